From an optimization exercise on the open Yosys and OpenROAD flow, aimed at small area and a short achievable clock period; shortcuts taken in it are not production practice. Only simulation tests tie the RTL to the original design; equivalence was not proved. Runs are listed by start time; runs that overlapped did not see each other's results, and the first one shown may already differ from the original design. Some runs may be left out. An edit can pass the tests and still lose a function that they never use.

File: flow/config.mk
export PLATFORM = sky130hd
export DESIGN_NAME = mult_sched
export DESIGN_NICKNAME = mult_sched
export VERILOG_FILES = /design/flow/design.v
export SDC_FILE = /design/flow/constraint.sdc
export NUM_CORES = 4
export LEC_CHECK = 0
export CAP_MARGIN = 20
export CORE_MARGIN = 2
export CORE_UTILIZATION = 40
export SLEW_MARGIN = 20
File: flow/constraint.sdc
create_clock -name core_clock -period 15.0 [get_ports {pclk}]
set_input_delay 3.0000 -clock core_clock [delete_from_list [all_inputs] [get_ports {pclk}]]
set_output_delay 3.0000 -clock core_clock [all_outputs]
set_load 0.01 [all_outputs]
File: flow/design.v
package mult_sched_pkg;
    localparam int A_W     = 28;
    localparam int B_W     = 32;
    localparam int P_W     = 60;
    localparam int MAX_REQ = 8;
    localparam int PTR_W   = 3;
    function automatic logic [MAX_REQ-1:0] rr_pick(input logic [MAX_REQ-1:0] eligible,
                                                   input logic [PTR_W-1:0]   ptr,
                                                   input int                 nreq);
        logic [MAX_REQ-1:0] grant;
        logic               found;
        int                 idx;
        grant = '0;
        found = 1'b0;
        for (int k = 0; k < MAX_REQ; k++) begin
            idx = (int'(ptr) + k) % nreq;
            if ((k < nreq) && !found && eligible[idx]) begin
                grant[idx] = 1'b1;
                found      = 1'b1;
            end
        end
        rr_pick = grant;
    endfunction
endpackage
import mult_sched_pkg::*;
module mult_pipe
#(
    parameter int LAT = 1
) (
    input  logic                  pclk,
    input  logic                  reset,
    input  logic [LAT-1:0]        en,
    input  logic signed [A_W-1:0] a,
    input  logic signed [B_W-1:0] b,
    output logic signed [P_W-1:0] p
);
    logic signed [P_W-1:0] prod_s;
    logic signed [P_W-1:0] stage_r [LAT];
    always_comb begin
        prod_s = $signed({{(P_W-A_W){a[A_W-1]}}, a}) * $signed({{(P_W-B_W){b[B_W-1]}}, b});
    end
    always_ff @(posedge pclk or posedge reset) begin
        if (reset) begin
            for (int k = 0; k < LAT; k++) begin
                stage_r[k] <= '0;
            end
        end else begin
            if (en[0]) begin
                stage_r[0] <= prod_s;
            end
            for (int k = 1; k < LAT; k++) begin
                if (en[k]) begin
                    stage_r[k] <= stage_r[k-1];
                end
            end
        end
    end
    assign p = stage_r[LAT-1];
endmodule
import mult_sched_pkg::*;
module mult_sched
#(
    parameter int NREQ = 4,
    parameter int LAT  = 1
) (
    input  logic                      pclk,
    input  logic                      reset,
    input  logic [NREQ-1:0]           req_valid,
    output logic [NREQ-1:0]           req_ready,
    input  logic [NREQ*A_W-1:0]       req_a,
    input  logic [NREQ*B_W-1:0]       req_b,
    input  logic [NREQ-1:0]           req_mask,
    output logic                      rsp_valid,
    output logic [$clog2(NREQ)-1:0]   rsp_id,
    output logic [P_W-1:0]            rsp_data,
    output logic                      busy
);
    localparam int IDW = $clog2(NREQ);
    logic [NREQ-1:0]       elig_s;
    logic [NREQ-1:0]       grant_s;
    logic [MAX_REQ-1:0]    pick_s;
    logic                  unused_pick_s;
    logic                  accept_s;
    logic [IDW-1:0]        g_idx_s;
    logic [IDW-1:0]        ptr_next_s;
    logic [IDW-1:0]        rr_ptr_r;
    logic signed [A_W-1:0] a_sel_s;
    logic signed [B_W-1:0] b_sel_s;
    logic signed [P_W-1:0] prod_s;
    logic [LAT-1:0]        stage_en_s;
    logic                  busy_next_s;
    logic                  busy_r;
    logic                  v_r  [LAT];
    logic [IDW-1:0]        id_r [LAT];
    always_comb begin
        elig_s   = req_valid & ~req_mask;
        pick_s   = mult_sched_pkg::rr_pick(MAX_REQ'(elig_s), PTR_W'(rr_ptr_r), NREQ);
        grant_s  = pick_s[NREQ-1:0];
        accept_s = |grant_s;
        g_idx_s  = '0;
        for (int i = 0; i < NREQ; i++) begin
            if (grant_s[i]) begin
                g_idx_s = IDW'(i);
            end else begin
                g_idx_s = g_idx_s;
            end
        end
        if (g_idx_s == IDW'(NREQ-1)) begin
            ptr_next_s = '0;
        end else begin
            ptr_next_s = g_idx_s + IDW'(1);
        end
        a_sel_s = req_a[g_idx_s*A_W +: A_W];
        b_sel_s = req_b[g_idx_s*B_W +: B_W];
        stage_en_s[0] = accept_s;
        for (int k = 1; k < LAT; k++) begin
            stage_en_s[k] = v_r[k-1];
        end
        busy_next_s = accept_s;
        for (int k = 0; k < LAT-1; k++) begin
            busy_next_s = busy_next_s | v_r[k];
        end
    end
    assign unused_pick_s = ^pick_s;
    mult_pipe #(.LAT(LAT)) u_mult (
        .pclk  (pclk),
        .reset (reset),
        .en    (stage_en_s),
        .a     (a_sel_s),
        .b     (b_sel_s),
        .p     (prod_s)
    );
    always_ff @(posedge pclk or posedge reset) begin
        if (reset) begin
            rr_ptr_r <= '0;
            busy_r   <= 1'b0;
            for (int k = 0; k < LAT; k++) begin
                v_r[k]  <= 1'b0;
                id_r[k] <= '0;
            end
        end else begin
            if (accept_s) begin
                rr_ptr_r <= ptr_next_s;
            end
            busy_r  <= busy_next_s;
            v_r[0]  <= accept_s;
            id_r[0] <= g_idx_s;
            for (int k = 1; k < LAT; k++) begin
                v_r[k]  <= v_r[k-1];
                id_r[k] <= id_r[k-1];
            end
        end
    end
    assign req_ready = reset ? '0 : grant_s;
    assign rsp_valid = v_r[LAT-1];
    assign rsp_id    = id_r[LAT-1];
    assign rsp_data  = prod_s;
    assign busy      = busy_r;
endmodule
File: flow/run.sh
#!/bin/bash
# synth_recipe.tcl (not shown) runs the flow's synth.tcl, then flattens the netlist and writes it again
# the make line also repeats each setting of config.mk as NAME=value (left out here)
make -C /OpenROAD-flow-scripts/flow DESIGN_CONFIG=/design/flow/config.mk WORK_HOME=/design/flow/orfs CLKGATE_MAP_FILE= SYNTH_SCRIPT=/design/flow/synth_recipe.tcl finish
==> summary.txt, run 1 <==
Die
  • Die area: ~94,000 sq um
  • Die width: 307 um
  • Die Y: roughly 310 um
  • Row count: ~110
  • Core ar.: a little over 90,000 sq um
  • IO Pins: ~320
  • Initial core utilization: 40.2%

Logic synthesis
  • Yosys top cell area share: 50.5%
  • Post-synthesis area per instance: 9.12 sq um
  • Syn Inst Count: 4,032
  • Synth Warn #: 5
  • Post-synth EDFFs: 0
  • Seq/Total Area, Yosys: 4.43%
  • Seq cells post-synth: 65
  • FFs w/ async S/R, synth: 100%
  • Distinct cells, synth: 72
  • Leading area contributor after synthesis: fa_1
  • Synthesized area: 36,800 sq um
  • Top_reg_cell synth: dfrtp_1
  • Syn Nets: 5,410
  • Top cells by area, synth: fa_1 50%, inv_1 9.0%, ha_1 6.8%

Worst setup path
  • R2R depth: 32
  • Worst setup EP type: register
  • WS Path Type: in2reg
  • Worst path required time: 15.23 ns
  • Most frequent CP cell: fa_1
  • CP max-delay cell: mux2i_4
  • Worst Path Max Fanout: 22
  • R2R Path End: u_mult.stage_r[0][58]
  • Reg-to-reg slack, setup: 3.16 ns
  • FF-to-FF Start: rr_ptr_r[0]
  • Crit-path max cell delay: approximately 0.66 ns
  • Startpoint types: input port
  • Arrival time at the worst endpoint: 14.39 ns

Routing
  • DR WL met2: 60.1 mm
  • Routed via count: 29,290
  • Post-Route WL: ~130 mm
  • Antenna viol nets, final: 0
  • Per-cell routed wire length: 23.9 um
  • Vias per std cell: 5.35
  • Top Metal Used: met5
  • Initial DRC count: around 2,100
  • DR DRC count: 0
  • Metal1 wirelength: 50.6 mm
  • First-pass iteration count of the detailed router: 6
  • WL met3: about 12 mm

Clock network
  • Total number of H-tree levels: 3
  • CTS tree: built
  • Clock transition at path regs: 0.06 ns
  • Clock root buffer: clkbuf_16
  • Post-CTS Setup Repair Bufs: 0
  • CTS resizes: 0
  • Max Buffers Root-to-Sink: 2
  • CTS Hold Bufs: 0
  • TritonCTS Buffers: 9
  • Worst-skew pair later-pin latency: 0.36 ns
  • Clk sink count: 65

Status
  • Status: no timing/DRC/antenna violations

Min path
  • Hold path startpoint: u_mult.stage_r[0][5]
  • Hold path depth: 2
  • Hold endpoint: u_mult.stage_r[0][5]
  • Hold crit path type: reg2reg

Finish
  • Commonest non-fill, non-tap cell in the layout: fa_1
  • Layout Nets: 5,661
  • Commonest cells after routing, fill and taps aside: 927 x fa_1, 878 x inv_1, 583 x nor2_1, 500 x nand2_1, 317 x clkdlybuf4s50_1
  • Fill count: 8,957
  • Synthesis-to-finish area growth: 13.2%
  • Post-layout instance area: 41,600 sq um
  • Share of cells above drive strength 1: ~6.4%

GRT
  • Vias in the first global route: 31,242
  • GRT Util Overall: 28.4%
  • First-pass GRT wire length: 196 mm
  • Antenna violations before repair: 2
  • Grt ovf: 0
  • Largest net degree at the start of global routing: 75

Timing
  • Setup Skew: slightly above 0.01 ns
  • Highest clock rate: slightly above 70 MHz
  • Rel. slew slack: 24.7%
  • Least-Margin Pin Slew: 1.11 ns
  • Final setup viols: 0
  • Final Hold Fails: 0
  • TNS Setup: 0 ns
  • Tmin final: 14.16 ns
  • Final Slew Violations: 0
  • Ratio of final minimum period to clock period: 94.4%
  • RSZ-0062 raised after global routing: no

Placement
  • Dpl cell area: 41,300 sq um
  • Port bufs: 317
  • Hpwl dp: between 100 and 150 mm
  • Gpl congestion: 0.997

Flow run
  • Max cap viols: 0
-- cell families after synthesis --
group | count (synthesis) | synth area share (%)
compound gates | 314 | 5.71
xor+xnor | 58 | 1.38
fa+ha+maj | 1128 | 57.3
buf+inv | 1086 | 12.4
flops | 65 | 4.43
mux | 168 | 5.40
simple gates | 1213 | 13.3
-- flip-flops by register name, summed over array words and instances (netlist names) --
name / flops
u_mult.stage_r: 60
id_r: 2
rr_ptr_r: 2
busy_r: 1
-- per-stage QoR --
stage                     hold WS (ns)  setup WS, ns  utilization, %  std cells
after detailed placement         0.460         0.765            45.2       5458
after global placement           0.450         0.916            45.2       5458
after floorplan                  0.505          2.58               -       4032
final                            0.477         0.843            45.5       5475
after CTS                        0.477          1.07            45.5       5474
after global routing             0.505         0.312            45.5       5474
-- cells in the mapped netlist, types with 16 or more instances --
| library cell | instances |
|---|---|
| buf_4 | 56 |
| o21ai_0 | 40 |
| xor2_1 | 26 |
| fa_1 | 927 |
| dfrtp_1 | 65 |
| xnor2_1 | 32 |
| mux2_2 | 39 |
| mux2i_1 | 93 |
| o21ai_2 | 29 |
| nor2_1 | 583 |
| ha_1 | 201 |
| nand2b_1 | 35 |
| nand2_1 | 500 |
| a21o_1 | 40 |
| clkbuf_1 | 27 |
| o21ai_1 | 27 |
| nand3_1 | 18 |
| buf_6 | 16 |
| inv_1 | 879 |
| buf_2 | 97 |
| a21oi_1 | 85 |
-- how the worst max path moves through the flow --
| stage | start | endpoint | slack (ns) | cells after the start |
|---|---|---|---|---|
| after floorplan | req_valid[3] | u_mult.stage_r[0][58] | 2.58 | 37 |
| after global placement | req_valid[2] | u_mult.stage_r[0][58] | 0.92 | 35 |
| after detailed placement | req_valid[2] | u_mult.stage_r[0][58] | 0.76 | 33 |
| after CTS | req_valid[2] | u_mult.stage_r[0][58] | 1.07 | 33 |
| after global routing | req_valid[2] | u_mult.stage_r[0][58] | 0.31 | 33 |
| final | req_valid[2] | u_mult.stage_r[0][58] | 0.84 | 33 |
-- critical path, delay by kind of cell --
kind | cells | cell delay, ns
adder cells (fa/ha/maj) | 9 | 4.18
AND/OR/NAND/NOR | 6 | 1.20
buffers and inverters | 6 | 1.35
AO/OA/AOI/OAI | 10 | 3.72
multiplexers | 2 | 0.88
-- area by class of cell --
type                    count  area (sq um)  share of cell area (%)
well taps                1186          1480                    3.57
clock inverters             4          28.8                  0.0691
multi-input cells        2881         30700                    73.8
flip-flops and latches     65          1630                    3.91
repair buffers            444          4210                    10.1
inverters                 882          3310                    7.96
diodes                      1          2.50                 0.00601
clock buffers              12           246                   0.592
-- routing by layer --
layer,global-route usage (%),vias up
met5,0,-
met4,14.2,2
met3,6.27,335
met2,45.4,1306
met1,36.3,15187
li1,-,12460
Power of run 1 is not shown: default switching activity piles up to over one toggle a cycle in this logic, so the estimate is an artifact.
==> run 2, diff against run 1 <==
==> flow/design.v (replaced) <==
package mult_sched_pkg;
    localparam int A_W = 28;
    localparam int B_W = 32;
    localparam int P_W = 60;
endpackage
import mult_sched_pkg::*;
module mult_pipe (
    input  logic                  pclk,
    input  logic                  reset,
    input  logic                  en,
    input  logic signed [A_W-1:0] a,
    input  logic signed [B_W-1:0] b,
    output logic signed [P_W-1:0] p
);
    wire one0 = a[0] ^ 1'b0;
    wire two0 = (a[1] & ~a[0] & ~1'b0) | (~a[1] & a[0] & 1'b0);
    wire neg0 = a[1];
    wire [32:0] pp0;
    assign pp0[0] = ((one0 & b[0]) | (two0 & 1'b0)) ^ neg0;
    assign pp0[1] = ((one0 & b[1]) | (two0 & b[0])) ^ neg0;
    assign pp0[2] = ((one0 & b[2]) | (two0 & b[1])) ^ neg0;
    assign pp0[3] = ((one0 & b[3]) | (two0 & b[2])) ^ neg0;
    assign pp0[4] = ((one0 & b[4]) | (two0 & b[3])) ^ neg0;
    assign pp0[5] = ((one0 & b[5]) | (two0 & b[4])) ^ neg0;
    assign pp0[6] = ((one0 & b[6]) | (two0 & b[5])) ^ neg0;
    assign pp0[7] = ((one0 & b[7]) | (two0 & b[6])) ^ neg0;
    assign pp0[8] = ((one0 & b[8]) | (two0 & b[7])) ^ neg0;
    assign pp0[9] = ((one0 & b[9]) | (two0 & b[8])) ^ neg0;
    assign pp0[10] = ((one0 & b[10]) | (two0 & b[9])) ^ neg0;
    assign pp0[11] = ((one0 & b[11]) | (two0 & b[10])) ^ neg0;
    assign pp0[12] = ((one0 & b[12]) | (two0 & b[11])) ^ neg0;
    assign pp0[13] = ((one0 & b[13]) | (two0 & b[12])) ^ neg0;
    assign pp0[14] = ((one0 & b[14]) | (two0 & b[13])) ^ neg0;
    assign pp0[15] = ((one0 & b[15]) | (two0 & b[14])) ^ neg0;
    assign pp0[16] = ((one0 & b[16]) | (two0 & b[15])) ^ neg0;
    assign pp0[17] = ((one0 & b[17]) | (two0 & b[16])) ^ neg0;
    assign pp0[18] = ((one0 & b[18]) | (two0 & b[17])) ^ neg0;
    assign pp0[19] = ((one0 & b[19]) | (two0 & b[18])) ^ neg0;
    assign pp0[20] = ((one0 & b[20]) | (two0 & b[19])) ^ neg0;
    assign pp0[21] = ((one0 & b[21]) | (two0 & b[20])) ^ neg0;
    assign pp0[22] = ((one0 & b[22]) | (two0 & b[21])) ^ neg0;
    assign pp0[23] = ((one0 & b[23]) | (two0 & b[22])) ^ neg0;
    assign pp0[24] = ((one0 & b[24]) | (two0 & b[23])) ^ neg0;
    assign pp0[25] = ((one0 & b[25]) | (two0 & b[24])) ^ neg0;
    assign pp0[26] = ((one0 & b[26]) | (two0 & b[25])) ^ neg0;
    assign pp0[27] = ((one0 & b[27]) | (two0 & b[26])) ^ neg0;
    assign pp0[28] = ((one0 & b[28]) | (two0 & b[27])) ^ neg0;
    assign pp0[29] = ((one0 & b[29]) | (two0 & b[28])) ^ neg0;
    assign pp0[30] = ((one0 & b[30]) | (two0 & b[29])) ^ neg0;
    assign pp0[31] = ((one0 & b[31]) | (two0 & b[30])) ^ neg0;
    assign pp0[32] = ((one0 & b[31]) | (two0 & b[31])) ^ neg0;
    wire one1 = a[2] ^ a[1];
    wire two1 = (a[3] & ~a[2] & ~a[1]) | (~a[3] & a[2] & a[1]);
    wire neg1 = a[3];
    wire [32:0] pp1;
    assign pp1[0] = ((one1 & b[0]) | (two1 & 1'b0)) ^ neg1;
    assign pp1[1] = ((one1 & b[1]) | (two1 & b[0])) ^ neg1;
    assign pp1[2] = ((one1 & b[2]) | (two1 & b[1])) ^ neg1;
    assign pp1[3] = ((one1 & b[3]) | (two1 & b[2])) ^ neg1;
    assign pp1[4] = ((one1 & b[4]) | (two1 & b[3])) ^ neg1;
    assign pp1[5] = ((one1 & b[5]) | (two1 & b[4])) ^ neg1;
    assign pp1[6] = ((one1 & b[6]) | (two1 & b[5])) ^ neg1;
    assign pp1[7] = ((one1 & b[7]) | (two1 & b[6])) ^ neg1;
    assign pp1[8] = ((one1 & b[8]) | (two1 & b[7])) ^ neg1;
    assign pp1[9] = ((one1 & b[9]) | (two1 & b[8])) ^ neg1;
    assign pp1[10] = ((one1 & b[10]) | (two1 & b[9])) ^ neg1;
    assign pp1[11] = ((one1 & b[11]) | (two1 & b[10])) ^ neg1;
    assign pp1[12] = ((one1 & b[12]) | (two1 & b[11])) ^ neg1;
    assign pp1[13] = ((one1 & b[13]) | (two1 & b[12])) ^ neg1;
    assign pp1[14] = ((one1 & b[14]) | (two1 & b[13])) ^ neg1;
    assign pp1[15] = ((one1 & b[15]) | (two1 & b[14])) ^ neg1;
    assign pp1[16] = ((one1 & b[16]) | (two1 & b[15])) ^ neg1;
    assign pp1[17] = ((one1 & b[17]) | (two1 & b[16])) ^ neg1;
    assign pp1[18] = ((one1 & b[18]) | (two1 & b[17])) ^ neg1;
    assign pp1[19] = ((one1 & b[19]) | (two1 & b[18])) ^ neg1;
    assign pp1[20] = ((one1 & b[20]) | (two1 & b[19])) ^ neg1;
    assign pp1[21] = ((one1 & b[21]) | (two1 & b[20])) ^ neg1;
    assign pp1[22] = ((one1 & b[22]) | (two1 & b[21])) ^ neg1;
    assign pp1[23] = ((one1 & b[23]) | (two1 & b[22])) ^ neg1;
    assign pp1[24] = ((one1 & b[24]) | (two1 & b[23])) ^ neg1;
    assign pp1[25] = ((one1 & b[25]) | (two1 & b[24])) ^ neg1;
    assign pp1[26] = ((one1 & b[26]) | (two1 & b[25])) ^ neg1;
    assign pp1[27] = ((one1 & b[27]) | (two1 & b[26])) ^ neg1;
    assign pp1[28] = ((one1 & b[28]) | (two1 & b[27])) ^ neg1;
    assign pp1[29] = ((one1 & b[29]) | (two1 & b[28])) ^ neg1;
    assign pp1[30] = ((one1 & b[30]) | (two1 & b[29])) ^ neg1;
    assign pp1[31] = ((one1 & b[31]) | (two1 & b[30])) ^ neg1;
    assign pp1[32] = ((one1 & b[31]) | (two1 & b[31])) ^ neg1;
    wire one2 = a[4] ^ a[3];
    wire two2 = (a[5] & ~a[4] & ~a[3]) | (~a[5] & a[4] & a[3]);
    wire neg2 = a[5];
    wire [32:0] pp2;
    assign pp2[0] = ((one2 & b[0]) | (two2 & 1'b0)) ^ neg2;
    assign pp2[1] = ((one2 & b[1]) | (two2 & b[0])) ^ neg2;
    assign pp2[2] = ((one2 & b[2]) | (two2 & b[1])) ^ neg2;
    assign pp2[3] = ((one2 & b[3]) | (two2 & b[2])) ^ neg2;
    assign pp2[4] = ((one2 & b[4]) | (two2 & b[3])) ^ neg2;
    assign pp2[5] = ((one2 & b[5]) | (two2 & b[4])) ^ neg2;
    assign pp2[6] = ((one2 & b[6]) | (two2 & b[5])) ^ neg2;
    assign pp2[7] = ((one2 & b[7]) | (two2 & b[6])) ^ neg2;
    assign pp2[8] = ((one2 & b[8]) | (two2 & b[7])) ^ neg2;
    assign pp2[9] = ((one2 & b[9]) | (two2 & b[8])) ^ neg2;
    assign pp2[10] = ((one2 & b[10]) | (two2 & b[9])) ^ neg2;
    assign pp2[11] = ((one2 & b[11]) | (two2 & b[10])) ^ neg2;
    assign pp2[12] = ((one2 & b[12]) | (two2 & b[11])) ^ neg2;
    assign pp2[13] = ((one2 & b[13]) | (two2 & b[12])) ^ neg2;
    assign pp2[14] = ((one2 & b[14]) | (two2 & b[13])) ^ neg2;
    assign pp2[15] = ((one2 & b[15]) | (two2 & b[14])) ^ neg2;
    assign pp2[16] = ((one2 & b[16]) | (two2 & b[15])) ^ neg2;
    assign pp2[17] = ((one2 & b[17]) | (two2 & b[16])) ^ neg2;
    assign pp2[18] = ((one2 & b[18]) | (two2 & b[17])) ^ neg2;
    assign pp2[19] = ((one2 & b[19]) | (two2 & b[18])) ^ neg2;
    assign pp2[20] = ((one2 & b[20]) | (two2 & b[19])) ^ neg2;
    assign pp2[21] = ((one2 & b[21]) | (two2 & b[20])) ^ neg2;
    assign pp2[22] = ((one2 & b[22]) | (two2 & b[21])) ^ neg2;
    assign pp2[23] = ((one2 & b[23]) | (two2 & b[22])) ^ neg2;
    assign pp2[24] = ((one2 & b[24]) | (two2 & b[23])) ^ neg2;
    assign pp2[25] = ((one2 & b[25]) | (two2 & b[24])) ^ neg2;
    assign pp2[26] = ((one2 & b[26]) | (two2 & b[25])) ^ neg2;
    assign pp2[27] = ((one2 & b[27]) | (two2 & b[26])) ^ neg2;
    assign pp2[28] = ((one2 & b[28]) | (two2 & b[27])) ^ neg2;
    assign pp2[29] = ((one2 & b[29]) | (two2 & b[28])) ^ neg2;
    assign pp2[30] = ((one2 & b[30]) | (two2 & b[29])) ^ neg2;
    assign pp2[31] = ((one2 & b[31]) | (two2 & b[30])) ^ neg2;
    assign pp2[32] = ((one2 & b[31]) | (two2 & b[31])) ^ neg2;
    wire one3 = a[6] ^ a[5];
    wire two3 = (a[7] & ~a[6] & ~a[5]) | (~a[7] & a[6] & a[5]);
    wire neg3 = a[7];
    wire [32:0] pp3;
    assign pp3[0] = ((one3 & b[0]) | (two3 & 1'b0)) ^ neg3;
    assign pp3[1] = ((one3 & b[1]) | (two3 & b[0])) ^ neg3;
    assign pp3[2] = ((one3 & b[2]) | (two3 & b[1])) ^ neg3;
    assign pp3[3] = ((one3 & b[3]) | (two3 & b[2])) ^ neg3;
    assign pp3[4] = ((one3 & b[4]) | (two3 & b[3])) ^ neg3;
    assign pp3[5] = ((one3 & b[5]) | (two3 & b[4])) ^ neg3;
    assign pp3[6] = ((one3 & b[6]) | (two3 & b[5])) ^ neg3;
    assign pp3[7] = ((one3 & b[7]) | (two3 & b[6])) ^ neg3;
    assign pp3[8] = ((one3 & b[8]) | (two3 & b[7])) ^ neg3;
    assign pp3[9] = ((one3 & b[9]) | (two3 & b[8])) ^ neg3;
    assign pp3[10] = ((one3 & b[10]) | (two3 & b[9])) ^ neg3;
    assign pp3[11] = ((one3 & b[11]) | (two3 & b[10])) ^ neg3;
    assign pp3[12] = ((one3 & b[12]) | (two3 & b[11])) ^ neg3;
    assign pp3[13] = ((one3 & b[13]) | (two3 & b[12])) ^ neg3;
    assign pp3[14] = ((one3 & b[14]) | (two3 & b[13])) ^ neg3;
    assign pp3[15] = ((one3 & b[15]) | (two3 & b[14])) ^ neg3;
    assign pp3[16] = ((one3 & b[16]) | (two3 & b[15])) ^ neg3;
    assign pp3[17] = ((one3 & b[17]) | (two3 & b[16])) ^ neg3;
    assign pp3[18] = ((one3 & b[18]) | (two3 & b[17])) ^ neg3;
    assign pp3[19] = ((one3 & b[19]) | (two3 & b[18])) ^ neg3;
    assign pp3[20] = ((one3 & b[20]) | (two3 & b[19])) ^ neg3;
    assign pp3[21] = ((one3 & b[21]) | (two3 & b[20])) ^ neg3;
    assign pp3[22] = ((one3 & b[22]) | (two3 & b[21])) ^ neg3;
    assign pp3[23] = ((one3 & b[23]) | (two3 & b[22])) ^ neg3;
    assign pp3[24] = ((one3 & b[24]) | (two3 & b[23])) ^ neg3;
    assign pp3[25] = ((one3 & b[25]) | (two3 & b[24])) ^ neg3;
    assign pp3[26] = ((one3 & b[26]) | (two3 & b[25])) ^ neg3;
    assign pp3[27] = ((one3 & b[27]) | (two3 & b[26])) ^ neg3;
    assign pp3[28] = ((one3 & b[28]) | (two3 & b[27])) ^ neg3;
    assign pp3[29] = ((one3 & b[29]) | (two3 & b[28])) ^ neg3;
    assign pp3[30] = ((one3 & b[30]) | (two3 & b[29])) ^ neg3;
    assign pp3[31] = ((one3 & b[31]) | (two3 & b[30])) ^ neg3;
    assign pp3[32] = ((one3 & b[31]) | (two3 & b[31])) ^ neg3;
    wire one4 = a[8] ^ a[7];
    wire two4 = (a[9] & ~a[8] & ~a[7]) | (~a[9] & a[8] & a[7]);
    wire neg4 = a[9];
    wire [32:0] pp4;
    assign pp4[0] = ((one4 & b[0]) | (two4 & 1'b0)) ^ neg4;
    assign pp4[1] = ((one4 & b[1]) | (two4 & b[0])) ^ neg4;
    assign pp4[2] = ((one4 & b[2]) | (two4 & b[1])) ^ neg4;
    assign pp4[3] = ((one4 & b[3]) | (two4 & b[2])) ^ neg4;
    assign pp4[4] = ((one4 & b[4]) | (two4 & b[3])) ^ neg4;
    assign pp4[5] = ((one4 & b[5]) | (two4 & b[4])) ^ neg4;
    assign pp4[6] = ((one4 & b[6]) | (two4 & b[5])) ^ neg4;
    assign pp4[7] = ((one4 & b[7]) | (two4 & b[6])) ^ neg4;
    assign pp4[8] = ((one4 & b[8]) | (two4 & b[7])) ^ neg4;
    assign pp4[9] = ((one4 & b[9]) | (two4 & b[8])) ^ neg4;
    assign pp4[10] = ((one4 & b[10]) | (two4 & b[9])) ^ neg4;
    assign pp4[11] = ((one4 & b[11]) | (two4 & b[10])) ^ neg4;
    assign pp4[12] = ((one4 & b[12]) | (two4 & b[11])) ^ neg4;
    assign pp4[13] = ((one4 & b[13]) | (two4 & b[12])) ^ neg4;
    assign pp4[14] = ((one4 & b[14]) | (two4 & b[13])) ^ neg4;
    assign pp4[15] = ((one4 & b[15]) | (two4 & b[14])) ^ neg4;
    assign pp4[16] = ((one4 & b[16]) | (two4 & b[15])) ^ neg4;
    assign pp4[17] = ((one4 & b[17]) | (two4 & b[16])) ^ neg4;
    assign pp4[18] = ((one4 & b[18]) | (two4 & b[17])) ^ neg4;
    assign pp4[19] = ((one4 & b[19]) | (two4 & b[18])) ^ neg4;
    assign pp4[20] = ((one4 & b[20]) | (two4 & b[19])) ^ neg4;
    assign pp4[21] = ((one4 & b[21]) | (two4 & b[20])) ^ neg4;
    assign pp4[22] = ((one4 & b[22]) | (two4 & b[21])) ^ neg4;
    assign pp4[23] = ((one4 & b[23]) | (two4 & b[22])) ^ neg4;
    assign pp4[24] = ((one4 & b[24]) | (two4 & b[23])) ^ neg4;
    assign pp4[25] = ((one4 & b[25]) | (two4 & b[24])) ^ neg4;
    assign pp4[26] = ((one4 & b[26]) | (two4 & b[25])) ^ neg4;
    assign pp4[27] = ((one4 & b[27]) | (two4 & b[26])) ^ neg4;
    assign pp4[28] = ((one4 & b[28]) | (two4 & b[27])) ^ neg4;
    assign pp4[29] = ((one4 & b[29]) | (two4 & b[28])) ^ neg4;
    assign pp4[30] = ((one4 & b[30]) | (two4 & b[29])) ^ neg4;
    assign pp4[31] = ((one4 & b[31]) | (two4 & b[30])) ^ neg4;
    assign pp4[32] = ((one4 & b[31]) | (two4 & b[31])) ^ neg4;
    wire one5 = a[10] ^ a[9];
    wire two5 = (a[11] & ~a[10] & ~a[9]) | (~a[11] & a[10] & a[9]);
    wire neg5 = a[11];
    wire [32:0] pp5;
    assign pp5[0] = ((one5 & b[0]) | (two5 & 1'b0)) ^ neg5;
    assign pp5[1] = ((one5 & b[1]) | (two5 & b[0])) ^ neg5;
    assign pp5[2] = ((one5 & b[2]) | (two5 & b[1])) ^ neg5;
    assign pp5[3] = ((one5 & b[3]) | (two5 & b[2])) ^ neg5;
    assign pp5[4] = ((one5 & b[4]) | (two5 & b[3])) ^ neg5;
    assign pp5[5] = ((one5 & b[5]) | (two5 & b[4])) ^ neg5;
    assign pp5[6] = ((one5 & b[6]) | (two5 & b[5])) ^ neg5;
    assign pp5[7] = ((one5 & b[7]) | (two5 & b[6])) ^ neg5;
    assign pp5[8] = ((one5 & b[8]) | (two5 & b[7])) ^ neg5;
    assign pp5[9] = ((one5 & b[9]) | (two5 & b[8])) ^ neg5;
    assign pp5[10] = ((one5 & b[10]) | (two5 & b[9])) ^ neg5;
    assign pp5[11] = ((one5 & b[11]) | (two5 & b[10])) ^ neg5;
    assign pp5[12] = ((one5 & b[12]) | (two5 & b[11])) ^ neg5;
    assign pp5[13] = ((one5 & b[13]) | (two5 & b[12])) ^ neg5;
    assign pp5[14] = ((one5 & b[14]) | (two5 & b[13])) ^ neg5;
    assign pp5[15] = ((one5 & b[15]) | (two5 & b[14])) ^ neg5;
    assign pp5[16] = ((one5 & b[16]) | (two5 & b[15])) ^ neg5;
    assign pp5[17] = ((one5 & b[17]) | (two5 & b[16])) ^ neg5;
    assign pp5[18] = ((one5 & b[18]) | (two5 & b[17])) ^ neg5;
    assign pp5[19] = ((one5 & b[19]) | (two5 & b[18])) ^ neg5;
    assign pp5[20] = ((one5 & b[20]) | (two5 & b[19])) ^ neg5;
    assign pp5[21] = ((one5 & b[21]) | (two5 & b[20])) ^ neg5;
    assign pp5[22] = ((one5 & b[22]) | (two5 & b[21])) ^ neg5;
    assign pp5[23] = ((one5 & b[23]) | (two5 & b[22])) ^ neg5;
    assign pp5[24] = ((one5 & b[24]) | (two5 & b[23])) ^ neg5;
    assign pp5[25] = ((one5 & b[25]) | (two5 & b[24])) ^ neg5;
    assign pp5[26] = ((one5 & b[26]) | (two5 & b[25])) ^ neg5;
    assign pp5[27] = ((one5 & b[27]) | (two5 & b[26])) ^ neg5;
    assign pp5[28] = ((one5 & b[28]) | (two5 & b[27])) ^ neg5;
    assign pp5[29] = ((one5 & b[29]) | (two5 & b[28])) ^ neg5;
    assign pp5[30] = ((one5 & b[30]) | (two5 & b[29])) ^ neg5;
    assign pp5[31] = ((one5 & b[31]) | (two5 & b[30])) ^ neg5;
    assign pp5[32] = ((one5 & b[31]) | (two5 & b[31])) ^ neg5;
    wire one6 = a[12] ^ a[11];
    wire two6 = (a[13] & ~a[12] & ~a[11]) | (~a[13] & a[12] & a[11]);
    wire neg6 = a[13];
    wire [32:0] pp6;
    assign pp6[0] = ((one6 & b[0]) | (two6 & 1'b0)) ^ neg6;
    assign pp6[1] = ((one6 & b[1]) | (two6 & b[0])) ^ neg6;
    assign pp6[2] = ((one6 & b[2]) | (two6 & b[1])) ^ neg6;
    assign pp6[3] = ((one6 & b[3]) | (two6 & b[2])) ^ neg6;
    assign pp6[4] = ((one6 & b[4]) | (two6 & b[3])) ^ neg6;
    assign pp6[5] = ((one6 & b[5]) | (two6 & b[4])) ^ neg6;
    assign pp6[6] = ((one6 & b[6]) | (two6 & b[5])) ^ neg6;
    assign pp6[7] = ((one6 & b[7]) | (two6 & b[6])) ^ neg6;
    assign pp6[8] = ((one6 & b[8]) | (two6 & b[7])) ^ neg6;
    assign pp6[9] = ((one6 & b[9]) | (two6 & b[8])) ^ neg6;
    assign pp6[10] = ((one6 & b[10]) | (two6 & b[9])) ^ neg6;
    assign pp6[11] = ((one6 & b[11]) | (two6 & b[10])) ^ neg6;
    assign pp6[12] = ((one6 & b[12]) | (two6 & b[11])) ^ neg6;
    assign pp6[13] = ((one6 & b[13]) | (two6 & b[12])) ^ neg6;
    assign pp6[14] = ((one6 & b[14]) | (two6 & b[13])) ^ neg6;
    assign pp6[15] = ((one6 & b[15]) | (two6 & b[14])) ^ neg6;
    assign pp6[16] = ((one6 & b[16]) | (two6 & b[15])) ^ neg6;
    assign pp6[17] = ((one6 & b[17]) | (two6 & b[16])) ^ neg6;
    assign pp6[18] = ((one6 & b[18]) | (two6 & b[17])) ^ neg6;
    assign pp6[19] = ((one6 & b[19]) | (two6 & b[18])) ^ neg6;
    assign pp6[20] = ((one6 & b[20]) | (two6 & b[19])) ^ neg6;
    assign pp6[21] = ((one6 & b[21]) | (two6 & b[20])) ^ neg6;
    assign pp6[22] = ((one6 & b[22]) | (two6 & b[21])) ^ neg6;
    assign pp6[23] = ((one6 & b[23]) | (two6 & b[22])) ^ neg6;
    assign pp6[24] = ((one6 & b[24]) | (two6 & b[23])) ^ neg6;
    assign pp6[25] = ((one6 & b[25]) | (two6 & b[24])) ^ neg6;
    assign pp6[26] = ((one6 & b[26]) | (two6 & b[25])) ^ neg6;
    assign pp6[27] = ((one6 & b[27]) | (two6 & b[26])) ^ neg6;
    assign pp6[28] = ((one6 & b[28]) | (two6 & b[27])) ^ neg6;
    assign pp6[29] = ((one6 & b[29]) | (two6 & b[28])) ^ neg6;
    assign pp6[30] = ((one6 & b[30]) | (two6 & b[29])) ^ neg6;
    assign pp6[31] = ((one6 & b[31]) | (two6 & b[30])) ^ neg6;
    assign pp6[32] = ((one6 & b[31]) | (two6 & b[31])) ^ neg6;
    wire one7 = a[14] ^ a[13];
    wire two7 = (a[15] & ~a[14] & ~a[13]) | (~a[15] & a[14] & a[13]);
    wire neg7 = a[15];
    wire [32:0] pp7;
    assign pp7[0] = ((one7 & b[0]) | (two7 & 1'b0)) ^ neg7;
    assign pp7[1] = ((one7 & b[1]) | (two7 & b[0])) ^ neg7;
    assign pp7[2] = ((one7 & b[2]) | (two7 & b[1])) ^ neg7;
    assign pp7[3] = ((one7 & b[3]) | (two7 & b[2])) ^ neg7;
    assign pp7[4] = ((one7 & b[4]) | (two7 & b[3])) ^ neg7;
    assign pp7[5] = ((one7 & b[5]) | (two7 & b[4])) ^ neg7;
    assign pp7[6] = ((one7 & b[6]) | (two7 & b[5])) ^ neg7;
    assign pp7[7] = ((one7 & b[7]) | (two7 & b[6])) ^ neg7;
    assign pp7[8] = ((one7 & b[8]) | (two7 & b[7])) ^ neg7;
    assign pp7[9] = ((one7 & b[9]) | (two7 & b[8])) ^ neg7;
    assign pp7[10] = ((one7 & b[10]) | (two7 & b[9])) ^ neg7;
    assign pp7[11] = ((one7 & b[11]) | (two7 & b[10])) ^ neg7;
    assign pp7[12] = ((one7 & b[12]) | (two7 & b[11])) ^ neg7;
    assign pp7[13] = ((one7 & b[13]) | (two7 & b[12])) ^ neg7;
    assign pp7[14] = ((one7 & b[14]) | (two7 & b[13])) ^ neg7;
    assign pp7[15] = ((one7 & b[15]) | (two7 & b[14])) ^ neg7;
    assign pp7[16] = ((one7 & b[16]) | (two7 & b[15])) ^ neg7;
    assign pp7[17] = ((one7 & b[17]) | (two7 & b[16])) ^ neg7;
    assign pp7[18] = ((one7 & b[18]) | (two7 & b[17])) ^ neg7;
    assign pp7[19] = ((one7 & b[19]) | (two7 & b[18])) ^ neg7;
    assign pp7[20] = ((one7 & b[20]) | (two7 & b[19])) ^ neg7;
    assign pp7[21] = ((one7 & b[21]) | (two7 & b[20])) ^ neg7;
    assign pp7[22] = ((one7 & b[22]) | (two7 & b[21])) ^ neg7;
    assign pp7[23] = ((one7 & b[23]) | (two7 & b[22])) ^ neg7;
    assign pp7[24] = ((one7 & b[24]) | (two7 & b[23])) ^ neg7;
    assign pp7[25] = ((one7 & b[25]) | (two7 & b[24])) ^ neg7;
    assign pp7[26] = ((one7 & b[26]) | (two7 & b[25])) ^ neg7;
    assign pp7[27] = ((one7 & b[27]) | (two7 & b[26])) ^ neg7;
    assign pp7[28] = ((one7 & b[28]) | (two7 & b[27])) ^ neg7;
    assign pp7[29] = ((one7 & b[29]) | (two7 & b[28])) ^ neg7;
    assign pp7[30] = ((one7 & b[30]) | (two7 & b[29])) ^ neg7;
    assign pp7[31] = ((one7 & b[31]) | (two7 & b[30])) ^ neg7;
    assign pp7[32] = ((one7 & b[31]) | (two7 & b[31])) ^ neg7;
    wire one8 = a[16] ^ a[15];
    wire two8 = (a[17] & ~a[16] & ~a[15]) | (~a[17] & a[16] & a[15]);
    wire neg8 = a[17];
    wire [32:0] pp8;
    assign pp8[0] = ((one8 & b[0]) | (two8 & 1'b0)) ^ neg8;
    assign pp8[1] = ((one8 & b[1]) | (two8 & b[0])) ^ neg8;
    assign pp8[2] = ((one8 & b[2]) | (two8 & b[1])) ^ neg8;
    assign pp8[3] = ((one8 & b[3]) | (two8 & b[2])) ^ neg8;
    assign pp8[4] = ((one8 & b[4]) | (two8 & b[3])) ^ neg8;
    assign pp8[5] = ((one8 & b[5]) | (two8 & b[4])) ^ neg8;
    assign pp8[6] = ((one8 & b[6]) | (two8 & b[5])) ^ neg8;
    assign pp8[7] = ((one8 & b[7]) | (two8 & b[6])) ^ neg8;
    assign pp8[8] = ((one8 & b[8]) | (two8 & b[7])) ^ neg8;
    assign pp8[9] = ((one8 & b[9]) | (two8 & b[8])) ^ neg8;
    assign pp8[10] = ((one8 & b[10]) | (two8 & b[9])) ^ neg8;
    assign pp8[11] = ((one8 & b[11]) | (two8 & b[10])) ^ neg8;
    assign pp8[12] = ((one8 & b[12]) | (two8 & b[11])) ^ neg8;
    assign pp8[13] = ((one8 & b[13]) | (two8 & b[12])) ^ neg8;
    assign pp8[14] = ((one8 & b[14]) | (two8 & b[13])) ^ neg8;
    assign pp8[15] = ((one8 & b[15]) | (two8 & b[14])) ^ neg8;
    assign pp8[16] = ((one8 & b[16]) | (two8 & b[15])) ^ neg8;
    assign pp8[17] = ((one8 & b[17]) | (two8 & b[16])) ^ neg8;
    assign pp8[18] = ((one8 & b[18]) | (two8 & b[17])) ^ neg8;
    assign pp8[19] = ((one8 & b[19]) | (two8 & b[18])) ^ neg8;
    assign pp8[20] = ((one8 & b[20]) | (two8 & b[19])) ^ neg8;
    assign pp8[21] = ((one8 & b[21]) | (two8 & b[20])) ^ neg8;
    assign pp8[22] = ((one8 & b[22]) | (two8 & b[21])) ^ neg8;
    assign pp8[23] = ((one8 & b[23]) | (two8 & b[22])) ^ neg8;
    assign pp8[24] = ((one8 & b[24]) | (two8 & b[23])) ^ neg8;
    assign pp8[25] = ((one8 & b[25]) | (two8 & b[24])) ^ neg8;
    assign pp8[26] = ((one8 & b[26]) | (two8 & b[25])) ^ neg8;
    assign pp8[27] = ((one8 & b[27]) | (two8 & b[26])) ^ neg8;
    assign pp8[28] = ((one8 & b[28]) | (two8 & b[27])) ^ neg8;
    assign pp8[29] = ((one8 & b[29]) | (two8 & b[28])) ^ neg8;
    assign pp8[30] = ((one8 & b[30]) | (two8 & b[29])) ^ neg8;
    assign pp8[31] = ((one8 & b[31]) | (two8 & b[30])) ^ neg8;
    assign pp8[32] = ((one8 & b[31]) | (two8 & b[31])) ^ neg8;
    wire one9 = a[18] ^ a[17];
    wire two9 = (a[19] & ~a[18] & ~a[17]) | (~a[19] & a[18] & a[17]);
    wire neg9 = a[19];
    wire [32:0] pp9;
    assign pp9[0] = ((one9 & b[0]) | (two9 & 1'b0)) ^ neg9;
    assign pp9[1] = ((one9 & b[1]) | (two9 & b[0])) ^ neg9;
    assign pp9[2] = ((one9 & b[2]) | (two9 & b[1])) ^ neg9;
    assign pp9[3] = ((one9 & b[3]) | (two9 & b[2])) ^ neg9;
    assign pp9[4] = ((one9 & b[4]) | (two9 & b[3])) ^ neg9;
    assign pp9[5] = ((one9 & b[5]) | (two9 & b[4])) ^ neg9;
    assign pp9[6] = ((one9 & b[6]) | (two9 & b[5])) ^ neg9;
    assign pp9[7] = ((one9 & b[7]) | (two9 & b[6])) ^ neg9;
    assign pp9[8] = ((one9 & b[8]) | (two9 & b[7])) ^ neg9;
    assign pp9[9] = ((one9 & b[9]) | (two9 & b[8])) ^ neg9;
    assign pp9[10] = ((one9 & b[10]) | (two9 & b[9])) ^ neg9;
    assign pp9[11] = ((one9 & b[11]) | (two9 & b[10])) ^ neg9;
    assign pp9[12] = ((one9 & b[12]) | (two9 & b[11])) ^ neg9;
    assign pp9[13] = ((one9 & b[13]) | (two9 & b[12])) ^ neg9;
    assign pp9[14] = ((one9 & b[14]) | (two9 & b[13])) ^ neg9;
    assign pp9[15] = ((one9 & b[15]) | (two9 & b[14])) ^ neg9;
    assign pp9[16] = ((one9 & b[16]) | (two9 & b[15])) ^ neg9;
    assign pp9[17] = ((one9 & b[17]) | (two9 & b[16])) ^ neg9;
    assign pp9[18] = ((one9 & b[18]) | (two9 & b[17])) ^ neg9;
    assign pp9[19] = ((one9 & b[19]) | (two9 & b[18])) ^ neg9;
    assign pp9[20] = ((one9 & b[20]) | (two9 & b[19])) ^ neg9;
    assign pp9[21] = ((one9 & b[21]) | (two9 & b[20])) ^ neg9;
    assign pp9[22] = ((one9 & b[22]) | (two9 & b[21])) ^ neg9;
    assign pp9[23] = ((one9 & b[23]) | (two9 & b[22])) ^ neg9;
    assign pp9[24] = ((one9 & b[24]) | (two9 & b[23])) ^ neg9;
    assign pp9[25] = ((one9 & b[25]) | (two9 & b[24])) ^ neg9;
    assign pp9[26] = ((one9 & b[26]) | (two9 & b[25])) ^ neg9;
    assign pp9[27] = ((one9 & b[27]) | (two9 & b[26])) ^ neg9;
    assign pp9[28] = ((one9 & b[28]) | (two9 & b[27])) ^ neg9;
    assign pp9[29] = ((one9 & b[29]) | (two9 & b[28])) ^ neg9;
    assign pp9[30] = ((one9 & b[30]) | (two9 & b[29])) ^ neg9;
    assign pp9[31] = ((one9 & b[31]) | (two9 & b[30])) ^ neg9;
    assign pp9[32] = ((one9 & b[31]) | (two9 & b[31])) ^ neg9;
    wire one10 = a[20] ^ a[19];
    wire two10 = (a[21] & ~a[20] & ~a[19]) | (~a[21] & a[20] & a[19]);
    wire neg10 = a[21];
    wire [32:0] pp10;
    assign pp10[0] = ((one10 & b[0]) | (two10 & 1'b0)) ^ neg10;
    assign pp10[1] = ((one10 & b[1]) | (two10 & b[0])) ^ neg10;
    assign pp10[2] = ((one10 & b[2]) | (two10 & b[1])) ^ neg10;
    assign pp10[3] = ((one10 & b[3]) | (two10 & b[2])) ^ neg10;
    assign pp10[4] = ((one10 & b[4]) | (two10 & b[3])) ^ neg10;
    assign pp10[5] = ((one10 & b[5]) | (two10 & b[4])) ^ neg10;
    assign pp10[6] = ((one10 & b[6]) | (two10 & b[5])) ^ neg10;
    assign pp10[7] = ((one10 & b[7]) | (two10 & b[6])) ^ neg10;
    assign pp10[8] = ((one10 & b[8]) | (two10 & b[7])) ^ neg10;
    assign pp10[9] = ((one10 & b[9]) | (two10 & b[8])) ^ neg10;
    assign pp10[10] = ((one10 & b[10]) | (two10 & b[9])) ^ neg10;
    assign pp10[11] = ((one10 & b[11]) | (two10 & b[10])) ^ neg10;
    assign pp10[12] = ((one10 & b[12]) | (two10 & b[11])) ^ neg10;
    assign pp10[13] = ((one10 & b[13]) | (two10 & b[12])) ^ neg10;
    assign pp10[14] = ((one10 & b[14]) | (two10 & b[13])) ^ neg10;
    assign pp10[15] = ((one10 & b[15]) | (two10 & b[14])) ^ neg10;
    assign pp10[16] = ((one10 & b[16]) | (two10 & b[15])) ^ neg10;
    assign pp10[17] = ((one10 & b[17]) | (two10 & b[16])) ^ neg10;
    assign pp10[18] = ((one10 & b[18]) | (two10 & b[17])) ^ neg10;
    assign pp10[19] = ((one10 & b[19]) | (two10 & b[18])) ^ neg10;
    assign pp10[20] = ((one10 & b[20]) | (two10 & b[19])) ^ neg10;
    assign pp10[21] = ((one10 & b[21]) | (two10 & b[20])) ^ neg10;
    assign pp10[22] = ((one10 & b[22]) | (two10 & b[21])) ^ neg10;
    assign pp10[23] = ((one10 & b[23]) | (two10 & b[22])) ^ neg10;
    assign pp10[24] = ((one10 & b[24]) | (two10 & b[23])) ^ neg10;
    assign pp10[25] = ((one10 & b[25]) | (two10 & b[24])) ^ neg10;
    assign pp10[26] = ((one10 & b[26]) | (two10 & b[25])) ^ neg10;
    assign pp10[27] = ((one10 & b[27]) | (two10 & b[26])) ^ neg10;
    assign pp10[28] = ((one10 & b[28]) | (two10 & b[27])) ^ neg10;
    assign pp10[29] = ((one10 & b[29]) | (two10 & b[28])) ^ neg10;
    assign pp10[30] = ((one10 & b[30]) | (two10 & b[29])) ^ neg10;
    assign pp10[31] = ((one10 & b[31]) | (two10 & b[30])) ^ neg10;
    assign pp10[32] = ((one10 & b[31]) | (two10 & b[31])) ^ neg10;
    wire one11 = a[22] ^ a[21];
    wire two11 = (a[23] & ~a[22] & ~a[21]) | (~a[23] & a[22] & a[21]);
    wire neg11 = a[23];
    wire [32:0] pp11;
    assign pp11[0] = ((one11 & b[0]) | (two11 & 1'b0)) ^ neg11;
    assign pp11[1] = ((one11 & b[1]) | (two11 & b[0])) ^ neg11;
    assign pp11[2] = ((one11 & b[2]) | (two11 & b[1])) ^ neg11;
    assign pp11[3] = ((one11 & b[3]) | (two11 & b[2])) ^ neg11;
    assign pp11[4] = ((one11 & b[4]) | (two11 & b[3])) ^ neg11;
    assign pp11[5] = ((one11 & b[5]) | (two11 & b[4])) ^ neg11;
    assign pp11[6] = ((one11 & b[6]) | (two11 & b[5])) ^ neg11;
    assign pp11[7] = ((one11 & b[7]) | (two11 & b[6])) ^ neg11;
    assign pp11[8] = ((one11 & b[8]) | (two11 & b[7])) ^ neg11;
    assign pp11[9] = ((one11 & b[9]) | (two11 & b[8])) ^ neg11;
    assign pp11[10] = ((one11 & b[10]) | (two11 & b[9])) ^ neg11;
    assign pp11[11] = ((one11 & b[11]) | (two11 & b[10])) ^ neg11;
    assign pp11[12] = ((one11 & b[12]) | (two11 & b[11])) ^ neg11;
    assign pp11[13] = ((one11 & b[13]) | (two11 & b[12])) ^ neg11;
    assign pp11[14] = ((one11 & b[14]) | (two11 & b[13])) ^ neg11;
    assign pp11[15] = ((one11 & b[15]) | (two11 & b[14])) ^ neg11;
    assign pp11[16] = ((one11 & b[16]) | (two11 & b[15])) ^ neg11;
    assign pp11[17] = ((one11 & b[17]) | (two11 & b[16])) ^ neg11;
    assign pp11[18] = ((one11 & b[18]) | (two11 & b[17])) ^ neg11;
    assign pp11[19] = ((one11 & b[19]) | (two11 & b[18])) ^ neg11;
    assign pp11[20] = ((one11 & b[20]) | (two11 & b[19])) ^ neg11;
    assign pp11[21] = ((one11 & b[21]) | (two11 & b[20])) ^ neg11;
    assign pp11[22] = ((one11 & b[22]) | (two11 & b[21])) ^ neg11;
    assign pp11[23] = ((one11 & b[23]) | (two11 & b[22])) ^ neg11;
    assign pp11[24] = ((one11 & b[24]) | (two11 & b[23])) ^ neg11;
    assign pp11[25] = ((one11 & b[25]) | (two11 & b[24])) ^ neg11;
    assign pp11[26] = ((one11 & b[26]) | (two11 & b[25])) ^ neg11;
    assign pp11[27] = ((one11 & b[27]) | (two11 & b[26])) ^ neg11;
    assign pp11[28] = ((one11 & b[28]) | (two11 & b[27])) ^ neg11;
    assign pp11[29] = ((one11 & b[29]) | (two11 & b[28])) ^ neg11;
    assign pp11[30] = ((one11 & b[30]) | (two11 & b[29])) ^ neg11;
    assign pp11[31] = ((one11 & b[31]) | (two11 & b[30])) ^ neg11;
    assign pp11[32] = ((one11 & b[31]) | (two11 & b[31])) ^ neg11;
    wire one12 = a[24] ^ a[23];
    wire two12 = (a[25] & ~a[24] & ~a[23]) | (~a[25] & a[24] & a[23]);
    wire neg12 = a[25];
    wire [32:0] pp12;
    assign pp12[0] = ((one12 & b[0]) | (two12 & 1'b0)) ^ neg12;
    assign pp12[1] = ((one12 & b[1]) | (two12 & b[0])) ^ neg12;
    assign pp12[2] = ((one12 & b[2]) | (two12 & b[1])) ^ neg12;
    assign pp12[3] = ((one12 & b[3]) | (two12 & b[2])) ^ neg12;
    assign pp12[4] = ((one12 & b[4]) | (two12 & b[3])) ^ neg12;
    assign pp12[5] = ((one12 & b[5]) | (two12 & b[4])) ^ neg12;
    assign pp12[6] = ((one12 & b[6]) | (two12 & b[5])) ^ neg12;
    assign pp12[7] = ((one12 & b[7]) | (two12 & b[6])) ^ neg12;
    assign pp12[8] = ((one12 & b[8]) | (two12 & b[7])) ^ neg12;
    assign pp12[9] = ((one12 & b[9]) | (two12 & b[8])) ^ neg12;
    assign pp12[10] = ((one12 & b[10]) | (two12 & b[9])) ^ neg12;
    assign pp12[11] = ((one12 & b[11]) | (two12 & b[10])) ^ neg12;
    assign pp12[12] = ((one12 & b[12]) | (two12 & b[11])) ^ neg12;
    assign pp12[13] = ((one12 & b[13]) | (two12 & b[12])) ^ neg12;
    assign pp12[14] = ((one12 & b[14]) | (two12 & b[13])) ^ neg12;
    assign pp12[15] = ((one12 & b[15]) | (two12 & b[14])) ^ neg12;
    assign pp12[16] = ((one12 & b[16]) | (two12 & b[15])) ^ neg12;
    assign pp12[17] = ((one12 & b[17]) | (two12 & b[16])) ^ neg12;
    assign pp12[18] = ((one12 & b[18]) | (two12 & b[17])) ^ neg12;
    assign pp12[19] = ((one12 & b[19]) | (two12 & b[18])) ^ neg12;
    assign pp12[20] = ((one12 & b[20]) | (two12 & b[19])) ^ neg12;
    assign pp12[21] = ((one12 & b[21]) | (two12 & b[20])) ^ neg12;
    assign pp12[22] = ((one12 & b[22]) | (two12 & b[21])) ^ neg12;
    assign pp12[23] = ((one12 & b[23]) | (two12 & b[22])) ^ neg12;
    assign pp12[24] = ((one12 & b[24]) | (two12 & b[23])) ^ neg12;
    assign pp12[25] = ((one12 & b[25]) | (two12 & b[24])) ^ neg12;
    assign pp12[26] = ((one12 & b[26]) | (two12 & b[25])) ^ neg12;
    assign pp12[27] = ((one12 & b[27]) | (two12 & b[26])) ^ neg12;
    assign pp12[28] = ((one12 & b[28]) | (two12 & b[27])) ^ neg12;
    assign pp12[29] = ((one12 & b[29]) | (two12 & b[28])) ^ neg12;
    assign pp12[30] = ((one12 & b[30]) | (two12 & b[29])) ^ neg12;
    assign pp12[31] = ((one12 & b[31]) | (two12 & b[30])) ^ neg12;
    assign pp12[32] = ((one12 & b[31]) | (two12 & b[31])) ^ neg12;
    wire one13 = a[26] ^ a[25];
    wire two13 = (a[27] & ~a[26] & ~a[25]) | (~a[27] & a[26] & a[25]);
    wire neg13 = a[27];
    wire [32:0] pp13;
    assign pp13[0] = ((one13 & b[0]) | (two13 & 1'b0)) ^ neg13;
    assign pp13[1] = ((one13 & b[1]) | (two13 & b[0])) ^ neg13;
    assign pp13[2] = ((one13 & b[2]) | (two13 & b[1])) ^ neg13;
    assign pp13[3] = ((one13 & b[3]) | (two13 & b[2])) ^ neg13;
    assign pp13[4] = ((one13 & b[4]) | (two13 & b[3])) ^ neg13;
    assign pp13[5] = ((one13 & b[5]) | (two13 & b[4])) ^ neg13;
    assign pp13[6] = ((one13 & b[6]) | (two13 & b[5])) ^ neg13;
    assign pp13[7] = ((one13 & b[7]) | (two13 & b[6])) ^ neg13;
    assign pp13[8] = ((one13 & b[8]) | (two13 & b[7])) ^ neg13;
    assign pp13[9] = ((one13 & b[9]) | (two13 & b[8])) ^ neg13;
    assign pp13[10] = ((one13 & b[10]) | (two13 & b[9])) ^ neg13;
    assign pp13[11] = ((one13 & b[11]) | (two13 & b[10])) ^ neg13;
    assign pp13[12] = ((one13 & b[12]) | (two13 & b[11])) ^ neg13;
    assign pp13[13] = ((one13 & b[13]) | (two13 & b[12])) ^ neg13;
    assign pp13[14] = ((one13 & b[14]) | (two13 & b[13])) ^ neg13;
    assign pp13[15] = ((one13 & b[15]) | (two13 & b[14])) ^ neg13;
    assign pp13[16] = ((one13 & b[16]) | (two13 & b[15])) ^ neg13;
    assign pp13[17] = ((one13 & b[17]) | (two13 & b[16])) ^ neg13;
    assign pp13[18] = ((one13 & b[18]) | (two13 & b[17])) ^ neg13;
    assign pp13[19] = ((one13 & b[19]) | (two13 & b[18])) ^ neg13;
    assign pp13[20] = ((one13 & b[20]) | (two13 & b[19])) ^ neg13;
    assign pp13[21] = ((one13 & b[21]) | (two13 & b[20])) ^ neg13;
    assign pp13[22] = ((one13 & b[22]) | (two13 & b[21])) ^ neg13;
    assign pp13[23] = ((one13 & b[23]) | (two13 & b[22])) ^ neg13;
    assign pp13[24] = ((one13 & b[24]) | (two13 & b[23])) ^ neg13;
    assign pp13[25] = ((one13 & b[25]) | (two13 & b[24])) ^ neg13;
    assign pp13[26] = ((one13 & b[26]) | (two13 & b[25])) ^ neg13;
    assign pp13[27] = ((one13 & b[27]) | (two13 & b[26])) ^ neg13;
    assign pp13[28] = ((one13 & b[28]) | (two13 & b[27])) ^ neg13;
    assign pp13[29] = ((one13 & b[29]) | (two13 & b[28])) ^ neg13;
    assign pp13[30] = ((one13 & b[30]) | (two13 & b[29])) ^ neg13;
    assign pp13[31] = ((one13 & b[31]) | (two13 & b[30])) ^ neg13;
    assign pp13[32] = ((one13 & b[31]) | (two13 & b[31])) ^ neg13;
    wire s1 = pp0[24] ^ pp1[22];
    wire c2 = pp0[24] & pp1[22];
    wire s3 = pp0[25] ^ pp1[23];
    wire c4 = pp0[25] & pp1[23];
    wire s5 = pp0[26] ^ pp1[24] ^ pp2[22];
    wire c6 = (pp0[26] & pp1[24]) | (pp2[22] & (pp0[26] ^ pp1[24]));
    wire s7 = pp3[20] ^ pp4[18];
    wire c8 = pp3[20] & pp4[18];
    wire s9 = pp0[27] ^ pp1[25] ^ pp2[23];
    wire c10 = (pp0[27] & pp1[25]) | (pp2[23] & (pp0[27] ^ pp1[25]));
    wire s11 = pp3[21] ^ pp4[19];
    wire c12 = pp3[21] & pp4[19];
    wire s13 = pp0[28] ^ pp1[26] ^ pp2[24];
    wire c14 = (pp0[28] & pp1[26]) | (pp2[24] & (pp0[28] ^ pp1[26]));
    wire s15 = pp3[22] ^ pp4[20];
    wire c16 = pp3[22] & pp4[20];
    wire s17 = pp0[29] ^ pp1[27] ^ pp2[25];
    wire c18 = (pp0[29] & pp1[27]) | (pp2[25] & (pp0[29] ^ pp1[27]));
    wire s19 = pp3[23] ^ pp4[21];
    wire c20 = pp3[23] & pp4[21];
    wire s21 = pp0[30] ^ pp1[28] ^ pp2[26];
    wire c22 = (pp0[30] & pp1[28]) | (pp2[26] & (pp0[30] ^ pp1[28]));
    wire s23 = pp3[24] ^ pp4[22];
    wire c24 = pp3[24] & pp4[22];
    wire s25 = pp0[31] ^ pp1[29] ^ pp2[27];
    wire c26 = (pp0[31] & pp1[29]) | (pp2[27] & (pp0[31] ^ pp1[29]));
    wire s27 = pp3[25] ^ pp4[23];
    wire c28 = pp3[25] & pp4[23];
    wire s29 = pp0[32] ^ pp1[30] ^ pp2[28];
    wire c30 = (pp0[32] & pp1[30]) | (pp2[28] & (pp0[32] ^ pp1[30]));
    wire s31 = pp3[26] ^ pp4[24];
    wire c32 = pp3[26] & pp4[24];
    wire s33 = pp0[32] ^ pp1[31] ^ pp2[29];
    wire c34 = (pp0[32] & pp1[31]) | (pp2[29] & (pp0[32] ^ pp1[31]));
    wire s35 = pp3[27] ^ pp4[25];
    wire c36 = pp3[27] & pp4[25];
    wire s37 = ~pp0[32] ^ ~pp1[32] ^ pp2[30];
    wire c38 = (~pp0[32] & ~pp1[32]) | (pp2[30] & (~pp0[32] ^ ~pp1[32]));
    wire s39 = pp3[28] ^ pp4[26];
    wire c40 = pp3[28] & pp4[26];
    wire s41 = 1'b1 ^ pp2[31] ^ pp3[29];
    wire c42 = (1'b1 & pp2[31]) | (pp3[29] & (1'b1 ^ pp2[31]));
    wire s43 = pp0[16] ^ pp1[14];
    wire c44 = pp0[16] & pp1[14];
    wire s45 = pp0[17] ^ pp1[15];
    wire c46 = pp0[17] & pp1[15];
    wire s47 = pp0[18] ^ pp1[16] ^ pp2[14];
    wire c48 = (pp0[18] & pp1[16]) | (pp2[14] & (pp0[18] ^ pp1[16]));
    wire s49 = pp3[12] ^ pp4[10];
    wire c50 = pp3[12] & pp4[10];
    wire s51 = pp0[19] ^ pp1[17] ^ pp2[15];
    wire c52 = (pp0[19] & pp1[17]) | (pp2[15] & (pp0[19] ^ pp1[17]));
    wire s53 = pp3[13] ^ pp4[11];
    wire c54 = pp3[13] & pp4[11];
    wire s55 = pp0[20] ^ pp1[18] ^ pp2[16];
    wire c56 = (pp0[20] & pp1[18]) | (pp2[16] & (pp0[20] ^ pp1[18]));
    wire s57 = pp3[14] ^ pp4[12] ^ pp5[10];
    wire c58 = (pp3[14] & pp4[12]) | (pp5[10] & (pp3[14] ^ pp4[12]));
    wire s59 = pp6[8] ^ pp7[6];
    wire c60 = pp6[8] & pp7[6];
    wire s61 = pp0[21] ^ pp1[19] ^ pp2[17];
    wire c62 = (pp0[21] & pp1[19]) | (pp2[17] & (pp0[21] ^ pp1[19]));
    wire s63 = pp3[15] ^ pp4[13] ^ pp5[11];
    wire c64 = (pp3[15] & pp4[13]) | (pp5[11] & (pp3[15] ^ pp4[13]));
    wire s65 = pp6[9] ^ pp7[7];
    wire c66 = pp6[9] & pp7[7];
    wire s67 = pp0[22] ^ pp1[20] ^ pp2[18];
    wire c68 = (pp0[22] & pp1[20]) | (pp2[18] & (pp0[22] ^ pp1[20]));
    wire s69 = pp3[16] ^ pp4[14] ^ pp5[12];
    wire c70 = (pp3[16] & pp4[14]) | (pp5[12] & (pp3[16] ^ pp4[14]));
    wire s71 = pp6[10] ^ pp7[8] ^ pp8[6];
    wire c72 = (pp6[10] & pp7[8]) | (pp8[6] & (pp6[10] ^ pp7[8]));
    wire s73 = pp9[4] ^ pp10[2];
    wire c74 = pp9[4] & pp10[2];
    wire s75 = pp0[23] ^ pp1[21] ^ pp2[19];
    wire c76 = (pp0[23] & pp1[21]) | (pp2[19] & (pp0[23] ^ pp1[21]));
    wire s77 = pp3[17] ^ pp4[15] ^ pp5[13];
    wire c78 = (pp3[17] & pp4[15]) | (pp5[13] & (pp3[17] ^ pp4[15]));
    wire s79 = pp6[11] ^ pp7[9] ^ pp8[7];
    wire c80 = (pp6[11] & pp7[9]) | (pp8[7] & (pp6[11] ^ pp7[9]));
    wire s81 = pp9[5] ^ pp10[3];
    wire c82 = pp9[5] & pp10[3];
    wire s83 = s1 ^ pp2[20] ^ pp3[18];
    wire c84 = (s1 & pp2[20]) | (pp3[18] & (s1 ^ pp2[20]));
    wire s85 = pp4[16] ^ pp5[14] ^ pp6[12];
    wire c86 = (pp4[16] & pp5[14]) | (pp6[12] & (pp4[16] ^ pp5[14]));
    wire s87 = pp7[10] ^ pp8[8] ^ pp9[6];
    wire c88 = (pp7[10] & pp8[8]) | (pp9[6] & (pp7[10] ^ pp8[8]));
    wire s89 = pp10[4] ^ pp11[2] ^ pp12[0];
    wire c90 = (pp10[4] & pp11[2]) | (pp12[0] & (pp10[4] ^ pp11[2]));
    wire s91 = c2 ^ s3 ^ pp2[21];
    wire c92 = (c2 & s3) | (pp2[21] & (c2 ^ s3));
    wire s93 = pp3[19] ^ pp4[17] ^ pp5[15];
    wire c94 = (pp3[19] & pp4[17]) | (pp5[15] & (pp3[19] ^ pp4[17]));
    wire s95 = pp6[13] ^ pp7[11] ^ pp8[9];
    wire c96 = (pp6[13] & pp7[11]) | (pp8[9] & (pp6[13] ^ pp7[11]));
    wire s97 = pp9[7] ^ pp10[5] ^ pp11[3];
    wire c98 = (pp9[7] & pp10[5]) | (pp11[3] & (pp9[7] ^ pp10[5]));
    wire s99 = c4 ^ s5 ^ s7;
    wire c100 = (c4 & s5) | (s7 & (c4 ^ s5));
    wire s101 = pp5[16] ^ pp6[14] ^ pp7[12];
    wire c102 = (pp5[16] & pp6[14]) | (pp7[12] & (pp5[16] ^ pp6[14]));
    wire s103 = pp8[10] ^ pp9[8] ^ pp10[6];
    wire c104 = (pp8[10] & pp9[8]) | (pp10[6] & (pp8[10] ^ pp9[8]));
    wire s105 = pp11[4] ^ pp12[2] ^ pp13[0];
    wire c106 = (pp11[4] & pp12[2]) | (pp13[0] & (pp11[4] ^ pp12[2]));
    wire s107 = c6 ^ c8 ^ s9;
    wire c108 = (c6 & c8) | (s9 & (c6 ^ c8));
    wire s109 = s11 ^ pp5[17] ^ pp6[15];
    wire c110 = (s11 & pp5[17]) | (pp6[15] & (s11 ^ pp5[17]));
    wire s111 = pp7[13] ^ pp8[11] ^ pp9[9];
    wire c112 = (pp7[13] & pp8[11]) | (pp9[9] & (pp7[13] ^ pp8[11]));
    wire s113 = pp10[7] ^ pp11[5] ^ pp12[3];
    wire c114 = (pp10[7] & pp11[5]) | (pp12[3] & (pp10[7] ^ pp11[5]));
    wire s115 = c10 ^ c12 ^ s13;
    wire c116 = (c10 & c12) | (s13 & (c10 ^ c12));
    wire s117 = s15 ^ pp5[18] ^ pp6[16];
    wire c118 = (s15 & pp5[18]) | (pp6[16] & (s15 ^ pp5[18]));
    wire s119 = pp7[14] ^ pp8[12] ^ pp9[10];
    wire c120 = (pp7[14] & pp8[12]) | (pp9[10] & (pp7[14] ^ pp8[12]));
    wire s121 = pp10[8] ^ pp11[6] ^ pp12[4];
    wire c122 = (pp10[8] & pp11[6]) | (pp12[4] & (pp10[8] ^ pp11[6]));
    wire s123 = c14 ^ c16 ^ s17;
    wire c124 = (c14 & c16) | (s17 & (c14 ^ c16));
    wire s125 = s19 ^ pp5[19] ^ pp6[17];
    wire c126 = (s19 & pp5[19]) | (pp6[17] & (s19 ^ pp5[19]));
    wire s127 = pp7[15] ^ pp8[13] ^ pp9[11];
    wire c128 = (pp7[15] & pp8[13]) | (pp9[11] & (pp7[15] ^ pp8[13]));
    wire s129 = pp10[9] ^ pp11[7] ^ pp12[5];
    wire c130 = (pp10[9] & pp11[7]) | (pp12[5] & (pp10[9] ^ pp11[7]));
    wire s131 = c18 ^ c20 ^ s21;
    wire c132 = (c18 & c20) | (s21 & (c18 ^ c20));
    wire s133 = s23 ^ pp5[20] ^ pp6[18];
    wire c134 = (s23 & pp5[20]) | (pp6[18] & (s23 ^ pp5[20]));
    wire s135 = pp7[16] ^ pp8[14] ^ pp9[12];
    wire c136 = (pp7[16] & pp8[14]) | (pp9[12] & (pp7[16] ^ pp8[14]));
    wire s137 = pp10[10] ^ pp11[8] ^ pp12[6];
    wire c138 = (pp10[10] & pp11[8]) | (pp12[6] & (pp10[10] ^ pp11[8]));
    wire s139 = c22 ^ c24 ^ s25;
    wire c140 = (c22 & c24) | (s25 & (c22 ^ c24));
    wire s141 = s27 ^ pp5[21] ^ pp6[19];
    wire c142 = (s27 & pp5[21]) | (pp6[19] & (s27 ^ pp5[21]));
    wire s143 = pp7[17] ^ pp8[15] ^ pp9[13];
    wire c144 = (pp7[17] & pp8[15]) | (pp9[13] & (pp7[17] ^ pp8[15]));
    wire s145 = pp10[11] ^ pp11[9] ^ pp12[7];
    wire c146 = (pp10[11] & pp11[9]) | (pp12[7] & (pp10[11] ^ pp11[9]));
    wire s147 = c26 ^ c28 ^ s29;
    wire c148 = (c26 & c28) | (s29 & (c26 ^ c28));
    wire s149 = s31 ^ pp5[22] ^ pp6[20];
    wire c150 = (s31 & pp5[22]) | (pp6[20] & (s31 ^ pp5[22]));
    wire s151 = pp7[18] ^ pp8[16] ^ pp9[14];
    wire c152 = (pp7[18] & pp8[16]) | (pp9[14] & (pp7[18] ^ pp8[16]));
    wire s153 = pp10[12] ^ pp11[10] ^ pp12[8];
    wire c154 = (pp10[12] & pp11[10]) | (pp12[8] & (pp10[12] ^ pp11[10]));
    wire s155 = c30 ^ c32 ^ s33;
    wire c156 = (c30 & c32) | (s33 & (c30 ^ c32));
    wire s157 = s35 ^ pp5[23] ^ pp6[21];
    wire c158 = (s35 & pp5[23]) | (pp6[21] & (s35 ^ pp5[23]));
    wire s159 = pp7[19] ^ pp8[17] ^ pp9[15];
    wire c160 = (pp7[19] & pp8[17]) | (pp9[15] & (pp7[19] ^ pp8[17]));
    wire s161 = pp10[13] ^ pp11[11] ^ pp12[9];
    wire c162 = (pp10[13] & pp11[11]) | (pp12[9] & (pp10[13] ^ pp11[11]));
    wire s163 = c34 ^ c36 ^ s37;
    wire c164 = (c34 & c36) | (s37 & (c34 ^ c36));
    wire s165 = s39 ^ pp5[24] ^ pp6[22];
    wire c166 = (s39 & pp5[24]) | (pp6[22] & (s39 ^ pp5[24]));
    wire s167 = pp7[20] ^ pp8[18] ^ pp9[16];
    wire c168 = (pp7[20] & pp8[18]) | (pp9[16] & (pp7[20] ^ pp8[18]));
    wire s169 = pp10[14] ^ pp11[12] ^ pp12[10];
    wire c170 = (pp10[14] & pp11[12]) | (pp12[10] & (pp10[14] ^ pp11[12]));
    wire s171 = c38 ^ c40 ^ s41;
    wire c172 = (c38 & c40) | (s41 & (c38 ^ c40));
    wire s173 = pp4[27] ^ pp5[25] ^ pp6[23];
    wire c174 = (pp4[27] & pp5[25]) | (pp6[23] & (pp4[27] ^ pp5[25]));
    wire s175 = pp7[21] ^ pp8[19] ^ pp9[17];
    wire c176 = (pp7[21] & pp8[19]) | (pp9[17] & (pp7[21] ^ pp8[19]));
    wire s177 = pp10[15] ^ pp11[13] ^ pp12[11];
    wire c178 = (pp10[15] & pp11[13]) | (pp12[11] & (pp10[15] ^ pp11[13]));
    wire s179 = c42 ^ ~pp2[32] ^ pp3[30];
    wire c180 = (c42 & ~pp2[32]) | (pp3[30] & (c42 ^ ~pp2[32]));
    wire s181 = pp4[28] ^ pp5[26] ^ pp6[24];
    wire c182 = (pp4[28] & pp5[26]) | (pp6[24] & (pp4[28] ^ pp5[26]));
    wire s183 = pp7[22] ^ pp8[20] ^ pp9[18];
    wire c184 = (pp7[22] & pp8[20]) | (pp9[18] & (pp7[22] ^ pp8[20]));
    wire s185 = pp10[16] ^ pp11[14] ^ pp12[12];
    wire c186 = (pp10[16] & pp11[14]) | (pp12[12] & (pp10[16] ^ pp11[14]));
    wire s187 = 1'b1 ^ pp3[31] ^ pp4[29];
    wire c188 = (1'b1 & pp3[31]) | (pp4[29] & (1'b1 ^ pp3[31]));
    wire s189 = pp5[27] ^ pp6[25] ^ pp7[23];
    wire c190 = (pp5[27] & pp6[25]) | (pp7[23] & (pp5[27] ^ pp6[25]));
    wire s191 = pp8[21] ^ pp9[19] ^ pp10[17];
    wire c192 = (pp8[21] & pp9[19]) | (pp10[17] & (pp8[21] ^ pp9[19]));
    wire s193 = pp11[15] ^ pp12[13];
    wire c194 = pp11[15] & pp12[13];
    wire s195 = ~pp3[32] ^ pp4[30] ^ pp5[28];
    wire c196 = (~pp3[32] & pp4[30]) | (pp5[28] & (~pp3[32] ^ pp4[30]));
    wire s197 = pp6[26] ^ pp7[24] ^ pp8[22];
    wire c198 = (pp6[26] & pp7[24]) | (pp8[22] & (pp6[26] ^ pp7[24]));
    wire s199 = pp9[20] ^ pp10[18] ^ pp11[16];
    wire c200 = (pp9[20] & pp10[18]) | (pp11[16] & (pp9[20] ^ pp10[18]));
    wire s201 = 1'b1 ^ pp4[31] ^ pp5[29];
    wire c202 = (1'b1 & pp4[31]) | (pp5[29] & (1'b1 ^ pp4[31]));
    wire s203 = pp6[27] ^ pp7[25] ^ pp8[23];
    wire c204 = (pp6[27] & pp7[25]) | (pp8[23] & (pp6[27] ^ pp7[25]));
    wire s205 = pp9[21] ^ pp10[19];
    wire c206 = pp9[21] & pp10[19];
    wire s207 = ~pp4[32] ^ pp5[30] ^ pp6[28];
    wire c208 = (~pp4[32] & pp5[30]) | (pp6[28] & (~pp4[32] ^ pp5[30]));
    wire s209 = pp7[26] ^ pp8[24] ^ pp9[22];
    wire c210 = (pp7[26] & pp8[24]) | (pp9[22] & (pp7[26] ^ pp8[24]));
    wire s211 = 1'b1 ^ pp5[31] ^ pp6[29];
    wire c212 = (1'b1 & pp5[31]) | (pp6[29] & (1'b1 ^ pp5[31]));
    wire s213 = pp7[27] ^ pp8[25];
    wire c214 = pp7[27] & pp8[25];
    wire s215 = ~pp5[32] ^ pp6[30] ^ pp7[28];
    wire c216 = (~pp5[32] & pp6[30]) | (pp7[28] & (~pp5[32] ^ pp6[30]));
    wire s217 = 1'b1 ^ pp6[31];
    wire c218 = 1'b1 & pp6[31];
    wire s219 = pp0[10] ^ pp1[8];
    wire c220 = pp0[10] & pp1[8];
    wire s221 = pp0[11] ^ pp1[9];
    wire c222 = pp0[11] & pp1[9];
    wire s223 = pp0[12] ^ pp1[10] ^ pp2[8];
    wire c224 = (pp0[12] & pp1[10]) | (pp2[8] & (pp0[12] ^ pp1[10]));
    wire s225 = pp3[6] ^ pp4[4];
    wire c226 = pp3[6] & pp4[4];
    wire s227 = pp0[13] ^ pp1[11] ^ pp2[9];
    wire c228 = (pp0[13] & pp1[11]) | (pp2[9] & (pp0[13] ^ pp1[11]));
    wire s229 = pp3[7] ^ pp4[5];
    wire c230 = pp3[7] & pp4[5];
    wire s231 = pp0[14] ^ pp1[12] ^ pp2[10];
    wire c232 = (pp0[14] & pp1[12]) | (pp2[10] & (pp0[14] ^ pp1[12]));
    wire s233 = pp3[8] ^ pp4[6] ^ pp5[4];
    wire c234 = (pp3[8] & pp4[6]) | (pp5[4] & (pp3[8] ^ pp4[6]));
    wire s235 = pp6[2] ^ pp7[0];
    wire c236 = pp6[2] & pp7[0];
    wire s237 = pp0[15] ^ pp1[13] ^ pp2[11];
    wire c238 = (pp0[15] & pp1[13]) | (pp2[11] & (pp0[15] ^ pp1[13]));
    wire s239 = pp3[9] ^ pp4[7] ^ pp5[5];
    wire c240 = (pp3[9] & pp4[7]) | (pp5[5] & (pp3[9] ^ pp4[7]));
    wire s241 = pp6[3] ^ pp7[1];
    wire c242 = pp6[3] & pp7[1];
    wire s243 = s43 ^ pp2[12] ^ pp3[10];
    wire c244 = (s43 & pp2[12]) | (pp3[10] & (s43 ^ pp2[12]));
    wire s245 = pp4[8] ^ pp5[6] ^ pp6[4];
    wire c246 = (pp4[8] & pp5[6]) | (pp6[4] & (pp4[8] ^ pp5[6]));
    wire s247 = pp7[2] ^ pp8[0] ^ neg8;
    wire c248 = (pp7[2] & pp8[0]) | (neg8 & (pp7[2] ^ pp8[0]));
    wire s249 = c44 ^ s45 ^ pp2[13];
    wire c250 = (c44 & s45) | (pp2[13] & (c44 ^ s45));
    wire s251 = pp3[11] ^ pp4[9] ^ pp5[7];
    wire c252 = (pp3[11] & pp4[9]) | (pp5[7] & (pp3[11] ^ pp4[9]));
    wire s253 = pp6[5] ^ pp7[3] ^ pp8[1];
    wire c254 = (pp6[5] & pp7[3]) | (pp8[1] & (pp6[5] ^ pp7[3]));
    wire s255 = c46 ^ s47 ^ s49;
    wire c256 = (c46 & s47) | (s49 & (c46 ^ s47));
    wire s257 = pp5[8] ^ pp6[6] ^ pp7[4];
    wire c258 = (pp5[8] & pp6[6]) | (pp7[4] & (pp5[8] ^ pp6[6]));
    wire s259 = pp8[2] ^ pp9[0] ^ neg9;
    wire c260 = (pp8[2] & pp9[0]) | (neg9 & (pp8[2] ^ pp9[0]));
    wire s261 = c48 ^ c50 ^ s51;
    wire c262 = (c48 & c50) | (s51 & (c48 ^ c50));
    wire s263 = s53 ^ pp5[9] ^ pp6[7];
    wire c264 = (s53 & pp5[9]) | (pp6[7] & (s53 ^ pp5[9]));
    wire s265 = pp7[5] ^ pp8[3] ^ pp9[1];
    wire c266 = (pp7[5] & pp8[3]) | (pp9[1] & (pp7[5] ^ pp8[3]));
    wire s267 = c52 ^ c54 ^ s55;
    wire c268 = (c52 & c54) | (s55 & (c52 ^ c54));
    wire s269 = s57 ^ s59 ^ pp8[4];
    wire c270 = (s57 & s59) | (pp8[4] & (s57 ^ s59));
    wire s271 = pp9[2] ^ pp10[0] ^ neg10;
    wire c272 = (pp9[2] & pp10[0]) | (neg10 & (pp9[2] ^ pp10[0]));
    wire s273 = c56 ^ c58 ^ c60;
    wire c274 = (c56 & c58) | (c60 & (c56 ^ c58));
    wire s275 = s61 ^ s63 ^ s65;
    wire c276 = (s61 & s63) | (s65 & (s61 ^ s63));
    wire s277 = pp8[5] ^ pp9[3] ^ pp10[1];
    wire c278 = (pp8[5] & pp9[3]) | (pp10[1] & (pp8[5] ^ pp9[3]));
    wire s279 = c62 ^ c64 ^ c66;
    wire c280 = (c62 & c64) | (c66 & (c62 ^ c64));
    wire s281 = s67 ^ s69 ^ s71;
    wire c282 = (s67 & s69) | (s71 & (s67 ^ s69));
    wire s283 = s73 ^ pp11[0] ^ neg11;
    wire c284 = (s73 & pp11[0]) | (neg11 & (s73 ^ pp11[0]));
    wire s285 = c68 ^ c70 ^ c72;
    wire c286 = (c68 & c70) | (c72 & (c68 ^ c70));
    wire s287 = c74 ^ s75 ^ s77;
    wire c288 = (c74 & s75) | (s77 & (c74 ^ s75));
    wire s289 = s79 ^ s81 ^ pp11[1];
    wire c290 = (s79 & s81) | (pp11[1] & (s79 ^ s81));
    wire s291 = c76 ^ c78 ^ c80;
    wire c292 = (c76 & c78) | (c80 & (c76 ^ c78));
    wire s293 = c82 ^ s83 ^ s85;
    wire c294 = (c82 & s83) | (s85 & (c82 ^ s83));
    wire s295 = s87 ^ s89 ^ neg12;
    wire c296 = (s87 & s89) | (neg12 & (s87 ^ s89));
    wire s297 = c84 ^ c86 ^ c88;
    wire c298 = (c84 & c86) | (c88 & (c84 ^ c86));
    wire s299 = c90 ^ s91 ^ s93;
    wire c300 = (c90 & s91) | (s93 & (c90 ^ s91));
    wire s301 = s95 ^ s97 ^ pp12[1];
    wire c302 = (s95 & s97) | (pp12[1] & (s95 ^ s97));
    wire s303 = c92 ^ c94 ^ c96;
    wire c304 = (c92 & c94) | (c96 & (c92 ^ c94));
    wire s305 = c98 ^ s99 ^ s101;
    wire c306 = (c98 & s99) | (s101 & (c98 ^ s99));
    wire s307 = s103 ^ s105 ^ neg13;
    wire c308 = (s103 & s105) | (neg13 & (s103 ^ s105));
    wire s309 = c100 ^ c102 ^ c104;
    wire c310 = (c100 & c102) | (c104 & (c100 ^ c102));
    wire s311 = c106 ^ s107 ^ s109;
    wire c312 = (c106 & s107) | (s109 & (c106 ^ s107));
    wire s313 = s111 ^ s113 ^ pp13[1];
    wire c314 = (s111 & s113) | (pp13[1] & (s111 ^ s113));
    wire s315 = c108 ^ c110 ^ c112;
    wire c316 = (c108 & c110) | (c112 & (c108 ^ c110));
    wire s317 = c114 ^ s115 ^ s117;
    wire c318 = (c114 & s115) | (s117 & (c114 ^ s115));
    wire s319 = s119 ^ s121 ^ pp13[2];
    wire c320 = (s119 & s121) | (pp13[2] & (s119 ^ s121));
    wire s321 = c116 ^ c118 ^ c120;
    wire c322 = (c116 & c118) | (c120 & (c116 ^ c118));
    wire s323 = c122 ^ s123 ^ s125;
    wire c324 = (c122 & s123) | (s125 & (c122 ^ s123));
    wire s325 = s127 ^ s129 ^ pp13[3];
    wire c326 = (s127 & s129) | (pp13[3] & (s127 ^ s129));
    wire s327 = c124 ^ c126 ^ c128;
    wire c328 = (c124 & c126) | (c128 & (c124 ^ c126));
    wire s329 = c130 ^ s131 ^ s133;
    wire c330 = (c130 & s131) | (s133 & (c130 ^ s131));
    wire s331 = s135 ^ s137 ^ pp13[4];
    wire c332 = (s135 & s137) | (pp13[4] & (s135 ^ s137));
    wire s333 = c132 ^ c134 ^ c136;
    wire c334 = (c132 & c134) | (c136 & (c132 ^ c134));
    wire s335 = c138 ^ s139 ^ s141;
    wire c336 = (c138 & s139) | (s141 & (c138 ^ s139));
    wire s337 = s143 ^ s145 ^ pp13[5];
    wire c338 = (s143 & s145) | (pp13[5] & (s143 ^ s145));
    wire s339 = c140 ^ c142 ^ c144;
    wire c340 = (c140 & c142) | (c144 & (c140 ^ c142));
    wire s341 = c146 ^ s147 ^ s149;
    wire c342 = (c146 & s147) | (s149 & (c146 ^ s147));
    wire s343 = s151 ^ s153 ^ pp13[6];
    wire c344 = (s151 & s153) | (pp13[6] & (s151 ^ s153));
    wire s345 = c148 ^ c150 ^ c152;
    wire c346 = (c148 & c150) | (c152 & (c148 ^ c150));
    wire s347 = c154 ^ s155 ^ s157;
    wire c348 = (c154 & s155) | (s157 & (c154 ^ s155));
    wire s349 = s159 ^ s161 ^ pp13[7];
    wire c350 = (s159 & s161) | (pp13[7] & (s159 ^ s161));
    wire s351 = c156 ^ c158 ^ c160;
    wire c352 = (c156 & c158) | (c160 & (c156 ^ c158));
    wire s353 = c162 ^ s163 ^ s165;
    wire c354 = (c162 & s163) | (s165 & (c162 ^ s163));
    wire s355 = s167 ^ s169 ^ pp13[8];
    wire c356 = (s167 & s169) | (pp13[8] & (s167 ^ s169));
    wire s357 = c164 ^ c166 ^ c168;
    wire c358 = (c164 & c166) | (c168 & (c164 ^ c166));
    wire s359 = c170 ^ s171 ^ s173;
    wire c360 = (c170 & s171) | (s173 & (c170 ^ s171));
    wire s361 = s175 ^ s177 ^ pp13[9];
    wire c362 = (s175 & s177) | (pp13[9] & (s175 ^ s177));
    wire s363 = c172 ^ c174 ^ c176;
    wire c364 = (c172 & c174) | (c176 & (c172 ^ c174));
    wire s365 = c178 ^ s179 ^ s181;
    wire c366 = (c178 & s179) | (s181 & (c178 ^ s179));
    wire s367 = s183 ^ s185 ^ pp13[10];
    wire c368 = (s183 & s185) | (pp13[10] & (s183 ^ s185));
    wire s369 = c180 ^ c182 ^ c184;
    wire c370 = (c180 & c182) | (c184 & (c180 ^ c182));
    wire s371 = c186 ^ s187 ^ s189;
    wire c372 = (c186 & s187) | (s189 & (c186 ^ s187));
    wire s373 = s191 ^ s193 ^ pp13[11];
    wire c374 = (s191 & s193) | (pp13[11] & (s191 ^ s193));
    wire s375 = c188 ^ c190 ^ c192;
    wire c376 = (c188 & c190) | (c192 & (c188 ^ c190));
    wire s377 = c194 ^ s195 ^ s197;
    wire c378 = (c194 & s195) | (s197 & (c194 ^ s195));
    wire s379 = s199 ^ pp12[14] ^ pp13[12];
    wire c380 = (s199 & pp12[14]) | (pp13[12] & (s199 ^ pp12[14]));
    wire s381 = c196 ^ c198 ^ c200;
    wire c382 = (c196 & c198) | (c200 & (c196 ^ c198));
    wire s383 = s201 ^ s203 ^ s205;
    wire c384 = (s201 & s203) | (s205 & (s201 ^ s203));
    wire s385 = pp11[17] ^ pp12[15] ^ pp13[13];
    wire c386 = (pp11[17] & pp12[15]) | (pp13[13] & (pp11[17] ^ pp12[15]));
    wire s387 = c202 ^ c204 ^ c206;
    wire c388 = (c202 & c204) | (c206 & (c202 ^ c204));
    wire s389 = s207 ^ s209 ^ pp10[20];
    wire c390 = (s207 & s209) | (pp10[20] & (s207 ^ s209));
    wire s391 = pp11[18] ^ pp12[16] ^ pp13[14];
    wire c392 = (pp11[18] & pp12[16]) | (pp13[14] & (pp11[18] ^ pp12[16]));
    wire s393 = c208 ^ c210 ^ s211;
    wire c394 = (c208 & c210) | (s211 & (c208 ^ c210));
    wire s395 = s213 ^ pp9[23] ^ pp10[21];
    wire c396 = (s213 & pp9[23]) | (pp10[21] & (s213 ^ pp9[23]));
    wire s397 = pp11[19] ^ pp12[17] ^ pp13[15];
    wire c398 = (pp11[19] & pp12[17]) | (pp13[15] & (pp11[19] ^ pp12[17]));
    wire s399 = c212 ^ c214 ^ s215;
    wire c400 = (c212 & c214) | (s215 & (c212 ^ c214));
    wire s401 = pp8[26] ^ pp9[24] ^ pp10[22];
    wire c402 = (pp8[26] & pp9[24]) | (pp10[22] & (pp8[26] ^ pp9[24]));
    wire s403 = pp11[20] ^ pp12[18] ^ pp13[16];
    wire c404 = (pp11[20] & pp12[18]) | (pp13[16] & (pp11[20] ^ pp12[18]));
    wire s405 = c216 ^ s217 ^ pp7[29];
    wire c406 = (c216 & s217) | (pp7[29] & (c216 ^ s217));
    wire s407 = pp8[27] ^ pp9[25] ^ pp10[23];
    wire c408 = (pp8[27] & pp9[25]) | (pp10[23] & (pp8[27] ^ pp9[25]));
    wire s409 = pp11[21] ^ pp12[19] ^ pp13[17];
    wire c410 = (pp11[21] & pp12[19]) | (pp13[17] & (pp11[21] ^ pp12[19]));
    wire s411 = c218 ^ ~pp6[32] ^ pp7[30];
    wire c412 = (c218 & ~pp6[32]) | (pp7[30] & (c218 ^ ~pp6[32]));
    wire s413 = pp8[28] ^ pp9[26] ^ pp10[24];
    wire c414 = (pp8[28] & pp9[26]) | (pp10[24] & (pp8[28] ^ pp9[26]));
    wire s415 = pp11[22] ^ pp12[20] ^ pp13[18];
    wire c416 = (pp11[22] & pp12[20]) | (pp13[18] & (pp11[22] ^ pp12[20]));
    wire s417 = 1'b1 ^ pp7[31] ^ pp8[29];
    wire c418 = (1'b1 & pp7[31]) | (pp8[29] & (1'b1 ^ pp7[31]));
    wire s419 = pp9[27] ^ pp10[25] ^ pp11[23];
    wire c420 = (pp9[27] & pp10[25]) | (pp11[23] & (pp9[27] ^ pp10[25]));
    wire s421 = pp12[21] ^ pp13[19];
    wire c422 = pp12[21] & pp13[19];
    wire s423 = ~pp7[32] ^ pp8[30] ^ pp9[28];
    wire c424 = (~pp7[32] & pp8[30]) | (pp9[28] & (~pp7[32] ^ pp8[30]));
    wire s425 = pp10[26] ^ pp11[24] ^ pp12[22];
    wire c426 = (pp10[26] & pp11[24]) | (pp12[22] & (pp10[26] ^ pp11[24]));
    wire s427 = 1'b1 ^ pp8[31] ^ pp9[29];
    wire c428 = (1'b1 & pp8[31]) | (pp9[29] & (1'b1 ^ pp8[31]));
    wire s429 = pp10[27] ^ pp11[25];
    wire c430 = pp10[27] & pp11[25];
    wire s431 = ~pp8[32] ^ pp9[30] ^ pp10[28];
    wire c432 = (~pp8[32] & pp9[30]) | (pp10[28] & (~pp8[32] ^ pp9[30]));
    wire s433 = 1'b1 ^ pp9[31];
    wire c434 = 1'b1 & pp9[31];
    wire s435 = pp0[6] ^ pp1[4];
    wire c436 = pp0[6] & pp1[4];
    wire s437 = pp0[7] ^ pp1[5];
    wire c438 = pp0[7] & pp1[5];
    wire s439 = pp0[8] ^ pp1[6] ^ pp2[4];
    wire c440 = (pp0[8] & pp1[6]) | (pp2[4] & (pp0[8] ^ pp1[6]));
    wire s441 = pp3[2] ^ pp4[0];
    wire c442 = pp3[2] & pp4[0];
    wire s443 = pp0[9] ^ pp1[7] ^ pp2[5];
    wire c444 = (pp0[9] & pp1[7]) | (pp2[5] & (pp0[9] ^ pp1[7]));
    wire s445 = pp3[3] ^ pp4[1];
    wire c446 = pp3[3] & pp4[1];
    wire s447 = s219 ^ pp2[6] ^ pp3[4];
    wire c448 = (s219 & pp2[6]) | (pp3[4] & (s219 ^ pp2[6]));
    wire s449 = pp4[2] ^ pp5[0] ^ neg5;
    wire c450 = (pp4[2] & pp5[0]) | (neg5 & (pp4[2] ^ pp5[0]));
    wire s451 = c220 ^ s221 ^ pp2[7];
    wire c452 = (c220 & s221) | (pp2[7] & (c220 ^ s221));
    wire s453 = pp3[5] ^ pp4[3] ^ pp5[1];
    wire c454 = (pp3[5] & pp4[3]) | (pp5[1] & (pp3[5] ^ pp4[3]));
    wire s455 = c222 ^ s223 ^ s225;
    wire c456 = (c222 & s223) | (s225 & (c222 ^ s223));
    wire s457 = pp5[2] ^ pp6[0] ^ neg6;
    wire c458 = (pp5[2] & pp6[0]) | (neg6 & (pp5[2] ^ pp6[0]));
    wire s459 = c224 ^ c226 ^ s227;
    wire c460 = (c224 & c226) | (s227 & (c224 ^ c226));
    wire s461 = s229 ^ pp5[3] ^ pp6[1];
    wire c462 = (s229 & pp5[3]) | (pp6[1] & (s229 ^ pp5[3]));
    wire s463 = c228 ^ c230 ^ s231;
    wire c464 = (c228 & c230) | (s231 & (c228 ^ c230));
    wire s465 = s233 ^ s235 ^ neg7;
    wire c466 = (s233 & s235) | (neg7 & (s233 ^ s235));
    wire s467 = c232 ^ c234 ^ c236;
    wire c468 = (c232 & c234) | (c236 & (c232 ^ c234));
    wire s469 = s237 ^ s239 ^ s241;
    wire c470 = (s237 & s239) | (s241 & (s237 ^ s239));
    wire s471 = c238 ^ c240 ^ c242;
    wire c472 = (c238 & c240) | (c242 & (c238 ^ c240));
    wire s473 = s243 ^ s245 ^ s247;
    wire c474 = (s243 & s245) | (s247 & (s243 ^ s245));
    wire s475 = c244 ^ c246 ^ c248;
    wire c476 = (c244 & c246) | (c248 & (c244 ^ c246));
    wire s477 = s249 ^ s251 ^ s253;
    wire c478 = (s249 & s251) | (s253 & (s249 ^ s251));
    wire s479 = c250 ^ c252 ^ c254;
    wire c480 = (c250 & c252) | (c254 & (c250 ^ c252));
    wire s481 = s255 ^ s257 ^ s259;
    wire c482 = (s255 & s257) | (s259 & (s255 ^ s257));
    wire s483 = c256 ^ c258 ^ c260;
    wire c484 = (c256 & c258) | (c260 & (c256 ^ c258));
    wire s485 = s261 ^ s263 ^ s265;
    wire c486 = (s261 & s263) | (s265 & (s261 ^ s263));
    wire s487 = c262 ^ c264 ^ c266;
    wire c488 = (c262 & c264) | (c266 & (c262 ^ c264));
    wire s489 = s267 ^ s269 ^ s271;
    wire c490 = (s267 & s269) | (s271 & (s267 ^ s269));
    wire s491 = c268 ^ c270 ^ c272;
    wire c492 = (c268 & c270) | (c272 & (c268 ^ c270));
    wire s493 = s273 ^ s275 ^ s277;
    wire c494 = (s273 & s275) | (s277 & (s273 ^ s275));
    wire s495 = c274 ^ c276 ^ c278;
    wire c496 = (c274 & c276) | (c278 & (c274 ^ c276));
    wire s497 = s279 ^ s281 ^ s283;
    wire c498 = (s279 & s281) | (s283 & (s279 ^ s281));
    wire s499 = c280 ^ c282 ^ c284;
    wire c500 = (c280 & c282) | (c284 & (c280 ^ c282));
    wire s501 = s285 ^ s287 ^ s289;
    wire c502 = (s285 & s287) | (s289 & (s285 ^ s287));
    wire s503 = c286 ^ c288 ^ c290;
    wire c504 = (c286 & c288) | (c290 & (c286 ^ c288));
    wire s505 = s291 ^ s293 ^ s295;
    wire c506 = (s291 & s293) | (s295 & (s291 ^ s293));
    wire s507 = c292 ^ c294 ^ c296;
    wire c508 = (c292 & c294) | (c296 & (c292 ^ c294));
    wire s509 = s297 ^ s299 ^ s301;
    wire c510 = (s297 & s299) | (s301 & (s297 ^ s299));
    wire s511 = c298 ^ c300 ^ c302;
    wire c512 = (c298 & c300) | (c302 & (c298 ^ c300));
    wire s513 = s303 ^ s305 ^ s307;
    wire c514 = (s303 & s305) | (s307 & (s303 ^ s305));
    wire s515 = c304 ^ c306 ^ c308;
    wire c516 = (c304 & c306) | (c308 & (c304 ^ c306));
    wire s517 = s309 ^ s311 ^ s313;
    wire c518 = (s309 & s311) | (s313 & (s309 ^ s311));
    wire s519 = c310 ^ c312 ^ c314;
    wire c520 = (c310 & c312) | (c314 & (c310 ^ c312));
    wire s521 = s315 ^ s317 ^ s319;
    wire c522 = (s315 & s317) | (s319 & (s315 ^ s317));
    wire s523 = c316 ^ c318 ^ c320;
    wire c524 = (c316 & c318) | (c320 & (c316 ^ c318));
    wire s525 = s321 ^ s323 ^ s325;
    wire c526 = (s321 & s323) | (s325 & (s321 ^ s323));
    wire s527 = c322 ^ c324 ^ c326;
    wire c528 = (c322 & c324) | (c326 & (c322 ^ c324));
    wire s529 = s327 ^ s329 ^ s331;
    wire c530 = (s327 & s329) | (s331 & (s327 ^ s329));
    wire s531 = c328 ^ c330 ^ c332;
    wire c532 = (c328 & c330) | (c332 & (c328 ^ c330));
    wire s533 = s333 ^ s335 ^ s337;
    wire c534 = (s333 & s335) | (s337 & (s333 ^ s335));
    wire s535 = c334 ^ c336 ^ c338;
    wire c536 = (c334 & c336) | (c338 & (c334 ^ c336));
    wire s537 = s339 ^ s341 ^ s343;
    wire c538 = (s339 & s341) | (s343 & (s339 ^ s341));
    wire s539 = c340 ^ c342 ^ c344;
    wire c540 = (c340 & c342) | (c344 & (c340 ^ c342));
    wire s541 = s345 ^ s347 ^ s349;
    wire c542 = (s345 & s347) | (s349 & (s345 ^ s347));
    wire s543 = c346 ^ c348 ^ c350;
    wire c544 = (c346 & c348) | (c350 & (c346 ^ c348));
    wire s545 = s351 ^ s353 ^ s355;
    wire c546 = (s351 & s353) | (s355 & (s351 ^ s353));
    wire s547 = c352 ^ c354 ^ c356;
    wire c548 = (c352 & c354) | (c356 & (c352 ^ c354));
    wire s549 = s357 ^ s359 ^ s361;
    wire c550 = (s357 & s359) | (s361 & (s357 ^ s359));
    wire s551 = c358 ^ c360 ^ c362;
    wire c552 = (c358 & c360) | (c362 & (c358 ^ c360));
    wire s553 = s363 ^ s365 ^ s367;
    wire c554 = (s363 & s365) | (s367 & (s363 ^ s365));
    wire s555 = c364 ^ c366 ^ c368;
    wire c556 = (c364 & c366) | (c368 & (c364 ^ c366));
    wire s557 = s369 ^ s371 ^ s373;
    wire c558 = (s369 & s371) | (s373 & (s369 ^ s371));
    wire s559 = c370 ^ c372 ^ c374;
    wire c560 = (c370 & c372) | (c374 & (c370 ^ c372));
    wire s561 = s375 ^ s377 ^ s379;
    wire c562 = (s375 & s377) | (s379 & (s375 ^ s377));
    wire s563 = c376 ^ c378 ^ c380;
    wire c564 = (c376 & c378) | (c380 & (c376 ^ c378));
    wire s565 = s381 ^ s383 ^ s385;
    wire c566 = (s381 & s383) | (s385 & (s381 ^ s383));
    wire s567 = c382 ^ c384 ^ c386;
    wire c568 = (c382 & c384) | (c386 & (c382 ^ c384));
    wire s569 = s387 ^ s389 ^ s391;
    wire c570 = (s387 & s389) | (s391 & (s387 ^ s389));
    wire s571 = c388 ^ c390 ^ c392;
    wire c572 = (c388 & c390) | (c392 & (c388 ^ c390));
    wire s573 = s393 ^ s395 ^ s397;
    wire c574 = (s393 & s395) | (s397 & (s393 ^ s395));
    wire s575 = c394 ^ c396 ^ c398;
    wire c576 = (c394 & c396) | (c398 & (c394 ^ c396));
    wire s577 = s399 ^ s401 ^ s403;
    wire c578 = (s399 & s401) | (s403 & (s399 ^ s401));
    wire s579 = c400 ^ c402 ^ c404;
    wire c580 = (c400 & c402) | (c404 & (c400 ^ c402));
    wire s581 = s405 ^ s407 ^ s409;
    wire c582 = (s405 & s407) | (s409 & (s405 ^ s407));
    wire s583 = c406 ^ c408 ^ c410;
    wire c584 = (c406 & c408) | (c410 & (c406 ^ c408));
    wire s585 = s411 ^ s413 ^ s415;
    wire c586 = (s411 & s413) | (s415 & (s411 ^ s413));
    wire s587 = c412 ^ c414 ^ c416;
    wire c588 = (c412 & c414) | (c416 & (c412 ^ c414));
    wire s589 = s417 ^ s419 ^ s421;
    wire c590 = (s417 & s419) | (s421 & (s417 ^ s419));
    wire s591 = c418 ^ c420 ^ c422;
    wire c592 = (c418 & c420) | (c422 & (c418 ^ c420));
    wire s593 = s423 ^ s425 ^ pp13[20];
    wire c594 = (s423 & s425) | (pp13[20] & (s423 ^ s425));
    wire s595 = c424 ^ c426 ^ s427;
    wire c596 = (c424 & c426) | (s427 & (c424 ^ c426));
    wire s597 = s429 ^ pp12[23] ^ pp13[21];
    wire c598 = (s429 & pp12[23]) | (pp13[21] & (s429 ^ pp12[23]));
    wire s599 = c428 ^ c430 ^ s431;
    wire c600 = (c428 & c430) | (s431 & (c428 ^ c430));
    wire s601 = pp11[26] ^ pp12[24] ^ pp13[22];
    wire c602 = (pp11[26] & pp12[24]) | (pp13[22] & (pp11[26] ^ pp12[24]));
    wire s603 = c432 ^ s433 ^ pp10[29];
    wire c604 = (c432 & s433) | (pp10[29] & (c432 ^ s433));
    wire s605 = pp11[27] ^ pp12[25] ^ pp13[23];
    wire c606 = (pp11[27] & pp12[25]) | (pp13[23] & (pp11[27] ^ pp12[25]));
    wire s607 = c434 ^ ~pp9[32] ^ pp10[30];
    wire c608 = (c434 & ~pp9[32]) | (pp10[30] & (c434 ^ ~pp9[32]));
    wire s609 = pp11[28] ^ pp12[26] ^ pp13[24];
    wire c610 = (pp11[28] & pp12[26]) | (pp13[24] & (pp11[28] ^ pp12[26]));
    wire s611 = 1'b1 ^ pp10[31] ^ pp11[29];
    wire c612 = (1'b1 & pp10[31]) | (pp11[29] & (1'b1 ^ pp10[31]));
    wire s613 = pp12[27] ^ pp13[25];
    wire c614 = pp12[27] & pp13[25];
    wire s615 = ~pp10[32] ^ pp11[30] ^ pp12[28];
    wire c616 = (~pp10[32] & pp11[30]) | (pp12[28] & (~pp10[32] ^ pp11[30]));
    wire s617 = 1'b1 ^ pp11[31];
    wire c618 = 1'b1 & pp11[31];
    wire s619 = pp0[4] ^ pp1[2];
    wire c620 = pp0[4] & pp1[2];
    wire s621 = pp0[5] ^ pp1[3];
    wire c622 = pp0[5] & pp1[3];
    wire s623 = s435 ^ pp2[2] ^ pp3[0];
    wire c624 = (s435 & pp2[2]) | (pp3[0] & (s435 ^ pp2[2]));
    wire s625 = c436 ^ s437 ^ pp2[3];
    wire c626 = (c436 & s437) | (pp2[3] & (c436 ^ s437));
    wire s627 = c438 ^ s439 ^ s441;
    wire c628 = (c438 & s439) | (s441 & (c438 ^ s439));
    wire s629 = c440 ^ c442 ^ s443;
    wire c630 = (c440 & c442) | (s443 & (c440 ^ c442));
    wire s631 = c444 ^ c446 ^ s447;
    wire c632 = (c444 & c446) | (s447 & (c444 ^ c446));
    wire s633 = c448 ^ c450 ^ s451;
    wire c634 = (c448 & c450) | (s451 & (c448 ^ c450));
    wire s635 = c452 ^ c454 ^ s455;
    wire c636 = (c452 & c454) | (s455 & (c452 ^ c454));
    wire s637 = c456 ^ c458 ^ s459;
    wire c638 = (c456 & c458) | (s459 & (c456 ^ c458));
    wire s639 = c460 ^ c462 ^ s463;
    wire c640 = (c460 & c462) | (s463 & (c460 ^ c462));
    wire s641 = c464 ^ c466 ^ s467;
    wire c642 = (c464 & c466) | (s467 & (c464 ^ c466));
    wire s643 = c468 ^ c470 ^ s471;
    wire c644 = (c468 & c470) | (s471 & (c468 ^ c470));
    wire s645 = c472 ^ c474 ^ s475;
    wire c646 = (c472 & c474) | (s475 & (c472 ^ c474));
    wire s647 = c476 ^ c478 ^ s479;
    wire c648 = (c476 & c478) | (s479 & (c476 ^ c478));
    wire s649 = c480 ^ c482 ^ s483;
    wire c650 = (c480 & c482) | (s483 & (c480 ^ c482));
    wire s651 = c484 ^ c486 ^ s487;
    wire c652 = (c484 & c486) | (s487 & (c484 ^ c486));
    wire s653 = c488 ^ c490 ^ s491;
    wire c654 = (c488 & c490) | (s491 & (c488 ^ c490));
    wire s655 = c492 ^ c494 ^ s495;
    wire c656 = (c492 & c494) | (s495 & (c492 ^ c494));
    wire s657 = c496 ^ c498 ^ s499;
    wire c658 = (c496 & c498) | (s499 & (c496 ^ c498));
    wire s659 = c500 ^ c502 ^ s503;
    wire c660 = (c500 & c502) | (s503 & (c500 ^ c502));
    wire s661 = c504 ^ c506 ^ s507;
    wire c662 = (c504 & c506) | (s507 & (c504 ^ c506));
    wire s663 = c508 ^ c510 ^ s511;
    wire c664 = (c508 & c510) | (s511 & (c508 ^ c510));
    wire s665 = c512 ^ c514 ^ s515;
    wire c666 = (c512 & c514) | (s515 & (c512 ^ c514));
    wire s667 = c516 ^ c518 ^ s519;
    wire c668 = (c516 & c518) | (s519 & (c516 ^ c518));
    wire s669 = c520 ^ c522 ^ s523;
    wire c670 = (c520 & c522) | (s523 & (c520 ^ c522));
    wire s671 = c524 ^ c526 ^ s527;
    wire c672 = (c524 & c526) | (s527 & (c524 ^ c526));
    wire s673 = c528 ^ c530 ^ s531;
    wire c674 = (c528 & c530) | (s531 & (c528 ^ c530));
    wire s675 = c532 ^ c534 ^ s535;
    wire c676 = (c532 & c534) | (s535 & (c532 ^ c534));
    wire s677 = c536 ^ c538 ^ s539;
    wire c678 = (c536 & c538) | (s539 & (c536 ^ c538));
    wire s679 = c540 ^ c542 ^ s543;
    wire c680 = (c540 & c542) | (s543 & (c540 ^ c542));
    wire s681 = c544 ^ c546 ^ s547;
    wire c682 = (c544 & c546) | (s547 & (c544 ^ c546));
    wire s683 = c548 ^ c550 ^ s551;
    wire c684 = (c548 & c550) | (s551 & (c548 ^ c550));
    wire s685 = c552 ^ c554 ^ s555;
    wire c686 = (c552 & c554) | (s555 & (c552 ^ c554));
    wire s687 = c556 ^ c558 ^ s559;
    wire c688 = (c556 & c558) | (s559 & (c556 ^ c558));
    wire s689 = c560 ^ c562 ^ s563;
    wire c690 = (c560 & c562) | (s563 & (c560 ^ c562));
    wire s691 = c564 ^ c566 ^ s567;
    wire c692 = (c564 & c566) | (s567 & (c564 ^ c566));
    wire s693 = c568 ^ c570 ^ s571;
    wire c694 = (c568 & c570) | (s571 & (c568 ^ c570));
    wire s695 = c572 ^ c574 ^ s575;
    wire c696 = (c572 & c574) | (s575 & (c572 ^ c574));
    wire s697 = c576 ^ c578 ^ s579;
    wire c698 = (c576 & c578) | (s579 & (c576 ^ c578));
    wire s699 = c580 ^ c582 ^ s583;
    wire c700 = (c580 & c582) | (s583 & (c580 ^ c582));
    wire s701 = c584 ^ c586 ^ s587;
    wire c702 = (c584 & c586) | (s587 & (c584 ^ c586));
    wire s703 = c588 ^ c590 ^ s591;
    wire c704 = (c588 & c590) | (s591 & (c588 ^ c590));
    wire s705 = c592 ^ c594 ^ s595;
    wire c706 = (c592 & c594) | (s595 & (c592 ^ c594));
    wire s707 = c596 ^ c598 ^ s599;
    wire c708 = (c596 & c598) | (s599 & (c596 ^ c598));
    wire s709 = c600 ^ c602 ^ s603;
    wire c710 = (c600 & c602) | (s603 & (c600 ^ c602));
    wire s711 = c604 ^ c606 ^ s607;
    wire c712 = (c604 & c606) | (s607 & (c604 ^ c606));
    wire s713 = c608 ^ c610 ^ s611;
    wire c714 = (c608 & c610) | (s611 & (c608 ^ c610));
    wire s715 = c612 ^ c614 ^ s615;
    wire c716 = (c612 & c614) | (s615 & (c612 ^ c614));
    wire s717 = c616 ^ s617 ^ pp12[29];
    wire c718 = (c616 & s617) | (pp12[29] & (c616 ^ s617));
    wire s719 = c618 ^ ~pp11[32] ^ pp12[30];
    wire c720 = (c618 & ~pp11[32]) | (pp12[30] & (c618 ^ ~pp11[32]));
    wire s721 = 1'b1 ^ pp12[31];
    wire c722 = 1'b1 & pp12[31];
    wire s723 = pp0[2] ^ pp1[0];
    wire c724 = pp0[2] & pp1[0];
    wire s725 = pp0[3] ^ pp1[1];
    wire c726 = pp0[3] & pp1[1];
    wire s727 = s619 ^ pp2[0] ^ neg2;
    wire c728 = (s619 & pp2[0]) | (neg2 & (s619 ^ pp2[0]));
    wire s729 = c620 ^ s621 ^ pp2[1];
    wire c730 = (c620 & s621) | (pp2[1] & (c620 ^ s621));
    wire s731 = c622 ^ s623 ^ neg3;
    wire c732 = (c622 & s623) | (neg3 & (c622 ^ s623));
    wire s733 = c624 ^ s625 ^ pp3[1];
    wire c734 = (c624 & s625) | (pp3[1] & (c624 ^ s625));
    wire s735 = c626 ^ s627 ^ neg4;
    wire c736 = (c626 & s627) | (neg4 & (c626 ^ s627));
    wire s737 = c628 ^ s629 ^ s445;
    wire c738 = (c628 & s629) | (s445 & (c628 ^ s629));
    wire s739 = c630 ^ s631 ^ s449;
    wire c740 = (c630 & s631) | (s449 & (c630 ^ s631));
    wire s741 = c632 ^ s633 ^ s453;
    wire c742 = (c632 & s633) | (s453 & (c632 ^ s633));
    wire s743 = c634 ^ s635 ^ s457;
    wire c744 = (c634 & s635) | (s457 & (c634 ^ s635));
    wire s745 = c636 ^ s637 ^ s461;
    wire c746 = (c636 & s637) | (s461 & (c636 ^ s637));
    wire s747 = c638 ^ s639 ^ s465;
    wire c748 = (c638 & s639) | (s465 & (c638 ^ s639));
    wire s749 = c640 ^ s641 ^ s469;
    wire c750 = (c640 & s641) | (s469 & (c640 ^ s641));
    wire s751 = c642 ^ s643 ^ s473;
    wire c752 = (c642 & s643) | (s473 & (c642 ^ s643));
    wire s753 = c644 ^ s645 ^ s477;
    wire c754 = (c644 & s645) | (s477 & (c644 ^ s645));
    wire s755 = c646 ^ s647 ^ s481;
    wire c756 = (c646 & s647) | (s481 & (c646 ^ s647));
    wire s757 = c648 ^ s649 ^ s485;
    wire c758 = (c648 & s649) | (s485 & (c648 ^ s649));
    wire s759 = c650 ^ s651 ^ s489;
    wire c760 = (c650 & s651) | (s489 & (c650 ^ s651));
    wire s761 = c652 ^ s653 ^ s493;
    wire c762 = (c652 & s653) | (s493 & (c652 ^ s653));
    wire s763 = c654 ^ s655 ^ s497;
    wire c764 = (c654 & s655) | (s497 & (c654 ^ s655));
    wire s765 = c656 ^ s657 ^ s501;
    wire c766 = (c656 & s657) | (s501 & (c656 ^ s657));
    wire s767 = c658 ^ s659 ^ s505;
    wire c768 = (c658 & s659) | (s505 & (c658 ^ s659));
    wire s769 = c660 ^ s661 ^ s509;
    wire c770 = (c660 & s661) | (s509 & (c660 ^ s661));
    wire s771 = c662 ^ s663 ^ s513;
    wire c772 = (c662 & s663) | (s513 & (c662 ^ s663));
    wire s773 = c664 ^ s665 ^ s517;
    wire c774 = (c664 & s665) | (s517 & (c664 ^ s665));
    wire s775 = c666 ^ s667 ^ s521;
    wire c776 = (c666 & s667) | (s521 & (c666 ^ s667));
    wire s777 = c668 ^ s669 ^ s525;
    wire c778 = (c668 & s669) | (s525 & (c668 ^ s669));
    wire s779 = c670 ^ s671 ^ s529;
    wire c780 = (c670 & s671) | (s529 & (c670 ^ s671));
    wire s781 = c672 ^ s673 ^ s533;
    wire c782 = (c672 & s673) | (s533 & (c672 ^ s673));
    wire s783 = c674 ^ s675 ^ s537;
    wire c784 = (c674 & s675) | (s537 & (c674 ^ s675));
    wire s785 = c676 ^ s677 ^ s541;
    wire c786 = (c676 & s677) | (s541 & (c676 ^ s677));
    wire s787 = c678 ^ s679 ^ s545;
    wire c788 = (c678 & s679) | (s545 & (c678 ^ s679));
    wire s789 = c680 ^ s681 ^ s549;
    wire c790 = (c680 & s681) | (s549 & (c680 ^ s681));
    wire s791 = c682 ^ s683 ^ s553;
    wire c792 = (c682 & s683) | (s553 & (c682 ^ s683));
    wire s793 = c684 ^ s685 ^ s557;
    wire c794 = (c684 & s685) | (s557 & (c684 ^ s685));
    wire s795 = c686 ^ s687 ^ s561;
    wire c796 = (c686 & s687) | (s561 & (c686 ^ s687));
    wire s797 = c688 ^ s689 ^ s565;
    wire c798 = (c688 & s689) | (s565 & (c688 ^ s689));
    wire s799 = c690 ^ s691 ^ s569;
    wire c800 = (c690 & s691) | (s569 & (c690 ^ s691));
    wire s801 = c692 ^ s693 ^ s573;
    wire c802 = (c692 & s693) | (s573 & (c692 ^ s693));
    wire s803 = c694 ^ s695 ^ s577;
    wire c804 = (c694 & s695) | (s577 & (c694 ^ s695));
    wire s805 = c696 ^ s697 ^ s581;
    wire c806 = (c696 & s697) | (s581 & (c696 ^ s697));
    wire s807 = c698 ^ s699 ^ s585;
    wire c808 = (c698 & s699) | (s585 & (c698 ^ s699));
    wire s809 = c700 ^ s701 ^ s589;
    wire c810 = (c700 & s701) | (s589 & (c700 ^ s701));
    wire s811 = c702 ^ s703 ^ s593;
    wire c812 = (c702 & s703) | (s593 & (c702 ^ s703));
    wire s813 = c704 ^ s705 ^ s597;
    wire c814 = (c704 & s705) | (s597 & (c704 ^ s705));
    wire s815 = c706 ^ s707 ^ s601;
    wire c816 = (c706 & s707) | (s601 & (c706 ^ s707));
    wire s817 = c708 ^ s709 ^ s605;
    wire c818 = (c708 & s709) | (s605 & (c708 ^ s709));
    wire s819 = c710 ^ s711 ^ s609;
    wire c820 = (c710 & s711) | (s609 & (c710 ^ s711));
    wire s821 = c712 ^ s713 ^ s613;
    wire c822 = (c712 & s713) | (s613 & (c712 ^ s713));
    wire s823 = c714 ^ s715 ^ pp13[26];
    wire c824 = (c714 & s715) | (pp13[26] & (c714 ^ s715));
    wire s825 = c716 ^ s717 ^ pp13[27];
    wire c826 = (c716 & s717) | (pp13[27] & (c716 ^ s717));
    wire s827 = c718 ^ s719 ^ pp13[28];
    wire c828 = (c718 & s719) | (pp13[28] & (c718 ^ s719));
    wire s829 = c720 ^ s721 ^ pp13[29];
    wire c830 = (c720 & s721) | (pp13[29] & (c720 ^ s721));
    wire s831 = c722 ^ ~pp12[32] ^ pp13[30];
    wire c832 = (c722 & ~pp12[32]) | (pp13[30] & (c722 ^ ~pp12[32]));
    wire s833 = 1'b1 ^ pp13[31];
    wire c834 = 1'b1 & pp13[31];
    wire [P_W-1:0] s_d = {1'b1, c834, c832, c830, c828, c826, c824, c822, c820, c818, c816, c814, c812, c810, c808, c806, c804, c802, c800, c798, c796, c794, c792, c790, c788, c786, c784, c782, c780, c778, c776, c774, c772, c770, c768, c766, c764, c762, c760, c758, c756, c754, c752, c750, c748, c746, c744, c742, c740, c738, c736, c734, c732, c730, c728, c726, c724, s723, pp0[1], pp0[0]};
    wire [P_W-1:0] c_d = {1'b0, ~pp13[32], s833, s831, s829, s827, s825, s823, s821, s819, s817, s815, s813, s811, s809, s807, s805, s803, s801, s799, s797, s795, s793, s791, s789, s787, s785, s783, s781, s779, s777, s775, s773, s771, s769, s767, s765, s763, s761, s759, s757, s755, s753, s751, s749, s747, s745, s743, s741, s739, s737, s735, s733, s731, s729, s727, s725, neg1, 1'b0, neg0};
    logic [P_W-1:0] s_r, c_r;
    always_ff @(posedge pclk or posedge reset) begin
        if (reset) begin
            s_r <= '0;
            c_r <= '0;
        end else if (en) begin
            s_r <= s_d;
            c_r <= c_d;
        end
    end
    assign p = s_r + c_r;
endmodule
import mult_sched_pkg::*;
module mult_sched
#(
    parameter int NREQ = 4,
    parameter int LAT  = 1
) (
    input  logic                      pclk,
    input  logic                      reset,
    input  logic [NREQ-1:0]           req_valid,
    output logic [NREQ-1:0]           req_ready,
    input  logic [NREQ*A_W-1:0]       req_a,
    input  logic [NREQ*B_W-1:0]       req_b,
    input  logic [NREQ-1:0]           req_mask,
    output logic                      rsp_valid,
    output logic [$clog2(NREQ)-1:0]   rsp_id,
    output logic [P_W-1:0]            rsp_data,
    output logic                      busy
);
    logic [3:0]            elig_s;
    logic [3:0]            grant_s;
    logic                  accept_s;
    logic [1:0]            g_idx_s;
    logic [1:0]            rr_ptr_r;
    logic signed [A_W-1:0] a_sel_s;
    logic signed [B_W-1:0] b_sel_s;
    logic                  v_r;
    logic [1:0]            id_r;
    always_comb begin
        elig_s = req_valid & ~req_mask;
        case (rr_ptr_r)
            2'd0: grant_s = elig_s[0] ? 4'b0001 : elig_s[1] ? 4'b0010 : elig_s[2] ? 4'b0100 :
                            elig_s[3] ? 4'b1000 : 4'b0000;
            2'd1: grant_s = elig_s[1] ? 4'b0010 : elig_s[2] ? 4'b0100 : elig_s[3] ? 4'b1000 :
                            elig_s[0] ? 4'b0001 : 4'b0000;
            2'd2: grant_s = elig_s[2] ? 4'b0100 : elig_s[3] ? 4'b1000 : elig_s[0] ? 4'b0001 :
                            elig_s[1] ? 4'b0010 : 4'b0000;
            default: grant_s = elig_s[3] ? 4'b1000 : elig_s[0] ? 4'b0001 : elig_s[1] ? 4'b0010 :
                               elig_s[2] ? 4'b0100 : 4'b0000;
        endcase
        accept_s = |grant_s;
        g_idx_s  = {grant_s[3] | grant_s[2], grant_s[3] | grant_s[1]};
        a_sel_s = '0;
        b_sel_s = '0;
        for (int i = 0; i < NREQ; i++) begin
            a_sel_s = a_sel_s | (req_a[i*A_W +: A_W] & {A_W{grant_s[i]}});
            b_sel_s = b_sel_s | (req_b[i*B_W +: B_W] & {B_W{grant_s[i]}});
        end
    end
    mult_pipe u_mult (
        .pclk  (pclk),
        .reset (reset),
        .en    (accept_s),
        .a     (a_sel_s),
        .b     (b_sel_s),
        .p     (rsp_data)
    );
    always_ff @(posedge pclk or posedge reset) begin
        if (reset) begin
            rr_ptr_r <= '0;
            v_r      <= 1'b0;
            id_r     <= '0;
        end else begin
            if (accept_s) begin
                rr_ptr_r <= g_idx_s + 2'd1;
            end
            v_r  <= accept_s;
            id_r <= g_idx_s;
        end
    end
    assign req_ready = reset ? '0 : grant_s;
    assign rsp_valid = v_r;
    assign rsp_id    = id_r;
    assign busy      = v_r;
endmodule
--- a/flow/config.mk
+++ b/flow/config.mk
@@ -5,6 +5,7 @@
 export SDC_FILE = /design/flow/constraint.sdc
 export NUM_CORES = 4
 export LEC_CHECK = 0
+export ABC_AREA = 1
 export CAP_MARGIN = 20
 export CORE_MARGIN = 2
 export CORE_UTILIZATION = 40
==> run 2 against run 1 <==
  * Clock-buffer cell count grew 6
  * Sequential share of layout area up 4.8 points
  * Hold slack better by 0.0048 ns
  * Synthesized area is 15% lower
  * Worst setup slack improved by 4.0 ns
  * Synthesized cell count grew 19%
  * Flip-flop and latch count increased by 58
  * Via count rose by 14%
  * Non-clock buffer count fell by 52
  * Maximum frequency grew 39%
  * Critical path depth is 8 lower
  * First-iteration DRC count up 68%
  * Largest cell class unchanged
==> summary.txt, run 2 <==
Worst setup path
  • Worst path depth: 25 (was 33)
  • WS Path Type: in2reg (unchanged)
  • Most frequent CP cell: nand2_1 (was fa_1)
  • Arrival time at the worst endpoint: 10.58 ns (was 14.39 ns)
  • Crit-path max cell delay: 0.66 ns (about the same)
  • Buf+Inv Stages, Crit Path: 7 (was 6)
  • Worst Setup EP: u_mult.c_r[31] (was u_mult.stage_r[0][58])
  • Reg-to-reg slack, setup: 7.64 ns (was 3.16 ns)
  • CP max-delay cell: nor2_1 (was mux2i_4)
  • R2R depth: 28 (was 32)
  • Critical path's top delay family: adder cells (unchanged)
  • Critical Path Start: req_valid[2] (unchanged)
  • Worst Path Max Fanout: 44 (was 22)
  • Worst path required time: 15.38 ns (was 15.23 ns)
  • Startpoint types: input port (unchanged)
  • Worst setup EP type: register (unchanged)
  • FF-to-FF Start: rr_ptr_r[0] (unchanged)
  • R2R Path End: u_mult.c_r[31] (was u_mult.stage_r[0][58])

Finish
  • Share of cells above drive strength 1: 4.68% (was 6.37%)
  • Top flop regs: u_mult.s_r (60), u_mult.c_r (58) (was u_mult.stage_r (60), id_r (2), rr_ptr_r (2))
  • Post-Layout Cell Count: 5,998 (was 5,475)
  • Post-route core utilization: 45.7% (was 45.5%)
  • Max FFs per register: 60 (unchanged)
  • Commonest non-fill, non-tap cell in the layout: nand2_1 (was fa_1)
  • Synthesis-to-finish area growth: 13.3% (was 13.2%)
  • Largest Register: u_mult.s_r (was u_mult.stage_r)
  • Layout Nets: 5,657 (was 5,661)
  • Commonest cells after routing, fill and taps aside: 1,922 x nand2_1, 508 x inv_1, 489 x nand3_1, 359 x fa_1, 317 x clkdlybuf4s50_1 (was 927 x fa_1, 878 x inv_1, 583 x nor2_1, 500 x nand2_1, 317 x clkdlybuf4s50_1)
  • Fill count: 8,164 (was 8,957)

Routing
  • Initial DRC count: 3,585 (was 2,128)
  • Per-cell routed wire length: 22.9 um (was 23.9 um)
  • Antenna viol nets, final: 0 (unchanged)
  • DR DRC count: 0 (unchanged)
  • First-pass iteration count of the detailed router: 6 (unchanged)
  • Routed via count: 33,254 (was 29,290)
  • Post-Route WL: 137 mm (was 131 mm)
  • Vias per std cell: 5.54 (was 5.35)

Clock network
  • Max Buffers Root-to-Sink: 2 (unchanged)
  • TritonCTS Buffers: 17 (was 9)
  • Clk sink count: 123 (was 65)
  • CTS Hold Bufs: 0 (unchanged)
  • Clock transition at path regs: 0.06 ns (about the same)
  • Total number of H-tree levels: 4 (was 3)
  • Worst-skew pair later-pin latency: 0.46 ns (was 0.36 ns)
  • Clock root buffer: clkbuf_16 (unchanged)
  • Post-CTS Setup Repair Bufs: 0 (unchanged)
  • CTS resizes: 0 (unchanged)
  • CTS tree: built (unchanged)

Timing
  • Ratio of final minimum period to clock period: 68.0% (was 94.4%)
  • RSZ-0062 raised after global routing: no (unchanged)
  • Least-Margin Pin Slew: 1.09 ns (was 1.11 ns)
  • TNS Setup: 0 ns (unchanged)
  • Highest clock rate: 98.1 MHz (was 70.6 MHz)
  • Final Slew Violations: 0 (unchanged)
  • Setup Skew: 0.0219 ns (was 0.0101 ns)
  • Rel. slew slack: 26.9% (was 24.7%)
  • Final Hold Fails: 0 (unchanged)
  • Tmin final: 10.20 ns (was 14.16 ns)
  • Post-route worst setup slack: 4.81 ns (was 0.843 ns)
  • Final setup viols: 0 (unchanged)

GRT
  • GRT Util Overall: 33.9% (was 28.4%)
  • Grt ovf: 0 (unchanged)
  • Largest net degree at the start of global routing: 100 (was 75)
  • Antenna violations before repair: 2 (unchanged)
  • First-pass GRT wire length: 206 mm (was 196 mm)
  • Vias in the first global route: 32,752 (was 31,242)

Logic synthesis
  • Yosys top cell area share: 23.1% (was 50.5%)
  • Most frequent cell after synthesis: nand2_1 (was fa_1)
  • Top_reg_cell synth: dfrtp_1 (unchanged)
  • Distinct cells, synth: 48 (was 72)
  • Syn Inst Count: 4,814 (was 4,032)
  • Seq/Total Area, Yosys: 9.86% (was 4.43%)
  • Synthesized area: 31,200 sq um (was 36,800 sq um)
  • Commonest cells post-synth: 1,923 x nand2_1, 510 x inv_1, 489 x nand3_1, 359 x fa_1, 269 x xor2_1 (was 927 x fa_1, 879 x inv_1, 583 x nor2_1, 500 x nand2_1, 201 x ha_1)
  • Post-synthesis area per instance: 6.48 sq um (was 9.12 sq um)
  • Top cells by area, synth: nand2_1 23%, fa_1 23%, dfrtp_1 9.9% (was fa_1 50%, inv_1 9.0%, ha_1 6.8%)
  • Post-synth EDFFs: 0 (unchanged)
  • Syn Nets: 5,528 (was 5,410)
  • Synth Warn #: 2 (was 5)
  • FFs w/ async S/R, synth: 100% (unchanged)
  • Leading area contributor after synthesis: nand2_1 (was fa_1)
  • Seq cells post-synth: 123 (was 65)

Placement
  • Placed Instances: 5,964 (was 5,458)
  • Port bufs: 317 (unchanged)
  • Worst slack, placed: 4.46 ns (was 0.765 ns)
  • Hpwl dp: 101 mm (was 110 mm)
  • Gpl congestion: 1.01 (was 0.997)

Min path
  • Hold path startpoint: u_mult.c_r[0] (was u_mult.stage_r[0][5])
  • Hold crit path type: reg2reg (unchanged)
  • Hold path depth: 2 (unchanged)

Die
  • Die Y: 283 um (was 307 um)
  • Die width: 283 um (was 307 um)
  • IO Pins: 318 (unchanged)
  • Row count: 102 (was 111)
  • Core ar.: 77,300 sq um (was 91,400 sq um)
  • Initial core utilization: 40.4% (was 40.2%)
  • Die area: 80,300 sq um (was 94,300 sq um)

Status
  • Status: no timing/DRC/antenna violations (unchanged)

Flow run
  • Max cap viols: 0 (unchanged)
-- run 2: how the worst min path moves through the flow --
stage                                end  slack, ns
after floorplan            u_mult.c_r[0]       0.45
after global placement     u_mult.s_r[3]       0.47
after detailed placement   u_mult.c_r[0]       0.47
after CTS                  u_mult.c_r[0]       0.49
after global routing      u_mult.c_r[27]       0.50
final                      u_mult.c_r[0]       0.48
-- run 2: metal layers --
layer | up-vias | global-route usage, % | wire length [um]
met1 | 15510 | 43.1 | 52500
met3 | 401 | 9.95 | 17900
li1 | 15187 | - | -
met2 | 2154 | 51.8 | 58700
met4 | 2 | 17.9 | 8300
met5 | - | 0 | 16
-- run 2: cells by family after synthesis --
kind of cell	synth area share [%]
AO/OA/AOI/OAI	7.74
XOR/XNOR	8.05
adder cells (fa/ha/maj)	27.2
buffers and inverters	11.5
flip-flops	9.86
AND/OR/NAND/NOR	35.6
-- run 2: cell type report --
type | instances | area [sq um] | share of cell area (%)
Clock inverter | 14 | 161 | 0.456
Tap cell | 1040 | 1300 | 3.68
Clock buffer | 18 | 429 | 1.21
Antenna cell | 2 | 5.00 | 0.0141
Timing Repair Buffer | 392 | 3740 | 10.6
Sequential cell | 123 | 3080 | 8.70
Multi-Input combinational cell | 3857 | 24600 | 69.5
Inverter | 552 | 2080 | 5.87
-- run 2: per-stage QoR --
step | hold WS [ns] | cell area (sq um)
after global routing | 0.497 | 35400
after CTS | 0.486 | 35400
after global placement | 0.468 | 34800
after floorplan | 0.448 | 31200
final | 0.482 | 35400
after detailed placement | 0.470 | 34800
-- run 2: worst min-delay path, stage by stage, from the launching register on --
cell and delay [ns]:
dfrtp_1 0.35, nand2_1 0.06, nand2_1 0.05
Power of run 2 is left out for the same reason.
==> run 3, diff against run 2 <==
==> flow/flow/run.sh (new file) <==
#!/bin/bash
# Layout: the standard flow (standard.sh), with two changes to how it is made:
# synthesis maps logic with an area-oriented ABC script (flow/abc_area.script, used
# through ABC_AREA=1), and timing repair aims for a larger setup margin.
# Each tool's output goes to its own log under orfs/logs/; make's output to run_make.log.
set -euo pipefail
rm -rf scripts_own
cp -r "$FLOW_HOME/scripts" scripts_own
cp flow/abc_area.script scripts_own/abc_area.script
bash standard.sh SCRIPTS_DIR="$PWD/scripts_own" SETUP_SLACK_MARGIN=6 > run_make.log 2>&1
==> flow/flow/abc_area.script (new file) <==
strash
dch
amap
topo
stime -c
buffer -c
upsize -c
dnsize -c
==> flow/standard.sh (new file) <==
#!/bin/bash
# synth_recipe.tcl (not shown) runs the flow's synth.tcl, then flattens the netlist and writes it again
# the make line also repeats each setting of config.mk as NAME=value (left out here)
make -C /OpenROAD-flow-scripts/flow DESIGN_CONFIG=/design/flow/config.mk WORK_HOME=/design/flow/orfs CLKGATE_MAP_FILE= SYNTH_SCRIPT=/design/flow/synth_recipe.tcl "${@:-finish}"
removed: flow/run.sh
==> run 3 against run 2 <==
  * Still clean on timing, DRC and antenna
  * Flip-flop and latch count stayed put
  * First-iteration DRC count up 0.53%
  * Final area fell by 7.6%
  * Clock skew fell by 0.0057 ns
  * Die area shrank 15%
  * Critical path depth is 2 lower
  * Via count decreased by 16%
  * Critical path type unchanged
  * Largest cell class unchanged
  * Highest routed layer unchanged
==> summary.txt, run 3 <==
Clock network
  • Clk sink count: 123 (unchanged)
  • TritonCTS Buffers: 17 (unchanged)
  • CTS Hold Bufs: 0 (unchanged)
  • Clock transition at path regs: 0.06 ns (about the same)
  • Worst-skew pair later-pin latency: 0.46 ns (about the same)
  • Max Buffers Root-to-Sink: 2 (unchanged)
  • CTS tree: built (unchanged)
  • Total number of H-tree levels: 4 (unchanged)
  • Clock root buffer: clkbuf_16 (unchanged)

Min path
  • Hold crit path type: reg2reg (unchanged)
  • Hold endpoint: u_mult.c_r[0] (unchanged)
  • Hold path startpoint: u_mult.c_r[0] (unchanged)
  • Hold path depth: 2 (unchanged)

Worst setup path
  • Buf+Inv Stages, Crit Path: 6 (was 7)
  • CP max-delay cell: fa_1 (was nor2_1)
  • Crit-path max cell delay: 0.66 ns (about the same)
  • R2R depth: 22 (was 28)
  • Worst path cell trace: clkdlybuf4s50_1, nor2b_4, o31a_2, nor3_1, o21ai_2, inv_4, buf_12, a22o_1, a221oi_4, clkbuf_16, nand2_1, o21ai_2, buf_6, o22ai_1, nor2_1, a21oi_1, fa_1, fa_1, fa_1, fa_1, inv_1, fa_1, a22o_1
  • Startpoint types: input port (unchanged)
  • Worst Path Max Fanout: 37 (was 44)
  • Worst setup EP type: register (unchanged)
  • FF-to-FF Start: rr_ptr_r[1] (was rr_ptr_r[0])
  • Critical path's top delay family: adder cells (unchanged)
  • Reg-to-reg slack, setup: 8.80 ns (was 7.64 ns)
  • Arrival time at the worst endpoint: 9.17 ns (was 10.58 ns)
  • Worst path required time: 15.33 ns (was 15.38 ns)
  • R2R Path End: u_mult.c_r[22] (was u_mult.c_r[31])
  • Most frequent CP cell: fa_1 (was nand2_1)
  • WS Path Type: in2reg (unchanged)

Status
  • Status: no timing/DRC/antenna violations (unchanged)

Flow run
  • Max cap viols: 0 (unchanged)

Logic synthesis
  • Distinct cells, synth: 63 (was 48)
  • Post-synthesis area per instance: 7.75 sq um (was 6.48 sq um)
  • Post-synth EDFFs: 0 (unchanged)
  • Top_reg_cell synth: dfrtp_1 (unchanged)
  • Yosys top cell area share: 27.1% (was 23.1%)
  • Top cells by area, synth: fa_1 27%, dfrtp_1 12%, o22ai_1 11% (was nand2_1 23%, fa_1 23%, dfrtp_1 9.9%)
  • Most frequent cell after synthesis: o22ai_1 (was nand2_1)
  • Synthesized area: 26,500 sq um (was 31,200 sq um)
  • Seq cells post-synth: 123 (unchanged)
  • Syn Nets: 4,140 (was 5,528)
  • Syn Inst Count: 3,426 (was 4,814)
  • Seq/Total Area, Yosys: 11.6% (was 9.86%)
  • Synth Warn #: 2 (unchanged)
  • Leading area contributor after synthesis: fa_1 (was nand2_1)
  • FFs w/ async S/R, synth: 100% (unchanged)
  • Commonest cells post-synth: 451 x o22ai_1, 439 x nor2_1, 424 x a21oi_1, 359 x fa_1, 354 x inv_1 (was 1,923 x nand2_1, 510 x inv_1, 489 x nand3_1, 359 x fa_1, 269 x xor2_1)

Finish
  • Post-route core utilization: 49.7% (was 45.7%)
  • Commonest cells after routing, fill and taps aside: 434 x nor2_1, 433 x o22ai_1, 411 x a21oi_1, 357 x fa_1, 350 x inv_1 (was 1,922 x nand2_1, 508 x inv_1, 489 x nand3_1, 359 x fa_1, 317 x clkdlybuf4s50_1)
  • Max FFs per register: 60 (unchanged)
  • Synthesis-to-finish area growth: 23.1% (was 13.3%)
  • Top flop regs: u_mult.s_r (60), u_mult.c_r (58) (unchanged)
  • Fill count: 6,274 (was 8,164)
  • Layout Nets: 4,306 (was 5,657)
  • Share of cells above drive strength 1: 9.63% (was 4.68%)
  • Largest Register: u_mult.s_r (unchanged)
  • Commonest non-fill, non-tap cell in the layout: nor2_1 (was nand2_1)

GRT
  • Grt ovf: 0 (unchanged)
  • GRT Util Overall: 31.2% (was 33.9%)
  • Vias in the first global route: 26,738 (was 32,752)
  • First-pass GRT wire length: 163 mm (was 206 mm)
  • Antenna violations before repair: 1 (was 2)
  • Largest net degree at the start of global routing: 90 (was 100)

Timing
  • Final setup viols: 0 (unchanged)
  • RSZ-0062 raised after global routing: no (unchanged)
  • Rel. slew slack: 34.5% (was 26.9%)
  • Setup Skew: 0.0162 ns (was 0.0219 ns)
  • Tmin final: 8.84 ns (was 10.20 ns)
  • Final Hold Fails: 0 (unchanged)
  • Least-Margin Pin Slew: 0.976 ns (was 1.09 ns)
  • Ratio of final minimum period to clock period: 58.9% (was 68.0%)
  • Highest clock rate: 113 MHz (was 98.1 MHz)
  • Fin Hold WS: 0.481 ns (was 0.482 ns)
  • TNS Setup: 0 ns (unchanged)
  • Final Slew Violations: 0 (unchanged)

Routing
  • Vias per std cell: 6.27 (was 5.54)
  • Per-cell routed wire length: 25.7 um (was 22.9 um)
  • Antenna viol nets, final: 0 (unchanged)
  • Post-Route WL: 115 mm (was 137 mm)
  • Initial DRC count: 3,604 (was 3,585)
  • DR DRC count: 0 (unchanged)
  • Routed via count: 28,021 (was 33,254)
  • First-pass iteration count of the detailed router: 10 (was 6)

Die
  • IO Pins: 318 (unchanged)
  • Row count: 94 (was 102)
  • Die width: 262 um (was 283 um)
  • Die Y: 262 um (was 283 um)
  • Core ar.: 65,700 sq um (was 77,300 sq um)
  • Initial core utilization: 40.4% (about the same)
  • Die area: 68,400 sq um (was 80,300 sq um)

Placement
  • Port bufs: 317 (unchanged)
  • Gpl congestion: 0.934 (was 1.01)
  • Hpwl dp: 72.0 mm (was 101 mm)
-- run 3: cell types whose count changed after synthesis, moves of 160 or more --
cell,previous run,this run
xor2_1,269,1
a22o_1,0,160
o22ai_1,31,451
a21oi_1,91,424
nand2_1,1923,233
nand3_1,489,1
nor2_1,181,439
-- run 3: stage by stage --
| stage | cell area, sq um | std cells | worst slack [ns] |
|---|---|---|---|
| global placement | 30500 | 4361 | 4.83 |
| detailed placement | 30500 | 4361 | 4.82 |
| CTS | 31400 | 4404 | 6.00 |
| finish | 32700 | 4469 | 6.16 |
| global route | 32700 | 4468 | 5.96 |
| floorplan | 26500 | 3426 | 6.52 |
-- run 3: routing by layer --
layer | vias up | wire length (um) | global-route usage, %
met5 | - | 14 | 0
met4 | 2 | 5510 | 11.7
met3 | 356 | 15800 | 9.69
met2 | 1996 | 49700 | 48.1
met1 | 13131 | 43800 | 41.2
li1 | 12536 | - | -
-- run 3: area by class of cell --
| class | instances | area, sq um | area share, % |
|---|---|---|---|
| multi-input cells | 2622 | 21700 | 66.3 |
| repair buffers | 463 | 4920 | 15.0 |
| well taps | 864 | 1080 | 3.31 |
| flip-flops and latches | 123 | 3080 | 9.42 |
| diodes | 1 | 2.50 | 0.00766 |
| clock inverters | 10 | 72.6 | 0.222 |
| clock buffers | 21 | 450 | 1.38 |
| inverters | 365 | 1420 | 4.34 |
-- run 3: worst max path at each step --
stage / from / slack [ns] / to / cells past startpoint
6_report: req_valid[1] / 6.16 / u_mult.c_r[22] / 23
3_5_place_dp: req_valid[1] / 4.82 / u_mult.c_r[27] / 25
4_1_cts: req_valid[1] / 6.00 / u_mult.c_r[43] / 23
3_3_place_gp: req_valid[1] / 4.83 / u_mult.c_r[47] / 21
2_1_floorplan: req_valid[2] / 6.52 / u_mult.c_r[27] / 23
5_1_grt: req_valid[1] / 5.96 / u_mult.c_r[31] / 24
-- run 3: kinds of logic after synthesis --
group           Yosys count  synth area share [%]
flops                   123                  11.6
compound gates         1399                  34.3
fa+ha+maj               464                  32.0
xor+xnor                  1                0.0330
buf+inv                 689                  10.6
simple gates            750                  11.4
-- run 3: tightest hold or removal path, delay by kind of cell (launching register included) --
family,cells,cell delay [ns]
and+or+nand+nor,2,0.10
DFF,1,0.35
-- run 3: timing repair --
action,in CTS,in global routing
resized for setup,64,124
setup endpoints to repair,69,54
setup buffers,7,40
cloned,5,24
pin swaps,3,14
Power of run 3 is left out for the same reason.
==> run 4: too many edits to list; what changed since run 3 <==
flow/design.v: 1454 -> 1672 lines; modules unchanged: 1
  mult_pipe: edited, 1374 -> 1592 lines, shown in part
==> module mult_pipe as of run 4, first 34 of 1592 lines <==
module mult_pipe (
    input  logic                  pclk,
    input  logic                  reset,
    input  logic                  en,
    input  logic signed [A_W-1:0] a,
    input  logic signed [B_W-1:0] b,
    output logic signed [P_W-1:0] p
);
    wire one0 = a[0] ^ 1'b0;
    wire two0 = (a[1] & ~a[0] & ~1'b0) | (~a[1] & a[0] & 1'b0);
    wire neg0 = a[1];
    wire [32:0] pp0;
    assign pp0[0] = ((one0 & b[0]) | (two0 & 1'b0)) ^ neg0;
    assign pp0[1] = ((one0 & b[1]) | (two0 & b[0])) ^ neg0;
    assign pp0[2] = ((one0 & b[2]) | (two0 & b[1])) ^ neg0;
    assign pp0[3] = ((one0 & b[3]) | (two0 & b[2])) ^ neg0;
    assign pp0[4] = ((one0 & b[4]) | (two0 & b[3])) ^ neg0;
    assign pp0[5] = ((one0 & b[5]) | (two0 & b[4])) ^ neg0;
    assign pp0[6] = ((one0 & b[6]) | (two0 & b[5])) ^ neg0;
    assign pp0[7] = ((one0 & b[7]) | (two0 & b[6])) ^ neg0;
    assign pp0[8] = ((one0 & b[8]) | (two0 & b[7])) ^ neg0;
    assign pp0[9] = ((one0 & b[9]) | (two0 & b[8])) ^ neg0;
    assign pp0[10] = ((one0 & b[10]) | (two0 & b[9])) ^ neg0;
    assign pp0[11] = ((one0 & b[11]) | (two0 & b[10])) ^ neg0;
    assign pp0[12] = ((one0 & b[12]) | (two0 & b[11])) ^ neg0;
    assign pp0[13] = ((one0 & b[13]) | (two0 & b[12])) ^ neg0;
    assign pp0[14] = ((one0 & b[14]) | (two0 & b[13])) ^ neg0;
    assign pp0[15] = ((one0 & b[15]) | (two0 & b[14])) ^ neg0;
    assign pp0[16] = ((one0 & b[16]) | (two0 & b[15])) ^ neg0;
    assign pp0[17] = ((one0 & b[17]) | (two0 & b[16])) ^ neg0;
    assign pp0[18] = ((one0 & b[18]) | (two0 & b[17])) ^ neg0;
    assign pp0[19] = ((one0 & b[19]) | (two0 & b[18])) ^ neg0;
    assign pp0[20] = ((one0 & b[20]) | (two0 & b[19])) ^ neg0;
    assign pp0[21] = ((one0 & b[21]) | (two0 & b[20])) ^ neg0;
==> flow/flow/run.sh (replaced) <==
#!/bin/bash
# Layout: the standard flow (standard.sh) with three changes to how it is made:
#  - synthesis maps logic with an area-oriented ABC script (flow/abc_area.script, picked
#    through ABC_AREA=1 from a copy of the ORFS scripts folder);
#  - the port buffers that placement inserts on every input and output are buf_1 cells;
#  - timing repair aims for a larger setup margin.
# Each tool's output goes to its own log under orfs/logs/; make's output to run_make.log.
set -euo pipefail
rm -rf scripts_own
cp -r "$FLOW_HOME/scripts" scripts_own
cp flow/abc_area.script scripts_own/abc_area.script
bash standard.sh SCRIPTS_DIR="$PWD/scripts_own" SETUP_SLACK_MARGIN=6.5 \
    "BUFFER_PORTS_ARGS=-buffer_cell sky130_fd_sc_hd__buf_1" > run_make.log 2>&1
==> run 4 against run 3 <==
  * Still clean
  * Utilization is 0.95 points lower
  * Final area is 4.3% lower
  * Worst setup slack better by 0.43 ns
  * Synthesized cell count is 6.2% lower
  * Maximum frequency is 5.1% higher
  * Highest routed layer is now met4
==> summary.txt, run 4 <==
GRT
  • Largest net degree at the start of global routing: 74 (was 90)
  • GRT Util Overall: 29.7% (was 31.2%)
  • Antenna violations before repair: 4 (was 1)
  • Vias in the first global route: 24,979 (was 26,738)
  • Grt ovf: 0 (unchanged)
  • First-pass GRT wire length: 151 mm (was 163 mm)

Logic synthesis
  • Post-synthesis area per instance: 8.02 sq um (was 7.75 sq um)
  • Top cells by area, synth: fa_1 30%, dfrtp_1 12%, o22ai_1 11% (was fa_1 27%, dfrtp_1 12%, o22ai_1 11%)
  • Synthesized area: 25,800 sq um (was 26,500 sq um)
  • Syn Nets: 3,954 (was 4,140)
  • Syn Inst Count: 3,214 (was 3,426)
  • Leading area contributor after synthesis: fa_1 (unchanged)
  • Top_reg_cell synth: dfrtp_1 (unchanged)
  • Post-synth EDFFs: 0 (unchanged)
  • FFs w/ async S/R, synth: 100% (unchanged)
  • Yosys top cell area share: 30.0% (was 27.1%)
  • Most frequent cell after synthesis: o22ai_1 (unchanged)
  • Synth Warn #: 2 (unchanged)
  • Seq/Total Area, Yosys: 11.5% (was 11.6%)
  • Seq cells post-synth: 119 (was 123)
  • Commonest cells post-synth: 440 x o22ai_1, 415 x nor2_1, 408 x inv_1, 391 x a21oi_1, 387 x fa_1 (was 451 x o22ai_1, 439 x nor2_1, 424 x a21oi_1, 359 x fa_1, 354 x inv_1)
  • Distinct cells, synth: 54 (was 63)

Clock network
  • Clk sink count: 119 (was 123)
  • CTS tree: built (unchanged)
  • Max Buffers Root-to-Sink: 2 (unchanged)
  • Clock transition at path regs: 0.06 ns (about the same)
  • Clock root buffer: clkbuf_16 (unchanged)
  • TritonCTS Buffers: 17 (unchanged)
  • Total number of H-tree levels: 4 (unchanged)
  • Worst-skew pair later-pin latency: 0.47 ns (was 0.46 ns)

Placement
  • Dpl cell area: 27,700 sq um (was 30,500 sq um)
  • Port bufs: 317 (unchanged)
  • Placed Instances: 4,173 (was 4,361)
  • Hpwl dp: 67.5 mm (was 72.0 mm)
  • Gpl congestion: 0.937 (was 0.934)

Worst setup path
  • WS Path Type: in2reg (unchanged)
  • Reg-to-reg slack, setup: 8.79 ns (was 8.80 ns)
  • Arrival time at the worst endpoint: 8.76 ns (was 9.17 ns)
  • FF-to-FF Start: rr_ptr_r[1] (unchanged)
  • R2R depth: 26 (was 22)
  • Startpoint types: input port (unchanged)
  • Worst path required time: 15.35 ns (was 15.33 ns)
  • Most frequent CP cell: fa_1 (unchanged)
  • Worst Path Max Fanout: 8 (was 37)
  • CP max-delay cell: fa_1 (unchanged)
  • Worst setup EP type: register (unchanged)
  • R2R Path End: u_mult.c_r[30] (was u_mult.c_r[22])
  • Crit-path max cell delay: 0.54 ns (was 0.66 ns)

Status
  • Status: no timing/DRC/antenna violations (unchanged)

Min path
  • Hold path depth: 2 (unchanged)
  • Hold path startpoint: u_mult.l_r[4] (was u_mult.c_r[0])
  • Hold crit path type: reg2reg (unchanged)
  • Hold endpoint: u_mult.l_r[4] (was u_mult.c_r[0])

Routing
  • Vias per std cell: 6.00 (was 6.27)
  • Initial DRC count: 2,755 (was 3,604)
  • Routed via count: 26,047 (was 28,021)
  • DR DRC count: 0 (unchanged)
  • Antenna viol nets, final: 0 (unchanged)
  • Post-Route WL: 104 mm (was 115 mm)
  • First-pass iteration count of the detailed router: 6 (was 10)
  • Per-cell routed wire length: 23.9 um (was 25.7 um)

Timing
  • Tmin final: 8.41 ns (was 8.84 ns)
  • Setup Skew: 0.0160 ns (was 0.0162 ns)
  • Rel. slew slack: 40.5% (was 34.5%)
  • Fin Hold WS: 0.482 ns (was 0.481 ns)
  • Ratio of final minimum period to clock period: 56.1% (was 58.9%)
  • RSZ-0062 raised after global routing: yes (was no)
  • TNS Setup: 0 ns (unchanged)
  • Final Hold Fails: 0 (unchanged)
  • Final Slew Violations: 0 (unchanged)
  • Least-Margin Pin Slew: 0.893 ns (was 0.976 ns)
  • Final setup viols: 0 (unchanged)
  • Highest clock rate: 119 MHz (was 113 MHz)

Die
  • Row count: 93 (was 94)
  • Initial core utilization: 40.2% (was 40.4%)
  • Die area: 66,500 sq um (was 68,400 sq um)
  • Die Y: 258 um (was 262 um)
  • Die width: 258 um (was 262 um)
  • IO Pins: 318 (unchanged)
  • Core ar.: 64,100 sq um (was 65,700 sq um)

Finish
  • Post-layout instance area: 31,300 sq um (was 32,700 sq um)
  • Commonest non-fill, non-tap cell in the layout: o22ai_1 (was nor2_1)
  • Largest Register: u_mult.s_r (unchanged)
  • Top flop regs: u_mult.s_r (54), u_mult.c_r (53), u_mult.l_r (6) (was u_mult.s_r (60), u_mult.c_r (58))
  • Synthesis-to-finish area growth: 21.2% (was 23.1%)
  • Share of cells above drive strength 1: 13.6% (was 9.63%)
  • Layout Nets: 4,208 (was 4,306)
  • Commonest cells after routing, fill and taps aside: 409 x o22ai_1, 401 x inv_1, 399 x nor2_1, 364 x a21oi_1, 364 x fa_1 (was 434 x nor2_1, 433 x o22ai_1, 411 x a21oi_1, 357 x fa_1, 350 x inv_1)
  • Max FFs per register: 54 (was 60)
  • Post-Layout Cell Count: 4,339 (was 4,469)

Flow run
  • Max cap viols: 0 (unchanged)
[run 4: cell types whose count changed after synthesis, sizes merged, moves of 20 or more]
cell,delta
inv,+55
nand2,-47
clkbuf,-45
o21ai,-33
o21a,-32
a21oi,-31
fa,+28
nor2,-25
nand4,-24
buf,+20
[run 4: cell type report]
class	count	area, sq um
repair buffers	530	3910
well taps	855	1070
fillers	6157	32900
multi-input cells	2378	21000
inverters	420	1650
clock inverters	7	116
clock buffers	24	502
repair inverters	2	17.5
flip-flops and latches	119	2980
diodes	4	10.0
[run 4: worst max-delay path: cells and delay by family]
| family | cells | cell delay (ns) |
|---|---|---|
| adder cells (fa/ha/maj) | 6 | 2.65 |
| AND/OR/NAND/NOR | 4 | 0.46 |
| buffers and inverters | 9 | 1.12 |
| AO/OA/AOI/OAI | 8 | 1.53 |
[run 4: cells by family (layout without fill, tap and decap cells)]
logic type | count (synthesis) | count (layout) | synth area share [%]
compound gates | 1241 | 1243 | 31.9
simple gates | 645 | 645 | 9.96
flops | 119 | 119 | 11.5
buf+inv | 719 | 983 | 11.6
fa+ha+maj | 490 | 490 | 35.0
other cells | 0 | 4 | 0
[run 4: layer usage]
metal	up-vias	track usage [%]	share of wire, %
met2	1732	45.0	44
met5	-	0	0
met4	0	17.2	6.6
met1	12211	39.3	39
li1	11744	-	-
met3	360	6.33	11
[run 4: through the flow]
| step | setup slack [ns] | util [%] |
|---|---|---|
| finish | 6.59 | 48.8 |
| global route | 6.39 | 48.8 |
| CTS | 6.51 | 45.9 |
| detailed placement | 4.74 | 43.2 |
| global placement | 4.77 | 43.2 |
| floorplan | 6.61 | - |
[run 4: repair_timing]
| item | in CTS | in global routing |
|---|---|---|
| gates cloned | 13 | 20 |
| endpoints found under the setup margin | 87 | 55 |
| pin swaps | 12 | 58 |
| hold buffers | 0 | 0 |
| setup buffers | 39 | 59 |
| gates resized for setup | 98 | 183 |
[run 4: how the worst max path moves through the flow]
stage | from | endpoint | slack, ns | cells past startpoint
after detailed placement | req_mask[3] | u_mult.c_r[23] | 4.74 | 24
after floorplan | req_mask[3] | u_mult.c_r[29] | 6.61 | 21
after global placement | req_mask[3] | u_mult.c_r[23] | 4.77 | 24
after CTS | req_valid[1] | u_mult.c_r[22] | 6.51 | 26
after global routing | req_mask[1] | u_mult.c_r[20] | 6.39 | 27
final | req_mask[1] | u_mult.c_r[30] | 6.59 | 27
Power of run 4 is left out for the same reason.
==> run 5, diff against run 4 <==
--- a/flow/design.v
+++ b/flow/design.v
@@ -1362,239 +1362,249 @@
     wire c830 = (c720 & ~pp12[32]) | (pp13[30] & (c720 ^ ~pp12[32]));
     wire s831 = pp13[31] ^ 1'b1;
     wire c832 = pp13[31] & 1'b1;
-    wire s833 = pp0[0] ^ neg0;
-    wire c834 = pp0[0] & neg0;
-    wire s835 = pp0[1] ^ c834;
-    wire c836 = pp0[1] & c834;
-    wire s837 = s721 ^ neg1 ^ c836;
-    wire c838 = (s721 & neg1) | (c836 & (s721 ^ neg1));
-    wire s839 = c722 ^ s723 ^ c838;
-    wire c840 = (c722 & s723) | (c838 & (c722 ^ s723));
-    wire s841 = c724 ^ s725 ^ c840;
-    wire c842 = (c724 & s725) | (c840 & (c724 ^ s725));
-    wire s843 = c726 ^ s727 ^ c842;
-    wire c844 = (c726 & s727) | (c842 & (c726 ^ s727));
-    wire [53:0] s_d = {1'b1, c832, c830, c828, c826, c824, c822, c820, c818, c816, c814, c812, c810, c808, c806, c804, c802, c800, c798, c796, c794, c792, c790, c788, c786, c784, c782, c780, c778, c776, c774, c772, c770, c768, c766, c764, c762, c760, c758, c756, c754, c752, c750, c748, c746, c744, c742, c740, c738, c736, c734, c732, c730, c728};
-    wire [53:0] c_d = {1'b0, ~pp13[32], s831, s829, s827, s825, s823, s821, s819, s817, s815, s813, s811, s809, s807, s805, s803, s801, s799, s797, s795, s793, s791, s789, s787, s785, s783, s781, s779, s777, s775, s773, s771, s769, s767, s765, s763, s761, s759, s757, s755, s753, s751, s749, s747, s745, s743, s741, s739, s737, s735, s733, s731, s729};
-    logic [53:0] s_r, c_r;
-    wire [5:0] l_d = {s843, s841, s839, s837, s835, s833};
-    wire ci_d = c844;
-    logic [5:0] l_r;
-    logic ci_r;
+    wire [11:0] la_g = {(c738 & s739), (c736 & s737), (c734 & s735), (c732 & s733), (c730 & s731), (c728 & s729), (c726 & s727), (c724 & s725), (c722 & s723), (s721 & neg1), (pp0[1] & 1'b0), (pp0[0] & neg0)};
+    wire [11:0] la_p = {(c738 ^ s739), (c736 ^ s737), (c734 ^ s735), (c732 ^ s733), (c730 ^ s731), (c728 ^ s729), (c726 ^ s727), (c724 ^ s725), (c722 ^ s723), (s721 ^ neg1), (pp0[1] ^ 1'b0), (pp0[0] ^ neg0)};
+    wire la_G1 = la_g[1] | (la_p[1] & la_g[0]);
+    wire la_P1 = la_p[1] & la_p[0];
+    wire la_G2 = la_g[3] | (la_p[3] & la_g[2]);
+    wire la_P2 = la_p[3] & la_p[2];
+    wire la_G3 = la_g[5] | (la_p[5] & la_g[4]);
+    wire la_P3 = la_p[5] & la_p[4];
+    wire la_G4 = la_g[7] | (la_p[7] & la_g[6]);
+    wire la_P4 = la_p[7] & la_p[6];
+    wire la_G5 = la_g[9] | (la_p[9] & la_g[8]);
+    wire la_P5 = la_p[9] & la_p[8];
+    wire la_G6 = la_g[11] | (la_p[11] & la_g[10]);
+    wire la_P6 = la_p[11] & la_p[10];
+    wire la_G7 = la_g[2] | (la_p[2] & la_G1);
+    wire la_P7 = la_p[2] & la_P1;
+    wire la_G8 = la_G2 | (la_P2 & la_G1);
+    wire la_P8 = la_P2 & la_P1;
+    wire la_G9 = la_g[6] | (la_p[6] & la_G3);
+    wire la_P9 = la_p[6] & la_P3;
+    wire la_G10 = la_G4 | (la_P4 & la_G3);
+    wire la_P10 = la_P4 & la_P3;
+    wire la_G11 = la_g[10] | (la_p[10] & la_G5);
+    wire la_P11 = la_p[10] & la_P5;
+    wire la_G12 = la_G6 | (la_P6 & la_G5);
+    wire la_P12 = la_P6 & la_P5;
+    wire la_G13 = la_g[4] | (la_p[4] & la_G8);
+    wire la_P13 = la_p[4] & la_P8;
+    wire la_G14 = la_G3 | (la_P3 & la_G8);
+    wire la_P14 = la_P3 & la_P8;
+    wire la_G15 = la_G9 | (la_P9 & la_G8);
+    wire la_P15 = la_P9 & la_P8;
+    wire la_G16 = la_G10 | (la_P10 & la_G8);
+    wire la_P16 = la_P10 & la_P8;
+    wire la_G17 = la_g[8] | (la_p[8] & la_G16);
+    wire la_P17 = la_p[8] & la_P16;
+    wire la_G18 = la_G5 | (la_P5 & la_G16);
+    wire la_P18 = la_P5 & la_P16;
+    wire la_G19 = la_G11 | (la_P11 & la_G16);
+    wire la_P19 = la_P11 & la_P16;
+    wire la_G20 = la_G12 | (la_P12 & la_G16);
+    wire la_P20 = la_P12 & la_P16;
+    wire [7:0] ta_g = {(1'b1 & 1'b0), (c832 & ~pp13[32]), (c830 & s831), (c828 & s829), (c826 & s827), (c824 & s825), (c822 & s823), (c820 & s821)};
+    wire [7:0] ta_p = {(1'b1 ^ 1'b0), (c832 ^ ~pp13[32]), (c830 ^ s831), (c828 ^ s829), (c826 ^ s827), (c824 ^ s825), (c822 ^ s823), (c820 ^ s821)};
+    wire ta_G1 = ta_g[1] | (ta_p[1] & ta_g[0]);
+    wire ta_P1 = ta_p[1] & ta_p[0];
+    wire ta_G2 = ta_g[3] | (ta_p[3] & ta_g[2]);
+    wire ta_P2 = ta_p[3] & ta_p[2];
+    wire ta_G3 = ta_g[5] | (ta_p[5] & ta_g[4]);
+    wire ta_P3 = ta_p[5] & ta_p[4];
+    wire ta_G4 = ta_g[7] | (ta_p[7] & ta_g[6]);
+    wire ta_P4 = ta_p[7] & ta_p[6];
+    wire ta_G5 = ta_g[2] | (ta_p[2] & ta_G1);
+    wire ta_P5 = ta_p[2] & ta_P1;
+    wire ta_G6 = ta_G2 | (ta_P2 & ta_G1);
+    wire ta_P6 = ta_P2 & ta_P1;
+    wire ta_G7 = ta_g[6] | (ta_p[6] & ta_G3);
+    wire ta_P7 = ta_p[6] & ta_P3;
+    wire ta_G8 = ta_G4 | (ta_P4 & ta_G3);
+    wire ta_P8 = ta_P4 & ta_P3;
+    wire ta_G9 = ta_g[4] | (ta_p[4] & ta_G6);
+    wire ta_P9 = ta_p[4] & ta_P6;
+    wire ta_G10 = ta_G3 | (ta_P3 & ta_G6);
+    wire ta_P10 = ta_P3 & ta_P6;
+    wire ta_G11 = ta_G7 | (ta_P7 & ta_G6);
+    wire ta_P11 = ta_P7 & ta_P6;
+    wire ta_G12 = ta_G8 | (ta_P8 & ta_G6);
+    wire ta_P12 = ta_P8 & ta_P6;
+    wire [11:0] l_d = {(la_p[11] ^ la_G19), (la_p[10] ^ la_G18), (la_p[9] ^ la_G17), (la_p[8] ^ la_G16), (la_p[7] ^ la_G15), (la_p[6] ^ la_G14), (la_p[5] ^ la_G13), (la_p[4] ^ la_G8), (la_p[3] ^ la_G7), (la_p[2] ^ la_G1), (la_p[1] ^ la_g[0]), la_p[0]};
+    logic [11:0] l_r;
+    wire lc_d = la_G20;
+    logic lc_r;
+    wire [39:0] s_d = {c818, c816, c814, c812, c810, c808, c806, c804, c802, c800, c798, c796, c794, c792, c790, c788, c786, c784, c782, c780, c778, c776, c774, c772, c770, c768, c766, c764, c762, c760, c758, c756, c754, c752, c750, c748, c746, c744, c742, c740};
+    logic [39:0] s_r;
+    wire [39:0] c_d = {s819, s817, s815, s813, s811, s809, s807, s805, s803, s801, s799, s797, s795, s793, s791, s789, s787, s785, s783, s781, s779, s777, s775, s773, s771, s769, s767, s765, s763, s761, s759, s757, s755, s753, s751, s749, s747, s745, s743, s741};
+    logic [39:0] c_r;
+    wire [7:0] t_d = {(ta_p[7] ^ ta_G11), (ta_p[6] ^ ta_G10), (ta_p[5] ^ ta_G9), (ta_p[4] ^ ta_G6), (ta_p[3] ^ ta_G5), (ta_p[2] ^ ta_G1), (ta_p[1] ^ ta_g[0]), ta_p[0]};
+    logic [7:0] t_r;
     always_ff @(posedge pclk or posedge reset) begin
         if (reset) begin
+            l_r <= '0;
+            lc_r <= '0;
             s_r <= '0;
             c_r <= '0;
-            l_r <= '0;
-            ci_r <= 1'b0;
+            t_r <= '0;
         end else if (en) begin
+            l_r <= l_d;
+            lc_r <= lc_d;
             s_r <= s_d;
             c_r <= c_d;
-            l_r <= l_d;
-            ci_r <= ci_d;
+            t_r <= t_d;
         end
     end
-    wire [53:0] g0 = s_r & c_r;
-    wire [53:0] p0 = s_r ^ c_r;
-    wire gc0 = g0[0] | (p0[0] & ci_r);
-    wire gn1 = g0[1] | (p0[1] & gc0);
-    wire pn1 = p0[1] & p0[0];
-    wire gn2 = g0[3] | (p0[3] & g0[2]);
-    wire pn2 = p0[3] & p0[2];
-    wire gn3 = g0[5] | (p0[5] & g0[4]);
-    wire pn3 = p0[5] & p0[4];
-    wire gn4 = g0[7] | (p0[7] & g0[6]);
-    wire pn4 = p0[7] & p0[6];
-    wire gn5 = g0[9] | (p0[9] & g0[8]);
-    wire pn5 = p0[9] & p0[8];
-    wire gn6 = g0[11] | (p0[11] & g0[10]);
-    wire pn6 = p0[11] & p0[10];
-    wire gn7 = g0[13] | (p0[13] & g0[12]);
-    wire pn7 = p0[13] & p0[12];
-    wire gn8 = g0[15] | (p0[15] & g0[14]);
-    wire pn8 = p0[15] & p0[14];
-    wire gn9 = g0[17] | (p0[17] & g0[16]);
-    wire pn9 = p0[17] & p0[16];
-    wire gn10 = g0[19] | (p0[19] & g0[18]);
-    wire pn10 = p0[19] & p0[18];
-    wire gn11 = g0[21] | (p0[21] & g0[20]);
-    wire pn11 = p0[21] & p0[20];
-    wire gn12 = g0[23] | (p0[23] & g0[22]);
-    wire pn12 = p0[23] & p0[22];
-    wire gn13 = g0[25] | (p0[25] & g0[24]);
-    wire pn13 = p0[25] & p0[24];
-    wire gn14 = g0[27] | (p0[27] & g0[26]);
-    wire pn14 = p0[27] & p0[26];
-    wire gn15 = g0[29] | (p0[29] & g0[28]);
-    wire pn15 = p0[29] & p0[28];
-    wire gn16 = g0[31] | (p0[31] & g0[30]);
-    wire pn16 = p0[31] & p0[30];
-    wire gn17 = g0[33] | (p0[33] & g0[32]);
-    wire pn17 = p0[33] & p0[32];
-    wire gn18 = g0[35] | (p0[35] & g0[34]);
-    wire pn18 = p0[35] & p0[34];
-    wire gn19 = g0[37] | (p0[37] & g0[36]);
-    wire pn19 = p0[37] & p0[36];
-    wire gn20 = g0[39] | (p0[39] & g0[38]);
-    wire pn20 = p0[39] & p0[38];
-    wire gn21 = g0[41] | (p0[41] & g0[40]);
-    wire pn21 = p0[41] & p0[40];
-    wire gn22 = g0[43] | (p0[43] & g0[42]);
-    wire pn22 = p0[43] & p0[42];
-    wire gn23 = g0[45] | (p0[45] & g0[44]);
-    wire pn23 = p0[45] & p0[44];
-    wire gn24 = g0[47] | (p0[47] & g0[46]);
-    wire pn24 = p0[47] & p0[46];
-    wire gn25 = g0[49] | (p0[49] & g0[48]);
-    wire pn25 = p0[49] & p0[48];
-    wire gn26 = g0[51] | (p0[51] & g0[50]);
-    wire pn26 = p0[51] & p0[50];
-    wire gn27 = g0[53] | (p0[53] & g0[52]);
-    wire pn27 = p0[53] & p0[52];
-    wire gn28 = gn2 | (pn2 & gn1);
-    wire pn28 = pn2 & pn1;
-    wire gn29 = gn4 | (pn4 & gn3);
-    wire pn29 = pn4 & pn3;
-    wire gn30 = gn6 | (pn6 & gn5);
-    wire pn30 = pn6 & pn5;
-    wire gn31 = gn8 | (pn8 & gn7);
-    wire pn31 = pn8 & pn7;
-    wire gn32 = gn10 | (pn10 & gn9);
-    wire pn32 = pn10 & pn9;
-    wire gn33 = gn12 | (pn12 & gn11);
-    wire pn33 = pn12 & pn11;
-    wire gn34 = gn14 | (pn14 & gn13);
-    wire pn34 = pn14 & pn13;
-    wire gn35 = gn16 | (pn16 & gn15);
-    wire pn35 = pn16 & pn15;
-    wire gn36 = gn18 | (pn18 & gn17);
-    wire pn36 = pn18 & pn17;
-    wire gn37 = gn20 | (pn20 & gn19);
-    wire pn37 = pn20 & pn19;
-    wire gn38 = gn22 | (pn22 & gn21);
-    wire pn38 = pn22 & pn21;
-    wire gn39 = gn24 | (pn24 & gn23);
-    wire pn39 = pn24 & pn23;
-    wire gn40 = gn26 | (pn26 & gn25);
-    wire pn40 = pn26 & pn25;
-    wire gn41 = gn29 | (pn29 & gn28);
-    wire pn41 = pn29 & pn28;
-    wire gn42 = gn31 | (pn31 & gn30);
-    wire pn42 = pn31 & pn30;
-    wire gn43 = gn33 | (pn33 & gn32);
-    wire pn43 = pn33 & pn32;
-    wire gn44 = gn35 | (pn35 & gn34);
-    wire pn44 = pn35 & pn34;
-    wire gn45 = gn37 | (pn37 & gn36);
-    wire pn45 = pn37 & pn36;
-    wire gn46 = gn39 | (pn39 & gn38);
-    wire pn46 = pn39 & pn38;
-    wire gn47 = gn42 | (pn42 & gn41);
-    wire pn47 = pn42 & pn41;
-    wire gn48 = gn44 | (pn44 & gn43);
-    wire pn48 = pn44 & pn43;
-    wire gn49 = gn46 | (pn46 & gn45);
-    wire pn49 = pn46 & pn45;
-    wire gn50 = gn48 | (pn48 & gn47);
-    wire pn50 = pn48 & pn47;
-    wire gn51 = gn49 | (pn49 & gn50);
-    wire pn51 = pn49 & pn50;
-    wire gn52 = gn43 | (pn43 & gn47);
-    wire pn52 = pn43 & pn47;
-    wire gn53 = gn45 | (pn45 & gn50);
-    wire pn53 = pn45 & pn50;
-    wire gn54 = gn30 | (pn30 & gn41);
-    wire pn54 = pn30 & pn41;
-    wire gn55 = gn32 | (pn32 & gn47);
-    wire pn55 = pn32 & pn47;
-    wire gn56 = gn34 | (pn34 & gn52);
-    wire pn56 = pn34 & pn52;
-    wire gn57 = gn36 | (pn36 & gn50);
-    wire pn57 = pn36 & pn50;
-    wire gn58 = gn38 | (pn38 & gn53);
-    wire pn58 = pn38 & pn53;
-    wire gn59 = gn40 | (pn40 & gn51);
-    wire pn59 = pn40 & pn51;
-    wire gn60 = gn3 | (pn3 & gn28);
-    wire pn60 = pn3 & pn28;
-    wire gn61 = gn5 | (pn5 & gn41);
-    wire pn61 = pn5 & pn41;
-    wire gn62 = gn7 | (pn7 & gn54);
-    wire pn62 = pn7 & pn54;
-    wire gn63 = gn9 | (pn9 & gn47);
-    wire pn63 = pn9 & pn47;
-    wire gn64 = gn11 | (pn11 & gn55);
-    wire pn64 = pn11 & pn55;
-    wire gn65 = gn13 | (pn13 & gn52);
-    wire pn65 = pn13 & pn52;
-    wire gn66 = gn15 | (pn15 & gn56);
-    wire pn66 = pn15 & pn56;
-    wire gn67 = gn17 | (pn17 & gn50);
-    wire pn67 = pn17 & pn50;
-    wire gn68 = gn19 | (pn19 & gn57);
-    wire pn68 = pn19 & pn57;
-    wire gn69 = gn21 | (pn21 & gn53);
-    wire pn69 = pn21 & pn53;
-    wire gn70 = gn23 | (pn23 & gn58);
-    wire pn70 = pn23 & pn58;
-    wire gn71 = gn25 | (pn25 & gn51);
-    wire pn71 = pn25 & pn51;
-    wire gn72 = gn27 | (pn27 & gn59);
-    wire pn72 = pn27 & pn59;
-    wire gn73 = g0[2] | (p0[2] & gn1);
-    wire pn73 = p0[2] & pn1;
-    wire gn74 = g0[4] | (p0[4] & gn28);
-    wire pn74 = p0[4] & pn28;
-    wire gn75 = g0[6] | (p0[6] & gn60);
-    wire pn75 = p0[6] & pn60;
-    wire gn76 = g0[8] | (p0[8] & gn41);
-    wire pn76 = p0[8] & pn41;
-    wire gn77 = g0[10] | (p0[10] & gn61);
-    wire pn77 = p0[10] & pn61;
-    wire gn78 = g0[12] | (p0[12] & gn54);
-    wire pn78 = p0[12] & pn54;
-    wire gn79 = g0[14] | (p0[14] & gn62);
-    wire pn79 = p0[14] & pn62;
-    wire gn80 = g0[16] | (p0[16] & gn47);
-    wire pn80 = p0[16] & pn47;
-    wire gn81 = g0[18] | (p0[18] & gn63);
-    wire pn81 = p0[18] & pn63;
-    wire gn82 = g0[20] | (p0[20] & gn55);
-    wire pn82 = p0[20] & pn55;
-    wire gn83 = g0[22] | (p0[22] & gn64);
-    wire pn83 = p0[22] & pn64;
-    wire gn84 = g0[24] | (p0[24] & gn52);
-    wire pn84 = p0[24] & pn52;
-    wire gn85 = g0[26] | (p0[26] & gn65);
-    wire pn85 = p0[26] & pn65;
-    wire gn86 = g0[28] | (p0[28] & gn56);
-    wire pn86 = p0[28] & pn56;
-    wire gn87 = g0[30] | (p0[30] & gn66);
-    wire pn87 = p0[30] & pn66;
-    wire gn88 = g0[32] | (p0[32] & gn50);
-    wire pn88 = p0[32] & pn50;
-    wire gn89 = g0[34] | (p0[34] & gn67);
-    wire pn89 = p0[34] & pn67;
-    wire gn90 = g0[36] | (p0[36] & gn57);
-    wire pn90 = p0[36] & pn57;
-    wire gn91 = g0[38] | (p0[38] & gn68);
-    wire pn91 = p0[38] & pn68;
-    wire gn92 = g0[40] | (p0[40] & gn53);
-    wire pn92 = p0[40] & pn53;
-    wire gn93 = g0[42] | (p0[42] & gn69);
-    wire pn93 = p0[42] & pn69;
-    wire gn94 = g0[44] | (p0[44] & gn58);
-    wire pn94 = p0[44] & pn58;
-    wire gn95 = g0[46] | (p0[46] & gn70);
-    wire pn95 = p0[46] & pn70;
-    wire gn96 = g0[48] | (p0[48] & gn51);
-    wire pn96 = p0[48] & pn51;
-    wire gn97 = g0[50] | (p0[50] & gn71);
-    wire pn97 = p0[50] & pn71;
-    wire gn98 = g0[52] | (p0[52] & gn59);
-    wire pn98 = p0[52] & pn59;
-    wire [53:0] hs = {(p0[53] ^ gn98), (p0[52] ^ gn59), (p0[51] ^ gn97), (p0[50] ^ gn71), (p0[49] ^ gn96), (p0[48] ^ gn51), (p0[47] ^ gn95), (p0[46] ^ gn70), (p0[45] ^ gn94), (p0[44] ^ gn58), (p0[43] ^ gn93), (p0[42] ^ gn69), (p0[41] ^ gn92), (p0[40] ^ gn53), (p0[39] ^ gn91), (p0[38] ^ gn68), (p0[37] ^ gn90), (p0[36] ^ gn57), (p0[35] ^ gn89), (p0[34] ^ gn67), (p0[33] ^ gn88), (p0[32] ^ gn50), (p0[31] ^ gn87), (p0[30] ^ gn66), (p0[29] ^ gn86), (p0[28] ^ gn56), (p0[27] ^ gn85), (p0[26] ^ gn65), (p0[25] ^ gn84), (p0[24] ^ gn52), (p0[23] ^ gn83), (p0[22] ^ gn64), (p0[21] ^ gn82), (p0[20] ^ gn55), (p0[19] ^ gn81), (p0[18] ^ gn63), (p0[17] ^ gn80), (p0[16] ^ gn47), (p0[15] ^ gn79), (p0[14] ^ gn62), (p0[13] ^ gn78), (p0[12] ^ gn54), (p0[11] ^ gn77), (p0[10] ^ gn61), (p0[9] ^ gn76), (p0[8] ^ gn41), (p0[7] ^ gn75), (p0[6] ^ gn60), (p0[5] ^ gn74), (p0[4] ^ gn28), (p0[3] ^ gn73), (p0[2] ^ gn1), (p0[1] ^ gc0), (p0[0] ^ ci_r)};
-    assign p = {hs, l_r};
+    wire [39:0] ma_g = {(s_r[39] & c_r[39]), (s_r[38] & c_r[38]), (s_r[37] & c_r[37]), (s_r[36] & c_r[36]), (s_r[35] & c_r[35]), (s_r[34] & c_r[34]), (s_r[33] & c_r[33]), (s_r[32] & c_r[32]), (s_r[31] & c_r[31]), (s_r[30] & c_r[30]), (s_r[29] & c_r[29]), (s_r[28] & c_r[28]), (s_r[27] & c_r[27]), (s_r[26] & c_r[26]), (s_r[25] & c_r[25]), (s_r[24] & c_r[24]), (s_r[23] & c_r[23]), (s_r[22] & c_r[22]), (s_r[21] & c_r[21]), (s_r[20] & c_r[20]), (s_r[19] & c_r[19]), (s_r[18] & c_r[18]), (s_r[17] & c_r[17]), (s_r[16] & c_r[16]), (s_r[15] & c_r[15]), (s_r[14] & c_r[14]), (s_r[13] & c_r[13]), (s_r[12] & c_r[12]), (s_r[11] & c_r[11]), (s_r[10] & c_r[10]), (s_r[9] & c_r[9]), (s_r[8] & c_r[8]), (s_r[7] & c_r[7]), (s_r[6] & c_r[6]), (s_r[5] & c_r[5]), (s_r[4] & c_r[4]), (s_r[3] & c_r[3]), (s_r[2] & c_r[2]), (s_r[1] & c_r[1]), (s_r[0] & c_r[0])};
+    wire [39:0] ma_p = {(s_r[39] ^ c_r[39]), (s_r[38] ^ c_r[38]), (s_r[37] ^ c_r[37]), (s_r[36] ^ c_r[36]), (s_r[35] ^ c_r[35]), (s_r[34] ^ c_r[34]), (s_r[33] ^ c_r[33]), (s_r[32] ^ c_r[32]), (s_r[31] ^ c_r[31]), (s_r[30] ^ c_r[30]), (s_r[29] ^ c_r[29]), (s_r[28] ^ c_r[28]), (s_r[27] ^ c_r[27]), (s_r[26] ^ c_r[26]), (s_r[25] ^ c_r[25]), (s_r[24] ^ c_r[24]), (s_r[23] ^ c_r[23]), (s_r[22] ^ c_r[22]), (s_r[21] ^ c_r[21]), (s_r[20] ^ c_r[20]), (s_r[19] ^ c_r[19]), (s_r[18] ^ c_r[18]), (s_r[17] ^ c_r[17]), (s_r[16] ^ c_r[16]), (s_r[15] ^ c_r[15]), (s_r[14] ^ c_r[14]), (s_r[13] ^ c_r[13]), (s_r[12] ^ c_r[12]), (s_r[11] ^ c_r[11]), (s_r[10] ^ c_r[10]), (s_r[9] ^ c_r[9]), (s_r[8] ^ c_r[8]), (s_r[7] ^ c_r[7]), (s_r[6] ^ c_r[6]), (s_r[5] ^ c_r[5]), (s_r[4] ^ c_r[4]), (s_r[3] ^ c_r[3]), (s_r[2] ^ c_r[2]), (s_r[1] ^ c_r[1]), (s_r[0] ^ c_r[0])};
+    wire ma_gc = ma_g[0] | (ma_p[0] & lc_r);
+    wire ma_G1 = ma_g[1] | (ma_p[1] & ma_gc);
+    wire ma_P1 = ma_p[1] & ma_p[0];
+    wire ma_G2 = ma_g[3] | (ma_p[3] & ma_g[2]);
+    wire ma_P2 = ma_p[3] & ma_p[2];
+    wire ma_G3 = ma_g[5] | (ma_p[5] & ma_g[4]);
+    wire ma_P3 = ma_p[5] & ma_p[4];
+    wire ma_G4 = ma_g[7] | (ma_p[7] & ma_g[6]);
+    wire ma_P4 = ma_p[7] & ma_p[6];
+    wire ma_G5 = ma_g[9] | (ma_p[9] & ma_g[8]);
+    wire ma_P5 = ma_p[9] & ma_p[8];
+    wire ma_G6 = ma_g[11] | (ma_p[11] & ma_g[10]);
+    wire ma_P6 = ma_p[11] & ma_p[10];
+    wire ma_G7 = ma_g[13] | (ma_p[13] & ma_g[12]);
+    wire ma_P7 = ma_p[13] & ma_p[12];
+    wire ma_G8 = ma_g[15] | (ma_p[15] & ma_g[14]);
+    wire ma_P8 = ma_p[15] & ma_p[14];
+    wire ma_G9 = ma_g[17] | (ma_p[17] & ma_g[16]);
+    wire ma_P9 = ma_p[17] & ma_p[16];
+    wire ma_G10 = ma_g[19] | (ma_p[19] & ma_g[18]);
+    wire ma_P10 = ma_p[19] & ma_p[18];
+    wire ma_G11 = ma_g[21] | (ma_p[21] & ma_g[20]);
+    wire ma_P11 = ma_p[21] & ma_p[20];
+    wire ma_G12 = ma_g[23] | (ma_p[23] & ma_g[22]);
+    wire ma_P12 = ma_p[23] & ma_p[22];
+    wire ma_G13 = ma_g[25] | (ma_p[25] & ma_g[24]);
+    wire ma_P13 = ma_p[25] & ma_p[24];
+    wire ma_G14 = ma_g[27] | (ma_p[27] & ma_g[26]);
+    wire ma_P14 = ma_p[27] & ma_p[26];
+    wire ma_G15 = ma_g[29] | (ma_p[29] & ma_g[28]);
+    wire ma_P15 = ma_p[29] & ma_p[28];
+    wire ma_G16 = ma_g[31] | (ma_p[31] & ma_g[30]);
+    wire ma_P16 = ma_p[31] & ma_p[30];
+    wire ma_G17 = ma_g[33] | (ma_p[33] & ma_g[32]);
+    wire ma_P17 = ma_p[33] & ma_p[32];
+    wire ma_G18 = ma_g[35] | (ma_p[35] & ma_g[34]);
+    wire ma_P18 = ma_p[35] & ma_p[34];
+    wire ma_G19 = ma_g[37] | (ma_p[37] & ma_g[36]);
+    wire ma_P19 = ma_p[37] & ma_p[36];
+    wire ma_G20 = ma_g[39] | (ma_p[39] & ma_g[38]);
+    wire ma_P20 = ma_p[39] & ma_p[38];
+    wire ma_G21 = ma_G2 | (ma_P2 & ma_G1);
+    wire ma_P21 = ma_P2 & ma_P1;
+    wire ma_G22 = ma_G4 | (ma_P4 & ma_G3);
+    wire ma_P22 = ma_P4 & ma_P3;
+    wire ma_G23 = ma_G6 | (ma_P6 & ma_G5);
+    wire ma_P23 = ma_P6 & ma_P5;
+    wire ma_G24 = ma_G8 | (ma_P8 & ma_G7);
+    wire ma_P24 = ma_P8 & ma_P7;
+    wire ma_G25 = ma_G10 | (ma_P10 & ma_G9);
+    wire ma_P25 = ma_P10 & ma_P9;
+    wire ma_G26 = ma_G12 | (ma_P12 & ma_G11);
+    wire ma_P26 = ma_P12 & ma_P11;
+    wire ma_G27 = ma_G14 | (ma_P14 & ma_G13);
+    wire ma_P27 = ma_P14 & ma_P13;
+    wire ma_G28 = ma_G16 | (ma_P16 & ma_G15);
+    wire ma_P28 = ma_P16 & ma_P15;
+    wire ma_G29 = ma_G18 | (ma_P18 & ma_G17);
+    wire ma_P29 = ma_P18 & ma_P17;
+    wire ma_G30 = ma_G20 | (ma_P20 & ma_G19);
+    wire ma_P30 = ma_P20 & ma_P19;
+    wire ma_G31 = ma_G22 | (ma_P22 & ma_G21);
+    wire ma_P31 = ma_P22 & ma_P21;
+    wire ma_G32 = ma_G24 | (ma_P24 & ma_G23);
+    wire ma_P32 = ma_P24 & ma_P23;
+    wire ma_G33 = ma_G26 | (ma_P26 & ma_G25);
+    wire ma_P33 = ma_P26 & ma_P25;
+    wire ma_G34 = ma_G28 | (ma_P28 & ma_G27);
+    wire ma_P34 = ma_P28 & ma_P27;
+    wire ma_G35 = ma_G30 | (ma_P30 & ma_G29);
+    wire ma_P35 = ma_P30 & ma_P29;
+    wire ma_G36 = ma_G32 | (ma_P32 & ma_G31);
+    wire ma_P36 = ma_P32 & ma_P31;
+    wire ma_G37 = ma_G34 | (ma_P34 & ma_G33);
+    wire ma_P37 = ma_P34 & ma_P33;
+    wire ma_G38 = ma_G37 | (ma_P37 & ma_G36);
+    wire ma_P38 = ma_P37 & ma_P36;
+    wire ma_G39 = ma_G33 | (ma_P33 & ma_G36);
+    wire ma_P39 = ma_P33 & ma_P36;
+    wire ma_G40 = ma_G35 | (ma_P35 & ma_G38);
+    wire ma_P40 = ma_P35 & ma_P38;
+    wire ma_G41 = ma_G23 | (ma_P23 & ma_G31);
+    wire ma_P41 = ma_P23 & ma_P31;
+    wire ma_G42 = ma_G25 | (ma_P25 & ma_G36);
+    wire ma_P42 = ma_P25 & ma_P36;
+    wire ma_G43 = ma_G27 | (ma_P27 & ma_G39);
+    wire ma_P43 = ma_P27 & ma_P39;
+    wire ma_G44 = ma_G29 | (ma_P29 & ma_G38);
+    wire ma_P44 = ma_P29 & ma_P38;
+    wire ma_G45 = ma_G3 | (ma_P3 & ma_G21);
+    wire ma_P45 = ma_P3 & ma_P21;
+    wire ma_G46 = ma_G5 | (ma_P5 & ma_G31);
+    wire ma_P46 = ma_P5 & ma_P31;
+    wire ma_G47 = ma_G7 | (ma_P7 & ma_G41);
+    wire ma_P47 = ma_P7 & ma_P41;
+    wire ma_G48 = ma_G9 | (ma_P9 & ma_G36);
+    wire ma_P48 = ma_P9 & ma_P36;
+    wire ma_G49 = ma_G11 | (ma_P11 & ma_G42);
+    wire ma_P49 = ma_P11 & ma_P42;
+    wire ma_G50 = ma_G13 | (ma_P13 & ma_G39);
+    wire ma_P50 = ma_P13 & ma_P39;
+    wire ma_G51 = ma_G15 | (ma_P15 & ma_G43);
+    wire ma_P51 = ma_P15 & ma_P43;
+    wire ma_G52 = ma_G17 | (ma_P17 & ma_G38);
+    wire ma_P52 = ma_P17 & ma_P38;
+    wire ma_G53 = ma_G19 | (ma_P19 & ma_G44);
+    wire ma_P53 = ma_P19 & ma_P44;
+    wire ma_G54 = ma_g[2] | (ma_p[2] & ma_G1);
+    wire ma_P54 = ma_p[2] & ma_P1;
+    wire ma_G55 = ma_g[4] | (ma_p[4] & ma_G21);
+    wire ma_P55 = ma_p[4] & ma_P21;
+    wire ma_G56 = ma_g[6] | (ma_p[6] & ma_G45);
+    wire ma_P56 = ma_p[6] & ma_P45;
+    wire ma_G57 = ma_g[8] | (ma_p[8] & ma_G31);
+    wire ma_P57 = ma_p[8] & ma_P31;
+    wire ma_G58 = ma_g[10] | (ma_p[10] & ma_G46);
+    wire ma_P58 = ma_p[10] & ma_P46;
+    wire ma_G59 = ma_g[12] | (ma_p[12] & ma_G41);
+    wire ma_P59 = ma_p[12] & ma_P41;
+    wire ma_G60 = ma_g[14] | (ma_p[14] & ma_G47);
+    wire ma_P60 = ma_p[14] & ma_P47;
+    wire ma_G61 = ma_g[16] | (ma_p[16] & ma_G36);
+    wire ma_P61 = ma_p[16] & ma_P36;
+    wire ma_G62 = ma_g[18] | (ma_p[18] & ma_G48);
+    wire ma_P62 = ma_p[18] & ma_P48;
+    wire ma_G63 = ma_g[20] | (ma_p[20] & ma_G42);
+    wire ma_P63 = ma_p[20] & ma_P42;
+    wire ma_G64 = ma_g[22] | (ma_p[22] & ma_G49);
+    wire ma_P64 = ma_p[22] & ma_P49;
+    wire ma_G65 = ma_g[24] | (ma_p[24] & ma_G39);
+    wire ma_P65 = ma_p[24] & ma_P39;
+    wire ma_G66 = ma_g[26] | (ma_p[26] & ma_G50);
+    wire ma_P66 = ma_p[26] & ma_P50;
+    wire ma_G67 = ma_g[28] | (ma_p[28] & ma_G43);
+    wire ma_P67 = ma_p[28] & ma_P43;
+    wire ma_G68 = ma_g[30] | (ma_p[30] & ma_G51);
+    wire ma_P68 = ma_p[30] & ma_P51;
+    wire ma_G69 = ma_g[32] | (ma_p[32] & ma_G38);
+    wire ma_P69 = ma_p[32] & ma_P38;
+    wire ma_G70 = ma_g[34] | (ma_p[34] & ma_G52);
+    wire ma_P70 = ma_p[34] & ma_P52;
+    wire ma_G71 = ma_g[36] | (ma_p[36] & ma_G44);
+    wire ma_P71 = ma_p[36] & ma_P44;
+    wire ma_G72 = ma_g[38] | (ma_p[38] & ma_G53);
+    wire ma_P72 = ma_p[38] & ma_P53;
+    wire [39:0] m_sum = {(ma_p[39] ^ ma_G72), (ma_p[38] ^ ma_G53), (ma_p[37] ^ ma_G71), (ma_p[36] ^ ma_G44), (ma_p[35] ^ ma_G70), (ma_p[34] ^ ma_G52), (ma_p[33] ^ ma_G69), (ma_p[32] ^ ma_G38), (ma_p[31] ^ ma_G68), (ma_p[30] ^ ma_G51), (ma_p[29] ^ ma_G67), (ma_p[28] ^ ma_G43), (ma_p[27] ^ ma_G66), (ma_p[26] ^ ma_G50), (ma_p[25] ^ ma_G65), (ma_p[24] ^ ma_G39), (ma_p[23] ^ ma_G64), (ma_p[22] ^ ma_G49), (ma_p[21] ^ ma_G63), (ma_p[20] ^ ma_G42), (ma_p[19] ^ ma_G62), (ma_p[18] ^ ma_G48), (ma_p[17] ^ ma_G61), (ma_p[16] ^ ma_G36), (ma_p[15] ^ ma_G60), (ma_p[14] ^ ma_G47), (ma_p[13] ^ ma_G59), (ma_p[12] ^ ma_G41), (ma_p[11] ^ ma_G58), (ma_p[10] ^ ma_G46), (ma_p[9] ^ ma_G57), (ma_p[8] ^ ma_G31), (ma_p[7] ^ ma_G56), (ma_p[6] ^ ma_G45), (ma_p[5] ^ ma_G55), (ma_p[4] ^ ma_G21), (ma_p[3] ^ ma_G54), (ma_p[2] ^ ma_G1), (ma_p[1] ^ ma_gc), (ma_p[0] ^ lc_r)};
+    wire [7:0] t_sum = {(t_r[7] ^ (ma_G40 & (&t_r[6:0]))), (t_r[6] ^ (ma_G40 & (&t_r[5:0]))), (t_r[5] ^ (ma_G40 & (&t_r[4:0]))), (t_r[4] ^ (ma_G40 & (&t_r[3:0]))), (t_r[3] ^ (ma_G40 & (&t_r[2:0]))), (t_r[2] ^ (ma_G40 & (&t_r[1:0]))), (t_r[1] ^ (ma_G40 & (&t_r[0:0]))), (t_r[0] ^ ma_G40)};
+    assign p = {t_sum, m_sum, l_r};
 endmodule
 import mult_sched_pkg::*;
 module mult_sched
==> run 5 against run 4 <==
  * Clock skew is 0.0056 ns higher
  * Maximum frequency is 0.95% lower
  * Critical endpoint is now u_mult.c_r[23]
  * Clock-buffer cell count is 12 lower
  * Hold slack better by 0.0083 ns
  * Wire length is 0.61% higher
  * Synthesized cell count is 1.2% lower
  * Still clean on timing, DRC and antenna
  * Final cell count is 1.5% lower
  * Highest routed layer is now met5
  * Worst setup slack worse by 0.081 ns
  * Final area is 3.1% lower
  * Die area is 2.5% lower
  * Largest cell class unchanged
==> summary.txt, run 5 <==
Logic synthesis
  • Commonest cells post-synth: 444 x o22ai_1, 411 x nor2_1, 397 x inv_1, 382 x a21oi_1, 382 x fa_1 (was 440 x o22ai_1, 415 x nor2_1, 408 x inv_1, 391 x a21oi_1, 387 x fa_1)
  • Distinct cells, synth: 56 (was 54)
  • Post-synthesis area per instance: 7.91 sq um (was 8.02 sq um)
  • Top cells by area, synth: fa_1 30%, o22ai_1 11%, dfrtp_1 11% (was fa_1 30%, dfrtp_1 12%, o22ai_1 11%)
  • Seq cells post-synth: 106 (was 119)
  • Synthesized area: 25,100 sq um (was 25,800 sq um)
  • Most frequent cell after synthesis: o22ai_1 (unchanged)
  • Seq/Total Area, Yosys: 10.6% (was 11.5%)
  • Syn Nets: 3,917 (was 3,954)
  • Top_reg_cell synth: dfrtp_1 (unchanged)
  • Leading area contributor after synthesis: fa_1 (unchanged)
  • Syn Inst Count: 3,177 (was 3,214)
  • Yosys top cell area share: 30.4% (was 30.0%)
  • FFs w/ async S/R, synth: 100% (unchanged)
  • Synth Warn #: 2 (unchanged)
  • Post-synth EDFFs: 0 (unchanged)

Timing
  • Final setup viols: 0 (unchanged)
  • Final Slew Violations: 0 (unchanged)
  • Least-Margin Pin Slew: 1.14 ns (was 0.893 ns)
  • Rel. slew slack: 23.4% (was 40.5%)
  • TNS Setup: 0 ns (unchanged)
  • Final Hold Fails: 0 (unchanged)
  • Highest clock rate: 118 MHz (was 119 MHz)
  • Ratio of final minimum period to clock period: 56.6% (was 56.1%)
  • Tmin final: 8.49 ns (was 8.41 ns)
  • Setup Skew: 0.0216 ns (was 0.0160 ns)
  • RSZ-0062 raised after global routing: yes (unchanged)

Worst setup path
  • R2R Path End: u_mult.c_r[23] (was u_mult.c_r[30])
  • Worst Path Max Fanout: 17 (was 8)
  • Worst setup EP type: register (unchanged)
  • Startpoint types: input port (unchanged)
  • Critical Path Start: req_valid[3] (was req_mask[1])
  • FF-to-FF Start: rr_ptr_r[1] (unchanged)
  • Reg-to-reg slack, setup: 8.70 ns (was 8.79 ns)
  • Worst Setup EP: u_mult.c_r[23] (was u_mult.c_r[30])
  • Worst path required time: 15.30 ns (was 15.35 ns)
  • Arrival time at the worst endpoint: 8.79 ns (was 8.76 ns)
  • WS Path Type: in2reg (unchanged)
  • R2R depth: 25 (was 26)

Routing
  • Antenna viol nets, final: 0 (unchanged)
  • DR DRC count: 0 (unchanged)
  • Post-Route WL: 104 mm (about the same)
  • Routed via count: 25,988 (was 26,047)
  • First-pass iteration count of the detailed router: 8 (was 6)
  • Vias per std cell: 6.08 (was 6.00)
  • Per-cell routed wire length: 24.4 um (was 23.9 um)
  • Initial DRC count: 3,152 (was 2,755)

Placement
  • Port bufs: 317 (unchanged)
  • Hpwl dp: 66.4 mm (was 67.5 mm)
  • Gpl congestion: 0.926 (was 0.937)

Min path
  • Hold path depth: 2 (unchanged)
  • Hold crit path type: reg2reg (unchanged)

GRT
  • Antenna violations before repair: 3 (was 4)
  • Grt ovf: 0 (unchanged)
  • Vias in the first global route: 24,949 (was 24,979)
  • First-pass GRT wire length: 150 mm (was 151 mm)
  • Largest net degree at the start of global routing: 66 (was 74)
  • GRT Util Overall: 30.7% (was 29.7%)

Die
  • Die area: 64,800 sq um (was 66,500 sq um)
  • Die Y: 255 um (was 258 um)
  • Initial core utilization: 40.6% (was 40.2%)
  • IO Pins: 318 (unchanged)
  • Die width: 255 um (was 258 um)
  • Core ar.: 61,900 sq um (was 64,100 sq um)
  • Row count: 91 (was 93)

Flow run
  • Max cap viols: 0 (unchanged)

Finish
  • Storage element area: 2650 sq um (was 2980 sq um)
  • Fill count: 5,977 (was 6,157)
  • Top flop regs: u_mult.c_r (40), u_mult.s_r (40), u_mult.l_r (12) (was u_mult.s_r (54), u_mult.c_r (53), u_mult.l_r (6))
  • Commonest cells after routing, fill and taps aside: 418 x o22ai_1, 399 x nor2_1, 388 x inv_1, 374 x fa_1, 367 x a21oi_1 (was 409 x o22ai_1, 401 x inv_1, 399 x nor2_1, 364 x a21oi_1, 364 x fa_1)
  • Post-route core utilization: 48.9% (was 48.8%)
  • Commonest non-fill, non-tap cell in the layout: o22ai_1 (unchanged)
  • Share of cells above drive strength 1: 12.3% (was 13.6%)
  • Footprint of the multi-input gates: 20,700 sq um (was 21,000 sq um)
  • Layout Nets: 4,169 (was 4,208)
  • Synthesis-to-finish area growth: 20.6% (was 21.2%)

Clock network
  • Total number of H-tree levels: 3 (was 4)
  • TritonCTS Buffers: 9 (was 17)
  • Clock transition at path regs: 0.09 ns (was 0.06 ns)
  • Clock root buffer: clkbuf_16 (unchanged)
  • Clk sink count: 106 (was 119)
  • Worst-skew pair later-pin latency: 0.41 ns (was 0.47 ns)
  • CTS Hold Bufs: 0 (unchanged)
  • Max Buffers Root-to-Sink: 2 (unchanged)
  • CTS tree: built (unchanged)

Status
  • Status: no timing/DRC/antenna violations (unchanged)
run 5: routing by layer:
layer | global-route usage, % | vias up | part of all wire, %
li1 | - | 11631 | -
met1 | 39.3 | 12065 | 37
met2 | 47.5 | 1858 | 44
met3 | 8.10 | 430 | 13
met4 | 16.1 | 4 | 6.5
met5 | 0 | - | 0.022
run 5: per-stage QoR:
step | worst slack, ns | instances | cell area, sq um | hold slack, ns
6_report | 6.51 | 4272 | 30300 | 0.490
3_5_place_dp | 4.57 | 4127 | 27200 | 0.480
2_1_floorplan | 6.50 | 3177 | 25100 | 0.456
4_1_cts | 6.48 | 4191 | 28700 | 0.497
5_1_grt | 6.31 | 4272 | 30300 | 0.521
3_3_place_gp | 4.69 | 4126 | 27200 | 0.475
run 5: cells by family after synthesis:
kind of cell | synth area share (%)
AOI/OAI and AO/OA | 31.8
and+or+nand+nor | 10.3
buffers and inverters | 11.5
DFF | 10.6
adders and majority gates | 35.8
run 5: what timing repair did:
item | CTS | global route
setup buffers | 33 | 60
gates cloned | 15 | 20
endpoints found under the setup margin | 95 | 59
pin swaps | 9 | 25
endpoints found under the hold margin | 0 | 0
gates resized for setup | 138 | 145
run 5: cell type report:
cell class                 count  area share (%)
clock inverter                 4           0.107
sequential                   106            8.76
timing repair buffer         525            12.8
inverter                     408            5.41
timing repair inverter         4           0.132
clock buffer                  12           0.880
tap                          837            3.46
antenna                        1         0.00826
multi-input combinational   2375            68.4
run 5: how the worst min path moves through the flow:
stage / start / endpoint / slack, ns
global placement: u_mult.l_r[6] / u_mult.l_r[6] / 0.47
CTS: u_mult.l_r[6] / u_mult.l_r[6] / 0.50
floorplan: u_mult.c_r[35] / u_mult.c_r[35] / 0.46
detailed placement: u_mult.l_r[6] / u_mult.l_r[6] / 0.48
global route: u_mult.s_r[13] / u_mult.s_r[13] / 0.52
finish: u_mult.l_r[7] / u_mult.l_r[7] / 0.49
run 5: worst max-delay path, stage by stage:
cell and delay [ns]:
buf_1 0.07, nor2b_4 0.14, o21ai_1 0.24, inv_1 0.07, o21a_2 0.23, nor2_4 0.23
buf_12 0.20, a22o_1 0.20, a221oi_4 0.05, buf_6 0.14, nand2_2 0.12, nor2_4 0.06
a21oi_4 0.15, buf_12 0.19, o22ai_2 0.10, nand2_1 0.10, o21ai_1 0.11, fa_1 0.60
inv_1 0.07, fa_1 0.44, fa_1 0.53, fa_1 0.46, fa_1 0.51, inv_1 0.05
fa_1 0.48, a22o_1 0.19
Power of run 5 is left out for the same reason.
==> run 6, diff against run 5 <==
==> flow/flow/run.sh (replaced) <==
#!/bin/bash
# Layout: the standard flow (standard.sh) with these changes to how it is made:
#  - synthesis maps logic with an area-oriented ABC script (flow/abc_area.script, picked
#    through ABC_AREA=1 from a copy of the ORFS scripts folder);
#  - the port buffers that placement inserts on every input and output are buf_1 cells;
#  - timing repair aims for a larger setup margin up to clock tree synthesis, and a
#    smaller one after global routing.
# Each tool's output goes to its own log under orfs/logs/; make's output to run_make*.log.
set -euo pipefail
rm -rf scripts_own
cp -r "$FLOW_HOME/scripts" scripts_own
cp flow/abc_area.script scripts_own/abc_area.script
BUF="BUFFER_PORTS_ARGS=-buffer_cell sky130_fd_sc_hd__buf_1"
bash standard.sh SCRIPTS_DIR="$PWD/scripts_own" SETUP_SLACK_MARGIN=6.5 "$BUF" cts > run_make_cts.log 2>&1
bash standard.sh SCRIPTS_DIR="$PWD/scripts_own" SETUP_SLACK_MARGIN=6.0 "$BUF" > run_make.log 2>&1
==> run 6 against run 5 <==
  * Critical endpoint is now u_mult.s_r[16]
  * Highest routed layer unchanged
  * Clock-buffer cell count is the same
  * Clock skew grew 0.0022 ns
  * Worst setup slack lost 0.14 ns
  * Synthesized cell count is the same
  * Non-clock buffer count shrank 78
  * Largest cell class unchanged
  * Via count shrank 3.4%
  * Utilization shrank 2.6 points
  * Die area is the same
  * Flip-flop and latch count is the same
  * First-iteration DRC count shrank 17%
  * Wire length shrank 5.0%
  * Final cell count shrank 1.9%
  * Still clean
==> summary.txt, run 6 <==
Finish
  • Commonest cells after routing, fill and taps aside: 438 x o22ai_1, 407 x nor2_1, 391 x inv_1, 380 x fa_1, 373 x a21oi_1 (was 418 x o22ai_1, 399 x nor2_1, 388 x inv_1, 374 x fa_1, 367 x a21oi_1)
  • Commonest non-fill, non-tap cell in the layout: o22ai_1 (unchanged)
  • Top flop regs: u_mult.c_r (40), u_mult.s_r (40), u_mult.l_r (12) (unchanged)
  • Fill count: 6,174 (was 5,977)
  • Storage element area: 2650 sq um (unchanged)
  • Share of cells above drive strength 1: 8.23% (was 12.3%)
  • Synthesis-to-finish area growth: 14.2% (was 20.6%)
  • Layout Nets: 4,089 (was 4,169)
  • Post-Layout Cell Count: 4,192 (was 4,272)
  • Footprint of the multi-input gates: 20,300 sq um (was 20,700 sq um)

Worst setup path
  • WS Path Type: in2reg (unchanged)
  • Worst path required time: 15.26 ns (was 15.30 ns)
  • Worst Path Max Fanout: 61 (was 17)
  • Reg-to-reg slack, setup: 8.62 ns (was 8.70 ns)
  • Startpoint types: input port (unchanged)
  • Arrival time at the worst endpoint: 8.90 ns (was 8.79 ns)
  • FF-to-FF Start: rr_ptr_r[1] (unchanged)
  • Worst setup EP type: register (unchanged)
  • Critical Path Start: req_valid[1] (was req_valid[3])

Logic synthesis
  • FFs w/ async S/R, synth: 100% (unchanged)
  • Synthesized area: 25,100 sq um (unchanged)
  • Top cells by area, synth: fa_1 30%, o22ai_1 11%, dfrtp_1 11% (unchanged)
  • Yosys top cell area share: 30.4% (unchanged)
  • Distinct cells, synth: 56 (unchanged)
  • Post-synthesis area per instance: 7.91 sq um (unchanged)
  • Post-synth EDFFs: 0 (unchanged)
  • Syn Inst Count: 3,177 (unchanged)
  • Top_reg_cell synth: dfrtp_1 (unchanged)
  • Commonest cells post-synth: 444 x o22ai_1, 411 x nor2_1, 397 x inv_1, 382 x a21oi_1, 382 x fa_1 (unchanged)
  • Syn Nets: 3,917 (unchanged)
  • Most frequent cell after synthesis: o22ai_1 (unchanged)
  • Seq/Total Area, Yosys: 10.6% (unchanged)
  • Synth Warn #: 2 (unchanged)
  • Seq cells post-synth: 106 (unchanged)
  • Leading area contributor after synthesis: fa_1 (unchanged)

Clock network
  • Clock transition at path regs: 0.08 ns (was 0.09 ns)
  • Total number of H-tree levels: 3 (unchanged)
  • CTS tree: built (unchanged)
  • Worst-skew pair later-pin latency: 0.41 ns (about the same)
  • CTS Hold Bufs: 0 (unchanged)
  • Clock root buffer: clkbuf_16 (unchanged)
  • TritonCTS Buffers: 9 (unchanged)
  • Clk sink count: 106 (unchanged)
  • Max Buffers Root-to-Sink: 2 (unchanged)

Timing
  • RSZ-0062 raised after global routing: no (was yes)
  • TNS Setup: 0 ns (unchanged)
  • Tmin final: 8.63 ns (was 8.49 ns)
  • Highest clock rate: 116 MHz (was 118 MHz)
  • Final Slew Violations: 0 (unchanged)
  • Final setup viols: 0 (unchanged)
  • Fin Hold WS: 0.490 ns (about the same)
  • Ratio of final minimum period to clock period: 57.6% (was 56.6%)
  • Setup Skew: 0.0238 ns (was 0.0216 ns)
  • Least-Margin Pin Slew: 1.12 ns (was 1.14 ns)
  • Final Hold Fails: 0 (unchanged)
  • Rel. slew slack: 24.7% (was 23.4%)

Placement
  • Port bufs: 317 (unchanged)
  • Hpwl dp: 66.4 mm (unchanged)
  • Gpl congestion: 0.926 (unchanged)
  • Placed Instances: 4,127 (unchanged)

Die
  • Die width: 255 um (unchanged)
  • Die area: 64,800 sq um (unchanged)
  • IO Pins: 318 (unchanged)
  • Initial core utilization: 40.6% (unchanged)
  • Die Y: 255 um (unchanged)
  • Core ar.: 61,900 sq um (unchanged)
  • Row count: 91 (unchanged)

Routing
  • Routed via count: 25,107 (was 25,988)
  • DR DRC count: 0 (unchanged)
  • Antenna viol nets, final: 0 (unchanged)
  • Initial DRC count: 2,616 (was 3,152)
  • Vias per std cell: 5.99 (was 6.08)
  • Per-cell routed wire length: 23.6 um (was 24.4 um)
  • First-pass iteration count of the detailed router: 10 (was 8)
  • Post-Route WL: 99.1 mm (was 104 mm)

Min path
  • Hold path startpoint: u_mult.l_r[7] (unchanged)
  • Hold crit path type: reg2reg (unchanged)

GRT
  • First-pass GRT wire length: 150 mm (unchanged)
  • M3 GR Usage: 8.10% (unchanged)
  • Grt ovf: 0 (unchanged)
  • Met1 Usage GRT: 39.3% (unchanged)
  • GRT Util Overall: 30.7% (unchanged)
  • Met2 Use GR: 47.5% (unchanged)
  • Vias in the first global route: 24,949 (unchanged)
  • Largest net degree at the start of global routing: 66 (unchanged)
  • Antenna violations before repair: 2 (was 3)
  • GR peak layer: met2 (unchanged)

Status
  • Status: no timing/DRC/antenna violations (unchanged)

Flow run
  • Max cap viols: 0 (unchanged)
run 6: cell counts after synthesis:
No cell type changed its count.
run 6: layer usage:
metal  up-vias  share of wire [%]
met5         -              0.013
met4         2                5.7
met3       315                 11
met2      1578                 44
met1     11744                 39
li1      11468                  -
run 6: critical path: stages:
cell      delay (ns)
buf_1           0.06
nor2b_2         0.16
o31a_1          0.27
nor3_1          0.19
o21ai_2         0.10
inv_2           0.08
buf_12          0.25
a222oi_1        0.17
nand2_2         0.22
inv_8           0.14
nor2_2          0.47
or2_0           0.17
buf_4           0.44
o22ai_1         0.17
nor2_1          0.13
a21oi_1         0.07
fa_1            0.57
inv_1           0.06
fa_1            0.50
inv_1           0.06
fa_1            0.37
inv_1           0.08
fa_1            0.44
fa_1            0.49
nand2_1         0.08
o21ai_0         0.08
run 6: timing repair:
item,4_1_cts,5_1_grt
setup buffers,33,0
endpoints found under the setup margin,95,1
hold endpoints to repair,0,0
pin swaps,9,0
resized for setup,138,1
gates cloned,15,0
run 6: through the flow:
stage                     util, %  setup WS (ns)  cell area (sq um)
after global placement       43.8           4.69              27200
final                        46.3           6.37              28700
after floorplan                 -           6.50              25100
after detailed placement     43.9           4.57              27200
after CTS                    46.3           6.48              28700
after global routing         46.3           6.02              28700
run 6: layout make-up:
class | count | area share, %
multi-input cells | 2375 | 70.8
repair buffers | 447 | 9.65
flip-flops and latches | 106 | 9.25
inverters | 408 | 5.58
well taps | 837 | 3.65
clock buffers | 12 | 0.929
clock inverters | 4 | 0.113
repair inverters | 2 | 0.0611
diodes | 1 | 0.00872
run 6: worst paths after layout:
check	end	cells past startpoint
max in group asynchronous	u_mult.s_r[11]	3
min in group asynchronous	rr_ptr_r[0]	2
worst min register to register	u_mult.l_r[7]	2
worst max-delay path	u_mult.s_r[16]	26
worst max register to register	u_mult.t_r[5]	26
worst min-delay path	u_mult.l_r[7]	2
run 6: kinds of logic (layout without fill, tap and decap cells):
kind of cell | Yosys count | in the layout | share of synthesized area (%)
AND/OR/NAND/NOR | 654 | 655 | 10.3
adder cells (fa/ha/maj) | 490 | 490 | 35.8
other | 0 | 1 | 0
buffers and inverters | 699 | 873 | 11.5
AO/OA/AOI/OAI | 1228 | 1230 | 31.8
flip-flops | 106 | 106 | 10.6
Power of run 6 is left out for the same reason.
## Run 7: large edit since run 6, in outline
flow/design.v: 1682 -> 1701 lines; modules unchanged: 1
  mult_pipe: edited, 1602 -> 1602 lines, shown in part
  mult_fa: new, 10 lines
  mult_ha: new, 9 lines
==> module mult_pipe as of run 7, first 34 of 1602 lines <==
module mult_pipe (
    input  logic                  pclk,
    input  logic                  reset,
    input  logic                  en,
    input  logic signed [A_W-1:0] a,
    input  logic signed [B_W-1:0] b,
    output logic signed [P_W-1:0] p
);
    wire one0 = a[0] ^ 1'b0;
    wire two0 = (a[1] & ~a[0] & ~1'b0) | (~a[1] & a[0] & 1'b0);
    wire neg0 = a[1];
    wire [32:0] pp0;
    assign pp0[0] = ((one0 & b[0]) | (two0 & 1'b0)) ^ neg0;
    assign pp0[1] = ((one0 & b[1]) | (two0 & b[0])) ^ neg0;
    assign pp0[2] = ((one0 & b[2]) | (two0 & b[1])) ^ neg0;
    assign pp0[3] = ((one0 & b[3]) | (two0 & b[2])) ^ neg0;
    assign pp0[4] = ((one0 & b[4]) | (two0 & b[3])) ^ neg0;
    assign pp0[5] = ((one0 & b[5]) | (two0 & b[4])) ^ neg0;
    assign pp0[6] = ((one0 & b[6]) | (two0 & b[5])) ^ neg0;
    assign pp0[7] = ((one0 & b[7]) | (two0 & b[6])) ^ neg0;
    assign pp0[8] = ((one0 & b[8]) | (two0 & b[7])) ^ neg0;
    assign pp0[9] = ((one0 & b[9]) | (two0 & b[8])) ^ neg0;
    assign pp0[10] = ((one0 & b[10]) | (two0 & b[9])) ^ neg0;
    assign pp0[11] = ((one0 & b[11]) | (two0 & b[10])) ^ neg0;
    assign pp0[12] = ((one0 & b[12]) | (two0 & b[11])) ^ neg0;
    assign pp0[13] = ((one0 & b[13]) | (two0 & b[12])) ^ neg0;
    assign pp0[14] = ((one0 & b[14]) | (two0 & b[13])) ^ neg0;
    assign pp0[15] = ((one0 & b[15]) | (two0 & b[14])) ^ neg0;
    assign pp0[16] = ((one0 & b[16]) | (two0 & b[15])) ^ neg0;
    assign pp0[17] = ((one0 & b[17]) | (two0 & b[16])) ^ neg0;
    assign pp0[18] = ((one0 & b[18]) | (two0 & b[17])) ^ neg0;
    assign pp0[19] = ((one0 & b[19]) | (two0 & b[18])) ^ neg0;
    assign pp0[20] = ((one0 & b[20]) | (two0 & b[19])) ^ neg0;
    assign pp0[21] = ((one0 & b[21]) | (two0 & b[20])) ^ neg0;
==> module mult_fa as of run 7 <==
module mult_fa (
    input  logic a,
    input  logic b,
    input  logic c,
    output logic s,
    output logic co
);
    assign s  = a ^ b ^ c;
    assign co = (a & b) | (c & (a ^ b));
endmodule
==> module mult_ha as of run 7 <==
module mult_ha (
    input  logic a,
    input  logic b,
    output logic s,
    output logic co
);
    assign s  = a ^ b;
    assign co = a & b;
endmodule
--- a/flow/config.mk
+++ b/flow/config.mk
@@ -10,3 +10,5 @@
 export CORE_MARGIN = 2
 export CORE_UTILIZATION = 40
 export SLEW_MARGIN = 20
+export SYNTH_HIERARCHICAL = 1
+export SYNTH_MINIMUM_KEEP_SIZE = 0
==> run 7 against run 6 <==
  * Synthesized area down 4.9%
  * Clock skew decreased by 0.0079 ns
  * Critical path depth is 5 lower
  * Synthesized cell count shrank 5.7%
  * Register-to-register slack better by 0.05 ns
  * Utilization increased by 1.5 points
  * Wire length rose by 5.5%
  * Maximum frequency rose by 0.17%
  * Clock-buffer cell count stayed put
  * Sequential share of layout area rose by 0.16 points
  * Largest cell class unchanged
==> summary.txt, run 7 <==
Clock network
  • Worst-skew pair later-pin latency: 0.41 ns (about the same)
  • CTS tree: built (unchanged)
  • Max Buffers Root-to-Sink: 2 (unchanged)
  • TritonCTS Buffers: 9 (unchanged)
  • Total number of H-tree levels: 3 (unchanged)
  • Clock root buffer: clkbuf_16 (unchanged)
  • CTS Hold Bufs: 0 (unchanged)
  • Clk sink count: 106 (unchanged)
  • Clock transition at path regs: 0.08 ns (about the same)

Flow run
  • Max cap viols: 0 (unchanged)

Die
  • Die area: 61,700 sq um (was 64,800 sq um)
  • Core ar.: 59,000 sq um (was 61,900 sq um)
  • Die Y: 248 um (was 255 um)
  • Initial core utilization: 40.5% (was 40.6%)
  • Row count: 89 (was 91)
  • IO Pins: 318 (unchanged)
  • Die width: 248 um (was 255 um)

Worst setup path
  • Worst Path Max Fanout: 17 (was 61)
  • Critical path's top delay family: adder cells (unchanged)
  • Crit-path max cell delay: 0.57 ns (about the same)
  • Most frequent CP cell: fa_1 (unchanged)
  • Worst path required time: 15.29 ns (was 15.26 ns)
  • FF-to-FF Start: rr_ptr_r[1] (unchanged)
  • Startpoint types: input port (unchanged)
  • Worst path depth: 21 (was 26)
  • Buf+Inv Stages, Crit Path: 3 (was 8)
  • Critical Path Start: req_mask[3] (was req_valid[1])
  • Arrival time at the worst endpoint: 8.91 ns (was 8.90 ns)
  • Worst path cell trace: buf_1, and2b_4, nor2_4, nor2_1, o21a_1, nor2_4, bufbuf_16, a222oi_1, o21ai_1, nor2b_2, o22ai_4, buf_4, o22ai_1, nor2_1, a21oi_1, fa_1, fa_1, fa_1, fa_1, fa_1, a22o_1
  • Worst setup EP type: register (unchanged)
  • CP max-delay cell: fa_1 (unchanged)
  • WS Path Type: in2reg (unchanged)
  • R2R depth: 23 (was 26)

Timing
  • Tmin final: 8.62 ns (was 8.63 ns)
  • Final setup viols: 0 (unchanged)
  • Final Hold Fails: 0 (unchanged)
  • Ratio of final minimum period to clock period: 57.5% (was 57.6%)
  • Final Slew Violations: 0 (unchanged)
  • Highest clock rate: 116 MHz (about the same)
  • Least-Margin Pin Slew: 0.853 ns (was 1.12 ns)
  • RSZ-0062 raised after global routing: no (unchanged)
  • Post-route worst setup slack: 6.38 ns (was 6.37 ns)
  • Rel. slew slack: 43.1% (was 24.7%)
  • Setup Skew: 0.0158 ns (was 0.0238 ns)
  • TNS Setup: 0 ns (unchanged)

Finish
  • Layout Nets: 3,929 (was 4,089)
  • Ant diodes: 0 (was 1)
  • Commonest non-fill, non-tap cell in the layout: nor2_1 (was o22ai_1)
  • Fill count: 5,647 (was 6,174)
  • Commonest cells after routing, fill and taps aside: 498 x nor2_1, 463 x a21oi_1, 424 x o22ai_1, 362 x fa_1, 317 x buf_1 (was 438 x o22ai_1, 407 x nor2_1, 391 x inv_1, 380 x fa_1, 373 x a21oi_1)
  • Synthesis-to-finish area growth: 18.0% (was 14.2%)
  • Top flop regs: u_mult.c_r (40), u_mult.s_r (40), u_mult.l_r (12) (unchanged)
  • Share of cells above drive strength 1: 11.5% (was 8.23%)

Logic synthesis
  • Distinct cells, synth: 55 (was 56)
  • Synth Warn #: 8 (was 2)
  • Yosys top cell area share: 32.6% (was 30.4%)
  • Seq/Total Area, Yosys: 11.1% (was 10.6%)
  • Most frequent cell after synthesis: nor2_1 (was o22ai_1)
  • Post-synthesis area per instance: 7.97 sq um (was 7.91 sq um)
  • Leading area contributor after synthesis: fa_1 (unchanged)
  • Syn Nets: 3,744 (was 3,917)
  • FFs w/ async S/R, synth: 100% (unchanged)
  • Commonest cells post-synth: 512 x nor2_1, 467 x a21oi_1, 450 x o22ai_1, 389 x fa_1, 241 x clkbuf_1 (was 444 x o22ai_1, 411 x nor2_1, 397 x inv_1, 382 x a21oi_1, 382 x fa_1)
  • Seq cells post-synth: 106 (unchanged)
  • Top_reg_cell synth: dfrtp_1 (unchanged)
  • Top cells by area, synth: fa_1 33%, o22ai_1 12%, dfrtp_1 11% (was fa_1 30%, o22ai_1 11%, dfrtp_1 11%)
  • Syn Inst Count: 2,997 (was 3,177)
  • Post-synth EDFFs: 0 (unchanged)
  • Synthesized area: 23,900 sq um (was 25,100 sq um)

Routing
  • WL met3: 11.3 mm (about the same)
  • Per-cell routed wire length: 26.4 um (was 23.6 um)
  • First-pass iteration count of the detailed router: 7 (was 10)
  • Routed via count: 25,711 (was 25,107)
  • Top Metal Used: met4 (was met5)
  • DR DRC count: 0 (unchanged)
  • Post-Route WL: 104 mm (was 99.1 mm)
  • Antenna viol nets, final: 0 (unchanged)
  • Vias per std cell: 6.49 (was 5.99)
  • Metal1 wirelength: 40.0 mm (was 38.4 mm)
  • DR WL met2: 47.3 mm (was 43.8 mm)
  • Initial DRC count: 3,449 (was 2,616)

GRT
  • Grt ovf: 0 (unchanged)
  • GRT Util Overall: 33.4% (was 30.7%)
  • Largest net degree at the start of global routing: 74 (was 66)
  • Antenna violations before repair: 1 (was 2)
  • First-pass GRT wire length: 159 mm (was 150 mm)
  • Vias in the first global route: 25,923 (was 24,949)

Placement
  • Hpwl dp: 64.7 mm (was 66.4 mm)
  • Worst slack, placed: 4.40 ns (was 4.57 ns)
  • Gpl congestion: 0.929 (was 0.926)
  • Port bufs: 317 (unchanged)

Status
  • Status: no timing/DRC/antenna violations (unchanged)

Min path
  • Hold crit path type: reg2reg (unchanged)
  • Hold path depth: 2 (unchanged)
  • Hold path startpoint: u_mult.l_r[11] (was u_mult.l_r[7])
-- run 7: what timing repair did --
| action | in CTS | in global routing |
|---|---|---|
| gates resized for setup | 183 | 0 |
| setup endpoints to repair | 97 | 0 |
| hold endpoints to repair | 0 | 0 |
| setup buffers | 79 | 0 |
-- run 7: cell families (layout without fill, tap and decap cells) --
| family | after synthesis | in the layout | synth area share (%) |
|---|---|---|---|
| flops | 106 | 106 | 11.1 |
| fa+ha+maj | 497 | 497 | 38.2 |
| compound gates | 1218 | 1219 | 31.2 |
| buf+inv | 506 | 681 | 8.19 |
| simple gates | 670 | 684 | 11.3 |
-- run 7: path summary, 6_finish.rpt --
path | slack, ns | end
max in group asynchronous | 11.17 | u_mult.l_r[8]
min in group asynchronous | 2.58 | rr_ptr_r[1]
worst min register to register | 0.50 | u_mult.l_r[11]
worst max-delay path | 6.38 | u_mult.c_r[25]
worst min-delay path | 0.50 | u_mult.l_r[11]
worst max register to register | 8.67 | u_mult.c_r[20]
-- run 7: final cells by class --
| cell class | instances | area (sq um) | share of cell area, % |
|---|---|---|---|
| timing repair buffer | 463 | 3300 | 11.7 |
| sequential | 106 | 2650 | 9.41 |
| timing repair inverter | 3 | 23.8 | 0.0843 |
| inverter | 199 | 802 | 2.84 |
| multi-input combinational | 2400 | 20200 | 71.5 |
| tap | 773 | 967 | 3.43 |
| clock buffer | 12 | 256 | 0.909 |
| clock inverter | 4 | 35.0 | 0.124 |
-- run 7: routing by layer --
metal | GRT usage (%) | vias to the layer above
met5 | 0 | -
met4 | 17.3 | 0
met3 | 8.90 | 349
met2 | 52.7 | 1790
met1 | 42.1 | 12436
li1 | - | 11136
-- run 7: worst min-delay path: cells and delay by family, from the launching register on --
family	cells	cell delay, ns
compound gates	1	0.06
simple gates	1	0.05
flops	1	0.36
-- run 7: per-stage QoR --
step	utilization (%)	area [sq um]	cells	hold slack, ns
after floorplan	-	24100	2997	0.467
after global placement	43.4	25600	3821	0.482
after detailed placement	43.4	25600	3821	0.489
after CTS	47.7	28200	3959	0.510
after global routing	47.8	28200	3960	0.521
final	47.8	28200	3960	0.505
-- run 7: Yosys stat by module (local to each module, per instance) --
module | copies in the design | cells | flip-flops and latches | area, sq um
mult_sched | 1 | 251 | 5 | 1660
mult_pipe | 1 | 2344 | 101 | 14500
mult_fa | 362 | 1 | 0 | 20.0
mult_ha | 40 | 1 | 0 | 12.5
Power of run 7 is left out for the same reason.
==> run 8, diff against run 7 <==
--- a/flow/flow/run.sh
+++ b/flow/flow/run.sh
@@ -11,5 +11,5 @@
 cp -r "$FLOW_HOME/scripts" scripts_own
 cp flow/abc_area.script scripts_own/abc_area.script
 BUF="BUFFER_PORTS_ARGS=-buffer_cell sky130_fd_sc_hd__buf_1"
-bash standard.sh SCRIPTS_DIR="$PWD/scripts_own" SETUP_SLACK_MARGIN=6.5 "$BUF" cts > run_make_cts.log 2>&1
-bash standard.sh SCRIPTS_DIR="$PWD/scripts_own" SETUP_SLACK_MARGIN=6.0 "$BUF" > run_make.log 2>&1
+bash standard.sh SCRIPTS_DIR="$PWD/scripts_own" SETUP_SLACK_MARGIN=6.3 "$BUF" cts > run_make_cts.log 2>&1
+bash standard.sh SCRIPTS_DIR="$PWD/scripts_own" SETUP_SLACK_MARGIN=5.9 "$BUF" > run_make.log 2>&1
==> run 8 against run 7 <==
  * Final area is 3.8% lower
  * Via count is 0.99% lower
  * Sequential share of layout area is 0.37 points higher
  * Synthesized cell count stayed put
  * Die area stayed put
  * Register-to-register slack worse by 0.26 ns
  * Hold slack worse by 0.0072 ns
  * Worst setup slack worse by 0.33 ns
  * Critical path depth stayed put
  * Wire length is 1.7% lower
  * Global-route usage is 0.58 points lower
  * Highest routed layer unchanged
==> summary.txt, run 8 <==
Routing
  • Per-cell routed wire length: 26.3 um (was 26.4 um)
  • First-pass iteration count of the detailed router: 8 (was 7)
  • Vias per std cell: 6.51 (was 6.49)
  • Post-Route WL: 103 mm (was 104 mm)
  • DR DRC count: 0 (unchanged)
  • Routed via count: 25,457 (was 25,711)
  • Antenna viol nets, final: 0 (unchanged)
  • Initial DRC count: 3,375 (was 3,449)

Clock network
  • TritonCTS Buffers: 9 (unchanged)
  • Total number of H-tree levels: 3 (unchanged)
  • Clk sink count: 106 (unchanged)
  • Clock transition at path regs: 0.08 ns (about the same)
  • Worst-skew pair later-pin latency: 0.42 ns (was 0.41 ns)
  • Clock root buffer: clkbuf_16 (unchanged)
  • Max Buffers Root-to-Sink: 2 (unchanged)
  • CTS tree: built (unchanged)

Logic synthesis
  • Yosys top cell area share: 32.6% (unchanged)
  • Seq cells post-synth: 106 (unchanged)
  • Commonest cells post-synth: 512 x nor2_1, 467 x a21oi_1, 450 x o22ai_1, 389 x fa_1, 241 x clkbuf_1 (unchanged)
  • Top_reg_cell synth: dfrtp_1 (unchanged)
  • Post-synthesis area per instance: 7.97 sq um (unchanged)
  • Top cells by area, synth: fa_1 33%, o22ai_1 12%, dfrtp_1 11% (unchanged)
  • Distinct cells, synth: 55 (unchanged)
  • Syn Nets: 3,744 (unchanged)
  • Seq/Total Area, Yosys: 11.1% (unchanged)
  • Leading area contributor after synthesis: fa_1 (unchanged)
  • Synthesized area: 23,900 sq um (unchanged)
  • FFs w/ async S/R, synth: 100% (unchanged)
  • Synth Warn #: 8 (unchanged)
  • Post-synth EDFFs: 0 (unchanged)
  • Most frequent cell after synthesis: nor2_1 (unchanged)
  • Syn Inst Count: 2,997 (unchanged)

Timing
  • Setup Skew: 0.0160 ns (was 0.0158 ns)
  • Final setup viols: 0 (unchanged)
  • Ratio of final minimum period to clock period: 59.7% (was 57.5%)
  • Rel. slew slack: 39.6% (was 43.1%)
  • Highest clock rate: 112 MHz (was 116 MHz)
  • Least-Margin Pin Slew: 0.906 ns (was 0.853 ns)
  • Tmin final: 8.95 ns (was 8.62 ns)
  • Final Slew Violations: 0 (unchanged)
  • RSZ-0062 raised after global routing: no (unchanged)
  • TNS Setup: 0 ns (unchanged)
  • Final Hold Fails: 0 (unchanged)

Die
  • Die Y: 248 um (unchanged)
  • Row count: 89 (unchanged)
  • Initial core utilization: 40.5% (unchanged)
  • IO Pins: 318 (unchanged)
  • Core ar.: 59,000 sq um (unchanged)
  • Die width: 248 um (unchanged)
  • Die area: 61,700 sq um (unchanged)

Flow run
  • Max cap viols: 0 (unchanged)

Worst setup path
  • Most frequent CP cell: fa_1 (unchanged)
  • WS Path Type: in2reg (unchanged)
  • Startpoint types: input port (unchanged)
  • CP max-delay cell: o22ai_4 (was fa_1)
  • Worst path required time: 15.29 ns (about the same)
  • Worst path cell trace: buf_1, and2b_2, nor2_2, nor2_1, o21a_1, nor2_4, buf_4, buf_4, a222oi_1, o21ai_1, nor2b_2, o22ai_4, o22ai_1, nor2_1, a21oi_1, fa_1, fa_1, fa_1, fa_1, fa_1, a22o_1 (was buf_1, and2b_4, nor2_4, nor2_1, o21a_1, nor2_4, bufbuf_16, a222oi_1, o21ai_1, nor2b_2, o22ai_4, buf_4, o22ai_1, nor2_1, a21oi_1, fa_1, fa_1, fa_1, fa_1, fa_1, a22o_1)
  • Crit-path max cell delay: 0.71 ns (was 0.57 ns)
  • Worst Path Max Fanout: 15 (was 17)
  • Worst setup EP type: register (unchanged)
  • Arrival time at the worst endpoint: 9.24 ns (was 8.91 ns)

Finish
  • Commonest cells after routing, fill and taps aside: 500 x nor2_1, 465 x a21oi_1, 433 x o22ai_1, 387 x fa_1, 317 x buf_1 (was 498 x nor2_1, 463 x a21oi_1, 424 x o22ai_1, 362 x fa_1, 317 x buf_1)
  • Post-route core utilization: 46.0% (was 47.8%)
  • Commonest non-fill, non-tap cell in the layout: nor2_1 (unchanged)
  • Layout Nets: 3,877 (was 3,929)
  • Share of cells above drive strength 1: 8.71% (was 11.5%)
  • Post-layout instance area: 27,100 sq um (was 28,200 sq um)
  • Top flop regs: u_mult.c_r (40), u_mult.s_r (40), u_mult.l_r (12) (unchanged)
  • Synthesis-to-finish area growth: 13.6% (was 18.0%)

GRT
  • Grt ovf: 0 (unchanged)
  • Antenna violations before repair: 2 (was 1)
  • First-pass GRT wire length: 157 mm (was 159 mm)
  • GRT Util Overall: 32.9% (was 33.4%)
  • Largest net degree at the start of global routing: 74 (unchanged)
  • Vias in the first global route: 25,192 (was 25,923)

Min path
  • Hold crit path type: reg2reg (unchanged)

Status
  • Status: no timing/DRC/antenna violations (unchanged)

Placement
  • Hpwl dp: 65.9 mm (was 64.7 mm)
  • Dpl cell area: 25,400 sq um (was 25,600 sq um)
  • Port bufs: 317 (unchanged)
  • Gpl congestion: 0.969 (was 0.929)
## run 8: per-module statistics from Yosys (local to each module, per instance)
module      cells  cell area, sq um  flops+latches
mult_ha         1              12.5              0
mult_fa         1              20.0              0
mult_pipe    2344             14500            101
mult_sched    251              1660              5
## run 8: per-stage QoR
step	hold slack, ns	instances	setup slack [ns]
floorplan	0.467	2997	6.32
global placement	0.479	3824	4.17
detailed placement	0.483	3824	4.17
CTS	0.502	3898	6.28
global route	0.514	3909	5.88
finish	0.498	3910	6.05
## run 8: repair_timing
action | in CTS | in global routing
resized for setup | 146 | 8
pin swaps | 27 | 8
setup buffers | 30 | 9
setup endpoints to repair | 94 | 7
gates cloned | 28 | 1
hold buffers | 0 | 0
## run 8: logic make-up after synthesis
logic type                 after synthesis  share of synthesized area, %
buffers and inverters                  506                          8.19
AOI/OAI and AO/OA                     1218                          31.2
and+or+nand+nor                        670                          11.3
adders and majority gates              497                          38.2
DFF                                    106                          11.1
## run 8: critical path, delay by kind of cell
| kind | cells | cell delay [ns] |
|---|---|---|
| buf+inv | 3 | 0.40 |
| simple gates | 6 | 1.05 |
| compound gates | 7 | 2.37 |
| fa+ha+maj | 5 | 2.39 |
## run 8: worst paths after layout
path	end	slack [ns]	cells past startpoint	from
worst min register to register	u_mult.l_r[10]	0.50	1	u_mult.l_r[10]
min in group asynchronous	rr_ptr_r[0]	2.59	2	reset
worst max-delay path	u_mult.c_r[23]	6.05	21	req_mask[3]
worst min-delay path	u_mult.l_r[10]	0.50	1	u_mult.l_r[10]
worst max register to register	u_mult.c_r[23]	8.41	19	rr_ptr_r[1]
max in group asynchronous	u_mult.s_r[21]	10.90	3	reset
## run 8: per-layer routing
layer / part of all wire (%) / wire, um / track usage, % / up-vias
li1: - / - / - / 11026
met1: 39 / 40500 / 43.6 / 12309
met2: 45 / 46200 / 51.1 / 1772
met4: 5.3 / 5420 / 16.0 / 0
met3: 10 / 10600 / 6.81 / 350
met5: 0 / 0 / 0.232 / -
## run 8: area by class of cell
type | count | area, sq um
Tap cell | 773 | 967
Antenna cell | 2 | 5.00
Clock buffer | 13 | 250
Sequential cell | 106 | 2650
Inverter | 199 | 790
Clock inverter | 3 | 25.0
Timing Repair Buffer | 413 | 2510
Timing Repair inverter | 1 | 6.26
Multi-Input combinational cell | 2400 | 19900
Fill cell | 5905 | 31900
Power of run 8 is left out for the same reason.
==> run 9, diff against run 8 <==
--- a/flow/design.v
+++ b/flow/design.v
@@ -1652,19 +1652,21 @@
     logic signed [B_W-1:0] b_sel_s;
     logic                  v_r;
     logic [1:0]            id_r;
+    logic [3:0]            ahead_s [4];
+    logic [1:0]            di_s, dj_s;
     always_comb begin
+        for (int i = 0; i < 4; i++) begin
+            for (int j = 0; j < 4; j++) begin
+                di_s = 2'(i) - rr_ptr_r;
+                dj_s = 2'(j) - rr_ptr_r;
+                ahead_s[i][j] = (dj_s < di_s);
+            end
+        end
         elig_s = req_valid & ~req_mask;
-        case (rr_ptr_r)
-            2'd0: grant_s = elig_s[0] ? 4'b0001 : elig_s[1] ? 4'b0010 : elig_s[2] ? 4'b0100 :
-                            elig_s[3] ? 4'b1000 : 4'b0000;
-            2'd1: grant_s = elig_s[1] ? 4'b0010 : elig_s[2] ? 4'b0100 : elig_s[3] ? 4'b1000 :
-                            elig_s[0] ? 4'b0001 : 4'b0000;
-            2'd2: grant_s = elig_s[2] ? 4'b0100 : elig_s[3] ? 4'b1000 : elig_s[0] ? 4'b0001 :
-                            elig_s[1] ? 4'b0010 : 4'b0000;
-            default: grant_s = elig_s[3] ? 4'b1000 : elig_s[0] ? 4'b0001 : elig_s[1] ? 4'b0010 :
-                               elig_s[2] ? 4'b0100 : 4'b0000;
-        endcase
-        accept_s = |grant_s;
+        for (int i = 0; i < 4; i++) begin
+            grant_s[i] = elig_s[i] & ~|(elig_s & ahead_s[i]);
+        end
+        accept_s = |elig_s;
         g_idx_s  = {grant_s[3] | grant_s[2], grant_s[3] | grant_s[1]};
         a_sel_s = '0;
         b_sel_s = '0;
==> run 9 against run 8 <==
  * Still clean on timing, DRC and antenna
  * Synthesized area is 0.45% lower
  * Via count is 0.95% lower
  * Synthesized cell count is 0.37% lower
  * Worst setup slack better by 0.13 ns
  * Non-clock buffer count is 17 lower
  * First-iteration DRC count is 4.0% higher
  * Final area is 1.9% lower
  * Sequential share of layout area is 0.19 points higher
  * Hold slack worse by 0.0015 ns
  * Utilization is 0.78 points lower
  * Final cell count is 0.66% lower
  * Wire length hardly changed
  * Critical endpoint is now u_mult.c_r[19]
  * Highest routed layer is now met5
==> summary.txt, run 9 <==
Worst setup path
  • FF-to-FF Start: rr_ptr_r[1] (unchanged)
  • R2R depth: 22 (was 19)
  • WS Path Type: in2reg (unchanged)
  • CP max-delay cell: fa_1 (was o22ai_4)
  • Startpoint types: input port (unchanged)
  • R2R Path End: u_mult.c_r[20] (was u_mult.c_r[23])
  • Worst setup EP type: register (unchanged)
  • Critical path's top delay family: adder cells (unchanged)
  • Worst Setup EP: u_mult.c_r[19] (was u_mult.c_r[23])
  • Reg-to-reg slack, setup: 8.32 ns (was 8.41 ns)
  • Critical Path Start: req_valid[1] (was req_mask[3])
  • Worst path depth: 23 (was 21)
  • Worst path required time: 15.30 ns (was 15.29 ns)
  • Most frequent CP cell: fa_1 (unchanged)
  • Buf+Inv Stages, Crit Path: 7 (was 3)
  • Worst Path Max Fanout: 35 (was 15)
  • Worst path cell trace: buf_1, nor2b_4, inv_2, a21oi_1, o221ai_4, bufinv_8, buf_8, a222oi_1, buf_4, nand2_8, inv_1, nor2b_2, o22ai_4, buf_6, o22ai_1, nor2_1, a21oi_1, fa_1, fa_1, fa_1, fa_1, fa_1, a22o_1 (was buf_1, and2b_2, nor2_2, nor2_1, o21a_1, nor2_4, buf_4, buf_4, a222oi_1, o21ai_1, nor2b_2, o22ai_4, o22ai_1, nor2_1, a21oi_1, fa_1, fa_1, fa_1, fa_1, fa_1, a22o_1)
  • Crit-path max cell delay: 0.63 ns (was 0.71 ns)
  • Arrival time at the worst endpoint: 9.12 ns (was 9.24 ns)

Die
  • Core ar.: 58,900 sq um (was 59,000 sq um)
  • IO Pins: 318 (unchanged)
  • Initial core utilization: 40.4% (was 40.5%)
  • Die area: 61,400 sq um (was 61,700 sq um)
  • Row count: 89 (unchanged)
  • Die Y: 248 um (about the same)
  • Die width: 248 um (about the same)

GRT
  • Antenna violations before repair: 5 (was 2)
  • First-pass GRT wire length: 155 mm (was 157 mm)
  • GRT Util Overall: 33.5% (was 32.9%)
  • Grt ovf: 0 (unchanged)
  • Largest net degree at the start of global routing: 73 (was 74)
  • Vias in the first global route: 24,913 (was 25,192)

Status
  • Status: no timing/DRC/antenna violations (unchanged)

Finish
  • Fill count: 5,796 (was 5,905)
  • Post-route core utilization: 45.2% (was 46.0%)
  • Top flop regs: u_mult.c_r (40), u_mult.s_r (40), u_mult.l_r (12) (unchanged)
  • Post-Layout Cell Count: 3,884 (was 3,910)
  • Commonest non-fill, non-tap cell in the layout: nor2_1 (unchanged)
  • Layout Nets: 3,853 (was 3,877)
  • Share of cells above drive strength 1: 7.66% (was 8.71%)
  • Synthesis-to-finish area growth: 11.9% (was 13.6%)
  • Commonest cells after routing, fill and taps aside: 491 x nor2_1, 470 x a21oi_1, 436 x o22ai_1, 389 x fa_1, 317 x buf_1 (was 500 x nor2_1, 465 x a21oi_1, 433 x o22ai_1, 387 x fa_1, 317 x buf_1)

Min path
  • Hold path depth: 2 (was 1)
  • Hold crit path type: reg2reg (unchanged)
  • Hold path startpoint: u_mult.l_r[11] (was u_mult.l_r[10])

Routing
  • Antenna viol nets, final: 0 (unchanged)
  • First-pass iteration count of the detailed router: 9 (was 8)
  • DR DRC count: 0 (unchanged)
  • Routed via count: 25,215 (was 25,457)
  • Post-Route WL: 103 mm (about the same)
  • Vias per std cell: 6.49 (was 6.51)
  • Per-cell routed wire length: 26.4 um (was 26.3 um)
  • Initial DRC count: 3,510 (was 3,375)

Clock network
  • Max Buffers Root-to-Sink: 2 (unchanged)
  • Clk sink count: 106 (unchanged)
  • CTS Hold Bufs: 0 (unchanged)
  • Total number of H-tree levels: 3 (unchanged)
  • TritonCTS Buffers: 9 (unchanged)
  • Clock transition at path regs: 0.09 ns (was 0.08 ns)
  • Clock root buffer: clkbuf_16 (unchanged)
  • CTS tree: built (unchanged)
  • Worst-skew pair later-pin latency: 0.41 ns (was 0.42 ns)

Logic synthesis
  • Top_reg_cell synth: dfrtp_1 (unchanged)
  • Synth Warn #: 9 (was 8)
  • Commonest cells post-synth: 497 x nor2_1, 471 x a21oi_1, 449 x o22ai_1, 389 x fa_1, 245 x clkbuf_1 (was 512 x nor2_1, 467 x a21oi_1, 450 x o22ai_1, 389 x fa_1, 241 x clkbuf_1)
  • Seq cells post-synth: 106 (unchanged)
  • Synthesized area: 23,800 sq um (was 23,900 sq um)
  • Seq/Total Area, Yosys: 11.2% (was 11.1%)
  • Top cells by area, synth: fa_1 33%, o22ai_1 12%, dfrtp_1 11% (unchanged)
  • Syn Nets: 3,737 (was 3,744)
  • Most frequent cell after synthesis: nor2_1 (unchanged)
  • Distinct cells, synth: 53 (was 55)
  • Leading area contributor after synthesis: fa_1 (unchanged)
  • FFs w/ async S/R, synth: 100% (unchanged)
  • Yosys top cell area share: 32.7% (was 32.6%)
  • Post-synth EDFFs: 0 (unchanged)
  • Syn Inst Count: 2,986 (was 2,997)
  • Post-synthesis area per instance: 7.97 sq um (about the same)

Placement
  • Port bufs: 317 (unchanged)
  • Placed Instances: 3,812 (was 3,824)
  • Gpl congestion: 0.957 (was 0.969)
  • Hpwl dp: 67.5 mm (was 65.9 mm)

Timing
  • RSZ-0062 raised after global routing: no (unchanged)
  • Highest clock rate: 113 MHz (was 112 MHz)
  • TNS Setup: 0 ns (unchanged)
  • Tmin final: 8.82 ns (was 8.95 ns)
  • Final setup viols: 0 (unchanged)
  • Rel. slew slack: 32.5% (was 39.6%)
  • Least-Margin Pin Slew: 1.01 ns (was 0.906 ns)
  • Final Hold Fails: 0 (unchanged)
  • Final Slew Violations: 0 (unchanged)
  • Ratio of final minimum period to clock period: 58.8% (was 59.7%)
  • Setup Skew: 0.0145 ns (was 0.0160 ns)

Flow run
  • Max cap viols: 0 (unchanged)
[run 9: cell count changes in the layout (fill, tap and decap cells not counted), moves of 5 or more]
cell       before  now
o21ai_4        15    0
nand2_1        88  192
nor2_1        500  491
inv_1         148   91
bufbuf_16      12    6
buf_4          54   48
o21ai_1        50    6
a21oi_1       465  470
nand2_2         0   17
nor2_2         11    4
[run 9: worst min path at each step]
stage                     slack, ns              to
after floorplan                0.47  u_mult.c_r[31]
after global placement         0.48   u_mult.l_r[7]
after detailed placement       0.48  u_mult.l_r[11]
after CTS                      0.50  u_mult.l_r[11]
after global routing           0.52   u_mult.l_r[8]
final                          0.50  u_mult.l_r[11]
[run 9: stage by stage]
stage                     area [sq um]  hold WS (ns)  setup slack [ns]
after floorplan                  23800         0.467              6.38
after global placement           25300         0.478              4.57
after detailed placement         25300         0.482              4.45
after CTS                        26600         0.504              6.33
after global routing             26600         0.525              5.94
final                            26600         0.496              6.18
[run 9: cell type report]
cell class	instances	area (sq um)	share of cell area [%]
Sequential cell	106	2650	9.96
Timing Repair Buffer	396	2220	8.33
Timing Repair inverter	2	12.5	0.0470
Clock inverter	7	61.3	0.230
Clock buffer	9	225	0.846
Inverter	139	558	2.10
Antenna cell	4	10.0	0.0376
Tap cell	773	967	3.63
Multi-Input combinational cell	2448	19900	74.8
[run 9: cell families (layout without fill, tap and decap cells)]
group / Yosys count / in the layout / share of synthesized area [%]
buffers and inverters: 446 / 553 / 7.13
other: 0 / 4 / 0
AOI/OAI and AO/OA: 1160 / 1161 / 30.1
DFF: 106 / 106 / 11.2
and+or+nand+nor: 773 / 786 / 13.0
adders and majority gates: 501 / 501 / 38.6
[run 9: routing by layer]
layer,share of wire [%],GRT usage [%],vias to the layer above
met4,5.3,17.0,4
met2,45,51.6,1615
li1,-,-,10941
met5,0.023,0,-
met1,39,44.2,12330
met3,10,7.76,325
[run 9: Yosys stat by module, one instance, submodules excluded]
| module | cells | flops+latches |
|---|---|---|
| mult_sched | 246 | 5 |
| mult_ha | 1 | 0 |
| mult_fa | 1 | 0 |
| mult_pipe | 2338 | 101 |
[run 9: repair_timing]
item	4_1_cts	5_1_grt
setup buffers	30	0
endpoints found under the setup margin	92	1
hold endpoints to repair	0	0
pin swaps	21	0
gates resized for setup	120	1
gates cloned	22	0
[run 9: worst reg2reg max path, stage by stage, from the launching register on]
cell        delay (ns)
dfrtp_1           0.42
inv_2             0.15
ha_1              0.32
a221oi_4          0.42
buf_6             0.30
a222oi_1          0.21
nand2_2           0.14
buf_12            0.22
clkinvlp_4        0.19
nor2b_4           0.23
o22ai_2           0.12
buf_8             0.20
o22ai_1           0.20
nor2_1            0.06
a21oi_1           0.16
fa_1              0.49
fa_1              0.44
fa_1              0.49
fa_1              0.49
fa_1              0.61
fa_1              0.49
nand2_1           0.10
o21ai_0           0.09
Power of run 9 is not shown: the default activity estimate is doubtful for this run.
==> run 10, diff against run 9 <==
--- a/flow/config.mk
+++ b/flow/config.mk
@@ -8,7 +8,7 @@
 export ABC_AREA = 1
 export CAP_MARGIN = 20
 export CORE_MARGIN = 2
-export CORE_UTILIZATION = 40
+export CORE_UTILIZATION = 50
 export SLEW_MARGIN = 20
 export SYNTH_HIERARCHICAL = 1
 export SYNTH_MINIMUM_KEEP_SIZE = 0
==> run 10 against run 9 <==
  * Die area fell by 20%
  * Critical path type unchanged
  * Synthesized cell count did not move
  * Via count rose by 0.54%
  * Sequential share of layout area grew 0.15 points
  * Clock-buffer cell count rose by 3
  * Non-clock buffer count shrank 15
  * Final area shrank 1.5%
==> summary.txt, run 10 <==
Routing
  • Top Metal Used: met4 (was met5)
  • Vias per std cell: 6.85 (was 6.49)
  • First-pass iteration count of the detailed router: 6 (was 9)
  • Metal1 wirelength: 38.2 mm (was 40.6 mm)
  • Routed via count: 25,352 (was 25,215)
  • DR WL met2: 45.4 mm (was 45.9 mm)
  • WL met3: 12.0 mm (was 10.8 mm)
  • DR DRC count: 0 (unchanged)
  • Antenna viol nets, final: 0 (unchanged)
  • Initial DRC count: 3,468 (was 3,510)
  • Per-cell routed wire length: 27.5 um (was 26.4 um)
  • Post-Route WL: 102 mm (was 103 mm)

Die
  • Row count: 79 (was 89)
  • Initial core utilization: 50.9% (was 40.4%)
  • Die Y: 222 um (was 248 um)
  • Die width: 222 um (was 248 um)
  • IO Pins: 318 (unchanged)
  • Core ar.: 46,800 sq um (was 58,900 sq um)
  • Die area: 49,300 sq um (was 61,400 sq um)

Logic synthesis
  • Post-synth EDFFs: 0 (unchanged)
  • Yosys top cell area share: 32.7% (unchanged)
  • FFs w/ async S/R, synth: 100% (unchanged)
  • Synth Warn #: 9 (unchanged)
  • Top cells by area, synth: fa_1 33%, o22ai_1 12%, dfrtp_1 11% (unchanged)
  • Distinct cells, synth: 53 (unchanged)
  • Synthesized area: 23,800 sq um (unchanged)
  • Seq/Total Area, Yosys: 11.2% (unchanged)
  • Top_reg_cell synth: dfrtp_1 (unchanged)
  • Leading area contributor after synthesis: fa_1 (unchanged)
  • Syn Nets: 3,737 (unchanged)
  • Seq cells post-synth: 106 (unchanged)
  • Most frequent cell after synthesis: nor2_1 (unchanged)
  • Commonest cells post-synth: 497 x nor2_1, 471 x a21oi_1, 449 x o22ai_1, 389 x fa_1, 245 x clkbuf_1 (unchanged)
  • Syn Inst Count: 2,986 (unchanged)
  • Post-synthesis area per instance: 7.97 sq um (unchanged)

Timing
  • Final Hold Fails: 0 (unchanged)
  • Highest clock rate: 114 MHz (was 113 MHz)
  • Ratio of final minimum period to clock period: 58.7% (was 58.8%)
  • Rel. slew slack: 33.8% (was 32.5%)
  • Final Slew Violations: 0 (unchanged)
  • Final setup viols: 0 (unchanged)
  • Least-Margin Pin Slew: 0.990 ns (was 1.01 ns)
  • TNS Setup: 0 ns (unchanged)
  • RSZ-0062 raised after global routing: yes (was no)
  • Setup Skew: 0.0151 ns (was 0.0145 ns)
  • Tmin final: 8.80 ns (was 8.82 ns)

Flow run
  • Max cap viols: 0 (unchanged)

GRT
  • Largest net degree at the start of global routing: 71 (was 73)
  • GRT Util Overall: 41.3% (was 33.5%)
  • Vias in the first global route: 25,023 (was 24,913)
  • Antenna violations before repair: 1 (was 5)
  • First-pass GRT wire length: 154 mm (was 155 mm)
  • Grt ovf: 0 (unchanged)

Finish
  • Commonest non-fill, non-tap cell in the layout: nor2_1 (unchanged)
  • Top flop regs: u_mult.c_r (40), u_mult.s_r (40), u_mult.l_r (12) (unchanged)
  • Layout Nets: 3,840 (was 3,853)
  • Commonest cells after routing, fill and taps aside: 486 x nor2_1, 471 x a21oi_1, 436 x o22ai_1, 389 x fa_1, 317 x buf_1 (was 491 x nor2_1, 470 x a21oi_1, 436 x o22ai_1, 389 x fa_1, 317 x buf_1)
  • Synthesis-to-finish area growth: 10.3% (was 11.9%)
  • Share of cells above drive strength 1: 7.34% (was 7.66%)
  • Fill count: 4,374 (was 5,796)

Clock network
  • Clock root buffer: clkbuf_16 (unchanged)
  • TritonCTS Buffers: 9 (unchanged)
  • Max Buffers Root-to-Sink: 2 (unchanged)
  • Clock transition at path regs: 0.09 ns (about the same)
  • CTS tree: built (unchanged)
  • Clk sink count: 106 (unchanged)
  • Worst-skew pair later-pin latency: 0.41 ns (about the same)
  • Total number of H-tree levels: 3 (unchanged)

Placement
  • Port bufs: 317 (unchanged)
  • Gpl congestion: 0.968 (was 0.957)
  • Hpwl dp: 65.0 mm (was 67.5 mm)

Worst setup path
  • Arrival time at the worst endpoint: 9.12 ns (about the same)
  • CP max-delay cell: fa_1 (unchanged)
  • Startpoint types: input port (unchanged)
  • Buf+Inv Stages, Crit Path: 8 (was 7)
  • Worst Path Max Fanout: 40 (was 35)
  • Reg-to-reg slack, setup: 8.16 ns (was 8.32 ns)
  • WS Path Type: in2reg (unchanged)
  • Critical path's top delay family: adder cells (unchanged)
  • Worst setup EP type: register (unchanged)
  • Worst path required time: 15.32 ns (was 15.30 ns)
  • Crit-path max cell delay: 0.49 ns (was 0.63 ns)
  • Most frequent CP cell: fa_1 (unchanged)

Status
  • Status: no timing/DRC/antenna violations (unchanged)

Min path
  • Hold crit path type: reg2reg (unchanged)
==> run 10: cell counts after synthesis <==
No cell type changed its count.
==> run 10: final timing paths <==
| check | startpoint | endpoint | cells after the start |
|---|---|---|---|
| min reg2reg | u_mult.l_r[11] | u_mult.l_r[11] | 2 |
| max in group asynchronous | reset | u_mult.s_r[9] | 3 |
| min | u_mult.l_r[11] | u_mult.l_r[11] | 2 |
| min in group asynchronous | reset | rr_ptr_r[1] | 2 |
| max | req_valid[2] | u_mult.t_r[4] | 26 |
| max reg2reg | rr_ptr_r[1] | u_mult.c_r[21] | 21 |
==> run 10: kinds of logic (layout without fill, tap and decap cells) <==
kind of cell | count (synthesis) | in the layout | share of synthesized area (%)
compound gates | 1160 | 1165 | 30.1
other cells | 0 | 1 | 0
buf+inv | 446 | 536 | 7.13
fa+ha+maj | 501 | 501 | 38.6
flops | 106 | 106 | 11.2
simple gates | 773 | 786 | 13.0
==> run 10: cell type report <==
| cell class | instances | area, sq um | share of cell area (%) |
|---|---|---|---|
| Clock inverter | 4 | 36.3 | 0.138 |
| Clock buffer | 12 | 246 | 0.940 |
| Tap cell | 607 | 759 | 2.89 |
| Antenna cell | 1 | 2.50 | 0.00954 |
| Multi-Input combinational cell | 2452 | 20000 | 76.1 |
| Sequential cell | 106 | 2650 | 10.1 |
| Timing Repair Buffer | 381 | 2040 | 7.78 |
| Inverter | 139 | 538 | 2.05 |
==> run 10: routing by layer <==
metal  track usage [%]  up-vias
met1              52.1    12175
met5                 0        -
li1                  -    10924
met4              22.8        0
met2              63.5     1859
met3              12.4      394
==> run 10: worst reg2reg max path: cells and delay by family (launching register included) <==
kind	cells	cell delay, ns
flops	1	0.42
buf+inv	5	1.00
compound gates	5	1.41
fa+ha+maj	7	3.25
simple gates	4	0.66
==> run 10: timing repair <==
action,4_1_cts,5_1_grt
setup endpoints to repair,91,3
hold buffers,0,0
gates resized for setup,100,2
pin swaps,14,1
setup buffers,18,2
cloned,25,0
==> run 10: per-stage QoR <==
| stage | utilization [%] | hold slack [ns] | cell area (sq um) | std cells | worst slack [ns] |
|---|---|---|---|---|---|
| after detailed placement | 53.6 | 0.478 | 25000 | 3640 | 4.63 |
| after global routing | 56.1 | 0.520 | 26200 | 3701 | 5.89 |
| after global placement | 53.5 | 0.471 | 25000 | 3639 | 4.65 |
| after CTS | 56.1 | 0.500 | 26200 | 3699 | 6.29 |
| final | 56.1 | 0.496 | 26200 | 3702 | 6.20 |
| after floorplan | - | 0.467 | 23800 | 2986 | 6.38 |
==> run 10: per-module statistics from Yosys, one instance, submodules excluded <==
module	times used	cells inside	flops+latches	area (sq um)
mult_fa	362	1	0	20.0
mult_sched	1	246	5	1550
mult_pipe	1	2338	101	14500
mult_ha	40	1	0	12.5
Power of run 10 is not shown: the default activity estimate is doubtful for this run.
==> run 11, diff against run 10 <==
--- a/flow/design.v
+++ b/flow/design.v
@@ -8,13 +8,24 @@
     input  logic                  pclk,
     input  logic                  reset,
     input  logic                  en,
+    input  logic [3:0]            grant,
+    input  logic [4*A_W-1:0]      a_all,
     input  logic signed [A_W-1:0] a,
     input  logic signed [B_W-1:0] b,
     output logic signed [P_W-1:0] p
 );
+    logic [A_W/2-1:0] neg_sel;
+    always_comb begin
+        neg_sel = '0;
+        for (int r = 0; r < 4; r++) begin
+            for (int i = 0; i < A_W/2; i++) begin
+                neg_sel[i] = neg_sel[i] | (a_all[r*A_W + 2*i + 1] & grant[r]);
+            end
+        end
+    end
     wire one0 = a[0] ^ 1'b0;
     wire two0 = (a[1] & ~a[0] & ~1'b0) | (~a[1] & a[0] & 1'b0);
-    wire neg0 = a[1];
+    wire neg0 = neg_sel[0];
     wire [32:0] pp0;
     assign pp0[0] = ((one0 & b[0]) | (two0 & 1'b0)) ^ neg0;
     assign pp0[1] = ((one0 & b[1]) | (two0 & b[0])) ^ neg0;
@@ -51,7 +62,7 @@
     assign pp0[32] = ((one0 & b[31]) | (two0 & b[31])) ^ neg0;
     wire one1 = a[2] ^ a[1];
     wire two1 = (a[3] & ~a[2] & ~a[1]) | (~a[3] & a[2] & a[1]);
-    wire neg1 = a[3];
+    wire neg1 = neg_sel[1];
     wire [32:0] pp1;
     assign pp1[0] = ((one1 & b[0]) | (two1 & 1'b0)) ^ neg1;
     assign pp1[1] = ((one1 & b[1]) | (two1 & b[0])) ^ neg1;
@@ -88,7 +99,7 @@
     assign pp1[32] = ((one1 & b[31]) | (two1 & b[31])) ^ neg1;
     wire one2 = a[4] ^ a[3];
     wire two2 = (a[5] & ~a[4] & ~a[3]) | (~a[5] & a[4] & a[3]);
-    wire neg2 = a[5];
+    wire neg2 = neg_sel[2];
     wire [32:0] pp2;
     assign pp2[0] = ((one2 & b[0]) | (two2 & 1'b0)) ^ neg2;
     assign pp2[1] = ((one2 & b[1]) | (two2 & b[0])) ^ neg2;
@@ -125,7 +136,7 @@
     assign pp2[32] = ((one2 & b[31]) | (two2 & b[31])) ^ neg2;
     wire one3 = a[6] ^ a[5];
     wire two3 = (a[7] & ~a[6] & ~a[5]) | (~a[7] & a[6] & a[5]);
-    wire neg3 = a[7];
+    wire neg3 = neg_sel[3];
     wire [32:0] pp3;
     assign pp3[0] = ((one3 & b[0]) | (two3 & 1'b0)) ^ neg3;
     assign pp3[1] = ((one3 & b[1]) | (two3 & b[0])) ^ neg3;
@@ -162,7 +173,7 @@
     assign pp3[32] = ((one3 & b[31]) | (two3 & b[31])) ^ neg3;
     wire one4 = a[8] ^ a[7];
     wire two4 = (a[9] & ~a[8] & ~a[7]) | (~a[9] & a[8] & a[7]);
-    wire neg4 = a[9];
+    wire neg4 = neg_sel[4];
     wire [32:0] pp4;
     assign pp4[0] = ((one4 & b[0]) | (two4 & 1'b0)) ^ neg4;
     assign pp4[1] = ((one4 & b[1]) | (two4 & b[0])) ^ neg4;
@@ -199,7 +210,7 @@
     assign pp4[32] = ((one4 & b[31]) | (two4 & b[31])) ^ neg4;
     wire one5 = a[10] ^ a[9];
     wire two5 = (a[11] & ~a[10] & ~a[9]) | (~a[11] & a[10] & a[9]);
-    wire neg5 = a[11];
+    wire neg5 = neg_sel[5];
     wire [32:0] pp5;
     assign pp5[0] = ((one5 & b[0]) | (two5 & 1'b0)) ^ neg5;
     assign pp5[1] = ((one5 & b[1]) | (two5 & b[0])) ^ neg5;
@@ -236,7 +247,7 @@
     assign pp5[32] = ((one5 & b[31]) | (two5 & b[31])) ^ neg5;
     wire one6 = a[12] ^ a[11];
     wire two6 = (a[13] & ~a[12] & ~a[11]) | (~a[13] & a[12] & a[11]);
-    wire neg6 = a[13];
+    wire neg6 = neg_sel[6];
     wire [32:0] pp6;
     assign pp6[0] = ((one6 & b[0]) | (two6 & 1'b0)) ^ neg6;
     assign pp6[1] = ((one6 & b[1]) | (two6 & b[0])) ^ neg6;
@@ -273,7 +284,7 @@
     assign pp6[32] = ((one6 & b[31]) | (two6 & b[31])) ^ neg6;
     wire one7 = a[14] ^ a[13];
     wire two7 = (a[15] & ~a[14] & ~a[13]) | (~a[15] & a[14] & a[13]);
-    wire neg7 = a[15];
+    wire neg7 = neg_sel[7];
     wire [32:0] pp7;
     assign pp7[0] = ((one7 & b[0]) | (two7 & 1'b0)) ^ neg7;
     assign pp7[1] = ((one7 & b[1]) | (two7 & b[0])) ^ neg7;
@@ -310,7 +321,7 @@
     assign pp7[32] = ((one7 & b[31]) | (two7 & b[31])) ^ neg7;
     wire one8 = a[16] ^ a[15];
     wire two8 = (a[17] & ~a[16] & ~a[15]) | (~a[17] & a[16] & a[15]);
-    wire neg8 = a[17];
+    wire neg8 = neg_sel[8];
     wire [32:0] pp8;
     assign pp8[0] = ((one8 & b[0]) | (two8 & 1'b0)) ^ neg8;
     assign pp8[1] = ((one8 & b[1]) | (two8 & b[0])) ^ neg8;
@@ -347,7 +358,7 @@
     assign pp8[32] = ((one8 & b[31]) | (two8 & b[31])) ^ neg8;
     wire one9 = a[18] ^ a[17];
     wire two9 = (a[19] & ~a[18] & ~a[17]) | (~a[19] & a[18] & a[17]);
-    wire neg9 = a[19];
+    wire neg9 = neg_sel[9];
     wire [32:0] pp9;
     assign pp9[0] = ((one9 & b[0]) | (two9 & 1'b0)) ^ neg9;
     assign pp9[1] = ((one9 & b[1]) | (two9 & b[0])) ^ neg9;
@@ -384,7 +395,7 @@
     assign pp9[32] = ((one9 & b[31]) | (two9 & b[31])) ^ neg9;
     wire one10 = a[20] ^ a[19];
     wire two10 = (a[21] & ~a[20] & ~a[19]) | (~a[21] & a[20] & a[19]);
-    wire neg10 = a[21];
+    wire neg10 = neg_sel[10];
     wire [32:0] pp10;
     assign pp10[0] = ((one10 & b[0]) | (two10 & 1'b0)) ^ neg10;
     assign pp10[1] = ((one10 & b[1]) | (two10 & b[0])) ^ neg10;
@@ -421,7 +432,7 @@
     assign pp10[32] = ((one10 & b[31]) | (two10 & b[31])) ^ neg10;
     wire one11 = a[22] ^ a[21];
     wire two11 = (a[23] & ~a[22] & ~a[21]) | (~a[23] & a[22] & a[21]);
-    wire neg11 = a[23];
+    wire neg11 = neg_sel[11];
     wire [32:0] pp11;
     assign pp11[0] = ((one11 & b[0]) | (two11 & 1'b0)) ^ neg11;
     assign pp11[1] = ((one11 & b[1]) | (two11 & b[0])) ^ neg11;
@@ -458,7 +469,7 @@
     assign pp11[32] = ((one11 & b[31]) | (two11 & b[31])) ^ neg11;
     wire one12 = a[24] ^ a[23];
     wire two12 = (a[25] & ~a[24] & ~a[23]) | (~a[25] & a[24] & a[23]);
-    wire neg12 = a[25];
+    wire neg12 = neg_sel[12];
     wire [32:0] pp12;
     assign pp12[0] = ((one12 & b[0]) | (two12 & 1'b0)) ^ neg12;
     assign pp12[1] = ((one12 & b[1]) | (two12 & b[0])) ^ neg12;
@@ -495,7 +506,7 @@
     assign pp12[32] = ((one12 & b[31]) | (two12 & b[31])) ^ neg12;
     wire one13 = a[26] ^ a[25];
     wire two13 = (a[27] & ~a[26] & ~a[25]) | (~a[27] & a[26] & a[25]);
-    wire neg13 = a[27];
+    wire neg13 = neg_sel[13];
     wire [32:0] pp13;
     assign pp13[0] = ((one13 & b[0]) | (two13 & 1'b0)) ^ neg13;
     assign pp13[1] = ((one13 & b[1]) | (two13 & b[0])) ^ neg13;
@@ -1679,6 +1690,8 @@
         .pclk  (pclk),
         .reset (reset),
         .en    (accept_s),
+        .grant (grant_s),
+        .a_all (req_a),
         .a     (a_sel_s),
         .b     (b_sel_s),
         .p     (rsp_data)
==> run 11 against run 10 <==
  * Synthesized area increased by 1.6%
  * Flip-flop and latch count unchanged
  * Maximum frequency down 0.35%
  * Die area is 1.6% higher
  * Clock skew is 0.0030 ns lower
  * Utilization shrank 2.0 points
  * Non-clock buffer count fell by 16
  * First-iteration DRC count down 5.3%
  * Clock-buffer cell count shrank 3
  * Final area down 1.6%
  * Register-to-register slack hardly changed
  * Critical path type unchanged
  * Largest cell class unchanged
==> summary.txt, run 11 <==
Logic synthesis
  • Top cells by area, synth: fa_1 32%, o22ai_1 12%, dfrtp_1 11% (was fa_1 33%, o22ai_1 12%, dfrtp_1 11%)
  • Top_reg_cell synth: dfrtp_1 (unchanged)
  • Synth Warn #: 9 (unchanged)
  • Most frequent cell after synthesis: nor2_1 (unchanged)
  • FFs w/ async S/R, synth: 100% (unchanged)
  • Syn Nets: 3,780 (was 3,737)
  • Leading area contributor after synthesis: fa_1 (unchanged)
  • Synthesized area: 24,200 sq um (was 23,800 sq um)
  • Post-synthesis area per instance: 7.98 sq um (was 7.97 sq um)
  • Yosys top cell area share: 32.2% (was 32.7%)
  • Syn Inst Count: 3,030 (was 2,986)
  • Seq cells post-synth: 106 (unchanged)
  • Post-synth EDFFs: 0 (unchanged)
  • Commonest cells post-synth: 536 x nor2_1, 511 x a21oi_1, 449 x o22ai_1, 389 x fa_1, 261 x clkbuf_1 (was 497 x nor2_1, 471 x a21oi_1, 449 x o22ai_1, 389 x fa_1, 245 x clkbuf_1)
  • Seq/Total Area, Yosys: 11.0% (was 11.2%)
  • Distinct cells, synth: 55 (was 53)

Timing
  • Rel. slew slack: 24.9% (was 33.8%)
  • Setup Skew: 0.0120 ns (was 0.0151 ns)
  • RSZ-0062 raised after global routing: no (was yes)
  • Least-Margin Pin Slew: 1.13 ns (was 0.990 ns)
  • Tmin final: 8.83 ns (was 8.80 ns)
  • Final Hold Fails: 0 (unchanged)
  • Final Slew Violations: 0 (unchanged)
  • Ratio of final minimum period to clock period: 58.9% (was 58.7%)
  • Final setup viols: 0 (unchanged)
  • Post-route worst setup slack: 6.17 ns (was 6.20 ns)
  • Highest clock rate: 113 MHz (was 114 MHz)
  • TNS Setup: 0 ns (unchanged)

Routing
  • Per-cell routed wire length: 25.9 um (was 27.5 um)
  • First-pass iteration count of the detailed router: 11 (was 6)
  • Initial DRC count: 3,283 (was 3,468)
  • Post-Route WL: 96.2 mm (was 102 mm)
  • Routed via count: 24,969 (was 25,352)
  • DR DRC count: 0 (unchanged)
  • Vias per std cell: 6.71 (was 6.85)
  • Antenna viol nets, final: 0 (unchanged)

Worst setup path
  • Worst path cell trace: buf_1, nor2b_4, inv_2, a21oi_1, o221ai_2, inv_4, buf_12, a222oi_1, nand2_1, nor2b_1, or2_4, o22ai_1, a21oi_1, fa_1, fa_1, fa_1, fa_1, fa_1, fa_1, a22o_1
  • Worst Path Max Fanout: 60 (was 40)
  • Worst path depth: 20 (was 26)
  • WS Path Type: in2reg (unchanged)
  • Critical path's top delay family: adder cells (unchanged)
  • R2R Path End: u_mult.c_r[21] (unchanged)
  • Worst path required time: 15.29 ns (was 15.32 ns)
  • FF-to-FF Start: rr_ptr_r[1] (unchanged)
  • Startpoint types: input port (unchanged)
  • Most frequent CP cell: fa_1 (unchanged)
  • Reg-to-reg slack, setup: 8.15 ns (was 8.16 ns)
  • CP max-delay cell: fa_1 (unchanged)
  • R2R depth: 19 (was 21)
  • Arrival time at the worst endpoint: 9.12 ns (about the same)
  • Crit-path max cell delay: 0.57 ns (was 0.49 ns)
  • Worst setup EP type: register (unchanged)
  • Buf+Inv Stages, Crit Path: 4 (was 8)

Placement
  • Gpl congestion: 1.00 (was 0.968)
  • Hpwl dp: 66.2 mm (was 65.0 mm)
  • Port bufs: 317 (unchanged)
  • Placed Instances: 3,701 (was 3,640)
  • Worst slack, placed: 4.96 ns (was 4.63 ns)

Finish
  • Layout Nets: 3,849 (was 3,840)
  • Post-Layout Cell Count: 3,720 (was 3,702)
  • Synthesis-to-finish area growth: 6.79% (was 10.3%)
  • Commonest non-fill, non-tap cell in the layout: nor2_1 (unchanged)
  • Top flop regs: u_mult.c_r (40), u_mult.s_r (40), u_mult.l_r (12) (unchanged)
  • Commonest cells after routing, fill and taps aside: 535 x nor2_1, 511 x a21oi_1, 436 x o22ai_1, 389 x fa_1, 317 x buf_1 (was 486 x nor2_1, 471 x a21oi_1, 436 x o22ai_1, 389 x fa_1, 317 x buf_1)
  • Share of cells above drive strength 1: 5.51% (was 7.34%)

Clock network
  • Max Buffers Root-to-Sink: 2 (unchanged)
  • Clk sink count: 106 (unchanged)
  • TritonCTS Buffers: 9 (unchanged)
  • Clock transition at path regs: 0.08 ns (was 0.09 ns)
  • Total number of H-tree levels: 3 (unchanged)
  • CTS tree: built (unchanged)
  • Clock root buffer: clkbuf_16 (unchanged)
  • Worst-skew pair later-pin latency: 0.40 ns (was 0.41 ns)
  • CTS Hold Bufs: 0 (unchanged)

Min path
  • Hold path depth: 2 (unchanged)
  • Hold crit path type: reg2reg (unchanged)
  • Hold path startpoint: u_mult.l_r[7] (was u_mult.l_r[11])
  • Hold endpoint: u_mult.l_r[7] (was u_mult.l_r[11])

GRT
  • Grt ovf: 0 (unchanged)
  • First-pass GRT wire length: 148 mm (was 154 mm)
  • GRT Util Overall: 38.7% (was 41.3%)
  • Antenna violations before repair: 2 (was 1)
  • Largest net degree at the start of global routing: 94 (was 71)
  • Vias in the first global route: 24,738 (was 25,023)

Die
  • Core ar.: 47,700 sq um (was 46,800 sq um)
  • Row count: 80 (was 79)
  • Die Y: 224 um (was 222 um)
  • Die area: 50,100 sq um (was 49,300 sq um)
  • Die width: 224 um (was 222 um)
  • Initial core utilization: 50.6% (was 50.9%)
  • IO Pins: 318 (unchanged)

Status
  • Status: no timing/DRC/antenna violations (unchanged)

Flow run
  • Max cap viols: 0 (unchanged)
==> run 11: through the flow <==
stage | instance area, sq um | hold slack [ns] | util, %
floorplan | 24200 | 0.470 | -
global placement | 25400 | 0.476 | 53.1
detailed placement | 25400 | 0.486 | 53.1
CTS | 25800 | 0.511 | 54.0
global route | 25800 | 0.523 | 54.1
finish | 25800 | 0.504 | 54.1
==> run 11: layout make-up <==
type	instances	area (sq um)
repair buffers	365	1620
inverters	151	594
diodes	2	5.00
clock inverters	6	48.8
clock buffers	9	225
flip-flops and latches	106	2650
fillers	4541	21900
multi-input cells	2466	19900
well taps	615	769
==> run 11: timing repair <==
| action | in CTS | in global routing |
|---|---|---|
| resized for setup | 40 | 4 |
| cloned | 1 | 0 |
| endpoints found under the setup margin | 73 | 3 |
| setup buffers | 1 | 0 |
| pin swaps | 2 | 0 |
==> run 11: worst register-to-register path, delay by kind of cell (launching register included) <==
| kind | cells | cell delay, ns |
|---|---|---|
| compound gates | 6 | 1.65 |
| fa+ha+maj | 7 | 3.29 |
| buf+inv | 4 | 1.06 |
| flops | 1 | 0.40 |
| simple gates | 2 | 0.34 |
==> run 11: worst max path at each step <==
stage / to / startpoint
floorplan: u_mult.c_r[21] / req_valid[1]
global placement: u_mult.c_r[21] / req_valid[1]
detailed placement: u_mult.t_r[4] / req_valid[1]
CTS: u_mult.t_r[5] / req_valid[1]
global route: u_mult.t_r[7] / req_valid[1]
finish: u_mult.c_r[21] / req_valid[2]
==> run 11: per-module statistics from Yosys (local to each module, per instance) <==
module      flops+latches  area (sq um)  copies in the design
mult_ha                 0          12.5                    40
mult_sched              5          1640                     1
mult_fa                 0          20.0                   362
mult_pipe             101         14800                     1
==> run 11: logic make-up (layout without fill, tap and decap cells) <==
kind of cell	count (synthesis)	count (layout)	synth area share [%]
flops	106	106	11.0
buf+inv	459	531	7.59
fa+ha+maj	500	500	38.0
compound gates	1199	1199	30.9
simple gates	766	767	12.6
other cells	0	2	0
==> run 11: metal layers <==
metal,GRT usage (%),share of wire [%],vias to the layer above
met3,7.67,10,266
li1,-,-,11023
met2,61.6,46,1557
met1,51.6,39,12123
met4,16.3,4.2,0
met5,0,0,-
Power of run 11 is not shown: the default activity estimate is doubtful for this run.
==> run 12, diff against run 11 <==
--- a/flow/design.v
+++ b/flow/design.v
@@ -1308,71 +1308,17 @@
     wire s765, c766;
     mult_fa u_s765 (.a(c656), .b(s657), .c(s503), .s(s765), .co(c766));
     wire s767, c768;
-    mult_fa u_s767 (.a(c658), .b(s659), .c(s507), .s(s767), .co(c768));
-    wire s769, c770;
-    mult_fa u_s769 (.a(c660), .b(s661), .c(s511), .s(s769), .co(c770));
+    mult_ha u_s767 (.a(c712), .b(s713), .s(s767), .co(c768));
+    wire s769 = c714 ^ s715 ^ 1'b1;
+    wire c770 = (c714 & s715) | (1'b1 & (c714 ^ s715));
     wire s771, c772;
-    mult_fa u_s771 (.a(c662), .b(s663), .c(s515), .s(s771), .co(c772));
-    wire s773, c774;
-    mult_fa u_s773 (.a(c664), .b(s665), .c(s519), .s(s773), .co(c774));
+    mult_fa u_s771 (.a(c716), .b(s717), .c(pp13[28]), .s(s771), .co(c772));
+    wire s773 = c718 ^ s719 ^ 1'b1;
+    wire c774 = (c718 & s719) | (1'b1 & (c718 ^ s719));
     wire s775, c776;
-    mult_fa u_s775 (.a(c666), .b(s667), .c(s523), .s(s775), .co(c776));
-    wire s777, c778;
-    mult_fa u_s777 (.a(c668), .b(s669), .c(s527), .s(s777), .co(c778));
-    wire s779, c780;
-    mult_fa u_s779 (.a(c670), .b(s671), .c(s531), .s(s779), .co(c780));
-    wire s781, c782;
-    mult_fa u_s781 (.a(c672), .b(s673), .c(s535), .s(s781), .co(c782));
-    wire s783, c784;
-    mult_fa u_s783 (.a(c674), .b(s675), .c(s539), .s(s783), .co(c784));
-    wire s785, c786;
-    mult_fa u_s785 (.a(c676), .b(s677), .c(s543), .s(s785), .co(c786));
-    wire s787, c788;
-    mult_fa u_s787 (.a(c678), .b(s679), .c(s547), .s(s787), .co(c788));
-    wire s789, c790;
-    mult_fa u_s789 (.a(c680), .b(s681), .c(s551), .s(s789), .co(c790));
-    wire s791, c792;
-    mult_fa u_s791 (.a(c682), .b(s683), .c(s555), .s(s791), .co(c792));
-    wire s793, c794;
-    mult_fa u_s793 (.a(c684), .b(s685), .c(s559), .s(s793), .co(c794));
-    wire s795, c796;
-    mult_fa u_s795 (.a(c686), .b(s687), .c(s563), .s(s795), .co(c796));
-    wire s797, c798;
-    mult_fa u_s797 (.a(c688), .b(s689), .c(s567), .s(s797), .co(c798));
-    wire s799, c800;
-    mult_fa u_s799 (.a(c690), .b(s691), .c(s571), .s(s799), .co(c800));
-    wire s801, c802;
-    mult_fa u_s801 (.a(c692), .b(s693), .c(s575), .s(s801), .co(c802));
-    wire s803, c804;
-    mult_fa u_s803 (.a(c694), .b(s695), .c(s579), .s(s803), .co(c804));
-    wire s805, c806;
-    mult_fa u_s805 (.a(c696), .b(s697), .c(s583), .s(s805), .co(c806));
-    wire s807, c808;
-    mult_fa u_s807 (.a(c698), .b(s699), .c(s587), .s(s807), .co(c808));
-    wire s809, c810;
-    mult_fa u_s809 (.a(c700), .b(s701), .c(s591), .s(s809), .co(c810));
-    wire s811, c812;
-    mult_fa u_s811 (.a(c702), .b(s703), .c(s595), .s(s811), .co(c812));
-    wire s813, c814;
-    mult_fa u_s813 (.a(c704), .b(s705), .c(s599), .s(s813), .co(c814));
-    wire s815, c816;
-    mult_fa u_s815 (.a(c706), .b(s707), .c(s603), .s(s815), .co(c816));
-    wire s817, c818;
-    mult_fa u_s817 (.a(c708), .b(s709), .c(s607), .s(s817), .co(c818));
-    wire s819, c820;
-    mult_fa u_s819 (.a(c710), .b(s711), .c(s611), .s(s819), .co(c820));
-    wire s821, c822;
-    mult_fa u_s821 (.a(c712), .b(s713), .c(pp13[26]), .s(s821), .co(c822));
-    wire s823 = c714 ^ s715 ^ 1'b1;
-    wire c824 = (c714 & s715) | (1'b1 & (c714 ^ s715));
-    wire s825, c826;
-    mult_fa u_s825 (.a(c716), .b(s717), .c(pp13[28]), .s(s825), .co(c826));
-    wire s827 = c718 ^ s719 ^ 1'b1;
-    wire c828 = (c718 & s719) | (1'b1 & (c718 ^ s719));
-    wire s829, c830;
-    mult_fa u_s829 (.a(c720), .b(~pp12[32]), .c(pp13[30]), .s(s829), .co(c830));
-    wire s831 = pp13[31] ^ 1'b1;
-    wire c832 = pp13[31] & 1'b1;
+    mult_fa u_s775 (.a(c720), .b(~pp12[32]), .c(pp13[30]), .s(s775), .co(c776));
+    wire s777 = pp13[31] ^ 1'b1;
+    wire c778 = pp13[31] & 1'b1;
     wire [11:0] la_g = {(c738 & s739), (c736 & s737), (c734 & s735), (c732 & s733), (c730 & s731), (c728 & s729), (c726 & s727), (c724 & s725), (c722 & s723), (s721 & neg1), (pp0[1] & 1'b0), (pp0[0] & neg0)};
     wire [11:0] la_p = {(c738 ^ s739), (c736 ^ s737), (c734 ^ s735), (c732 ^ s733), (c730 ^ s731), (c728 ^ s729), (c726 ^ s727), (c724 ^ s725), (c722 ^ s723), (s721 ^ neg1), (pp0[1] ^ 1'b0), (pp0[0] ^ neg0)};
     wire la_G1 = la_g[1] | (la_p[1] & la_g[0]);
@@ -1415,8 +1361,8 @@
     wire la_P19 = la_P11 & la_P16;
     wire la_G20 = la_G12 | (la_P12 & la_G16);
     wire la_P20 = la_P12 & la_P16;
-    wire [7:0] ta_g = {(1'b1 & 1'b0), (c832 & ~pp13[32]), (c830 & s831), (c828 & s829), (c826 & s827), (c824 & s825), (c822 & s823), (c820 & s821)};
-    wire [7:0] ta_p = {(1'b1 ^ 1'b0), (c832 ^ ~pp13[32]), (c830 ^ s831), (c828 ^ s829), (c826 ^ s827), (c824 ^ s825), (c822 ^ s823), (c820 ^ s821)};
+    wire [7:0] ta_g = {(1'b1 & 1'b0), (c778 & ~pp13[32]), (c776 & s777), (c774 & s775), (c772 & s773), (c770 & s771), (c768 & s769), (s767 & pp13[26])};
+    wire [7:0] ta_p = {(1'b1 ^ 1'b0), (c778 ^ ~pp13[32]), (c776 ^ s777), (c774 ^ s775), (c772 ^ s773), (c770 ^ s771), (c768 ^ s769), (s767 ^ pp13[26])};
     wire ta_G1 = ta_g[1] | (ta_p[1] & ta_g[0]);
     wire ta_P1 = ta_p[1] & ta_p[0];
     wire ta_G2 = ta_g[3] | (ta_p[3] & ta_g[2]);
@@ -1445,10 +1391,14 @@
     logic [11:0] l_r;
     wire lc_d = la_G20;
     logic lc_r;
-    wire [39:0] s_d = {c818, c816, c814, c812, c810, c808, c806, c804, c802, c800, c798, c796, c794, c792, c790, c788, c786, c784, c782, c780, c778, c776, c774, c772, c770, c768, c766, c764, c762, c760, c758, c756, c754, c752, c750, c748, c746, c744, c742, c740};
+    wire [39:0] s_d = {c710, c708, c706, c704, c702, c700, c698, c696, c694, c692, c690, c688, c686, c684, c682, c680, c678, c676, c674, c672, c670, c668, c666, c664, c662, c660, c766, c764, c762, c760, c758, c756, c754, c752, c750, c748, c746, c744, c742, c740};
     logic [39:0] s_r;
-    wire [39:0] c_d = {s819, s817, s815, s813, s811, s809, s807, s805, s803, s801, s799, s797, s795, s793, s791, s789, s787, s785, s783, s781, s779, s777, s775, s773, s771, s769, s767, s765, s763, s761, s759, s757, s755, s753, s751, s749, s747, s745, s743, s741};
+    wire [39:0] c_d = {s711, s709, s707, s705, s703, s701, s699, s697, s695, s693, s691, s689, s687, s685, s683, s681, s679, s677, s675, s673, s671, s669, s667, s665, s663, s661, c658, s765, s763, s761, s759, s757, s755, s753, s751, s749, s747, s745, s743, s741};
     logic [39:0] c_r;
+    wire [26:0] d_d = {s611, s607, s603, s599, s595, s591, s587, s583, s579, s575, s571, s567, s563, s559, s555, s551, s547, s543, s539, s535, s531, s527, s523, s519, s515, s511, s659};
+    logic [26:0] d_r;
+    wire e_d = s507;
+    logic e_r;
     wire [7:0] t_d = {(ta_p[7] ^ ta_G11), (ta_p[6] ^ ta_G10), (ta_p[5] ^ ta_G9), (ta_p[4] ^ ta_G6), (ta_p[3] ^ ta_G5), (ta_p[2] ^ ta_G1), (ta_p[1] ^ ta_g[0]), ta_p[0]};
     logic [7:0] t_r;
     always_ff @(posedge pclk or posedge reset) begin
@@ -1457,17 +1407,75 @@
             lc_r <= '0;
             s_r <= '0;
             c_r <= '0;
+            d_r <= '0;
+            e_r <= '0;
             t_r <= '0;
         end else if (en) begin
             l_r <= l_d;
             lc_r <= lc_d;
             s_r <= s_d;
             c_r <= c_d;
+            d_r <= d_d;
+            e_r <= e_d;
             t_r <= t_d;
         end
     end
-    wire [39:0] ma_g = {(s_r[39] & c_r[39]), (s_r[38] & c_r[38]), (s_r[37] & c_r[37]), (s_r[36] & c_r[36]), (s_r[35] & c_r[35]), (s_r[34] & c_r[34]), (s_r[33] & c_r[33]), (s_r[32] & c_r[32]), (s_r[31] & c_r[31]), (s_r[30] & c_r[30]), (s_r[29] & c_r[29]), (s_r[28] & c_r[28]), (s_r[27] & c_r[27]), (s_r[26] & c_r[26]), (s_r[25] & c_r[25]), (s_r[24] & c_r[24]), (s_r[23] & c_r[23]), (s_r[22] & c_r[22]), (s_r[21] & c_r[21]), (s_r[20] & c_r[20]), (s_r[19] & c_r[19]), (s_r[18] & c_r[18]), (s_r[17] & c_r[17]), (s_r[16] & c_r[16]), (s_r[15] & c_r[15]), (s_r[14] & c_r[14]), (s_r[13] & c_r[13]), (s_r[12] & c_r[12]), (s_r[11] & c_r[11]), (s_r[10] & c_r[10]), (s_r[9] & c_r[9]), (s_r[8] & c_r[8]), (s_r[7] & c_r[7]), (s_r[6] & c_r[6]), (s_r[5] & c_r[5]), (s_r[4] & c_r[4]), (s_r[3] & c_r[3]), (s_r[2] & c_r[2]), (s_r[1] & c_r[1]), (s_r[0] & c_r[0])};
-    wire [39:0] ma_p = {(s_r[39] ^ c_r[39]), (s_r[38] ^ c_r[38]), (s_r[37] ^ c_r[37]), (s_r[36] ^ c_r[36]), (s_r[35] ^ c_r[35]), (s_r[34] ^ c_r[34]), (s_r[33] ^ c_r[33]), (s_r[32] ^ c_r[32]), (s_r[31] ^ c_r[31]), (s_r[30] ^ c_r[30]), (s_r[29] ^ c_r[29]), (s_r[28] ^ c_r[28]), (s_r[27] ^ c_r[27]), (s_r[26] ^ c_r[26]), (s_r[25] ^ c_r[25]), (s_r[24] ^ c_r[24]), (s_r[23] ^ c_r[23]), (s_r[22] ^ c_r[22]), (s_r[21] ^ c_r[21]), (s_r[20] ^ c_r[20]), (s_r[19] ^ c_r[19]), (s_r[18] ^ c_r[18]), (s_r[17] ^ c_r[17]), (s_r[16] ^ c_r[16]), (s_r[15] ^ c_r[15]), (s_r[14] ^ c_r[14]), (s_r[13] ^ c_r[13]), (s_r[12] ^ c_r[12]), (s_r[11] ^ c_r[11]), (s_r[10] ^ c_r[10]), (s_r[9] ^ c_r[9]), (s_r[8] ^ c_r[8]), (s_r[7] ^ c_r[7]), (s_r[6] ^ c_r[6]), (s_r[5] ^ c_r[5]), (s_r[4] ^ c_r[4]), (s_r[3] ^ c_r[3]), (s_r[2] ^ c_r[2]), (s_r[1] ^ c_r[1]), (s_r[0] ^ c_r[0])};
+    wire fs0, fc0;
+    mult_fa u_pf0 (.a(s_r[13]), .b(c_r[13]), .c(d_r[0]), .s(fs0), .co(fc0));
+    wire fs1, fc1;
+    mult_fa u_pf1 (.a(s_r[14]), .b(c_r[14]), .c(d_r[1]), .s(fs1), .co(fc1));
+    wire fs2, fc2;
+    mult_fa u_pf2 (.a(s_r[15]), .b(c_r[15]), .c(d_r[2]), .s(fs2), .co(fc2));
+    wire fs3, fc3;
+    mult_fa u_pf3 (.a(s_r[16]), .b(c_r[16]), .c(d_r[3]), .s(fs3), .co(fc3));
+    wire fs4, fc4;
+    mult_fa u_pf4 (.a(s_r[17]), .b(c_r[17]), .c(d_r[4]), .s(fs4), .co(fc4));
+    wire fs5, fc5;
+    mult_fa u_pf5 (.a(s_r[18]), .b(c_r[18]), .c(d_r[5]), .s(fs5), .co(fc5));
+    wire fs6, fc6;
+    mult_fa u_pf6 (.a(s_r[19]), .b(c_r[19]), .c(d_r[6]), .s(fs6), .co(fc6));
+    wire fs7, fc7;
+    mult_fa u_pf7 (.a(s_r[20]), .b(c_r[20]), .c(d_r[7]), .s(fs7), .co(fc7));
+    wire fs8, fc8;
+    mult_fa u_pf8 (.a(s_r[21]), .b(c_r[21]), .c(d_r[8]), .s(fs8), .co(fc8));
+    wire fs9, fc9;
+    mult_fa u_pf9 (.a(s_r[22]), .b(c_r[22]), .c(d_r[9]), .s(fs9), .co(fc9));
+    wire fs10, fc10;
+    mult_fa u_pf10 (.a(s_r[23]), .b(c_r[23]), .c(d_r[10]), .s(fs10), .co(fc10));
+    wire fs11, fc11;
+    mult_fa u_pf11 (.a(s_r[24]), .b(c_r[24]), .c(d_r[11]), .s(fs11), .co(fc11));
+    wire fs12, fc12;
+    mult_fa u_pf12 (.a(s_r[25]), .b(c_r[25]), .c(d_r[12]), .s(fs12), .co(fc12));
+    wire fs13, fc13;
+    mult_fa u_pf13 (.a(s_r[26]), .b(c_r[26]), .c(d_r[13]), .s(fs13), .co(fc13));
+    wire fs14, fc14;
+    mult_fa u_pf14 (.a(s_r[27]), .b(c_r[27]), .c(d_r[14]), .s(fs14), .co(fc14));
+    wire fs15, fc15;
+    mult_fa u_pf15 (.a(s_r[28]), .b(c_r[28]), .c(d_r[15]), .s(fs15), .co(fc15));
+    wire fs16, fc16;
+    mult_fa u_pf16 (.a(s_r[29]), .b(c_r[29]), .c(d_r[16]), .s(fs16), .co(fc16));
+    wire fs17, fc17;
+    mult_fa u_pf17 (.a(s_r[30]), .b(c_r[30]), .c(d_r[17]), .s(fs17), .co(fc17));
+    wire fs18, fc18;
+    mult_fa u_pf18 (.a(s_r[31]), .b(c_r[31]), .c(d_r[18]), .s(fs18), .co(fc18));
+    wire fs19, fc19;
+    mult_fa u_pf19 (.a(s_r[32]), .b(c_r[32]), .c(d_r[19]), .s(fs19), .co(fc19));
+    wire fs20, fc20;
+    mult_fa u_pf20 (.a(s_r[33]), .b(c_r[33]), .c(d_r[20]), .s(fs20), .co(fc20));
+    wire fs21, fc21;
+    mult_fa u_pf21 (.a(s_r[34]), .b(c_r[34]), .c(d_r[21]), .s(fs21), .co(fc21));
+    wire fs22, fc22;
+    mult_fa u_pf22 (.a(s_r[35]), .b(c_r[35]), .c(d_r[22]), .s(fs22), .co(fc22));
+    wire fs23, fc23;
+    mult_fa u_pf23 (.a(s_r[36]), .b(c_r[36]), .c(d_r[23]), .s(fs23), .co(fc23));
+    wire fs24, fc24;
+    mult_fa u_pf24 (.a(s_r[37]), .b(c_r[37]), .c(d_r[24]), .s(fs24), .co(fc24));
+    wire fs25, fc25;
+    mult_fa u_pf25 (.a(s_r[38]), .b(c_r[38]), .c(d_r[25]), .s(fs25), .co(fc25));
+    wire fs26, fc26;
+    mult_fa u_pf26 (.a(s_r[39]), .b(c_r[39]), .c(d_r[26]), .s(fs26), .co(fc26));
+    wire [40:0] ma_g = {(t_r[0] & fc26), (fs26 & fc25), (fs25 & fc24), (fs24 & fc23), (fs23 & fc22), (fs22 & fc21), (fs21 & fc20), (fs20 & fc19), (fs19 & fc18), (fs18 & fc17), (fs17 & fc16), (fs16 & fc15), (fs15 & fc14), (fs14 & fc13), (fs13 & fc12), (fs12 & fc11), (fs11 & fc10), (fs10 & fc9), (fs9 & fc8), (fs8 & fc7), (fs7 & fc6), (fs6 & fc5), (fs5 & fc4), (fs4 & fc3), (fs3 & fc2), (fs2 & fc1), (fs1 & fc0), (fs0 & e_r), (s_r[12] & c_r[12]), (s_r[11] & c_r[11]), (s_r[10] & c_r[10]), (s_r[9] & c_r[9]), (s_r[8] & c_r[8]), (s_r[7] & c_r[7]), (s_r[6] & c_r[6]), (s_r[5] & c_r[5]), (s_r[4] & c_r[4]), (s_r[3] & c_r[3]), (s_r[2] & c_r[2]), (s_r[1] & c_r[1]), (s_r[0] & c_r[0])};
+    wire [40:0] ma_p = {(t_r[0] ^ fc26), (fs26 ^ fc25), (fs25 ^ fc24), (fs24 ^ fc23), (fs23 ^ fc22), (fs22 ^ fc21), (fs21 ^ fc20), (fs20 ^ fc19), (fs19 ^ fc18), (fs18 ^ fc17), (fs17 ^ fc16), (fs16 ^ fc15), (fs15 ^ fc14), (fs14 ^ fc13), (fs13 ^ fc12), (fs12 ^ fc11), (fs11 ^ fc10), (fs10 ^ fc9), (fs9 ^ fc8), (fs8 ^ fc7), (fs7 ^ fc6), (fs6 ^ fc5), (fs5 ^ fc4), (fs4 ^ fc3), (fs3 ^ fc2), (fs2 ^ fc1), (fs1 ^ fc0), (fs0 ^ e_r), (s_r[12] ^ c_r[12]), (s_r[11] ^ c_r[11]), (s_r[10] ^ c_r[10]), (s_r[9] ^ c_r[9]), (s_r[8] ^ c_r[8]), (s_r[7] ^ c_r[7]), (s_r[6] ^ c_r[6]), (s_r[5] ^ c_r[5]), (s_r[4] ^ c_r[4]), (s_r[3] ^ c_r[3]), (s_r[2] ^ c_r[2]), (s_r[1] ^ c_r[1]), (s_r[0] ^ c_r[0])};
     wire ma_gc = ma_g[0] | (ma_p[0] & lc_r);
     wire ma_G1 = ma_g[1] | (ma_p[1] & ma_gc);
     wire ma_P1 = ma_p[1] & ma_p[0];
@@ -1613,8 +1621,10 @@
     wire ma_P71 = ma_p[36] & ma_P44;
     wire ma_G72 = ma_g[38] | (ma_p[38] & ma_G53);
     wire ma_P72 = ma_p[38] & ma_P53;
-    wire [39:0] m_sum = {(ma_p[39] ^ ma_G72), (ma_p[38] ^ ma_G53), (ma_p[37] ^ ma_G71), (ma_p[36] ^ ma_G44), (ma_p[35] ^ ma_G70), (ma_p[34] ^ ma_G52), (ma_p[33] ^ ma_G69), (ma_p[32] ^ ma_G38), (ma_p[31] ^ ma_G68), (ma_p[30] ^ ma_G51), (ma_p[29] ^ ma_G67), (ma_p[28] ^ ma_G43), (ma_p[27] ^ ma_G66), (ma_p[26] ^ ma_G50), (ma_p[25] ^ ma_G65), (ma_p[24] ^ ma_G39), (ma_p[23] ^ ma_G64), (ma_p[22] ^ ma_G49), (ma_p[21] ^ ma_G63), (ma_p[20] ^ ma_G42), (ma_p[19] ^ ma_G62), (ma_p[18] ^ ma_G48), (ma_p[17] ^ ma_G61), (ma_p[16] ^ ma_G36), (ma_p[15] ^ ma_G60), (ma_p[14] ^ ma_G47), (ma_p[13] ^ ma_G59), (ma_p[12] ^ ma_G41), (ma_p[11] ^ ma_G58), (ma_p[10] ^ ma_G46), (ma_p[9] ^ ma_G57), (ma_p[8] ^ ma_G31), (ma_p[7] ^ ma_G56), (ma_p[6] ^ ma_G45), (ma_p[5] ^ ma_G55), (ma_p[4] ^ ma_G21), (ma_p[3] ^ ma_G54), (ma_p[2] ^ ma_G1), (ma_p[1] ^ ma_gc), (ma_p[0] ^ lc_r)};
-    wire [7:0] t_sum = {(t_r[7] ^ (ma_G40 & (&t_r[6:0]))), (t_r[6] ^ (ma_G40 & (&t_r[5:0]))), (t_r[5] ^ (ma_G40 & (&t_r[4:0]))), (t_r[4] ^ (ma_G40 & (&t_r[3:0]))), (t_r[3] ^ (ma_G40 & (&t_r[2:0]))), (t_r[2] ^ (ma_G40 & (&t_r[1:0]))), (t_r[1] ^ (ma_G40 & (&t_r[0:0]))), (t_r[0] ^ ma_G40)};
+    wire ma_G73 = ma_g[40] | (ma_p[40] & ma_G40);
+    wire ma_P73 = ma_p[40] & ma_P40;
+    wire [40:0] m_sum = {(ma_p[40] ^ ma_G40), (ma_p[39] ^ ma_G72), (ma_p[38] ^ ma_G53), (ma_p[37] ^ ma_G71), (ma_p[36] ^ ma_G44), (ma_p[35] ^ ma_G70), (ma_p[34] ^ ma_G52), (ma_p[33] ^ ma_G69), (ma_p[32] ^ ma_G38), (ma_p[31] ^ ma_G68), (ma_p[30] ^ ma_G51), (ma_p[29] ^ ma_G67), (ma_p[28] ^ ma_G43), (ma_p[27] ^ ma_G66), (ma_p[26] ^ ma_G50), (ma_p[25] ^ ma_G65), (ma_p[24] ^ ma_G39), (ma_p[23] ^ ma_G64), (ma_p[22] ^ ma_G49), (ma_p[21] ^ ma_G63), (ma_p[20] ^ ma_G42), (ma_p[19] ^ ma_G62), (ma_p[18] ^ ma_G48), (ma_p[17] ^ ma_G61), (ma_p[16] ^ ma_G36), (ma_p[15] ^ ma_G60), (ma_p[14] ^ ma_G47), (ma_p[13] ^ ma_G59), (ma_p[12] ^ ma_G41), (ma_p[11] ^ ma_G58), (ma_p[10] ^ ma_G46), (ma_p[9] ^ ma_G57), (ma_p[8] ^ ma_G31), (ma_p[7] ^ ma_G56), (ma_p[6] ^ ma_G45), (ma_p[5] ^ ma_G55), (ma_p[4] ^ ma_G21), (ma_p[3] ^ ma_G54), (ma_p[2] ^ ma_G1), (ma_p[1] ^ ma_gc), (ma_p[0] ^ lc_r)};
+    wire [6:0] t_sum = {(t_r[7] ^ (ma_G73 & (&t_r[6:1]))), (t_r[6] ^ (ma_G73 & (&t_r[5:1]))), (t_r[5] ^ (ma_G73 & (&t_r[4:1]))), (t_r[4] ^ (ma_G73 & (&t_r[3:1]))), (t_r[3] ^ (ma_G73 & (&t_r[2:1]))), (t_r[2] ^ (ma_G73 & (&t_r[1:1]))), (t_r[1] ^ ma_G73)};
     assign p = {t_sum, m_sum, l_r};
 endmodule
 module mult_fa (
--- a/flow/flow/run.sh
+++ b/flow/flow/run.sh
@@ -11,5 +11,5 @@
 cp -r "$FLOW_HOME/scripts" scripts_own
 cp flow/abc_area.script scripts_own/abc_area.script
 BUF="BUFFER_PORTS_ARGS=-buffer_cell sky130_fd_sc_hd__buf_1"
-bash standard.sh SCRIPTS_DIR="$PWD/scripts_own" SETUP_SLACK_MARGIN=6.3 "$BUF" cts > run_make_cts.log 2>&1
-bash standard.sh SCRIPTS_DIR="$PWD/scripts_own" SETUP_SLACK_MARGIN=5.9 "$BUF" > run_make.log 2>&1
+bash standard.sh SCRIPTS_DIR="$PWD/scripts_own" SETUP_SLACK_MARGIN=7.0 "$BUF" cts > run_make_cts.log 2>&1
+bash standard.sh SCRIPTS_DIR="$PWD/scripts_own" SETUP_SLACK_MARGIN=6.6 "$BUF" > run_make.log 2>&1
==> run 12 against run 11 <==
  * Utilization rose by 1.0 points
  * Still clean
  * Die area up 3.7%
  * Hold slack got worse by 0.020 ns
  * Critical path depth increased by 3
  * Final cell count grew 3.8%
  * Wire length increased by 7.0%
  * Critical endpoint is now u_mult.l_r[11]
  * First-iteration DRC count is 2.6% lower
  * Synthesized area up 3.7%
  * Flip-flop and latch count up 28
  * Largest cell class unchanged
  * Via count increased by 3.3%
==> summary.txt, run 12 <==
Timing
  • Post-route worst setup slack: 6.88 ns (was 6.17 ns)
  • Final Hold Fails: 0 (unchanged)
  • RSZ-0062 raised after global routing: yes (was no)
  • TNS Setup: 0 ns (unchanged)
  • Ratio of final minimum period to clock period: 54.2% (was 58.9%)
  • Final setup viols: 0 (unchanged)
  • Tmin final: 8.12 ns (was 8.83 ns)
  • Least-Margin Pin Slew: 0.922 ns (was 1.13 ns)
  • Rel. slew slack: 38.6% (was 24.9%)
  • Setup Skew: 0.00817 ns (was 0.0120 ns)
  • Final Slew Violations: 0 (unchanged)
  • Highest clock rate: 123 MHz (was 113 MHz)

Finish
  • Synthesis-to-finish area growth: 9.54% (was 6.79%)
  • Share of cells above drive strength 1: 6.78% (was 5.51%)
  • Top flop regs: u_mult.c_r (40), u_mult.s_r (40), u_mult.d_r (27) (was u_mult.c_r (40), u_mult.s_r (40), u_mult.l_r (12))
  • Commonest cells after routing, fill and taps aside: 524 x nor2_1, 506 x a21oi_1, 438 x o22ai_1, 386 x fa_1, 316 x buf_1 (was 535 x nor2_1, 511 x a21oi_1, 436 x o22ai_1, 389 x fa_1, 317 x buf_1)
  • Commonest non-fill, non-tap cell in the layout: nor2_1 (unchanged)
  • Layout Nets: 3,924 (was 3,849)
  • Fill count: 4,680 (was 4,541)

Die
  • Initial core utilization: 50.3% (was 50.6%)
  • Core ar.: 49,900 sq um (was 47,700 sq um)
  • Die width: 228 um (was 224 um)
  • Row count: 82 (was 80)
  • Die area: 52,000 sq um (was 50,100 sq um)
  • IO Pins: 318 (unchanged)
  • Die Y: 228 um (was 224 um)

GRT
  • GRT Util Overall: 39.7% (was 38.7%)
  • First-pass GRT wire length: 158 mm (was 148 mm)
  • Largest net degree at the start of global routing: 140 (was 94)
  • Vias in the first global route: 26,040 (was 24,738)
  • Grt ovf: 0 (unchanged)
  • Antenna violations before repair: 1 (was 2)

Logic synthesis
  • Yosys top cell area share: 31.0% (was 32.2%)
  • Leading area contributor after synthesis: fa_1 (unchanged)
  • Post-synth EDFFs: 0 (unchanged)
  • Syn Inst Count: 3,085 (was 3,030)
  • FFs w/ async S/R, synth: 100% (unchanged)
  • Syn Nets: 3,836 (was 3,780)
  • Synth Warn #: 9 (unchanged)
  • Synthesized area: 25,100 sq um (was 24,200 sq um)
  • Post-synthesis area per instance: 8.13 sq um (was 7.98 sq um)
  • Top_reg_cell synth: dfrtp_1 (unchanged)
  • Commonest cells post-synth: 525 x nor2_1, 510 x a21oi_1, 452 x o22ai_1, 389 x fa_1, 259 x clkbuf_1 (was 536 x nor2_1, 511 x a21oi_1, 449 x o22ai_1, 389 x fa_1, 261 x clkbuf_1)
  • Seq/Total Area, Yosys: 13.4% (was 11.0%)
  • Most frequent cell after synthesis: nor2_1 (unchanged)
  • Seq cells post-synth: 134 (was 106)
  • Top cells by area, synth: fa_1 31%, dfrtp_1 13%, o22ai_1 11% (was fa_1 32%, o22ai_1 12%, dfrtp_1 11%)
  • Distinct cells, synth: 50 (was 55)

Routing
  • Routed via count: 25,784 (was 24,969)
  • Vias per std cell: 6.68 (was 6.71)
  • Per-cell routed wire length: 26.7 um (was 25.9 um)
  • DR DRC count: 0 (unchanged)
  • First-pass iteration count of the detailed router: 6 (was 11)
  • Post-Route WL: 103 mm (was 96.2 mm)
  • Antenna viol nets, final: 0 (unchanged)
  • Initial DRC count: 3,199 (was 3,283)

Clock network
  • Clk sink count: 134 (was 106)
  • Total number of H-tree levels: 4 (was 3)
  • Clock transition at path regs: 0.07 ns (was 0.08 ns)
  • TritonCTS Buffers: 17 (was 9)
  • Max Buffers Root-to-Sink: 2 (unchanged)
  • Clock root buffer: clkbuf_16 (unchanged)
  • CTS tree: built (unchanged)
  • Worst-skew pair later-pin latency: 0.48 ns (was 0.40 ns)

Worst setup path
  • Worst Path Max Fanout: 28 (was 60)
  • Arrival time at the worst endpoint: 8.47 ns (was 9.12 ns)
  • Startpoint types: input port (unchanged)
  • Worst path required time: 15.34 ns (was 15.29 ns)
  • Worst setup EP type: register (unchanged)
  • WS Path Type: in2reg (unchanged)

Min path
  • Hold crit path type: reg2reg (unchanged)

Flow run
  • Max cap viols: 0 (unchanged)

Placement
  • Port bufs: 317 (unchanged)
  • Gpl congestion: 1.02 (was 1.00)
  • Hpwl dp: 69.5 mm (was 66.2 mm)
  • Worst slack, placed: 5.34 ns (was 4.96 ns)

Status
  • Status: no timing/DRC/antenna violations (unchanged)
run 12: cell count changes after synthesis, moves of 5 or more:
cell / change
a22o_1: +28
dfrtp_1: +28
nor2_1: -11
buf_1: +9
o21ai_0: +6
o21ai_1: -6
inv_1: +5
run 12: routing by layer:
metal	GRT usage [%]	share of wire, %
met5	0	0
met4	19.3	4.8
met3	11.0	11
met2	62.9	46
met1	50.4	38
run 12: logic make-up (layout without fill, tap and decap cells):
logic type,Yosys count,after routing,synth area share [%]
other,0,2,0
AND/OR/NAND/NOR,745,746,11.7
buffers and inverters,470,570,7.46
adder cells (fa/ha/maj),501,501,36.6
AO/OA/AOI/OAI,1235,1235,30.8
flip-flops,134,134,13.4
run 12: stage by stage:
step / hold slack, ns / utilization, % / cells / instance area [sq um]
3_3_place_gp: 0.467 / 52.9 / 3811 / 26400
3_5_place_dp: 0.470 / 52.9 / 3812 / 26400
6_report: 0.484 / 55.1 / 3860 / 27500
4_1_cts: 0.483 / 55.0 / 3857 / 27400
5_1_grt: 0.491 / 55.1 / 3858 / 27500
2_1_floorplan: 0.451 / - / 3085 / 25100
run 12: cell type report:
type	count	area (sq um)	area share, %
Antenna cell	2	5.00	0.0182
Clock buffer	17	425	1.55
Clock inverter	15	168	0.610
Inverter	155	634	2.31
Multi-Input combinational cell	2482	20200	73.5
Sequential cell	134	3350	12.2
Tap cell	672	841	3.06
Timing Repair Buffer	378	1840	6.71
Timing Repair inverter	5	21.3	0.0774
run 12: per-module statistics from Yosys (local to each module, per instance):
module / cells inside / cell area (sq um)
mult_pipe: 2437 / 15700
mult_sched: 246 / 1640
mult_fa: 1 / 20.0
mult_ha: 1 / 12.5
run 12: final timing paths:
check,cells after the start,startpoint,to,slack [ns]
setup / recovery,23,req_valid[0],u_mult.l_r[11],6.88
min in group asynchronous,2,reset,v_r,2.54
hold reg to reg,1,u_mult.lc_r,u_mult.lc_r,0.48
max in group asynchronous,3,reset,u_mult.c_r[13],10.99
setup reg to reg,18,rr_ptr_r[1],u_mult.c_r[10],8.81
hold / removal,1,u_mult.lc_r,u_mult.lc_r,0.48
run 12: worst max-delay path, cell delays in order:
cell and delay [ns]:
buf_1 0.07, nor2b_4 0.18, inv_2 0.09, o221ai_4 0.28, inv_8 0.11, bufbuf_16 0.33
a222oi_1 0.32, nand2_1 0.16, inv_2 0.61, o22ai_1 0.24, nor2_1 0.16, a21oi_1 0.06
ha_1 0.32, fa_1 0.56, fa_1 0.43, fa_1 0.47, ha_1 0.33, inv_1 0.11
nor2_1 0.06, a211oi_1 0.30, nor2_1 0.07, a21oi_1 0.11, o21ai_0 0.08
run 12: timing repair:
item,4_1_cts,5_1_grt
setup buffers,6,0
hold buffers,0,0
setup endpoints to repair,105,8
gates cloned,7,1
pin swaps,7,1
endpoints found under the hold margin,0,0
resized for setup,83,8
Power of run 12 is not shown: the default activity estimate is doubtful for this run.
==> run 13, diff against run 12 <==
--- a/flow/design.v
+++ b/flow/design.v
@@ -1308,17 +1308,13 @@
     wire s765, c766;
     mult_fa u_s765 (.a(c656), .b(s657), .c(s503), .s(s765), .co(c766));
     wire s767, c768;
-    mult_ha u_s767 (.a(c712), .b(s713), .s(s767), .co(c768));
-    wire s769 = c714 ^ s715 ^ 1'b1;
-    wire c770 = (c714 & s715) | (1'b1 & (c714 ^ s715));
+    mult_ha u_s767 (.a(c716), .b(s717), .s(s767), .co(c768));
+    wire s769 = c718 ^ s719 ^ 1'b1;
+    wire c770 = (c718 & s719) | (1'b1 & (c718 ^ s719));
     wire s771, c772;
-    mult_fa u_s771 (.a(c716), .b(s717), .c(pp13[28]), .s(s771), .co(c772));
-    wire s773 = c718 ^ s719 ^ 1'b1;
-    wire c774 = (c718 & s719) | (1'b1 & (c718 ^ s719));
-    wire s775, c776;
-    mult_fa u_s775 (.a(c720), .b(~pp12[32]), .c(pp13[30]), .s(s775), .co(c776));
-    wire s777 = pp13[31] ^ 1'b1;
-    wire c778 = pp13[31] & 1'b1;
+    mult_fa u_s771 (.a(c720), .b(~pp12[32]), .c(pp13[30]), .s(s771), .co(c772));
+    wire s773 = pp13[31] ^ 1'b1;
+    wire c774 = pp13[31] & 1'b1;
     wire [11:0] la_g = {(c738 & s739), (c736 & s737), (c734 & s735), (c732 & s733), (c730 & s731), (c728 & s729), (c726 & s727), (c724 & s725), (c722 & s723), (s721 & neg1), (pp0[1] & 1'b0), (pp0[0] & neg0)};
     wire [11:0] la_p = {(c738 ^ s739), (c736 ^ s737), (c734 ^ s735), (c732 ^ s733), (c730 ^ s731), (c728 ^ s729), (c726 ^ s727), (c724 ^ s725), (c722 ^ s723), (s721 ^ neg1), (pp0[1] ^ 1'b0), (pp0[0] ^ neg0)};
     wire la_G1 = la_g[1] | (la_p[1] & la_g[0]);
@@ -1361,46 +1357,36 @@
     wire la_P19 = la_P11 & la_P16;
     wire la_G20 = la_G12 | (la_P12 & la_G16);
     wire la_P20 = la_P12 & la_P16;
-    wire [7:0] ta_g = {(1'b1 & 1'b0), (c778 & ~pp13[32]), (c776 & s777), (c774 & s775), (c772 & s773), (c770 & s771), (c768 & s769), (s767 & pp13[26])};
-    wire [7:0] ta_p = {(1'b1 ^ 1'b0), (c778 ^ ~pp13[32]), (c776 ^ s777), (c774 ^ s775), (c772 ^ s773), (c770 ^ s771), (c768 ^ s769), (s767 ^ pp13[26])};
+    wire [5:0] ta_g = {(1'b1 & 1'b0), (c774 & ~pp13[32]), (c772 & s773), (c770 & s771), (c768 & s769), (s767 & pp13[28])};
+    wire [5:0] ta_p = {(1'b1 ^ 1'b0), (c774 ^ ~pp13[32]), (c772 ^ s773), (c770 ^ s771), (c768 ^ s769), (s767 ^ pp13[28])};
     wire ta_G1 = ta_g[1] | (ta_p[1] & ta_g[0]);
     wire ta_P1 = ta_p[1] & ta_p[0];
     wire ta_G2 = ta_g[3] | (ta_p[3] & ta_g[2]);
     wire ta_P2 = ta_p[3] & ta_p[2];
     wire ta_G3 = ta_g[5] | (ta_p[5] & ta_g[4]);
     wire ta_P3 = ta_p[5] & ta_p[4];
-    wire ta_G4 = ta_g[7] | (ta_p[7] & ta_g[6]);
-    wire ta_P4 = ta_p[7] & ta_p[6];
-    wire ta_G5 = ta_g[2] | (ta_p[2] & ta_G1);
-    wire ta_P5 = ta_p[2] & ta_P1;
-    wire ta_G6 = ta_G2 | (ta_P2 & ta_G1);
-    wire ta_P6 = ta_P2 & ta_P1;
-    wire ta_G7 = ta_g[6] | (ta_p[6] & ta_G3);
-    wire ta_P7 = ta_p[6] & ta_P3;
-    wire ta_G8 = ta_G4 | (ta_P4 & ta_G3);
-    wire ta_P8 = ta_P4 & ta_P3;
-    wire ta_G9 = ta_g[4] | (ta_p[4] & ta_G6);
-    wire ta_P9 = ta_p[4] & ta_P6;
-    wire ta_G10 = ta_G3 | (ta_P3 & ta_G6);
-    wire ta_P10 = ta_P3 & ta_P6;
-    wire ta_G11 = ta_G7 | (ta_P7 & ta_G6);
-    wire ta_P11 = ta_P7 & ta_P6;
-    wire ta_G12 = ta_G8 | (ta_P8 & ta_G6);
-    wire ta_P12 = ta_P8 & ta_P6;
+    wire ta_G4 = ta_g[2] | (ta_p[2] & ta_G1);
+    wire ta_P4 = ta_p[2] & ta_P1;
+    wire ta_G5 = ta_G2 | (ta_P2 & ta_G1);
+    wire ta_P5 = ta_P2 & ta_P1;
+    wire ta_G6 = ta_g[4] | (ta_p[4] & ta_G5);
+    wire ta_P6 = ta_p[4] & ta_P5;
+    wire ta_G7 = ta_G3 | (ta_P3 & ta_G5);
+    wire ta_P7 = ta_P3 & ta_P5;
     wire [11:0] l_d = {(la_p[11] ^ la_G19), (la_p[10] ^ la_G18), (la_p[9] ^ la_G17), (la_p[8] ^ la_G16), (la_p[7] ^ la_G15), (la_p[6] ^ la_G14), (la_p[5] ^ la_G13), (la_p[4] ^ la_G8), (la_p[3] ^ la_G7), (la_p[2] ^ la_G1), (la_p[1] ^ la_g[0]), la_p[0]};
     logic [11:0] l_r;
     wire lc_d = la_G20;
     logic lc_r;
-    wire [39:0] s_d = {c710, c708, c706, c704, c702, c700, c698, c696, c694, c692, c690, c688, c686, c684, c682, c680, c678, c676, c674, c672, c670, c668, c666, c664, c662, c660, c766, c764, c762, c760, c758, c756, c754, c752, c750, c748, c746, c744, c742, c740};
-    logic [39:0] s_r;
-    wire [39:0] c_d = {s711, s709, s707, s705, s703, s701, s699, s697, s695, s693, s691, s689, s687, s685, s683, s681, s679, s677, s675, s673, s671, s669, s667, s665, s663, s661, c658, s765, s763, s761, s759, s757, s755, s753, s751, s749, s747, s745, s743, s741};
-    logic [39:0] c_r;
-    wire [26:0] d_d = {s611, s607, s603, s599, s595, s591, s587, s583, s579, s575, s571, s567, s563, s559, s555, s551, s547, s543, s539, s535, s531, s527, s523, s519, s515, s511, s659};
-    logic [26:0] d_r;
+    wire [41:0] s_d = {c714, c712, c710, c708, c706, c704, c702, c700, c698, c696, c694, c692, c690, c688, c686, c684, c682, c680, c678, c676, c674, c672, c670, c668, c666, c664, c662, c660, c766, c764, c762, c760, c758, c756, c754, c752, c750, c748, c746, c744, c742, c740};
+    logic [41:0] s_r;
+    wire [41:0] c_d = {s715, s713, s711, s709, s707, s705, s703, s701, s699, s697, s695, s693, s691, s689, s687, s685, s683, s681, s679, s677, s675, s673, s671, s669, s667, s665, s663, s661, c658, s765, s763, s761, s759, s757, s755, s753, s751, s749, s747, s745, s743, s741};
+    logic [41:0] c_r;
+    wire [28:0] d_d = {1'b1, pp13[26], s611, s607, s603, s599, s595, s591, s587, s583, s579, s575, s571, s567, s563, s559, s555, s551, s547, s543, s539, s535, s531, s527, s523, s519, s515, s511, s659};
+    logic [28:0] d_r;
     wire e_d = s507;
     logic e_r;
-    wire [7:0] t_d = {(ta_p[7] ^ ta_G11), (ta_p[6] ^ ta_G10), (ta_p[5] ^ ta_G9), (ta_p[4] ^ ta_G6), (ta_p[3] ^ ta_G5), (ta_p[2] ^ ta_G1), (ta_p[1] ^ ta_g[0]), ta_p[0]};
-    logic [7:0] t_r;
+    wire [5:0] t_d = {(ta_p[5] ^ ta_G6), (ta_p[4] ^ ta_G5), (ta_p[3] ^ ta_G4), (ta_p[2] ^ ta_G1), (ta_p[1] ^ ta_g[0]), ta_p[0]};
+    logic [5:0] t_r;
     always_ff @(posedge pclk or posedge reset) begin
         if (reset) begin
             l_r <= '0;
@@ -1474,8 +1460,12 @@
     mult_fa u_pf25 (.a(s_r[38]), .b(c_r[38]), .c(d_r[25]), .s(fs25), .co(fc25));
     wire fs26, fc26;
     mult_fa u_pf26 (.a(s_r[39]), .b(c_r[39]), .c(d_r[26]), .s(fs26), .co(fc26));
-    wire [40:0] ma_g = {(t_r[0] & fc26), (fs26 & fc25), (fs25 & fc24), (fs24 & fc23), (fs23 & fc22), (fs22 & fc21), (fs21 & fc20), (fs20 & fc19), (fs19 & fc18), (fs18 & fc17), (fs17 & fc16), (fs16 & fc15), (fs15 & fc14), (fs14 & fc13), (fs13 & fc12), (fs12 & fc11), (fs11 & fc10), (fs10 & fc9), (fs9 & fc8), (fs8 & fc7), (fs7 & fc6), (fs6 & fc5), (fs5 & fc4), (fs4 & fc3), (fs3 & fc2), (fs2 & fc1), (fs1 & fc0), (fs0 & e_r), (s_r[12] & c_r[12]), (s_r[11] & c_r[11]), (s_r[10] & c_r[10]), (s_r[9] & c_r[9]), (s_r[8] & c_r[8]), (s_r[7] & c_r[7]), (s_r[6] & c_r[6]), (s_r[5] & c_r[5]), (s_r[4] & c_r[4]), (s_r[3] & c_r[3]), (s_r[2] & c_r[2]), (s_r[1] & c_r[1]), (s_r[0] & c_r[0])};
-    wire [40:0] ma_p = {(t_r[0] ^ fc26), (fs26 ^ fc25), (fs25 ^ fc24), (fs24 ^ fc23), (fs23 ^ fc22), (fs22 ^ fc21), (fs21 ^ fc20), (fs20 ^ fc19), (fs19 ^ fc18), (fs18 ^ fc17), (fs17 ^ fc16), (fs16 ^ fc15), (fs15 ^ fc14), (fs14 ^ fc13), (fs13 ^ fc12), (fs12 ^ fc11), (fs11 ^ fc10), (fs10 ^ fc9), (fs9 ^ fc8), (fs8 ^ fc7), (fs7 ^ fc6), (fs6 ^ fc5), (fs5 ^ fc4), (fs4 ^ fc3), (fs3 ^ fc2), (fs2 ^ fc1), (fs1 ^ fc0), (fs0 ^ e_r), (s_r[12] ^ c_r[12]), (s_r[11] ^ c_r[11]), (s_r[10] ^ c_r[10]), (s_r[9] ^ c_r[9]), (s_r[8] ^ c_r[8]), (s_r[7] ^ c_r[7]), (s_r[6] ^ c_r[6]), (s_r[5] ^ c_r[5]), (s_r[4] ^ c_r[4]), (s_r[3] ^ c_r[3]), (s_r[2] ^ c_r[2]), (s_r[1] ^ c_r[1]), (s_r[0] ^ c_r[0])};
+    wire fs27, fc27;
+    mult_fa u_pf27 (.a(s_r[40]), .b(c_r[40]), .c(d_r[27]), .s(fs27), .co(fc27));
+    wire fs28, fc28;
+    mult_fa u_pf28 (.a(s_r[41]), .b(c_r[41]), .c(d_r[28]), .s(fs28), .co(fc28));
+    wire [42:0] ma_g = {(t_r[0] & fc28), (fs28 & fc27), (fs27 & fc26), (fs26 & fc25), (fs25 & fc24), (fs24 & fc23), (fs23 & fc22), (fs22 & fc21), (fs21 & fc20), (fs20 & fc19), (fs19 & fc18), (fs18 & fc17), (fs17 & fc16), (fs16 & fc15), (fs15 & fc14), (fs14 & fc13), (fs13 & fc12), (fs12 & fc11), (fs11 & fc10), (fs10 & fc9), (fs9 & fc8), (fs8 & fc7), (fs7 & fc6), (fs6 & fc5), (fs5 & fc4), (fs4 & fc3), (fs3 & fc2), (fs2 & fc1), (fs1 & fc0), (fs0 & e_r), (s_r[12] & c_r[12]), (s_r[11] & c_r[11]), (s_r[10] & c_r[10]), (s_r[9] & c_r[9]), (s_r[8] & c_r[8]), (s_r[7] & c_r[7]), (s_r[6] & c_r[6]), (s_r[5] & c_r[5]), (s_r[4] & c_r[4]), (s_r[3] & c_r[3]), (s_r[2] & c_r[2]), (s_r[1] & c_r[1]), (s_r[0] & c_r[0])};
+    wire [42:0] ma_p = {(t_r[0] ^ fc28), (fs28 ^ fc27), (fs27 ^ fc26), (fs26 ^ fc25), (fs25 ^ fc24), (fs24 ^ fc23), (fs23 ^ fc22), (fs22 ^ fc21), (fs21 ^ fc20), (fs20 ^ fc19), (fs19 ^ fc18), (fs18 ^ fc17), (fs17 ^ fc16), (fs16 ^ fc15), (fs15 ^ fc14), (fs14 ^ fc13), (fs13 ^ fc12), (fs12 ^ fc11), (fs11 ^ fc10), (fs10 ^ fc9), (fs9 ^ fc8), (fs8 ^ fc7), (fs7 ^ fc6), (fs6 ^ fc5), (fs5 ^ fc4), (fs4 ^ fc3), (fs3 ^ fc2), (fs2 ^ fc1), (fs1 ^ fc0), (fs0 ^ e_r), (s_r[12] ^ c_r[12]), (s_r[11] ^ c_r[11]), (s_r[10] ^ c_r[10]), (s_r[9] ^ c_r[9]), (s_r[8] ^ c_r[8]), (s_r[7] ^ c_r[7]), (s_r[6] ^ c_r[6]), (s_r[5] ^ c_r[5]), (s_r[4] ^ c_r[4]), (s_r[3] ^ c_r[3]), (s_r[2] ^ c_r[2]), (s_r[1] ^ c_r[1]), (s_r[0] ^ c_r[0])};
     wire ma_gc = ma_g[0] | (ma_p[0] & lc_r);
     wire ma_G1 = ma_g[1] | (ma_p[1] & ma_gc);
     wire ma_P1 = ma_p[1] & ma_p[0];
@@ -1517,114 +1507,120 @@
     wire ma_P19 = ma_p[37] & ma_p[36];
     wire ma_G20 = ma_g[39] | (ma_p[39] & ma_g[38]);
     wire ma_P20 = ma_p[39] & ma_p[38];
-    wire ma_G21 = ma_G2 | (ma_P2 & ma_G1);
-    wire ma_P21 = ma_P2 & ma_P1;
-    wire ma_G22 = ma_G4 | (ma_P4 & ma_G3);
-    wire ma_P22 = ma_P4 & ma_P3;
-    wire ma_G23 = ma_G6 | (ma_P6 & ma_G5);
-    wire ma_P23 = ma_P6 & ma_P5;
-    wire ma_G24 = ma_G8 | (ma_P8 & ma_G7);
-    wire ma_P24 = ma_P8 & ma_P7;
-    wire ma_G25 = ma_G10 | (ma_P10 & ma_G9);
-    wire ma_P25 = ma_P10 & ma_P9;
-    wire ma_G26 = ma_G12 | (ma_P12 & ma_G11);
-    wire ma_P26 = ma_P12 & ma_P11;
-    wire ma_G27 = ma_G14 | (ma_P14 & ma_G13);
-    wire ma_P27 = ma_P14 & ma_P13;
-    wire ma_G28 = ma_G16 | (ma_P16 & ma_G15);
-    wire ma_P28 = ma_P16 & ma_P15;
-    wire ma_G29 = ma_G18 | (ma_P18 & ma_G17);
-    wire ma_P29 = ma_P18 & ma_P17;
-    wire ma_G30 = ma_G20 | (ma_P20 & ma_G19);
-    wire ma_P30 = ma_P20 & ma_P19;
-    wire ma_G31 = ma_G22 | (ma_P22 & ma_G21);
-    wire ma_P31 = ma_P22 & ma_P21;
-    wire ma_G32 = ma_G24 | (ma_P24 & ma_G23);
-    wire ma_P32 = ma_P24 & ma_P23;
-    wire ma_G33 = ma_G26 | (ma_P26 & ma_G25);
-    wire ma_P33 = ma_P26 & ma_P25;
-    wire ma_G34 = ma_G28 | (ma_P28 & ma_G27);
-    wire ma_P34 = ma_P28 & ma_P27;
-    wire ma_G35 = ma_G30 | (ma_P30 & ma_G29);
-    wire ma_P35 = ma_P30 & ma_P29;
-    wire ma_G36 = ma_G32 | (ma_P32 & ma_G31);
-    wire ma_P36 = ma_P32 & ma_P31;
-    wire ma_G37 = ma_G34 | (ma_P34 & ma_G33);
-    wire ma_P37 = ma_P34 & ma_P33;
-    wire ma_G38 = ma_G37 | (ma_P37 & ma_G36);
-    wire ma_P38 = ma_P37 & ma_P36;
-    wire ma_G39 = ma_G33 | (ma_P33 & ma_G36);
-    wire ma_P39 = ma_P33 & ma_P36;
-    wire ma_G40 = ma_G35 | (ma_P35 & ma_G38);
-    wire ma_P40 = ma_P35 & ma_P38;
-    wire ma_G41 = ma_G23 | (ma_P23 & ma_G31);
-    wire ma_P41 = ma_P23 & ma_P31;
-    wire ma_G42 = ma_G25 | (ma_P25 & ma_G36);
-    wire ma_P42 = ma_P25 & ma_P36;
-    wire ma_G43 = ma_G27 | (ma_P27 & ma_G39);
-    wire ma_P43 = ma_P27 & ma_P39;
-    wire ma_G44 = ma_G29 | (ma_P29 & ma_G38);
-    wire ma_P44 = ma_P29 & ma_P38;
-    wire ma_G45 = ma_G3 | (ma_P3 & ma_G21);
-    wire ma_P45 = ma_P3 & ma_P21;
-    wire ma_G46 = ma_G5 | (ma_P5 & ma_G31);
-    wire ma_P46 = ma_P5 & ma_P31;
-    wire ma_G47 = ma_G7 | (ma_P7 & ma_G41);
-    wire ma_P47 = ma_P7 & ma_P41;
-    wire ma_G48 = ma_G9 | (ma_P9 & ma_G36);
-    wire ma_P48 = ma_P9 & ma_P36;
-    wire ma_G49 = ma_G11 | (ma_P11 & ma_G42);
-    wire ma_P49 = ma_P11 & ma_P42;
-    wire ma_G50 = ma_G13 | (ma_P13 & ma_G39);
-    wire ma_P50 = ma_P13 & ma_P39;
-    wire ma_G51 = ma_G15 | (ma_P15 & ma_G43);
-    wire ma_P51 = ma_P15 & ma_P43;
-    wire ma_G52 = ma_G17 | (ma_P17 & ma_G38);
-    wire ma_P52 = ma_P17 & ma_P38;
-    wire ma_G53 = ma_G19 | (ma_P19 & ma_G44);
-    wire ma_P53 = ma_P19 & ma_P44;
-    wire ma_G54 = ma_g[2] | (ma_p[2] & ma_G1);
-    wire ma_P54 = ma_p[2] & ma_P1;
-    wire ma_G55 = ma_g[4] | (ma_p[4] & ma_G21);
-    wire ma_P55 = ma_p[4] & ma_P21;
-    wire ma_G56 = ma_g[6] | (ma_p[6] & ma_G45);
-    wire ma_P56 = ma_p[6] & ma_P45;
-    wire ma_G57 = ma_g[8] | (ma_p[8] & ma_G31);
-    wire ma_P57 = ma_p[8] & ma_P31;
-    wire ma_G58 = ma_g[10] | (ma_p[10] & ma_G46);
-    wire ma_P58 = ma_p[10] & ma_P46;
-    wire ma_G59 = ma_g[12] | (ma_p[12] & ma_G41);
-    wire ma_P59 = ma_p[12] & ma_P41;
-    wire ma_G60 = ma_g[14] | (ma_p[14] & ma_G47);
-    wire ma_P60 = ma_p[14] & ma_P47;
-    wire ma_G61 = ma_g[16] | (ma_p[16] & ma_G36);
-    wire ma_P61 = ma_p[16] & ma_P36;
-    wire ma_G62 = ma_g[18] | (ma_p[18] & ma_G48);
-    wire ma_P62 = ma_p[18] & ma_P48;
-    wire ma_G63 = ma_g[20] | (ma_p[20] & ma_G42);
-    wire ma_P63 = ma_p[20] & ma_P42;
-    wire ma_G64 = ma_g[22] | (ma_p[22] & ma_G49);
-    wire ma_P64 = ma_p[22] & ma_P49;
-    wire ma_G65 = ma_g[24] | (ma_p[24] & ma_G39);
-    wire ma_P65 = ma_p[24] & ma_P39;
-    wire ma_G66 = ma_g[26] | (ma_p[26] & ma_G50);
-    wire ma_P66 = ma_p[26] & ma_P50;
-    wire ma_G67 = ma_g[28] | (ma_p[28] & ma_G43);
-    wire ma_P67 = ma_p[28] & ma_P43;
-    wire ma_G68 = ma_g[30] | (ma_p[30] & ma_G51);
-    wire ma_P68 = ma_p[30] & ma_P51;
-    wire ma_G69 = ma_g[32] | (ma_p[32] & ma_G38);
-    wire ma_P69 = ma_p[32] & ma_P38;
-    wire ma_G70 = ma_g[34] | (ma_p[34] & ma_G52);
-    wire ma_P70 = ma_p[34] & ma_P52;
-    wire ma_G71 = ma_g[36] | (ma_p[36] & ma_G44);
-    wire ma_P71 = ma_p[36] & ma_P44;
-    wire ma_G72 = ma_g[38] | (ma_p[38] & ma_G53);
-    wire ma_P72 = ma_p[38] & ma_P53;
-    wire ma_G73 = ma_g[40] | (ma_p[40] & ma_G40);
-    wire ma_P73 = ma_p[40] & ma_P40;
-    wire [40:0] m_sum = {(ma_p[40] ^ ma_G40), (ma_p[39] ^ ma_G72), (ma_p[38] ^ ma_G53), (ma_p[37] ^ ma_G71), (ma_p[36] ^ ma_G44), (ma_p[35] ^ ma_G70), (ma_p[34] ^ ma_G52), (ma_p[33] ^ ma_G69), (ma_p[32] ^ ma_G38), (ma_p[31] ^ ma_G68), (ma_p[30] ^ ma_G51), (ma_p[29] ^ ma_G67), (ma_p[28] ^ ma_G43), (ma_p[27] ^ ma_G66), (ma_p[26] ^ ma_G50), (ma_p[25] ^ ma_G65), (ma_p[24] ^ ma_G39), (ma_p[23] ^ ma_G64), (ma_p[22] ^ ma_G49), (ma_p[21] ^ ma_G63), (ma_p[20] ^ ma_G42), (ma_p[19] ^ ma_G62), (ma_p[18] ^ ma_G48), (ma_p[17] ^ ma_G61), (ma_p[16] ^ ma_G36), (ma_p[15] ^ ma_G60), (ma_p[14] ^ ma_G47), (ma_p[13] ^ ma_G59), (ma_p[12] ^ ma_G41), (ma_p[11] ^ ma_G58), (ma_p[10] ^ ma_G46), (ma_p[9] ^ ma_G57), (ma_p[8] ^ ma_G31), (ma_p[7] ^ ma_G56), (ma_p[6] ^ ma_G45), (ma_p[5] ^ ma_G55), (ma_p[4] ^ ma_G21), (ma_p[3] ^ ma_G54), (ma_p[2] ^ ma_G1), (ma_p[1] ^ ma_gc), (ma_p[0] ^ lc_r)};
-    wire [6:0] t_sum = {(t_r[7] ^ (ma_G73 & (&t_r[6:1]))), (t_r[6] ^ (ma_G73 & (&t_r[5:1]))), (t_r[5] ^ (ma_G73 & (&t_r[4:1]))), (t_r[4] ^ (ma_G73 & (&t_r[3:1]))), (t_r[3] ^ (ma_G73 & (&t_r[2:1]))), (t_r[2] ^ (ma_G73 & (&t_r[1:1]))), (t_r[1] ^ ma_G73)};
+    wire ma_G21 = ma_g[41] | (ma_p[41] & ma_g[40]);
+    wire ma_P21 = ma_p[41] & ma_p[40];
+    wire ma_G22 = ma_G2 | (ma_P2 & ma_G1);
+    wire ma_P22 = ma_P2 & ma_P1;
+    wire ma_G23 = ma_G4 | (ma_P4 & ma_G3);
+    wire ma_P23 = ma_P4 & ma_P3;
+    wire ma_G24 = ma_G6 | (ma_P6 & ma_G5);
+    wire ma_P24 = ma_P6 & ma_P5;
+    wire ma_G25 = ma_G8 | (ma_P8 & ma_G7);
+    wire ma_P25 = ma_P8 & ma_P7;
+    wire ma_G26 = ma_G10 | (ma_P10 & ma_G9);
+    wire ma_P26 = ma_P10 & ma_P9;
+    wire ma_G27 = ma_G12 | (ma_P12 & ma_G11);
+    wire ma_P27 = ma_P12 & ma_P11;
+    wire ma_G28 = ma_G14 | (ma_P14 & ma_G13);
+    wire ma_P28 = ma_P14 & ma_P13;
+    wire ma_G29 = ma_G16 | (ma_P16 & ma_G15);
+    wire ma_P29 = ma_P16 & ma_P15;
+    wire ma_G30 = ma_G18 | (ma_P18 & ma_G17);
+    wire ma_P30 = ma_P18 & ma_P17;
+    wire ma_G31 = ma_G20 | (ma_P20 & ma_G19);
+    wire ma_P31 = ma_P20 & ma_P19;
+    wire ma_G32 = ma_G23 | (ma_P23 & ma_G22);
+    wire ma_P32 = ma_P23 & ma_P22;
+    wire ma_G33 = ma_G25 | (ma_P25 & ma_G24);
+    wire ma_P33 = ma_P25 & ma_P24;
+    wire ma_G34 = ma_G27 | (ma_P27 & ma_G26);
+    wire ma_P34 = ma_P27 & ma_P26;
+    wire ma_G35 = ma_G29 | (ma_P29 & ma_G28);
+    wire ma_P35 = ma_P29 & ma_P28;
+    wire ma_G36 = ma_G31 | (ma_P31 & ma_G30);
+    wire ma_P36 = ma_P31 & ma_P30;
+    wire ma_G37 = ma_G33 | (ma_P33 & ma_G32);
+    wire ma_P37 = ma_P33 & ma_P32;
+    wire ma_G38 = ma_G35 | (ma_P35 & ma_G34);
+    wire ma_P38 = ma_P35 & ma_P34;
+    wire ma_G39 = ma_G38 | (ma_P38 & ma_G37);
+    wire ma_P39 = ma_P38 & ma_P37;
+    wire ma_G40 = ma_G34 | (ma_P34 & ma_G37);
+    wire ma_P40 = ma_P34 & ma_P37;
+    wire ma_G41 = ma_G36 | (ma_P36 & ma_G39);
+    wire ma_P41 = ma_P36 & ma_P39;
+    wire ma_G42 = ma_G24 | (ma_P24 & ma_G32);
+    wire ma_P42 = ma_P24 & ma_P32;
+    wire ma_G43 = ma_G26 | (ma_P26 & ma_G37);
+    wire ma_P43 = ma_P26 & ma_P37;
+    wire ma_G44 = ma_G28 | (ma_P28 & ma_G40);
+    wire ma_P44 = ma_P28 & ma_P40;
+    wire ma_G45 = ma_G30 | (ma_P30 & ma_G39);
+    wire ma_P45 = ma_P30 & ma_P39;
+    wire ma_G46 = ma_G3 | (ma_P3 & ma_G22);
+    wire ma_P46 = ma_P3 & ma_P22;
+    wire ma_G47 = ma_G5 | (ma_P5 & ma_G32);
+    wire ma_P47 = ma_P5 & ma_P32;
+    wire ma_G48 = ma_G7 | (ma_P7 & ma_G42);
+    wire ma_P48 = ma_P7 & ma_P42;
+    wire ma_G49 = ma_G9 | (ma_P9 & ma_G37);
+    wire ma_P49 = ma_P9 & ma_P37;
+    wire ma_G50 = ma_G11 | (ma_P11 & ma_G43);
+    wire ma_P50 = ma_P11 & ma_P43;
+    wire ma_G51 = ma_G13 | (ma_P13 & ma_G40);
+    wire ma_P51 = ma_P13 & ma_P40;
+    wire ma_G52 = ma_G15 | (ma_P15 & ma_G44);
+    wire ma_P52 = ma_P15 & ma_P44;
+    wire ma_G53 = ma_G17 | (ma_P17 & ma_G39);
+    wire ma_P53 = ma_P17 & ma_P39;
+    wire ma_G54 = ma_G19 | (ma_P19 & ma_G45);
+    wire ma_P54 = ma_P19 & ma_P45;
+    wire ma_G55 = ma_G21 | (ma_P21 & ma_G41);
+    wire ma_P55 = ma_P21 & ma_P41;
+    wire ma_G56 = ma_g[2] | (ma_p[2] & ma_G1);
+    wire ma_P56 = ma_p[2] & ma_P1;
+    wire ma_G57 = ma_g[4] | (ma_p[4] & ma_G22);
+    wire ma_P57 = ma_p[4] & ma_P22;
+    wire ma_G58 = ma_g[6] | (ma_p[6] & ma_G46);
+    wire ma_P58 = ma_p[6] & ma_P46;
+    wire ma_G59 = ma_g[8] | (ma_p[8] & ma_G32);
+    wire ma_P59 = ma_p[8] & ma_P32;
+    wire ma_G60 = ma_g[10] | (ma_p[10] & ma_G47);
+    wire ma_P60 = ma_p[10] & ma_P47;
+    wire ma_G61 = ma_g[12] | (ma_p[12] & ma_G42);
+    wire ma_P61 = ma_p[12] & ma_P42;
+    wire ma_G62 = ma_g[14] | (ma_p[14] & ma_G48);
+    wire ma_P62 = ma_p[14] & ma_P48;
+    wire ma_G63 = ma_g[16] | (ma_p[16] & ma_G37);
+    wire ma_P63 = ma_p[16] & ma_P37;
+    wire ma_G64 = ma_g[18] | (ma_p[18] & ma_G49);
+    wire ma_P64 = ma_p[18] & ma_P49;
+    wire ma_G65 = ma_g[20] | (ma_p[20] & ma_G43);
+    wire ma_P65 = ma_p[20] & ma_P43;
+    wire ma_G66 = ma_g[22] | (ma_p[22] & ma_G50);
+    wire ma_P66 = ma_p[22] & ma_P50;
+    wire ma_G67 = ma_g[24] | (ma_p[24] & ma_G40);
+    wire ma_P67 = ma_p[24] & ma_P40;
+    wire ma_G68 = ma_g[26] | (ma_p[26] & ma_G51);
+    wire ma_P68 = ma_p[26] & ma_P51;
+    wire ma_G69 = ma_g[28] | (ma_p[28] & ma_G44);
+    wire ma_P69 = ma_p[28] & ma_P44;
+    wire ma_G70 = ma_g[30] | (ma_p[30] & ma_G52);
+    wire ma_P70 = ma_p[30] & ma_P52;
+    wire ma_G71 = ma_g[32] | (ma_p[32] & ma_G39);
+    wire ma_P71 = ma_p[32] & ma_P39;
+    wire ma_G72 = ma_g[34] | (ma_p[34] & ma_G53);
+    wire ma_P72 = ma_p[34] & ma_P53;
+    wire ma_G73 = ma_g[36] | (ma_p[36] & ma_G45);
+    wire ma_P73 = ma_p[36] & ma_P45;
+    wire ma_G74 = ma_g[38] | (ma_p[38] & ma_G54);
+    wire ma_P74 = ma_p[38] & ma_P54;
+    wire ma_G75 = ma_g[40] | (ma_p[40] & ma_G41);
+    wire ma_P75 = ma_p[40] & ma_P41;
+    wire ma_G76 = ma_g[42] | (ma_p[42] & ma_G55);
+    wire ma_P76 = ma_p[42] & ma_P55;
+    wire [42:0] m_sum = {(ma_p[42] ^ ma_G55), (ma_p[41] ^ ma_G75), (ma_p[40] ^ ma_G41), (ma_p[39] ^ ma_G74), (ma_p[38] ^ ma_G54), (ma_p[37] ^ ma_G73), (ma_p[36] ^ ma_G45), (ma_p[35] ^ ma_G72), (ma_p[34] ^ ma_G53), (ma_p[33] ^ ma_G71), (ma_p[32] ^ ma_G39), (ma_p[31] ^ ma_G70), (ma_p[30] ^ ma_G52), (ma_p[29] ^ ma_G69), (ma_p[28] ^ ma_G44), (ma_p[27] ^ ma_G68), (ma_p[26] ^ ma_G51), (ma_p[25] ^ ma_G67), (ma_p[24] ^ ma_G40), (ma_p[23] ^ ma_G66), (ma_p[22] ^ ma_G50), (ma_p[21] ^ ma_G65), (ma_p[20] ^ ma_G43), (ma_p[19] ^ ma_G64), (ma_p[18] ^ ma_G49), (ma_p[17] ^ ma_G63), (ma_p[16] ^ ma_G37), (ma_p[15] ^ ma_G62), (ma_p[14] ^ ma_G48), (ma_p[13] ^ ma_G61), (ma_p[12] ^ ma_G42), (ma_p[11] ^ ma_G60), (ma_p[10] ^ ma_G47), (ma_p[9] ^ ma_G59), (ma_p[8] ^ ma_G32), (ma_p[7] ^ ma_G58), (ma_p[6] ^ ma_G46), (ma_p[5] ^ ma_G57), (ma_p[4] ^ ma_G22), (ma_p[3] ^ ma_G56), (ma_p[2] ^ ma_G1), (ma_p[1] ^ ma_gc), (ma_p[0] ^ lc_r)};
+    wire [4:0] t_sum = {(t_r[5] ^ (ma_G76 & (&t_r[4:1]))), (t_r[4] ^ (ma_G76 & (&t_r[3:1]))), (t_r[3] ^ (ma_G76 & (&t_r[2:1]))), (t_r[2] ^ (ma_G76 & (&t_r[1:1]))), (t_r[1] ^ ma_G76)};
     assign p = {t_sum, m_sum, l_r};
 endmodule
 module mult_fa (
==> run 13 against run 12 <==
  * Sequential share of layout area is 0.34 points higher
  * Non-clock buffer count is 6 higher
  * Worst setup slack better by 0.021 ns
  * First-iteration DRC count grew 3.8%
  * Clock skew is 0.0043 ns higher
  * Die area grew 0.37%
  * Register-to-register slack got worse by 0.05 ns
  * Clock-buffer cell count did not move
  * Utilization hardly changed
  * Critical endpoint is now u_mult.c_r[12]
  * Largest cell class unchanged
  * Highest routed layer unchanged
==> summary.txt, run 13 <==
Status
  • Status: no timing/DRC/antenna violations (unchanged)

Die
  • Die area: 52,200 sq um (was 52,000 sq um)
  • Die Y: 228 um (about the same)
  • Core ar.: 50,000 sq um (was 49,900 sq um)
  • Die width: 228 um (about the same)
  • IO Pins: 318 (unchanged)
  • Initial core utilization: 50.4% (was 50.3%)
  • Row count: 82 (unchanged)

Logic synthesis
  • Distinct cells, synth: 45 (was 50)
  • Commonest cells post-synth: 529 x nor2_1, 509 x a21oi_1, 451 x o22ai_1, 391 x fa_1, 262 x clkbuf_1 (was 525 x nor2_1, 510 x a21oi_1, 452 x o22ai_1, 389 x fa_1, 259 x clkbuf_1)
  • Synthesized area: 25,200 sq um (was 25,100 sq um)
  • Post-synth EDFFs: 0 (unchanged)
  • Seq cells post-synth: 138 (was 134)
  • Yosys top cell area share: 31.1% (was 31.0%)
  • FFs w/ async S/R, synth: 100% (unchanged)
  • Leading area contributor after synthesis: fa_1 (unchanged)
  • Synth Warn #: 9 (unchanged)
  • Top_reg_cell synth: dfrtp_1 (unchanged)
  • Post-synthesis area per instance: 8.16 sq um (was 8.13 sq um)
  • Most frequent cell after synthesis: nor2_1 (unchanged)
  • Syn Inst Count: 3,084 (was 3,085)
  • Syn Nets: 3,835 (was 3,836)
  • Seq/Total Area, Yosys: 13.7% (was 13.4%)
  • Top cells by area, synth: fa_1 31%, dfrtp_1 14%, o22ai_1 11% (was fa_1 31%, dfrtp_1 13%, o22ai_1 11%)

Worst setup path
  • Reg-to-reg slack, setup: 8.76 ns (was 8.81 ns)
  • Worst setup EP type: register (unchanged)
  • Arrival time at the worst endpoint: 8.45 ns (was 8.47 ns)
  • Startpoint types: input port (unchanged)
  • Worst Path Max Fanout: 63 (was 28)
  • Worst path required time: 15.35 ns (was 15.34 ns)
  • WS Path Type: in2reg (unchanged)

Clock network
  • CTS tree: built (unchanged)
  • Clock transition at path regs: 0.07 ns (about the same)
  • Worst-skew pair later-pin latency: 0.51 ns (was 0.48 ns)
  • Max Buffers Root-to-Sink: 2 (unchanged)
  • Total number of H-tree levels: 4 (unchanged)
  • TritonCTS Buffers: 17 (unchanged)
  • Clk sink count: 138 (was 134)
  • CTS Hold Bufs: 0 (unchanged)
  • Clock root buffer: clkbuf_16 (unchanged)

Timing
  • TNS Setup: 0 ns (unchanged)
  • Final setup viols: 0 (unchanged)
  • Least-Margin Pin Slew: 1.05 ns (was 0.922 ns)
  • Rel. slew slack: 30.3% (was 38.6%)
  • Ratio of final minimum period to clock period: 54.0% (was 54.2%)
  • Final Hold Fails: 0 (unchanged)
  • RSZ-0062 raised after global routing: no (was yes)
  • Highest clock rate: 123 MHz (about the same)
  • Setup Skew: 0.0125 ns (was 0.00817 ns)
  • Final Slew Violations: 0 (unchanged)
  • Fin Hold WS: 0.502 ns (was 0.484 ns)
  • Tmin final: 8.10 ns (was 8.12 ns)

Routing
  • Initial DRC count: 3,321 (was 3,199)
  • Antenna viol nets, final: 0 (unchanged)
  • Routed via count: 26,159 (was 25,784)
  • Per-cell routed wire length: 26.6 um (was 26.7 um)
  • Post-Route WL: 103 mm (about the same)
  • Vias per std cell: 6.77 (was 6.68)
  • First-pass iteration count of the detailed router: 9 (was 6)
  • DR DRC count: 0 (unchanged)

Finish
  • Layout Nets: 3,929 (was 3,924)
  • Top flop regs: u_mult.c_r (42), u_mult.s_r (42), u_mult.d_r (29) (was u_mult.c_r (40), u_mult.s_r (40), u_mult.d_r (27))
  • Commonest cells after routing, fill and taps aside: 527 x nor2_1, 498 x a21oi_1, 427 x o22ai_1, 391 x fa_1, 317 x buf_1 (was 524 x nor2_1, 506 x a21oi_1, 438 x o22ai_1, 386 x fa_1, 316 x buf_1)
  • Synthesis-to-finish area growth: 9.34% (was 9.54%)
  • Share of cells above drive strength 1: 6.96% (was 6.78%)
  • Fill count: 4,777 (was 4,680)
  • Post-route core utilization: 55.1% (about the same)
  • Commonest non-fill, non-tap cell in the layout: nor2_1 (unchanged)

Placement
  • Port bufs: 317 (unchanged)
  • Hpwl dp: 66.1 mm (was 69.5 mm)
  • Gpl congestion: 0.943 (was 1.02)

GRT
  • Vias in the first global route: 26,467 (was 26,040)
  • GRT Util Overall: 39.3% (was 39.7%)
  • First-pass GRT wire length: 157 mm (was 158 mm)
  • Antenna violations before repair: 0 (was 1)
  • Largest net degree at the start of global routing: 143 (was 140)
  • Grt ovf: 0 (unchanged)

Flow run
  • Max cap viols: 0 (unchanged)

Min path
  • Hold crit path type: reg2reg (unchanged)
[run 13: changes by cell type in the layout (fill, tap and decap cells not counted), sizes merged, moves of 3 or more]
| cell | previous run | this run |
|---|---|---|
| buf | 374 | 384 |
| or2 | 14 | 17 |
| a22o | 114 | 119 |
| inv | 147 | 142 |
| dfrtp | 134 | 138 |
| clkbuf | 20 | 17 |
| clkinv | 25 | 18 |
| nor2 | 525 | 529 |
[run 13: kinds of logic (layout without fill, tap and decap cells)]
logic type	Yosys count	after routing	synth area share [%]
fa+ha+maj	501	501	36.6
flops	138	138	13.7
compound gates	1230	1231	30.5
other cells	0	1	0
simple gates	756	759	11.9
buf+inv	459	562	7.27
[run 13: stage by stage]
step | std cells | worst slack (ns) | instance area [sq um]
after floorplan | 3084 | 7.00 | 25200
after detailed placement | 3816 | 5.73 | 26500
after global placement | 3815 | 5.85 | 26500
final | 3864 | 6.90 | 27500
after CTS | 3863 | 6.99 | 27500
after global routing | 3863 | 6.60 | 27500
[run 13: path summary, 6_finish.rpt]
check	startpoint	to	cells after the start
worst max-delay path	req_valid[0]	u_mult.c_r[12]	22
worst min-delay path	u_mult.l_r[2]	u_mult.l_r[2]	1
worst max register to register	rr_ptr_r[1]	u_mult.c_r[24]	19
worst min register to register	u_mult.l_r[2]	u_mult.l_r[2]	1
max in group asynchronous	reset	u_mult.d_r[4]	3
min in group asynchronous	reset	rr_ptr_r[0]	2
[run 13: per-module statistics from Yosys, one instance, submodules excluded]
module / cell area [sq um] / times used / cells inside / flops+latches
mult_pipe: 15800 / 1 / 2435 / 133
mult_fa: 20.0 / 362 / 1 / 0
mult_sched: 1640 / 1 / 246 / 5
mult_ha: 12.5 / 41 / 1 / 0
[run 13: layer usage]
| metal | vias up | routed length (um) | GRT usage [%] | share of wire, % |
|---|---|---|---|---|
| li1 | 11310 | - | - | - |
| met2 | 1780 | 48800 | 64.9 | 47 |
| met4 | 0 | 5810 | 20.9 | 5.6 |
| met3 | 410 | 10400 | 9.88 | 10 |
| met5 | - | 0 | 0 | 0 |
| met1 | 12659 | 38000 | 47.6 | 37 |
[run 13: timing repair]
| item | 4_1_cts | 5_1_grt |
|---|---|---|
| resized for setup | 76 | 6 |
| endpoints found under the setup margin | 91 | 4 |
| pin swaps | 14 | 1 |
| setup buffers | 10 | 0 |
| gates cloned | 5 | 0 |
[run 13: final cells by class]
class                           instances  area [sq um]  share of cell area (%)
Tap cell                              672           841                    3.05
Clock inverter                         15           131                   0.477
Inverter                              145           573                    2.08
Timing Repair Buffer                  384          1850                    6.71
Multi-Input combinational cell       2491         20200                    73.6
Sequential cell                       138          3450                    12.5
Clock buffer                           17           425                    1.55
Antenna cell                            1          2.50                 0.00909
Timing Repair inverter                  1          6.26                  0.0227
[run 13: critical path, cell delays in order]
cell and delay, ns:
buf_1 0.07, nor2b_4 0.20, inv_2 0.09, o221ai_4 0.25, inv_4 0.13, buf_12 0.21
a222oi_1 0.38, nand2_1 0.21, inv_1 0.12, nor2b_1 0.07, or2_2 0.30, buf_6 0.23
o22ai_1 0.29, nor2_1 0.09, a21oi_2 0.18, fa_1 0.45, fa_1 0.52, fa_1 0.40
fa_1 0.57, fa_1 0.42, nand2_1 0.07, o21ai_0 0.09
Power of run 13 is not shown: the default activity estimate is doubtful for this run.
==> run 14, diff against run 13 <==
--- a/flow/flow/run.sh
+++ b/flow/flow/run.sh
@@ -11,5 +11,5 @@
 cp -r "$FLOW_HOME/scripts" scripts_own
 cp flow/abc_area.script scripts_own/abc_area.script
 BUF="BUFFER_PORTS_ARGS=-buffer_cell sky130_fd_sc_hd__buf_1"
-bash standard.sh SCRIPTS_DIR="$PWD/scripts_own" SETUP_SLACK_MARGIN=7.0 "$BUF" cts > run_make_cts.log 2>&1
-bash standard.sh SCRIPTS_DIR="$PWD/scripts_own" SETUP_SLACK_MARGIN=6.6 "$BUF" > run_make.log 2>&1
+bash standard.sh SCRIPTS_DIR="$PWD/scripts_own" SETUP_SLACK_MARGIN=7.15 "$BUF" cts > run_make_cts.log 2>&1
+bash standard.sh SCRIPTS_DIR="$PWD/scripts_own" SETUP_SLACK_MARGIN=6.75 "$BUF" > run_make.log 2>&1
==> run 14 against run 13 <==
  * Global-route usage increased by 1.4 points
  * Final cell count rose by 0.60%
  * Synthesized area did not move
  * Flip-flop and latch count stayed put
  * Hold slack lost 0.0036 ns
  * Synthesized cell count unchanged
  * Still clean
  * Utilization increased by 0.57 points
  * Final area grew 1.0%
  * Non-clock buffer count is 20 higher
  * Register-to-register slack gained 0.08 ns
  * Clock-buffer cell count rose by 2
==> summary.txt, run 14 <==
Placement
  • Gpl congestion: 0.929 (was 0.943)
  • Hpwl dp: 66.9 mm (was 66.1 mm)
  • Port bufs: 317 (unchanged)

Die
  • IO Pins: 318 (unchanged)
  • Die Y: 228 um (unchanged)
  • Die area: 52,200 sq um (unchanged)
  • Die width: 228 um (unchanged)
  • Core ar.: 50,000 sq um (unchanged)
  • Initial core utilization: 50.4% (unchanged)
  • Row count: 82 (unchanged)

Min path
  • Hold crit path type: reg2reg (unchanged)
  • Hold endpoint: u_mult.d_r[28] (was u_mult.l_r[2])
  • Hold path startpoint: u_mult.d_r[28] (was u_mult.l_r[2])
  • Hold path depth: 1 (unchanged)

Logic synthesis
  • Leading area contributor after synthesis: fa_1 (unchanged)
  • Post-synth EDFFs: 0 (unchanged)
  • Syn Inst Count: 3,084 (unchanged)
  • Yosys top cell area share: 31.1% (unchanged)
  • Top_reg_cell synth: dfrtp_1 (unchanged)
  • Distinct cells, synth: 45 (unchanged)
  • Most frequent cell after synthesis: nor2_1 (unchanged)
  • Post-synthesis area per instance: 8.16 sq um (unchanged)
  • Synthesized area: 25,200 sq um (unchanged)
  • Seq/Total Area, Yosys: 13.7% (unchanged)
  • Seq cells post-synth: 138 (unchanged)
  • Commonest cells post-synth: 529 x nor2_1, 509 x a21oi_1, 451 x o22ai_1, 391 x fa_1, 262 x clkbuf_1 (unchanged)
  • Top cells by area, synth: fa_1 31%, dfrtp_1 14%, o22ai_1 11% (unchanged)
  • Synth Warn #: 9 (unchanged)
  • FFs w/ async S/R, synth: 100% (unchanged)
  • Syn Nets: 3,835 (unchanged)

Worst setup path
  • Arrival time at the worst endpoint: 8.42 ns (was 8.45 ns)
  • Critical Path Start: req_valid[0] (unchanged)
  • R2R Path End: u_mult.c_r[12] (was u_mult.c_r[24])
  • Startpoint types: input port (unchanged)
  • Worst path required time: 15.37 ns (was 15.35 ns)
  • R2R depth: 19 (unchanged)
  • Worst Path Max Fanout: 28 (was 63)
  • FF-to-FF Start: rr_ptr_r[1] (unchanged)
  • Worst setup EP type: register (unchanged)
  • WS Path Type: in2reg (unchanged)
  • Reg-to-reg slack, setup: 8.84 ns (was 8.76 ns)

Finish
  • Top flop regs: u_mult.c_r (42), u_mult.s_r (42), u_mult.d_r (29) (unchanged)
  • Ant diodes: 0 (was 1)
  • Synthesis-to-finish area growth: 10.5% (was 9.34%)
  • Share of cells above drive strength 1: 8.34% (was 6.96%)
  • Commonest cells after routing, fill and taps aside: 526 x nor2_1, 506 x a21oi_1, 431 x o22ai_1, 371 x fa_1, 316 x buf_1 (was 527 x nor2_1, 498 x a21oi_1, 427 x o22ai_1, 391 x fa_1, 317 x buf_1)
  • Commonest non-fill, non-tap cell in the layout: nor2_1 (unchanged)
  • Layout Nets: 3,953 (was 3,929)

Routing
  • DR DRC count: 0 (unchanged)
  • Post-Route WL: 106 mm (was 103 mm)
  • Vias per std cell: 6.77 (about the same)
  • Antenna viol nets, final: 0 (unchanged)
  • Per-cell routed wire length: 27.3 um (was 26.6 um)
  • Initial DRC count: 3,148 (was 3,321)
  • Routed via count: 26,312 (was 26,159)
  • First-pass iteration count of the detailed router: 9 (unchanged)

Timing
  • Least-Margin Pin Slew: 1.03 ns (was 1.05 ns)
  • Rel. slew slack: 31.4% (was 30.3%)
  • Final Hold Fails: 0 (unchanged)
  • Setup Skew: 0.00850 ns (was 0.0125 ns)
  • RSZ-0062 raised after global routing: no (unchanged)
  • Highest clock rate: 124 MHz (was 123 MHz)
  • TNS Setup: 0 ns (unchanged)
  • Final Slew Violations: 0 (unchanged)
  • Ratio of final minimum period to clock period: 53.7% (was 54.0%)
  • Tmin final: 8.06 ns (was 8.10 ns)
  • Final setup viols: 0 (unchanged)

Status
  • Status: no timing/DRC/antenna violations (unchanged)

Clock network
  • Total number of H-tree levels: 4 (unchanged)
  • Clock transition at path regs: 0.07 ns (about the same)
  • Clock root buffer: clkbuf_16 (unchanged)
  • CTS tree: built (unchanged)
  • Clk sink count: 138 (unchanged)
  • Worst-skew pair later-pin latency: 0.51 ns (about the same)
  • Max Buffers Root-to-Sink: 2 (unchanged)
  • TritonCTS Buffers: 17 (unchanged)

GRT
  • First-pass GRT wire length: 161 mm (was 157 mm)
  • GRT Util Overall: 40.8% (was 39.3%)
  • Vias in the first global route: 26,602 (was 26,467)
  • Antenna violations before repair: 2 (was 0)
  • Grt ovf: 0 (unchanged)
  • Largest net degree at the start of global routing: 92 (was 143)

Flow run
  • Max cap viols: 0 (unchanged)
[run 14: cell count changes in the layout (fill, tap and decap cells not counted), moves of 5 or more]
| cell | before | now |
|---|---|---|
| a21oi_1 | 498 | 506 |
| a21oi_2 | 11 | 3 |
| buf_4 | 42 | 68 |
| buf_6 | 13 | 8 |
| fa_1 | 391 | 371 |
| fa_2 | 0 | 20 |
| inv_2 | 36 | 42 |
| inv_4 | 7 | 1 |
| o22ai_2 | 22 | 17 |
[run 14: metal layers]
layer	wire length [um]	GRT usage, %	up-vias
met3	10500	8.68	448
met2	48600	64.2	1850
met4	6610	24.7	2
li1	-	-	11325
met1	40500	51.8	12687
met5	13	0	-
[run 14: cells by family after synthesis]
kind of cell	synth area share [%]
AOI/OAI and AO/OA	30.5
and+or+nand+nor	11.9
adders and majority gates	36.6
buffers and inverters	7.27
DFF	13.7
[run 14: area by class of cell]
type,instances,area (sq um)
Fill cell,4704,22200
Multi-Input combinational cell,2491,20300
Timing Repair inverter,5,30.0
Clock inverter,13,134
Tap cell,672,841
Clock buffer,19,443
Inverter,145,587
Sequential cell,138,3450
Timing Repair Buffer,404,2000
[run 14: repair_timing]
item / in CTS / in global routing
endpoints found under the hold margin: 0 / 0
setup endpoints to repair: 98 / 3
gates cloned: 10 / 0
gates resized for setup: 59 / 3
pin swaps: 17 / 0
setup buffers: 24 / 0
hold buffers: 0 / 0
[run 14: metrics by stage]
stage | std cells | hold slack, ns | worst slack, ns | utilization, % | cell area [sq um]
after CTS | 3887 | 0.498 | 7.13 | 55.6 | 27800
after global routing | 3887 | 0.519 | 6.76 | 55.7 | 27800
after global placement | 3820 | 0.474 | 5.94 | 53.3 | 26700
final | 3887 | 0.498 | 6.94 | 55.7 | 27800
after detailed placement | 3821 | 0.479 | 5.83 | 53.4 | 26700
after floorplan | 3084 | 0.451 | 7.14 | - | 25400
[run 14: how the worst max path moves through the flow]
stage / to / slack (ns) / cells past startpoint
after CTS: u_mult.t_r[4] / 7.13 / 26
after detailed placement: u_mult.c_r[12] / 5.83 / 21
after floorplan: u_mult.l_r[9] / 7.14 / 25
final: u_mult.l_r[11] / 6.94 / 22
after global placement: u_mult.l_r[8] / 5.94 / 23
after global routing: u_mult.l_r[11] / 6.76 / 22
[run 14: critical path, stage by stage]
cell and delay [ns]:
buf_1 0.08, nor2b_4 0.22, inv_2 0.10, o221ai_4 0.23, bufinv_16 0.24, a222oi_1 0.58, nand2_1 0.19, inv_2 0.62
o22ai_1 0.20, nor2_1 0.14, a21oi_1 0.06, ha_1 0.32, fa_1 0.47, fa_1 0.55, fa_1 0.43, ha_1 0.34
inv_2 0.08, nor2_1 0.05, a211oi_2 0.26, nor2_1 0.07, a21oi_1 0.11, o21ai_0 0.08
[run 14: modules after synthesis, one instance, submodules excluded]
module | cell area, sq um | flops+latches
mult_sched | 1640 | 5
mult_fa | 20.0 | 0
mult_pipe | 15800 | 133
mult_ha | 12.5 | 0
Power of run 14 is not shown: the default activity estimate is doubtful for this run.
==> run 15, diff against run 14 <==
--- a/flow/flow/run.sh
+++ b/flow/flow/run.sh
@@ -11,5 +11,5 @@
 cp -r "$FLOW_HOME/scripts" scripts_own
 cp flow/abc_area.script scripts_own/abc_area.script
 BUF="BUFFER_PORTS_ARGS=-buffer_cell sky130_fd_sc_hd__buf_1"
-bash standard.sh SCRIPTS_DIR="$PWD/scripts_own" SETUP_SLACK_MARGIN=7.15 "$BUF" cts > run_make_cts.log 2>&1
-bash standard.sh SCRIPTS_DIR="$PWD/scripts_own" SETUP_SLACK_MARGIN=6.75 "$BUF" > run_make.log 2>&1
+bash standard.sh SCRIPTS_DIR="$PWD/scripts_own" SETUP_SLACK_MARGIN=7.0 "$BUF" cts > run_make_cts.log 2>&1
+bash standard.sh SCRIPTS_DIR="$PWD/scripts_own" SETUP_SLACK_MARGIN=6.6 "$BUF" > run_make.log 2>&1
--- a/flow/config.mk
+++ b/flow/config.mk
@@ -8,7 +8,7 @@
 export ABC_AREA = 1
 export CAP_MARGIN = 20
 export CORE_MARGIN = 2
-export CORE_UTILIZATION = 50
+export CORE_UTILIZATION = 60
 export SLEW_MARGIN = 20
 export SYNTH_HIERARCHICAL = 1
 export SYNTH_MINIMUM_KEEP_SIZE = 0
==> run 15 against run 14 <==
  * Flip-flop and latch count did not move
  * Critical path depth fell by 1
  * Hold slack got worse by 0.0055 ns
  * Synthesized area did not move
  * Wire length fell by 8.3%
  * Critical endpoint is now u_mult.s_r[12]
==> summary.txt, run 15 <==
Finish
  • Commonest non-fill, non-tap cell in the layout: nor2_1 (unchanged)
  • Layout Nets: 3,918 (was 3,953)
  • Commonest cells after routing, fill and taps aside: 528 x nor2_1, 506 x a21oi_1, 437 x o22ai_1, 391 x fa_1, 317 x buf_1 (was 526 x nor2_1, 506 x a21oi_1, 431 x o22ai_1, 371 x fa_1, 316 x buf_1)
  • Top flop regs: u_mult.c_r (42), u_mult.s_r (42), u_mult.d_r (29) (unchanged)
  • Synthesis-to-finish area growth: 7.83% (was 10.5%)
  • Share of cells above drive strength 1: 6.13% (was 8.34%)
  • Post-Layout Cell Count: 3,724 (was 3,887)

Worst setup path
  • Worst setup EP type: register (unchanged)
  • Reg-to-reg slack, setup: 8.79 ns (was 8.84 ns)
  • Startpoint types: input port (unchanged)
  • Arrival time at the worst endpoint: 8.53 ns (was 8.42 ns)
  • WS Path Type: in2reg (unchanged)
  • Worst path required time: 15.36 ns (was 15.37 ns)
  • Worst Path Max Fanout: 73 (was 28)

Logic synthesis
  • Syn Nets: 3,835 (unchanged)
  • Top_reg_cell synth: dfrtp_1 (unchanged)
  • FFs w/ async S/R, synth: 100% (unchanged)
  • Post-synth EDFFs: 0 (unchanged)
  • Seq cells post-synth: 138 (unchanged)
  • Syn Inst Count: 3,084 (unchanged)
  • Seq/Total Area, Yosys: 13.7% (unchanged)
  • Distinct cells, synth: 45 (unchanged)
  • Synth Warn #: 9 (unchanged)
  • Synthesized area: 25,200 sq um (unchanged)
  • Commonest cells post-synth: 529 x nor2_1, 509 x a21oi_1, 451 x o22ai_1, 391 x fa_1, 262 x clkbuf_1 (unchanged)
  • Post-synthesis area per instance: 8.16 sq um (unchanged)
  • Top cells by area, synth: fa_1 31%, dfrtp_1 14%, o22ai_1 11% (unchanged)
  • Yosys top cell area share: 31.1% (unchanged)
  • Leading area contributor after synthesis: fa_1 (unchanged)
  • Most frequent cell after synthesis: nor2_1 (unchanged)

Timing
  • Post-route worst setup slack: 6.82 ns (was 6.94 ns)
  • Final Slew Violations: 0 (unchanged)
  • TNS Setup: 0 ns (unchanged)
  • RSZ-0062 raised after global routing: no (unchanged)
  • Setup Skew: 0.0113 ns (was 0.00850 ns)
  • Ratio of final minimum period to clock period: 54.5% (was 53.7%)
  • Final Hold Fails: 0 (unchanged)
  • Least-Margin Pin Slew: 1.01 ns (was 1.03 ns)
  • Final setup viols: 0 (unchanged)
  • Rel. slew slack: 32.9% (was 31.4%)
  • Highest clock rate: 122 MHz (was 124 MHz)
  • Fin Hold WS: 0.493 ns (was 0.498 ns)
  • Tmin final: 8.18 ns (was 8.06 ns)

Clock network
  • TritonCTS Buffers: 17 (unchanged)
  • Total number of H-tree levels: 4 (unchanged)
  • Max Buffers Root-to-Sink: 2 (unchanged)
  • CTS tree: built (unchanged)
  • Clock transition at path regs: 0.06 ns (was 0.07 ns)
  • Worst-skew pair later-pin latency: 0.51 ns (about the same)
  • Clock root buffer: clkbuf_16 (unchanged)
  • Clk sink count: 138 (unchanged)

GRT
  • Largest net degree at the start of global routing: 142 (was 92)
  • Antenna violations before repair: 6 (was 2)
  • Met2 Use GR: 70.9% (was 64.2%)
  • First-pass GRT wire length: 150 mm (was 161 mm)
  • Grt ovf: 0 (unchanged)
  • Met1 Usage GRT: 52.9% (was 51.8%)
  • Vias in the first global route: 26,984 (was 26,602)
  • GRT Util Overall: 44.8% (was 40.8%)
  • GR peak layer: met2 (unchanged)
  • M3 GR Usage: 13.2% (was 8.68%)

Die
  • Row count: 75 (was 82)
  • IO Pins: 318 (unchanged)
  • Die Y: 209 um (was 228 um)
  • Initial core utilization: 60.4% (was 50.4%)
  • Core ar.: 41,700 sq um (was 50,000 sq um)
  • Die width: 209 um (was 228 um)
  • Die area: 43,600 sq um (was 52,200 sq um)

Status
  • Status: no timing/DRC/antenna violations (unchanged)

Placement
  • Port bufs: 317 (unchanged)
  • Hpwl dp: 64.8 mm (was 66.9 mm)
  • Worst slack, placed: 5.28 ns (was 5.83 ns)
  • Gpl congestion: 1.00 (was 0.929)
  • Placed Instances: 3,681 (was 3,821)

Routing
  • Post-Route WL: 97.3 mm (was 106 mm)
  • First-pass iteration count of the detailed router: 9 (unchanged)
  • Routed via count: 26,645 (was 26,312)
  • Antenna viol nets, final: 0 (unchanged)
  • Per-cell routed wire length: 26.1 um (was 27.3 um)
  • Vias per std cell: 7.15 (was 6.77)
  • DR DRC count: 0 (unchanged)
  • Initial DRC count: 3,562 (was 3,148)

Min path
  • Hold crit path type: reg2reg (unchanged)

Flow run
  • Max cap viols: 0 (unchanged)
run 15: final timing paths:
| path | from | end | depth (start not counted) |
|---|---|---|---|
| setup / recovery | req_mask[0] | u_mult.s_r[12] | 21 |
| hold / removal | u_mult.l_r[6] | u_mult.l_r[6] | 2 |
| setup reg to reg | rr_ptr_r[1] | u_mult.s_r[12] | 20 |
| hold reg to reg | u_mult.l_r[6] | u_mult.l_r[6] | 2 |
| max in group asynchronous | reset | u_mult.d_r[1] | 3 |
| min in group asynchronous | reset | id_r[1] | 2 |
run 15: what timing repair did:
action / CTS / global route
setup buffers: 1 / 2
endpoints found under the setup margin: 93 / 3
cloned: 3 / 0
hold buffers: 0 / 0
pin swaps: 4 / 3
resized for setup: 44 / 2
run 15: logic make-up after synthesis:
group,synth area share [%]
AO/OA/AOI/OAI,30.5
AND/OR/NAND/NOR,11.9
adder cells (fa/ha/maj),36.6
buffers and inverters,7.27
flip-flops,13.7
run 15: critical path: stages:
cell,delay (ns)
buf_1,0.10
nor2b_4,0.16
inv_2,0.08
o221ai_2,0.25
inv_2,0.09
buf_12,0.22
a222oi_1,0.37
nand2_1,0.24
nor2b_1,0.21
o22ai_2,0.14
buf_4,0.48
o22ai_1,0.16
nor2_1,0.13
a21oi_1,0.07
fa_1,0.61
fa_1,0.44
fa_1,0.43
fa_1,0.51
fa_1,0.56
nand2_1,0.12
o21ai_0,0.08
run 15: stage by stage:
step,instance area (sq um),util [%]
after floorplan,25200,-
after global placement,26300,63.1
after detailed placement,26300,63.1
after CTS,27100,65.1
after global routing,27100,65.1
final,27100,65.2
run 15: Yosys stat by module, one instance, submodules excluded:
module,area [sq um],cells inside,flip-flops and latches,times used
mult_fa,20.0,1,0,362
mult_ha,12.5,1,0,41
mult_pipe,15800,2435,133,1
mult_sched,1640,246,5,1
run 15: layer usage:
layer,share of wire [%],wire [um],up-vias
li1,-,-,11293
met1,35,34000,12584
met2,46,44300,2145
met3,12,11200,623
met4,8.0,7750,0
met5,0,0,-
run 15: cell type report:
type / instances / area (sq um)
Timing Repair inverter: 1 / 5.00
Clock inverter: 14 / 153
Tap cell: 539 / 674
Timing Repair Buffer: 376 / 1770
Multi-Input combinational cell: 2488 / 20100
Clock buffer: 18 / 439
Fill cell: 3570 / 14500
Sequential cell: 138 / 3450
Inverter: 145 / 559
Antenna cell: 5 / 12.5
Power of run 15 is not shown: the default activity estimate is doubtful for this run.

==> afterwards: timing with drivers on the ports <==
Ports are ideal in the flow. The routed layouts listed here were re-timed in OpenROAD. Step 1, drivers: a clkbuf_16 drives pclk and a buf_2 each remaining input, both assumed. Step 2 moves the port delays by t, midway between the first and last clock arrival at a register: inputs arrive t later, outputs are due t later. That takes back most of the time a late clock gives input paths. Slacks: ideal / step 1 / step 2; pairs: ideal / step 1.
run	t, ns	slack for setup (ns)	worst setup path after step 2	worst register clock-pin slew, ns
run 1	0.412	0.843 / 0.850 / 0.438	input to register	0.07 / 0.07
run 2	0.511	4.805 / 4.844 / 4.333	input to register	0.08 / 0.08
run 3	0.509	6.161 / 6.194 / 5.685	input to register	0.07 / 0.07
run 4	0.522	6.589 / 6.626 / 6.104	input to register	0.06 / 0.06
run 5	0.455	6.509 / 6.545 / 6.090	input to register	0.09 / 0.09
run 6	0.459	6.365 / 6.398 / 5.939	input to register	0.09 / 0.09
run 7	0.469	6.380 / 6.422 / 5.953	input to register	0.09 / 0.09
run 8	0.467	6.052 / 6.091 / 5.624	input to register	0.10 / 0.10
run 9	0.464	6.178 / 6.202 / 5.739	input to register	0.09 / 0.09
run 10	0.470	6.201 / 6.245 / 5.775	input to register	0.10 / 0.10
run 11	0.464	6.170 / 6.202 / 5.738	input to register	0.08 / 0.08
run 12	0.549	6.875 / 6.910 / 6.361	input to register	0.07 / 0.07
run 13	0.579	6.896 / 6.932 / 6.353	input to register	0.08 / 0.08
run 14	0.585	6.943 / 6.987 / 6.401	input to register	0.08 / 0.08
run 15	0.564	6.823 / 6.861 / 6.297	input to register	0.07 / 0.07
After both steps every run listed still meets setup and hold. For run 13, which loses most, drivers alone change the setup slack by +0.036 ns; drivers and shift together by -0.543 ns.
